This design comes from an exercise in tuning for small area, a short achievable clock period and few clock cycles on the open sky130 flow, not from production work.
RTL that was checked went through simulation tests only; none was proved equivalent to the original.
The runs stand in the order in which they began. Some may have run side by side, so a run need not build on the results above it, and the first need not be the original design.
Some runs may be left out. An edit can pass the tests and still lose a function that they never use.
Only the layout flow was run in runs 1 to 9, 12, 13, 19, 23 to 27, 31, 34, 35, 37 and 38; the RTL was not checked for function there.
Power figures rest on the tool's default switching activity, not on a simulated workload.

## flow/run.sh

```bash
#!/bin/bash
# synth_recipe.tcl (not shown) runs the flow's synth.tcl, then flattens the netlist and writes it again
# the make line also repeats each setting of config.mk as NAME=value (left out here)
make -C /OpenROAD-flow-scripts/flow DESIGN_CONFIG=/design/flow/config.mk WORK_HOME=/design/flow/orfs CLKGATE_MAP_FILE= SYNTH_SCRIPT=/design/flow/synth_recipe.tcl finish
```

## flow/design.v

```verilog
package wpp_pkg;
    localparam int MAX_WORD_LEN_DEF  = 8;
    localparam int MAX_DOC_CHARS_DEF = 65536;
    localparam int CH_W      = 8;
    localparam int CFG_W     = 64;
    localparam int CFG_IDX_W = 2;
    localparam int LEN_CFG_W = 4;
    localparam int DIST_W    = 18;
    localparam int QUEUE_DEPTH = 2;
    typedef enum logic [CFG_IDX_W-1:0] {
        CFG_FIRST_WORD,
        CFG_FIRST_LEN,
        CFG_SECOND_WORD,
        CFG_SECOND_LEN
    } t_cfg_idx;
    localparam logic [CH_W-1:0] CH_SPACE   = 8'h20;
    localparam logic [CH_W-1:0] CH_PERIOD  = 8'h2E;
    localparam logic [CH_W-1:0] CH_COMMA   = 8'h2C;
    localparam logic [CH_W-1:0] CH_LOWER_A = 8'h61;
    localparam logic [CH_W-1:0] CH_LOWER_Z = 8'h7A;
    localparam logic [CH_W-1:0] CASE_STEP  = 8'h20;
    typedef struct packed {
        logic close_a;        
        logic hit_a_first;
        logic hit_a_second;
        logic last;           
        logic hit_b_first;
        logic hit_b_second;
    } t_close_ctl;
    function automatic logic [CH_W-1:0] fold_case(input logic [CH_W-1:0] c);
        fold_case = (c >= CH_LOWER_A && c <= CH_LOWER_Z) ? c - CASE_STEP : c;
    endfunction
    function automatic logic is_delim(input logic [CH_W-1:0] c);
        is_delim = (c == CH_SPACE) || (c == CH_PERIOD) || (c == CH_COMMA);
    endfunction
endpackage
module wpp_front (
    input  logic [wpp_pkg::CH_W-1:0] i_ch,
    input  logic [wpp_pkg::CH_W-1:0] i_tgt,
    output logic                     o_eq
);
    logic t_letter;
    assign t_letter = (i_tgt[7:5] == 3'b010 || i_tgt[7:5] == 3'b011) &&
                      (i_tgt[4:0] != 5'd0) && (i_tgt[4:0] <= 5'd26);
    assign o_eq = (i_ch[7:6] == i_tgt[7:6]) && (i_ch[4:0] == i_tgt[4:0]) &&
                  ((i_ch[5] == i_tgt[5]) || t_letter);
endmodule
module wpp_back (
    input  logic        i_m1,        
    input  logic        i_m2,        
    input  logic [3:0]  i_len,       
    input  logic [3:0]  i_l1,        
    input  logic [3:0]  i_l2,        
    input  logic [17:0] i_mid,       
    input  logic        i_any,       
    input  logic        i_last_t,    
    input  logic [17:0] i_last_mid,  
    input  logic        i_found,     
    input  logic [17:0] i_best,      
    output logic        o_hit,       
    output logic        o_hit_t,     
    output logic        o_found,
    output logic [17:0] o_best
);
    logic        hit1, hit2, cand_v, take;
    logic [17:0] cand;
    assign hit1    = i_m1 && (i_len == i_l1);
    assign hit2    = !hit1 && i_m2 && (i_len == i_l2);
    assign o_hit   = hit1 || hit2;
    assign o_hit_t = hit2;
    assign cand_v  = o_hit && i_any && (i_last_t != hit2);
    assign cand    = i_mid - i_last_mid;
    assign take    = cand_v && (!i_found || cand < i_best);
    assign o_best  = take ? cand : i_best;
    assign o_found = i_found || cand_v;
endmodule
module word_pair_proximity_scanner (
    input  logic                          i_clk,
    input  logic                          i_rst_n,
    input  logic                          i_valid,
    output logic                          o_stall,
    input  logic [wpp_pkg::CH_W-1:0]      i_ch,
    input  logic                          i_is_final,
    output logic                          o_valid,
    input  logic                          i_stall,
    output logic                          o_found,
    output logic [wpp_pkg::DIST_W-1:0]    o_distance_x2,
    input  logic                          i_cfg_wr_en,
    input  logic [wpp_pkg::CFG_IDX_W-1:0] i_cfg_index,
    input  logic [wpp_pkg::CFG_W-1:0]     i_cfg_data
);
    localparam int PW = 17;   
    localparam int MW = 18;   
    logic [63:0] r_w1, r_w2;
    logic [3:0]  r_l1, r_l2;
    logic [PW-1:0] r_pos;     
    logic [MW-1:0] r_mid;     
    logic [3:0]    r_len;     
    logic          r_m1, r_m2;
    logic          r_fin;     
    logic          r_any;     
    logic          r_last_t;  
    logic [MW-1:0] r_last_mid;
    logic          r_found;   
    logic [MW-1:0] r_best;    
    logic          r_out_valid;
    logic          r_out_found;
    logic [MW-1:0] r_out_dist;
    logic [63:0] cfg_d;
    logic [3:0]  cfg_len_d;
    logic [3:0]  cfg_en;
    assign cfg_d     = i_cfg_data & {64{i_rst_n}};
    assign cfg_len_d = i_rst_n ? i_cfg_data[3:0] : 4'd1;
    always_comb begin
        for (int k = 0; k < 4; k++)
            cfg_en[k] = !i_rst_n || (i_cfg_wr_en && i_cfg_index == 2'(k));
    end
    always_ff @(posedge i_clk) begin
        if (cfg_en[0]) r_w1 <= cfg_d;
        if (cfg_en[1]) r_l1 <= cfg_len_d;
        if (cfg_en[2]) r_w2 <= cfg_d;
        if (cfg_en[3]) r_l2 <= cfg_len_d;
    end
    logic accept, out_free, close_out;
    assign o_stall   = r_fin && r_out_valid;
    assign accept    = i_valid && !o_stall;
    assign out_free  = !r_out_valid || !i_stall;
    assign close_out = r_fin && out_free;
    logic [3:0]    len_e;
    logic          m1_e, m2_e;
    logic          delim, eq1, eq2, short;
    logic [7:0]    tb1, tb2;
    logic [PW-1:0] pos_n;
    logic [MW-1:0] mid_nd;
    logic [3:0]    len_nd;
    assign len_e  = r_fin ? 4'd0 : r_len;
    assign m1_e   = r_fin || r_m1;
    assign m2_e   = r_fin || r_m2;
    assign delim  = wpp_pkg::is_delim(i_ch);
    assign tb1    = r_w1[{len_e[2:0], 3'b000} +: 8];
    assign tb2    = r_w2[{len_e[2:0], 3'b000} +: 8];
    wpp_front u_eq1 (.i_ch(i_ch), .i_tgt(tb1), .o_eq(eq1));
    wpp_front u_eq2 (.i_ch(i_ch), .i_tgt(tb2), .o_eq(eq2));
    assign short  = (len_e < 4'd8);
    assign len_nd = (len_e < 4'd9) ? len_e + 4'd1 : len_e;
    assign pos_n  = r_fin ? PW'(1) : (r_pos[PW-1] ? r_pos : r_pos + PW'(1));
    assign mid_nd = r_fin ? MW'(1) :
                    (r_len < 4'd9 && !r_mid[MW-1]) ? r_mid + MW'(1) : r_mid;
    logic          hit, hit_t, found_c;
    logic [MW-1:0] best_c;
    logic          hit_e1, hit_e2;
    wpp_back u_close (
        .i_m1(r_m1), .i_m2(r_m2), .i_len(r_len), .i_l1(r_l1), .i_l2(r_l2), .i_mid(r_mid),
        .i_any(r_any), .i_last_t(r_last_t), .i_last_mid(r_last_mid),
        .i_found(r_found), .i_best(r_best),
        .o_hit(hit), .o_hit_t(hit_t), .o_found(found_c), .o_best(best_c)
    );
    assign hit_e1 = (r_l1 == 4'd0);
    assign hit_e2 = !hit_e1 && (r_l2 == 4'd0);
    always_ff @(posedge i_clk) begin
        if (!i_rst_n) begin
            r_pos <= '0;
            r_mid <= '0;
            r_len <= '0;
            r_m1  <= 1'b1;
            r_m2  <= 1'b1;
            r_fin <= 1'b0;
        end else if (accept) begin
            r_pos <= pos_n;
            r_fin <= i_is_final;
            if (delim) begin
                r_mid <= {pos_n, 1'b0};
                r_len <= '0;
                r_m1  <= 1'b1;
                r_m2  <= 1'b1;
            end else begin
                r_mid <= mid_nd;
                r_len <= len_nd;
                r_m1  <= m1_e && short && eq1;
                r_m2  <= m2_e && short && eq2;
            end
        end else if (close_out) begin
            r_pos <= '0;
            r_mid <= '0;
            r_len <= '0;
            r_m1  <= 1'b1;
            r_m2  <= 1'b1;
            r_fin <= 1'b0;
        end
    end
    always_ff @(posedge i_clk) begin
        if (!i_rst_n) begin
            r_any      <= 1'b0;
            r_last_t   <= 1'b0;
            r_last_mid <= '0;
            r_found    <= 1'b0;
            r_best     <= '0;
        end else if (close_out) begin
            r_any      <= accept && delim && (hit_e1 || hit_e2);
            r_last_t   <= hit_e2;
            r_last_mid <= '0;
            r_found    <= 1'b0;
            r_best     <= '0;
        end else if (accept && delim && !r_fin) begin
            if (hit) begin
                r_any      <= 1'b1;
                r_last_t   <= hit_t;
                r_last_mid <= r_mid;
            end
            r_found <= found_c;
            r_best  <= best_c;
        end
    end
    always_ff @(posedge i_clk) begin
        if (!i_rst_n) begin
            r_out_valid <= 1'b0;
        end else if (close_out) begin
            r_out_valid <= 1'b1;
        end else if (!i_stall) begin
            r_out_valid <= 1'b0;
        end
    end
    always_ff @(posedge i_clk) begin
        if (close_out) begin
            r_out_found <= found_c;
            r_out_dist  <= best_c;
        end
    end
    assign o_valid       = r_out_valid;
    assign o_found       = r_out_found;
    assign o_distance_x2 = r_out_dist;
endmodule
```

## flow/config.mk

```make
export PLATFORM = sky130hd
export DESIGN_NAME = word_pair_proximity_scanner
export DESIGN_NICKNAME = word_pair_proximity_scanner
export VERILOG_FILES = /design/flow/design.v
export SDC_FILE = /design/flow/constraint.sdc
export NUM_CORES = 4
export LEC_CHECK = 0
export CAP_MARGIN = 20
export CORE_MARGIN = 2
export CORE_UTILIZATION = 40
export SLEW_MARGIN = 20
```

## flow/constraint.sdc

```tcl
create_clock -name core_clock -period 11.0 [get_ports {i_clk}]
set_input_delay 2.2000 -clock core_clock [delete_from_list [all_inputs] [get_ports {i_clk}]]
set_output_delay 2.2000 -clock core_clock [all_outputs]
set_load 0.01 [all_outputs]
```

==> reports/metrics.csv, run 1 <==
metric,value,unit
status,timing/DRC/antenna clean,
hpwl dp,20.9,mm
std cell rows,65,
Max rail drop VDD,0.000115,V
R2R depth,19,
switching portion of total power,24.0,%
crit path DAT,5600,ps
Yosys top cell area share,36.9,%
Worst Setup Start Kind,flop,
first drt pass iteration count,5,
post-synthesis async set-or-reset flop share,0,%
Worst path max stage delay,650,ps
Worst Path Buf+Inv,2,
Final Max Tran Viols,0,
Slew @ Worst Pin,1080,ps
pin count of the biggest net entering global routing,65,
Post-Syn Nets,1329,
cts hold-fix bufs,0,
clock latency on the worst-skew pair,540,ps
Setup crit start,r_mid[0],
vias in the first global route,9188,
cts repair resizes,0,
Ys Warns,1,
DRC viols,0,
Hold Crit Depth,2,
worst setup path end,r_best[15],
Slowest cell on crit path,or2_1,
FILL cells,2844,
Min Hold Slack,451,ps
fin nets,1413,
global-route wire length before repair,48.2,mm
CP required,11440,ps
worst r2r src,r_mid[0],
cell area after synthesis,12600,um2
H-Tree Level Count,1,
"Reg clk slew, reported paths",60,ps
"Max FO, Critical Path",19,
Routed WL,30.0,mm
Rel. slew slack,28.3,%
Seq pwr share,48.5,%
area grow syn2layout,17.9,%
"Primary FF master, synth",edfxtp_1,
CTS tree,built,
Post-CTS Setup Bufs,0,
dpl cells,1667,
P per Cell Area,142,nW/um2
syn avg cell area,10.4,um2
Placer Congestion,0.830,
Post-synth EDFFs,155,
Layout Cells excl Fill,1717,
io pins,101,
die area,33000,um2
"Worst Path Class, Setup",flop to flop,
synth top area cells,"edfxtp_1 (37%), dfxtp_1 (13%), and2_1 (3.8%), ha_1 (3.8%), nand2_1 (3.1%)",
CTS Buffer Depth,3,
final hold violations,0,
CP top delay family,compound AO/OA/AOI/OAI gates,
worst hold path type,flop to flop,
Max Clock Freq,194,MHz
Synth area leader,edfxtp_1,
Yosys reg bits,237,
Initial DRC Count,633,
via count,9287,
Port Buffers,100,
Post-Syn Instances,1210,
clock share of power,41.1,%
reg2reg end,r_best[15],
RSZ-0062 raised after global routing,false,
R2R Setup Slk,5840,ps
post-layout minimum cycle time,5160,ps
initial core utilization,40.3,%
drt via density,5.41,
most common cell in the netlist,edfxtp_1,
P_int,1.61,mW
crit share post-route,46.9,%
Leakage,5.39,nW
GR Overflow Total,0,
Synth cell types,84,
share of layout cells above drive strength 1,8.90,%
Die Width,182,um
crit end category,flop,
max capacitance violation total,0,
final setup fails,0,
Global Route Usage Sum,18.1,%
CTS Buf Count,27,
clock skew after layout,18.3,ps
sequential fraction of the synthesis area,49.9,%
worst setup slack after layout,5840,ps
post-route ant nets,0,
logic gate share of total power,10.3,%
core area,31300,um2
antenna cell count,0,
clock root buffer,clkbuf_16,
most frequent cells after synthesis,"edfxtp_1 (155), nand2_1 (105), nor2_1 (84), dfxtp_1 (82), and2_1 (77)",
Setup WS pre-CTS,5350,ps
CP cell instances,inv_1 > ha_1 > inv_1 > fa_1 > a211oi_1 > o21ai_0 > a21o_1 > nand3_1 > a21oi_1 > nor2_1 > xnor2_1 > ha_1 > nand3_1 > nor2_1 > o311ai_0 > o21ai_1 > or2_1 > nor4b_1 > a311o_1,
wire per inst,17.5,um
P_sw,0.507,mW
antenna violations before repair,0,
Clock Sinks,237,
cell depth of the worst setup path,19,
total chip power,2.11,mW
setup TNS,0,ps
die height,182,um
[per-layer routing]
layer	routed length (um)	GRT usage [%]	up-vias
met1	13100	22.6	4452
met2	14800	32.0	213
li1	-	-	4571
met5	0	0	-
met4	921	6.50	0
met3	1090	2.37	51
[worst reg2reg max path, delay by kind of cell (launching register included)]
family,cells,cell delay (ps)
xor+xnor,1,100
flops,1,380
buf+inv,2,180
fa+ha+maj,3,890
compound gates,7,2050
simple gates,6,1470
[flip-flops by register name, indices dropped and copies added (netlist names)]
signal,flops
r_last_mid,18
r_last_t,1
r_l2,4
r_l1,4
r_pos,17
r_out_dist,18
r_out_valid,1
r_w1,64
r_found,1
r_m1,1
r_mid,18
r_len,4
r_best,18
r_w2,64
r_any,1
r_out_found,1
r_fin,1
r_m2,1
[power by group through the flow]
stage               sequential, mW  combinational (mW)  clock [mW]
finish                        1.03               0.218       0.869
global route                  1.03               0.238       0.923
CTS                           1.03               0.221       0.889
detailed placement            1.04               0.220           0
global placement              1.04               0.218           0
floorplan                     1.04               0.135           0
[placed cells by master, fill, tap and decap left out, types with 7 or more instances in the layout]
cell type        count
nand4_1             13
buf_4               17
a21boi_0            14
edfxtp_1           155
a21oi_1             68
or3_1                8
and3_1               7
nor4_1               8
xnor2_1             31
a22oi_1             11
xor2_1              23
ha_1                38
clkdlybuf4s50_1     99
nor2_1              83
a21o_1              10
nand2b_1            13
dfxtp_1             81
mux2i_1             39
and2_1              77
nand2_1            105
o21ai_0             59
nor2b_1             31
a211oi_1            14
mux4_2              16
o211ai_1            12
nor3_1              23
inv_1               59
clkbuf_16           27
mux2_2               8
nand3_1             25
[stage by stage]
step	instance area, um2	util [%]
floorplan	12600	-
global placement	14000	44.7
detailed placement	14000	44.7
CTS	14900	47.5
global route	14900	47.5
finish	14900	47.5
[layout make-up]
cell class	count	area (um2)	area share [%]
flip-flops and latches	237	6300	42.4
multi-input cells	851	5870	39.5
repair buffers	117	1120	7.56
clock buffers	33	698	4.70
well taps	402	503	3.38
inverters	60	225	1.51
clock inverters	17	155	1.04
[cell families after synthesis]
kind of cell	Yosys count	share of synthesized area, %
xor gates and xnor gates	54	3.75
buffers and inverters	122	3.86
and+or+nand+nor	428	17.5
AOI/OAI and AO/OA	267	14.3
muxes	63	6.67
adders and majority gates	39	3.93
DFF	237	49.9
[worst min-delay path by stage]
stage	start	end
finish	r_best[10]	r_best[10]
global route	r_best[3]	r_best[3]
CTS	r_best[10]	r_best[10]
detailed placement	r_best[10]	r_best[10]
global placement	r_best[11]	r_best[11]
floorplan	r_best[11]	r_best[11]
==> run 2, diff against run 1 <==
--- a/flow/design.v
+++ b/flow/design.v
@@ -106,4 +106,2 @@
     logic          r_out_valid;
-    logic          r_out_found;
-    logic [MW-1:0] r_out_dist;
     logic [63:0] cfg_d;
@@ -123,7 +121,6 @@
     end
-    logic accept, out_free, close_out;
-    assign o_stall   = r_fin && r_out_valid;
+    logic accept, close_out, cand_now;
+    assign o_stall   = r_out_valid && (r_fin || cand_now);
     assign accept    = i_valid && !o_stall;
-    assign out_free  = !r_out_valid || !i_stall;
-    assign close_out = r_fin && out_free;
+    assign close_out = r_fin && !r_out_valid;
     logic [3:0]    len_e;
@@ -157,2 +154,3 @@
     );
+    assign cand_now = hit && r_any && (r_last_t != hit_t);
     assign hit_e1 = (r_l1 == 4'd0);
@@ -197,10 +195,8 @@
             r_best     <= '0;
-        end else if (close_out) begin
-            r_any      <= accept && delim && (hit_e1 || hit_e2);
-            r_last_t   <= hit_e2;
-            r_last_mid <= '0;
-            r_found    <= 1'b0;
-            r_best     <= '0;
-        end else if (accept && delim && !r_fin) begin
-            if (hit) begin
+        end else begin
+            if (close_out) begin
+                r_any      <= accept && delim && (hit_e1 || hit_e2);
+                r_last_t   <= hit_e2;
+                r_last_mid <= '0;
+            end else if (accept && delim && hit) begin
                 r_any      <= 1'b1;
@@ -209,4 +205,9 @@
             end
-            r_found <= found_c;
-            r_best  <= best_c;
+            if (close_out || (accept && delim && !r_out_valid)) begin
+                r_found <= found_c;
+                r_best  <= best_c;
+            end else if (r_out_valid && !i_stall) begin
+                r_found <= 1'b0;
+                r_best  <= '0;
+            end
         end
@@ -222,11 +223,5 @@
     end
-    always_ff @(posedge i_clk) begin
-        if (close_out) begin
-            r_out_found <= found_c;
-            r_out_dist  <= best_c;
-        end
-    end
     assign o_valid       = r_out_valid;
-    assign o_found       = r_out_found;
-    assign o_distance_x2 = r_out_dist;
+    assign o_found       = r_found;
+    assign o_distance_x2 = r_best;
 endmodule
==> run 2 against run 1 <==
  * Sequential share of layout area fell by 0.75 points
  * Area after synthesis fell by 8.0%
  * Clock-buffer cell count increased by 5
  * Critical endpoint is now o_stall
  * Utilization rose by 0.60 points
  * Register-to-register slack gained 340 ps
==> reports/metrics.csv, run 2 <==
metric,value,unit,change
"Primary FF master, synth",edfxtp_1,,
global-route wire length before repair,44.8,mm,-7.0%
area grow syn2layout,18.7,%,
clock root buffer,clkbuf_16,,
synth top area cells,"edfxtp_1 (35%), dfxtp_1 (14%), ha_1 (4.1%), and2_1 (3.9%), nand2_1 (3.5%)",,
crit share post-route,45.9,%,-1.0 points
post-synthesis async set-or-reset flop share,0,%,unchanged
"Max FO, Critical Path",19,,unchanged
R2R Setup Slk,6180,ps,+340 ps
Final Max Tran Viols,0,,unchanged
via count,8666,,-6.7%
hpwl dp,19.8,mm,-5.1%
Yosys top cell area share,35.2,%,-1.7 points
Ys Warns,1,,unchanged
Layout Utilization,48.1,%,+0.60 points
Yosys reg bits,218,,-8.0%
Synth cell types,84,,unchanged
reg2reg end,r_best[1],,
Slew @ Worst Pin,1120,ps,+43.0 ps
Initial DRC Count,677,,+7.0%
H-Tree Level Count,1,,unchanged
wire per inst,17.8,um,+1.8%
main combinational cell family by area after synthesis,simple AND/OR/NAND/NOR gates,,
worst hold path type,flop to flop,,
R2R depth,19,,unchanged
"most common cell after layout, fill and taps aside",edfxtp_1,,
CTS tree,built,,
GR Overflow Total,0,,unchanged
Post-Syn Instances,1104,,-8.8%
cts repair resizes,0,,unchanged
worst r2r src,r_mid[0],,
Routed WL,28.3,mm,-5.7%
clock share of power,41.4,%,+0.3 points
pin count of the biggest net entering global routing,72,,+11%
io pins,101,,unchanged
multiplexer area fraction after synthesis,4.91,%,-1.8 points
RSZ-0062 raised after global routing,false,,
Rel. slew slack,25.2,%,-3.1 points
Clock Sinks,218,,-8.0%
CTS Buf Count,25,,-7.4%
most frequent cells in the layout,"edfxtp_1 (136), nand2_1 (108), clkdlybuf4s50_1 (99)",,
core area,28600,um2,-8.6%
post-layout minimum cycle time,5050,ps,-112 ps
first drt pass iteration count,7,,+2
cts hold-fix bufs,0,,unchanged
CTS Buffer Depth,3,,unchanged
Max Clock Freq,198,MHz,+2.2%
final setup fails,0,,unchanged
crit path DAT,2850,ps,-2750 ps
Global Route Usage Sum,18.4,%,+0.35 points
share of layout cells above drive strength 1,7.95,%,-0.94 points
clock skew after layout,20.4,ps,+2.15 ps
Setup crit start,r_len[1],,
Worst Setup Start Kind,flop,,
worst setup path end,o_stall,,
Port Buffers,100,,unchanged
Post-synth EDFFs,136,,-12%
sequential fraction of the synthesis area,49.4,%,-0.55 points
setup TNS,0,ps,unchanged
syn avg cell area,10.5,um2,+0.78%
Worst Min Path Start,r_last_mid[13],,
Seq pwr share,47.7,%,-0.8 points
xor/xnor share of the synthesized area,4.15,%,+0.40 points
Die Width,174,um,-4.0%
std cell rows,62,,-4.6%
Leakage,4.75,nW,-12%
cell area after synthesis,11600,um2,-8.0%
fin nets,1308,,-7.4%
P_int,1.52,mW,-5.4%
Placer Congestion,0.861,,+3.8%
die area,30400,um2,-7.9%
most frequent cells after synthesis,"edfxtp_1 (136), nand2_1 (108), dfxtp_1 (82), and2_1 (72), a21oi_1 (66)",,
DRC viols,0,,unchanged
crit end category,output port,,
antenna cell count,0,,unchanged
Max rail drop VDD,0.000112,V,-3.1%
antenna violations before repair,0,,unchanged
"Reg clk slew, reported paths",50,ps,about the same
drt via density,5.45,,+0.70%
P per Cell Area,144,nW/um2,+1.4%
CP required,8800,ps,-2640 ps
fraction of the mapped netlist area in adder cells,4.27,%,+0.34 points
max capacitance violation total,0,,unchanged
top flop regs,"r_w1: 64 flops, r_w2: 64 flops",,
Synth area leader,edfxtp_1,,
Post-CTS Setup Bufs,0,,unchanged
most common cell in the netlist,edfxtp_1,,
initial core utilization,40.5,%,+0.23 points
vias in the first global route,8242,,-10%
logic gate share of total power,10.9,%,+0.6 points
switching portion of total power,23.4,%,-0.59 points
Post-Syn Nets,1223,,-8.0%
final hold violations,0,,unchanged
P_sw,0.464,mW,-8.5%
clock latency on the worst-skew pair,540,ps,about the same
die height,174,um,-4.0%
status,timing/DRC/antenna clean,,
post-synthesis simple-gate area fraction,17.8,%,+0.24 points
"Worst Path Class, Setup",flop to output port,,
complex-gate fraction of the synthesized area,15.5,%,+1.1 points
post-route ant nets,0,,unchanged
## run 2: cell count changes after synthesis, moves of 10 or more
cell	change
a21boi_1	+27
edfxtp_1	-19
inv_1	-10
mux2i_1	-17
nand3b_1	+17
nor2_1	-33
nor2b_1	-12
o21ai_0	-30
o22ai_1	+10
## run 2: cells by family after synthesis
logic type,Yosys count
DFF,218
AOI/OAI and AO/OA,263
and+or+nand+nor,382
adders and majority gates,39
buffers and inverters,107
muxes,40
xor gates and xnor gates,55
## run 2: power groups by stage
stage	combinational (mW)	sequential, mW	clock (mW)
CTS	0.217	0.945	0.838
detailed placement	0.216	0.962	0
floorplan	0.138	0.959	0
global placement	0.216	0.961	0
global route	0.236	0.950	0.867
finish	0.216	0.945	0.821
## run 2: cell type report
| class | instances | area, um2 |
|---|---|---|
| Multi-Input combinational cell | 779 | 5430 |
| Sequential cell | 218 | 5730 |
| Tap cell | 384 | 480 |
| Fill cell | 2628 | 14900 |
| Clock buffer | 38 | 754 |
| Inverter | 51 | 191 |
| Timing Repair Buffer | 114 | 1110 |
| Clock inverter | 7 | 73.8 |
## run 2: layer usage
layer / vias to the layer above / GRT usage (%) / part of all wire [%]
met4: 0 / 4.45 / 2.0
met1: 4187 / 24.7 / 45
li1: 4211 / - / -
met5: - / 0 / 0
met3: 38 / 2.78 / 5.0
met2: 230 / 31.4 / 48
## run 2: through the flow
step	total power, mW	hold WS, ps	worst slack, ps	cells	area (um2)
detailed placement	1.18	445	5900	1546	12900
CTS	2.00	452	5950	1591	13800
global route	2.05	474	5830	1591	13800
finish	1.98	450	5950	1591	13800
global placement	1.18	439	5670	1545	12900
floorplan	1.10	432	3580	1104	11600
## run 2: worst min-delay path by stage
stage	endpoint	slack, ps	depth (start not counted)
floorplan	r_last_mid[16]	430	2
global placement	r_last_mid[3]	440	2
detailed placement	r_last_mid[12]	440	2
CTS	r_last_mid[12]	450	2
global route	r_last_mid[3]	470	2
finish	r_last_mid[13]	450	2
## run 2: worst max-delay path: stages (launching register included)
cell and delay, ps:
dfxtp_1 300, buf_4 310, xor2_1 160, nor4_4 360
a31o_2 260, o21ai_4 100, inv_2 170, clkdlybuf4s50_1 640
==> run 3, diff against run 2 <==
--- a/flow/config.mk
+++ b/flow/config.mk
@@ -7,2 +7,3 @@
 export LEC_CHECK = 0
+export ABC_CLOCK_PERIOD_IN_PS = 3000
 export CAP_MARGIN = 20
==> run 3 against run 2 <==
  * Largest cell class unchanged
  * Via count did not move
  * Cell area did not move
  * Critical path type unchanged
  * Non-clock buffer count did not move
  * Sequential cell count did not move
  * Critical endpoint unchanged
  * Synthesized cell count did not move
  * Setup slack did not move
  * Utilization did not move
  * First-iteration DRC count did not move
  * Sequential share of layout area did not move
==> reports/metrics.csv, run 3 <==
metric,value,unit,change
status,timing/DRC/antenna clean,,
"Reg clk slew, reported paths",50,ps,about the same
"Max FO, Critical Path",19,,unchanged
synth top area cells,"edfxtp_1 (35%), dfxtp_1 (14%), ha_1 (4.1%), and2_1 (3.9%), nand2_1 (3.5%)",,
cell area after synthesis,11600,um2,unchanged
wire per inst,17.8,um,unchanged
Yosys top cell area share,35.2,%,unchanged
Setup WS pre-CTS,5900,ps,unchanged
Clock Sinks,218,,unchanged
Slew @ Worst Pin,1120,ps,unchanged
crit end category,output port,,
cts hold-fix bufs,0,,unchanged
total chip power,1.98,mW,unchanged
Post-Syn Instances,1104,,unchanged
P per Cell Area,144,nW/um2,unchanged
Hold Crit Depth,2,,unchanged
clock latency on the worst-skew pair,540,ps,about the same
Max rail drop VDD,0.000112,V,unchanged
"Worst Path Class, Setup",flop to output port,,
R2R Setup Slk,6180,ps,about the same
Post-CTS Setup Bufs,0,,unchanged
cts repair resizes,0,,unchanged
Max Clock Freq,198,MHz,unchanged
std cell rows,62,,unchanged
CTS Buffer Depth,3,,unchanged
sequential fraction of the synthesis area,49.4,%,unchanged
worst hold path type,flop to flop,,
met2 Use GR,31.4,%,unchanged
fin nets,1308,,unchanged
CTS tree,built,,
Worst Setup Start Kind,flop,,
"most common cell after layout, fill and taps aside",edfxtp_1,,
die area,30400,um2,unchanged
Yosys reg bits,218,,unchanged
Post-synth EDFFs,136,,unchanged
share of layout cells above drive strength 1,7.95,%,unchanged
pin count of the biggest net entering global routing,72,,unchanged
most common cell in the netlist,edfxtp_1,,
clock root buffer,clkbuf_16,,
post-route ant nets,0,,unchanged
die height,174,um,unchanged
most frequent cells after synthesis,"edfxtp_1 (136), nand2_1 (108), dfxtp_1 (82), and2_1 (72), a21oi_1 (66)",,
Port Buffers,100,,unchanged
worst setup slack after layout,5950,ps,unchanged
FILL cells,2628,,unchanged
max capacitance violation total,0,,unchanged
CP required,8800,ps,about the same
DRC viols,0,,unchanged
via count,8666,,unchanged
RSZ-0062 raised after global routing,false,,
Ys Warns,1,,unchanged
Rel. slew slack,25.2,%,unchanged
final hold violations,0,,unchanged
first drt pass iteration count,7,,unchanged
busiest layer in global routing,met2,,
initial core utilization,40.5,%,unchanged
Synth cell types,84,,unchanged
post-synthesis async set-or-reset flop share,0,%,unchanged
drt via density,5.45,,unchanged
Initial DRC Count,677,,unchanged
syn avg cell area,10.5,um2,unchanged
GR Overflow Total,0,,unchanged
post-layout minimum cycle time,5050,ps,unchanged
crit share post-route,45.9,%,unchanged
Global Route Usage Sum,18.4,%,unchanged
crit path DAT,2850,ps,about the same
core area,28600,um2,unchanged
met1 usage,24.7,%,unchanged
CTS Buf Count,25,,unchanged
H-Tree Level Count,1,,unchanged
vias in the first global route,8242,,unchanged
antenna violations before repair,0,,unchanged
Placer Congestion,0.861,,unchanged
clock skew after layout,20.4,ps,unchanged
Die Width,174,um,unchanged
top flop regs,"r_w1: 64 flops, r_w2: 64 flops",,
Final Max Tran Viols,0,,unchanged
worst r2r src,r_mid[0],,
Routed WL,28.3,mm,unchanged
Leakage,4.75,nW,unchanged
hpwl dp,19.8,mm,unchanged
final setup fails,0,,unchanged
met3 GRT Util,2.78,%,unchanged
hold-critical path endpoint,r_last_mid[13],,
most frequent cells in the layout,"edfxtp_1 (136), nand2_1 (108), clkdlybuf4s50_1 (99)",,
Synth area leader,edfxtp_1,,
reg2reg end,r_best[1],,
Post-Syn Nets,1223,,unchanged
"Primary FF master, synth",edfxtp_1,,
area grow syn2layout,18.7,%,unchanged
io pins,101,,unchanged
Worst Min Path Start,r_last_mid[13],,
antenna cell count,0,,unchanged
setup TNS,0,ps,unchanged
R2R depth,19,,unchanged
global-route wire length before repair,44.8,mm,unchanged
-- run 3: cell counts in the layout (fill, tap and decap cells not counted) --
No cell type changed its count.
-- run 3: metal layers --
metal / part of all wire [%] / wire length, um
met5: 0 / 0
met4: 2.0 / 571
met3: 5.0 / 1420
met2: 48 / 13600
met1: 45 / 12700
-- run 3: final cells by class --
type                            count  area [um2]  share of cell area [%]
Sequential cell                   218        5730                    41.6
Multi-Input combinational cell    779        5430                    39.5
Timing Repair Buffer              114        1110                    8.04
Clock buffer                       38         754                    5.48
Tap cell                          384         480                    3.49
Inverter                           51         191                    1.39
Clock inverter                      7        73.8                   0.536
-- run 3: cell families after synthesis --
family | Yosys count | synth area share (%)
xor+xnor | 55 | 4.15
compound gates | 263 | 15.5
mux | 40 | 4.91
fa+ha+maj | 39 | 4.27
flops | 218 | 49.4
simple gates | 382 | 17.8
buf+inv | 107 | 4.05
-- run 3: critical path, stage by stage, from the launching register on --
cell             delay (ps)
dfxtp_1                 300
buf_4                   310
xor2_1                  160
nor4_4                  360
a31o_2                  260
o21ai_4                 100
inv_2                   170
clkdlybuf4s50_1         640
-- run 3: worst max path at each step --
stage / slack, ps / cells past startpoint / to / startpoint
2_1_floorplan: 3580 / 2 / r_w2[0] / i_cfg_index[0]
3_3_place_gp: 5670 / 10 / r_best[17] / i_ch[2]
3_5_place_dp: 5900 / 11 / r_best[0] / i_ch[4]
4_1_cts: 5950 / 8 / o_stall / r_len[1]
5_1_grt: 5830 / 7 / o_stall / r_len[1]
6_report: 5950 / 7 / o_stall / r_len[1]
-- run 3: metrics by stage --
step	util, %	area [um2]	cells	hold WS (ps)
detailed placement	45.2	12900	1546	445
floorplan	-	11600	1104	432
global placement	45.2	12900	1545	439
CTS	48.1	13800	1591	452
finish	48.1	13800	1591	450
global route	48.1	13800	1591	474
-- run 3: report_power, final --
group          total (mW)  switching, mW  internal, mW  leakage [nW]
clock network       0.821          0.326         0.496         0.413
logic               0.216          0.121        0.0955          2.33
registers           0.945         0.0182         0.927          2.01
==> run 4, diff against run 3 <==
--- a/flow/design.v
+++ b/flow/design.v
@@ -71,4 +71,11 @@
     assign cand_v  = o_hit && i_any && (i_last_t != hit2);
-    assign cand    = i_mid - i_last_mid;
-    assign take    = cand_v && (!i_found || cand < i_best);
+    logic [19:0] csa_a, csa_b, csa_c, csa_s, csa_k, csa_w;
+    assign csa_a = {2'b00, i_last_mid};
+    assign csa_b = {2'b00, i_best};
+    assign csa_c = ~{2'b00, i_mid};
+    assign csa_s = csa_a ^ csa_b ^ csa_c;
+    assign csa_k = (csa_a & csa_b) | (csa_a & csa_c) | (csa_b & csa_c);
+    assign csa_w = csa_s + {csa_k[18:0], 1'b1};
+    assign cand  = i_mid - i_last_mid;
+    assign take    = cand_v && (!i_found || !csa_w[19]);
     assign o_best  = take ? cand : i_best;
--- a/flow/config.mk
+++ b/flow/config.mk
@@ -7,3 +7,2 @@
 export LEC_CHECK = 0
-export ABC_CLOCK_PERIOD_IN_PS = 3000
 export CAP_MARGIN = 20
==> run 4 against run 3 <==
  * Total power decreased by 1.1%
  * Clock power decreased by 1%
  * Cell area increased by 4.3%
==> reports/metrics.csv, run 4 <==
metric,value,unit,change
status,timing/DRC/antenna clean,,
cell area after synthesis,12200,um2,+5.2%
Yosys top cell area share,33.5,%,-1.7 points
GR Overflow Total,0,,unchanged
clock share of power,41.4,%,about the same
post-synthesis async set-or-reset flop share,0,%,unchanged
first drt pass iteration count,5,,-2
Worst path max stage delay,580,ps,-60 ps
hpwl dp,22.1,mm,+11%
syn avg cell area,10.7,um2,+1.9%
worst hold path type,flop to flop,,
Slowest cell on crit path,clkdlybuf4s50_1,,
die height,179,um,+2.5%
Slew @ Worst Pin,933,ps,-186 ps
P_sw,0.474,mW,+2.0%
CP cell instances,buf_4 > xnor2_1 > and2_1 > a211oi_2 > o31ai_4 > inv_2 > clkdlybuf4s50_1,,
CTS Buffer Depth,3,,unchanged
crit end category,output port,,
die area,31900,um2,+5.1%
fin nets,1379,,+5.4%
Post-CTS Setup Bufs,0,,unchanged
Leakage,5.07,nW,+6.7%
Max Clock Freq,190,MHz,-4.3%
Hold Crit Depth,2,,unchanged
Worst Setup Start Kind,flop,,
sequential fraction of the synthesis area,46.9,%,-2.4 points
most frequent cells after synthesis,"edfxtp_1 (136), dfxtp_1 (82), inv_1 (79), nor2_1 (73), and2_1 (69)",,
"Reg clk slew, reported paths",60,ps,about the same
R2R depth,11,,-8
Worst Path Buf+Inv,3,,unchanged
clock latency on the worst-skew pair,550,ps,about the same
Routed met1 length,13.0,mm,+1.9%
Min Hold Slack,522,ps,+72.5 ps
io pins,101,,unchanged
antenna violations before repair,2,,+2
Final Max Tran Viols,0,,unchanged
metal2 WL,15.4,mm,+13%
RSZ-0062 raised after global routing,false,,
reg2reg end,r_best[0],,
Global Route Usage Sum,19.4,%,+1.0 points
drt via density,5.45,,about the same
Post-Syn Instances,1139,,+3.2%
H-Tree Level Count,1,,unchanged
Layout Cells excl Fill,1635,,+2.8%
"Worst Path Class, Setup",flop to output port,,
logic gate share of total power,10.3,%,-0.6 points
via count,8903,,+2.7%
Seq pwr share,48.3,%,+0.6 points
most common cell in the netlist,edfxtp_1,,
top flop regs,"r_w1: 64 flops, r_w2: 64 flops",,
Routed WL,30.7,mm,+8.7%
CTS tree,built,,
pin count of the biggest net entering global routing,65,,-9.7%
synth top area cells,"edfxtp_1 (33%), dfxtp_1 (13%), ha_1 (5.6%), mux2i_1 (3.6%), and2_1 (3.5%)",,
CP top delay family,buffers and inverters,,
cts hold-fix bufs,0,,unchanged
vias in the first global route,8767,,+6.4%
WL met3,1.41,mm,-0.70%
share of layout cells above drive strength 1,9.08,%,+1.1 points
hold-critical path endpoint,r_last_mid[1],,
most frequent cells in the layout,"edfxtp_1 (136), clkdlybuf4s50_1 (99), dfxtp_1 (81)",,
switching portion of total power,24.2,%,+0.74 points
dpl cells,1587,,+2.7%
crit share post-route,48.0,%,+2.1 points
Worst Min Path Start,r_last_mid[1],,
post-route ant nets,0,,unchanged
max capacitance violation total,0,,unchanged
cts repair resizes,0,,unchanged
clock skew after layout,16.4,ps,-3.97 ps
crit path DAT,3080,ps,+230 ps
clock root buffer,clkbuf_16,,
DRC viols,0,,unchanged
Placer Congestion,0.908,,+5.5%
cell depth of the worst setup path,7,,unchanged
final setup fails,0,,unchanged
CTS Buf Count,25,,unchanged
area grow syn2layout,17.7,%,
R2R Setup Slk,7310,ps,+1130 ps
Post-Syn Nets,1293,,+5.7%
"Primary FF master, synth",edfxtp_1,,
worst r2r src,r_mid[14],,
setup TNS,0,ps,unchanged
Yosys reg bits,218,,unchanged
std cell rows,63,,+1.6%
Port Buffers,100,,unchanged
Clock Sinks,218,,unchanged
Synth cell types,83,,-1.2%
Max rail drop VDD,0.000128,V,+15%
"Max FO, Critical Path",44,,+25
Initial DRC Count,758,,+12%
CP required,8800,ps,about the same
Rel. slew slack,37.8,%,+13 points
DR top layer,met5,,
Die Width,179,um,+2.5%
wire per inst,18.8,um,+5.8%
"most common cell after layout, fill and taps aside",edfxtp_1,,
global-route wire length before repair,47.9,mm,+6.8%
Post-synth EDFFs,136,,unchanged
P per Cell Area,137,nW/um2,-5.2%
Synth area leader,edfxtp_1,,
core area,29800,um2,+4.1%
P_int,1.49,mW,-2.0%
Ys Warns,1,,unchanged
final hold violations,0,,unchanged
post-layout minimum cycle time,5280,ps,+226 ps
initial core utilization,40.9,%,+0.42 points
[run 4: layout make-up]
class                           count  area [um2]
Antenna cell                        1        2.50
Clock buffer                       34         701
Clock inverter                     12         104
Fill cell                        2809       15400
Inverter                           82         308
Multi-Input combinational cell    785        5920
Sequential cell                   218        5730
Tap cell                          390         488
Timing Repair Buffer              113        1100
[run 4: metal layers]
layer	GRT usage, %	vias to the layer above
met5	0	-
met4	6.33	2
met3	2.98	61
met2	34.3	241
met1	24.3	4289
li1	-	4310
[run 4: how the worst max path moves through the flow]
stage	end	startpoint	slack, ps
after CTS	o_stall	r_len[2]	5640
after floorplan	r_w2[0]	i_cfg_index[0]	3580
after detailed placement	r_best[16]	i_ch[5]	5350
after global routing	o_stall	r_len[2]	5500
final	o_stall	r_len[2]	5720
after global placement	r_best[16]	i_ch[5]	5400
[run 4: through the flow]
step / utilization [%] / worst slack (ps) / cell area (um2) / total power, mW
floorplan: - / 3580 / 12200 / 1.09
global placement: 45.4 / 5400 / 13500 / 1.16
detailed placement: 45.4 / 5350 / 13500 / 1.17
CTS: 48.1 / 5640 / 14300 / 1.98
global route: 48.2 / 5500 / 14400 / 2.03
finish: 48.2 / 5720 / 14400 / 1.96
[run 4: tightest hold or removal path, delay by kind of cell, from the launching register on]
| kind | cells | cell delay [ps] |
|---|---|---|
| DFF | 1 | 350 |
| and+or+nand+nor | 1 | 70 |
| muxes | 1 | 70 |
[run 4: logic make-up after synthesis]
group	share of synthesized area, %
AND/OR/NAND/NOR	15.6
AO/OA/AOI/OAI	13.6
flip-flops	46.9
buffers and inverters	4.80
adder cells (fa/ha/maj)	8.76
multiplexers	6.75
XOR/XNOR	3.52
[run 4: power groups by stage]
| stage | sequential, mW | clock (mW) | combinational [mW] |
|---|---|---|---|
| after floorplan | 0.960 | 0 | 0.126 |
| after global placement | 0.963 | 0 | 0.201 |
| after detailed placement | 0.964 | 0 | 0.202 |
| after CTS | 0.947 | 0.829 | 0.203 |
| after global routing | 0.951 | 0.859 | 0.221 |
| final | 0.947 | 0.811 | 0.202 |
==> run 5, diff against run 4 <==
--- a/flow/config.mk
+++ b/flow/config.mk
@@ -9,3 +9,4 @@
 export CORE_MARGIN = 2
-export CORE_UTILIZATION = 40
+export CORE_UTILIZATION = 60
+export CTS_BUF_LIST = sky130_fd_sc_hd__clkbuf_4
 export SLEW_MARGIN = 20
==> run 5 against run 4 <==
  * Sequential cell count is the same
  * Clock skew increased by 40 ps
  * Critical path depth did not move
  * Area after synthesis unchanged
  * Wire length is 2.2% lower
  * Largest cell class unchanged
==> reports/metrics.csv, run 5 <==
metric,value,unit,change
H-Tree Level Count,2,,+1
max capacitance violation total,0,,unchanged
CTS tree,built,,
final hold violations,0,,unchanged
"most common cell after layout, fill and taps aside",edfxtp_1,,
cell area after synthesis,12200,um2,unchanged
CP required,8800,ps,about the same
io pins,101,,unchanged
Post-CTS Setup Bufs,0,,unchanged
crit share post-route,49.2,%,+1.3 points
Slew @ Worst Pin,1030,ps,+95.9 ps
Routed met1 length,12.2,mm,-5.5%
first drt pass iteration count,5,,unchanged
antenna violations before repair,1,,-1
die height,147,um,-18%
pin count of the biggest net entering global routing,97,,+49%
Leakage,5.08,nW,+0.20%
GR Overflow Total,0,,unchanged
"Max FO, Critical Path",44,,unchanged
Multi-input gate area,5920,um2,-0.13%
Post-Syn Instances,1139,,unchanged
top flop regs,"r_w1: 64 flops, r_w2: 64 flops",,
RSZ-0062 raised after global routing,false,,
"Reg clk slew, reported paths",80,ps,+20 ps
Routed WL,30.0,mm,-2.2%
drt via density,5.85,,+7.5%
most frequent cells in the layout,"edfxtp_1 (136), clkdlybuf4s50_1 (99), dfxtp_1 (81)",,
metal2 WL,15.2,mm,-0.93%
clock skew after layout,56.6,ps,+40.1 ps
most common cell in the netlist,edfxtp_1,,
synth top area cells,"edfxtp_1 (33%), dfxtp_1 (13%), ha_1 (5.6%), mux2i_1 (3.6%), and2_1 (3.5%)",,
FILL cells,1561,,-44%
P per Cell Area,130,nW/um2,-4.7%
Max rail drop VDD,0.000106,V,-17%
Final Max Tran Viols,0,,unchanged
Yosys reg bits,218,,unchanged
Max Clock Freq,185,MHz,-2.5%
fin nets,1410,,+2.2%
Global Route Usage Sum,28.3,%,+8.8 points
Slowest cell on crit path,clkdlybuf4s50_1,,
status,timing/DRC/antenna clean,,
post-synthesis async set-or-reset flop share,0,%,unchanged
initial core utilization,60.7,%,+20 points
sequential fraction of the synthesis area,46.9,%,unchanged
post-route ant nets,0,,unchanged
"Worst Path Class, Setup",flop to output port,,
CTS Buf Count,57,,+130%
area grow syn2layout,15.5,%,
setup TNS,0,ps,unchanged
Synth area leader,edfxtp_1,,
Worst path max stage delay,560,ps,-20 ps
clock root buffer,clkbuf_4,,
CP cell instances,buf_4 > xnor2_1 > and2_1 > a211oi_2 > o31ai_4 > inv_2 > clkdlybuf4s50_1,,
Post-synth EDFFs,136,,unchanged
worst hold path type,flop to flop,,
global-route wire length before repair,47.9,mm,about the same
DR top layer,met4,,
core area,20100,um2,-33%
Clock Sinks,218,,unchanged
Initial DRC Count,553,,-27%
die area,21500,um2,-33%
clock latency on the worst-skew pair,700,ps,+150 ps
total chip power,1.83,mW,-6.5%
crit end category,output port,,
Yosys top cell area share,33.5,%,unchanged
most frequent cells after synthesis,"edfxtp_1 (136), dfxtp_1 (82), inv_1 (79), nor2_1 (73), and2_1 (69)",,
crit path DAT,3210,ps,+130 ps
"Primary FF master, synth",edfxtp_1,,
Rel. slew slack,29.7,%,-8.2 points
share of layout cells above drive strength 1,12.1,%,+3.0 points
Port Buffers,100,,unchanged
Die Width,147,um,-18%
syn avg cell area,10.7,um2,unchanged
vias in the first global route,9145,,+4.3%
Worst Setup Start Kind,flop,,
post-layout minimum cycle time,5410,ps,+138 ps
Placer Congestion,0.951,,+4.8%
Register Area,5730,um2,unchanged
WL met3,1.51,mm,+7.2%
via count,9187,,+3.2%
std cell rows,52,,-17%
cts repair resizes,0,,unchanged
Post-Syn Nets,1293,,unchanged
Synth cell types,83,,unchanged
final setup fails,0,,unchanged
DRC viols,0,,unchanged
wire per inst,19.1,um,+1.9%
hpwl dp,21.3,mm,-3.6%
cts hold-fix bufs,0,,unchanged
CTS Buffer Depth,3,,unchanged
Ys Warns,1,,unchanged
run 5: through the flow:
| stage | util (%) | setup slack [ps] | instance area [um2] | hold WS [ps] | cells |
|---|---|---|---|---|---|
| after detailed placement | 66.5 | 5280 | 13400 | 486 | 1467 |
| after floorplan | - | 3580 | 12200 | 484 | 1139 |
| final | 70.0 | 5590 | 14100 | 493 | 1570 |
| after CTS | 70.0 | 5550 | 14100 | 495 | 1569 |
| after global routing | 70.0 | 5430 | 14100 | 534 | 1570 |
| after global placement | 66.5 | 5390 | 13400 | 486 | 1467 |
run 5: critical path: cells and delay by family (launching register included):
kind,cells,cell delay (ps)
AOI/OAI and AO/OA,2,580
xor gates and xnor gates,1,130
buffers and inverters,3,1300
DFF,1,320
and+or+nand+nor,1,210
run 5: final timing paths:
check / endpoint / cells past startpoint / slack [ps] / startpoint
setup / recovery: o_stall / 7 / 5590 / r_len[2]
hold / removal: r_found / 2 / 490 / r_found
setup reg to reg: r_best[16] / 11 / 6640 / r_mid[14]
hold reg to reg: r_found / 2 / 490 / r_found
run 5: final cells by class:
| cell class | instances | share of cell area [%] |
|---|---|---|
| Inverter | 82 | 2.19 |
| Timing Repair Buffer | 112 | 7.71 |
| Clock buffer | 77 | 4.10 |
| Antenna cell | 1 | 0.0178 |
| Clock inverter | 25 | 0.897 |
| Tap cell | 270 | 2.40 |
| Multi-Input combinational cell | 785 | 42.0 |
| Sequential cell | 218 | 40.7 |
run 5: routing by layer:
layer  track usage, %  vias to the layer above
met5                0                        -
met4             12.4                        0
met1             34.0                     4398
met2             49.9                      297
met3             5.00                       73
li1                 -                     4419
run 5: cell families after synthesis:
| family | synth area share (%) |
|---|---|
| AND/OR/NAND/NOR | 15.6 |
| XOR/XNOR | 3.52 |
| flip-flops | 46.9 |
| buffers and inverters | 4.80 |
| adder cells (fa/ha/maj) | 8.76 |
| multiplexers | 6.75 |
| AO/OA/AOI/OAI | 13.6 |
run 5: where the power goes:
part | total, mW | leakage, nW | internal [mW] | switching (mW)
clock | 0.686 | 0.423 | 0.350 | 0.336
sequential | 0.948 | 2.01 | 0.926 | 0.0219
combinational | 0.200 | 2.65 | 0.0862 | 0.113
==> run 6, diff against run 5 <==
--- a/flow/design.v
+++ b/flow/design.v
@@ -101,2 +101,3 @@
     logic [63:0] r_w1, r_w2;
+    logic        r_z1, r_z2;
     logic [3:0]  r_l1, r_l2;
@@ -107,2 +108,3 @@
     logic          r_fin;     
+    logic          r_new;     
     logic          r_any;     
@@ -113,21 +115,29 @@
     logic          r_out_valid;
-    logic [63:0] cfg_d;
-    logic [3:0]  cfg_len_d;
-    logic [3:0]  cfg_en;
-    assign cfg_d     = i_cfg_data & {64{i_rst_n}};
-    assign cfg_len_d = i_rst_n ? i_cfg_data[3:0] : 4'd1;
+    logic [3:0] cfg_en;
     always_comb begin
         for (int k = 0; k < 4; k++)
-            cfg_en[k] = !i_rst_n || (i_cfg_wr_en && i_cfg_index == 2'(k));
-    end
-    always_ff @(posedge i_clk) begin
-        if (cfg_en[0]) r_w1 <= cfg_d;
-        if (cfg_en[1]) r_l1 <= cfg_len_d;
-        if (cfg_en[2]) r_w2 <= cfg_d;
-        if (cfg_en[3]) r_l2 <= cfg_len_d;
-    end
-    logic accept, close_out, cand_now;
-    assign o_stall   = r_out_valid && (r_fin || cand_now);
+            cfg_en[k] = i_cfg_wr_en && i_cfg_index == 2'(k);
+    end
+    always_ff @(posedge i_clk) begin
+        if (cfg_en[0]) r_w1 <= i_cfg_data;
+        if (cfg_en[2]) r_w2 <= i_cfg_data;
+    end
+    always_ff @(posedge i_clk) begin
+        if (!i_rst_n) begin
+            r_z1 <= 1'b1;
+            r_z2 <= 1'b1;
+            r_l1 <= 4'd1;
+            r_l2 <= 4'd1;
+        end else begin
+            if (cfg_en[0]) r_z1 <= 1'b0;
+            if (cfg_en[1]) r_l1 <= i_cfg_data[3:0];
+            if (cfg_en[2]) r_z2 <= 1'b0;
+            if (cfg_en[3]) r_l2 <= i_cfg_data[3:0];
+        end
+    end
+    logic accept, close_out, start;
+    assign o_stall   = r_out_valid && (r_fin || r_any);
     assign accept    = i_valid && !o_stall;
     assign close_out = r_fin && !r_out_valid;
+    assign start     = r_fin || r_new;
     logic [3:0]    len_e;
@@ -139,8 +149,8 @@
     logic [3:0]    len_nd;
-    assign len_e  = r_fin ? 4'd0 : r_len;
-    assign m1_e   = r_fin || r_m1;
-    assign m2_e   = r_fin || r_m2;
+    assign len_e  = start ? 4'd0 : r_len;
+    assign m1_e   = start || r_m1;
+    assign m2_e   = start || r_m2;
     assign delim  = wpp_pkg::is_delim(i_ch);
-    assign tb1    = r_w1[{len_e[2:0], 3'b000} +: 8];
-    assign tb2    = r_w2[{len_e[2:0], 3'b000} +: 8];
+    assign tb1    = r_z1 ? 8'h00 : r_w1[{len_e[2:0], 3'b000} +: 8];
+    assign tb2    = r_z2 ? 8'h00 : r_w2[{len_e[2:0], 3'b000} +: 8];
     wpp_front u_eq1 (.i_ch(i_ch), .i_tgt(tb1), .o_eq(eq1));
@@ -149,4 +159,4 @@
     assign len_nd = (len_e < 4'd9) ? len_e + 4'd1 : len_e;
-    assign pos_n  = r_fin ? PW'(1) : (r_pos[PW-1] ? r_pos : r_pos + PW'(1));
-    assign mid_nd = r_fin ? MW'(1) :
+    assign pos_n  = start ? PW'(1) : (r_pos[PW-1] ? r_pos : r_pos + PW'(1));
+    assign mid_nd = start ? MW'(1) :
                     (r_len < 4'd9 && !r_mid[MW-1]) ? r_mid + MW'(1) : r_mid;
@@ -161,3 +171,2 @@
     );
-    assign cand_now = hit && r_any && (r_last_t != hit_t);
     assign hit_e1 = (r_l1 == 4'd0);
@@ -165,12 +174,4 @@
     always_ff @(posedge i_clk) begin
-        if (!i_rst_n) begin
-            r_pos <= '0;
-            r_mid <= '0;
-            r_len <= '0;
-            r_m1  <= 1'b1;
-            r_m2  <= 1'b1;
-            r_fin <= 1'b0;
-        end else if (accept) begin
+        if (accept) begin
             r_pos <= pos_n;
-            r_fin <= i_is_final;
             if (delim) begin
@@ -186,35 +187,44 @@
             end
+        end
+    end
+    always_ff @(posedge i_clk) begin
+        if (!i_rst_n) begin
+            r_fin <= 1'b0;
+            r_new <= 1'b1;
+        end else if (accept) begin
+            r_fin <= i_is_final;
+            r_new <= 1'b0;
         end else if (close_out) begin
-            r_pos <= '0;
-            r_mid <= '0;
-            r_len <= '0;
-            r_m1  <= 1'b1;
-            r_m2  <= 1'b1;
             r_fin <= 1'b0;
-        end
-    end
-    always_ff @(posedge i_clk) begin
-        if (!i_rst_n) begin
-            r_any      <= 1'b0;
-            r_last_t   <= 1'b0;
+            r_new <= 1'b1;
+        end
+    end
+    always_ff @(posedge i_clk) begin
+        if (accept && delim && start) begin
+            r_last_t   <= hit_e2;
             r_last_mid <= '0;
-            r_found    <= 1'b0;
-            r_best     <= '0;
-        end else begin
-            if (close_out) begin
-                r_any      <= accept && delim && (hit_e1 || hit_e2);
-                r_last_t   <= hit_e2;
-                r_last_mid <= '0;
-            end else if (accept && delim && hit) begin
-                r_any      <= 1'b1;
-                r_last_t   <= hit_t;
-                r_last_mid <= r_mid;
-            end
-            if (close_out || (accept && delim && !r_out_valid)) begin
-                r_found <= found_c;
-                r_best  <= best_c;
-            end else if (r_out_valid && !i_stall) begin
-                r_found <= 1'b0;
-                r_best  <= '0;
-            end
+        end else if (accept && delim && hit) begin
+            r_last_t   <= hit_t;
+            r_last_mid <= r_mid;
+        end
+    end
+    always_ff @(posedge i_clk) begin
+        if (!i_rst_n) begin
+            r_any <= 1'b0;
+        end else if (accept && start) begin
+            r_any <= delim && (hit_e1 || hit_e2);
+        end else if (accept && delim && hit) begin
+            r_any <= 1'b1;
+        end
+    end
+    always_ff @(posedge i_clk) begin
+        if (!i_rst_n) begin
+            r_found <= 1'b0;
+            r_best  <= '0;
+        end else if (close_out || (accept && delim && !start && !r_out_valid)) begin
+            r_found <= found_c;
+            r_best  <= best_c;
+        end else if (r_out_valid && !i_stall) begin
+            r_found <= 1'b0;
+            r_best  <= '0;
         end
--- a/flow/config.mk
+++ b/flow/config.mk
@@ -9,4 +9,3 @@
 export CORE_MARGIN = 2
-export CORE_UTILIZATION = 60
-export CTS_BUF_LIST = sky130_fd_sc_hd__clkbuf_4
+export CORE_UTILIZATION = 40
 export SLEW_MARGIN = 20
==> run 6 against run 5 <==
  * Non-clock buffer count rose by 3
  * Sequential cell count rose by 3
  * Area after synthesis fell by 2.8%
  * Critical path depth did not move
==> reports/metrics.csv, run 6 <==
metric,value,unit,change
first drt pass iteration count,5,,unchanged
cts hold-fix bufs,0,,unchanged
post-synthesis simple-gate area fraction,12.6,%,-3.0 points
antenna cell count,0,,-1
Leakage,5.15,nW,+1.4%
drt via density,5.36,,-8.5%
Rel. slew slack,31.2,%,+1.5 points
Post-Syn Instances,1042,,-8.5%
multiplexer area fraction after synthesis,5.25,%,-1.5 points
"Reg clk slew, reported paths",60,ps,-20 ps
final setup fails,0,,unchanged
worst setup slack after layout,6130,ps,+548 ps
fraction of the mapped netlist area in adder cells,9.01,%,+0.25 points
most frequent cells after synthesis,"edfxtp_1 (170), nor2_1 (93), a21oi_1 (74), inv_1 (72), nand2_1 (66)",,
main combinational cell family by area after synthesis,compound AO/OA/AOI/OAI gates,,
"Worst Path Class, Setup",primary input to flop,,
hpwl dp,19.8,mm,-7.2%
Initial DRC Count,692,,+25%
Worst Setup Start Kind,primary input,,
io pins,101,,unchanged
Yosys top cell area share,43.1,%,+9.6 points
initial core utilization,40.3,%,-20 points
status,timing/DRC/antenna clean,,
complex-gate fraction of the synthesized area,13.1,%,-0.54 points
post-layout minimum cycle time,4870,ps,-548 ps
wire per inst,18.0,um,-5.8%
total chip power,2.05,mW,+12%
Slew @ Worst Pin,1030,ps,+2.33 ps
Routed WL,27.8,mm,-7.4%
global-route wire length before repair,44.6,mm,-6.8%
clock skew after layout,20.2,ps,-36.3 ps
worst hold path type,flop to flop,,
core area,29400,um2,+46%
cell area after synthesis,11900,um2,-2.8%
Placer Congestion,0.896,,-5.9%
most frequent cells in the layout,"edfxtp_1 (170), clkdlybuf4s50_1 (100), nor2_1 (93)",,
R2R depth,10,,-1
Max rail drop VDD,0.000107,V,+0.70%
crit share post-route,44.2,%,-5.0 points
Max Clock Freq,205,MHz,+11%
CTS tree,built,,
DRC viols,0,,unchanged
Post-Syn Nets,1196,,-7.5%
std cell rows,63,,+21%
Die Width,176,um,+20%
Hold Crit Depth,1,,-1
CTS Buf Count,25,,-56%
post-synthesis async set-or-reset flop share,0,%,unchanged
Setup WS pre-CTS,5740,ps,+459 ps
Synth area leader,edfxtp_1,,
CP required,11430,ps,+2630 ps
max capacitance violation total,0,,unchanged
P per Cell Area,146,nW/um2,+12%
Clock Sinks,221,,+1.4%
most common cell in the netlist,edfxtp_1,,
sequential fraction of the synthesis area,51.7,%,+4.7 points
CTS Buffer Depth,3,,unchanged
RSZ-0062 raised after global routing,false,,
xor/xnor share of the synthesized area,3.99,%,+0.47 points
Worst path max stage delay,590,ps,+30 ps
Slowest cell on crit path,nor4_1,,
syn avg cell area,11.4,um2,+6.3%
Global Route Usage Sum,18.1,%,-10 points
top flop regs,"r_w1: 64 flops, r_w2: 64 flops",,
antenna violations before repair,1,,unchanged
synth top area cells,"edfxtp_1 (43%), dfxtp_1 (8.6%), ha_1 (5.8%), fa_1 (3.2%), a21oi_1 (3.1%)",,
setup TNS,0,ps,unchanged
Post-CTS Setup Bufs,0,,unchanged
Post-synth EDFFs,170,,+25%
clock latency on the worst-skew pair,530,ps,-170 ps
"Max FO, Critical Path",17,,-61%
vias in the first global route,8175,,-11%
clock root buffer,clkbuf_16,,
Final Max Tran Viols,0,,unchanged
Port Buffers,100,,unchanged
pin count of the biggest net entering global routing,66,,-32%
GR Overflow Total,0,,unchanged
area grow syn2layout,18.4,%,
Ys Warns,1,,unchanged
via count,8263,,-10%
post-route ant nets,0,,unchanged
share of layout cells above drive strength 1,7.81,%,-4.3 points
die height,176,um,+20%
Yosys reg bits,221,,+1.4%
CP cell instances,clkdlybuf4s50_1 > nor4_1 > o211ai_1 > nor3b_1 > o221ai_2 > or3_1 > a21oi_1,,
crit end category,flop,,
"Primary FF master, synth",edfxtp_1,,
cts repair resizes,0,,unchanged
final hold violations,0,,unchanged
H-Tree Level Count,1,,-1
Synth cell types,82,,-1.2%
crit path DAT,5300,ps,+2090 ps
"most common cell after layout, fill and taps aside",edfxtp_1,,
Min Hold Slack,501,ps,+8.44 ps
fin nets,1290,,-8.5%
die area,31000,um2,+44%
run 6: changes by cell type after synthesis, sizes merged, moves of 9 or more:
cell	before	now
dfxtp	82	51
o21ai	52	17
nor2	73	93
mux2i	44	33
o2bb2ai	0	15
o211ai	7	16
and2	69	6
edfxtp	136	170
inv	82	73
or3	16	6
run 6: where the power goes:
part | switching (mW) | internal, mW
clock | 0.335 | 0.499
sequential | 0.0269 | 0.942
combinational | 0.139 | 0.108
total | 0.501 | 1.55
run 6: area by class of cell:
type	count	area, um2
multi-input combinational	699	5220
timing repair buffer	115	1110
tap	390	488
inverter	74	278
clock inverter	15	158
sequential	221	6130
fill	2667	15400
clock buffer	29	661
run 6: through the flow:
step / std cells / utilization, % / cell area, um2
finish: 1543 / 47.8 / 14000
global route: 1543 / 47.8 / 14000
CTS: 1543 / 47.8 / 14000
detailed placement: 1499 / 45.0 / 13200
global placement: 1499 / 45.0 / 13200
floorplan: 1042 / - / 11900
run 6: cell families (layout without fill, tap and decap cells):
family / after synthesis / count (layout)
buf+inv: 122 / 233
simple gates: 296 / 296
compound gates: 224 / 224
mux: 51 / 51
fa+ha+maj: 74 / 74
flops: 221 / 221
xor+xnor: 54 / 54
run 6: final timing paths:
kind / startpoint / end / slack (ps)
worst max register to register: r_mid[2] / r_best[1] / 7520
worst min register to register: r_best[13] / r_best[13] / 500
worst min-delay path: r_best[13] / r_best[13] / 500
worst max-delay path: i_ch[0] / r_best[1] / 6130
run 6: routing by layer:
metal / vias to the layer above / wire, um / GRT usage (%)
li1: 4026 / - / -
met1: 3990 / 13000 / 25.1
met2: 208 / 12900 / 29.8
met3: 37 / 1380 / 3.04
met4: 2 / 517 / 3.72
met5: - / 13 / 0
run 6: critical path: cells and delay by family:
| family | cells | cell delay (ps) |
|---|---|---|
| simple gates | 3 | 1570 |
| compound gates | 3 | 1000 |
| buf+inv | 1 | 530 |
==> run 7, diff against run 6 <==
==> flow/flow/run.sh (new file) <==
#!/bin/bash
# The standard layout, with plain buffers (buf_2) on the ports instead of the
# default port buffer cell; ORFS's own logs stay under orfs/logs
set -euo pipefail
export BUFFER_PORTS_ARGS="-buffer_cell sky130_fd_sc_hd__buf_2"
bash standard.sh > standard_make.log 2>&1
==> flow/standard.sh (new file) <==
#!/bin/bash
# synth_recipe.tcl (not shown) runs the flow's synth.tcl, then flattens the netlist and writes it again
# the make line also repeats each setting of config.mk as NAME=value (left out here)
make -C /OpenROAD-flow-scripts/flow DESIGN_CONFIG=/design/flow/config.mk WORK_HOME=/design/flow/orfs CLKGATE_MAP_FILE= SYNTH_SCRIPT=/design/flow/synth_recipe.tcl "${@:-finish}"
removed: flow/run.sh
==> run 7 against run 6 <==
  * Still clean
  * Setup slack improved by 410 ps
  * Non-clock buffer count fell by 2
  * Sequential share of layout area rose by 1.6 points
  * Largest cell class unchanged
  * Largest power group unchanged
==> reports/metrics.csv, run 7 <==
metric,value,unit,change
most frequent cells in the layout,"edfxtp_1 (170), buf_2 (100), nor2_1 (93)",,
CP cell instances,buf_2 > nor4_1 > o211ai_1 > nor3b_1 > o221ai_2 > or3_1 > a21oi_1,,
Rel. slew slack,29.9,%,-1.3 points
core area,29400,um2,unchanged
Yosys reg bits,221,,unchanged
syn avg cell area,11.4,um2,unchanged
setup TNS,0,ps,unchanged
Clock Sinks,221,,unchanged
first drt pass iteration count,8,,+3
Yosys top cell area share,43.1,%,unchanged
sequential fraction of the synthesis area,51.7,%,unchanged
Worst Path Buf+Inv,1,,unchanged
Placer Congestion,0.856,,-4.5%
Layout Cells excl Fill,1542,,-0.065%
most common cell in the netlist,edfxtp_1,,
Max Clock Freq,225,MHz,+9.3%
Port Buffers,100,,unchanged
Synth area leader,edfxtp_1,,
Final Cell Area,13500,um2,-3.5%
clock root buffer,clkbuf_16,,
synth top area cells,"edfxtp_1 (43%), dfxtp_1 (8.6%), ha_1 (5.8%), fa_1 (3.2%), a21oi_1 (3.1%)",,
CTS tree,built,,
DRC viols,0,,unchanged
Post-Syn Nets,1196,,unchanged
die height,176,um,unchanged
Global Route Usage Sum,18.1,%,+0.078 points
initial core utilization,40.3,%,unchanged
H-Tree Level Count,1,,unchanged
clock skew after layout,24.2,ps,+3.94 ps
Setup WS pre-CTS,6120,ps,+384 ps
post-layout minimum cycle time,4450,ps,-413 ps
Initial DRC Count,552,,-20%
RSZ-0062 raised after global routing,false,,
CP required,11440,ps,about the same
Final Max Tran Viols,0,,unchanged
cts hold-fix bufs,0,,unchanged
area grow syn2layout,14.2,%,
"Max FO, Critical Path",17,,unchanged
CP top delay family,simple AND/OR/NAND/NOR gates,,
pin count of the biggest net entering global routing,66,,unchanged
dpl cells,1497,,-0.13%
post-synthesis async set-or-reset flop share,0,%,unchanged
Post-CTS Setup Bufs,0,,unchanged
clock latency on the worst-skew pair,540,ps,about the same
io pins,101,,unchanged
"most common cell after layout, fill and taps aside",edfxtp_1,,
antenna violations before repair,2,,+1
Leakage,5.19,nW,+0.76%
global-route wire length before repair,44.8,mm,+0.39%
max capacitance violation total,0,,unchanged
Slowest cell on crit path,nor4_1,,
via count,8220,,-0.52%
"Worst Path Class, Setup",primary input to flop,,
share of layout cells above drive strength 1,16.1,%,+8.3 points
Synth cell types,82,,unchanged
antenna cell count,0,,unchanged
P per Cell Area,151,nW/um2,+3.8%
CTS Buffer Depth,3,,unchanged
crit path DAT,4890,ps,-410 ps
crit share post-route,40.5,%,-3.8 points
Ys Warns,1,,unchanged
most frequent cells after synthesis,"edfxtp_1 (170), nor2_1 (93), a21oi_1 (74), inv_1 (72), nand2_1 (66)",,
Max rail drop VDD,0.000121,V,+13%
wire per inst,18.1,um,+0.14%
Worst path max stage delay,550,ps,-40 ps
Die Width,176,um,unchanged
hpwl dp,19.5,mm,-1.7%
vias in the first global route,8259,,+1.0%
"Primary FF master, synth",edfxtp_1,,
post-route ant nets,0,,unchanged
Worst Setup Start Kind,primary input,,
drt via density,5.33,,-0.46%
worst setup slack after layout,6550,ps,+413 ps
worst hold path type,flop to flop,,
status,timing/DRC/antenna clean,,
fin nets,1288,,-0.16%
"Reg clk slew, reported paths",60,ps,about the same
Slew @ Worst Pin,1050,ps,+19.7 ps
crit end category,flop,,
top flop regs,"r_w1: 64 flops, r_w2: 64 flops",,
final setup fails,0,,unchanged
final hold violations,0,,unchanged
cts repair resizes,0,,unchanged
Routed WL,27.8,mm,about the same
die area,31000,um2,unchanged
CTS Buf Count,25,,unchanged
DP Area,12700,um2,-3.9%
Post-Syn Instances,1042,,unchanged
GR Overflow Total,0,,unchanged
Post-synth EDFFs,170,,unchanged
cell area after synthesis,11900,um2,unchanged
std cell rows,63,,unchanged
==> run 7: cell counts after synthesis <==
Identical to the previous run, type by type.
==> run 7: power by group <==
part           internal (mW)  switching (mW)  leakage [nW]  total, mW
clock                  0.511           0.342         0.410      0.853
sequential             0.942          0.0262          2.01      0.968
combinational         0.0922           0.139          2.77      0.231
total                   1.55           0.507          5.19       2.05
==> run 7: cells by family after synthesis <==
| logic type | after synthesis | share of synthesized area [%] |
|---|---|---|
| compound gates | 224 | 13.1 |
| xor+xnor | 54 | 3.99 |
| fa+ha+maj | 74 | 9.01 |
| buf+inv | 122 | 4.44 |
| flops | 221 | 51.7 |
| mux | 51 | 5.25 |
| simple gates | 296 | 12.6 |
==> run 7: final timing paths <==
| path | start | to | slack, ps | cells after the start |
|---|---|---|---|---|
| worst max-delay path | i_ch[0] | r_best[0] | 6550 | 7 |
| worst max register to register | r_mid[2] | r_best[14] | 7500 | 10 |
| worst min-delay path | r_best[13] | r_best[13] | 500 | 1 |
| worst min register to register | r_best[13] | r_best[13] | 500 | 1 |
==> run 7: through the flow <==
step                      total power [mW]  hold WS (ps)  util, %
after CTS                             2.08           498     46.1
after global placement                1.21           486     43.2
after detailed placement              1.22           488     43.2
after global routing                  2.13           507     46.1
after floorplan                       1.14           480        -
final                                 2.05           495     46.1
==> run 7: cell type report <==
| class | count | area, um2 |
|---|---|---|
| fill | 2750 | 15900 |
| sequential | 221 | 6130 |
| multi-input combinational | 699 | 5220 |
| clock buffer | 27 | 633 |
| timing repair buffer | 113 | 598 |
| tap | 390 | 488 |
| inverter | 74 | 278 |
| clock inverter | 18 | 204 |
==> run 7: routing by layer <==
layer  share of wire [%]  track usage (%)
met5               0.083                0
met4                 1.9             4.17
met3                 5.1             3.21
met2                  47             30.4
met1                  46             24.6
==> run 8, diff against run 7 <==
--- a/flow/design.v
+++ b/flow/design.v
@@ -103,2 +103,5 @@
     logic [3:0]  r_l1, r_l2;
+    logic          r_pv;      
+    logic [7:0]    r_pch;
+    logic          r_pfinal;
     logic [PW-1:0] r_pos;     
@@ -137,4 +140,6 @@
     end
-    logic accept, close_out, start;
-    assign o_stall   = r_out_valid && (r_fin || r_any);
+    logic accept, hold, proc, close_out, start;
+    assign hold      = r_out_valid && (r_fin || r_any);
+    assign proc      = r_pv && !hold;
+    assign o_stall   = r_pv && hold;
     assign accept    = i_valid && !o_stall;
@@ -152,7 +157,7 @@
     assign m2_e   = start || r_m2;
-    assign delim  = wpp_pkg::is_delim(i_ch);
+    assign delim  = wpp_pkg::is_delim(r_pch);
     assign tb1    = r_z1 ? 8'h00 : r_w1[{len_e[2:0], 3'b000} +: 8];
     assign tb2    = r_z2 ? 8'h00 : r_w2[{len_e[2:0], 3'b000} +: 8];
-    wpp_front u_eq1 (.i_ch(i_ch), .i_tgt(tb1), .o_eq(eq1));
-    wpp_front u_eq2 (.i_ch(i_ch), .i_tgt(tb2), .o_eq(eq2));
+    wpp_front u_eq1 (.i_ch(r_pch), .i_tgt(tb1), .o_eq(eq1));
+    wpp_front u_eq2 (.i_ch(r_pch), .i_tgt(tb2), .o_eq(eq2));
     assign short  = (len_e < 4'd8);
@@ -174,3 +179,18 @@
     always_ff @(posedge i_clk) begin
-        if (accept) begin
+        if (!i_rst_n) begin
+            r_pv <= 1'b0;
+        end else if (accept) begin
+            r_pv <= 1'b1;
+        end else if (proc) begin
+            r_pv <= 1'b0;
+        end
+    end
+    always_ff @(posedge i_clk) begin
+        if (!o_stall) begin
+            r_pch    <= i_ch;
+            r_pfinal <= i_is_final;
+        end
+    end
+    always_ff @(posedge i_clk) begin
+        if (proc) begin
             r_pos <= pos_n;
@@ -193,4 +213,4 @@
             r_new <= 1'b1;
-        end else if (accept) begin
-            r_fin <= i_is_final;
+        end else if (proc) begin
+            r_fin <= r_pfinal;
             r_new <= 1'b0;
@@ -202,6 +222,6 @@
     always_ff @(posedge i_clk) begin
-        if (accept && delim && start) begin
+        if (proc && delim && start) begin
             r_last_t   <= hit_e2;
             r_last_mid <= '0;
-        end else if (accept && delim && hit) begin
+        end else if (proc && delim && hit) begin
             r_last_t   <= hit_t;
@@ -213,5 +233,5 @@
             r_any <= 1'b0;
-        end else if (accept && start) begin
+        end else if (proc && start) begin
             r_any <= delim && (hit_e1 || hit_e2);
-        end else if (accept && delim && hit) begin
+        end else if (proc && delim && hit) begin
             r_any <= 1'b1;
@@ -223,3 +243,3 @@
             r_best  <= '0;
-        end else if (close_out || (accept && delim && !start && !r_out_valid)) begin
+        end else if (close_out || (proc && delim && !start && !r_out_valid)) begin
             r_found <= found_c;
==> flow/run.sh (new file) <==
#!/bin/bash
# synth_recipe.tcl (not shown) runs the flow's synth.tcl, then flattens the netlist and writes it again
# the make line also repeats each setting of config.mk as NAME=value (left out here)
make -C /OpenROAD-flow-scripts/flow DESIGN_CONFIG=/design/flow/config.mk WORK_HOME=/design/flow/orfs CLKGATE_MAP_FILE= SYNTH_SCRIPT=/design/flow/synth_recipe.tcl finish
removed: flow/flow/run.sh
removed: flow/standard.sh
==> run 8 against run 7 <==
  * Clock skew is 0.89 ps lower
  * Sequential share of layout area down 0.67 points
  * Setup slack got worse by 250 ps
  * Sequential power about the same
  * Non-clock buffer count shrank 4
  * Highest routed layer is now met4
  * Cell count rose by 2.3%
  * Sequential cell count increased by 10
  * Critical path type is now flop to output port
  * Die area is 2.9% higher
  * Critical endpoint is now o_stall
  * Clock-buffer cell count rose by 4
  * Global-route usage shrank 0.31 points
  * Combinational power shrank about 20%
==> reports/metrics.csv, run 8 <==
metric,value,unit,change
status,timing/DRC/antenna clean,,
io pins,101,,unchanged
worst hold path type,flop to flop,,
post-synthesis simple-gate area fraction,12.5,%,-0.056 points
max capacitance violation total,0,,unchanged
fraction of the mapped netlist area in adder cells,8.75,%,-0.26 points
DRC viols,0,,unchanged
die area,31900,um2,+2.9%
vias in the first global route,8285,,+0.31%
"Worst Path Class, Setup",flop to output port,,
clock root buffer,clkbuf_16,,
crit path DAT,2500,ps,-2390 ps
Hold Crit Depth,2,,+1
cts hold-fix bufs,0,,unchanged
clock latency on the worst-skew pair,550,ps,about the same
wire per inst,17.6,um,-2.6%
Min Hold Slack,489,ps,-6.28 ps
Post-Syn Instances,1082,,+3.8%
Post-CTS Setup Bufs,0,,unchanged
initial core utilization,40.9,%,+0.54 points
cell area after synthesis,12200,um2,+3.0%
post-synthesis async set-or-reset flop share,0,%,unchanged
CTS Buffer Depth,3,,unchanged
Die Width,179,um,+1.4%
"Reg clk slew, reported paths",60,ps,about the same
final setup fails,0,,unchanged
std cell rows,63,,unchanged
synth top area cells,"edfxtp_1 (44%), dfxtp_1 (8.5%), ha_1 (5.6%), mux2i_1 (3.9%), nor2_1 (3.4%)",,
Synth cell types,84,,+2.4%
FILL cells,2697,,-1.9%
DP Area,13600,um2,+6.7%
Post-synth EDFFs,179,,+5.3%
Worst Setup Start Kind,flop,,
Multi-input gate area,5280,um2,+1.1%
reg2reg end,r_best[16],,
H-Tree Level Count,1,,unchanged
most common cell in the netlist,edfxtp_1,,
cts repair resizes,0,,unchanged
R2R Setup Slk,7170,ps,-330 ps
first drt pass iteration count,5,,-3
main combinational cell family by area after synthesis,simple AND/OR/NAND/NOR gates,,
Clock Sinks,231,,+4.5%
Global Route Usage Sum,17.8,%,-0.31 points
global-route wire length before repair,44.8,mm,+0.20%
complex-gate fraction of the synthesized area,12.2,%,-0.81 points
Synth area leader,edfxtp_1,,
setup TNS,0,ps,unchanged
CTS tree,built,,
drt via density,5.27,,-1.1%
R2R depth,11,,+1
post-layout minimum cycle time,4700,ps,+249 ps
"most common cell after layout, fill and taps aside",edfxtp_1,,
fin nets,1323,,+2.7%
xor/xnor share of the synthesized area,4.02,%,+0.028 points
Port Buffers,100,,unchanged
Final Max Tran Viols,0,,unchanged
post-route ant nets,0,,unchanged
Leakage,5.36,nW,+3.3%
Final Cell Area,14400,um2,+6.3%
crit end category,output port,,
top flop regs,"r_w1: 64 flops, r_w2: 64 flops",,
Rel. slew slack,27.1,%,-2.8 points
Yosys reg bits,231,,+4.5%
antenna cell count,0,,unchanged
Initial DRC Count,514,,-6.9%
crit share post-route,42.8,%,+2.3 points
Post-Syn Nets,1236,,+3.3%
worst r2r src,r_mid[1],,
die height,179,um,+1.4%
hold-critical path endpoint,r_best[9],,
Ys Warns,1,,unchanged
Routed WL,27.7,mm,-0.36%
clock skew after layout,23.3,ps,-0.894 ps
multiplexer area fraction after synthesis,5.36,%,+0.10 points
syn avg cell area,11.3,um2,-0.83%
Placer Congestion,0.817,,-4.5%
area grow syn2layout,17.9,%,
pin count of the biggest net entering global routing,66,,unchanged
GR Overflow Total,0,,unchanged
CP required,8800,ps,-2640 ps
RSZ-0062 raised after global routing,false,,
"Primary FF master, synth",edfxtp_1,,
hpwl dp,20.0,mm,+2.7%
Max Clock Freq,213,MHz,-5.3%
share of layout cells above drive strength 1,6.99,%,-9.2 points
P per Cell Area,141,nW/um2,-6.7%
Worst Min Path Start,r_best[9],,
CTS Buf Count,27,,+8.0%
Register Area,6420,um2,+4.7%
Slew @ Worst Pin,1090,ps,+41.3 ps
most frequent cells in the layout,"edfxtp_1 (179), nor2_1 (111), clkdlybuf4s50_1 (100)",,
Max rail drop VDD,0.0000969,V,-20%
core area,29900,um2,+1.6%
antenna violations before repair,0,,-2
via count,8316,,+1.2%
"Max FO, Critical Path",13,,-4
Yosys top cell area share,44.0,%,+0.97 points
sequential fraction of the synthesis area,52.5,%,+0.88 points
final hold violations,0,,unchanged
most frequent cells after synthesis,"edfxtp_1 (179), nor2_1 (111), inv_1 (79), a21oi_1 (68), nand2_1 (60)",,
[run 8: cell count changes in the layout (fill, tap and decap cells not counted), moves of 7 or more]
cell | previous run | this run
and3_1 | 5 | 15
buf_2 | 100 | 0
clkdlybuf4s50_1 | 0 | 100
edfxtp_1 | 170 | 179
inv_1 | 72 | 79
mux2i_1 | 33 | 47
nand4_1 | 9 | 20
nor2_1 | 93 | 111
o211ai_1 | 16 | 7
o21ai_0 | 17 | 24
[run 8: metal layers]
metal	wire length (um)	vias to the layer above	track usage (%)
met1	13700	3982	25.6
met5	0	-	0
met2	12500	189	28.9
li1	-	4115	-
met4	436	0	3.96
met3	1120	30	2.37
[run 8: worst max path at each step]
| stage | start | end | slack (ps) |
|---|---|---|---|
| 2_1_floorplan | i_cfg_index[1] | r_w1[0] | 3480 |
| 3_3_place_gp | i_rst_n | r_best[13] | 6500 |
| 3_5_place_dp | i_rst_n | r_best[17] | 6430 |
| 4_1_cts | r_fin | o_stall | 6260 |
| 5_1_grt | r_fin | o_stall | 6140 |
| 6_report | r_fin | o_stall | 6300 |
[run 8: report_power, final]
part / total, mW / internal, mW / switching [mW]
Sequential: 1.00 / 0.979 / 0.0257
Clock: 0.846 / 0.498 / 0.349
Combinational: 0.184 / 0.0831 / 0.101
[run 8: cell families (layout without fill, tap and decap cells)]
family	Yosys count	in the layout
XOR/XNOR	56	56
AO/OA/AOI/OAI	216	216
adder cells (fa/ha/maj)	74	74
buffers and inverters	132	238
flip-flops	231	231
AND/OR/NAND/NOR	313	313
multiplexers	60	60
[run 8: stage by stage]
step / power, mW / util (%) / worst slack, ps / std cells
after floorplan: 1.13 / - / 3480 / 1082
final: 2.04 / 48.2 / 6300 / 1578
after CTS: 2.06 / 48.2 / 6260 / 1578
after global placement: 1.20 / 45.4 / 6500 / 1530
after detailed placement: 1.21 / 45.4 / 6430 / 1530
after global routing: 2.11 / 48.2 / 6140 / 1578
[run 8: critical path: stages (launching register included)]
cell and delay, ps:
dfxtp_1 650, o21ai_0 200, or2_2 450, inv_1 120
clkdlybuf4s50_1 540
[run 8: final cells by class]
type | instances | share of cell area, %
sequential | 231 | 44.6
multi-input combinational | 719 | 36.6
timing repair buffer | 109 | 7.42
clock buffer | 31 | 4.80
tap | 390 | 3.39
inverter | 81 | 2.13
clock inverter | 17 | 1.07
==> run 9, diff against run 8 <==
==> flow/flow/run.sh (new file) <==
#!/bin/bash
# The standard layout, with plain buffers (buf_2) on the ports instead of the
# default port buffer cell; ORFS's own logs stay under orfs/logs
set -euo pipefail
export BUFFER_PORTS_ARGS="-buffer_cell sky130_fd_sc_hd__buf_2"
bash standard.sh > standard_make.log 2>&1
==> flow/standard.sh (new file) <==
#!/bin/bash
# synth_recipe.tcl (not shown) runs the flow's synth.tcl, then flattens the netlist and writes it again
# the make line also repeats each setting of config.mk as NAME=value (left out here)
make -C /OpenROAD-flow-scripts/flow DESIGN_CONFIG=/design/flow/config.mk WORK_HOME=/design/flow/orfs CLKGATE_MAP_FILE= SYNTH_SCRIPT=/design/flow/synth_recipe.tcl "${@:-finish}"
removed: flow/run.sh
==> run 9 against run 8 <==
  * Still clean on timing, DRC and antenna
  * First-iteration DRC count rose by 5.1%
  * Register-to-register slack got worse by 390 ps
  * Sequential cell count did not move
  * Critical path depth did not move
  * Cell area fell by 3.9%
  * Worst hold slack got worse by 3.6 ps
  * Via count rose by 0.57%
  * Cell count fell by 0.25%
  * Critical path type unchanged
  * Critical endpoint unchanged
  * Largest cell class unchanged
  * Largest power group unchanged
==> reports/metrics.csv, run 9 <==
metric,value,unit,change
core area,29900,um2,unchanged
post-synthesis async set-or-reset flop share,0,%,unchanged
pin count of the biggest net entering global routing,66,,unchanged
vias in the first global route,8118,,-2.0%
Max Clock Freq,228,MHz,+7.0%
"Primary FF master, synth",edfxtp_1,,
Routed WL,27.9,mm,+0.52%
Synth area leader,edfxtp_1,,
Slew @ Worst Pin,1060,ps,-33.6 ps
Ys Warns,1,,unchanged
share of layout cells above drive strength 1,15.3,%,+8.3 points
std cell rows,63,,unchanged
crit end category,output port,,
most common cell in the netlist,edfxtp_1,,
cts repair resizes,0,,unchanged
most frequent cells in the layout,"edfxtp_1 (179), nor2_1 (111), buf_2 (100)",,
cell area after synthesis,12200,um2,unchanged
initial core utilization,40.9,%,unchanged
RSZ-0062 raised after global routing,false,,
Synth cell types,84,,unchanged
via count,8363,,+0.57%
GR Overflow Total,0,,unchanged
Leakage,5.37,nW,+0.27%
"Max FO, Critical Path",13,,unchanged
Min Hold Slack,485,ps,-3.61 ps
post-layout minimum cycle time,4390,ps,-310 ps
post-route ant nets,0,,unchanged
crit share post-route,39.9,%,-2.8 points
top flop regs,"r_w1: 64 flops, r_w2: 64 flops",,
first drt pass iteration count,5,,unchanged
status,timing/DRC/antenna clean,,
DRC viols,0,,unchanged
sequential fraction of the synthesis area,52.5,%,unchanged
Post-Syn Nets,1236,,unchanged
Worst Setup Start Kind,flop,,
syn avg cell area,11.3,um2,unchanged
Clock Sinks,231,,unchanged
final hold violations,0,,unchanged
area grow syn2layout,13.3,%,
"Reg clk slew, reported paths",60,ps,about the same
worst hold path type,flop to flop,,
synth top area cells,"edfxtp_1 (44%), dfxtp_1 (8.5%), ha_1 (5.6%), mux2i_1 (3.9%), nor2_1 (3.4%)",,
Yosys reg bits,231,,unchanged
wire per inst,17.7,um,+0.78%
Placer Congestion,0.885,,+8.3%
Die Width,179,um,unchanged
Port Buffers,100,,unchanged
cts hold-fix bufs,0,,unchanged
Initial DRC Count,540,,+5.1%
Final Max Tran Viols,0,,unchanged
drt via density,5.31,,+0.82%
CP required,8800,ps,about the same
CTS tree,built,,
max capacitance violation total,0,,unchanged
Post-CTS Setup Bufs,0,,unchanged
crit path DAT,2190,ps,-310 ps
clock root buffer,clkbuf_16,,
Max rail drop VDD,0.000119,V,+23%
CTS Buffer Depth,3,,unchanged
Rel. slew slack,29.4,%,+2.2 points
P per Cell Area,143,nW/um2,+0.95%
fin nets,1320,,-0.23%
Post-synth EDFFs,179,,unchanged
H-Tree Level Count,1,,unchanged
setup TNS,0,ps,unchanged
"Worst Path Class, Setup",flop to output port,,
"most common cell after layout, fill and taps aside",edfxtp_1,,
antenna cell count,0,,unchanged
io pins,101,,unchanged
die area,31900,um2,unchanged
Yosys top cell area share,44.0,%,unchanged
CTS Buf Count,25,,-7.4%
Global Route Usage Sum,17.8,%,-0.074 points
Post-Syn Instances,1082,,unchanged
clock latency on the worst-skew pair,530,ps,-20 ps
die height,179,um,unchanged
antenna violations before repair,0,,unchanged
most frequent cells after synthesis,"edfxtp_1 (179), nor2_1 (111), inv_1 (79), a21oi_1 (68), nand2_1 (60)",,
hpwl dp,20.2,mm,+1.1%
final setup fails,0,,unchanged
clock skew after layout,11.3,ps,-12.0 ps
global-route wire length before repair,44.5,mm,-0.72%
run 9: cell counts after synthesis:
Identical to the previous run, type by type.
run 9: area by class of cell:
cell class / count / area (um2)
multi-input cells: 719 / 5280
repair buffers: 108 / 561
clock buffers: 29 / 641
clock inverters: 16 / 139
fillers: 2731 / 16000
inverters: 81 / 307
flip-flops and latches: 231 / 6420
well taps: 390 / 488
run 9: worst max-delay path, cell delays in order (launching register included):
cell     delay [ps]
dfxtp_1         710
o21ai_0         220
or2_2           480
inv_1           130
buf_2           140
run 9: logic make-up after synthesis:
family | Yosys count | synth area share, %
compound gates | 216 | 12.2
xor+xnor | 56 | 4.02
fa+ha+maj | 74 | 8.75
buf+inv | 132 | 4.55
flops | 231 | 52.5
mux | 60 | 5.36
simple gates | 313 | 12.5
run 9: power breakdown:
group / switching (mW) / internal [mW] / total (mW)
Clock: 0.337 / 0.464 / 0.800
Sequential: 0.0281 / 0.979 / 1.01
Combinational: 0.0984 / 0.0683 / 0.167
Total: 0.463 / 1.51 / 1.97
run 9: final timing paths:
| check | start | to | slack, ps | depth (start not counted) |
|---|---|---|---|---|
| hold / removal | r_best[1] | r_best[1] | 490 | 2 |
| setup reg to reg | r_mid[1] | r_best[17] | 6780 | 11 |
| hold reg to reg | r_best[1] | r_best[1] | 490 | 2 |
| setup / recovery | r_fin | o_stall | 6610 | 4 |
run 9: metal layers:
layer  vias to the layer above  part of all wire, %  GRT usage (%)
met5                         -                    0              0
met4                         0                  1.9           4.10
met3                        42                  4.0           2.33
met2                       193                   45           28.3
met1                      4035                   49           25.8
li1                       4093                    -              -
run 9: through the flow:
step | util, % | worst slack (ps) | std cells | area [um2] | power (mW)
after floorplan | - | 3480 | 1082 | 12200 | 1.13
after CTS | 46.3 | 6620 | 1574 | 13800 | 2.00
final | 46.3 | 6610 | 1574 | 13800 | 1.97
after global placement | 43.7 | 6700 | 1529 | 13000 | 1.19
after global routing | 46.3 | 6480 | 1574 | 13800 | 2.05
after detailed placement | 43.7 | 6700 | 1529 | 13000 | 1.19
==> run 10, diff against run 9 <==
--- a/flow/design.v
+++ b/flow/design.v
@@ -140,7 +140,9 @@
     end
-    logic accept, hold, proc, close_out, start;
+    logic accept, hold, stall, proc, close_out, start;
+    logic r_stall;
     assign hold      = r_out_valid && (r_fin || r_any);
     assign proc      = r_pv && !hold;
-    assign o_stall   = r_pv && hold;
-    assign accept    = i_valid && !o_stall;
+    assign stall     = r_pv && hold;
+    assign o_stall   = r_stall;
+    assign accept    = i_valid && !stall;
     assign close_out = r_fin && !r_out_valid;
@@ -178,13 +180,19 @@
     assign hit_e2 = !hit_e1 && (r_l2 == 4'd0);
-    always_ff @(posedge i_clk) begin
-        if (!i_rst_n) begin
-            r_pv <= 1'b0;
-        end else if (accept) begin
-            r_pv <= 1'b1;
-        end else if (proc) begin
-            r_pv <= 1'b0;
-        end
-    end
-    always_ff @(posedge i_clk) begin
-        if (!o_stall) begin
+    logic pv_n, fin_n, any_n, ov_n;
+    assign pv_n  = accept || (r_pv && !proc);
+    assign fin_n = proc ? r_pfinal : (r_fin && !close_out);
+    assign any_n = (proc && start) ? (delim && (hit_e1 || hit_e2)) :
+                   (proc && delim && hit) ? 1'b1 : r_any;
+    assign ov_n  = close_out || (r_out_valid && i_stall);
+    always_ff @(posedge i_clk) begin
+        if (!i_rst_n) begin
+            r_pv    <= 1'b0;
+            r_stall <= 1'b0;
+        end else begin
+            r_pv    <= pv_n;
+            r_stall <= pv_n && ov_n && (fin_n || any_n);
+        end
+    end
+    always_ff @(posedge i_clk) begin
+        if (!stall) begin
             r_pch    <= i_ch;
@@ -213,8 +221,8 @@
             r_new <= 1'b1;
-        end else if (proc) begin
-            r_fin <= r_pfinal;
-            r_new <= 1'b0;
-        end else if (close_out) begin
-            r_fin <= 1'b0;
-            r_new <= 1'b1;
+        end else begin
+            r_fin <= fin_n;
+            if (proc)
+                r_new <= 1'b0;
+            else if (close_out)
+                r_new <= 1'b1;
         end
@@ -233,6 +241,4 @@
             r_any <= 1'b0;
-        end else if (proc && start) begin
-            r_any <= delim && (hit_e1 || hit_e2);
-        end else if (proc && delim && hit) begin
-            r_any <= 1'b1;
+        end else begin
+            r_any <= any_n;
         end
@@ -254,6 +260,4 @@
             r_out_valid <= 1'b0;
-        end else if (close_out) begin
-            r_out_valid <= 1'b1;
-        end else if (!i_stall) begin
-            r_out_valid <= 1'b0;
+        end else begin
+            r_out_valid <= ov_n;
         end
==> run 10 against run 9 <==
  * Sequential cell count grew 1
  * Sequential power is essentially flat
  * Total power grew 4.6%
  * Cell area grew 0.22%
  * Largest power group unchanged
==> reports/metrics.csv, run 10 <==
metric,value,unit,change
status,timing/DRC/antenna clean,,
synth top area cells,"edfxtp_1 (44%), dfxtp_1 (8.8%), ha_1 (5.7%), a21oi_1 (3.4%), fa_1 (3.1%)",,
DRC viols,0,,unchanged
Post-Syn Instances,1067,,-1.4%
cts repair resizes,0,,unchanged
post-synthesis async set-or-reset flop share,0,%,unchanged
global-route wire length before repair,43.8,mm,-1.5%
max capacitance violation total,0,,unchanged
final hold violations,0,,unchanged
P per Cell Area,149,nW/um2,+4.3%
sequential fraction of the synthesis area,53.2,%,+0.62 points
Final Max Tran Viols,0,,unchanged
Leakage,5.38,nW,about the same
syn avg cell area,11.3,um2,+0.54%
die height,178,um,-0.42%
Hold Crit Depth,2,,unchanged
top flop regs,"r_w1: 64 flops, r_w2: 64 flops",,
vias in the first global route,8133,,+0.18%
Synth cell types,79,,-6.0%
crit path DAT,3960,ps,+1770 ps
R2R depth,9,,-2
cts hold-fix bufs,0,,unchanged
Clock Sinks,232,,+0.43%
DP Area,13000,um2,-0.59%
most frequent cells after synthesis,"edfxtp_1 (179), nor2_1 (96), a21oi_1 (83), inv_1 (75), nand2_1 (63)",,
antenna cell count,0,,unchanged
post-route ant nets,0,,unchanged
most frequent cells in the layout,"edfxtp_1 (179), buf_2 (100), nor2_1 (96)",,
H-Tree Level Count,1,,unchanged
io pins,101,,unchanged
Routed WL,27.9,mm,+0.18%
Placer Congestion,0.841,,-5.0%
hold-critical path endpoint,r_best[7],,
clock skew after layout,14.6,ps,+3.27 ps
Rel. slew slack,30.8,%,+1.4 points
Yosys reg bits,232,,+0.43%
post-layout minimum cycle time,3560,ps,-837 ps
share of layout cells above drive strength 1,15.6,%,+0.29 points
Worst Min Path Start,r_best[7],,
final setup fails,0,,unchanged
via count,8302,,-0.73%
"Primary FF master, synth",edfxtp_1,,
core area,29700,um2,-0.53%
CP top delay family,simple AND/OR/NAND/NOR gates,,
CTS Buffer Depth,3,,unchanged
crit end category,flop,,
Port Buffers,100,,unchanged
most common cell in the netlist,edfxtp_1,,
Max rail drop VDD,0.000133,V,+12%
Post-CTS Setup Bufs,0,,unchanged
drt via density,5.30,,-0.16%
Worst path max stage delay,860,ps,+150 ps
CP cell instances,nor3b_4 > inv_2 > a221oi_1 > a21oi_1 > mux2_2 > o21ai_0 > a31oi_1 > or4_1 > o21ai_1,,
Post-synth EDFFs,179,,unchanged
hpwl dp,19.7,mm,-2.7%
die area,31700,um2,-0.83%
wire per inst,17.9,um,+0.75%
Die Width,178,um,-0.42%
"Worst Path Class, Setup",flop to flop,,
setup TNS,0,ps,unchanged
RSZ-0062 raised after global routing,false,,
Ys Warns,1,,unchanged
CTS Buf Count,27,,+8.0%
total chip power,2.06,mW,+4.6%
area grow syn2layout,14.5,%,
Worst Setup Start Kind,flop,,
clock root buffer,clkbuf_16,,
antenna violations before repair,0,,unchanged
Initial DRC Count,615,,+14%
GR Overflow Total,0,,unchanged
Post-Syn Nets,1221,,-1.2%
Global Route Usage Sum,17.7,%,-0.048 points
Slew @ Worst Pin,1030,ps,-23.8 ps
reg2reg end,r_m1,,
Yosys top cell area share,44.4,%,+0.38 points
"Reg clk slew, reported paths",70,ps,about the same
FILL cells,2716,,-0.55%
crit share post-route,32.3,%,-7.6 points
std cell rows,63,,unchanged
R2R Setup Slk,7440,ps,+660 ps
Register Area,6440,um2,+0.31%
Max Clock Freq,281,MHz,+24%
Final Cell Area,13900,um2,+0.22%
Worst Path Buf+Inv,1,,-1
Multi-input gate area,5180,um2,-1.9%
"Max FO, Critical Path",18,,+5
"most common cell after layout, fill and taps aside",edfxtp_1,,
cell area after synthesis,12100,um2,-0.85%
fin nets,1309,,-0.83%
clock latency on the worst-skew pair,540,ps,about the same
first drt pass iteration count,5,,unchanged
Slowest cell on crit path,nor3b_4,,
worst r2r src,r_fin,,
Synth area leader,edfxtp_1,,
CTS tree,built,,
pin count of the biggest net entering global routing,66,,unchanged
CP required,11400,ps,+2600 ps
initial core utilization,40.7,%,-0.13 points
worst hold path type,flop to flop,,
==> run 10: report_power, final <==
| part | switching [mW] | leakage [nW] | internal [mW] | total, mW |
|---|---|---|---|---|
| combinational | 0.0965 | 2.86 | 0.0647 | 0.161 |
| clock | 0.369 | 0.421 | 0.528 | 0.897 |
| sequential | 0.0240 | 2.10 | 0.982 | 1.01 |
| total | 0.490 | 5.38 | 1.57 | 2.06 |
==> run 10: worst max path at each step <==
stage	startpoint	end	slack, ps	depth (start not counted)
final	r_fin	r_m1	7440	9
after CTS	r_fin	r_m1	7420	9
after floorplan	i_cfg_index[1]	r_w1[0]	3480	1
after global routing	r_fin	r_m1	7140	9
after global placement	i_rst_n	r_best[16]	7110	3
after detailed placement	i_rst_n	r_best[16]	7060	3
==> run 10: logic make-up (layout without fill, tap and decap cells) <==
kind of cell	after synthesis	in the layout	share of synthesized area, %
mux	49	49	4.83
simple gates	307	307	12.8
buf+inv	128	236	4.21
xor+xnor	58	58	4.20
fa+ha+maj	74	74	8.83
flops	232	232	53.2
compound gates	219	219	12.0
==> run 10: layout make-up <==
| class | count | share of cell area (%) |
|---|---|---|
| inverters | 77 | 2.08 |
| clock buffers | 31 | 4.98 |
| repair buffers | 110 | 4.15 |
| well taps | 390 | 3.52 |
| clock inverters | 18 | 1.47 |
| multi-input cells | 707 | 37.4 |
| flip-flops and latches | 232 | 46.4 |
==> run 10: routing by layer <==
layer	GRT usage [%]	wire, um	vias to the layer above
met5	0	0	-
met3	2.30	979	44
li1	-	-	4052
met2	31.0	14000	192
met1	22.9	12300	4014
met4	5.23	727	0
==> run 10: per-stage QoR <==
step	cells	setup WS, ps	util, %	hold slack, ps
after detailed placement	1516	7060	43.6	471
after global placement	1516	7110	43.6	463
after global routing	1565	7140	46.7	498
after floorplan	1067	3480	-	473
final	1565	7440	46.7	475
after CTS	1565	7420	46.7	479
==> run 10: worst min-delay path: stages, from the launching register on <==
cell,delay [ps]
dfxtp_1,320
nand3_1,60
a21oi_1,50
Testbench counts for the RTL of run 10, summed over its fixed seeds: cycles 79,669.
==> run 11, diff against run 10 <==
==> flow/flow/run.sh (replaced) <==
#!/bin/bash
# The standard layout, with plain buffers (buf_2) on the ports instead of the default
# port buffer cell, and timing repair asked to leave 8.5 ns of setup slack
# ORFS's own logs stay under orfs/logs; make's output goes to standard_make.log
set -euo pipefail
export BUFFER_PORTS_ARGS="-buffer_cell sky130_fd_sc_hd__buf_2"
export SETUP_SLACK_MARGIN=8.5
bash standard.sh > standard_make.log 2>&1
==> run 11 against run 10 <==
  * Clock skew up 13 ps
  * Setup slack better by 350 ps
  * Sequential share of layout area decreased by 7.6 points
  * Cell area up 21%
  * Register-to-register slack better by 520 ps
  * Total power is 4.0% higher
  * Critical path depth is 8 lower
==> reports/metrics.csv, run 11 <==
metric,value,unit,change
Worst path max stage delay,350,ps,-510 ps
"Max FO, Critical Path",2,,-16
DP Area,13200,um2,+1.6%
CP required,8800,ps,-2600 ps
hpwl dp,20.0,mm,+1.6%
setup TNS,0,ps,unchanged
CP top delay family,flip-flops,,
Placer Congestion,0.837,,-0.48%
CTS Buf Count,27,,unchanged
complex-gate fraction of the synthesized area,12.0,%,unchanged
GR Overflow Total,0,,unchanged
most frequent cells after synthesis,"edfxtp_1 (179), nor2_1 (96), a21oi_1 (83), inv_1 (75), nand2_1 (63)",,
syn avg cell area,11.3,um2,unchanged
Rel. slew slack,55.3,%,+25 points
Yosys top cell area share,44.4,%,unchanged
Yosys reg bits,232,,unchanged
sequential fraction of the synthesis area,53.2,%,unchanged
clock skew after layout,27.2,ps,+12.6 ps
Global Route Usage Sum,21.3,%,+3.6 points
Die Width,178,um,unchanged
vias in the first global route,9064,,+11%
global-route wire length before repair,51.6,mm,+18%
most frequent cells in the layout,"edfxtp_1 (179), nor2_1 (95), buf_4 (92)",,
post-route ant nets,0,,unchanged
Leakage,6.57,nW,+22%
die area,31700,um2,unchanged
"Worst Path Class, Setup",flop to output port,,
status,timing/DRC/antenna clean,,
final hold violations,0,,unchanged
crit path DAT,1000,ps,-2960 ps
wire per inst,20.9,um,+17%
Final Max Tran Viols,0,,unchanged
Post-Syn Instances,1067,,unchanged
Clock Sinks,232,,unchanged
fin nets,1463,,+12%
Final Cell Area,16700,um2,+21%
io pins,101,,unchanged
worst setup slack after layout,7800,ps,+354 ps
Worst Setup Start Kind,flop,,
clock root buffer,clkbuf_16,,
first drt pass iteration count,6,,+1
"Reg clk slew, reported paths",60,ps,about the same
FILL cells,2436,,-10%
Ys Warns,1,,unchanged
crit share post-route,29.1,%,-3.2 points
fraction of the mapped netlist area in adder cells,8.83,%,unchanged
Post-Syn Nets,1221,,unchanged
main combinational cell family by area after synthesis,simple AND/OR/NAND/NOR gates,,
DRC viols,0,,unchanged
CTS tree,built,,
Slew @ Worst Pin,669,ps,-365 ps
post-synthesis simple-gate area fraction,12.8,%,unchanged
antenna cell count,0,,unchanged
Layout Utilization,56.4,%,+9.7 points
"most common cell after layout, fill and taps aside",edfxtp_1,,
Slowest cell on crit path,dfxtp_4,,
Initial DRC Count,978,,+59%
synth top area cells,"edfxtp_1 (44%), dfxtp_1 (8.8%), ha_1 (5.7%), a21oi_1 (3.4%), fa_1 (3.1%)",,
Min Hold Slack,497,ps,+22.0 ps
pin count of the biggest net entering global routing,44,,-33%
post-synthesis async set-or-reset flop share,0,%,unchanged
final setup fails,0,,unchanged
Worst Path Buf+Inv,1,,unchanged
H-Tree Level Count,1,,unchanged
cts hold-fix bufs,0,,unchanged
die height,178,um,unchanged
Port Buffers,100,,unchanged
crit end category,output port,,
Synth area leader,edfxtp_1,,
Max Clock Freq,312,MHz,+11%
"Primary FF master, synth",edfxtp_1,,
area grow syn2layout,38.4,%,
CP cell instances,buf_6,,
Max rail drop VDD,0.000123,V,-7.2%
max capacitance violation total,0,,unchanged
CTS Buffer Depth,3,,unchanged
cell area after synthesis,12100,um2,unchanged
multiplexer area fraction after synthesis,4.83,%,unchanged
Routed WL,35.9,mm,+29%
std cell rows,63,,unchanged
antenna violations before repair,0,,unchanged
drt via density,5.47,,+3.1%
Post-synth EDFFs,179,,unchanged
Synth cell types,79,,unchanged
RSZ-0062 raised after global routing,true,,
core area,29700,um2,unchanged
share of layout cells above drive strength 1,35.1,%,+19 points
clock latency on the worst-skew pair,560,ps,+20 ps
via count,9399,,+13%
initial core utilization,40.7,%,unchanged
worst hold path type,flop to flop,,
P per Cell Area,128,nW/um2,-14%
xor/xnor share of the synthesized area,4.20,%,unchanged
Setup WS pre-CTS,7240,ps,+177 ps
most common cell in the netlist,edfxtp_1,,
post-layout minimum cycle time,3200,ps,-354 ps
top flop regs,"r_w1: 64 flops, r_w2: 64 flops",,
run 11: what timing repair did:
| action | in CTS | in global routing |
|---|---|---|
| pin swaps | 19 | 51 |
| resized for setup | 133 | 91 |
| setup buffers | 73 | 49 |
| setup endpoints to repair | 232 | 185 |
| cloned | 21 | 11 |
| hold endpoints to repair | 0 | 0 |
run 11: final cells by class:
cell class / count / area, um2 / area share, %
sequential: 232 / 6500 / 38.8
multi-input combinational: 714 / 5950 / 35.5
timing repair buffer: 257 / 2600 / 15.5
clock buffer: 33 / 749 / 4.47
tap: 390 / 488 / 2.91
inverter: 77 / 322 / 1.92
clock inverter: 16 / 146 / 0.874
run 11: worst reg2reg max path, cell delays in order (launching register included):
cell and delay (ps):
dfxtp_2 340, buf_6 100, buf_6 80, inv_2 30, fa_1 480, inv_2 50
ha_4 230, a21o_1 210, a2111oi_4 410, a21oi_4 120, buf_6 140, o211ai_4 360
buf_6 170, nor2_1 40, o21a_1 180
run 11: path summary, 6_finish.rpt:
| kind | slack, ps | depth (start not counted) | startpoint | end |
|---|---|---|---|---|
| hold reg to reg | 500 | 2 | r_last_mid[3] | r_last_mid[3] |
| setup reg to reg | 7960 | 14 | r_best[7] | r_best[10] |
| setup / recovery | 7800 | 1 | r_best[10] | o_distance_x2[10] |
| hold / removal | 500 | 2 | r_last_mid[3] | r_last_mid[3] |
run 11: per-stage QoR:
| stage | cells | power (mW) |
|---|---|---|
| 6_report | 1719 | 2.15 |
| 3_5_place_dp | 1516 | 1.19 |
| 2_1_floorplan | 1067 | 1.13 |
| 3_3_place_gp | 1516 | 1.18 |
| 5_1_grt | 1719 | 2.22 |
| 4_1_cts | 1659 | 2.13 |
run 11: cell families after synthesis:
| family | count (synthesis) |
|---|---|
| XOR/XNOR | 58 |
| flip-flops | 232 |
| AO/OA/AOI/OAI | 219 |
| AND/OR/NAND/NOR | 307 |
| buffers and inverters | 128 |
| adder cells (fa/ha/maj) | 74 |
| multiplexers | 49 |
run 11: power by group:
group          leakage, nW  internal, mW  switching, mW
clock network        0.445         0.532          0.371
registers             2.12         0.979         0.0233
logic                 4.01         0.111          0.131
total                 6.57          1.62          0.526
run 11: layer usage:
metal	global-route usage (%)	part of all wire [%]
met1	26.4	40
met3	2.98	4.8
met5	0	0
met2	37.6	51
met4	7.79	3.9
==> run 12, diff against run 11 <==
--- a/flow/design.v
+++ b/flow/design.v
@@ -71,11 +71,4 @@
     assign cand_v  = o_hit && i_any && (i_last_t != hit2);
-    logic [19:0] csa_a, csa_b, csa_c, csa_s, csa_k, csa_w;
-    assign csa_a = {2'b00, i_last_mid};
-    assign csa_b = {2'b00, i_best};
-    assign csa_c = ~{2'b00, i_mid};
-    assign csa_s = csa_a ^ csa_b ^ csa_c;
-    assign csa_k = (csa_a & csa_b) | (csa_a & csa_c) | (csa_b & csa_c);
-    assign csa_w = csa_s + {csa_k[18:0], 1'b1};
-    assign cand  = i_mid - i_last_mid;
-    assign take    = cand_v && (!i_found || !csa_w[19]);
+    assign cand    = i_mid - i_last_mid;
+    assign take    = cand_v && (!i_found || cand < i_best);
     assign o_best  = take ? cand : i_best;
==> flow/flow/run.sh (replaced) <==
#!/bin/bash
# The standard layout, with plain buffers (buf_2) on the ports instead of the default
# port buffer cell, and timing repair asked to leave 7.5 ns of setup slack
# ORFS's own logs stay under orfs/logs; make's output goes to standard_make.log
set -euo pipefail
export BUFFER_PORTS_ARGS="-buffer_cell sky130_fd_sc_hd__buf_2"
export SETUP_SLACK_MARGIN=7.5
bash standard.sh > standard_make.log 2>&1
==> run 12 against run 11 <==
  * Still clean
  * Via count shrank 13%
  * Critical endpoint is now r_best[15]
  * Maximum frequency shrank 18%
  * Cell count shrank 9.9%
  * First-iteration DRC count shrank 42%
==> reports/metrics.csv, run 12 <==
metric,value,unit,change
logic gate share of total power,9.3,%,-2.0 points
top flop regs,"r_w1: 64 flops, r_w2: 64 flops",,
most common cell in the netlist,edfxtp_1,,
antenna cell count,0,,unchanged
"Max FO, Critical Path",4,,+2
H-Tree Level Count,1,,unchanged
Synth area leader,edfxtp_1,,
most frequent cells in the layout,"edfxtp_1 (179), buf_2 (100), nand2_1 (97)",,
antenna violations before repair,0,,unchanged
clock skew after layout,15.4,ps,-11.8 ps
crit share post-route,35.7,%,+6.6 points
post-layout minimum cycle time,3930,ps,+726 ps
Routed WL,26.6,mm,-26%
Leakage,5.20,nW,-21%
Yosys top cell area share,46.4,%,+2.0 points
status,timing/DRC/antenna clean,,
CTS Buf Count,26,,-3.7%
syn avg cell area,11.3,um2,-0.63%
Die Width,174,um,-2.1%
Max Clock Freq,255,MHz,-18%
CP required,11420,ps,+2620 ps
crit end category,flop,,
P_int,1.50,mW,-7.4%
Global Route Usage Sum,17.5,%,-3.7 points
Worst path max stage delay,420,ps,+70 ps
std cell rows,62,,-1.6%
Port Buffers,100,,unchanged
Seq pwr share,50.9,%,+4.2 points
Synth cell types,77,,-2.5%
DRC viols,0,,unchanged
switching portion of total power,23.8,%,-0.67 points
io pins,101,,unchanged
share of layout cells above drive strength 1,20.3,%,-15 points
sequential fraction of the synthesis area,55.6,%,+2.4 points
"Primary FF master, synth",edfxtp_1,,
Worst Setup Start Kind,flop,,
CP cell instances,inv_2 > ha_4 > fa_2 > nor2b_2 > o31a_1 > o21ai_2 > a21oi_2 > o41a_1 > o41ai_2 > xnor2_1 > ha_1 > a21o_1 > a21oi_2 > o2111ai_4 > o21ai_4 > buf_12 > buf_12 > nor2_2 > a31o_2,,
CTS Buffer Depth,3,,unchanged
Worst Path Buf+Inv,3,,+2
Initial DRC Count,566,,-42%
cts hold-fix bufs,0,,unchanged
most frequent cells after synthesis,"edfxtp_1 (179), nand2_1 (99), nor2_1 (87), dfxtp_1 (53)",,
Slew @ Worst Pin,931,ps,+262 ps
die area,30300,um2,-4.3%
post-route ant nets,0,,unchanged
CP top delay family,compound AO/OA/AOI/OAI gates,,
Layout Cells excl Fill,1548,,-9.9%
dpl cells,1474,,-2.8%
die height,174,um,-2.1%
pin count of the biggest net entering global routing,66,,+50%
final hold violations,0,,unchanged
Post-synth EDFFs,179,,unchanged
"Reg clk slew, reported paths",60,ps,about the same
Post-Syn Nets,1146,,-6.1%
GR Overflow Total,0,,unchanged
clock latency on the worst-skew pair,540,ps,-20 ps
Rel. slew slack,37.9,%,-17 points
Max rail drop VDD,0.000126,V,+2.5%
Slowest cell on crit path,edfxtp_1,,
initial core utilization,40.5,%,-0.29 points
Post-Syn Instances,1027,,-3.7%
final setup fails,0,,unchanged
Ys Warns,1,,unchanged
worst hold path type,flop to flop,,
Clock Sinks,232,,unchanged
Placer Congestion,0.855,,+2.2%
via count,8182,,-13%
"Worst Path Class, Setup",flop to flop,,
"most common cell after layout, fill and taps aside",edfxtp_1,,
RSZ-0062 raised after global routing,true,,
max capacitance violation total,0,,unchanged
clock root buffer,clkbuf_16,,
area grow syn2layout,17.8,%,
P per Cell Area,145,nW/um2,+13%
Yosys reg bits,232,,unchanged
P_sw,0.469,mW,-11%
wire per inst,17.2,um,-18%
CTS tree,built,,
crit path DAT,4350,ps,+3350 ps
post-synthesis async set-or-reset flop share,0,%,unchanged
fin nets,1264,,-14%
Final Max Tran Viols,0,,unchanged
global-route wire length before repair,42.9,mm,-17%
synth top area cells,"edfxtp_1 (46%), dfxtp_1 (9.2%), mux2i_1 (4.1%), ha_1 (4.1%), nand2_1 (3.2%)",,
cell area after synthesis,11600,um2,-4.4%
core area,28600,um2,-3.7%
vias in the first global route,8040,,-11%
setup TNS,0,ps,unchanged
hpwl dp,18.3,mm,-8.5%
first drt pass iteration count,6,,unchanged
clock share of power,39.8,%,-2.3 points
drt via density,5.29,,-3.3%
[run 12: cell count changes in the layout (fill, tap and decap cells not counted), moves of 18 or more]
cell	before	now
buf_6	47	0
dfxtp_1	28	52
buf_4	92	30
buf_2	75	100
fa_1	18	0
nand2_1	59	97
[run 12: what timing repair did]
action,in CTS,in global routing
setup buffers,19,6
pin swaps,15,15
endpoints found under the hold margin,0,0
resized for setup,16,13
setup endpoints to repair,20,19
cloned,2,0
[run 12: final timing paths]
check / slack, ps / cells after the start / endpoint / start
max: 7070 / 19 / r_best[15] / r_mid[0]
min: 480 / 2 / r_best[9] / r_best[9]
max reg2reg: 7070 / 19 / r_best[15] / r_mid[0]
min reg2reg: 480 / 2 / r_best[9] / r_best[9]
[run 12: cell families (layout without fill, tap and decap cells)]
| logic type | Yosys count | count (layout) | synth area share, % |
|---|---|---|---|
| multiplexers | 63 | 63 | 6.03 |
| buffers and inverters | 101 | 237 | 3.73 |
| AND/OR/NAND/NOR | 332 | 332 | 13.9 |
| adder cells (fa/ha/maj) | 39 | 39 | 4.28 |
| XOR/XNOR | 56 | 56 | 4.24 |
| flip-flops | 232 | 232 | 55.6 |
| AO/OA/AOI/OAI | 204 | 205 | 12.2 |
[run 12: area by class of cell]
cell class | instances | area [um2]
clock inverters | 12 | 76.3
multi-input cells | 695 | 4910
clock buffers | 35 | 694
well taps | 384 | 480
flip-flops and latches | 232 | 6440
repair buffers | 135 | 827
fillers | 2599 | 15000
inverters | 55 | 210
[run 12: through the flow]
step           power, mW  setup slack [ps]  hold WS (ps)  cell area, um2  util, %
5_1_grt             2.05              6870           519           13600     47.6
4_1_cts             1.99              7020           479           13500     47.3
2_1_floorplan       1.13              6700           463           11600        -
3_3_place_gp        1.19              6640           462           12500     43.6
3_5_place_dp        1.19              6560           471           12500     43.6
6_report            1.97              7070           477           13600     47.6
[run 12: power by group through the flow]
stage	registers [mW]	logic, mW	clock network, mW
floorplan	1.01	0.120	0
global placement	1.02	0.171	0
detailed placement	1.02	0.174	0
CTS	1.00	0.182	0.806
global route	1.01	0.205	0.841
finish	1.00	0.184	0.784
[run 12: routing by layer]
layer / vias up / routed length, um / GRT usage [%]
met5: - / 0 / 0
met4: 0 / 553 / 4.27
met3: 43 / 1070 / 2.45
met2: 177 / 13500 / 31.7
met1: 3943 / 11600 / 22.1
li1: 4019 / - / -
[run 12: worst register-to-register path, cell delays in order, from the launching register on]
cell and delay, ps:
edfxtp_1 420, inv_2 110, ha_4 170, fa_2 230
nor2b_2 50, o31a_1 260, o21ai_2 170, a21oi_2 90
o41a_1 340, o41ai_2 240, xnor2_1 140, ha_1 310
a21o_1 170, a21oi_2 210, o2111ai_4 150, o21ai_4 270
buf_12 150, buf_12 100, nor2_2 30, a31o_2 200
==> run 13, diff against run 12 <==
--- a/flow/config.mk
+++ b/flow/config.mk
@@ -9,3 +9,3 @@
 export CORE_MARGIN = 2
-export CORE_UTILIZATION = 40
+export CORE_UTILIZATION = 60
 export SLEW_MARGIN = 20
==> run 13 against run 12 <==
  * Setup slack worse by 33 ps
  * Cell count down 7.3%
  * Synthesized cell count unchanged
  * Register-to-register slack lost 30 ps
  * Utilization rose by 25 points
  * Maximum frequency down 0.84%
  * Clock skew increased by 3.4 ps
  * Combinational power grew 5%
  * Largest cell class unchanged
  * Highest routed layer unchanged
==> reports/metrics.csv, run 13 <==
metric,value,unit,change
status,timing/DRC/antenna clean,,
RSZ-0062 raised after global routing,true,,
post-layout minimum cycle time,3960,ps,+33.4 ps
via count,8316,,+1.6%
Hold Crit Depth,2,,unchanged
R2R depth,19,,unchanged
Leakage,5.27,nW,+1.4%
Layout Utilization,72.6,%,+25 points
final setup fails,0,,unchanged
global-route wire length before repair,41.0,mm,-4.6%
total chip power,1.98,mW,+0.42%
GR Overflow Total,0,,unchanged
Ys Warns,1,,unchanged
CP required,11420,ps,about the same
"Max FO, Critical Path",6,,+2
Synth area leader,edfxtp_1,,
Worst Min Path Start,r_best[9],,
Post-Syn Nets,1146,,unchanged
crit end category,flop,,
drt via density,5.80,,+9.6%
clock root buffer,clkbuf_16,,
Yosys top cell area share,46.4,%,unchanged
std cell rows,50,,-19%
"most common cell after layout, fill and taps aside",edfxtp_1,,
share of layout cells above drive strength 1,21.4,%,+1.1 points
Yosys reg bits,232,,unchanged
CTS Buffer Depth,3,,unchanged
area grow syn2layout,18.1,%,
antenna violations before repair,1,,+1
P_sw,0.472,mW,+0.61%
R2R Setup Slk,7040,ps,-30 ps
"Primary FF master, synth",edfxtp_1,,
CTS tree,built,,
Synth cell types,77,,unchanged
reg2reg end,r_best[10],,
syn avg cell area,11.3,um2,unchanged
first drt pass iteration count,5,,-1
Post-synth EDFFs,179,,unchanged
clock share of power,39.5,%,-0.3 points
post-synthesis async set-or-reset flop share,0,%,unchanged
Port Buffers,100,,unchanged
io pins,101,,unchanged
clock latency on the worst-skew pair,540,ps,about the same
Max rail drop VDD,0.000139,V,+9.9%
P per Cell Area,145,nW/um2,about the same
synth top area cells,"edfxtp_1 (46%), dfxtp_1 (9.2%), mux2i_1 (4.1%), ha_1 (4.1%), nand2_1 (3.2%)",,
Worst Setup Start Kind,flop,,
initial core utilization,61.5,%,+21 points
crit path DAT,4380,ps,+30 ps
top flop regs,"r_w1: 64 flops, r_w2: 64 flops",,
vias in the first global route,8032,,-0.10%
worst r2r src,r_mid[0],,
worst hold path type,flop to flop,,
Slew @ Worst Pin,1030,ps,+98.5 ps
cts hold-fix bufs,0,,unchanged
Final Max Tran Viols,0,,unchanged
CTS Buf Count,25,,-3.8%
"Worst Path Class, Setup",flop to flop,,
P_int,1.51,mW,+0.35%
DRC viols,0,,unchanged
Rel. slew slack,31.4,%,-6.5 points
pin count of the biggest net entering global routing,66,,unchanged
clock skew after layout,18.8,ps,+3.45 ps
wire per inst,18.3,um,+6.5%
core area,18800,um2,-34%
final hold violations,0,,unchanged
cell area after synthesis,11600,um2,unchanged
most common cell in the netlist,edfxtp_1,,
Max Clock Freq,252,MHz,-0.84%
setup TNS,0,ps,unchanged
Routed WL,26.3,mm,-1.3%
post-route ant nets,0,,unchanged
die height,143,um,-18%
max capacitance violation total,0,,unchanged
logic gate share of total power,9.8,%,+0.5 points
crit share post-route,36.0,%,+0.30 points
"Reg clk slew, reported paths",60,ps,about the same
switching portion of total power,23.9,%,+0.046 points
hpwl dp,17.0,mm,-6.8%
Seq pwr share,50.7,%,-0.2 points
H-Tree Level Count,1,,unchanged
Placer Congestion,0.901,,+5.3%
die area,20400,um2,-33%
fin nets,1274,,+0.79%
most frequent cells after synthesis,"edfxtp_1 (179), nand2_1 (99), nor2_1 (87), dfxtp_1 (53)",,
most frequent cells in the layout,"edfxtp_1 (179), buf_2 (100), nand2_1 (97)",,
Post-Syn Instances,1027,,unchanged
sequential fraction of the synthesis area,55.6,%,unchanged
hold-critical path endpoint,r_best[9],,
Initial DRC Count,475,,-16%
Global Route Usage Sum,25.5,%,+7.9 points
Clock Sinks,232,,unchanged
Die Width,143,um,-18%
run 13: changes by cell type in the layout (fill, tap and decap cells not counted), moves of 3 or more:
| cell | change |
|---|---|
| ha_1 | -3 |
| clkinv_1 | +5 |
| buf_4 | +3 |
| clkbuf_1 | -3 |
| buf_6 | +6 |
run 13: cell type report:
class,instances,area [um2]
flip-flops and latches,232,6440
fillers,1338,5150
multi-input cells,695,5000
repair buffers,146,946
clock buffers,30,644
well taps,260,325
inverters,55,213
clock inverters,16,113
diodes,1,2.50
run 13: timing repair:
item                       4_1_cts  5_1_grt
gates cloned                     1        0
pin swaps                       21       21
gates resized for setup         23       25
setup endpoints to repair       19       19
setup buffers                   26       12
run 13: kinds of logic after synthesis:
group           after synthesis  share of synthesized area (%)
mux                          63                           6.03
flops                       232                           55.6
simple gates                332                           13.9
xor+xnor                     56                           4.24
compound gates              204                           12.2
buf+inv                     101                           3.73
fa+ha+maj                    39                           4.28
run 13: per-layer routing:
metal	track usage [%]	vias to the layer above	share of wire [%]
li1	-	4030	-
met1	31.8	3963	41
met2	45.4	251	50
met3	3.39	72	4.2
met4	9.28	0	4.1
met5	0	-	0
run 13: power by group through the flow:
stage | Clock [mW] | Sequential, mW | Combinational, mW
6_report | 0.782 | 1.00 | 0.194
5_1_grt | 0.828 | 1.01 | 0.214
4_1_cts | 0.791 | 1.00 | 0.182
3_5_place_dp | 0 | 1.02 | 0.170
3_3_place_gp | 0 | 1.02 | 0.169
2_1_floorplan | 0 | 1.01 | 0.120
run 13: worst max-delay path, cell delays in order, from the launching register on:
cell,delay (ps)
edfxtp_1,420
inv_2,110
ha_4,140
fa_2,230
nor2b_2,60
o31a_1,260
o21ai_2,150
a21oi_2,90
o41a_1,340
o41ai_2,260
xnor2_1,150
ha_1,350
a21o_1,200
a21oi_4,190
o2111ai_4,160
o21ai_4,240
buf_12,160
buf_8,120
mux2i_1,180
nor2b_1,60
run 13: metrics by stage:
step / area, um2 / hold WS [ps] / cells / setup WS [ps]
6_report: 13700 / 465 / 1435 / 7040
4_1_cts: 13400 / 475 / 1421 / 7050
5_1_grt: 13700 / 508 / 1434 / 6820
3_3_place_gp: 12300 / 466 / 1348 / 6690
2_1_floorplan: 11600 / 463 / 1027 / 6700
3_5_place_dp: 12300 / 469 / 1348 / 6650
run 13: worst max path at each step:
| stage | to | start | slack [ps] | cells after the start |
|---|---|---|---|---|
| after global routing | r_best[11] | r_mid[0] | 6820 | 18 |
| after CTS | r_best[11] | r_mid[0] | 7050 | 18 |
| after detailed placement | r_best[11] | r_mid[0] | 6650 | 17 |
| final | r_best[10] | r_mid[0] | 7040 | 19 |
| after global placement | r_best[8] | r_mid[1] | 6690 | 15 |
| after floorplan | r_w1[0] | i_cfg_wr_en | 6700 | 1 |
==> run 14, diff against run 13 <==
--- a/flow/design.v
+++ b/flow/design.v
@@ -71,4 +71,11 @@
     assign cand_v  = o_hit && i_any && (i_last_t != hit2);
-    assign cand    = i_mid - i_last_mid;
-    assign take    = cand_v && (!i_found || cand < i_best);
+    logic [19:0] csa_a, csa_b, csa_c, csa_s, csa_k, csa_w;
+    assign csa_a = {2'b00, i_last_mid};
+    assign csa_b = {2'b00, i_best};
+    assign csa_c = ~{2'b00, i_mid};
+    assign csa_s = csa_a ^ csa_b ^ csa_c;
+    assign csa_k = (csa_a & csa_b) | (csa_a & csa_c) | (csa_b & csa_c);
+    assign csa_w = csa_s + {csa_k[18:0], 1'b1};
+    assign cand  = i_mid - i_last_mid;
+    assign take    = cand_v && (!i_found || !csa_w[19]);
     assign o_best  = take ? cand : i_best;
--- a/flow/config.mk
+++ b/flow/config.mk
@@ -9,3 +9,3 @@
 export CORE_MARGIN = 2
-export CORE_UTILIZATION = 60
+export CORE_UTILIZATION = 40
 export SLEW_MARGIN = 20
==> run 14 against run 13 <==
  * Still clean
  * Clock-buffer cell count grew 2
  * Worst hold slack gained 9.1 ps
  * Synthesized cell count grew 3.9%
  * Setup slack gained 590 ps
==> reports/metrics.csv, run 14 <==
metric,value,unit,change
status,timing/DRC/antenna clean,,
Placer Congestion,0.825,,-8.4%
post-route ant nets,0,,unchanged
Post-Syn Nets,1221,,+6.5%
Setup crit start,r_out_valid,,
clock latency on the worst-skew pair,550,ps,about the same
DP Area,13000,um2,+5.4%
Synth area leader,edfxtp_1,,
Initial DRC Count,480,,+1.1%
antenna violations before repair,0,,-1
drt via density,5.26,,-9.2%
max capacitance violation total,0,,unchanged
antenna cell count,0,,-1
WL met3,1.04,mm,-6.8%
metal2 WL,14.0,mm,+5.7%
die height,178,um,+25%
P per Cell Area,147,nW/um2,+1.7%
die area,31700,um2,+55%
syn avg cell area,11.3,um2,+0.63%
share of layout cells above drive strength 1,15.7,%,-5.7 points
io pins,101,,unchanged
H-Tree Level Count,1,,unchanged
reg2reg end,r_best[5],,
worst setup slack after layout,7630,ps,+593 ps
Port Buffers,100,,unchanged
cell area after synthesis,12100,um2,+4.5%
"Max FO, Critical Path",7,,+1
FILL cells,2730,,+100%
crit path DAT,1170,ps,-3210 ps
crit share post-route,30.6,%,-5.4 points
clock root buffer,clkbuf_16,,
Yosys reg bits,232,,unchanged
"Primary FF master, synth",edfxtp_1,,
fin nets,1310,,+2.8%
Final Max Tran Viols,0,,unchanged
Routed WL,28.5,mm,+8.3%
cell depth of the worst setup path,1,,-18
worst hold path type,flop to flop,,
post-synthesis async set-or-reset flop share,0,%,unchanged
CP required,8800,ps,-2620 ps
Hold Crit Depth,2,,unchanged
Max rail drop VDD,0.000123,V,-11%
vias in the first global route,8118,,+1.1%
final hold violations,0,,unchanged
area grow syn2layout,14.6,%,
Global Route Usage Sum,18.0,%,-7.5 points
crit end category,output port,,
Ys Warns,1,,unchanged
Rel. slew slack,30.1,%,-1.3 points
Final Cell Area,13900,um2,+1.5%
Leakage,5.39,nW,+2.2%
Slew @ Worst Pin,1050,ps,+15.7 ps
first drt pass iteration count,5,,unchanged
GR Overflow Total,0,,unchanged
pin count of the biggest net entering global routing,66,,unchanged
most common cell in the netlist,edfxtp_1,,
Worst Path Buf+Inv,1,,-2
std cell rows,63,,+26%
Worst Setup Start Kind,flop,,
top flop regs,"r_w1: 64 flops, r_w2: 64 flops",,
Slowest cell on crit path,dfxtp_1,,
global-route wire length before repair,44.3,mm,+8.3%
most frequent cells in the layout,"edfxtp_1 (179), buf_2 (100), nor2_1 (96)",,
Die Width,178,um,+25%
worst r2r src,r_pch[7],,
most frequent cells after synthesis,"edfxtp_1 (179), nor2_1 (96), a21oi_1 (83), inv_1 (75), nand2_1 (63)",,
DR top layer,met4,,
synth top area cells,"edfxtp_1 (44%), dfxtp_1 (8.8%), ha_1 (5.7%), a21oi_1 (3.4%), fa_1 (3.1%)",,
wire per inst,18.2,um,-0.80%
via count,8244,,-0.87%
Synth cell types,79,,+2.6%
sequential fraction of the synthesis area,53.2,%,-2.4 points
setup TNS,0,ps,unchanged
CP top delay family,flip-flops,,
RSZ-0062 raised after global routing,false,,
hpwl dp,19.6,mm,+15%
CTS Buf Count,27,,+8.0%
"Worst Path Class, Setup",flop to output port,,
Setup WS pre-CTS,7010,ps,+361 ps
CTS Buffer Depth,3,,unchanged
core area,29700,um2,+58%
initial core utilization,40.7,%,-21 points
Routed met1 length,12.6,mm,+16%
"Reg clk slew, reported paths",60,ps,about the same
Yosys top cell area share,44.4,%,-2.0 points
final setup fails,0,,unchanged
Post-Syn Instances,1067,,+3.9%
post-layout minimum cycle time,3370,ps,-593 ps
CP cell instances,buf_2,,
Post-synth EDFFs,179,,unchanged
R2R depth,7,,-12
CTS tree,built,,
clock skew after layout,16.9,ps,-1.98 ps
Worst path max stage delay,440,ps,+20 ps
Max Clock Freq,297,MHz,+18%
Clock Sinks,232,,unchanged
cts hold-fix bufs,0,,unchanged
worst setup path end,o_valid,,
"most common cell after layout, fill and taps aside",edfxtp_1,,
R2R Setup Slk,7750,ps,+710 ps
DRC viols,0,,unchanged
## run 14: power breakdown
part           switching (mW)  internal [mW]
clock                   0.362          0.512
sequential             0.0233          0.982
combinational          0.0973         0.0650
total                   0.483           1.56
## run 14: per-layer routing
metal	track usage, %	vias to the layer above
li1	-	4055
met4	5.29	0
met5	0	-
met3	2.30	53
met1	23.4	3947
met2	31.4	189
## run 14: cell families after synthesis
logic type | share of synthesized area [%]
compound gates | 12.0
fa+ha+maj | 8.83
mux | 4.83
buf+inv | 4.21
flops | 53.2
simple gates | 12.8
xor+xnor | 4.20
## run 14: through the flow
stage | hold WS (ps) | total power [mW] | std cells | util (%)
4_1_cts | 479 | 2.06 | 1566 | 46.6
3_5_place_dp | 471 | 1.19 | 1515 | 43.6
6_report | 474 | 2.04 | 1567 | 46.7
3_3_place_gp | 464 | 1.18 | 1515 | 43.6
2_1_floorplan | 473 | 1.13 | 1067 | -
5_1_grt | 494 | 2.12 | 1567 | 46.7
## run 14: worst min path at each step
stage,startpoint,slack (ps),end
2_1_floorplan,r_pfinal,470,r_fin
3_3_place_gp,r_best[5],460,r_best[5]
3_5_place_dp,r_best[5],470,r_best[5]
4_1_cts,r_best[5],480,r_best[5]
5_1_grt,r_best[3],490,r_best[3]
6_report,r_best[5],470,r_best[5]
## run 14: final cells by class
type,count,area [um2],area share [%]
Sequential cell,232,6440,46.4
Timing Repair Buffer,110,576,4.15
Tap cell,390,488,3.52
Multi-Input combinational cell,708,5220,37.6
Clock inverter,18,155,1.12
Clock buffer,32,714,5.15
Inverter,77,289,2.08
## run 14: timing repair
action / 4_1_cts / 5_1_grt
gates resized for setup: 0 / 5
pin swaps: 1 / 1
gates cloned: 0 / 1
endpoints found under the setup margin: 1 / 49
setup buffers: 1 / 0
Testbench counts for the RTL of run 14, summed over its fixed seeds: cycles 79,669.
==> run 15, diff against run 14 <==
--- a/flow/config.mk
+++ b/flow/config.mk
@@ -10,2 +10,4 @@
 export CORE_UTILIZATION = 40
+export CTS_CLUSTER_DIAMETER = 120
+export CTS_CLUSTER_SIZE = 24
 export SLEW_MARGIN = 20
==> run 15 against run 14 <==
  * Still clean
  * Cell count decreased by 1.8%
  * Area after synthesis unchanged
  * Clock power decreased by 41%
  * Maximum frequency increased by 0.93%
  * Highest routed layer unchanged
==> reports/metrics.csv, run 15 <==
metric,value,unit,change
clock share of power,30.6,%,-12 points
fin nets,1296,,-1.1%
io pins,101,,unchanged
Post-Syn Instances,1067,,unchanged
Leakage,5.14,nW,-4.6%
worst setup slack after layout,7660,ps,+30.9 ps
Max Clock Freq,300,MHz,+0.93%
crit share post-route,30.3,%,-0.28 points
"Max FO, Critical Path",7,,unchanged
switching portion of total power,24.0,%,+0.40 points
Max rail drop VDD,0.0000907,V,-26%
wire per inst,18.4,um,+1.4%
CP cell instances,buf_2,,
share of layout cells above drive strength 1,14.1,%,-1.6 points
cts hold-fix bufs,0,,unchanged
initial core utilization,40.7,%,unchanged
pin count of the biggest net entering global routing,66,,unchanged
Layout Cells excl Fill,1539,,-1.8%
cell area after synthesis,12100,um2,unchanged
P_int,1.28,mW,-18%
CTS Buffer Depth,3,,unchanged
GR Overflow Total,0,,unchanged
Seq pwr share,59.7,%,+10 points
"Primary FF master, synth",edfxtp_1,,
most frequent cells after synthesis,"edfxtp_1 (179), nor2_1 (96), a21oi_1 (83), inv_1 (75), nand2_1 (63)",,
core area,29700,um2,unchanged
total chip power,1.68,mW,-18%
"Worst Path Class, Setup",flop to output port,,
clock root buffer,clkbuf_16,,
global-route wire length before repair,43.9,mm,-0.95%
final setup fails,0,,unchanged
die area,31700,um2,unchanged
Slowest cell on crit path,dfxtp_1,,
Routed WL,28.4,mm,-0.42%
Setup WS pre-CTS,7010,ps,unchanged
Die Width,178,um,unchanged
most frequent cells in the layout,"edfxtp_1 (179), buf_2 (100), nor2_1 (96)",,
setup TNS,0,ps,unchanged
post-layout minimum cycle time,3340,ps,-30.9 ps
Worst path max stage delay,470,ps,+30 ps
Ys Warns,1,,unchanged
vias in the first global route,7964,,-1.9%
P_sw,0.404,mW,-16%
area grow syn2layout,10.6,%,
Worst Path Buf+Inv,1,,unchanged
CTS Buf Count,13,,-52%
DRC viols,0,,unchanged
dpl cells,1515,,unchanged
std cell rows,63,,unchanged
Placer Congestion,0.825,,unchanged
crit end category,output port,,
Slew @ Worst Pin,1060,ps,+12.9 ps
"Reg clk slew, reported paths",100,ps,+40 ps
drt via density,5.30,,+0.71%
synth top area cells,"edfxtp_1 (44%), dfxtp_1 (8.8%), ha_1 (5.7%), a21oi_1 (3.4%), fa_1 (3.1%)",,
Clock Sinks,232,,unchanged
CTS tree,built,,
crit path DAT,1140,ps,-30 ps
sequential fraction of the synthesis area,53.2,%,unchanged
Register Area,6440,um2,unchanged
Multi-input gate area,5220,um2,unchanged
hpwl dp,19.6,mm,unchanged
Post-synth EDFFs,179,,unchanged
FILL cells,2772,,+1.5%
Yosys top cell area share,44.4,%,unchanged
H-Tree Level Count,1,,unchanged
post-synthesis async set-or-reset flop share,0,%,unchanged
max capacitance violation total,0,,unchanged
Synth area leader,edfxtp_1,,
Final Max Tran Viols,0,,unchanged
syn avg cell area,11.3,um2,unchanged
Worst Setup Start Kind,flop,,
post-route ant nets,0,,unchanged
via count,8154,,-1.1%
antenna violations before repair,1,,+1
most common cell in the netlist,edfxtp_1,,
clock skew after layout,15.9,ps,-0.983 ps
Synth cell types,79,,unchanged
CP top delay family,flip-flops,,
status,timing/DRC/antenna clean,,
"most common cell after layout, fill and taps aside",edfxtp_1,,
Initial DRC Count,436,,-9.2%
clock latency on the worst-skew pair,490,ps,-60 ps
Post-Syn Nets,1221,,unchanged
final hold violations,0,,unchanged
worst hold path type,flop to flop,,
top flop regs,"r_w1: 64 flops, r_w2: 64 flops",,
Port Buffers,100,,unchanged
die height,178,um,unchanged
Yosys reg bits,232,,unchanged
RSZ-0062 raised after global routing,false,,
Rel. slew slack,29.2,%,-0.87 points
CP required,8800,ps,about the same
first drt pass iteration count,5,,unchanged
Global Route Usage Sum,17.8,%,-0.17 points
P per Cell Area,126,nW/um2,-15%
logic gate share of total power,9.7,%,+1.7 points
run 15: cell types whose count changed in the layout (fill, tap and decap cells not counted):
| cell | before | now |
|---|---|---|
| bufinv_16 | 2 | 0 |
| clkbuf_1 | 3 | 6 |
| clkbuf_16 | 27 | 13 |
| clkbuf_8 | 2 | 1 |
| clkinv_1 | 9 | 0 |
| clkinv_2 | 4 | 0 |
| diode_2 | 0 | 1 |
| inv_16 | 1 | 0 |
| inv_6 | 1 | 0 |
run 15: power groups by stage:
stage	clock network [mW]	registers (mW)	logic, mW
6_report	0.514	1.00	0.163
5_1_grt	0.561	1.01	0.181
4_1_cts	0.531	1.00	0.164
3_5_place_dp	0	1.02	0.163
3_3_place_gp	0	1.02	0.162
2_1_floorplan	0	1.01	0.112
run 15: cell families after synthesis:
group	Yosys count	synth area share (%)
buffers and inverters	128	4.21
muxes	49	4.83
and+or+nand+nor	307	12.8
xor gates and xnor gates	58	4.20
AOI/OAI and AO/OA	219	12.0
DFF	232	53.2
adders and majority gates	74	8.83
run 15: through the flow:
stage | utilization, % | area [um2] | hold slack (ps)
2_1_floorplan | - | 12100 | 473
3_3_place_gp | 43.6 | 13000 | 464
3_5_place_dp | 43.6 | 13000 | 471
4_1_cts | 44.9 | 13300 | 486
5_1_grt | 45.0 | 13400 | 501
6_report | 45.0 | 13400 | 482
run 15: layout make-up:
| cell class | count | area share (%) |
|---|---|---|
| clock inverters | 1 | 0.0654 |
| diodes | 1 | 0.0187 |
| inverters | 77 | 2.19 |
| repair buffers | 110 | 4.30 |
| clock buffers | 20 | 2.70 |
| multi-input cells | 708 | 39.0 |
| flip-flops and latches | 232 | 48.1 |
| well taps | 390 | 3.65 |
run 15: final timing paths:
| kind | start | end | slack (ps) | cells past startpoint |
|---|---|---|---|---|
| min reg2reg | r_best[5] | r_best[5] | 480 | 2 |
| min | r_best[5] | r_best[5] | 480 | 2 |
| max | r_out_valid | o_valid | 7660 | 1 |
| max reg2reg | r_fin | r_m1 | 7730 | 8 |
run 15: metal layers:
layer,vias to the layer above,part of all wire [%],track usage [%]
met1,3940,45,23.7
met4,0,1.5,3.59
met2,183,50,31.6
li1,4004,-,-
met3,27,3.5,1.94
met5,-,0,0
run 15: timing repair:
| item | CTS | global route |
|---|---|---|
| setup endpoints to repair | 2 | 49 |
| pin swaps | 1 | 1 |
| setup buffers | 1 | 0 |
| gates cloned | 0 | 1 |
| gates resized for setup | 0 | 6 |
==> run 16, diff against run 15 <==
--- a/flow/config.mk
+++ b/flow/config.mk
@@ -7,2 +7,3 @@
 export LEC_CHECK = 0
+export ABC_AREA = 1
 export CAP_MARGIN = 20
==> run 16 against run 15 <==
  * Still clean
  * Worst hold slack better by 19 ps
  * Non-clock buffer count down 4
  * Maximum frequency up 0.91%
  * Cell area up 4.2%
==> reports/metrics.csv, run 16 <==
metric,value,unit,change
status,timing/DRC/antenna clean,,
busiest layer in global routing,met2,,
Placer Congestion,0.885,,+7.3%
"most common cell after layout, fill and taps aside",nand2_1,,
Global Route Usage Sum,19.1,%,+1.3 points
clock root buffer,clkbuf_16,,
syn avg cell area,8.81,um2,-22%
DP Area,13500,um2,+4.2%
initial core utilization,40.4,%,-0.34 points
CTS Buf Count,13,,unchanged
worst setup slack after layout,7690,ps,+30.2 ps
pin count of the biggest net entering global routing,74,,+12%
post-route ant nets,0,,unchanged
Yosys reg bits,232,,unchanged
Port Buffers,100,,unchanged
final hold violations,0,,unchanged
first drt pass iteration count,5,,unchanged
Synth cell types,49,,-38%
Routed WL,31.0,mm,+9.3%
CP required,8800,ps,about the same
cell area after synthesis,12700,um2,+4.8%
fin nets,1665,,+28%
"Primary FF master, synth",edfxtp_1,,
Yosys top cell area share,42.4,%,-2.0 points
top flop regs,"r_w1: 64 flops, r_w2: 64 flops",,
CTS tree,built,,
max capacitance violation total,0,,unchanged
met1 usage,28.1,%,+4.5 points
Synth area leader,edfxtp_1,,
hpwl dp,22.3,mm,+14%
Worst Setup Start Kind,flop,,
met2 Use GR,30.2,%,-1.4 points
share of layout cells above drive strength 1,9.88,%,-4.2 points
GR Overflow Total,0,,unchanged
"Worst Path Class, Setup",flop to output port,,
post-synthesis async set-or-reset flop share,0,%,unchanged
Final Max Tran Viols,0,,unchanged
area grow syn2layout,10.0,%,
Layout Cells excl Fill,1920,,+25%
crit share post-route,30.1,%,-0.27 points
CTS Buffer Depth,3,,unchanged
total chip power,1.84,mW,+9.2%
P per Cell Area,132,nW/um2,+4.8%
drt via density,5.17,,-2.5%
synth top area cells,"edfxtp_1 (42%), nand2_1 (10%), nand3_1 (8.7%), dfxtp_1 (8.4%), ha_1 (5.4%)",,
Max rail drop VDD,0.000117,V,+29%
global-route wire length before repair,51.0,mm,+16%
Slowest cell on crit path,dfxtp_1,,
std cell rows,65,,+3.2%
crit end category,output port,,
Worst Path Buf+Inv,1,,unchanged
clock skew after layout,36.3,ps,+20.4 ps
DRC viols,0,,unchanged
sequential fraction of the synthesis area,50.7,%,-2.4 points
Leakage,6.10,nW,+19%
Setup WS pre-CTS,7220,ps,+206 ps
via count,9917,,+22%
met3 GRT Util,2.04,%,+0.096 points
final setup fails,0,,unchanged
RSZ-0062 raised after global routing,true,,
vias in the first global route,9470,,+19%
Max Clock Freq,302,MHz,+0.91%
Slew @ Worst Pin,929,ps,-130 ps
die area,33100,um2,+4.7%
antenna cell count,0,,-1
"Reg clk slew, reported paths",100,ps,about the same
dpl cells,1896,,+25%
Worst path max stage delay,460,ps,about the same
Clock Sinks,232,,unchanged
core area,31400,um2,+5.6%
"Max FO, Critical Path",6,,-1
Post-Syn Instances,1439,,+35%
Die Width,182,um,+2.3%
most common cell in the netlist,nand2_1,,
setup TNS,0,ps,unchanged
FILL cells,3054,,+10%
crit path DAT,1110,ps,-30 ps
io pins,101,,unchanged
Rel. slew slack,38.1,%,+8.9 points
CP cell instances,buf_2,,
most frequent cells in the layout,"nand2_1 (347), nand3_1 (221), edfxtp_1 (179)",,
antenna violations before repair,0,,-1
Post-synth EDFFs,179,,unchanged
Initial DRC Count,825,,+89%
post-layout minimum cycle time,3310,ps,-30.2 ps
Ys Warns,1,,unchanged
wire per inst,16.2,um,-12%
clock latency on the worst-skew pair,500,ps,about the same
die height,182,um,+2.3%
CP top delay family,flip-flops,,
H-Tree Level Count,1,,unchanged
worst hold path type,flop to flop,,
Post-Syn Nets,1593,,+30%
Final Cell Area,14000,um2,+4.2%
most frequent cells after synthesis,"nand2_1 (348), nand3_1 (221), edfxtp_1 (179), inv_1 (166), a21oi_1 (85)",,
[run 16: cell types whose count changed after synthesis, moves of 18 or more]
| cell | delta |
|---|---|
| o21ai_0 | +32 |
| nand3_1 | +187 |
| mux2i_1 | -37 |
| buf_2 | +18 |
| clkbuf_1 | -19 |
| nand2_1 | +285 |
| inv_1 | +91 |
| xnor2_1 | -31 |
| nor2_1 | -19 |
| nand2b_1 | -19 |
[run 16: report_power, final]
group          switching [mW]  internal [mW]  total [mW]
registers              0.0274          0.989        1.02
clock network           0.286          0.249       0.534
logic                   0.185         0.0989       0.284
[run 16: stage by stage]
step,hold WS [ps],util [%]
after global placement,476,43.1
final,500,44.4
after CTS,503,44.4
after floorplan,455,-
after global routing,523,44.4
after detailed placement,487,43.1
[run 16: cell families (layout without fill, tap and decap cells)]
kind of cell	count (synthesis)	count (layout)	synth area share, %
AOI/OAI and AO/OA	173	173	7.39
buffers and inverters	222	300	6.97
and+or+nand+nor	712	713	24.7
adders and majority gates	74	74	8.42
DFF	232	232	50.7
xor gates and xnor gates	26	26	1.80
[run 16: path summary, 6_finish.rpt]
path	from	slack [ps]	end	depth (start not counted)
setup reg to reg	r_fin	7830	r_m1	15
setup / recovery	r_out_valid	7690	o_valid	1
hold reg to reg	r_best[7]	500	r_best[7]	2
hold / removal	r_best[7]	500	r_best[7]	2
[run 16: area by class of cell]
cell class	instances	area, um2	share of cell area, %
flip-flops and latches	232	6440	46.1
repair buffers	106	549	3.94
clock inverters	3	43.8	0.314
inverters	172	653	4.68
multi-input cells	986	5420	38.8
well taps	402	503	3.60
clock buffers	19	348	2.49
[run 16: what timing repair did]
action | 4_1_cts | 5_1_grt
setup buffers | 1 | 0
gates cloned | 1 | 0
gates resized for setup | 0 | 7
hold buffers | 0 | 0
endpoints found under the setup margin | 20 | 20
pin swaps | 2 | 0
hold endpoints to repair | 0 | 0
[run 16: per-layer routing]
metal  routed length, um  share of wire (%)  vias up
met3                1460                4.7       40
met5                   0                  0        -
li1                    -                  -     4962
met1               15100                 49     4661
met2               13800                 44      254
met4                 675                2.2        0
==> run 17, diff against run 16 <==
--- a/flow/config.mk
+++ b/flow/config.mk
@@ -7,3 +7,2 @@
 export LEC_CHECK = 0
-export ABC_AREA = 1
 export CAP_MARGIN = 20
@@ -11,4 +10,4 @@
 export CORE_UTILIZATION = 40
-export CTS_CLUSTER_DIAMETER = 120
-export CTS_CLUSTER_SIZE = 24
+export CTS_CLUSTER_DIAMETER = 100
+export CTS_CLUSTER_SIZE = 27
 export SLEW_MARGIN = 20
==> run 17 against run 16 <==
  * Combinational power is 43% lower
  * Setup slack worse by 25 ps
  * Non-clock buffer count is 4 higher
  * Critical path type unchanged
  * Largest power group unchanged
  * Highest routed layer unchanged
==> reports/metrics.csv, run 17 <==
metric,value,unit,change
status,timing/DRC/antenna clean,,
Worst Setup Start Kind,flop,,
Ys Warns,1,,unchanged
wire per inst,18.3,um,+13%
cell area after synthesis,12100,um2,-4.5%
pin count of the biggest net entering global routing,66,,-11%
initial core utilization,40.7,%,+0.34 points
final hold violations,0,,unchanged
RSZ-0062 raised after global routing,false,,
P per Cell Area,127,nW/um2,-3.8%
CTS Buffer Depth,3,,unchanged
die area,31700,um2,-4.5%
post-synthesis simple-gate area fraction,12.8,%,-12 points
Initial DRC Count,477,,-42%
max capacitance violation total,0,,unchanged
hpwl dp,19.6,mm,-12%
via count,8161,,-18%
sequential fraction of the synthesis area,53.2,%,+2.4 points
Yosys reg bits,232,,unchanged
share of layout cells above drive strength 1,14.2,%,+4.3 points
worst hold path type,flop to flop,,
Setup WS pre-CTS,7010,ps,-206 ps
most frequent cells after synthesis,"edfxtp_1 (179), nor2_1 (96), a21oi_1 (83), inv_1 (75), nand2_1 (63)",,
Max rail drop VDD,0.000129,V,+10%
Yosys top cell area share,44.4,%,+2.0 points
post-synthesis async set-or-reset flop share,0,%,unchanged
Port Buffers,100,,unchanged
Synth area leader,edfxtp_1,,
syn avg cell area,11.3,um2,+29%
DP Area,13000,um2,-4.1%
most frequent cells in the layout,"edfxtp_1 (179), buf_2 (100), nor2_1 (96)",,
Setup crit start,r_out_valid,,
Leakage,5.15,nW,-16%
clock root buffer,clkbuf_16,,
dpl cells,1515,,-20%
crit share post-route,30.3,%,+0.23 points
post-layout minimum cycle time,3330,ps,+25.2 ps
fin nets,1296,,-22%
first drt pass iteration count,5,,unchanged
most common cell in the netlist,edfxtp_1,,
CTS tree,built,,
antenna violations before repair,1,,+1
Slew @ Worst Pin,1050,ps,+126 ps
xor/xnor share of the synthesized area,4.20,%,+2.4 points
multiplexer area fraction after synthesis,4.83,%,+4.8 points
vias in the first global route,8007,,-15%
final setup fails,0,,unchanged
Rel. slew slack,29.4,%,-8.7 points
Routed WL,28.2,mm,-9.1%
Max Clock Freq,300,MHz,-0.75%
Final Max Tran Viols,0,,unchanged
die height,178,um,-2.3%
CTS Buf Count,13,,unchanged
area grow syn2layout,10.7,%,
std cell rows,63,,-3.1%
CP top delay family,flip-flops,,
Layout Cells excl Fill,1539,,-20%
Synth cell types,79,,+61%
Worst Path Buf+Inv,1,,unchanged
"Reg clk slew, reported paths",110,ps,about the same
main combinational cell family by area after synthesis,simple AND/OR/NAND/NOR gates,,
Placer Congestion,0.825,,-6.8%
Die Width,178,um,-2.3%
cell depth of the worst setup path,1,,unchanged
"Primary FF master, synth",edfxtp_1,,
worst r2r src,r_fin,,
Post-synth EDFFs,179,,unchanged
Post-Syn Nets,1221,,-23%
CP cell instances,buf_2,,
DRC viols,0,,unchanged
top flop regs,"r_w1: 64 flops, r_w2: 64 flops",,
GR Overflow Total,0,,unchanged
"Max FO, Critical Path",7,,+1
synth top area cells,"edfxtp_1 (44%), dfxtp_1 (8.8%), ha_1 (5.7%), a21oi_1 (3.4%), fa_1 (3.1%)",,
CP required,8800,ps,about the same
clock skew after layout,27.0,ps,-9.27 ps
"most common cell after layout, fill and taps aside",edfxtp_1,,
crit path DAT,1130,ps,+20 ps
fraction of the mapped netlist area in adder cells,8.83,%,+0.40 points
R2R Setup Slk,7720,ps,-110 ps
drt via density,5.30,,+2.7%
worst setup slack after layout,7670,ps,-25.2 ps
Post-Syn Instances,1067,,-26%
Global Route Usage Sum,17.8,%,-1.3 points
Final Cell Area,13400,um2,-3.9%
post-route ant nets,0,,unchanged
setup TNS,0,ps,unchanged
H-Tree Level Count,1,,unchanged
global-route wire length before repair,43.9,mm,-14%
Clock Sinks,232,,unchanged
Slowest cell on crit path,dfxtp_1,,
"Worst Path Class, Setup",flop to output port,,
core area,29700,um2,-5.3%
Layout Utilization,45.1,%,+0.66 points
R2R depth,10,,-5
complex-gate fraction of the synthesized area,12.0,%,+4.6 points
io pins,101,,unchanged
Worst path max stage delay,460,ps,about the same
worst setup path end,o_valid,,
reg2reg end,r_m2,,
cts hold-fix bufs,0,,unchanged
crit end category,output port,,
clock latency on the worst-skew pair,500,ps,about the same
-- run 17: changes by cell type after synthesis, moves of 18 or more --
| cell | previous run | this run |
|---|---|---|
| nand2_1 | 348 | 63 |
| nand3_1 | 221 | 34 |
| inv_1 | 166 | 75 |
| mux2i_1 | 0 | 37 |
| o21ai_0 | 62 | 30 |
| xnor2_1 | 2 | 33 |
| clkbuf_1 | 16 | 35 |
| nand2b_1 | 1 | 20 |
| nor2_1 | 77 | 96 |
| buf_2 | 28 | 10 |
-- run 17: repair_timing --
item                                    in CTS  in global routing
setup buffers                                1                  0
endpoints found under the setup margin       2                 49
resized for setup                            0                  6
cloned                                       0                  1
pin swaps                                    1                  1
-- run 17: worst min-delay path by stage --
stage	depth (start not counted)	slack, ps	start	to
2_1_floorplan	2	470	r_pfinal	r_fin
3_3_place_gp	2	460	r_best[5]	r_best[5]
3_5_place_dp	2	470	r_best[5]	r_best[5]
4_1_cts	2	490	r_best[5]	r_best[5]
5_1_grt	2	500	r_best[3]	r_best[3]
6_report	2	480	r_best[5]	r_best[5]
-- run 17: kinds of logic (layout without fill, tap and decap cells) --
group / Yosys count / in the layout
AOI/OAI and AO/OA: 219 / 220
buffers and inverters: 128 / 208
DFF: 232 / 232
xor gates and xnor gates: 58 / 58
and+or+nand+nor: 307 / 307
adders and majority gates: 74 / 74
other: 0 / 1
muxes: 49 / 49
-- run 17: power by group --
group | switching, mW | leakage [nW] | internal, mW
logic | 0.0973 | 2.86 | 0.0651
registers | 0.0232 | 2.10 | 0.981
clock network | 0.299 | 0.187 | 0.231
total | 0.420 | 5.15 | 1.28
-- run 17: metal layers --
| metal | share of wire (%) | routed length (um) | vias up | GRT usage [%] |
|---|---|---|---|---|
| li1 | - | - | 4003 | - |
| met5 | 0 | 0 | - | 0 |
| met4 | 1.9 | 543 | 0 | 4.06 |
| met3 | 3.2 | 904 | 32 | 1.96 |
| met2 | 50 | 14200 | 160 | 31.5 |
| met1 | 45 | 12600 | 3966 | 23.5 |
-- run 17: layout make-up --
class                   instances  area, um2
clock buffers                  18        344
repair buffers                110        576
inverters                      77        293
fillers                      2765      16300
diodes                          1       2.50
well taps                     390        488
flip-flops and latches        232       6440
clock inverters                 3       45.0
multi-input cells             708       5220
-- run 17: tightest hold or removal path, cell delays in order (launching register included) --
cell and delay [ps]:
dfxtp_1 330, nand3_1 60, a21oi_1 50
-- run 17: metrics by stage --
step	power [mW]	hold slack, ps
floorplan	1.13	473
global route	1.76	499
global placement	1.18	464
detailed placement	1.19	471
CTS	1.71	487
finish	1.70	482
==> run 18, diff against run 17 <==
==> flow/flow/run.sh (replaced) <==
#!/bin/bash
# The standard layout, with plain buffers (buf_1) on the ports instead of the default
# port buffer cell, and timing repair asked to leave 7.5 ns of setup slack
# ORFS's own logs stay under orfs/logs; make's output goes to standard_make.log
set -euo pipefail
export BUFFER_PORTS_ARGS="-buffer_cell sky130_fd_sc_hd__buf_1"
export SETUP_SLACK_MARGIN=7.5
bash standard.sh > standard_make.log 2>&1
--- a/flow/config.mk
+++ b/flow/config.mk
@@ -10,4 +10,4 @@
 export CORE_UTILIZATION = 40
-export CTS_CLUSTER_DIAMETER = 100
-export CTS_CLUSTER_SIZE = 27
+export CTS_CLUSTER_DIAMETER = 120
+export CTS_CLUSTER_SIZE = 24
 export SLEW_MARGIN = 20
==> run 18 against run 17 <==
  * Clock-buffer cell count increased by 1
  * Sequential cell count unchanged
  * Register-to-register slack about the same
  * Total power decreased by 1.4%
  * Cell area decreased by 1.1%
  * Clock power decreased by 4%
  * First-iteration DRC count increased by 26%
  * Utilization decreased by 0.51 points
  * Maximum frequency decreased by 0.43%
  * Combinational power decreased by 2%
  * Cell count unchanged
  * Non-clock buffer count increased by 1
  * Critical path type unchanged
  * Critical endpoint unchanged
  * Highest routed layer unchanged
==> reports/metrics.csv, run 18 <==
metric,value,unit,change
post-route ant nets,0,,unchanged
top flop regs,"r_w1: 64 flops, r_w2: 64 flops",,
most common cell in the netlist,edfxtp_1,,
most frequent cells in the layout,"edfxtp_1 (179), buf_1 (100), nor2_1 (96)",,
std cell rows,63,,unchanged
"Max FO, Critical Path",7,,unchanged
Max rail drop VDD,0.000112,V,-14%
CTS tree,built,,
Multi-input gate area,5220,um2,about the same
Die Width,178,um,unchanged
Max Clock Freq,299,MHz,-0.43%
vias in the first global route,8130,,+1.5%
antenna cell count,0,,-1
crit share post-route,30.4,%,+0.13 points
Final Max Tran Viols,0,,unchanged
share of layout cells above drive strength 1,5.31,%,-8.9 points
CTS Buffer Depth,3,,unchanged
"most common cell after layout, fill and taps aside",edfxtp_1,,
Slew @ Worst Pin,1100,ps,+43.8 ps
dpl cells,1516,,+0.066%
area grow syn2layout,9.48,%,
antenna violations before repair,0,,-1
worst setup slack after layout,7650,ps,-14.4 ps
Worst Path Buf+Inv,1,,unchanged
"Reg clk slew, reported paths",110,ps,about the same
wire per inst,18.1,um,-1.2%
status,timing/DRC/antenna clean,,
global-route wire length before repair,44.8,mm,+2.1%
Port Buffers,100,,unchanged
io pins,101,,unchanged
CP cell instances,buf_1,,
Register Area,6440,um2,unchanged
crit end category,output port,,
sequential fraction of the synthesis area,53.2,%,unchanged
final setup fails,0,,unchanged
setup TNS,0,ps,unchanged
hpwl dp,19.3,mm,-1.3%
clock latency on the worst-skew pair,510,ps,about the same
drt via density,5.29,,-0.15%
Routed WL,27.8,mm,-1.2%
Synth cell types,79,,unchanged
Post-Syn Nets,1221,,unchanged
clock skew after layout,32.7,ps,+5.71 ps
Layout Cells excl Fill,1539,,unchanged
GR Overflow Total,0,,unchanged
worst hold path type,flop to flop,,
syn avg cell area,11.3,um2,unchanged
Layout Utilization,44.6,%,-0.51 points
pin count of the biggest net entering global routing,66,,unchanged
via count,8149,,-0.15%
P per Cell Area,126,nW/um2,-0.27%
Synth area leader,edfxtp_1,,
die height,178,um,unchanged
synth top area cells,"edfxtp_1 (44%), dfxtp_1 (8.8%), ha_1 (5.7%), a21oi_1 (3.4%), fa_1 (3.1%)",,
most frequent cells after synthesis,"edfxtp_1 (179), nor2_1 (96), a21oi_1 (83), inv_1 (75), nand2_1 (63)",,
die area,31700,um2,unchanged
CP required,8800,ps,about the same
Clock Sinks,232,,unchanged
Slowest cell on crit path,dfxtp_1,,
initial core utilization,40.7,%,unchanged
core area,29700,um2,unchanged
fin nets,1297,,+0.077%
H-Tree Level Count,1,,unchanged
Worst Setup Start Kind,flop,,
Leakage,4.83,nW,-6.1%
crit path DAT,1150,ps,+20 ps
Initial DRC Count,603,,+26%
Rel. slew slack,26.5,%,-2.9 points
Yosys reg bits,232,,unchanged
first drt pass iteration count,5,,unchanged
post-synthesis async set-or-reset flop share,0,%,unchanged
post-layout minimum cycle time,3350,ps,+14.4 ps
cell area after synthesis,12100,um2,unchanged
CP top delay family,flip-flops,,
"Primary FF master, synth",edfxtp_1,,
Post-synth EDFFs,179,,unchanged
clock root buffer,clkbuf_16,,
RSZ-0062 raised after global routing,true,,
FILL cells,2814,,+1.8%
Yosys top cell area share,44.4,%,unchanged
Global Route Usage Sum,18.1,%,+0.28 points
Worst path max stage delay,470,ps,about the same
max capacitance violation total,0,,unchanged
Setup WS pre-CTS,6730,ps,-279 ps
DRC viols,0,,unchanged
CTS Buf Count,13,,unchanged
"Worst Path Class, Setup",flop to output port,,
Placer Congestion,0.853,,+3.4%
final hold violations,0,,unchanged
Post-Syn Instances,1067,,unchanged
Ys Warns,1,,unchanged
[run 18: cell types whose count changed in the layout (fill, tap and decap cells not counted), sizes merged]
| cell | change |
|---|---|
| buf | +1 |
| diode | -1 |
| clkinvlp | -1 |
| clkbuf | +1 |
[run 18: path summary, 6_finish.rpt]
path	slack, ps	end	start	cells past startpoint
setup reg to reg	7720	r_best[5]	r_mid[3]	11
hold reg to reg	480	r_best[3]	r_best[3]	2
setup / recovery	7650	o_valid	r_out_valid	1
hold / removal	480	r_best[3]	r_best[3]	2
[run 18: final cells by class]
class	count	area share (%)
Clock buffer	19	2.62
Sequential cell	232	48.6
Clock inverter	2	0.132
Multi-Input combinational cell	708	39.4
Tap cell	390	3.68
Inverter	77	2.19
Timing Repair Buffer	111	3.46
[run 18: metal layers]
metal,routed length [um],up-vias,GRT usage [%]
met5,0,-,0
met4,651,0,4.64
met3,1030,35,1.96
met2,13800,187,31.7
met1,12400,3921,23.9
li1,-,4006,-
[run 18: power by group]
part	switching, mW	total, mW	internal, mW
clock network	0.286	0.511	0.226
logic	0.0964	0.158	0.0614
registers	0.0233	1.00	0.980
total	0.405	1.67	1.27
[run 18: timing repair]
item,in CTS,in global routing
hold buffers,0,0
setup endpoints to repair,22,25
resized for setup,3,2
cloned,1,0
hold endpoints to repair,0,0
setup buffers,1,0
pin swaps,2,0
[run 18: stage by stage]
step	hold slack (ps)	power, mW	cell area (um2)
floorplan	473	1.13	12100
global placement	465	1.18	12900
detailed placement	471	1.18	12900
CTS	485	1.69	13300
global route	497	1.74	13300
finish	480	1.67	13300
[run 18: logic make-up after synthesis]
logic type,synth area share [%]
AOI/OAI and AO/OA,12.0
xor gates and xnor gates,4.20
adders and majority gates,8.83
buffers and inverters,4.21
DFF,53.2
muxes,4.83
and+or+nand+nor,12.8
==> run 19, diff against run 18 <==
--- a/flow/design.v
+++ b/flow/design.v
@@ -103,5 +103,2 @@
     logic [3:0]  r_l1, r_l2;
-    logic          r_pv;      
-    logic [7:0]    r_pch;
-    logic          r_pfinal;
     logic [PW-1:0] r_pos;     
@@ -140,9 +137,7 @@
     end
-    logic accept, hold, stall, proc, close_out, start;
+    logic stall, proc, close_out, start;
     logic r_stall;
-    assign hold      = r_out_valid && (r_fin || r_any);
-    assign proc      = r_pv && !hold;
-    assign stall     = r_pv && hold;
+    assign stall     = r_out_valid && (r_fin || r_any);
     assign o_stall   = r_stall;
-    assign accept    = i_valid && !stall;
+    assign proc      = i_valid && !stall;
     assign close_out = r_fin && !r_out_valid;
@@ -159,7 +154,7 @@
     assign m2_e   = start || r_m2;
-    assign delim  = wpp_pkg::is_delim(r_pch);
+    assign delim  = wpp_pkg::is_delim(i_ch);
     assign tb1    = r_z1 ? 8'h00 : r_w1[{len_e[2:0], 3'b000} +: 8];
     assign tb2    = r_z2 ? 8'h00 : r_w2[{len_e[2:0], 3'b000} +: 8];
-    wpp_front u_eq1 (.i_ch(r_pch), .i_tgt(tb1), .o_eq(eq1));
-    wpp_front u_eq2 (.i_ch(r_pch), .i_tgt(tb2), .o_eq(eq2));
+    wpp_front u_eq1 (.i_ch(i_ch), .i_tgt(tb1), .o_eq(eq1));
+    wpp_front u_eq2 (.i_ch(i_ch), .i_tgt(tb2), .o_eq(eq2));
     assign short  = (len_e < 4'd8);
@@ -180,5 +175,4 @@
     assign hit_e2 = !hit_e1 && (r_l2 == 4'd0);
-    logic pv_n, fin_n, any_n, ov_n;
-    assign pv_n  = accept || (r_pv && !proc);
-    assign fin_n = proc ? r_pfinal : (r_fin && !close_out);
+    logic fin_n, any_n, ov_n;
+    assign fin_n = proc ? i_is_final : (r_fin && !close_out);
     assign any_n = (proc && start) ? (delim && (hit_e1 || hit_e2)) :
@@ -188,13 +182,5 @@
         if (!i_rst_n) begin
-            r_pv    <= 1'b0;
             r_stall <= 1'b0;
         end else begin
-            r_pv    <= pv_n;
-            r_stall <= pv_n && ov_n && (fin_n || any_n);
-        end
-    end
-    always_ff @(posedge i_clk) begin
-        if (!stall) begin
-            r_pch    <= i_ch;
-            r_pfinal <= i_is_final;
+            r_stall <= ov_n && (fin_n || any_n);
         end
==> run 19 against run 18 <==
  * Non-clock buffer count increased by 24
  * Area after synthesis decreased by 0.75%
  * Largest power group unchanged
  * Sequential share of layout area decreased by 3.5 points
  * Worst hold slack improved by 13 ps
  * Combinational power increased by 51%
  * Global-route usage increased by 1.2 points
  * Utilization increased by 1.4 points
  * Sequential cell count decreased by 10
  * Register-to-register slack got worse by 150 ps
  * Cell count increased by 3.1%
==> reports/metrics.csv, run 19 <==
metric,value,unit,change
DRC viols,0,,unchanged
Worst Min Path Start,r_last_mid[5],,
antenna violations before repair,1,,+1
CP cell instances,buf_12 > nor4_4 > buf_4 > buf_4 > nand2_1 > o21ai_1 > o21ai_1 > a21oi_1 > nand4_1 > o31ai_2,,
Layout Utilization,46.0,%,+1.4 points
initial core utilization,40.5,%,-0.20 points
hold-critical path endpoint,r_last_mid[5],,
Hold Crit Depth,2,,unchanged
Synth cell types,78,,-1.3%
FILL cells,2813,,-0.036%
Max Clock Freq,280,MHz,-6.3%
global-route wire length before repair,47.5,mm,+5.9%
die area,31400,um2,-0.73%
top flop regs,"r_w1: 64 flops, r_w2: 64 flops",,
via count,8704,,+6.8%
Max rail drop VDD,0.000113,V,+1.1%
clock skew after layout,17.6,ps,-15.1 ps
H-Tree Level Count,1,,unchanged
most frequent cells in the layout,"edfxtp_1 (170), nand2_1 (109), buf_1 (93)",,
Initial DRC Count,664,,+10%
xor/xnor share of the synthesized area,3.57,%,-0.62 points
Post-Syn Nets,1241,,+1.6%
synth top area cells,"edfxtp_1 (42%), dfxtp_1 (8.7%), ha_1 (5.7%), mux2i_1 (3.7%), nand2_1 (3.5%)",,
"Reg clk slew, reported paths",100,ps,about the same
CTS tree,built,,
final hold violations,0,,unchanged
most frequent cells after synthesis,"edfxtp_1 (170), nand2_1 (111), inv_1 (78), a21oi_1 (70), nor2_1 (64)",,
CP required,11320,ps,+2520 ps
status,timing/DRC/antenna clean,,
cell area after synthesis,12000,um2,-0.75%
vias in the first global route,8496,,+4.5%
crit end category,flop,,
CTS Buffer Depth,3,,unchanged
main combinational cell family by area after synthesis,compound AO/OA/AOI/OAI gates,,
worst hold path type,flop to flop,,
worst r2r src,r_mid[1],,
Clock Sinks,222,,-4.3%
Setup crit start,i_ch[7],,
crit path DAT,3890,ps,+2740 ps
CP top delay family,compound AO/OA/AOI/OAI gates,,
crit share post-route,32.5,%,+2.0 points
R2R depth,13,,+2
Synth area leader,edfxtp_1,,
post-synthesis async set-or-reset flop share,0,%,unchanged
complex-gate fraction of the synthesized area,14.7,%,+2.7 points
Slowest cell on crit path,nor4_4,,
R2R Setup Slk,7570,ps,-150 ps
Die Width,177,um,-0.37%
hpwl dp,21.1,mm,+9.0%
Final Cell Area,13600,um2,+3.0%
io pins,101,,unchanged
first drt pass iteration count,5,,unchanged
pin count of the biggest net entering global routing,66,,unchanged
syn avg cell area,11.1,um2,-2.6%
cts hold-fix bufs,0,,unchanged
Yosys reg bits,222,,-4.3%
Rel. slew slack,29.2,%,+2.7 points
share of layout cells above drive strength 1,10.6,%,+5.3 points
setup TNS,0,ps,unchanged
"Max FO, Critical Path",4,,-3
Final Max Tran Viols,0,,unchanged
wire per inst,19.2,um,+6.1%
Ys Warns,1,,unchanged
P per Cell Area,125,nW/um2,-0.79%
RSZ-0062 raised after global routing,true,,
sequential fraction of the synthesis area,51.2,%,-2.0 points
fin nets,1343,,+3.5%
final setup fails,0,,unchanged
post-route ant nets,0,,unchanged
Worst Setup Start Kind,primary input,,
Post-Syn Instances,1087,,+1.9%
area grow syn2layout,13.6,%,
most common cell in the netlist,edfxtp_1,,
max capacitance violation total,0,,unchanged
die height,177,um,-0.37%
Placer Congestion,0.888,,+4.2%
Port Buffers,100,,unchanged
Post-synth EDFFs,170,,-5.0%
fraction of the mapped netlist area in adder cells,8.89,%,+0.067 points
Leakage,4.97,nW,+2.8%
Yosys top cell area share,42.5,%,-1.9 points
CTS Buf Count,13,,unchanged
DP Area,12800,um2,-0.33%
reg2reg end,r_best[13],,
clock root buffer,clkbuf_16,,
core area,29600,um2,-0.27%
post-layout minimum cycle time,3570,ps,+224 ps
drt via density,5.49,,+3.6%
GR Overflow Total,0,,unchanged
Routed WL,30.4,mm,+9.3%
"most common cell after layout, fill and taps aside",edfxtp_1,,
Slew @ Worst Pin,1060,ps,-35.8 ps
total chip power,1.71,mW,+2.2%
Worst path max stage delay,360,ps,-110 ps
"Worst Path Class, Setup",primary input to flop,,
clock latency on the worst-skew pair,490,ps,-20 ps
std cell rows,63,,unchanged
post-synthesis simple-gate area fraction,11.7,%,-1.1 points
"Primary FF master, synth",edfxtp_1,,
multiplexer area fraction after synthesis,5.45,%,+0.62 points
Global Route Usage Sum,19.3,%,+1.2 points
Worst Path Buf+Inv,3,,+2
[run 19: how the worst max path moves through the flow]
stage,end,cells after the start
floorplan,r_w1[0],1
global placement,r_stall,8
detailed placement,r_stall,8
CTS,r_best[0],9
global route,r_m1,10
finish,r_m1,10
[run 19: metal layers]
| metal | up-vias | track usage, % | part of all wire [%] |
|---|---|---|---|
| li1 | 4175 | - | - |
| met1 | 4301 | 26.1 | 45 |
| met5 | - | 0 | 0 |
| met3 | 24 | 1.99 | 4.2 |
| met4 | 0 | 3.83 | 1.2 |
| met2 | 204 | 33.7 | 50 |
[run 19: repair_timing]
item	4_1_cts	5_1_grt
pin swaps	9	9
gates cloned	3	1
setup buffers	21	6
endpoints found under the setup margin	81	53
gates resized for setup	34	18
[run 19: worst min-delay path, delay by kind of cell, from the launching register on]
| family | cells | cell delay (ps) |
|---|---|---|
| AOI/OAI and AO/OA | 1 | 50 |
| DFF | 1 | 340 |
| and+or+nand+nor | 1 | 70 |
[run 19: cell type report]
cell class                 instances  area (um2)  area share [%]
timing repair buffer             135         744            5.46
timing repair inverter             1        5.00          0.0367
tap                              390         488            3.58
multi-input combinational        736        5580            40.9
clock inverter                     3        23.8           0.174
inverter                          80         309            2.26
clock buffer                      18         344            2.52
sequential                       222        6150            45.0
antenna                            1        2.50          0.0183
[run 19: logic make-up after synthesis]
family                   count (synthesis)
XOR/XNOR                                49
buffers and inverters                  131
flip-flops                             222
AND/OR/NAND/NOR                        298
adder cells (fa/ha/maj)                 74
multiplexers                            60
AO/OA/AOI/OAI                          253
[run 19: power by group]
group | internal, mW | switching, mW | leakage (nW)
Combinational | 0.0922 | 0.146 | 2.77
Sequential | 0.943 | 0.0286 | 2.02
Clock | 0.225 | 0.275 | 0.178
[run 19: stage by stage]
stage	hold WS, ps	setup WS, ps	cells
after global routing	512	7280	1585
after global placement	473	6140	1533
after CTS	494	7430	1578
final	493	7430	1586
after detailed placement	476	5990	1533
after floorplan	454	6700	1087
==> run 20, diff against run 19 <==
--- a/flow/design.v
+++ b/flow/design.v
@@ -103,2 +103,5 @@
     logic [3:0]  r_l1, r_l2;
+    logic          r_pv;      
+    logic [7:0]    r_pch;
+    logic          r_pfinal;
     logic [PW-1:0] r_pos;     
@@ -137,7 +140,9 @@
     end
-    logic stall, proc, close_out, start;
+    logic accept, hold, stall, proc, close_out, start;
     logic r_stall;
-    assign stall     = r_out_valid && (r_fin || r_any);
+    assign hold      = r_out_valid && (r_fin || r_any);
+    assign proc      = r_pv && !hold;
+    assign stall     = r_pv && hold;
     assign o_stall   = r_stall;
-    assign proc      = i_valid && !stall;
+    assign accept    = i_valid && !stall;
     assign close_out = r_fin && !r_out_valid;
@@ -154,7 +159,7 @@
     assign m2_e   = start || r_m2;
-    assign delim  = wpp_pkg::is_delim(i_ch);
+    assign delim  = wpp_pkg::is_delim(r_pch);
     assign tb1    = r_z1 ? 8'h00 : r_w1[{len_e[2:0], 3'b000} +: 8];
     assign tb2    = r_z2 ? 8'h00 : r_w2[{len_e[2:0], 3'b000} +: 8];
-    wpp_front u_eq1 (.i_ch(i_ch), .i_tgt(tb1), .o_eq(eq1));
-    wpp_front u_eq2 (.i_ch(i_ch), .i_tgt(tb2), .o_eq(eq2));
+    wpp_front u_eq1 (.i_ch(r_pch), .i_tgt(tb1), .o_eq(eq1));
+    wpp_front u_eq2 (.i_ch(r_pch), .i_tgt(tb2), .o_eq(eq2));
     assign short  = (len_e < 4'd8);
@@ -175,4 +180,5 @@
     assign hit_e2 = !hit_e1 && (r_l2 == 4'd0);
-    logic fin_n, any_n, ov_n;
-    assign fin_n = proc ? i_is_final : (r_fin && !close_out);
+    logic pv_n, fin_n, any_n, ov_n;
+    assign pv_n  = accept || (r_pv && !proc);
+    assign fin_n = proc ? r_pfinal : (r_fin && !close_out);
     assign any_n = (proc && start) ? (delim && (hit_e1 || hit_e2)) :
@@ -182,5 +188,13 @@
         if (!i_rst_n) begin
+            r_pv    <= 1'b0;
             r_stall <= 1'b0;
         end else begin
-            r_stall <= ov_n && (fin_n || any_n);
+            r_pv    <= pv_n;
+            r_stall <= pv_n && ov_n && (fin_n || any_n);
+        end
+    end
+    always_ff @(posedge i_clk) begin
+        if (!stall) begin
+            r_pch    <= i_ch;
+            r_pfinal <= i_is_final;
         end
==> flow/flow/run.sh (replaced) <==
#!/bin/bash
# The standard layout, with plain buffers (buf_1) on the ports instead of the default
# port buffer cell, and timing repair asked to leave 8.0 ns of setup slack
# ORFS's own logs stay under orfs/logs; make's output goes to standard_make.log
set -euo pipefail
export BUFFER_PORTS_ARGS="-buffer_cell sky130_fd_sc_hd__buf_1"
export SETUP_SLACK_MARGIN=8.0
bash standard.sh > standard_make.log 2>&1
==> run 20 against run 19 <==
  * Non-clock buffer count is 23 higher
  * Register-to-register slack improved by 460 ps
  * Setup slack better by 380 ps
==> reports/metrics.csv, run 20 <==
metric,value,unit,change
status,timing/DRC/antenna clean,,
vias in the first global route,8339,,-1.8%
CTS Buf Count,13,,unchanged
Seq pwr share,59.2,%,+2.4 points
first drt pass iteration count,5,,unchanged
crit share post-route,29.0,%,-3.5 points
global-route wire length before repair,46.2,mm,-2.7%
Rel. slew slack,33.1,%,+3.9 points
CTS Buffer Depth,3,,unchanged
GR Overflow Total,0,,unchanged
Yosys reg bits,232,,+4.5%
post-synthesis async set-or-reset flop share,0,%,unchanged
"Reg clk slew, reported paths",110,ps,about the same
Die Width,178,um,+0.37%
Initial DRC Count,686,,+3.3%
Layout Utilization,47.5,%,+1.5 points
P_sw,0.417,mW,-7.1%
Worst Path Buf+Inv,1,,-2
Post-synth EDFFs,179,,+5.3%
Max Clock Freq,314,MHz,+12%
"Primary FF master, synth",edfxtp_1,,
"Max FO, Critical Path",2,,-2
post-route ant nets,0,,unchanged
Global Route Usage Sum,19.0,%,-0.34 points
pin count of the biggest net entering global routing,66,,unchanged
most frequent cells after synthesis,"edfxtp_1 (179), nor2_1 (96), a21oi_1 (83), inv_1 (75), nand2_1 (63)",,
synth top area cells,"edfxtp_1 (44%), dfxtp_1 (8.8%), ha_1 (5.7%), a21oi_1 (3.4%), fa_1 (3.1%)",,
crit path DAT,990,ps,-2900 ps
most common cell in the netlist,edfxtp_1,,
Port Buffers,100,,unchanged
Synth area leader,edfxtp_1,,
CP top delay family,flip-flops,,
final hold violations,0,,unchanged
clock skew after layout,34.1,ps,+16.5 ps
core area,29700,um2,+0.27%
"Worst Path Class, Setup",flop to output port,,
clock share of power,30.6,%,+1.4 points
initial core utilization,40.7,%,+0.20 points
"most common cell after layout, fill and taps aside",edfxtp_1,,
Worst path max stage delay,370,ps,about the same
total chip power,1.69,mW,-1.0%
std cell rows,63,,unchanged
max capacitance violation total,0,,unchanged
CTS tree,built,,
Final Max Tran Viols,0,,unchanged
Clock Sinks,232,,+4.5%
CP required,8800,ps,-2520 ps
share of layout cells above drive strength 1,16.2,%,+5.6 points
Slew @ Worst Pin,1000,ps,-58.5 ps
P_int,1.27,mW,+1.1%
Routed WL,30.1,mm,-1.1%
die height,178,um,+0.37%
CP cell instances,buf_6,,
top flop regs,"r_w1: 64 flops, r_w2: 64 flops",,
die area,31700,um2,+0.74%
most frequent cells in the layout,"edfxtp_1 (179), nor2_1 (95), buf_1 (78)",,
H-Tree Level Count,1,,unchanged
dpl cells,1514,,-1.2%
area grow syn2layout,16.7,%,
Post-Syn Instances,1067,,-1.8%
RSZ-0062 raised after global routing,true,,
Post-Syn Nets,1221,,-1.6%
fin nets,1349,,+0.45%
cell area after synthesis,12100,um2,+0.76%
Leakage,5.25,nW,+5.8%
setup TNS,0,ps,unchanged
worst hold path type,flop to flop,,
io pins,101,,unchanged
Synth cell types,79,,+1.3%
Yosys top cell area share,44.4,%,+1.9 points
Slowest cell on crit path,dfxtp_4,,
drt via density,5.40,,-1.5%
switching portion of total power,24.7,%,-1.6 points
logic gate share of total power,10.1,%,-3.8 points
crit end category,output port,,
post-layout minimum cycle time,3190,ps,-383 ps
FILL cells,2725,,-3.1%
Placer Congestion,0.856,,-3.6%
syn avg cell area,11.3,um2,+2.6%
wire per inst,18.9,um,-1.5%
sequential fraction of the synthesis area,53.2,%,+2.0 points
DRC viols,0,,unchanged
hpwl dp,19.5,mm,-7.3%
cts hold-fix bufs,0,,unchanged
antenna violations before repair,0,,-1
antenna cell count,0,,-1
Max rail drop VDD,0.000109,V,-3.0%
final setup fails,0,,unchanged
Worst Setup Start Kind,flop,,
clock root buffer,clkbuf_16,,
P per Cell Area,120,nW/um2,-4.4%
Layout Cells excl Fill,1592,,+0.38%
via count,8602,,-1.2%
Ys Warns,1,,unchanged
clock latency on the worst-skew pair,510,ps,+20 ps
run 20: cell type report:
type                       instances  area, um2  share of cell area [%]
sequential                       232       6480                    45.8
multi-input combinational        713       5480                    38.8
timing repair buffer             158       1020                    7.25
tap                              390        488                    3.45
clock buffer                      20        352                    2.49
inverter                          77        294                    2.08
clock inverter                     2       17.5                   0.124
run 20: final timing paths:
| path | startpoint | endpoint | slack (ps) | depth (start not counted) |
|---|---|---|---|---|
| worst max-delay path | r_best[10] | o_distance_x2[10] | 7810 | 1 |
| worst min-delay path | r_best[14] | r_best[14] | 500 | 2 |
| worst max register to register | r_best[3] | r_best[17] | 8030 | 15 |
| worst min register to register | r_best[14] | r_best[14] | 500 | 2 |
run 20: cells by family (layout without fill, tap and decap cells):
family                   count (synthesis)  in the layout  share of synthesized area, %
AO/OA/AOI/OAI                          219            222                          12.0
XOR/XNOR                                58             58                          4.20
adder cells (fa/ha/maj)                 74             74                          8.83
buffers and inverters                  128            257                          4.21
flip-flops                             232            232                          53.2
multiplexers                            49             49                          4.83
AND/OR/NAND/NOR                        307            310                          12.8
run 20: metal layers:
metal  vias up  wire, um  track usage, %
met3        44      1130            2.07
met1      4210     13100            24.3
met4         0       759            5.81
met5         -         0               0
li1       4129         -               -
met2       219     15100            33.6
run 20: timing repair:
item | in CTS | in global routing
resized for setup | 102 | 37
setup buffers | 34 | 16
gates cloned | 4 | 2
endpoints found under the setup margin | 203 | 123
pin swaps | 18 | 29
run 20: power groups by stage:
stage                     logic (mW)  registers [mW]  clock network (mW)
after floorplan                0.112            1.01                   0
after global placement         0.156            1.02                   0
after detailed placement       0.158            1.02                   0
after CTS                      0.166            1.00               0.530
after global routing           0.190            1.01               0.557
final                          0.171            1.00               0.518
run 20: metrics by stage:
step	hold slack (ps)	area (um2)	setup WS [ps]
final	503	14100	7810
after detailed placement	475	12800	7170
after CTS	507	13900	7790
after global placement	466	12800	7200
after global routing	547	14100	7790
after floorplan	473	12100	6700
Testbench counts for the RTL of run 20, summed over its fixed seeds: cycles 79,669.
==> run 21, diff against run 20 <==
==> flow/flow/run.sh (replaced) <==
#!/bin/bash
# The standard layout, with plain buffers (buf_1) on the ports instead of the default
# port buffer cell, and timing repair asked to leave 8.2 ns of setup slack
# ORFS's own logs stay under orfs/logs; make's output goes to standard_make.log
set -euo pipefail
export BUFFER_PORTS_ARGS="-buffer_cell sky130_fd_sc_hd__buf_1"
export SETUP_SLACK_MARGIN=8.2
bash standard.sh > standard_make.log 2>&1
==> run 21 against run 20 <==
  * Setup slack better by 1.5 ps
  * Via count is 0.40% higher
  * Register-to-register slack worse by 100 ps
  * Clock-buffer cell count stayed put
  * Critical path depth stayed put
  * Highest routed layer unchanged
  * Still clean on timing, DRC and antenna
==> reports/metrics.csv, run 21 <==
metric,value,unit,change
worst setup slack after layout,7810,ps,+1.49 ps
cell area after synthesis,12100,um2,unchanged
most frequent cells in the layout,"edfxtp_1 (179), nor2_1 (96), buf_1 (75)",,
switching portion of total power,24.5,%,-0.16 points
clock share of power,32.0,%,+1.4 points
Worst Setup Start Kind,flop,,
core area,29700,um2,unchanged
Register Area,6480,um2,unchanged
Post-synth EDFFs,179,,unchanged
fin nets,1352,,+0.22%
antenna cell count,0,,unchanged
crit share post-route,29.0,%,about the same
Max rail drop VDD,0.000123,V,+13%
Rel. slew slack,59.7,%,+27 points
Post-Syn Instances,1067,,unchanged
"Reg clk slew, reported paths",100,ps,about the same
Multi-input gate area,5630,um2,+2.9%
final setup fails,0,,unchanged
Layout Cells excl Fill,1595,,+0.19%
vias in the first global route,8818,,+5.7%
Yosys reg bits,232,,unchanged
setup TNS,0,ps,unchanged
hpwl dp,19.8,mm,+1.4%
Routed WL,31.3,mm,+4.0%
max capacitance violation total,0,,unchanged
Layout Utilization,48.8,%,+1.2 points
sequential fraction of the synthesis area,53.2,%,unchanged
most frequent cells after synthesis,"edfxtp_1 (179), nor2_1 (96), a21oi_1 (83), inv_1 (75), nand2_1 (63)",,
RSZ-0062 raised after global routing,true,,
GR Overflow Total,0,,unchanged
P_int,1.31,mW,+3.2%
Port Buffers,100,,unchanged
initial core utilization,40.7,%,unchanged
pin count of the biggest net entering global routing,44,,-33%
clock latency on the worst-skew pair,510,ps,about the same
status,timing/DRC/antenna clean,,
final hold violations,0,,unchanged
Yosys top cell area share,44.4,%,unchanged
"Worst Path Class, Setup",flop to output port,,
Post-Syn Nets,1221,,unchanged
P_sw,0.427,mW,+2.3%
"most common cell after layout, fill and taps aside",edfxtp_1,,
Initial DRC Count,675,,-1.6%
Seq pwr share,57.5,%,-1.7 points
Die Width,178,um,unchanged
drt via density,5.41,,+0.21%
first drt pass iteration count,5,,unchanged
Ys Warns,1,,unchanged
Final Max Tran Viols,0,,unchanged
post-synthesis async set-or-reset flop share,0,%,unchanged
Leakage,5.44,nW,+3.6%
top flop regs,"r_w1: 64 flops, r_w2: 64 flops",,
H-Tree Level Count,1,,unchanged
crit path DAT,990,ps,about the same
CP top delay family,flip-flops,,
CTS Buffer Depth,3,,unchanged
global-route wire length before repair,47.9,mm,+3.8%
Slew @ Worst Pin,600,ps,-404 ps
Worst Path Buf+Inv,1,,unchanged
"Primary FF master, synth",edfxtp_1,,
Global Route Usage Sum,19.6,%,+0.65 points
wire per inst,19.6,um,+3.8%
FILL cells,2666,,-2.2%
crit end category,output port,,
Synth area leader,edfxtp_1,,
Min Hold Slack,506,ps,+2.73 ps
Max Clock Freq,314,MHz,about the same
synth top area cells,"edfxtp_1 (44%), dfxtp_1 (8.8%), ha_1 (5.7%), a21oi_1 (3.4%), fa_1 (3.1%)",,
die height,178,um,unchanged
syn avg cell area,11.3,um2,unchanged
Placer Congestion,0.859,,+0.39%
io pins,101,,unchanged
clock root buffer,clkbuf_16,,
P per Cell Area,120,nW/um2,+0.35%
most common cell in the netlist,edfxtp_1,,
logic gate share of total power,10.5,%,+0.4 points
DRC viols,0,,unchanged
Clock Sinks,232,,unchanged
via count,8636,,+0.40%
Setup WS pre-CTS,7190,ps,+17.7 ps
Worst path max stage delay,380,ps,about the same
cts hold-fix bufs,0,,unchanged
die area,31700,um2,unchanged
Synth cell types,79,,unchanged
worst hold path type,flop to flop,,
post-layout minimum cycle time,3190,ps,-1.49 ps
CP cell instances,buf_6,,
"Max FO, Critical Path",2,,unchanged
share of layout cells above drive strength 1,18.7,%,+2.4 points
Slowest cell on crit path,dfxtp_4,,
dpl cells,1515,,+0.066%
CTS tree,built,,
area grow syn2layout,19.7,%,
std cell rows,63,,unchanged
clock skew after layout,25.4,ps,-8.73 ps
post-route ant nets,0,,unchanged
antenna violations before repair,0,,unchanged
CP required,8800,ps,about the same
CTS Buf Count,13,,unchanged
## run 21: cell counts after synthesis
No cell type changed its count.
## run 21: cell type report
cell class                      instances  area share [%]
Tap cell                              390            3.37
Clock inverter                          2           0.268
Clock buffer                           20            2.57
Sequential cell                       232            44.7
Timing Repair Buffer                  162            8.18
Inverter                               77            2.05
Multi-Input combinational cell        712            38.9
## run 21: logic make-up (layout without fill, tap and decap cells)
kind of cell / after synthesis / count (layout) / synth area share, %
AO/OA/AOI/OAI: 219 / 221 / 12.0
AND/OR/NAND/NOR: 307 / 310 / 12.8
XOR/XNOR: 58 / 58 / 4.20
buffers and inverters: 128 / 261 / 4.21
adder cells (fa/ha/maj): 74 / 74 / 8.83
multiplexers: 49 / 49 / 4.83
flip-flops: 232 / 232 / 53.2
## run 21: repair_timing
item	in CTS	in global routing
hold endpoints to repair	0	0
pin swaps	32	19
cloned	7	3
setup buffers	47	1
gates resized for setup	137	31
endpoints found under the setup margin	224	120
## run 21: final timing paths
path	startpoint	endpoint	slack, ps	cells after the start
worst min register to register	r_best[14]	r_best[14]	510	2
worst max-delay path	r_best[16]	o_distance_x2[16]	7810	1
worst min-delay path	r_best[14]	r_best[14]	510	2
worst max register to register	r_best[1]	r_best[10]	7930	15
## run 21: through the flow
stage          instance area, um2  total power, mW
2_1_floorplan               12200             1.13
3_3_place_gp                12900             1.18
3_5_place_dp                12900             1.18
4_1_cts                     14300             1.74
5_1_grt                     14500             1.80
6_report                    14500             1.74
## run 21: layer usage
| layer | part of all wire [%] | GRT usage, % | vias to the layer above |
|---|---|---|---|
| met5 | 0 | 0 | - |
| met4 | 3.1 | 6.22 | 0 |
| met3 | 3.7 | 2.45 | 57 |
| met2 | 51 | 35.6 | 229 |
| met1 | 42 | 24.2 | 4211 |
| li1 | - | - | 4139 |
## run 21: power groups by stage
stage,clock (mW),sequential (mW),combinational (mW)
after CTS,0.567,1.00,0.176
after floorplan,0,1.01,0.113
after detailed placement,0,1.02,0.160
final,0.556,1.00,0.183
after global routing,0.591,1.00,0.201
after global placement,0,1.02,0.158
==> run 22, diff against run 21 <==
==> flow/flow/run.sh (replaced) <==
#!/bin/bash
# The standard layout, with plain buffers (buf_1) on the ports instead of the default
# port buffer cell, and timing repair asked to leave 7.8 ns of setup slack
# ORFS's own logs stay under orfs/logs; make's output goes to standard_make.log
set -euo pipefail
export BUFFER_PORTS_ARGS="-buffer_cell sky130_fd_sc_hd__buf_1"
export SETUP_SLACK_MARGIN=7.8
bash standard.sh > standard_make.log 2>&1
==> run 22 against run 21 <==
  * Still clean
  * Via count is 2.0% lower
  * Setup slack better by 8.7 ps
  * Die area unchanged
  * Total power fell by 3.2%
  * First-iteration DRC count fell by 9.8%
  * Clock power fell by 7.0%
  * Area after synthesis unchanged
  * Largest cell class unchanged
  * Worst hold slack got worse by 28 ps
==> reports/metrics.csv, run 22 <==
metric,value,unit,change
first drt pass iteration count,5,,unchanged
Hold Crit Depth,2,,unchanged
reg2reg end,r_best[10],,
hpwl dp,19.3,mm,-2.6%
P_int,1.27,mW,-3.4%
Yosys top cell area share,44.4,%,unchanged
share of layout cells above drive strength 1,12.8,%,-5.9 points
Final Max Tran Viols,0,,unchanged
Seq pwr share,59.5,%,+2.0 points
post-route ant nets,0,,unchanged
Placer Congestion,0.867,,+0.95%
"Max FO, Critical Path",3,,+1
post-synthesis async set-or-reset flop share,0,%,unchanged
"most common cell after layout, fill and taps aside",edfxtp_1,,
CP required,8800,ps,about the same
Initial DRC Count,609,,-9.8%
die area,31700,um2,unchanged
Slowest cell on crit path,dfxtp_4,,
Port Buffers,100,,unchanged
crit end category,output port,,
global-route wire length before repair,45.5,mm,-5.1%
pin count of the biggest net entering global routing,66,,+50%
RSZ-0062 raised after global routing,true,,
P per Cell Area,123,nW/um2,+2.1%
Worst Setup Start Kind,flop,,
post-layout minimum cycle time,3180,ps,-8.69 ps
most common cell in the netlist,edfxtp_1,,
P_sw,0.415,mW,-2.6%
Global Route Usage Sum,18.5,%,-1.1 points
DRC viols,0,,unchanged
most frequent cells after synthesis,"edfxtp_1 (179), nor2_1 (96), a21oi_1 (83), inv_1 (75), nand2_1 (63)",,
Worst Min Path Start,r_best[3],,
antenna cell count,0,,unchanged
Max rail drop VDD,0.000108,V,-12%
CP top delay family,flip-flops,,
syn avg cell area,11.3,um2,unchanged
setup TNS,0,ps,unchanged
Clock Sinks,232,,unchanged
wire per inst,18.8,um,-4.2%
"Reg clk slew, reported paths",110,ps,about the same
worst r2r src,r_pch[3],,
Die Width,178,um,unchanged
H-Tree Level Count,1,,unchanged
synth top area cells,"edfxtp_1 (44%), dfxtp_1 (8.8%), ha_1 (5.7%), a21oi_1 (3.4%), fa_1 (3.1%)",,
Slew @ Worst Pin,992,ps,+392 ps
Rel. slew slack,33.8,%,-26 points
area grow syn2layout,13.5,%,
sequential fraction of the synthesis area,53.2,%,unchanged
hold-critical path endpoint,r_best[3],,
final setup fails,0,,unchanged
"Primary FF master, synth",edfxtp_1,,
worst hold path type,flop to flop,,
io pins,101,,unchanged
Worst path max stage delay,370,ps,about the same
switching portion of total power,24.6,%,+0.14 points
Post-Syn Nets,1221,,unchanged
Post-synth EDFFs,179,,unchanged
status,timing/DRC/antenna clean,,
Routed WL,29.5,mm,-5.7%
"Worst Path Class, Setup",flop to output port,,
clock root buffer,clkbuf_16,,
Ys Warns,1,,unchanged
Leakage,5.13,nW,-5.7%
GR Overflow Total,0,,unchanged
die height,178,um,unchanged
CP cell instances,buf_2,,
antenna violations before repair,0,,unchanged
Max Clock Freq,315,MHz,+0.27%
CTS Buf Count,13,,unchanged
drt via density,5.39,,-0.41%
Synth cell types,79,,unchanged
via count,8466,,-2.0%
DP Area,12800,um2,-0.51%
CTS tree,built,,
Post-Syn Instances,1067,,unchanged
final hold violations,0,,unchanged
std cell rows,63,,unchanged
FILL cells,2749,,+3.1%
cell area after synthesis,12100,um2,unchanged
R2R Setup Slk,7920,ps,about the same
Yosys reg bits,232,,unchanged
crit share post-route,28.9,%,-0.079 points
Worst Path Buf+Inv,1,,unchanged
crit path DAT,980,ps,about the same
cts hold-fix bufs,0,,unchanged
Layout Utilization,46.2,%,-2.5 points
CTS Buffer Depth,3,,unchanged
clock share of power,30.7,%,-1.3 points
most frequent cells in the layout,"edfxtp_1 (179), nor2_1 (95), a21oi_1 (79)",,
logic gate share of total power,9.8,%,-0.7 points
Final Cell Area,13700,um2,-5.2%
vias in the first global route,8161,,-7.5%
max capacitance violation total,0,,unchanged
top flop regs,"r_w1: 64 flops, r_w2: 64 flops",,
clock skew after layout,28.9,ps,+3.53 ps
core area,29700,um2,unchanged
initial core utilization,40.7,%,unchanged
clock latency on the worst-skew pair,510,ps,about the same
fin nets,1327,,-1.8%
R2R depth,9,,-6
Synth area leader,edfxtp_1,,
## run 22: cell types whose count changed in the layout (fill, tap and decap cells not counted), moves of 9 or more
cell,delta
nand2b_1,+9
buf_2,+17
nand3_2,-10
a21oi_2,-10
nand2b_4,-9
a21oi_1,+11
nand3_1,+11
buf_6,-29
buf_4,-12
## run 22: per-layer routing
layer  global-route usage (%)  share of wire [%]  vias to the layer above
met5                        0                  0                        -
met3                     2.15                3.5                       45
met4                     5.19                2.6                        0
li1                         -                  -                     4082
met1                     23.9                 44                     4115
met2                     32.8                 50                      224
## run 22: power by group through the flow
stage          Sequential (mW)  Clock [mW]  Combinational (mW)
3_5_place_dp              1.02           0               0.159
5_1_grt                   1.01       0.557               0.184
6_report                  1.00       0.517               0.166
3_3_place_gp              1.02           0               0.157
2_1_floorplan             1.01           0               0.112
4_1_cts                   1.00       0.529               0.161
## run 22: worst max path at each step
stage,startpoint,to,slack (ps),cells past startpoint
6_report,r_best[16],o_distance_x2[16],7820,1
3_5_place_dp,i_rst_n,r_best[16],6660,3
5_1_grt,r_mid[1],r_best[13],7760,13
2_1_floorplan,i_cfg_wr_en,r_w1[0],6700,1
4_1_cts,i_cfg_index[0],r_w2[2],7710,2
3_3_place_gp,i_rst_n,r_best[16],6750,3
## run 22: cell type report
| cell class | instances | area, um2 | share of cell area (%) |
|---|---|---|---|
| Sequential cell | 232 | 6470 | 47.1 |
| Multi-Input combinational cell | 711 | 5350 | 38.9 |
| Timing Repair Buffer | 138 | 762 | 5.55 |
| Tap cell | 390 | 488 | 3.55 |
| Clock buffer | 19 | 348 | 2.53 |
| Inverter | 77 | 294 | 2.14 |
| Clock inverter | 3 | 21.3 | 0.155 |
## run 22: what timing repair did
action / in CTS / in global routing
endpoints found under the setup margin: 134 / 185
gates resized for setup: 50 / 41
setup buffers: 9 / 19
gates cloned: 3 / 2
pin swaps: 5 / 9
## run 22: worst min-delay path, cell delays in order, from the launching register on
cell and delay, ps:
dfxtp_2 340, nand3_1 60, a21oi_1 50
## run 22: cells by family (layout without fill, tap and decap cells)
family / count (synthesis) / count (layout) / share of synthesized area [%]
AND/OR/NAND/NOR: 307 / 308 / 12.8
AO/OA/AOI/OAI: 219 / 222 / 12.0
multiplexers: 49 / 49 / 4.83
XOR/XNOR: 58 / 58 / 4.20
adder cells (fa/ha/maj): 74 / 74 / 8.83
buffers and inverters: 128 / 237 / 4.21
flip-flops: 232 / 232 / 53.2
## run 22: per-stage QoR
step	setup slack [ps]	power, mW	hold WS (ps)	cells
2_1_floorplan	6700	1.13	473	1067
3_3_place_gp	6750	1.18	465	1515
3_5_place_dp	6660	1.18	474	1515
4_1_cts	7710	1.69	486	1549
5_1_grt	7760	1.75	502	1570
6_report	7820	1.69	478	1570
==> run 23, diff against run 22 <==
--- a/flow/design.v
+++ b/flow/design.v
@@ -106,2 +106,3 @@
     logic          r_pfinal;
+    logic          r_pdelim;   
     logic [PW-1:0] r_pos;     
@@ -159,3 +160,3 @@
     assign m2_e   = start || r_m2;
-    assign delim  = wpp_pkg::is_delim(r_pch);
+    assign delim  = r_pdelim;
     assign tb1    = r_z1 ? 8'h00 : r_w1[{len_e[2:0], 3'b000} +: 8];
@@ -199,2 +200,3 @@
             r_pfinal <= i_is_final;
+            r_pdelim <= wpp_pkg::is_delim(i_ch);
         end
==> run 23 against run 22 <==
  * Still clean
  * Combinational power rose by 55%
  * Total power rose by 6.1%
  * Sequential cell count increased by 1
  * Maximum frequency grew 0.24%
  * First-iteration DRC count is 5.9% lower
  * Cell count rose by 2.7%
  * Area after synthesis is 0.96% higher
  * Non-clock buffer count shrank 1
  * Via count is 0.72% higher
  * Setup slack better by 7.5 ps
  * Critical endpoint is now o_found
==> reports/metrics.csv, run 23 <==
metric,value,unit,change
CTS Buf Count,13,,unchanged
via count,8527,,+0.72%
"most common cell after layout, fill and taps aside",edfxtp_1,,
"Reg clk slew, reported paths",110,ps,about the same
CP cell instances,buf_6,,
Post-synth EDFFs,180,,+0.56%
CTS Buffer Depth,3,,unchanged
RSZ-0062 raised after global routing,true,,
Worst Min Path Start,r_best[5],,
crit share post-route,28.8,%,-0.068 points
CP required,8800,ps,about the same
post-synthesis async set-or-reset flop share,0,%,unchanged
Synth area leader,edfxtp_1,,
H-Tree Level Count,1,,unchanged
Yosys reg bits,233,,+0.43%
Initial DRC Count,573,,-5.9%
"Max FO, Critical Path",2,,-1
Final Cell Area,13800,um2,+0.12%
CP top delay family,flip-flops,,
Slowest cell on crit path,dfxtp_2,,
worst hold path type,flop to flop,,
worst r2r src,r_len[2],,
io pins,101,,unchanged
Yosys top cell area share,44.2,%,-0.18 points
Worst Setup Start Kind,flop,,
Max Clock Freq,315,MHz,+0.24%
Slew @ Worst Pin,663,ps,-330 ps
die area,32000,um2,+0.94%
"Worst Path Class, Setup",flop to output port,,
Synth cell types,79,,unchanged
CTS tree,built,,
Worst path max stage delay,380,ps,about the same
core area,30300,um2,+2.1%
most common cell in the netlist,edfxtp_1,,
top flop regs,"r_w1: 64 flops, r_w2: 64 flops",,
initial core utilization,40.3,%,-0.46 points
R2R depth,8,,-1
status,timing/DRC/antenna clean,,
"Primary FF master, synth",edfxtp_1,,
complex-gate fraction of the synthesized area,12.9,%,+0.92 points
P per Cell Area,130,nW/um2,+6.0%
DP Area,13000,um2,+0.98%
xor/xnor share of the synthesized area,3.65,%,-0.54 points
Post-Syn Instances,1110,,+4.0%
setup TNS,0,ps,unchanged
pin count of the biggest net entering global routing,66,,unchanged
post-layout minimum cycle time,3170,ps,-7.50 ps
fraction of the mapped netlist area in adder cells,8.74,%,-0.084 points
GR Overflow Total,0,,unchanged
multiplexer area fraction after synthesis,4.16,%,-0.67 points
first drt pass iteration count,5,,unchanged
R2R Setup Slk,7920,ps,about the same
clock latency on the worst-skew pair,490,ps,-20 ps
post-synthesis simple-gate area fraction,13.1,%,+0.29 points
final setup fails,0,,unchanged
Max rail drop VDD,0.000126,V,+16%
crit path DAT,970,ps,about the same
final hold violations,0,,unchanged
std cell rows,64,,+1.6%
Port Buffers,100,,unchanged
post-route ant nets,0,,unchanged
clock root buffer,clkbuf_16,,
syn avg cell area,11.0,um2,-2.9%
clock skew after layout,17.0,ps,-11.9 ps
reg2reg end,r_m2,,
crit end category,output port,,
antenna cell count,0,,unchanged
Placer Congestion,0.878,,+1.3%
Die Width,179,um,+0.47%
Final Max Tran Viols,0,,unchanged
most frequent cells in the layout,"edfxtp_1 (180), nor2_1 (108), nand2_1 (102)",,
max capacitance violation total,0,,unchanged
Ys Warns,1,,unchanged
Worst Path Buf+Inv,1,,unchanged
fin nets,1363,,+2.7%
synth top area cells,"edfxtp_1 (44%), dfxtp_1 (8.7%), ha_1 (5.6%), nor2_1 (3.3%), a21oi_1 (3.3%)",,
wire per inst,18.1,um,-3.6%
hpwl dp,20.2,mm,+4.4%
Routed WL,29.2,mm,-1.0%
sequential fraction of the synthesis area,52.9,%,-0.26 points
die height,179,um,+0.47%
Leakage,5.14,nW,+0.11%
DRC viols,0,,unchanged
vias in the first global route,8317,,+1.9%
cell area after synthesis,12200,um2,+0.96%
Rel. slew slack,55.8,%,+22 points
hold-critical path endpoint,r_best[5],,
drt via density,5.29,,-1.9%
global-route wire length before repair,45.4,mm,-0.15%
most frequent cells after synthesis,"edfxtp_1 (180), nor2_1 (108), nand2_1 (102), a21oi_1 (80), inv_1 (79)",,
Global Route Usage Sum,18.2,%,-0.29 points
Post-Syn Nets,1264,,+3.5%
main combinational cell family by area after synthesis,simple AND/OR/NAND/NOR gates,,
share of layout cells above drive strength 1,11.6,%,-1.2 points
antenna violations before repair,0,,unchanged
area grow syn2layout,12.5,%,
Hold Crit Depth,2,,unchanged
Clock Sinks,233,,+0.43%
run 23: cell count changes after synthesis, sizes merged, moves of 10 or more:
| cell | delta |
|---|---|
| o21ai | +11 |
| nor2 | +12 |
| o2bb2ai | -11 |
| nand2b | -15 |
| nand3b | +12 |
| nand3 | -10 |
| mux2i | -11 |
| nand2 | +39 |
run 23: per-stage QoR:
step | total power, mW | cells | hold slack, ps | setup slack, ps | util, %
after floorplan | 1.21 | 1110 | 469 | 6700 | -
after global placement | 1.29 | 1566 | 484 | 6810 | 42.7
after detailed placement | 1.29 | 1566 | 491 | 6720 | 42.7
after CTS | 1.80 | 1602 | 493 | 7800 | 44.7
after global routing | 1.87 | 1612 | 507 | 7730 | 45.3
final | 1.79 | 1612 | 495 | 7830 | 45.3
run 23: worst max path at each step:
stage,slack (ps),startpoint,end,cells after the start
after floorplan,6700,i_cfg_wr_en,r_w1[0],1
after global placement,6810,i_rst_n,r_stall,4
after detailed placement,6720,i_rst_n,r_stall,4
after CTS,7800,r_out_valid,o_valid,1
after global routing,7730,r_len[0],r_m1,10
final,7830,r_found,o_found,1
run 23: power breakdown:
part,internal (mW),total (mW),switching [mW]
sequential,0.992,1.02,0.0291
combinational,0.105,0.258,0.153
clock,0.227,0.510,0.283
run 23: final cells by class:
cell class / count / area [um2]
Inverter: 81 / 309
Clock buffer: 20 / 352
Multi-Input combinational cell: 743 / 5290
Fill cell: 2813 / 16600
Timing Repair Buffer: 137 / 795
Clock inverter: 2 / 17.5
Tap cell: 396 / 495
Sequential cell: 233 / 6500
run 23: timing repair:
item / in CTS / in global routing
setup buffers: 13 / 9
resized for setup: 57 / 26
hold endpoints to repair: 0 / 0
gates cloned: 1 / 0
hold buffers: 0 / 0
endpoints found under the setup margin: 123 / 39
pin swaps: 1 / 2
run 23: logic make-up after synthesis:
family	after synthesis
and+or+nand+nor	335
AOI/OAI and AO/OA	241
DFF	233
buffers and inverters	135
adders and majority gates	74
xor gates and xnor gates	51
muxes	41
run 23: metal layers:
metal  vias up  global-route usage [%]  share of wire [%]
li1       4184                       -                  -
met1      4109                    24.3                 45
met2       196                    31.2                 49
met3        38                    2.33                3.8
met4         0                    4.84                2.3
met5         -                       0                  0
==> run 24, diff against run 23 <==
--- a/flow/design.v
+++ b/flow/design.v
@@ -104,5 +104,8 @@
     logic          r_pv;      
-    logic [7:0]    r_pch;
-    logic          r_pfinal;
-    logic          r_pdelim;   
+    logic          r_pfinal;  
+    logic          r_pdelim;  
+    logic          r_peq1;    
+    logic          r_peq2;    
+    logic          r_pe1;     
+    logic          r_pe2;     
     logic [PW-1:0] r_pos;     
@@ -154,2 +157,3 @@
     logic [7:0]    tb1, tb2;
+    logic [2:0]    idx;
     logic [PW-1:0] pos_n;
@@ -161,6 +165,8 @@
     assign delim  = r_pdelim;
-    assign tb1    = r_z1 ? 8'h00 : r_w1[{len_e[2:0], 3'b000} +: 8];
-    assign tb2    = r_z2 ? 8'h00 : r_w2[{len_e[2:0], 3'b000} +: 8];
-    wpp_front u_eq1 (.i_ch(r_pch), .i_tgt(tb1), .o_eq(eq1));
-    wpp_front u_eq2 (.i_ch(r_pch), .i_tgt(tb2), .o_eq(eq2));
+    assign idx    = (proc ? (r_pfinal || delim) : start) ? 3'd0 :
+                    proc ? len_nd[2:0] : r_len[2:0];
+    assign tb1    = r_z1 ? 8'h00 : r_w1[{idx, 3'b000} +: 8];
+    assign tb2    = r_z2 ? 8'h00 : r_w2[{idx, 3'b000} +: 8];
+    wpp_front u_eq1 (.i_ch(i_ch), .i_tgt(tb1), .o_eq(eq1));
+    wpp_front u_eq2 (.i_ch(i_ch), .i_tgt(tb2), .o_eq(eq2));
     assign short  = (len_e < 4'd8);
@@ -179,4 +185,4 @@
     );
-    assign hit_e1 = (r_l1 == 4'd0);
-    assign hit_e2 = !hit_e1 && (r_l2 == 4'd0);
+    assign hit_e1 = r_pe1;
+    assign hit_e2 = r_pe2;
     logic pv_n, fin_n, any_n, ov_n;
@@ -198,5 +204,8 @@
         if (!stall) begin
-            r_pch    <= i_ch;
             r_pfinal <= i_is_final;
             r_pdelim <= wpp_pkg::is_delim(i_ch);
+            r_peq1   <= eq1;
+            r_peq2   <= eq2;
+            r_pe1    <= (r_l1 == 4'd0);
+            r_pe2    <= (r_l1 != 4'd0) && (r_l2 == 4'd0);
         end
@@ -214,4 +223,4 @@
                 r_len <= len_nd;
-                r_m1  <= m1_e && short && eq1;
-                r_m2  <= m2_e && short && eq2;
+                r_m1  <= m1_e && short && r_peq1;
+                r_m2  <= m2_e && short && r_peq2;
             end
==> run 24 against run 23 <==
  * Area after synthesis increased by 0.96%
  * Maximum frequency decreased by 11%
  * Still clean
  * Largest cell class unchanged
  * Critical path depth increased by 14
  * Utilization increased by 2.0 points
  * Critical path type is now flop to flop
==> reports/metrics.csv, run 24 <==
metric,value,unit,change
die height,180,um,+0.47%
status,timing/DRC/antenna clean,,
total chip power,1.87,mW,+4.8%
Post-Syn Instances,1115,,+0.45%
cts hold-fix bufs,0,,unchanged
setup TNS,0,ps,unchanged
first drt pass iteration count,5,,unchanged
syn avg cell area,11.1,um2,+0.51%
Max rail drop VDD,0.000141,V,+11%
dpl cells,1575,,+0.57%
Post-Syn Nets,1269,,+0.40%
core area,30500,um2,+0.53%
synth top area cells,"edfxtp_1 (43%), dfxtp_1 (8.6%), mux2i_1 (5.7%), ha_1 (5.6%), nor2_1 (3.4%)",,
P_int,1.36,mW,+2.9%
H-Tree Level Count,1,,unchanged
fin nets,1405,,+3.1%
Die Width,180,um,+0.47%
Port Buffers,100,,unchanged
sequential fraction of the synthesis area,51.4,%,-1.5 points
CTS Buffer Depth,3,,unchanged
Worst path max stage delay,520,ps,+140 ps
clock root buffer,clkbuf_16,,
Seq pwr share,53.6,%,-3.5 points
Global Route Usage Sum,18.6,%,+0.39 points
post-layout minimum cycle time,3550,ps,+379 ps
crit end category,flop,,
hold-critical path endpoint,r_best[15],,
Synth cell types,80,,+1.3%
xor/xnor share of the synthesized area,4.47,%,+0.82 points
Yosys top cell area share,42.8,%,-1.4 points
top flop regs,"r_w1: 64 flops, r_w2: 64 flops",,
Max Clock Freq,282,MHz,-11%
post-synthesis async set-or-reset flop share,0,%,unchanged
switching portion of total power,27.4,%,+1.4 points
Slew @ Worst Pin,965,ps,+302 ps
GR Overflow Total,0,,unchanged
area grow syn2layout,17.1,%,
P_sw,0.513,mW,+10%
antenna violations before repair,1,,+1
Worst Min Path Start,r_best[15],,
hpwl dp,19.8,mm,-2.0%
complex-gate fraction of the synthesized area,11.0,%,-1.9 points
crit share post-route,32.3,%,+3.4 points
"Reg clk slew, reported paths",110,ps,about the same
max capacitance violation total,0,,unchanged
share of layout cells above drive strength 1,16.4,%,+4.8 points
via count,8826,,+3.5%
global-route wire length before repair,48.1,mm,+6.0%
clock skew after layout,14.7,ps,-2.35 ps
post-synthesis simple-gate area fraction,12.8,%,-0.32 points
worst hold path type,flop to flop,,
Worst Setup Start Kind,flop,,
CP required,11370,ps,+2570 ps
wire per inst,18.6,um,+2.5%
Worst Path Buf+Inv,3,,+2
std cell rows,64,,unchanged
Placer Congestion,0.822,,-6.4%
CP top delay family,compound AO/OA/AOI/OAI gates,,
"Primary FF master, synth",edfxtp_1,,
Initial DRC Count,658,,+15%
Leakage,5.47,nW,+6.5%
"most common cell after layout, fill and taps aside",edfxtp_1,,
multiplexer area fraction after synthesis,6.59,%,+2.4 points
FILL cells,2821,,+0.28%
R2R depth,15,,+7
DRC viols,0,,unchanged
reg2reg end,r_best[2],,
clock latency on the worst-skew pair,490,ps,about the same
worst r2r src,r_mid[1],,
io pins,101,,unchanged
"Max FO, Critical Path",14,,+12
Post-synth EDFFs,176,,-2.2%
most common cell in the netlist,edfxtp_1,,
fraction of the mapped netlist area in adder cells,8.66,%,-0.083 points
cell area after synthesis,12300,um2,+0.96%
P per Cell Area,130,nW/um2,-0.20%
vias in the first global route,8644,,+3.9%
Ys Warns,1,,unchanged
Layout Cells excl Fill,1654,,+2.6%
main combinational cell family by area after synthesis,simple AND/OR/NAND/NOR gates,,
initial core utilization,40.4,%,+0.17 points
most frequent cells in the layout,"edfxtp_1 (176), nor2_1 (111), inv_1 (94)",,
crit path DAT,3920,ps,+2950 ps
Synth area leader,edfxtp_1,,
post-route ant nets,0,,unchanged
drt via density,5.34,,+0.88%
Rel. slew slack,35.7,%,-20 points
CTS tree,built,,
most frequent cells after synthesis,"edfxtp_1 (176), nor2_1 (113), inv_1 (96), nand2_1 (78), mux2i_1 (70)",,
Final Max Tran Viols,0,,unchanged
CP cell instances,fa_1 > inv_1 > ha_1 > nor2b_1 > o21a_1 > o21a_1 > o211ai_1 > a21oi_2 > o41a_1 > o311ai_4 > buf_6 > buf_12 > nor3_1 > a31oi_1 > nor2_1,,
CTS Buf Count,13,,unchanged
final setup fails,0,,unchanged
"Worst Path Class, Setup",flop to flop,,
final hold violations,0,,unchanged
Clock Sinks,229,,-1.7%
logic gate share of total power,19.2,%,+4.8 points
Slowest cell on crit path,fa_1,,
most numerous cell on the critical path,o21a_1,,
R2R Setup Slk,7450,ps,-470 ps
clock share of power,27.2,%,-1.3 points
Routed WL,30.7,mm,+5.1%
die area,32300,um2,+0.94%
Yosys reg bits,229,,-1.7%
pin count of the biggest net entering global routing,66,,unchanged
RSZ-0062 raised after global routing,true,,
Hold Crit Depth,2,,unchanged
==> run 24: changes by cell type in the layout (fill, tap and decap cells not counted), sizes merged, moves of 14 or more <==
cell   delta
mux2i    +44
a21oi    -24
nand2    -23
buf      +18
inv      +15
nand4    +14
==> run 24: stage by stage <==
step / hold slack [ps] / setup slack, ps / instance area [um2] / util, %
4_1_cts: 487 / 7430 / 14100 / 46.4
5_1_grt: 513 / 7260 / 14400 / 47.3
3_3_place_gp: 485 / 7010 / 13100 / 43.0
6_report: 478 / 7450 / 14400 / 47.3
3_5_place_dp: 489 / 6890 / 13100 / 43.0
2_1_floorplan: 482 / 6700 / 12500 / -
==> run 24: worst min-delay path, stage by stage, from the launching register on <==
cell and delay [ps]:
dfxtp_2 340, nand4_1 60, o21ai_1 50
==> run 24: kinds of logic after synthesis <==
logic type / count (synthesis)
AOI/OAI and AO/OA: 199
xor gates and xnor gates: 63
adders and majority gates: 74
buffers and inverters: 140
DFF: 229
muxes: 80
and+or+nand+nor: 330
==> run 24: area by class of cell <==
class	count	area, um2	area share, %
Timing Repair inverter	1	5.00	0.0346
Sequential cell	229	6380	44.2
Inverter	97	375	2.60
Clock buffer	19	358	2.48
Multi-Input combinational cell	752	5750	39.8
Antenna cell	1	2.50	0.0173
Clock inverter	2	13.8	0.0953
Timing Repair Buffer	157	1060	7.37
Tap cell	396	495	3.43
==> run 24: power groups by stage <==
stage / registers [mW] / clock network (mW) / logic (mW)
final: 1.01 / 0.509 / 0.360
after detailed placement: 1.03 / 0 / 0.305
after CTS: 1.01 / 0.524 / 0.343
after global placement: 1.03 / 0 / 0.300
after global routing: 1.01 / 0.551 / 0.399
after floorplan: 1.02 / 0 / 0.238
==> run 24: worst max-delay path by stage <==
stage,from,end,slack (ps),cells past startpoint
2_1_floorplan,i_cfg_wr_en,r_w1[0],6700,1
3_3_place_gp,r_len[0],r_peq1,7010,13
3_5_place_dp,r_len[0],r_peq1,6890,13
4_1_cts,r_mid[1],r_best[13],7430,15
5_1_grt,r_mid[1],r_best[2],7260,15
6_report,r_mid[1],r_best[2],7450,15
==> run 24: what timing repair did <==
item | in CTS | in global routing
gates resized for setup | 85 | 44
endpoints found under the setup margin | 105 | 135
pin swaps | 25 | 11
setup buffers | 36 | 9
gates cloned | 9 | 3
hold endpoints to repair | 0 | 0
==> run 24: per-layer routing <==
metal	track usage, %	wire (um)	vias to the layer above
met1	24.4	13400	4265
met3	3.42	1660	58
met4	6.34	1090	0
met5	0	0	-
met2	31.0	14600	252
li1	-	-	4251
==> run 25, diff against run 24 <==
--- a/flow/config.mk
+++ b/flow/config.mk
@@ -10,4 +10,2 @@
 export CORE_UTILIZATION = 40
-export CTS_CLUSTER_DIAMETER = 120
-export CTS_CLUSTER_SIZE = 24
 export SLEW_MARGIN = 20
==> run 25 against run 24 <==
  * Critical path type unchanged
  * Wire length increased by 2.5%
  * Synthesized cell count did not move
  * Maximum frequency up 0.13%
  * Via count is 1.6% higher
  * Total power is 21% higher
  * Sequential power is essentially flat
  * Clock-buffer cell count rose by 12
  * Still clean on timing, DRC and antenna
  * Clock skew shrank 2.4 ps
  * Largest cell class unchanged
  * Die area stayed put
  * Sequential share of layout area fell by 1.7 points
  * Area after synthesis unchanged
==> reports/metrics.csv, run 25 <==
metric,value,unit,change
worst setup slack after layout,7450,ps,+4.61 ps
Post-synth EDFFs,176,,unchanged
vias in the first global route,8730,,+0.99%
Ys Warns,1,,unchanged
FILL cells,2756,,-2.3%
worst r2r src,r_mid[1],,
Hold Crit Depth,2,,unchanged
main combinational cell family by area after synthesis,simple AND/OR/NAND/NOR gates,,
Post-Syn Instances,1115,,unchanged
CP cell instances,fa_1 > inv_1 > ha_1 > nor2b_1 > o21a_1 > o21a_1 > o211ai_1 > a21oi_2 > o41a_1 > o311ai_4 > buf_6 > buf_12 > nor2_1 > a31oi_1 > nor2_1,,
final setup fails,0,,unchanged
die height,180,um,unchanged
Worst path max stage delay,520,ps,about the same
post-synthesis simple-gate area fraction,12.8,%,unchanged
final hold violations,0,,unchanged
RSZ-0062 raised after global routing,true,,
clock latency on the worst-skew pair,540,ps,+50 ps
sequential fraction of the synthesis area,51.4,%,unchanged
core area,30500,um2,unchanged
Synth cell types,80,,unchanged
DRC viols,0,,unchanged
CTS Buffer Depth,3,,unchanged
most frequent cells after synthesis,"edfxtp_1 (176), nor2_1 (113), inv_1 (96), nand2_1 (78), mux2i_1 (70)",,
clock root buffer,clkbuf_16,,
"Max FO, Critical Path",14,,unchanged
Slew @ Worst Pin,1000,ps,+39.3 ps
Yosys top cell area share,42.8,%,unchanged
drt via density,5.31,,-0.50%
post-route ant nets,0,,unchanged
fraction of the mapped netlist area in adder cells,8.66,%,unchanged
share of layout cells above drive strength 1,17.9,%,+1.6 points
antenna cell count,0,,-1
Yosys reg bits,229,,unchanged
Slowest cell on crit path,fa_1,,
Clock Sinks,229,,unchanged
most frequent cells in the layout,"edfxtp_1 (176), nor2_1 (112), inv_1 (94)",,
CTS tree,built,,
die area,32300,um2,unchanged
Initial DRC Count,617,,-6.2%
clock skew after layout,12.2,ps,-2.45 ps
"most common cell after layout, fill and taps aside",edfxtp_1,,
fin nets,1427,,+1.6%
R2R Setup Slk,7450,ps,about the same
Placer Congestion,0.822,,unchanged
Max Clock Freq,282,MHz,+0.13%
complex-gate fraction of the synthesized area,11.0,%,unchanged
pin count of the biggest net entering global routing,66,,unchanged
cell area after synthesis,12300,um2,unchanged
syn avg cell area,11.1,um2,unchanged
Routed WL,31.5,mm,+2.5%
met3 GRT Util,3.10,%,-0.32 points
reg2reg end,r_best[9],,
met1 usage,24.5,%,+0.17 points
via count,8968,,+1.6%
Worst Setup Start Kind,flop,,
H-Tree Level Count,1,,unchanged
"Reg clk slew, reported paths",60,ps,-50 ps
crit end category,flop,,
wire per inst,18.7,um,+0.39%
CP required,11400,ps,+30 ps
setup TNS,0,ps,unchanged
"Primary FF master, synth",edfxtp_1,,
global-route wire length before repair,48.7,mm,+1.2%
std cell rows,64,,unchanged
initial core utilization,40.4,%,unchanged
area grow syn2layout,21.7,%,
R2R depth,15,,unchanged
Die Width,180,um,unchanged
Global Route Usage Sum,18.8,%,+0.18 points
Min Hold Slack,520,ps,+42.3 ps
Rel. slew slack,33.1,%,-2.6 points
Synth area leader,edfxtp_1,,
worst hold path type,flop to flop,,
CTS Buf Count,27,,+14
antenna violations before repair,0,,-1
io pins,101,,unchanged
"Worst Path Class, Setup",flop to flop,,
synth top area cells,"edfxtp_1 (43%), dfxtp_1 (8.6%), mux2i_1 (5.7%), ha_1 (5.6%), nor2_1 (3.4%)",,
P per Cell Area,151,nW/um2,+16%
Post-Syn Nets,1269,,unchanged
GR Overflow Total,0,,unchanged
Worst Min Path Start,r_best[0],,
hold-critical path endpoint,r_best[0],,
post-synthesis async set-or-reset flop share,0,%,unchanged
hpwl dp,19.8,mm,unchanged
max capacitance violation total,0,,unchanged
status,timing/DRC/antenna clean,,
crit share post-route,32.2,%,-0.042 points
crit path DAT,3950,ps,+30 ps
Max rail drop VDD,0.000130,V,-7.3%
met2 Use GR,32.3,%,+1.3 points
post-layout minimum cycle time,3550,ps,-4.61 ps
first drt pass iteration count,7,,+2
Port Buffers,100,,unchanged
Final Max Tran Viols,0,,unchanged
xor/xnor share of the synthesized area,4.47,%,unchanged
cts hold-fix bufs,0,,unchanged
Leakage,5.76,nW,+5.3%
Setup WS pre-CTS,6890,ps,unchanged
top flop regs,"r_w1: 64 flops, r_w2: 64 flops",,
busiest layer in global routing,met2,,
multiplexer area fraction after synthesis,6.59,%,unchanged
most common cell in the netlist,edfxtp_1,,
[run 25: cell counts after synthesis]
No cell type changed its count.
[run 25: report_power, final]
group | internal (mW) | total [mW] | switching [mW]
Clock | 0.543 | 0.902 | 0.358
Sequential | 0.979 | 1.01 | 0.0290
Combinational | 0.153 | 0.355 | 0.202
[run 25: layer usage]
metal | routed length [um] | up-vias
li1 | - | 4308
met1 | 13800 | 4369
met2 | 15300 | 237
met3 | 1660 | 54
met4 | 729 | 0
met5 | 0 | -
[run 25: kinds of logic (layout without fill, tap and decap cells)]
logic type	count (synthesis)	after routing
and+or+nand+nor	330	336
DFF	229	229
AOI/OAI and AO/OA	199	199
buffers and inverters	140	312
muxes	80	80
adders and majority gates	74	74
xor gates and xnor gates	63	63
[run 25: final cells by class]
| cell class | instances | area (um2) | area share (%) |
|---|---|---|---|
| Clock inverter | 18 | 199 | 1.32 |
| Sequential cell | 229 | 6380 | 42.5 |
| Clock buffer | 31 | 691 | 4.60 |
| Inverter | 97 | 375 | 2.50 |
| Timing Repair Buffer | 165 | 1210 | 8.04 |
| Tap cell | 396 | 495 | 3.30 |
| Timing Repair inverter | 1 | 5.00 | 0.0333 |
| Multi-Input combinational cell | 752 | 5670 | 37.7 |
[run 25: worst max-delay path by stage]
stage / slack [ps] / start / cells after the start / to
global placement: 7010 / r_len[0] / 13 / r_peq1
finish: 7450 / r_mid[1] / 15 / r_best[9]
CTS: 7380 / r_mid[1] / 14 / r_best[1]
global route: 7300 / r_mid[1] / 15 / r_best[9]
floorplan: 6700 / i_cfg_wr_en / 1 / r_w1[0]
detailed placement: 6890 / r_len[0] / 13 / r_peq1
[run 25: through the flow]
stage	std cells	util [%]	area [um2]	power, mW
floorplan	1115	-	12500	1.25
global placement	1575	43.0	13100	1.33
detailed placement	1575	43.0	13100	1.33
CTS	1667	48.2	14700	2.26
global route	1689	49.2	15000	2.36
finish	1689	49.2	15000	2.26
[run 25: worst max-delay path, delay by kind of cell, from the launching register on]
kind                       cells  cell delay (ps)
adders and majority gates      2              770
buffers and inverters          3              330
DFF                            1              430
and+or+nand+nor                3              230
AOI/OAI and AO/OA              7             1620
[run 25: what timing repair did]
action / in CTS / in global routing
setup endpoints to repair: 106 / 136
setup buffers: 34 / 18
cloned: 9 / 4
resized for setup: 90 / 39
pin swaps: 20 / 16
==> run 26, diff against run 25 <==
--- a/flow/config.mk
+++ b/flow/config.mk
@@ -10,2 +10,5 @@
 export CORE_UTILIZATION = 40
+export CTS_CLUSTER_DIAMETER = 120
+export CTS_CLUSTER_SIZE = 24
+export PLACE_DENSITY = 0.7
 export SLEW_MARGIN = 20
==> run 26 against run 25 <==
  * Critical endpoint is now r_best[4]
  * Worst hold slack worse by 38 ps
  * Die area stayed put
  * First-iteration DRC count grew 8.6%
  * Largest cell class unchanged
  * Sequential cell count unchanged
==> reports/metrics.csv, run 26 <==
metric,value,unit,change
Slew @ Worst Pin,908,ps,-96.7 ps
final setup fails,0,,unchanged
GR Overflow Total,0,,unchanged
R2R depth,15,,unchanged
clock skew after layout,26.8,ps,+14.5 ps
synth top area cells,"edfxtp_1 (43%), dfxtp_1 (8.6%), mux2i_1 (5.7%), ha_1 (5.6%), nor2_1 (3.4%)",,
Die Width,180,um,unchanged
hold-critical path endpoint,r_best[15],,
first drt pass iteration count,5,,-2
initial core utilization,40.4,%,unchanged
drt via density,5.41,,+1.9%
Rel. slew slack,39.5,%,+6.4 points
antenna violations before repair,2,,+2
std cell rows,64,,unchanged
post-synthesis async set-or-reset flop share,0,%,unchanged
Clock Sinks,229,,unchanged
max capacitance violation total,0,,unchanged
"Reg clk slew, reported paths",110,ps,+50 ps
R2R Setup Slk,7540,ps,+80 ps
post-route ant nets,0,,unchanged
Layout Utilization,47.2,%,-2.1 points
fin nets,1403,,-1.7%
pin count of the biggest net entering global routing,66,,unchanged
reg2reg end,r_best[4],,
P per Cell Area,132,nW/um2,-12%
"most common cell after layout, fill and taps aside",edfxtp_1,,
die area,32300,um2,unchanged
Global Route Usage Sum,18.1,%,-0.72 points
Routed WL,30.1,mm,-4.4%
DP Area,13100,um2,about the same
crit end category,flop,,
Min Hold Slack,483,ps,-37.8 ps
post-layout minimum cycle time,3460,ps,-81.8 ps
vias in the first global route,8895,,+1.9%
most frequent cells after synthesis,"edfxtp_1 (176), nor2_1 (113), inv_1 (96), nand2_1 (78), mux2i_1 (70)",,
share of layout cells above drive strength 1,15.9,%,-2.0 points
cell area after synthesis,12300,um2,unchanged
Synth cell types,80,,unchanged
total chip power,1.90,mW,-16%
area grow syn2layout,16.6,%,
Worst path max stage delay,530,ps,about the same
Register Area,6380,um2,about the same
dpl cells,1576,,+0.063%
die height,180,um,unchanged
CTS Buffer Depth,3,,unchanged
Worst Min Path Start,r_best[15],,
most numerous cell on the critical path,o21a_1,,
top flop regs,"r_w1: 64 flops, r_w2: 64 flops",,
Worst Path Buf+Inv,4,,+1
crit path DAT,3860,ps,-90 ps
final hold violations,0,,unchanged
Port Buffers,100,,unchanged
Post-synth EDFFs,176,,unchanged
worst setup slack after layout,7540,ps,+81.8 ps
H-Tree Level Count,1,,unchanged
CTS Buf Count,13,,-52%
clock root buffer,clkbuf_16,,
"Primary FF master, synth",edfxtp_1,,
Final Max Tran Viols,0,,unchanged
cts hold-fix bufs,0,,unchanged
most frequent cells in the layout,"edfxtp_1 (176), nor2_1 (111), inv_1 (94)",,
Placer Congestion,0.903,,+9.8%
DRC viols,0,,unchanged
sequential fraction of the synthesis area,51.4,%,unchanged
Max rail drop VDD,0.000149,V,+14%
Yosys reg bits,229,,unchanged
status,timing/DRC/antenna clean,,
Ys Warns,1,,unchanged
"Worst Path Class, Setup",flop to flop,,
Final Cell Area,14400,um2,-4.2%
core area,30500,um2,unchanged
via count,8947,,-0.23%
clock latency on the worst-skew pair,500,ps,-40 ps
Post-Syn Instances,1115,,unchanged
Post-Syn Nets,1269,,unchanged
Worst Setup Start Kind,flop,,
most common cell in the netlist,edfxtp_1,,
Layout Cells excl Fill,1653,,-2.1%
hpwl dp,19.6,mm,-0.62%
wire per inst,18.2,um,-2.3%
Hold Crit Depth,2,,unchanged
Leakage,5.49,nW,-4.8%
Setup WS pre-CTS,7130,ps,+245 ps
io pins,101,,unchanged
worst r2r src,r_mid[1],,
RSZ-0062 raised after global routing,true,,
CTS tree,built,,
CP required,11390,ps,about the same
Initial DRC Count,670,,+8.6%
Slowest cell on crit path,fa_1,,
worst hold path type,flop to flop,,
Max Clock Freq,289,MHz,+2.4%
setup TNS,0,ps,unchanged
CP top delay family,compound AO/OA/AOI/OAI gates,,
FILL cells,2748,,-0.29%
Multi-input gate area,5680,um2,+0.13%
crit share post-route,31.5,%,-0.74 points
"Max FO, Critical Path",7,,-7
CP cell instances,fa_1 > inv_1 > ha_1 > nor2b_4 > o21a_1 > o21a_1 > o211ai_1 > a21oi_2 > o41a_1 > o311ai_4 > buf_6 > buf_12 > buf_16 > o31ai_2 > and2_1,,
global-route wire length before repair,47.2,mm,-3.1%
Yosys top cell area share,42.8,%,unchanged
syn avg cell area,11.1,um2,unchanged
Synth area leader,edfxtp_1,,
run 26: cell families after synthesis:
group	synth area share, %
AOI/OAI and AO/OA	11.0
xor gates and xnor gates	4.47
adders and majority gates	8.66
buffers and inverters	5.11
DFF	51.4
muxes	6.59
and+or+nand+nor	12.8
run 26: power breakdown:
group	total, mW	switching [mW]	internal (mW)	leakage, nW
Clock	0.541	0.286	0.255	0.196
Combinational	0.355	0.203	0.152	3.19
Sequential	1.00	0.0282	0.976	2.09
run 26: worst max-delay path by stage:
stage	start	end	slack, ps	cells after the start
2_1_floorplan	i_cfg_wr_en	r_w1[0]	6700	1
3_3_place_gp	i_rst_n	r_stall	7050	4
3_5_place_dp	i_rst_n	r_stall	7130	4
4_1_cts	r_mid[1]	r_best[2]	7570	15
5_1_grt	r_mid[1]	r_best[13]	7380	15
6_report	r_mid[1]	r_best[4]	7540	15
run 26: layout make-up:
type                            instances  share of cell area, %
Multi-Input combinational cell        751                   39.5
Clock buffer                           19                   2.49
Clock inverter                          3                  0.313
Inverter                               97                   2.57
Timing Repair inverter                  1                 0.0522
Timing Repair Buffer                  156                   7.30
Antenna cell                            1                 0.0174
Tap cell                              396                   3.44
Sequential cell                       229                   44.4
run 26: worst min-delay path: stages, from the launching register on:
cell,delay (ps)
dfxtp_2,340
nand4_1,60
o21ai_1,60
run 26: what timing repair did:
item / CTS / global route
pin swaps: 21 / 7
cloned: 8 / 2
endpoints found under the setup margin: 106 / 136
setup buffers: 34 / 10
hold endpoints to repair: 0 / 0
gates resized for setup: 87 / 34
run 26: routing by layer:
layer  vias up  routed length (um)  track usage (%)
met1      4334               13000             23.4
li1       4242                   -                -
met3        62                1980             3.59
met2       307               14100             29.9
met4         2                1030             6.70
met5         -                  16                0
==> run 27, diff against run 26 <==
==> flow/flow/run.sh (replaced) <==
#!/bin/bash
# The standard layout, with plain buffers (buf_1) on the ports instead of the default
# port buffer cell, and timing repair asked to leave 7.5 ns of setup slack
# ORFS's own logs stay under orfs/logs; make's output goes to standard_make.log
set -euo pipefail
export BUFFER_PORTS_ARGS="-buffer_cell sky130_fd_sc_hd__buf_1"
export SETUP_SLACK_MARGIN=7.5
bash standard.sh > standard_make.log 2>&1
--- a/flow/config.mk
+++ b/flow/config.mk
@@ -12,3 +12,2 @@
 export CTS_CLUSTER_SIZE = 24
-export PLACE_DENSITY = 0.7
 export SLEW_MARGIN = 20
==> run 27 against run 26 <==
  * Still clean on timing, DRC and antenna
  * Setup slack worse by 150 ps
  * Global-route usage is 0.24 points lower
  * Die area stayed put
==> reports/metrics.csv, run 27 <==
metric,value,unit,change
Synth area leader,edfxtp_1,,
syn avg cell area,11.1,um2,unchanged
Clock Sinks,229,,unchanged
max capacitance violation total,0,,unchanged
Post-Syn Instances,1115,,unchanged
Max Clock Freq,277,MHz,-4.2%
Initial DRC Count,563,,-16%
Synth cell types,80,,unchanged
hpwl dp,20.1,mm,+2.5%
std cell rows,64,,unchanged
Leakage,5.23,nW,-4.6%
Global Route Usage Sum,17.8,%,-0.24 points
via count,8603,,-3.8%
status,timing/DRC/antenna clean,,
crit share post-route,32.9,%,+1.4 points
Final Max Tran Viols,0,,unchanged
Port Buffers,100,,unchanged
CTS Buffer Depth,3,,unchanged
clock latency on the worst-skew pair,480,ps,-20 ps
"Max FO, Critical Path",7,,unchanged
global-route wire length before repair,46.2,mm,-2.2%
io pins,101,,unchanged
CP required,11350,ps,-40 ps
initial core utilization,40.4,%,unchanged
Post-Syn Nets,1269,,unchanged
DRC viols,0,,unchanged
CTS tree,built,,
Min Hold Slack,504,ps,+21.7 ps
first drt pass iteration count,5,,unchanged
final hold violations,0,,unchanged
die height,180,um,unchanged
Placer Congestion,0.820,,-9.2%
most common cell in the netlist,edfxtp_1,,
Rel. slew slack,33.0,%,-6.5 points
H-Tree Level Count,1,,unchanged
P per Cell Area,132,nW/um2,about the same
CP top delay family,compound AO/OA/AOI/OAI gates,,
wire per inst,18.0,um,-1.2%
Ys Warns,1,,unchanged
Worst Path Buf+Inv,3,,-1
Max rail drop VDD,0.000160,V,+7.6%
most numerous cell on the critical path,o21a_1,,
"Primary FF master, synth",edfxtp_1,,
share of layout cells above drive strength 1,9.53,%,-6.4 points
cts hold-fix bufs,0,,unchanged
area grow syn2layout,13.4,%,
final setup fails,0,,unchanged
"Reg clk slew, reported paths",100,ps,about the same
setup TNS,0,ps,unchanged
CTS Buf Count,13,,unchanged
Routed WL,29.4,mm,-2.3%
CP cell instances,fa_1 > inv_1 > ha_1 > nor2b_1 > o21a_1 > o21a_1 > o211ai_1 > a21oi_2 > o41a_1 > o311ai_4 > buf_6 > buf_12 > nor3_2 > a31oi_1 > nor2_1,,
sequential fraction of the synthesis area,51.4,%,unchanged
GR Overflow Total,0,,unchanged
RSZ-0062 raised after global routing,true,,
Post-synth EDFFs,176,,unchanged
synth top area cells,"edfxtp_1 (43%), dfxtp_1 (8.6%), mux2i_1 (5.7%), ha_1 (5.6%), nor2_1 (3.4%)",,
most frequent cells in the layout,"edfxtp_1 (176), nor2_1 (110), buf_1 (100)",,
crit end category,flop,,
most frequent cells after synthesis,"edfxtp_1 (176), nor2_1 (113), inv_1 (96), nand2_1 (78), mux2i_1 (70)",,
vias in the first global route,8214,,-7.7%
pin count of the biggest net entering global routing,66,,unchanged
clock root buffer,clkbuf_16,,
top flop regs,"r_w1: 64 flops, r_w2: 64 flops",,
die area,32300,um2,unchanged
Yosys top cell area share,42.8,%,unchanged
Die Width,180,um,unchanged
post-synthesis async set-or-reset flop share,0,%,unchanged
clock skew after layout,17.4,ps,-9.32 ps
"Worst Path Class, Setup",flop to flop,,
Worst path max stage delay,560,ps,+30 ps
Yosys reg bits,229,,unchanged
"most common cell after layout, fill and taps aside",edfxtp_1,,
drt via density,5.26,,-2.8%
Slew @ Worst Pin,1000,ps,+97.1 ps
cell area after synthesis,12300,um2,unchanged
Worst Setup Start Kind,flop,,
fin nets,1386,,-1.2%
worst hold path type,flop to flop,,
post-route ant nets,0,,unchanged
antenna violations before repair,1,,-1
Slowest cell on crit path,fa_1,,
core area,30500,um2,unchanged
crit path DAT,3960,ps,+100 ps
post-layout minimum cycle time,3610,ps,+151 ps
run 27: per-layer routing:
layer  part of all wire [%]  track usage [%]  wire length (um)  vias to the layer above
met5                      0                0                 0                        -
met4                    2.7             5.07               801                        0
met3                    5.0             2.69              1480                       48
met2                     46             28.7             13500                      224
met1                     46             25.0             13700                     4118
li1                       -                -                 -                     4213
run 27: cell families after synthesis:
family | share of synthesized area, %
AO/OA/AOI/OAI | 11.0
XOR/XNOR | 4.47
adder cells (fa/ha/maj) | 8.66
buffers and inverters | 5.11
flip-flops | 51.4
multiplexers | 6.59
AND/OR/NAND/NOR | 12.8
run 27: final timing paths:
check,to,cells past startpoint,start,slack [ps]
max reg2reg,r_best[13],15,r_mid[1],7390
min reg2reg,r_best[15],2,r_best[15],500
max,r_best[13],15,r_mid[1],7390
min,r_best[15],2,r_best[15],500
run 27: repair_timing:
item / in CTS / in global routing
endpoints found under the setup margin: 17 / 20
setup buffers: 14 / 15
pin swaps: 14 / 15
endpoints found under the hold margin: 0 / 0
gates resized for setup: 26 / 27
gates cloned: 4 / 3
run 27: report_power, final:
part | internal [mW] | switching [mW]
sequential | 0.977 | 0.0287
clock | 0.232 | 0.279
combinational | 0.141 | 0.193
total | 1.35 | 0.501
run 27: stage by stage:
stage | utilization [%] | cell area (um2) | power, mW | std cells | worst slack [ps]
after detailed placement | 42.8 | 13100 | 1.33 | 1576 | 6290
final | 45.9 | 14000 | 1.85 | 1635 | 7390
after floorplan | - | 12400 | 1.25 | 1115 | 6700
after global routing | 45.9 | 14000 | 1.94 | 1635 | 7230
after global placement | 42.8 | 13100 | 1.32 | 1576 | 6420
after CTS | 44.9 | 13700 | 1.85 | 1615 | 7280
run 27: area by class of cell:
cell class | instances | area, um2
antenna | 1 | 2.50
clock buffer | 20 | 362
clock inverter | 1 | 11.3
fill | 2848 | 16500
inverter | 97 | 367
multi-input combinational | 748 | 5570
sequential | 229 | 6350
tap | 396 | 495
timing repair buffer | 143 | 841
run 27: worst min-delay path, stage by stage (launching register included):
cell     delay, ps
dfxtp_1        340
nand4_1         70
o21ai_1         60
==> run 28, diff against run 27 <==
--- a/flow/design.v
+++ b/flow/design.v
@@ -104,4 +104,4 @@
     logic          r_pv;      
-    logic          r_pfinal;  
-    logic          r_pdelim;  
+    logic [7:0]    r_pch;
+    logic          r_pfinal;
     logic          r_peq1;    
@@ -155,5 +155,4 @@
     logic          m1_e, m2_e;
-    logic          delim, eq1, eq2, short;
-    logic [7:0]    tb1, tb2;
-    logic [2:0]    idx;
+    logic          delim, eq1, eq2, eqw1, eqw2, eqi1, eqi2, short;
+    logic [7:0]    tb1, tb2, ti1, ti2;
     logic [PW-1:0] pos_n;
@@ -164,9 +163,13 @@
     assign m2_e   = start || r_m2;
-    assign delim  = r_pdelim;
-    assign idx    = (proc ? (r_pfinal || delim) : start) ? 3'd0 :
-                    proc ? len_nd[2:0] : r_len[2:0];
-    assign tb1    = r_z1 ? 8'h00 : r_w1[{idx, 3'b000} +: 8];
-    assign tb2    = r_z2 ? 8'h00 : r_w2[{idx, 3'b000} +: 8];
-    wpp_front u_eq1 (.i_ch(i_ch), .i_tgt(tb1), .o_eq(eq1));
-    wpp_front u_eq2 (.i_ch(i_ch), .i_tgt(tb2), .o_eq(eq2));
+    assign delim  = wpp_pkg::is_delim(r_pch);
+    assign tb1    = r_z1 ? 8'h00 : r_w1[{len_e[2:0], 3'b000} +: 8];
+    assign tb2    = r_z2 ? 8'h00 : r_w2[{len_e[2:0], 3'b000} +: 8];
+    wpp_front u_eq1 (.i_ch(r_pch), .i_tgt(tb1), .o_eq(eqw1));
+    wpp_front u_eq2 (.i_ch(r_pch), .i_tgt(tb2), .o_eq(eqw2));
+    assign eq1 = start ? r_peq1 : eqw1;
+    assign eq2 = start ? r_peq2 : eqw2;
+    assign ti1 = r_z1 ? 8'h00 : r_w1[7:0];
+    assign ti2 = r_z2 ? 8'h00 : r_w2[7:0];
+    wpp_front u_eqi1 (.i_ch(i_ch), .i_tgt(ti1), .o_eq(eqi1));
+    wpp_front u_eqi2 (.i_ch(i_ch), .i_tgt(ti2), .o_eq(eqi2));
     assign short  = (len_e < 4'd8);
@@ -204,6 +207,6 @@
         if (!stall) begin
+            r_pch    <= i_ch;
             r_pfinal <= i_is_final;
-            r_pdelim <= wpp_pkg::is_delim(i_ch);
-            r_peq1   <= eq1;
-            r_peq2   <= eq2;
+            r_peq1   <= eqi1;
+            r_peq2   <= eqi2;
             r_pe1    <= (r_l1 == 4'd0);
@@ -223,4 +226,4 @@
                 r_len <= len_nd;
-                r_m1  <= m1_e && short && r_peq1;
-                r_m2  <= m2_e && short && r_peq2;
+                r_m1  <= m1_e && short && eq1;
+                r_m2  <= m2_e && short && eq2;
             end
==> flow/flow/run.sh (replaced) <==
#!/bin/bash
# The standard layout, with plain buffers (buf_1) on the ports instead of the default
# port buffer cell, and timing repair asked to leave 7.8 ns of setup slack
# ORFS's own logs stay under orfs/logs; make's output goes to standard_make.log
set -euo pipefail
export BUFFER_PORTS_ARGS="-buffer_cell sky130_fd_sc_hd__buf_1"
export SETUP_SLACK_MARGIN=7.8
bash standard.sh > standard_make.log 2>&1
==> run 28 against run 27 <==
  * Clock skew shrank 1.9 ps
  * Utilization fell by 0.74 points
  * Non-clock buffer count is 9 lower
  * Maximum frequency grew 11%
  * First-iteration DRC count up 1.8%
  * Synthesized cell count rose by 4.8%
  * Largest cell class unchanged
  * Largest power group unchanged
  * Highest routed layer unchanged
==> reports/metrics.csv, run 28 <==
metric,value,unit,change
status,timing/DRC/antenna clean,,
post-synthesis async set-or-reset flop share,0,%,unchanged
logic gate share of total power,10.3,%,-7.7 points
wire per inst,18.4,um,+2.3%
Final Cell Area,14200,um2,+1.2%
Clock Sinks,236,,+3.1%
Post-Syn Nets,1323,,+4.3%
Slowest cell on crit path,and3b_2,,
Worst path max stage delay,820,ps,+260 ps
reg2reg end,r_best[0],,
FILL cells,2968,,+4.2%
Synth cell types,77,,-3.8%
post-route ant nets,0,,unchanged
Max rail drop VDD,0.000105,V,-34%
Final Max Tran Viols,0,,unchanged
final setup fails,0,,unchanged
Synth area leader,edfxtp_1,,
Yosys reg bits,236,,+3.1%
R2R depth,12,,-3
GR Overflow Total,0,,unchanged
Placer Congestion,0.889,,+8.4%
post-layout minimum cycle time,3260,ps,-353 ps
max capacitance violation total,0,,unchanged
RSZ-0062 raised after global routing,true,,
Slew @ Worst Pin,852,ps,-153 ps
"Reg clk slew, reported paths",100,ps,about the same
hpwl dp,21.5,mm,+6.9%
clock root buffer,clkbuf_16,,
setup TNS,0,ps,unchanged
Global Route Usage Sum,18.0,%,+0.23 points
first drt pass iteration count,7,,+2
std cell rows,65,,+1.6%
P_int,1.31,mW,-2.6%
P_sw,0.421,mW,-16%
CP cell instances,buf_1 > and3b_2,,
DP Area,13500,um2,+3.1%
worst r2r src,r_mid[8],,
area grow syn2layout,11.4,%,
crit end category,flop,,
final hold violations,0,,unchanged
P per Cell Area,122,nW/um2,-7.4%
CP required,11110,ps,-240 ps
Worst Min Path Start,r_found,,
crit path DAT,3370,ps,-590 ps
"most common cell after layout, fill and taps aside",edfxtp_1,,
Initial DRC Count,573,,+1.8%
Worst Path Buf+Inv,1,,-2
clock skew after layout,15.6,ps,-1.87 ps
Seq pwr share,59.1,%,+4.8 points
Rel. slew slack,43.1,%,+10 points
die height,182,um,+1.5%
Leakage,5.23,nW,about the same
sequential fraction of the synthesis area,51.6,%,+0.14 points
initial core utilization,40.5,%,+0.058 points
CP top delay family,simple AND/OR/NAND/NOR gates,,
DRC viols,0,,unchanged
CTS Buf Count,13,,unchanged
global-route wire length before repair,47.7,mm,+3.4%
Worst Setup Start Kind,primary input,,
CTS Buffer Depth,3,,unchanged
worst hold path type,flop to flop,,
H-Tree Level Count,1,,unchanged
via count,9069,,+5.4%
Ys Warns,1,,unchanged
vias in the first global route,8600,,+4.7%
share of layout cells above drive strength 1,11.0,%,+1.5 points
io pins,101,,unchanged
Port Buffers,100,,unchanged
antenna violations before repair,0,,-1
total chip power,1.73,mW,-6.2%
syn avg cell area,10.9,um2,-1.7%
CTS tree,built,,
die area,33200,um2,+3.0%
hold-critical path endpoint,r_found,,
cts hold-fix bufs,0,,unchanged
Post-Syn Instances,1169,,+4.8%
crit share post-route,29.7,%,-3.2 points
Hold Crit Depth,2,,unchanged
cell area after synthesis,12700,um2,+3.0%
"Primary FF master, synth",edfxtp_1,,
most common cell in the netlist,edfxtp_1,,
core area,31400,um2,+2.9%
top flop regs,"r_w1: 64 flops, r_w2: 64 flops",,
drt via density,5.42,,+3.0%
pin count of the biggest net entering global routing,66,,unchanged
Post-synth EDFFs,183,,+4.0%
R2R Setup Slk,7880,ps,+490 ps
clock latency on the worst-skew pair,490,ps,about the same
Die Width,182,um,+1.5%
Routed WL,30.8,mm,+4.6%
fin nets,1419,,+2.4%
antenna cell count,0,,-1
Yosys top cell area share,43.2,%,+0.39 points
"Worst Path Class, Setup",primary input to flop,,
most frequent cells in the layout,"edfxtp_1 (183), nor2_1 (107), nand2_1 (95)",,
clock share of power,30.6,%,+3.0 points
synth top area cells,"edfxtp_1 (43%), dfxtp_1 (8.3%), ha_1 (5.4%), a21oi_1 (3.7%), nor2_1 (3.2%)",,
most frequent cells after synthesis,"edfxtp_1 (183), nor2_1 (107), nand2_1 (95), a21oi_1 (93), inv_1 (79)",,
"Max FO, Critical Path",32,,+25
Max Clock Freq,307,MHz,+11%
switching portion of total power,24.3,%,-2.8 points
-- run 28: worst max-delay path by stage --
| stage | slack, ps | to | cells past startpoint | from |
|---|---|---|---|---|
| global route | 7700 | r_w2[0] | 2 | i_cfg_index[1] |
| finish | 7740 | r_w2[2] | 2 | i_cfg_index[1] |
| detailed placement | 7180 | r_w2[48] | 2 | i_cfg_index[0] |
| global placement | 7210 | r_w2[49] | 2 | i_cfg_index[0] |
| floorplan | 6700 | r_w1[0] | 1 | i_cfg_wr_en |
| CTS | 7710 | r_w2[48] | 2 | i_cfg_index[0] |
-- run 28: final cells by class --
cell class	instances	area, um2	share of cell area, %
tap	402	503	3.55
sequential	236	6590	46.5
multi-input combinational	799	5680	40.1
timing repair buffer	134	702	4.95
inverter	81	304	2.15
clock inverter	2	38.8	0.274
clock buffer	19	348	2.45
-- run 28: logic make-up after synthesis --
kind of cell    count (synthesis)  share of synthesized area (%)
flops                         236                           51.6
buf+inv                       136                           4.38
xor+xnor                       57                           3.93
simple gates                  347                           13.4
mux                            40                           3.84
fa+ha+maj                      74                           8.40
compound gates                279                           14.5
-- run 28: stage by stage --
stage | utilization (%) | setup WS [ps] | instances | hold WS [ps]
floorplan | - | 6700 | 1169 | 473
global placement | 42.9 | 7210 | 1628 | 473
detailed placement | 42.9 | 7180 | 1628 | 487
CTS | 44.7 | 7710 | 1665 | 483
global route | 45.1 | 7700 | 1673 | 507
finish | 45.1 | 7740 | 1673 | 476
-- run 28: what timing repair did --
| item | CTS | global route |
|---|---|---|
| pin swaps | 2 | 2 |
| resized for setup | 46 | 20 |
| setup buffers | 15 | 7 |
| endpoints found under the setup margin | 103 | 159 |
| cloned | 1 | 1 |
-- run 28: power groups by stage --
| stage | logic [mW] | clock network (mW) | registers, mW |
|---|---|---|---|
| 2_1_floorplan | 0.125 | 0 | 1.03 |
| 5_1_grt | 0.198 | 0.577 | 1.03 |
| 6_report | 0.179 | 0.530 | 1.03 |
| 3_5_place_dp | 0.172 | 0 | 1.05 |
| 3_3_place_gp | 0.170 | 0 | 1.05 |
| 4_1_cts | 0.177 | 0.550 | 1.03 |
-- run 28: metal layers --
metal	global-route usage, %	up-vias	part of all wire [%]	wire [um]
met4	5.10	0	2.7	839
met3	2.26	39	4.6	1420
li1	-	4453	-	-
met1	24.2	4347	44	13600
met2	30.9	230	48	14900
met5	0	-	0	0
Testbench counts for the RTL of run 28, summed over its fixed seeds: cycles 79,669.
==> run 29, diff against run 28 <==
==> flow/flow/run.sh (replaced) <==
#!/bin/bash
# The standard layout, with plain buffers (buf_1) on the ports instead of the default
# port buffer cell, and timing repair asked to leave 8.0 ns of setup slack
# ORFS's own logs stay under orfs/logs; make's output goes to standard_make.log
set -euo pipefail
export BUFFER_PORTS_ARGS="-buffer_cell sky130_fd_sc_hd__buf_1"
export SETUP_SLACK_MARGIN=8.0
bash standard.sh > standard_make.log 2>&1
==> run 29 against run 28 <==
  * Clock skew grew 10 ps
  * Global-route usage is 1.3 points higher
  * Critical path depth down 1
  * Register-to-register slack improved by 190 ps
  * First-iteration DRC count down 4.2%
  * Sequential power hardly changed
  * Sequential cell count unchanged
  * Worst hold slack gained 36 ps
  * Clock power down 2%
  * Non-clock buffer count is 36 higher
  * Sequential share of layout area decreased by 2.1 points
  * Critical endpoint is now o_distance_x2[14]
==> reports/metrics.csv, run 29 <==
metric,value,unit,change
Setup WS pre-CTS,6970,ps,-213 ps
Yosys top cell area share,43.2,%,unchanged
"Primary FF master, synth",edfxtp_1,,
CTS Buffer Depth,3,,unchanged
logic gate share of total power,11.2,%,+0.9 points
post-route ant nets,0,,unchanged
hpwl dp,21.9,mm,+2.0%
DRC viols,0,,unchanged
setup TNS,0,ps,unchanged
Global Route Usage Sum,19.3,%,+1.3 points
Die Width,182,um,unchanged
Post-Syn Instances,1169,,unchanged
GR Overflow Total,0,,unchanged
Worst Path Buf+Inv,1,,unchanged
fin nets,1457,,+2.7%
pin count of the biggest net entering global routing,39,,-41%
most common cell in the netlist,edfxtp_1,,
CP required,8800,ps,-2310 ps
worst r2r src,r_best[11],,
total chip power,1.74,mW,+0.34%
Setup crit start,r_best[14],,
CP cell instances,buf_6,,
synth top area cells,"edfxtp_1 (43%), dfxtp_1 (8.3%), ha_1 (5.4%), a21oi_1 (3.7%), nor2_1 (3.2%)",,
switching portion of total power,24.9,%,+0.61 points
crit path DAT,980,ps,-2390 ps
Seq pwr share,59.0,%,about the same
first drt pass iteration count,7,,unchanged
"Reg clk slew, reported paths",100,ps,about the same
Post-Syn Nets,1323,,unchanged
via count,9421,,+3.9%
"Max FO, Critical Path",3,,-91%
CTS Buf Count,13,,unchanged
R2R depth,17,,+5
Clock Sinks,236,,unchanged
most frequent cells in the layout,"edfxtp_1 (183), nor2_1 (104), nand2_1 (95)",,
Port Buffers,100,,unchanged
H-Tree Level Count,1,,unchanged
CTS tree,built,,
Yosys reg bits,236,,unchanged
"Worst Path Class, Setup",flop to output port,,
Leakage,5.50,nW,+5.2%
post-layout minimum cycle time,3180,ps,-85.8 ps
final hold violations,0,,unchanged
FILL cells,2916,,-1.8%
initial core utilization,40.5,%,unchanged
drt via density,5.50,,+1.5%
antenna cell count,0,,unchanged
cell depth of the worst setup path,1,,-1
RSZ-0062 raised after global routing,true,,
Hold Crit Depth,2,,unchanged
Slew @ Worst Pin,1000,ps,+150 ps
status,timing/DRC/antenna clean,,
Initial DRC Count,549,,-4.2%
sequential fraction of the synthesis area,51.6,%,unchanged
P_sw,0.433,mW,+2.9%
Min Hold Slack,511,ps,+35.8 ps
clock share of power,29.8,%,-0.8 points
io pins,101,,unchanged
Max Clock Freq,315,MHz,+2.7%
P_int,1.31,mW,-0.46%
std cell rows,65,,unchanged
Ys Warns,1,,unchanged
clock skew after layout,25.7,ps,+10.2 ps
P per Cell Area,117,nW/um2,-4.1%
Worst Min Path Start,r_pfinal,,
global-route wire length before repair,50.6,mm,+6.0%
worst hold path type,flop to flop,,
most frequent cells after synthesis,"edfxtp_1 (183), nor2_1 (107), nand2_1 (95), a21oi_1 (93), inv_1 (79)",,
antenna violations before repair,0,,unchanged
Rel. slew slack,32.8,%,-10 points
final setup fails,0,,unchanged
top flop regs,"r_w1: 64 flops, r_w2: 64 flops",,
wire per inst,19.3,um,+4.6%
core area,31400,um2,unchanged
vias in the first global route,9032,,+5.0%
crit end category,output port,,
CP top delay family,flip-flops,,
Synth cell types,77,,unchanged
clock root buffer,clkbuf_16,,
post-synthesis async set-or-reset flop share,0,%,unchanged
area grow syn2layout,16.5,%,
die area,33200,um2,unchanged
share of layout cells above drive strength 1,16.3,%,+5.3 points
Placer Congestion,0.876,,-1.5%
Layout Cells excl Fill,1712,,+2.3%
Slowest cell on crit path,dfxtp_4,,
Final Max Tran Viols,0,,unchanged
syn avg cell area,10.9,um2,unchanged
dpl cells,1626,,-0.12%
Routed WL,33.0,mm,+7.1%
clock latency on the worst-skew pair,490,ps,about the same
max capacitance violation total,0,,unchanged
Worst path max stage delay,380,ps,-440 ps
crit share post-route,28.9,%,-0.78 points
Max rail drop VDD,0.000110,V,+4.7%
Post-synth EDFFs,183,,unchanged
Synth area leader,edfxtp_1,,
"most common cell after layout, fill and taps aside",edfxtp_1,,
cell area after synthesis,12700,um2,unchanged
Worst Setup Start Kind,flop,,
worst setup slack after layout,7820,ps,+85.8 ps
die height,182,um,unchanged
==> run 29: path summary, 6_finish.rpt <==
check                           end  slack (ps)
setup / recovery  o_distance_x2[14]        7820
setup reg to reg          r_best[0]        8070
hold reg to reg               r_fin         510
hold / removal                r_fin         510
==> run 29: kinds of logic (layout without fill, tap and decap cells) <==
kind of cell | Yosys count | after routing | share of synthesized area, %
AO/OA/AOI/OAI | 279 | 279 | 14.5
buffers and inverters | 136 | 274 | 4.38
adder cells (fa/ha/maj) | 74 | 74 | 8.40
AND/OR/NAND/NOR | 347 | 350 | 13.4
flip-flops | 236 | 236 | 51.6
multiplexers | 40 | 40 | 3.84
XOR/XNOR | 57 | 57 | 3.93
==> run 29: timing repair <==
action,CTS,global route
pin swaps,2,19
setup endpoints to repair,184,141
hold buffers,0,0
resized for setup,92,53
setup buffers,42,15
cloned,5,2
==> run 29: per-stage QoR <==
stage | instance area (um2) | utilization (%)
final | 14800 | 47.2
after global routing | 14800 | 47.2
after CTS | 14500 | 46.2
after detailed placement | 13400 | 42.8
after global placement | 13400 | 42.8
after floorplan | 12700 | -
==> run 29: cell type report <==
class                   instances  area [um2]  share of cell area (%)
clock inverters                 2        12.5                  0.0844
flip-flops and latches        236        6590                    44.5
inverters                      81         310                    2.09
repair buffers                170        1200                    8.09
clock buffers                  20         362                    2.44
multi-input cells             800        5830                    39.4
repair inverters                1        7.51                  0.0507
well taps                     402         503                    3.39
==> run 29: worst register-to-register path, stage by stage, from the launching register on <==
cell	delay, ps
dfxtp_2	360
buf_4	110
buf_6	80
buf_6	90
inv_2	30
fa_2	520
inv_2	40
ha_4	240
nand4_1	120
nor2_2	180
nand2_1	100
o211ai_1	120
o22ai_2	120
buf_6	150
nor2_4	100
buf_6	120
mux2_4	290
nor2_2	90
==> run 29: layer usage <==
layer	part of all wire (%)	up-vias	wire (um)	GRT usage (%)
met2	49	265	16300	33.5
met4	2.4	0	787	5.55
li1	-	4532	-	-
met3	4.2	40	1380	2.69
met5	0	-	0	0
met1	44	4584	14500	25.4
==> run 29: power by group through the flow <==
stage / registers, mW / logic [mW] / clock network (mW)
after floorplan: 1.03 / 0.125 / 0
after global placement: 1.05 / 0.171 / 0
after detailed placement: 1.05 / 0.173 / 0
after global routing: 1.03 / 0.215 / 0.559
final: 1.03 / 0.195 / 0.519
after CTS: 1.03 / 0.186 / 0.533
==> run 30, diff against run 29 <==
==> flow/flow/run.sh (replaced) <==
#!/bin/bash
# The standard layout, with plain buffers (buf_2) on the ports instead of the default
# port buffer cell, and timing repair asked to leave 7.8 ns of setup slack
# ORFS's own logs stay under orfs/logs; make's output goes to standard_make.log
set -euo pipefail
export BUFFER_PORTS_ARGS="-buffer_cell sky130_fd_sc_hd__buf_2"
export SETUP_SLACK_MARGIN=7.8
bash standard.sh > standard_make.log 2>&1
==> run 30 against run 29 <==
  * Setup slack better by 6.1 ps
  * Sequential share of layout area is 2.0 points higher
  * Combinational power is 7% lower
  * Cell count is 2.7% lower
  * Total power is 2.0% lower
  * Sequential power hardly changed
  * Largest cell class unchanged
==> reports/metrics.csv, run 30 <==
metric,value,unit,change
Synth area leader,edfxtp_1,,
cts hold-fix bufs,0,,unchanged
multiplexer area fraction after synthesis,3.84,%,unchanged
complex-gate fraction of the synthesized area,14.5,%,unchanged
P per Cell Area,120,nW/um2,+2.4%
CP required,8800,ps,about the same
"most common cell after layout, fill and taps aside",edfxtp_1,,
Yosys reg bits,236,,unchanged
most frequent cells in the layout,"edfxtp_1 (183), nor2_1 (107), buf_2 (97)",,
antenna cell count,0,,unchanged
first drt pass iteration count,6,,-1
FILL cells,2964,,+1.6%
Post-synth EDFFs,183,,unchanged
Port Buffers,100,,unchanged
vias in the first global route,8606,,-4.7%
"Reg clk slew, reported paths",100,ps,about the same
Leakage,5.41,nW,-1.7%
main combinational cell family by area after synthesis,compound AO/OA/AOI/OAI gates,,
RSZ-0062 raised after global routing,true,,
"Max FO, Critical Path",2,,-1
Final Max Tran Viols,0,,unchanged
via count,9127,,-3.1%
die area,33200,um2,unchanged
Routed WL,30.4,mm,-7.8%
wire per inst,18.3,um,-5.2%
Die Width,182,um,unchanged
crit share post-route,28.8,%,-0.056 points
Multi-input gate area,5660,um2,-2.9%
H-Tree Level Count,1,,unchanged
Max Clock Freq,315,MHz,+0.19%
fin nets,1415,,-2.9%
die height,182,um,unchanged
Placer Congestion,0.884,,+0.95%
hpwl dp,21.6,mm,-1.8%
Post-Syn Nets,1323,,unchanged
"Worst Path Class, Setup",flop to output port,,
Slowest cell on crit path,dfxtp_4,,
top flop regs,"r_w1: 64 flops, r_w2: 64 flops",,
most frequent cells after synthesis,"edfxtp_1 (183), nor2_1 (107), nand2_1 (95), a21oi_1 (93), inv_1 (79)",,
Clock Sinks,236,,unchanged
clock root buffer,clkbuf_16,,
CTS tree,built,,
post-synthesis simple-gate area fraction,13.4,%,unchanged
Max rail drop VDD,0.000120,V,+9.0%
share of layout cells above drive strength 1,16.9,%,+0.59 points
total chip power,1.71,mW,-2.0%
Synth cell types,77,,unchanged
fraction of the mapped netlist area in adder cells,8.40,%,unchanged
std cell rows,65,,unchanged
io pins,101,,unchanged
clock skew after layout,17.0,ps,-8.77 ps
Yosys top cell area share,43.2,%,unchanged
crit end category,output port,,
CP cell instances,buf_2,,
CTS Buffer Depth,3,,unchanged
area grow syn2layout,11.6,%,
initial core utilization,40.5,%,unchanged
Worst Path Buf+Inv,1,,unchanged
Register Area,6590,um2,about the same
Slew @ Worst Pin,856,ps,-146 ps
setup TNS,0,ps,unchanged
CTS Buf Count,13,,unchanged
status,timing/DRC/antenna clean,,
clock latency on the worst-skew pair,480,ps,about the same
Global Route Usage Sum,18.1,%,-1.2 points
post-synthesis async set-or-reset flop share,0,%,unchanged
DRC viols,0,,unchanged
global-route wire length before repair,48.1,mm,-4.9%
Min Hold Slack,470,ps,-41.9 ps
drt via density,5.48,,-0.45%
pin count of the biggest net entering global routing,66,,+69%
crit path DAT,970,ps,about the same
Post-Syn Instances,1169,,unchanged
Initial DRC Count,760,,+38%
"Primary FF master, synth",edfxtp_1,,
Worst Setup Start Kind,flop,,
Rel. slew slack,42.9,%,+10 points
worst hold path type,flop to flop,,
post-route ant nets,0,,unchanged
final hold violations,0,,unchanged
antenna violations before repair,0,,unchanged
synth top area cells,"edfxtp_1 (43%), dfxtp_1 (8.3%), ha_1 (5.4%), a21oi_1 (3.7%), nor2_1 (3.2%)",,
Worst path max stage delay,360,ps,-20 ps
syn avg cell area,10.9,um2,unchanged
CP top delay family,flip-flops,,
post-layout minimum cycle time,3170,ps,-6.14 ps
Final Cell Area,14200,um2,-4.3%
DP Area,13600,um2,+1.0%
xor/xnor share of the synthesized area,3.93,%,unchanged
most common cell in the netlist,edfxtp_1,,
final setup fails,0,,unchanged
Ys Warns,1,,unchanged
core area,31400,um2,unchanged
sequential fraction of the synthesis area,51.6,%,unchanged
max capacitance violation total,0,,unchanged
cell area after synthesis,12700,um2,unchanged
GR Overflow Total,0,,unchanged
[run 30: changes by cell type in the layout (fill, tap and decap cells not counted), moves of 6 or more]
cell | previous run | this run
buf_4 | 56 | 24
buf_2 | 1 | 97
buf_6 | 30 | 10
buf_1 | 73 | 0
a21oi_1 | 87 | 93
a21oi_2 | 7 | 1
inv_1 | 71 | 77
[run 30: final cells by class]
class / instances / share of cell area (%)
Clock inverter: 1 / 0.0353
Timing Repair Buffer: 131 / 5.49
Sequential cell: 236 / 46.5
Tap cell: 402 / 3.55
Inverter: 81 / 2.14
Clock buffer: 17 / 2.40
Multi-Input combinational cell: 798 / 39.9
[run 30: path summary, 6_finish.rpt]
check	from	endpoint	slack, ps	cells after the start
max	r_best[12]	o_distance_x2[12]	7830	1
min	r_found	r_found	470	2
max reg2reg	r_mid[4]	r_best[16]	7960	11
min reg2reg	r_found	r_found	470	2
[run 30: per-stage QoR]
step	worst slack [ps]	utilization (%)	instances
global placement	7280	43.3	1628
detailed placement	7260	43.3	1628
global route	7780	45.2	1666
CTS	7800	44.9	1660
finish	7830	45.2	1666
floorplan	6700	-	1169
[run 30: per-layer routing]
metal | up-vias | GRT usage [%] | wire [um]
met5 | - | 0 | 0
met3 | 37 | 2.04 | 1390
met4 | 0 | 3.10 | 503
met1 | 4390 | 25.0 | 13700
met2 | 252 | 31.2 | 14800
li1 | 4448 | - | -
[run 30: where the power goes]
part           switching [mW]  total (mW)  internal, mW  leakage [nW]
Sequential             0.0286        1.03         0.997          2.16
Clock                   0.279       0.498         0.220         0.169
Combinational           0.109       0.181        0.0725          3.08
Total                   0.416        1.71          1.29          5.41
[run 30: logic make-up after synthesis]
family	after synthesis
AND/OR/NAND/NOR	347
AO/OA/AOI/OAI	279
flip-flops	236
buffers and inverters	136
adder cells (fa/ha/maj)	74
XOR/XNOR	57
multiplexers	40
[run 30: repair_timing]
action,in CTS,in global routing
gates resized for setup,31,13
setup endpoints to repair,89,77
pin swaps,3,1
cloned,0,1
setup buffers,14,5
==> run 31, diff against run 30 <==
--- a/flow/design.v
+++ b/flow/design.v
@@ -104,4 +104,4 @@
     logic          r_pv;      
-    logic [7:0]    r_pch;
-    logic          r_pfinal;
+    logic          r_pfinal;  
+    logic          r_pdelim;  
     logic          r_peq1;    
@@ -155,4 +155,5 @@
     logic          m1_e, m2_e;
-    logic          delim, eq1, eq2, eqw1, eqw2, eqi1, eqi2, short;
-    logic [7:0]    tb1, tb2, ti1, ti2;
+    logic          delim, eq1, eq2, short;
+    logic [7:0]    tb1, tb2;
+    logic [2:0]    idx;
     logic [PW-1:0] pos_n;
@@ -163,13 +164,9 @@
     assign m2_e   = start || r_m2;
-    assign delim  = wpp_pkg::is_delim(r_pch);
-    assign tb1    = r_z1 ? 8'h00 : r_w1[{len_e[2:0], 3'b000} +: 8];
-    assign tb2    = r_z2 ? 8'h00 : r_w2[{len_e[2:0], 3'b000} +: 8];
-    wpp_front u_eq1 (.i_ch(r_pch), .i_tgt(tb1), .o_eq(eqw1));
-    wpp_front u_eq2 (.i_ch(r_pch), .i_tgt(tb2), .o_eq(eqw2));
-    assign eq1 = start ? r_peq1 : eqw1;
-    assign eq2 = start ? r_peq2 : eqw2;
-    assign ti1 = r_z1 ? 8'h00 : r_w1[7:0];
-    assign ti2 = r_z2 ? 8'h00 : r_w2[7:0];
-    wpp_front u_eqi1 (.i_ch(i_ch), .i_tgt(ti1), .o_eq(eqi1));
-    wpp_front u_eqi2 (.i_ch(i_ch), .i_tgt(ti2), .o_eq(eqi2));
+    assign delim  = r_pdelim;
+    assign idx    = (proc ? (r_pfinal || delim) : start) ? 3'd0 :
+                    proc ? len_nd[2:0] : r_len[2:0];
+    assign tb1    = r_z1 ? 8'h00 : r_w1[{idx, 3'b000} +: 8];
+    assign tb2    = r_z2 ? 8'h00 : r_w2[{idx, 3'b000} +: 8];
+    wpp_front u_eq1 (.i_ch(i_ch), .i_tgt(tb1), .o_eq(eq1));
+    wpp_front u_eq2 (.i_ch(i_ch), .i_tgt(tb2), .o_eq(eq2));
     assign short  = (len_e < 4'd8);
@@ -207,6 +204,6 @@
         if (!stall) begin
-            r_pch    <= i_ch;
             r_pfinal <= i_is_final;
-            r_peq1   <= eqi1;
-            r_peq2   <= eqi2;
+            r_pdelim <= wpp_pkg::is_delim(i_ch);
+            r_peq1   <= eq1;
+            r_peq2   <= eq2;
             r_pe1    <= (r_l1 == 4'd0);
@@ -226,4 +223,4 @@
                 r_len <= len_nd;
-                r_m1  <= m1_e && short && eq1;
-                r_m2  <= m2_e && short && eq2;
+                r_m1  <= m1_e && short && r_peq1;
+                r_m2  <= m2_e && short && r_peq2;
             end
==> run 31 against run 30 <==
  * Still clean
  * Sequential cell count fell by 7
  * Wire length rose by 0.74%
  * Clock power rose by 2%
  * Cell area rose by 2.5%
  * Maximum frequency fell by 8.8%
  * Critical path depth rose by 12
  * Combinational power rose by 98%
  * Clock-buffer cell count rose by 3
  * First-iteration DRC count fell by 31%
  * Synthesized cell count fell by 4.6%
  * Cell count fell by 0.96%
  * Register-to-register slack got worse by 440 ps
  * Critical endpoint is now r_peq1
  * Largest power group unchanged
==> reports/metrics.csv, run 31 <==
metric,value,unit,change
status,timing/DRC/antenna clean,,
Yosys top cell area share,42.8,%,-0.39 points
Slew @ Worst Pin,932,ps,+75.9 ps
Rel. slew slack,37.9,%,-5.0 points
Post-synth EDFFs,176,,-3.8%
die height,180,um,-1.5%
Leakage,5.68,nW,+5.0%
crit end category,flop,,
"Primary FF master, synth",edfxtp_1,,
cell area after synthesis,12300,um2,-3.0%
CP required,11290,ps,+2490 ps
worst hold path type,flop to flop,,
final setup fails,0,,unchanged
clock latency on the worst-skew pair,490,ps,about the same
initial core utilization,40.4,%,-0.058 points
Port Buffers,100,,unchanged
Synth cell types,80,,+3.9%
Ys Warns,1,,unchanged
worst setup slack after layout,7520,ps,-307 ps
Clock Sinks,229,,-3.0%
CTS tree,built,,
Post-Syn Instances,1115,,-4.6%
GR Overflow Total,0,,unchanged
post-layout minimum cycle time,3480,ps,+307 ps
setup TNS,0,ps,unchanged
Routed WL,30.6,mm,+0.74%
final hold violations,0,,unchanged
top flop regs,"r_w1: 64 flops, r_w2: 64 flops",,
"most common cell after layout, fill and taps aside",edfxtp_1,,
Post-Syn Nets,1269,,-4.1%
Worst Setup Start Kind,flop,,
std cell rows,64,,-1.5%
Synth area leader,edfxtp_1,,
area grow syn2layout,17.8,%,
Yosys reg bits,229,,-3.0%
Max Clock Freq,288,MHz,-8.8%
share of layout cells above drive strength 1,21.9,%,+4.9 points
cts hold-fix bufs,0,,unchanged
R2R depth,13,,+2
crit path DAT,3770,ps,+2800 ps
syn avg cell area,11.1,um2,+1.7%
sequential fraction of the synthesis area,51.4,%,-0.14 points
clock root buffer,clkbuf_16,,
wire per inst,18.6,um,+1.7%
RSZ-0062 raised after global routing,true,,
crit share post-route,31.6,%,+2.8 points
first drt pass iteration count,5,,-1
post-route ant nets,0,,unchanged
dpl cells,1575,,-3.3%
Setup WS pre-CTS,6910,ps,-343 ps
drt via density,5.32,,-2.8%
Layout Cells excl Fill,1650,,-0.96%
die area,32300,um2,-2.9%
clock skew after layout,22.6,ps,+5.65 ps
Global Route Usage Sum,18.5,%,+0.36 points
io pins,101,,unchanged
Die Width,180,um,-1.5%
most frequent cells in the layout,"edfxtp_1 (176), nor2_1 (109), inv_1 (95)",,
synth top area cells,"edfxtp_1 (43%), dfxtp_1 (8.6%), mux2i_1 (5.7%), ha_1 (5.6%), nor2_1 (3.4%)",,
H-Tree Level Count,1,,unchanged
DRC viols,0,,unchanged
CTS Buf Count,13,,unchanged
antenna violations before repair,5,,+5
pin count of the biggest net entering global routing,66,,unchanged
core area,30500,um2,-2.8%
"Max FO, Critical Path",5,,+3
Max rail drop VDD,0.000143,V,+19%
max capacitance violation total,0,,unchanged
CTS Buffer Depth,3,,unchanged
"Reg clk slew, reported paths",100,ps,about the same
Final Max Tran Viols,0,,unchanged
most frequent cells after synthesis,"edfxtp_1 (176), nor2_1 (113), inv_1 (96), nand2_1 (78), mux2i_1 (70)",,
hpwl dp,19.9,mm,-7.7%
fin nets,1400,,-1.1%
global-route wire length before repair,48.0,mm,-0.37%
most common cell in the netlist,edfxtp_1,,
Hold Crit Depth,2,,unchanged
Initial DRC Count,527,,-31%
P per Cell Area,129,nW/um2,+7.1%
post-synthesis async set-or-reset flop share,0,%,unchanged
FILL cells,2773,,-6.4%
"Worst Path Class, Setup",flop to flop,,
Placer Congestion,0.848,,-4.1%
vias in the first global route,8546,,-0.70%
via count,8785,,-3.7%
==> run 31: layer usage <==
metal / global-route usage (%) / part of all wire (%) / vias to the layer above
li1: - / - / 4223
met1: 24.8 / 44 / 4252
met2: 31.7 / 48 / 248
met3: 2.59 / 4.7 / 56
met4: 4.52 / 2.4 / 6
met5: 0 / 0.11 / -
==> run 31: stage by stage <==
step | hold slack, ps | util (%) | instance area [um2] | total power [mW]
2_1_floorplan | 482 | - | 12500 | 1.25
3_3_place_gp | 482 | 43.4 | 13300 | 1.33
3_5_place_dp | 493 | 43.4 | 13300 | 1.33
4_1_cts | 500 | 46.6 | 14200 | 1.88
5_1_grt | 548 | 47.7 | 14500 | 1.96
6_report | 509 | 47.7 | 14500 | 1.87
==> run 31: kinds of logic (layout without fill, tap and decap cells) <==
group | count (synthesis) | in the layout | share of synthesized area [%]
AOI/OAI and AO/OA | 199 | 199 | 11.0
xor gates and xnor gates | 63 | 63 | 4.47
adders and majority gates | 74 | 74 | 8.66
buffers and inverters | 140 | 273 | 5.11
DFF | 229 | 229 | 51.4
muxes | 80 | 80 | 6.59
other | 0 | 1 | 0
and+or+nand+nor | 330 | 335 | 12.8
==> run 31: path summary, 6_finish.rpt <==
kind	from	to	slack, ps
max	r_fin	r_peq1	7520
min	r_best[1]	r_best[1]	510
max reg2reg	r_fin	r_peq1	7520
min reg2reg	r_best[1]	r_best[1]	510
==> run 31: critical path: stages (launching register included) <==
cell       delay, ps
dfxtp_4          370
or3b_4           420
ha_4             190
or3b_4           390
a21oi_4          180
o41a_1           320
buf_6            150
nor3_1            40
o211ai_1         180
and4_4           270
and2_4           160
xnor2_2          100
nand4_1          190
a2111oi_4        320
==> run 31: report_power, final <==
group	internal, mW	switching (mW)
logic	0.156	0.203
registers	0.977	0.0283
clock network	0.228	0.282
total	1.36	0.513
==> run 31: cell type report <==
cell class	instances	area, um2	area share, %
flip-flops and latches	229	6380	43.9
multi-input cells	751	5710	39.3
repair buffers	154	1200	8.29
well taps	396	495	3.41
inverters	97	372	2.56
clock buffers	20	352	2.42
clock inverters	2	20.0	0.138
diodes	1	2.50	0.0172
==> run 31: repair_timing <==
item / in CTS / in global routing
gates cloned: 9 / 2
pin swaps: 23 / 26
setup buffers: 32 / 9
resized for setup: 58 / 52
setup endpoints to repair: 101 / 101
==> run 32, diff against run 31 <==
--- a/flow/design.v
+++ b/flow/design.v
@@ -104,4 +104,4 @@
     logic          r_pv;      
-    logic          r_pfinal;  
-    logic          r_pdelim;  
+    logic [7:0]    r_pch;
+    logic          r_pfinal;
     logic          r_peq1;    
@@ -155,5 +155,4 @@
     logic          m1_e, m2_e;
-    logic          delim, eq1, eq2, short;
-    logic [7:0]    tb1, tb2;
-    logic [2:0]    idx;
+    logic          delim, eq1, eq2, eqw1, eqw2, eqi1, eqi2, short;
+    logic [7:0]    tb1, tb2, ti1, ti2;
     logic [PW-1:0] pos_n;
@@ -164,9 +163,13 @@
     assign m2_e   = start || r_m2;
-    assign delim  = r_pdelim;
-    assign idx    = (proc ? (r_pfinal || delim) : start) ? 3'd0 :
-                    proc ? len_nd[2:0] : r_len[2:0];
-    assign tb1    = r_z1 ? 8'h00 : r_w1[{idx, 3'b000} +: 8];
-    assign tb2    = r_z2 ? 8'h00 : r_w2[{idx, 3'b000} +: 8];
-    wpp_front u_eq1 (.i_ch(i_ch), .i_tgt(tb1), .o_eq(eq1));
-    wpp_front u_eq2 (.i_ch(i_ch), .i_tgt(tb2), .o_eq(eq2));
+    assign delim  = wpp_pkg::is_delim(r_pch);
+    assign tb1    = r_z1 ? 8'h00 : r_w1[{len_e[2:0], 3'b000} +: 8];
+    assign tb2    = r_z2 ? 8'h00 : r_w2[{len_e[2:0], 3'b000} +: 8];
+    wpp_front u_eq1 (.i_ch(r_pch), .i_tgt(tb1), .o_eq(eqw1));
+    wpp_front u_eq2 (.i_ch(r_pch), .i_tgt(tb2), .o_eq(eqw2));
+    assign eq1 = start ? r_peq1 : eqw1;
+    assign eq2 = start ? r_peq2 : eqw2;
+    assign ti1 = r_z1 ? 8'h00 : r_w1[7:0];
+    assign ti2 = r_z2 ? 8'h00 : r_w2[7:0];
+    wpp_front u_eqi1 (.i_ch(i_ch), .i_tgt(ti1), .o_eq(eqi1));
+    wpp_front u_eqi2 (.i_ch(i_ch), .i_tgt(ti2), .o_eq(eqi2));
     assign short  = (len_e < 4'd8);
@@ -204,6 +207,6 @@
         if (!stall) begin
+            r_pch    <= i_ch;
             r_pfinal <= i_is_final;
-            r_pdelim <= wpp_pkg::is_delim(i_ch);
-            r_peq1   <= eq1;
-            r_peq2   <= eq2;
+            r_peq1   <= eqi1;
+            r_peq2   <= eqi2;
             r_pe1    <= (r_l1 == 4'd0);
@@ -223,4 +226,4 @@
                 r_len <= len_nd;
-                r_m1  <= m1_e && short && r_peq1;
-                r_m2  <= m2_e && short && r_peq2;
+                r_m1  <= m1_e && short && eq1;
+                r_m2  <= m2_e && short && eq2;
             end
--- a/flow/config.mk
+++ b/flow/config.mk
@@ -10,4 +10,4 @@
 export CORE_UTILIZATION = 40
-export CTS_CLUSTER_DIAMETER = 120
-export CTS_CLUSTER_SIZE = 24
+export CTS_CLUSTER_DIAMETER = 100
+export CTS_CLUSTER_SIZE = 20
 export SLEW_MARGIN = 20
==> run 32 against run 31 <==
  * Critical path depth down 12
  * Sequential cell count up 7
  * Via count up 4.8%
  * Wire length up 1.2%
  * Worst hold slack worse by 41 ps
  * Combinational power down 49%
  * Largest power group unchanged
  * Highest routed layer is now met4
==> reports/metrics.csv, run 32 <==
metric,value,unit,change
Post-Syn Nets,1323,,+4.3%
Die Width,182,um,+1.5%
R2R depth,12,,-1
"Reg clk slew, reported paths",80,ps,-20 ps
Yosys reg bits,236,,+3.1%
Initial DRC Count,676,,+28%
Layout Cells excl Fill,1678,,+1.7%
H-Tree Level Count,1,,unchanged
DP Area,13600,um2,+2.5%
via count,9203,,+4.8%
Clock Sinks,236,,+3.1%
CTS tree,built,,
most frequent cells in the layout,"edfxtp_1 (183), nor2_1 (107), nand2_1 (95), buf_2 (95), a21oi_1 (93)",,
Post-Syn Instances,1169,,+4.8%
sequential fraction of the synthesis area,51.6,%,+0.14 points
share of layout cells above drive strength 1,17.6,%,-4.3 points
P_sw,0.452,mW,-12%
final hold violations,0,,unchanged
fin nets,1420,,+1.4%
Min Hold Slack,468,ps,-40.8 ps
Yosys top cell area share,43.2,%,+0.39 points
post-synthesis async set-or-reset flop share,0,%,unchanged
"most common cell after layout, fill and taps aside",edfxtp_1,,
core area,31400,um2,+2.9%
crit share post-route,28.9,%,-2.7 points
Worst Setup Start Kind,flop,,
hpwl dp,21.6,mm,+8.4%
wire per inst,18.5,um,-0.54%
worst hold path type,flop to flop,,
worst setup slack after layout,7820,ps,+300 ps
Synth cell types,77,,-3.8%
Placer Congestion,0.884,,+4.2%
most common cell in the netlist,edfxtp_1,,
clock share of power,34.2,%,+7.0 points
post-route ant nets,0,,unchanged
CTS Buf Count,16,,+3
Layout Utilization,45.8,%,-1.8 points
pin count of the biggest net entering global routing,66,,unchanged
first drt pass iteration count,7,,+2
Leakage,5.49,nW,-3.4%
die area,33200,um2,+3.0%
die height,182,um,+1.5%
CP cell instances,buf_2,,
Hold Crit Depth,2,,unchanged
setup TNS,0,ps,unchanged
Synth area leader,edfxtp_1,,
Final Max Tran Viols,0,,unchanged
CTS Buffer Depth,3,,unchanged
drt via density,5.48,,+3.0%
status,timing/DRC/antenna clean,,
total chip power,1.84,mW,-2.0%
switching portion of total power,24.6,%,-2.8 points
Slew @ Worst Pin,872,ps,-60.0 ps
logic gate share of total power,9.9,%,-9.2 points
CP top delay family,flip-flops,,
GR Overflow Total,0,,unchanged
synth top area cells,"edfxtp_1 (43%), dfxtp_1 (8.3%), ha_1 (5.4%), a21oi_1 (3.7%), nor2_1 (3.2%)",,
syn avg cell area,10.9,um2,-1.7%
initial core utilization,40.5,%,+0.058 points
antenna cell count,0,,-1
Worst Path Buf+Inv,1,,unchanged
dpl cells,1628,,+3.4%
clock latency on the worst-skew pair,500,ps,about the same
Rel. slew slack,41.8,%,+3.9 points
cell area after synthesis,12700,um2,+3.0%
area grow syn2layout,13.2,%,
Max Clock Freq,315,MHz,+9.4%
Slowest cell on crit path,dfxtp_4,,
Worst path max stage delay,360,ps,-60 ps
crit end category,output port,,
Final Cell Area,14400,um2,-1.0%
Max rail drop VDD,0.000133,V,-7.2%
most frequent cells after synthesis,"edfxtp_1 (183), nor2_1 (107), nand2_1 (95), a21oi_1 (93), inv_1 (79)",,
P_int,1.38,mW,+1.7%
RSZ-0062 raised after global routing,true,,
DRC viols,0,,unchanged
vias in the first global route,8708,,+1.9%
Port Buffers,100,,unchanged
Post-synth EDFFs,183,,+4.0%
max capacitance violation total,0,,unchanged
Routed WL,31.0,mm,+1.2%
antenna violations before repair,0,,-5
crit path DAT,980,ps,-2790 ps
post-layout minimum cycle time,3180,ps,-300 ps
Ys Warns,1,,unchanged
"Max FO, Critical Path",2,,-3
"Worst Path Class, Setup",flop to output port,,
top flop regs,"r_w1: 64 flops, r_w2: 64 flops",,
cell depth of the worst setup path,1,,-12
P per Cell Area,128,nW/um2,-0.99%
clock root buffer,clkbuf_16,,
clock skew after layout,22.6,ps,-0.0347 ps
std cell rows,65,,+1.6%
"Primary FF master, synth",edfxtp_1,,
Seq pwr share,55.9,%,+2.2 points
Setup WS pre-CTS,7260,ps,+343 ps
CP required,8800,ps,-2490 ps
io pins,101,,unchanged
global-route wire length before repair,48.6,mm,+1.3%
cts hold-fix bufs,0,,unchanged
final setup fails,0,,unchanged
Global Route Usage Sum,18.4,%,-0.13 points
==> run 32: changes by cell type in the layout (fill, tap and decap cells not counted), moves of 9 or more <==
cell	previous run	this run
a21oi_1	47	93
buf_4	34	24
buf_6	21	12
inv_1	95	76
mux2i_1	70	24
nand2_1	74	95
nand4_1	17	7
o21ai_0	34	43
o22ai_1	0	11
o2bb2ai_1	1	12
==> run 32: final timing paths <==
path | slack (ps) | endpoint | from
worst max-delay path | 7820 | o_distance_x2[12] | r_best[12]
worst min-delay path | 470 | r_found | r_found
worst max register to register | 7920 | r_best[1] | r_mid[1]
worst min register to register | 470 | r_found | r_found
==> run 32: layer usage <==
layer / GRT usage (%) / share of wire (%)
met1: 25.2 / 45
met2: 31.2 / 48
met3: 2.16 / 4.6
met4: 4.29 / 2.2
met5: 0 / 0
==> run 32: cell type report <==
class	count	area, um2
multi-input cells	798	5660
inverters	81	308
clock buffers	24	452
flip-flops and latches	236	6590
repair buffers	132	811
repair inverters	1	5.00
well taps	402	503
fillers	2926	17000
clock inverters	4	55.1
==> run 32: power by group through the flow <==
stage          combinational, mW  sequential [mW]  clock, mW
3_5_place_dp               0.177             1.05          0
3_3_place_gp               0.175             1.05          0
2_1_floorplan              0.125             1.03          0
4_1_cts                    0.181             1.03      0.641
6_report                   0.182             1.03      0.628
5_1_grt                    0.202             1.03      0.672
==> run 32: what timing repair did <==
| item | CTS | global route |
|---|---|---|
| setup buffers | 14 | 6 |
| gates cloned | 1 | 1 |
| pin swaps | 3 | 0 |
| resized for setup | 30 | 18 |
| setup endpoints to repair | 81 | 53 |
==> run 32: kinds of logic after synthesis <==
| logic type | synth area share (%) |
|---|---|
| multiplexers | 3.84 |
| AND/OR/NAND/NOR | 13.4 |
| flip-flops | 51.6 |
| adder cells (fa/ha/maj) | 8.40 |
| XOR/XNOR | 3.93 |
| buffers and inverters | 4.38 |
| AO/OA/AOI/OAI | 14.5 |
Testbench counts for the RTL of run 32, summed over its fixed seeds: cycles 79,669.
==> run 33, diff against run 32 <==
--- a/flow/config.mk
+++ b/flow/config.mk
@@ -9,5 +9,5 @@
 export CORE_MARGIN = 2
-export CORE_UTILIZATION = 40
-export CTS_CLUSTER_DIAMETER = 100
-export CTS_CLUSTER_SIZE = 20
+export CORE_UTILIZATION = 50
+export CTS_CLUSTER_DIAMETER = 120
+export CTS_CLUSTER_SIZE = 24
 export SLEW_MARGIN = 20
==> run 33 against run 32 <==
  * Setup slack gained 7.8 ps
  * Total power shrank 5.9%
  * Utilization grew 11 points
  * Worst hold slack gained 42 ps
  * Non-clock buffer count grew 10
  * Clock-buffer cell count shrank 4
  * Sequential power is essentially flat
  * Combinational power is essentially flat
  * Sequential cell count is the same
  * Via count shrank 0.30%
  * First-iteration DRC count shrank 7.8%
==> reports/metrics.csv, run 33 <==
metric,value,unit,change
status,timing/DRC/antenna clean,,
Clock Sinks,236,,unchanged
GR Overflow Total,0,,unchanged
Ys Warns,1,,unchanged
CP cell instances,buf_6,,
"Primary FF master, synth",edfxtp_1,,
vias in the first global route,9015,,+3.5%
xor/xnor share of the synthesized area,3.93,%,unchanged
clock root buffer,clkbuf_16,,
Synth cell types,77,,unchanged
via count,9175,,-0.30%
area grow syn2layout,12.1,%,
Worst path max stage delay,370,ps,about the same
complex-gate fraction of the synthesized area,14.5,%,unchanged
post-synthesis simple-gate area fraction,13.4,%,unchanged
Max rail drop VDD,0.000136,V,+2.2%
cell depth of the worst setup path,1,,unchanged
CP top delay family,flip-flops,,
"Reg clk slew, reported paths",110,ps,+30 ps
worst setup path end,o_stall,,
drt via density,5.70,,+3.9%
most common cell in the netlist,edfxtp_1,,
worst r2r src,r_mid[1],,
sequential fraction of the synthesis area,51.6,%,unchanged
"Max FO, Critical Path",1,,-1
post-layout minimum cycle time,3170,ps,-7.78 ps
fin nets,1426,,+0.42%
total chip power,1.73,mW,-5.9%
share of layout cells above drive strength 1,17.7,%,+0.12 points
clock skew after layout,27.2,ps,+4.60 ps
Post-Syn Instances,1169,,unchanged
crit end category,output port,,
final hold violations,0,,unchanged
FILL cells,2252,,-23%
top flop regs,"r_w1: 64 flops, r_w2: 64 flops",,
hpwl dp,22.4,mm,+3.7%
Worst Path Buf+Inv,1,,unchanged
Slew @ Worst Pin,948,ps,+76.3 ps
first drt pass iteration count,5,,-2
Rel. slew slack,36.7,%,-5.1 points
syn avg cell area,10.9,um2,unchanged
Final Max Tran Viols,0,,unchanged
RSZ-0062 raised after global routing,true,,
io pins,101,,unchanged
Leakage,5.48,nW,-0.18%
post-synthesis async set-or-reset flop share,0,%,unchanged
cts hold-fix bufs,0,,unchanged
Post-synth EDFFs,183,,unchanged
Routed WL,31.5,mm,+1.8%
R2R depth,12,,unchanged
CTS tree,built,,
P per Cell Area,121,nW/um2,-5.0%
crit share post-route,28.8,%,-0.071 points
die height,163,um,-10%
"most common cell after layout, fill and taps aside",edfxtp_1,,
crit path DAT,970,ps,about the same
multiplexer area fraction after synthesis,3.84,%,unchanged
Initial DRC Count,623,,-7.8%
R2R Setup Slk,7910,ps,about the same
"Worst Path Class, Setup",flop to output port,,
die area,26700,um2,-20%
Max Clock Freq,316,MHz,+0.25%
worst hold path type,flop to flop,,
wire per inst,19.6,um,+6.1%
H-Tree Level Count,1,,unchanged
post-route ant nets,0,,unchanged
Yosys reg bits,236,,unchanged
Die Width,163,um,-10%
Slowest cell on crit path,dfxtp_2,,
Global Route Usage Sum,23.8,%,+5.4 points
max capacitance violation total,0,,unchanged
synth top area cells,"edfxtp_1 (43%), dfxtp_1 (8.3%), ha_1 (5.4%), a21oi_1 (3.7%), nor2_1 (3.2%)",,
global-route wire length before repair,49.2,mm,+1.3%
initial core utilization,50.6,%,+10 points
main combinational cell family by area after synthesis,compound AO/OA/AOI/OAI gates,,
DRC viols,0,,unchanged
Yosys top cell area share,43.2,%,unchanged
setup TNS,0,ps,unchanged
CP required,8800,ps,about the same
reg2reg end,r_best[1],,
Worst Setup Start Kind,flop,,
Setup crit start,r_stall,,
clock latency on the worst-skew pair,500,ps,about the same
Synth area leader,edfxtp_1,,
most frequent cells in the layout,"edfxtp_1 (183), nor2_1 (107), nand2_1 (95)",,
Placer Congestion,0.920,,+4.1%
cell area after synthesis,12700,um2,unchanged
CTS Buffer Depth,3,,unchanged
antenna violations before repair,0,,unchanged
Post-Syn Nets,1323,,unchanged
core area,25100,um2,-20%
pin count of the biggest net entering global routing,66,,unchanged
CTS Buf Count,13,,-3
most frequent cells after synthesis,"edfxtp_1 (183), nor2_1 (107), nand2_1 (95), a21oi_1 (93), inv_1 (79)",,
fraction of the mapped netlist area in adder cells,8.40,%,unchanged
Port Buffers,100,,unchanged
final setup fails,0,,unchanged
std cell rows,58,,-11%
[run 33: layout make-up]
class,instances,area [um2],area share (%)
clock inverters,2,12.5,0.0877
multi-input cells,798,5640,39.5
well taps,330,413,2.90
clock buffers,20,362,2.54
repair buffers,142,933,6.55
diodes,1,2.50,0.0175
inverters,81,307,2.15
flip-flops and latches,236,6590,46.2
[run 33: kinds of logic (layout without fill, tap and decap cells)]
family | Yosys count | count (layout)
simple gates | 347 | 348
compound gates | 279 | 279
fa+ha+maj | 74 | 74
buf+inv | 136 | 245
flops | 236 | 236
mux | 40 | 40
xor+xnor | 57 | 57
other cells | 0 | 1
[run 33: worst min path at each step]
stage / startpoint / end / depth (start not counted)
3_3_place_gp: r_found / r_found / 2
5_1_grt: r_best[5] / r_best[5] / 2
4_1_cts: r_best[5] / r_best[5] / 2
6_report: r_best[3] / r_best[3] / 2
3_5_place_dp: r_found / r_found / 2
2_1_floorplan: r_pfinal / r_fin / 2
[run 33: timing repair]
action,CTS,global route
setup endpoints to repair,91,71
resized for setup,27,24
setup buffers,19,8
pin swaps,1,1
gates cloned,1,1
[run 33: power breakdown]
part | total, mW | switching [mW] | internal, mW
clock network | 0.519 | 0.287 | 0.232
registers | 1.03 | 0.0301 | 0.997
logic | 0.181 | 0.108 | 0.0734
total | 1.73 | 0.425 | 1.30
[run 33: through the flow]
| step | setup slack [ps] | util (%) | cells | area (um2) | hold WS, ps |
|---|---|---|---|---|---|
| after floorplan | 6700 | - | 1169 | 12700 | 473 |
| after global placement | 7260 | 53.7 | 1557 | 13500 | 490 |
| after detailed placement | 7230 | 53.8 | 1558 | 13500 | 494 |
| after CTS | 7800 | 56.1 | 1600 | 14100 | 505 |
| after global routing | 7800 | 56.8 | 1609 | 14300 | 529 |
| final | 7830 | 56.8 | 1610 | 14300 | 510 |
[run 33: per-layer routing]
metal / up-vias / track usage [%] / part of all wire, %
met5: - / 0 / 0
met4: 0 / 6.86 / 2.9
met3: 53 / 2.36 / 3.5
met2: 199 / 44.1 / 52
met1: 4451 / 29.2 / 41
li1: 4472 / - / -
==> run 34, diff against run 33 <==
--- a/flow/design.v
+++ b/flow/design.v
@@ -98,3 +98,2 @@
 );
-    localparam int PW = 17;   
     localparam int MW = 18;   
@@ -110,4 +109,3 @@
     logic          r_pe2;     
-    logic [PW-1:0] r_pos;     
-    logic [MW-1:0] r_mid;     
+    logic [MW-1:0] r_q;
     logic [3:0]    r_len;     
@@ -157,4 +155,4 @@
     logic [7:0]    tb1, tb2, ti1, ti2;
-    logic [PW-1:0] pos_n;
-    logic [MW-1:0] mid_nd;
+    logic [MW-1:0] q_e, q_n, mid;
+    logic [3:0]    q_inc;
     logic [3:0]    len_nd;
@@ -176,5 +174,6 @@
     assign len_nd = (len_e < 4'd9) ? len_e + 4'd1 : len_e;
-    assign pos_n  = start ? PW'(1) : (r_pos[PW-1] ? r_pos : r_pos + PW'(1));
-    assign mid_nd = start ? MW'(1) :
-                    (r_len < 4'd9 && !r_mid[MW-1]) ? r_mid + MW'(1) : r_mid;
+    assign q_e    = start ? '0 : r_q;
+    assign q_inc  = delim ? len_e + 4'd2 : (len_e < 4'd9) ? 4'd1 : 4'd2;
+    assign q_n    = q_e[MW-1] ? q_e : q_e + MW'(q_inc);
+    assign mid    = {r_q[MW-1], r_q[MW-2:0] & {(MW-1){!r_q[MW-1]}}};
     logic          hit, hit_t, found_c;
@@ -183,3 +182,3 @@
     wpp_back u_close (
-        .i_m1(r_m1), .i_m2(r_m2), .i_len(r_len), .i_l1(r_l1), .i_l2(r_l2), .i_mid(r_mid),
+        .i_m1(r_m1), .i_m2(r_m2), .i_len(r_len), .i_l1(r_l1), .i_l2(r_l2), .i_mid(mid),
         .i_any(r_any), .i_last_t(r_last_t), .i_last_mid(r_last_mid),
@@ -217,5 +216,4 @@
         if (proc) begin
-            r_pos <= pos_n;
+            r_q   <= q_n;
             if (delim) begin
-                r_mid <= {pos_n, 1'b0};
                 r_len <= '0;
@@ -224,3 +222,2 @@
             end else begin
-                r_mid <= mid_nd;
                 r_len <= len_nd;
@@ -249,3 +246,3 @@
             r_last_t   <= hit_t;
-            r_last_mid <= r_mid;
+            r_last_mid <= mid;
         end
--- a/flow/config.mk
+++ b/flow/config.mk
@@ -9,3 +9,3 @@
 export CORE_MARGIN = 2
-export CORE_UTILIZATION = 50
+export CORE_UTILIZATION = 40
 export CTS_CLUSTER_DIAMETER = 120
==> run 34 against run 33 <==
  * Die area is 16% higher
  * Global-route usage is 3.0 points lower
  * Wire length is 4.7% higher
  * First-iteration DRC count is 2.6% higher
  * Setup slack worse by 140 ps
  * Largest cell class unchanged
==> reports/metrics.csv, run 34 <==
metric,value,unit,change
status,timing/DRC/antenna clean,,
max capacitance violation total,0,,unchanged
Slew @ Worst Pin,1140,ps,+191 ps
R2R depth,12,,unchanged
H-Tree Level Count,1,,unchanged
"Reg clk slew, reported paths",110,ps,about the same
vias in the first global route,8836,,-2.0%
Ys Warns,1,,unchanged
share of layout cells above drive strength 1,24.3,%,+6.7 points
hpwl dp,22.5,mm,+0.85%
most frequent cells in the layout,"edfxtp_1 (166), buf_2 (96), nand2_1 (86)",,
"Primary FF master, synth",edfxtp_1,,
post-route ant nets,0,,unchanged
"Worst Path Class, Setup",flop to flop,,
Final Max Tran Viols,0,,unchanged
global-route wire length before repair,49.9,mm,+1.5%
most numerous cell on the critical path,buf_4,,
final setup fails,0,,unchanged
Post-synth EDFFs,166,,-9.3%
Layout Cells excl Fill,1619,,+0.56%
core area,29400,um2,+17%
Placer Congestion,0.929,,+0.97%
CTS Buf Count,13,,unchanged
first drt pass iteration count,5,,unchanged
Max Clock Freq,302,MHz,-4.3%
GR Overflow Total,0,,unchanged
dpl cells,1537,,-1.3%
wire per inst,20.4,um,+4.1%
worst hold path type,flop to flop,,
Worst Setup Start Kind,flop,,
worst setup path end,r_best[4],,
WL met3,1.62,mm,+46%
Routed WL,33.0,mm,+4.7%
setup TNS,0,ps,unchanged
fin nets,1364,,-4.3%
crit end category,flop,,
CTS tree,built,,
Worst Path Buf+Inv,3,,+2
sequential fraction of the synthesis area,50.9,%,-0.63 points
crit share post-route,30.1,%,+1.3 points
Clock Sinks,219,,-7.2%
P per Cell Area,122,nW/um2,+0.34%
RSZ-0062 raised after global routing,true,,
Setup crit start,r_q[17],,
Global Route Usage Sum,20.7,%,-3.0 points
Post-Syn Nets,1230,,-7.0%
Synth area leader,edfxtp_1,,
Worst path max stage delay,450,ps,+80 ps
Routed met1 length,14.0,mm,+7.1%
DR top layer,met4,,
Port Buffers,100,,unchanged
antenna violations before repair,0,,unchanged
post-synthesis async set-or-reset flop share,0,%,unchanged
Yosys top cell area share,42.0,%,-1.2 points
Synth cell types,74,,-3.9%
cell area after synthesis,11900,um2,-6.6%
die height,176,um,+7.8%
top flop regs,"r_w1: 64 flops, r_w2: 64 flops",,
Slowest cell on crit path,edfxtp_1,,
"Max FO, Critical Path",7,,+6
io pins,101,,unchanged
antenna cell count,0,,-1
Register Area,6090,um2,-7.5%
syn avg cell area,10.9,um2,+0.31%
"most common cell after layout, fill and taps aside",edfxtp_1,,
total chip power,1.73,mW,about the same
Post-Syn Instances,1088,,-6.9%
Die Width,176,um,+7.8%
final hold violations,0,,unchanged
via count,9112,,-0.69%
Layout Utilization,48.3,%,-8.5 points
Yosys reg bits,219,,-7.2%
most frequent cells after synthesis,"edfxtp_1 (166), nand2_1 (92), inv_1 (78), nor2_1 (70), a21oi_1 (60)",,
DRC viols,0,,unchanged
Max rail drop VDD,0.000121,V,-11%
CP required,11370,ps,+2570 ps
CTS Buffer Depth,3,,unchanged
FILL cells,2706,,+20%
initial core utilization,40.4,%,-10 points
synth top area cells,"edfxtp_1 (42%), dfxtp_1 (8.9%), ha_1 (4.4%), fa_1 (3.4%), nand2_1 (2.9%)",,
Rel. slew slack,23.9,%,-13 points
clock root buffer,clkbuf_16,,
crit path DAT,3680,ps,+2710 ps
reg2reg end,r_best[4],,
clock skew after layout,27.6,ps,+0.432 ps
Initial DRC Count,639,,+2.6%
Multi-input gate area,5740,um2,+1.8%
CP top delay family,compound AO/OA/AOI/OAI gates,,
worst r2r src,r_q[17],,
post-layout minimum cycle time,3310,ps,+143 ps
pin count of the biggest net entering global routing,68,,+3.0%
Min Hold Slack,491,ps,-19.6 ps
most common cell in the netlist,edfxtp_1,,
metal2 WL,16.1,mm,-2.1%
area grow syn2layout,19.7,%,
cell depth of the worst setup path,12,,+11
drt via density,5.63,,-1.2%
clock latency on the worst-skew pair,490,ps,about the same
die area,31100,um2,+16%
Leakage,5.58,nW,+1.8%
CP cell instances,clkinvlp_4 > buf_4 > nand2_1 > fa_1 > ha_1 > a2111oi_4 > a221oi_2 > o31a_1 > buf_4 > o221a_4 > and3_4 > o21a_1,,
R2R Setup Slk,7690,ps,-220 ps
std cell rows,63,,+8.6%
run 34: metal layers:
| layer | GRT usage (%) | vias up |
|---|---|---|
| met1 | 27.2 | 4417 |
| li1 | - | 4333 |
| met3 | 2.48 | 73 |
| met2 | 35.5 | 289 |
| met4 | 7.30 | 0 |
| met5 | 0 | - |
run 34: kinds of logic after synthesis:
family / count (synthesis) / share of synthesized area [%]
and+or+nand+nor: 331 / 14.3
buffers and inverters: 133 / 4.46
muxes: 39 / 4.01
adders and majority gates: 62 / 7.80
AOI/OAI and AO/OA: 263 / 15.5
DFF: 219 / 50.9
xor gates and xnor gates: 41 / 3.02
run 34: how the worst min path moves through the flow:
stage / start / endpoint / slack, ps / cells after the start
after floorplan: r_pfinal / r_fin / 470 / 2
final: r_best[5] / r_best[5] / 490 / 2
after global routing: r_best[5] / r_best[5] / 510 / 2
after CTS: r_best[9] / r_best[9] / 480 / 2
after detailed placement: r_best[3] / r_best[3] / 480 / 2
after global placement: r_best[9] / r_best[9] / 460 / 2
run 34: worst reg2reg max path, stage by stage, from the launching register on:
cell	delay (ps)
edfxtp_1	450
clkinvlp_4	220
buf_4	200
nand2_1	90
fa_1	440
ha_1	240
a2111oi_4	320
a221oi_2	120
o31a_1	360
buf_4	150
o221a_4	280
and3_4	170
o21a_1	150
run 34: cell type report:
class	instances	share of cell area [%]
clock inverter	3	0.255
tap	390	3.43
inverter	83	2.36
clock buffer	19	2.45
timing repair buffer	167	8.20
multi-input combinational	738	40.4
sequential	219	42.9
run 34: where the power goes:
| part | internal, mW | switching (mW) |
|---|---|---|
| logic | 0.109 | 0.151 |
| registers | 0.927 | 0.0281 |
| clock network | 0.229 | 0.283 |
run 34: per-stage QoR:
step                      area (um2)  setup slack [ps]
after floorplan                12000              6700
after global placement         12800              6860
after global routing           14200              7560
final                          14200              7690
after CTS                      13800              7740
after detailed placement       12800              6790
run 34: what timing repair did:
| item | in CTS | in global routing |
|---|---|---|
| hold buffers | 0 | 0 |
| gates cloned | 3 | 1 |
| pin swaps | 19 | 34 |
| endpoints found under the setup margin | 73 | 98 |
| gates resized for setup | 86 | 50 |
| setup buffers | 35 | 21 |
==> run 35, diff against run 34 <==
--- a/flow/design.v
+++ b/flow/design.v
@@ -114,2 +114,3 @@
     logic          r_new;     
+    logic          r_one;     
     logic          r_any;     
@@ -155,3 +156,3 @@
     logic [7:0]    tb1, tb2, ti1, ti2;
-    logic [MW-1:0] q_e, q_n, mid;
+    logic [MW-1:0] q_e, q_s, q_n, mid;
     logic [3:0]    q_inc;
@@ -176,4 +177,5 @@
     assign q_inc  = delim ? len_e + 4'd2 : (len_e < 4'd9) ? 4'd1 : 4'd2;
-    assign q_n    = q_e[MW-1] ? q_e : q_e + MW'(q_inc);
-    assign mid    = {r_q[MW-1], r_q[MW-2:0] & {(MW-1){!r_q[MW-1]}}};
+    assign q_s    = q_e + MW'(q_inc);
+    assign q_n    = q_e[MW-1] ? q_e : q_s[MW-1] ? {1'b1, {(MW-1){1'b0}}} : q_s;
+    assign mid    = r_q;
     logic          hit, hit_t, found_c;
@@ -183,3 +185,3 @@
         .i_m1(r_m1), .i_m2(r_m2), .i_len(r_len), .i_l1(r_l1), .i_l2(r_l2), .i_mid(mid),
-        .i_any(r_any), .i_last_t(r_last_t), .i_last_mid(r_last_mid),
+        .i_any(r_any && !(r_fin && r_one)), .i_last_t(r_last_t), .i_last_mid(r_last_mid),
         .i_found(r_found), .i_best(r_best),
@@ -217,2 +219,3 @@
             r_q   <= q_n;
+            r_one <= start;
             if (delim) begin
==> run 35 against run 34 <==
  * Setup slack got worse by 370 ps
  * Global-route usage fell by 0.54 points
  * Non-clock buffer count did not move
  * Sequential share of layout area rose by 0.50 points
  * Total power fell by 3.8%
  * Utilization fell by 0.66 points
  * First-iteration DRC count rose by 10%
  * Critical path type unchanged
  * Largest cell class unchanged
  * Largest power group unchanged
==> reports/metrics.csv, run 35 <==
metric,value,unit,change
Post-synth EDFFs,167,,+0.60%
R2R depth,15,,+3
RSZ-0062 raised after global routing,true,,
syn avg cell area,10.9,um2,-0.37%
crit path DAT,3920,ps,+240 ps
die area,31300,um2,+0.71%
fin nets,1374,,+0.73%
max capacitance violation total,0,,unchanged
Worst Path Buf+Inv,1,,-2
setup TNS,0,ps,unchanged
Clock Sinks,220,,+0.46%
GR Overflow Total,0,,unchanged
post-synthesis simple-gate area fraction,13.7,%,-0.61 points
pin count of the biggest net entering global routing,66,,-2.9%
drt via density,5.58,,-0.91%
sequential fraction of the synthesis area,50.8,%,-0.12 points
clock root buffer,clkbuf_16,,
Die Width,177,um,+0.35%
CTS Buffer Depth,3,,unchanged
"Max FO, Critical Path",4,,-3
wire per inst,19.6,um,-3.8%
worst hold path type,flop to flop,,
Leakage,5.55,nW,-0.43%
most frequent cells in the layout,"edfxtp_1 (167), buf_2 (95), nand2_1 (90)",,
DRC viols,0,,unchanged
most frequent cells after synthesis,"edfxtp_1 (167), nand2_1 (92), nor2_1 (92), a21oi_1 (79), inv_1 (71)",,
Worst Setup Start Kind,flop,,
Slowest cell on crit path,or4_4,,
"most common cell after layout, fill and taps aside",edfxtp_1,,
total chip power,1.66,mW,-3.8%
crit end category,flop,,
synth top area cells,"edfxtp_1 (42%), dfxtp_1 (8.9%), ha_1 (4.4%), fa_1 (3.3%), mux2i_1 (3.3%)",,
cell depth of the worst setup path,15,,+3
"Primary FF master, synth",edfxtp_1,,
Ys Warns,1,,unchanged
"Worst Path Class, Setup",flop to flop,,
hpwl dp,21.4,mm,-5.2%
global-route wire length before repair,49.0,mm,-1.8%
top flop regs,"r_w1: 64 flops, r_w2: 64 flops",,
initial core utilization,40.5,%,+0.077 points
complex-gate fraction of the synthesized area,14.9,%,-0.57 points
first drt pass iteration count,8,,+3
Slew @ Worst Pin,879,ps,-260 ps
share of layout cells above drive strength 1,22.6,%,-1.7 points
CP top delay family,simple AND/OR/NAND/NOR gates,,
main combinational cell family by area after synthesis,compound AO/OA/AOI/OAI gates,,
area grow syn2layout,17.8,%,
Port Buffers,100,,unchanged
die height,177,um,+0.35%
P per Cell Area,118,nW/um2,-3.0%
post-route ant nets,0,,unchanged
CTS Buf Count,13,,unchanged
via count,9090,,-0.24%
Initial DRC Count,705,,+10%
io pins,101,,unchanged
Max Clock Freq,271,MHz,-10%
Worst path max stage delay,530,ps,+80 ps
Rel. slew slack,41.4,%,+17 points
CP cell instances,buf_12 > or3b_4 > ha_4 > a21o_4 > nor2_4 > a21o_1 > fa_2 > a21oi_2 > nor2_2 > nor2_2 > or4_4 > or2_4 > o21a_1 > o21ai_0 > a21oi_2,,
crit share post-route,33.5,%,+3.4 points
vias in the first global route,8672,,-1.9%
post-synthesis async set-or-reset flop share,0,%,unchanged
multiplexer area fraction after synthesis,5.04,%,+1.0 points
H-Tree Level Count,1,,unchanged
Final Max Tran Viols,0,,unchanged
xor/xnor share of the synthesized area,3.00,%,-0.022 points
Placer Congestion,0.884,,-4.8%
core area,29600,um2,+0.54%
cts hold-fix bufs,0,,unchanged
Post-Syn Instances,1100,,+1.1%
fraction of the mapped netlist area in adder cells,7.74,%,-0.056 points
final setup fails,0,,unchanged
Global Route Usage Sum,20.2,%,-0.54 points
CTS tree,built,,
Max rail drop VDD,0.000121,V,+0.42%
Synth cell types,87,,+18%
Hold Crit Depth,2,,unchanged
Routed WL,32.0,mm,-3.1%
final hold violations,0,,unchanged
std cell rows,63,,unchanged
status,timing/DRC/antenna clean,,
Yosys top cell area share,41.9,%,-0.052 points
cell area after synthesis,12000,um2,+0.73%
most common cell in the netlist,edfxtp_1,,
Synth area leader,edfxtp_1,,
antenna violations before repair,1,,+1
clock latency on the worst-skew pair,500,ps,about the same
"Reg clk slew, reported paths",100,ps,about the same
Post-Syn Nets,1242,,+0.98%
post-layout minimum cycle time,3680,ps,+372 ps
clock skew after layout,23.0,ps,-4.64 ps
CP required,11240,ps,-130 ps
Yosys reg bits,220,,+0.46%
==> run 35: changes by cell type in the layout (fill, tap and decap cells not counted), moves of 7 or more <==
cell	previous run	this run
nor2_1	65	87
buf_6	11	18
a21boi_1	0	11
a21oi_1	47	70
a211oi_1	12	4
and2_1	16	9
o211ai_1	13	3
mux2i_1	25	40
nand2b_1	6	17
==> run 35: power by group <==
part / leakage (nW) / total (mW) / internal, mW / switching (mW)
registers: 2.01 / 0.951 / 0.927 / 0.0241
logic: 3.36 / 0.204 / 0.0850 / 0.119
clock network: 0.183 / 0.507 / 0.230 / 0.277
==> run 35: metal layers <==
metal	GRT usage, %	vias to the layer above	routed length (um)
li1	-	4312	-
met1	26.3	4357	13400
met2	34.9	347	15700
met3	2.53	74	1890
met4	6.44	0	1040
met5	0	-	0
==> run 35: worst register-to-register path: stages, from the launching register on <==
cell      delay (ps)
edfxtp_1         430
buf_12           120
or3b_4           400
ha_4             180
a21o_4           210
nor2_4            90
a21o_1           140
fa_2             230
a21oi_2           70
nor2_2           120
nor2_2            50
or4_4            530
or2_4            290
o21a_1           180
o21ai_0          310
a21oi_2          100
==> run 35: layout make-up <==
cell class,instances,area (um2)
clock buffer,20,352
multi-input combinational,754,5630
sequential,220,6110
antenna,1,2.50
clock inverter,2,28.8
fill,2734,15500
timing repair buffer,167,1160
tap,390,488
inverter,76,315
==> run 35: cell families (layout without fill, tap and decap cells) <==
family          Yosys count  after routing
buf+inv                 130            265
xor+xnor                 41             41
compound gates          263            263
mux                      54             54
simple gates            330            334
other cells               0              1
flops                   220            220
fa+ha+maj                62             62
==> run 35: through the flow <==
stage / utilization (%) / cells / hold WS [ps] / instance area [um2] / setup WS, ps
global placement: 43.3 / 1543 / 472 / 12800 / 6160
floorplan: - / 1100 / 464 / 12100 / 6700
global route: 47.7 / 1629 / 537 / 14100 / 7210
detailed placement: 43.3 / 1543 / 483 / 12800 / 6050
CTS: 46.5 / 1608 / 498 / 13700 / 7450
finish: 47.7 / 1630 / 503 / 14100 / 7320
==> run 35: worst paths after layout <==
path	startpoint	slack, ps	end
worst max-delay path	r_len[0]	7320	r_q[16]
worst min-delay path	r_last_mid[15]	500	r_last_mid[15]
worst max register to register	r_len[0]	7320	r_q[16]
worst min register to register	r_last_mid[15]	500	r_last_mid[15]
==> run 35: what timing repair did <==
action | in CTS | in global routing
setup endpoints to repair | 108 | 104
pin swaps | 23 | 28
cloned | 6 | 2
setup buffers | 37 | 19
gates resized for setup | 57 | 43
hold endpoints to repair | 0 | 0
==> run 36, diff against run 35 <==
--- a/flow/design.v
+++ b/flow/design.v
@@ -98,2 +98,3 @@
 );
+    localparam int PW = 17;   
     localparam int MW = 18;   
@@ -109,3 +110,4 @@
     logic          r_pe2;     
-    logic [MW-1:0] r_q;
+    logic [PW-1:0] r_pos;     
+    logic [MW-1:0] r_mid;     
     logic [3:0]    r_len;     
@@ -156,4 +158,4 @@
     logic [7:0]    tb1, tb2, ti1, ti2;
-    logic [MW-1:0] q_e, q_s, q_n, mid;
-    logic [3:0]    q_inc;
+    logic [PW-1:0] pos_n;
+    logic [MW-1:0] mid_nd;
     logic [3:0]    len_nd;
@@ -175,7 +177,5 @@
     assign len_nd = (len_e < 4'd9) ? len_e + 4'd1 : len_e;
-    assign q_e    = start ? '0 : r_q;
-    assign q_inc  = delim ? len_e + 4'd2 : (len_e < 4'd9) ? 4'd1 : 4'd2;
-    assign q_s    = q_e + MW'(q_inc);
-    assign q_n    = q_e[MW-1] ? q_e : q_s[MW-1] ? {1'b1, {(MW-1){1'b0}}} : q_s;
-    assign mid    = r_q;
+    assign pos_n  = start ? PW'(1) : (r_pos[PW-1] ? r_pos : r_pos + PW'(1));
+    assign mid_nd = start ? MW'(1) :
+                    (r_len < 4'd9 && !r_mid[MW-1]) ? r_mid + MW'(1) : r_mid;
     logic          hit, hit_t, found_c;
@@ -184,3 +184,3 @@
     wpp_back u_close (
-        .i_m1(r_m1), .i_m2(r_m2), .i_len(r_len), .i_l1(r_l1), .i_l2(r_l2), .i_mid(mid),
+        .i_m1(r_m1), .i_m2(r_m2), .i_len(r_len), .i_l1(r_l1), .i_l2(r_l2), .i_mid(r_mid),
         .i_any(r_any && !(r_fin && r_one)), .i_last_t(r_last_t), .i_last_mid(r_last_mid),
@@ -218,5 +218,6 @@
         if (proc) begin
-            r_q   <= q_n;
+            r_pos <= pos_n;
             r_one <= start;
             if (delim) begin
+                r_mid <= {pos_n, 1'b0};
                 r_len <= '0;
@@ -225,2 +226,3 @@
             end else begin
+                r_mid <= mid_nd;
                 r_len <= len_nd;
@@ -249,3 +251,3 @@
             r_last_t   <= hit_t;
-            r_last_mid <= mid;
+            r_last_mid <= r_mid;
         end
==> run 36 against run 35 <==
  * Total power up 3.1%
  * Maximum frequency is 15% higher
  * Global-route usage shrank 2.0 points
  * Cell count is 1.8% higher
  * Register-to-register slack better by 600 ps
  * Sequential share of layout area rose by 3.0 points
  * Critical path depth is 8 lower
  * Critical endpoint is now r_peq2
==> reports/metrics.csv, run 36 <==
metric,value,unit,change
Max rail drop VDD,0.000105,V,-13%
"Reg clk slew, reported paths",100,ps,about the same
switching portion of total power,24.2,%,-1.1 points
clock latency on the worst-skew pair,490,ps,about the same
most frequent cells in the layout,"edfxtp_1 (184), nor2_1 (111), a21oi_1 (97)",,
Slew @ Worst Pin,798,ps,-81.4 ps
Die Width,182,um,+2.9%
crit path DAT,3470,ps,-450 ps
Rel. slew slack,46.8,%,+5.4 points
P per Cell Area,120,nW/um2,+1.9%
hpwl dp,21.7,mm,+1.5%
Yosys reg bits,237,,+7.7%
clock skew after layout,12.2,ps,-10.8 ps
Setup WS pre-CTS,7240,ps,+1190 ps
dpl cells,1608,,+4.2%
Setup crit start,i_ch[2],,
Leakage,5.45,nW,-1.8%
std cell rows,65,,+3.2%
most common cell in the netlist,edfxtp_1,,
Slowest cell on crit path,a2111oi_0,,
Layout Cells excl Fill,1659,,+1.8%
setup TNS,0,ps,unchanged
Routed WL,30.3,mm,-5.2%
fin nets,1408,,+2.5%
logic gate share of total power,10.9,%,-1.4 points
fraction of the mapped netlist area in adder cells,8.43,%,+0.68 points
total chip power,1.71,mW,+3.1%
drt via density,5.41,,-3.0%
share of layout cells above drive strength 1,17.4,%,-5.2 points
Synth cell types,83,,-4.6%
Post-Syn Instances,1147,,+4.3%
Worst path max stage delay,410,ps,-120 ps
Max Clock Freq,311,MHz,+15%
antenna cell count,0,,-1
worst setup slack after layout,7790,ps,+470 ps
die height,182,um,+2.9%
post-synthesis async set-or-reset flop share,0,%,unchanged
complex-gate fraction of the synthesized area,14.5,%,-0.43 points
clock root buffer,clkbuf_16,,
Final Max Tran Viols,0,,unchanged
Global Route Usage Sum,18.2,%,-2.0 points
P_sw,0.415,mW,-1.3%
multiplexer area fraction after synthesis,4.03,%,-1.0 points
post-layout minimum cycle time,3210,ps,-470 ps
io pins,101,,unchanged
vias in the first global route,8612,,-0.69%
"most common cell after layout, fill and taps aside",edfxtp_1,,
"Primary FF master, synth",edfxtp_1,,
cts hold-fix bufs,0,,unchanged
CTS Buffer Depth,3,,unchanged
die area,33100,um2,+5.9%
wire per inst,18.3,um,-6.9%
pin count of the biggest net entering global routing,66,,unchanged
CP top delay family,compound AO/OA/AOI/OAI gates,,
DRC viols,0,,unchanged
cell area after synthesis,12700,um2,+6.0%
"Max FO, Critical Path",7,,+3
worst r2r src,r_mid[12],,
FILL cells,2944,,+7.7%
Worst Setup Start Kind,primary input,,
Post-Syn Nets,1301,,+4.8%
Placer Congestion,0.876,,-0.88%
Worst Min Path Start,r_best[11],,
P_int,1.30,mW,+4.6%
crit end category,flop,,
Yosys top cell area share,43.6,%,+1.6 points
Worst Path Buf+Inv,1,,unchanged
initial core utilization,40.4,%,-0.066 points
Ys Warns,1,,unchanged
status,timing/DRC/antenna clean,,
CP cell instances,buf_8 > nor4bb_2 > a31oi_1 > o32a_1 > a221oi_2 > a21oi_1 > a2111oi_0,,
xor/xnor share of the synthesized area,4.01,%,+1.0 points
final hold violations,0,,unchanged
RSZ-0062 raised after global routing,true,,
antenna violations before repair,0,,-1
Port Buffers,100,,unchanged
H-Tree Level Count,1,,unchanged
CP required,11260,ps,+20 ps
final setup fails,0,,unchanged
Initial DRC Count,644,,-8.7%
core area,31400,um2,+6.2%
top flop regs,"r_w1: 64 flops, r_w2: 64 flops",,
synth top area cells,"edfxtp_1 (44%), dfxtp_1 (8.4%), ha_1 (5.4%), a21oi_1 (3.8%), nor2_1 (3.3%)",,
Post-synth EDFFs,184,,+10%
sequential fraction of the synthesis area,51.9,%,+1.1 points
GR Overflow Total,0,,unchanged
via count,8974,,-1.3%
Seq pwr share,60.2,%,+3.0 points
post-route ant nets,0,,unchanged
first drt pass iteration count,5,,-3
worst hold path type,flop to flop,,
post-synthesis simple-gate area fraction,12.6,%,-1.0 points
"Worst Path Class, Setup",primary input to flop,,
global-route wire length before repair,47.7,mm,-2.7%
main combinational cell family by area after synthesis,compound AO/OA/AOI/OAI gates,,
max capacitance violation total,0,,unchanged
Clock Sinks,237,,+7.7%
Synth area leader,edfxtp_1,,
CTS Buf Count,13,,unchanged
area grow syn2layout,12.4,%,
crit share post-route,29.2,%,-4.3 points
clock share of power,28.8,%,-1.7 points
most frequent cells after synthesis,"edfxtp_1 (184), nor2_1 (112), a21oi_1 (97), inv_1 (79), nand2_1 (75)",,
syn avg cell area,11.1,um2,+1.7%
CTS tree,built,,
-- run 36: metrics by stage --
| step | hold slack, ps | util (%) | cell area [um2] |
|---|---|---|---|
| 2_1_floorplan | 473 | - | 12700 |
| 3_3_place_gp | 462 | 43.0 | 13500 |
| 3_5_place_dp | 474 | 43.1 | 13500 |
| 4_1_cts | 482 | 44.7 | 14000 |
| 5_1_grt | 495 | 45.4 | 14200 |
| 6_report | 478 | 45.4 | 14200 |
-- run 36: tightest hold or removal path: cells and delay by family, from the launching register on --
| family | cells | cell delay (ps) |
|---|---|---|
| AO/OA/AOI/OAI | 1 | 50 |
| flip-flops | 1 | 340 |
| AND/OR/NAND/NOR | 1 | 60 |
-- run 36: timing repair --
item	4_1_cts	5_1_grt
pin swaps	1	3
gates resized for setup	25	21
setup buffers	18	13
cloned	0	2
setup endpoints to repair	93	87
-- run 36: cell families (layout without fill, tap and decap cells) --
logic type | after synthesis | after routing
flops | 237 | 237
compound gates | 272 | 274
buf+inv | 133 | 241
fa+ha+maj | 74 | 74
mux | 45 | 45
xor+xnor | 58 | 58
simple gates | 328 | 328
-- run 36: path summary, 6_finish.rpt --
kind                 to  depth (start not counted)  slack, ps
max              r_peq2                          7       7790
min          r_best[11]                          2        480
max reg2reg  r_best[17]                         11       7920
min reg2reg  r_best[11]                          2        480
-- run 36: cell type report --
type	count	area, um2	area share, %
repair buffers	141	855	6.00
well taps	402	503	3.53
flip-flops and latches	237	6620	46.4
clock inverters	1	3.75	0.0263
inverters	82	308	2.16
multi-input cells	779	5620	39.5
clock buffers	17	340	2.39
-- run 36: power groups by stage --
stage | clock, mW | sequential [mW] | combinational, mW
3_5_place_dp | 0 | 1.05 | 0.180
3_3_place_gp | 0 | 1.05 | 0.178
5_1_grt | 0.538 | 1.04 | 0.209
6_report | 0.494 | 1.03 | 0.187
2_1_floorplan | 0 | 1.04 | 0.129
4_1_cts | 0.514 | 1.03 | 0.184
-- run 36: per-layer routing --
layer | global-route usage (%) | share of wire, % | vias to the layer above
met5 | 0 | 0 | -
met4 | 4.58 | 2.2 | 0
met3 | 2.07 | 4.0 | 44
met2 | 30.8 | 48 | 220
met1 | 24.9 | 46 | 4319
li1 | - | - | 4391
Testbench counts for the RTL of run 36, summed over its fixed seeds: cycles 79,669.
==> run 37, diff against run 36 <==
--- a/flow/design.v
+++ b/flow/design.v
@@ -98,3 +98,2 @@
 );
-    localparam int PW = 17;   
     localparam int MW = 18;   
@@ -110,4 +109,3 @@
     logic          r_pe2;     
-    logic [PW-1:0] r_pos;     
-    logic [MW-1:0] r_mid;     
+    logic [MW-1:0] r_q;
     logic [3:0]    r_len;     
@@ -158,4 +156,4 @@
     logic [7:0]    tb1, tb2, ti1, ti2;
-    logic [PW-1:0] pos_n;
-    logic [MW-1:0] mid_nd;
+    logic [MW-1:0] q_e, q_s, q_n, mid;
+    logic [3:0]    q_inc;
     logic [3:0]    len_nd;
@@ -177,5 +175,10 @@
     assign len_nd = (len_e < 4'd9) ? len_e + 4'd1 : len_e;
-    assign pos_n  = start ? PW'(1) : (r_pos[PW-1] ? r_pos : r_pos + PW'(1));
-    assign mid_nd = start ? MW'(1) :
-                    (r_len < 4'd9 && !r_mid[MW-1]) ? r_mid + MW'(1) : r_mid;
+    assign q_e    = start ? '0 : r_q;
+    assign q_inc  = delim ? len_e + 4'd2 : (len_e < 4'd9) ? 4'd1 : 4'd2;
+    logic q_hi, q_c4;
+    assign q_hi   = !start && (r_q[MW-2:4] == '1);
+    assign q_s    = q_e + MW'(q_inc);
+    assign q_c4   = ({1'b0, q_e[3:0]} + {1'b0, q_inc}) > 5'd15;
+    assign q_n    = q_e[MW-1] ? q_e : (q_hi && q_c4) ? {1'b1, {(MW-1){1'b0}}} : q_s;
+    assign mid    = r_q;
     logic          hit, hit_t, found_c;
@@ -184,3 +187,3 @@
     wpp_back u_close (
-        .i_m1(r_m1), .i_m2(r_m2), .i_len(r_len), .i_l1(r_l1), .i_l2(r_l2), .i_mid(r_mid),
+        .i_m1(r_m1), .i_m2(r_m2), .i_len(r_len), .i_l1(r_l1), .i_l2(r_l2), .i_mid(mid),
         .i_any(r_any && !(r_fin && r_one)), .i_last_t(r_last_t), .i_last_mid(r_last_mid),
@@ -218,6 +221,5 @@
         if (proc) begin
-            r_pos <= pos_n;
+            r_q   <= q_n;
             r_one <= start;
             if (delim) begin
-                r_mid <= {pos_n, 1'b0};
                 r_len <= '0;
@@ -226,3 +228,2 @@
             end else begin
-                r_mid <= mid_nd;
                 r_len <= len_nd;
@@ -251,3 +252,3 @@
             r_last_t   <= hit_t;
-            r_last_mid <= r_mid;
+            r_last_mid <= mid;
         end
==> run 37 against run 36 <==
  * Clock power up 4.3%
  * Register-to-register slack got worse by 250 ps
  * Clock-buffer cell count increased by 1
  * Setup slack worse by 120 ps
  * Combinational power grew 11%
  * Utilization is 2.3 points higher
  * First-iteration DRC count is 23% higher
  * Sequential cell count fell by 17
==> reports/metrics.csv, run 37 <==
metric,value,unit,change
status,timing/DRC/antenna clean,,
Rel. slew slack,40.6,%,-6.2 points
Post-Syn Instances,1136,,-0.96%
Max rail drop VDD,0.000119,V,+14%
synth top area cells,"edfxtp_1 (41%), dfxtp_1 (8.6%), ha_1 (4.4%), fa_1 (3.3%), mux2i_1 (3.1%)",,
P per Cell Area,115,nW/um2,-4.0%
P_int,1.24,mW,-4.3%
Global Route Usage Sum,20.7,%,+2.5 points
Min Hold Slack,482,ps,+3.58 ps
Synth area leader,edfxtp_1,,
Seq pwr share,56.9,%,-3.3 points
wire per inst,20.1,um,+9.8%
Worst Setup Start Kind,flop,,
H-Tree Level Count,1,,unchanged
std cell rows,64,,-1.5%
Placer Congestion,0.906,,+3.3%
post-synthesis async set-or-reset flop share,0,%,unchanged
hpwl dp,22.3,mm,+2.8%
CTS tree,built,,
most common cell in the netlist,edfxtp_1,,
clock root buffer,clkbuf_16,,
worst hold path type,flop to flop,,
most frequent cells after synthesis,"edfxtp_1 (167), nor2_1 (98), inv_1 (95), a21oi_1 (62), nand2_1 (58)",,
top flop regs,"r_w1: 64 flops, r_w2: 64 flops",,
"Primary FF master, synth",edfxtp_1,,
P_sw,0.434,mW,+4.5%
syn avg cell area,10.8,um2,-2.3%
CP required,11240,ps,-20 ps
Final Max Tran Viols,0,,unchanged
fraction of the mapped netlist area in adder cells,7.65,%,-0.78 points
share of layout cells above drive strength 1,23.8,%,+6.4 points
clock skew after layout,33.3,ps,+21.1 ps
"most common cell after layout, fill and taps aside",edfxtp_1,,
"Reg clk slew, reported paths",100,ps,about the same
Synth cell types,92,,+11%
FILL cells,2828,,-3.9%
Leakage,5.75,nW,+5.5%
via count,9513,,+6.0%
cts hold-fix bufs,0,,unchanged
final hold violations,0,,unchanged
Yosys reg bits,220,,-7.2%
max capacitance violation total,0,,unchanged
CTS Buf Count,13,,unchanged
io pins,101,,unchanged
Ys Warns,1,,unchanged
most frequent cells in the layout,"edfxtp_1 (167), inv_1 (94), nor2_1 (93)",,
CTS Buffer Depth,3,,unchanged
pin count of the biggest net entering global routing,66,,unchanged
Layout Cells excl Fill,1671,,+0.72%
core area,30400,um2,-3.1%
Routed WL,33.5,mm,+11%
cell area after synthesis,12300,um2,-3.2%
antenna cell count,0,,unchanged
die height,179,um,-1.6%
setup TNS,0,ps,unchanged
initial core utilization,40.3,%,-0.054 points
Slew @ Worst Pin,889,ps,+91.4 ps
crit share post-route,30.3,%,+1.1 points
post-route ant nets,0,,unchanged
CP cell instances,or3_4 > a211oi_4 > nor2_4 > a21oi_4 > ha_4 > inv_2 > fa_2 > nor2b_1 > o21a_2 > o211a_4 > or2_4 > o21ai_2 > a32o_1,,
Max Clock Freq,300,MHz,-3.5%
xor/xnor share of the synthesized area,2.07,%,-1.9 points
final setup fails,0,,unchanged
Die Width,179,um,-1.6%
clock share of power,30.7,%,+1.9 points
Worst path max stage delay,490,ps,+80 ps
GR Overflow Total,0,,unchanged
post-layout minimum cycle time,3330,ps,+118 ps
total chip power,1.68,mW,-2.2%
die area,32100,um2,-3.1%
main combinational cell family by area after synthesis,compound AO/OA/AOI/OAI gates,,
crit path DAT,3570,ps,+100 ps
Post-synth EDFFs,167,,-9.2%
logic gate share of total power,12.3,%,+1.4 points
Port Buffers,100,,unchanged
drt via density,5.69,,+5.2%
switching portion of total power,25.9,%,+1.7 points
post-synthesis simple-gate area fraction,13.7,%,+1.1 points
complex-gate fraction of the synthesized area,16.2,%,+1.7 points
Yosys top cell area share,40.9,%,-2.7 points
area grow syn2layout,18.3,%,
clock latency on the worst-skew pair,510,ps,+20 ps
antenna violations before repair,0,,unchanged
Initial DRC Count,791,,+23%
crit end category,flop,,
DRC viols,0,,unchanged
multiplexer area fraction after synthesis,5.48,%,+1.5 points
"Worst Path Class, Setup",flop to flop,,
fin nets,1411,,+0.21%
vias in the first global route,9021,,+4.7%
Slowest cell on crit path,edfxtp_1,,
dpl cells,1585,,-1.4%
RSZ-0062 raised after global routing,true,,
first drt pass iteration count,6,,+1
Layout Utilization,47.7,%,+2.3 points
Post-Syn Nets,1279,,-1.7%
Clock Sinks,220,,-7.2%
global-route wire length before repair,51.3,mm,+7.4%
sequential fraction of the synthesis area,49.5,%,-2.4 points
"Max FO, Critical Path",5,,-2
[run 37: changes by cell type in the layout (fill, tap and decap cells not counted), moves of 10 or more]
cell       previous run  this run
nor2_1              111        93
xnor2_1              42        21
edfxtp_1            184       167
buf_4                37        57
a21oi_1              97        54
a21o_1                7        17
nor2b_1              10        26
o2bb2ai_1            13         0
nand2_1              75        56
ha_1                 55        39
nand3_1              35        15
inv_1                79        94
[run 37: power by group through the flow]
stage | clock [mW] | combinational, mW | sequential, mW
finish | 0.515 | 0.207 | 0.954
global route | 0.553 | 0.226 | 0.957
CTS | 0.527 | 0.194 | 0.955
detailed placement | 0 | 0.178 | 0.976
global placement | 0 | 0.176 | 0.975
floorplan | 0 | 0.128 | 0.960
[run 37: final cells by class]
cell class	instances	area, um2	share of cell area, %
clock buffer	18	344	2.37
clock inverter	4	36.3	0.250
inverter	99	387	2.66
multi-input combinational	762	5900	40.6
sequential	220	6110	42.1
tap	396	495	3.41
timing repair buffer	171	1240	8.53
timing repair inverter	1	6.26	0.0431
[run 37: metrics by stage]
| step | worst slack, ps | area [um2] |
|---|---|---|
| CTS | 7680 | 14100 |
| global route | 7590 | 14500 |
| detailed placement | 6740 | 13200 |
| global placement | 6830 | 13200 |
| finish | 7670 | 14500 |
| floorplan | 6700 | 12400 |
[run 37: kinds of logic (layout without fill, tap and decap cells)]
| kind of cell | count (synthesis) | after routing |
|---|---|---|
| and+or+nand+nor | 327 | 329 |
| AOI/OAI and AO/OA | 283 | 284 |
| DFF | 220 | 220 |
| buffers and inverters | 157 | 293 |
| adders and majority gates | 63 | 63 |
| muxes | 57 | 57 |
| xor gates and xnor gates | 29 | 29 |
[run 37: metal layers]
metal	share of wire, %	global-route usage (%)
met1	42	26.9
met2	49	36.0
met3	5.5	2.08
met4	3.8	6.82
met5	0	0
[run 37: what timing repair did]
action | 4_1_cts | 5_1_grt
pin swaps | 19 | 17
setup endpoints to repair | 109 | 106
gates cloned | 6 | 1
setup buffers | 30 | 27
resized for setup | 61 | 47
[run 37: path summary, 6_finish.rpt]
kind,start,to,cells past startpoint,slack (ps)
max reg2reg,r_pch[1],r_q[11],13,7670
min reg2reg,r_best[11],r_best[11],2,480
min,r_best[11],r_best[11],2,480
max,r_pch[1],r_q[11],13,7670
[run 37: worst max-delay path: cells and delay by family, from the launching register on]
kind | cells | cell delay (ps)
buf+inv | 1 | 30
simple gates | 4 | 870
fa+ha+maj | 2 | 490
compound gates | 6 | 1190
flops | 1 | 490
==> run 38, diff against run 37 <==
==> flow/flow/run.sh (replaced) <==
#!/bin/bash
# The standard layout, with plain buffers (buf_2) on the ports instead of the default
# port buffer cell, and timing repair asked to leave 7.5 ns of setup slack
# ORFS's own logs stay under orfs/logs; make's output goes to standard_make.log
set -euo pipefail
export BUFFER_PORTS_ARGS="-buffer_cell sky130_fd_sc_hd__buf_2"
export SETUP_SLACK_MARGIN=7.5
bash standard.sh > standard_make.log 2>&1
==> run 38 against run 37 <==
  * Still clean on timing, DRC and antenna
  * First-iteration DRC count down 18%
  * Via count fell by 3.4%
  * Total power down 0.18%
  * Clock skew is 11 ps lower
  * Largest cell class unchanged
  * Largest power group unchanged
==> reports/metrics.csv, run 38 <==
metric,value,unit,change
status,timing/DRC/antenna clean,,
CTS tree,built,,
post-layout minimum cycle time,3520,ps,+184 ps
most frequent cells after synthesis,"edfxtp_1 (167), nor2_1 (98), inv_1 (95), a21oi_1 (62), nand2_1 (58)",,
vias in the first global route,8795,,-2.5%
"most common cell after layout, fill and taps aside",edfxtp_1,,
Post-Syn Instances,1136,,unchanged
crit path DAT,3860,ps,+290 ps
"Worst Path Class, Setup",flop to flop,,
crit end category,flop,,
drt via density,5.60,,-1.7%
hpwl dp,22.1,mm,-0.67%
Clock Sinks,220,,unchanged
syn avg cell area,10.8,um2,unchanged
Post-synth EDFFs,167,,unchanged
Setup crit start,r_pch[7],,
Routed WL,32.0,mm,-4.5%
via count,9186,,-3.4%
setup TNS,0,ps,unchanged
io pins,101,,unchanged
top flop regs,"r_w1: 64 flops, r_w2: 64 flops",,
Min Hold Slack,495,ps,+13.0 ps
Post-Syn Nets,1279,,unchanged
Worst Setup Start Kind,flop,,
global-route wire length before repair,49.4,mm,-3.7%
Die Width,179,um,unchanged
WL met3,1.65,mm,-10%
Slew @ Worst Pin,1070,ps,+185 ps
area grow syn2layout,13.9,%,
worst hold path type,flop to flop,,
"Reg clk slew, reported paths",100,ps,about the same
clock share of power,31.6,%,+0.9 points
dpl cells,1584,,-0.063%
DR top layer,met4,,
share of layout cells above drive strength 1,18.7,%,-5.1 points
crit share post-route,32.0,%,+1.7 points
reg2reg end,r_q[10],,
sequential fraction of the synthesis area,49.5,%,unchanged
RSZ-0062 raised after global routing,true,,
Seq pwr share,57.2,%,+0.3 points
CP required,11350,ps,+110 ps
most frequent cells in the layout,"edfxtp_1 (167), buf_2 (100), nor2_1 (95)",,
GR Overflow Total,0,,unchanged
std cell rows,64,,unchanged
R2R Setup Slk,7480,ps,-180 ps
first drt pass iteration count,5,,-1
wire per inst,19.5,um,-2.8%
P_sw,0.424,mW,-2.3%
cell area after synthesis,12300,um2,unchanged
CTS Buffer Depth,3,,unchanged
Placer Congestion,0.917,,+1.2%
most common cell in the netlist,edfxtp_1,,
H-Tree Level Count,1,,unchanged
DRC viols,0,,unchanged
Final Max Tran Viols,0,,unchanged
clock skew after layout,22.6,ps,-10.7 ps
core area,30400,um2,unchanged
"Max FO, Critical Path",8,,+3
Initial DRC Count,645,,-18%
clock root buffer,clkbuf_16,,
antenna cell count,0,,unchanged
antenna violations before repair,1,,+1
Max Clock Freq,284,MHz,-5.2%
Layout Utilization,45.9,%,-1.8 points
clock latency on the worst-skew pair,500,ps,about the same
"Primary FF master, synth",edfxtp_1,,
die height,179,um,unchanged
max capacitance violation total,0,,unchanged
Yosys top cell area share,40.9,%,unchanged
final hold violations,0,,unchanged
switching portion of total power,25.3,%,-0.54 points
Rel. slew slack,28.4,%,-12 points
worst r2r src,r_pch[7],,
Routed met1 length,13.8,mm,-1.8%
Global Route Usage Sum,20.0,%,-0.72 points
Yosys reg bits,220,,unchanged
synth top area cells,"edfxtp_1 (41%), dfxtp_1 (8.6%), ha_1 (4.4%), fa_1 (3.3%), mux2i_1 (3.1%)",,
Leakage,5.52,nW,-4.0%
Ys Warns,1,,unchanged
post-route ant nets,0,,unchanged
CTS Buf Count,13,,unchanged
P per Cell Area,120,nW/um2,+3.6%
Max rail drop VDD,0.000119,V,-0.33%
Synth cell types,92,,unchanged
post-synthesis async set-or-reset flop share,0,%,unchanged
initial core utilization,40.3,%,unchanged
worst setup path end,r_q[10],,
final setup fails,0,,unchanged
logic gate share of total power,11.3,%,-1.0 points
die area,32100,um2,unchanged
Layout Cells excl Fill,1641,,-1.8%
pin count of the biggest net entering global routing,66,,unchanged
P_int,1.25,mW,+0.54%
Synth area leader,edfxtp_1,,
metal2 WL,15.5,mm,-5.4%
total chip power,1.67,mW,-0.18%
fin nets,1381,,-2.1%
R2R depth,15,,+2
Port Buffers,100,,unchanged
[run 38: cell counts after synthesis]
Identical to the previous run, type by type.
[run 38: layout make-up]
class / count / area [um2]
clock buffers: 20 / 373
repair buffers: 142 / 885
repair inverters: 1 / 6.26
inverters: 99 / 392
multi-input cells: 761 / 5720
fillers: 2869 / 16400
clock inverters: 2 / 25.0
well taps: 396 / 495
flip-flops and latches: 220 / 6080
[run 38: worst min path at each step]
stage | slack (ps) | to | cells past startpoint | start
floorplan | 450 | r_last_mid[15] | 2 | r_last_mid[15]
global placement | 460 | r_best[11] | 2 | r_best[11]
detailed placement | 480 | r_last_mid[8] | 2 | r_last_mid[8]
CTS | 500 | r_best[3] | 2 | r_best[3]
global route | 520 | r_best[11] | 2 | r_best[11]
finish | 490 | r_best[3] | 2 | r_best[3]
[run 38: through the flow]
stage	worst slack, ps	area [um2]
floorplan	6700	12400
global placement	6780	13100
detailed placement	6660	13100
CTS	7500	13700
global route	7350	14000
finish	7480	14000
[run 38: power by group through the flow]
stage / Combinational [mW] / Sequential [mW] / Clock (mW)
after detailed placement: 0.175 / 0.977 / 0
final: 0.188 / 0.956 / 0.529
after global placement: 0.172 / 0.976 / 0
after global routing: 0.207 / 0.960 / 0.571
after CTS: 0.184 / 0.956 / 0.539
after floorplan: 0.126 / 0.960 / 0
[run 38: cells by family (layout without fill, tap and decap cells)]
group	Yosys count	in the layout	share of synthesized area [%]
simple gates	327	329	13.7
fa+ha+maj	63	63	7.65
mux	57	57	5.48
flops	220	220	49.5
xor+xnor	29	29	2.07
compound gates	283	283	16.2
buf+inv	157	264	5.37
[run 38: layer usage]
layer | track usage [%] | up-vias
met5 | 0 | -
met1 | 26.4 | 4422
met2 | 33.8 | 296
li1 | - | 4413
met4 | 6.75 | 0
met3 | 2.57 | 55
[run 38: critical path, cell delays in order (launching register included)]
cell,delay (ps)
edfxtp_1,490
or4_4,580
a211oi_4,290
buf_4,170
buf_6,110
a21oi_4,60
ha_4,160
inv_2,50
fa_2,210
nor2b_2,50
o21a_1,210
o211a_4,280
or2_4,280
nor2_4,120
nand4_1,110
a21oi_1,180
[run 38: repair_timing]
item / in CTS / in global routing
setup buffers: 13 / 18
setup endpoints to repair: 29 / 21
resized for setup: 25 / 23
gates cloned: 4 / 0
hold buffers: 0 / 0
pin swaps: 2 / 18
==> run 39, diff against run 38 <==
--- a/flow/design.v
+++ b/flow/design.v
@@ -98,2 +98,3 @@
 );
+    localparam int PW = 17;   
     localparam int MW = 18;   
@@ -109,3 +110,4 @@
     logic          r_pe2;     
-    logic [MW-1:0] r_q;
+    logic [PW-1:0] r_pos;     
+    logic [MW-1:0] r_mid;     
     logic [3:0]    r_len;     
@@ -156,4 +158,4 @@
     logic [7:0]    tb1, tb2, ti1, ti2;
-    logic [MW-1:0] q_e, q_s, q_n, mid;
-    logic [3:0]    q_inc;
+    logic [PW-1:0] pos_n;
+    logic [MW-1:0] mid_nd;
     logic [3:0]    len_nd;
@@ -175,10 +177,5 @@
     assign len_nd = (len_e < 4'd9) ? len_e + 4'd1 : len_e;
-    assign q_e    = start ? '0 : r_q;
-    assign q_inc  = delim ? len_e + 4'd2 : (len_e < 4'd9) ? 4'd1 : 4'd2;
-    logic q_hi, q_c4;
-    assign q_hi   = !start && (r_q[MW-2:4] == '1);
-    assign q_s    = q_e + MW'(q_inc);
-    assign q_c4   = ({1'b0, q_e[3:0]} + {1'b0, q_inc}) > 5'd15;
-    assign q_n    = q_e[MW-1] ? q_e : (q_hi && q_c4) ? {1'b1, {(MW-1){1'b0}}} : q_s;
-    assign mid    = r_q;
+    assign pos_n  = start ? PW'(1) : (r_pos[PW-1] ? r_pos : r_pos + PW'(1));
+    assign mid_nd = start ? MW'(1) :
+                    (r_len < 4'd9 && !r_mid[MW-1]) ? r_mid + MW'(1) : r_mid;
     logic          hit, hit_t, found_c;
@@ -187,3 +184,3 @@
     wpp_back u_close (
-        .i_m1(r_m1), .i_m2(r_m2), .i_len(r_len), .i_l1(r_l1), .i_l2(r_l2), .i_mid(mid),
+        .i_m1(r_m1), .i_m2(r_m2), .i_len(r_len), .i_l1(r_l1), .i_l2(r_l2), .i_mid(r_mid),
         .i_any(r_any && !(r_fin && r_one)), .i_last_t(r_last_t), .i_last_mid(r_last_mid),
@@ -221,5 +218,6 @@
         if (proc) begin
-            r_q   <= q_n;
+            r_pos <= pos_n;
             r_one <= start;
             if (delim) begin
+                r_mid <= {pos_n, 1'b0};
                 r_len <= '0;
@@ -228,2 +226,3 @@
             end else begin
+                r_mid <= mid_nd;
                 r_len <= len_nd;
@@ -252,3 +251,3 @@
             r_last_t   <= hit_t;
-            r_last_mid <= mid;
+            r_last_mid <= r_mid;
         end
==> run 39 against run 38 <==
  * Cell area shrank 0.37%
  * Global-route usage shrank 1.9 points
  * Register-to-register slack gained 280 ps
  * Synthesized cell count grew 0.97%
  * Worst hold slack lost 13 ps
  * Total power grew 2.7%
  * Combinational power shrank 3%
  * Area after synthesis grew 3.3%
  * Clock-buffer cell count is the same
  * Clock power shrank 4.7%
  * Critical path type is now flop to output port
==> reports/metrics.csv, run 39 <==
metric,value,unit,change
status,timing/DRC/antenna clean,,
CP required,8800,ps,-2550 ps
fin nets,1379,,-0.14%
main combinational cell family by area after synthesis,compound AO/OA/AOI/OAI gates,,
Synth cell types,83,,-9.8%
most frequent cells in the layout,"edfxtp_1 (184), nor2_1 (112), buf_2 (100)",,
GR Overflow Total,0,,unchanged
final hold violations,0,,unchanged
post-synthesis async set-or-reset flop share,0,%,unchanged
setup TNS,0,ps,unchanged
P per Cell Area,123,nW/um2,+3.1%
crit share post-route,30.5,%,-1.5 points
"most common cell after layout, fill and taps aside",edfxtp_1,,
die height,182,um,+1.6%
Slew @ Worst Pin,880,ps,-195 ps
post-synthesis simple-gate area fraction,12.6,%,-1.1 points
Setup WS pre-CTS,7260,ps,+598 ps
CP top delay family,flip-flops,,
via count,8795,,-4.3%
Ys Warns,1,,unchanged
logic gate share of total power,10.6,%,-0.7 points
"Max FO, Critical Path",7,,-1
Initial DRC Count,647,,+0.31%
clock root buffer,clkbuf_16,,
max capacitance violation total,0,,unchanged
Clock Sinks,237,,+7.7%
post-route ant nets,0,,unchanged
Routed WL,30.1,mm,-6.2%
post-layout minimum cycle time,3350,ps,-166 ps
drt via density,5.39,,-3.8%
initial core utilization,40.4,%,+0.054 points
fraction of the mapped netlist area in adder cells,8.43,%,+0.78 points
wire per inst,18.4,um,-5.7%
final setup fails,0,,unchanged
Final Max Tran Viols,0,,unchanged
Global Route Usage Sum,18.1,%,-1.9 points
crit path DAT,1150,ps,-2710 ps
crit end category,output port,,
core area,31400,um2,+3.2%
multiplexer area fraction after synthesis,4.03,%,-1.5 points
syn avg cell area,11.1,um2,+2.3%
CP cell instances,buf_2,,
area grow syn2layout,9.86,%,
clock share of power,29.3,%,-2.3 points
P_int,1.30,mW,+4.1%
Synth area leader,edfxtp_1,,
Yosys top cell area share,43.6,%,+2.7 points
hpwl dp,21.7,mm,-1.9%
share of layout cells above drive strength 1,13.3,%,-5.4 points
global-route wire length before repair,47.7,mm,-3.4%
most common cell in the netlist,edfxtp_1,,
die area,33100,um2,+3.2%
Rel. slew slack,41.4,%,+13 points
io pins,101,,unchanged
synth top area cells,"edfxtp_1 (44%), dfxtp_1 (8.4%), ha_1 (5.4%), a21oi_1 (3.8%), nor2_1 (3.3%)",,
complex-gate fraction of the synthesized area,14.5,%,-1.7 points
H-Tree Level Count,1,,unchanged
clock latency on the worst-skew pair,480,ps,-20 ps
"Reg clk slew, reported paths",110,ps,about the same
Post-synth EDFFs,184,,+10%
Max Clock Freq,299,MHz,+5.0%
top flop regs,"r_w1: 64 flops, r_w2: 64 flops",,
first drt pass iteration count,6,,+1
xor/xnor share of the synthesized area,4.01,%,+1.9 points
Seq pwr share,60.1,%,+2.9 points
most frequent cells after synthesis,"edfxtp_1 (184), nor2_1 (112), a21oi_1 (97), inv_1 (79), nand2_1 (75)",,
Worst Path Buf+Inv,1,,-2
Max rail drop VDD,0.000118,V,-0.56%
clock skew after layout,26.2,ps,+3.53 ps
pin count of the biggest net entering global routing,66,,unchanged
vias in the first global route,8734,,-0.69%
CTS Buffer Depth,3,,unchanged
RSZ-0062 raised after global routing,false,,
Worst Setup Start Kind,flop,,
"Primary FF master, synth",edfxtp_1,,
Die Width,182,um,+1.6%
CTS tree,built,,
antenna cell count,0,,unchanged
worst hold path type,flop to flop,,
Leakage,5.28,nW,-4.5%
antenna violations before repair,0,,-1
Slowest cell on crit path,dfxtp_1,,
CTS Buf Count,13,,unchanged
DRC viols,0,,unchanged
Post-Syn Nets,1301,,+1.7%
Port Buffers,100,,unchanged
P_sw,0.418,mW,-1.2%
Placer Congestion,0.877,,-4.4%
sequential fraction of the synthesis area,51.9,%,+2.4 points
std cell rows,65,,+1.6%
"Worst Path Class, Setup",flop to output port,,
Yosys reg bits,237,,+7.7%
switching portion of total power,24.3,%,-0.98 points
Worst path max stage delay,480,ps,-100 ps
Post-Syn Instances,1147,,+0.97%
worst setup slack after layout,7650,ps,+166 ps
cell area after synthesis,12700,um2,+3.3%
[run 39: cell count changes after synthesis, sizes merged, moves of 11 or more]
| cell | previous run | this run |
|---|---|---|
| o2bb2ai | 0 | 13 |
| xnor2 | 21 | 42 |
| nand3 | 16 | 35 |
| nor2 | 99 | 113 |
| a21o | 18 | 7 |
| nor2b | 28 | 10 |
| inv | 97 | 81 |
| edfxtp | 167 | 184 |
| a21oi | 62 | 98 |
| ha | 43 | 55 |
| nand2 | 58 | 75 |
[run 39: layout make-up]
| cell class | count | area, um2 |
|---|---|---|
| multi-input combinational | 777 | 5550 |
| fill | 2949 | 17500 |
| inverter | 82 | 308 |
| sequential | 237 | 6590 |
| timing repair buffer | 114 | 622 |
| tap | 402 | 503 |
| clock buffer | 20 | 352 |
| clock inverter | 1 | 5.00 |
[run 39: what timing repair did]
action	in CTS	in global routing
pin swaps	1	0
hold buffers	0	0
endpoints found under the setup margin	2	11
setup buffers	5	1
gates resized for setup	1	3
[run 39: final timing paths]
path / end / depth (start not counted) / start / slack [ps]
setup / recovery: o_valid / 1 / r_out_valid / 7650
hold / removal: r_best[11] / 2 / r_best[11] / 480
setup reg to reg: r_best[10] / 11 / r_mid[1] / 7760
hold reg to reg: r_best[11] / 2 / r_best[11] / 480
[run 39: cell families after synthesis]
group                    count (synthesis)
AO/OA/AOI/OAI                          272
XOR/XNOR                                58
adder cells (fa/ha/maj)                 74
buffers and inverters                  133
flip-flops                             237
multiplexers                            45
AND/OR/NAND/NOR                        328
[run 39: metrics by stage]
step	hold WS (ps)	instance area (um2)	utilization, %	instances	power (mW)
final	482	13900	44.4	1633	1.72
after global placement	460	13500	43.0	1606	1.23
after global routing	503	13900	44.4	1633	1.79
after floorplan	473	12700	-	1147	1.17
after CTS	485	13900	44.3	1632	1.74
after detailed placement	470	13500	43.0	1606	1.23
[run 39: power groups by stage]
| stage | logic, mW | clock network, mW | registers (mW) |
|---|---|---|---|
| detailed placement | 0.180 | 0 | 1.05 |
| global placement | 0.177 | 0 | 1.05 |
| CTS | 0.183 | 0.520 | 1.03 |
| finish | 0.182 | 0.504 | 1.03 |
| global route | 0.203 | 0.552 | 1.04 |
| floorplan | 0.129 | 0 | 1.04 |
[run 39: routing by layer]
metal | GRT usage [%] | up-vias | share of wire (%)
met5 | 0 | - | 0
li1 | - | 4324 | -
met3 | 1.78 | 26 | 3.8
met4 | 3.32 | 0 | 1.3
met2 | 30.8 | 196 | 47
met1 | 25.3 | 4249 | 47
Testbench counts for the RTL of run 39, summed over its fixed seeds: cycles 79,669.

[separate check: timing with driven ports]
In the flow no input, the clock included, has a driving cell. The finished layouts below were timed again as built, in two steps.
Step 1 sets driving cells, clkbuf_16 on the clock port and buf_2 on the other inputs (assumed; they add their load-dependent delay and slew).
Step 2 also shifts input and output timing later by t, the mid clock arrival at the registers, as if the neighbouring blocks saw the same clock.
a / b / c = ideal / step 1 / step 2; a / b = the first two.
run | t, ns | setup slack, ns | hold slack, ns | worst setup path after step 2 | worst data-port slew with drivers (ns)
run 1 | 0.587 | 5.837 / 5.837 / 5.483 | 0.451 / 0.451 / 0.451 | input to register | 0.05
run 2 | 0.579 | 5.949 / 5.899 / 5.893 | 0.450 / 0.450 / 0.450 | input to register | 0.05
run 3 | 0.579 | 5.949 / 5.899 / 5.893 | 0.450 / 0.450 / 0.450 | input to register | 0.05
run 4 | 0.581 | 5.723 / 5.678 / 5.389 | 0.522 / 0.522 / 0.522 | input to register | 0.07
run 5 | 0.717 | 5.585 / 5.539 / 5.292 | 0.493 / 0.493 / 0.493 | input to register | 0.07
run 6 | 0.565 | 6.134 / 6.146 / 5.581 | 0.501 / 0.501 / 0.501 | input to register | 0.07
run 7 | 0.584 | 6.546 / 6.561 / 5.977 | 0.495 / 0.495 / 0.495 | input to register | 0.07
run 8 | 0.583 | 6.297 / 6.249 / 6.437 | 0.489 / 0.489 / 0.489 | input to register | 0.04
run 9 | 0.571 | 6.607 / 6.560 / 6.777 | 0.485 / 0.485 / 0.485 | register to register | 0.05
run 10 | 0.583 | 7.444 / 7.444 / 7.079 | 0.475 / 0.475 / 0.475 | input to register | 0.05
run 11 | 0.597 | 7.798 / 7.745 / 7.632 | 0.497 / 0.497 / 0.497 | input to register | 0.05
run 12 | 0.580 | 7.071 / 7.071 / 7.071 | 0.477 / 0.477 / 0.477 | register to register | 0.04
run 13 | 0.577 | 7.038 / 7.038 / 7.038 | 0.465 / 0.465 / 0.465 | register to register | 0.07
run 14 | 0.591 | 7.631 / 7.583 / 7.112 | 0.474 / 0.474 / 0.474 | input to register | 0.04
run 15 | 0.525 | 7.662 / 7.614 / 7.245 | 0.482 / 0.482 / 0.482 | input to register | 0.05
run 16 | 0.535 | 7.692 / 7.641 / 7.296 | 0.500 / 0.500 / 0.500 | input to register | 0.06
run 17 | 0.532 | 7.667 / 7.618 / 7.252 | 0.482 / 0.482 / 0.482 | input to register | 0.05
run 18 | 0.538 | 7.653 / 7.604 / 7.262 | 0.480 / 0.480 / 0.480 | input to register | 0.05
run 19 | 0.522 | 7.428 / 7.421 / 6.899 | 0.493 / 0.493 / 0.493 | input to register | 0.08
run 20 | 0.542 | 7.811 / 7.761 / 7.413 | 0.503 / 0.503 / 0.503 | input to register | 0.05
run 21 | 0.542 | 7.813 / 7.766 / 7.682 | 0.506 / 0.506 / 0.506 | input to register | 0.04
run 22 | 0.538 | 7.821 / 7.775 / 7.379 | 0.478 / 0.478 / 0.478 | input to register | 0.05
run 23 | 0.529 | 7.829 / 7.782 / 7.435 | 0.495 / 0.495 / 0.495 | input to register | 0.09
run 24 | 0.528 | 7.450 / 7.450 / 7.338 | 0.478 / 0.478 / 0.478 | input to register | 0.08
run 25 | 0.587 | 7.454 / 7.454 / 7.326 | 0.520 / 0.520 / 0.520 | input to register | 0.07
run 26 | 0.537 | 7.536 / 7.536 / 7.268 | 0.483 / 0.483 / 0.483 | input to register | 0.08
run 27 | 0.520 | 7.385 / 7.385 / 7.199 | 0.504 / 0.504 / 0.504 | input to register | 0.09
run 28 | 0.534 | 7.738 / 7.766 / 7.233 | 0.476 / 0.476 / 0.476 | input to register | 0.07
run 29 | 0.535 | 7.824 / 7.771 / 7.488 | 0.511 / 0.511 / 0.511 | input to register | 0.07
run 30 | 0.520 | 7.830 / 7.783 / 7.429 | 0.470 / 0.470 / 0.470 | input to register | 0.07
run 31 | 0.532 | 7.523 / 7.523 / 7.435 | 0.509 / 0.509 / 0.509 | input to register | 0.05
run 32 | 0.543 | 7.823 / 7.774 / 7.383 | 0.468 / 0.468 / 0.468 | input to register | 0.07
run 33 | 0.536 | 7.830 / 7.781 / 7.438 | 0.510 / 0.510 / 0.510 | input to register | 0.06
run 34 | 0.528 | 7.688 / 7.688 / 7.295 | 0.491 / 0.491 / 0.491 | input to register | 0.04
run 35 | 0.536 | 7.316 / 7.316 / 7.316 | 0.503 / 0.503 / 0.503 | register to register | 0.05
run 36 | 0.520 | 7.786 / 7.785 / 7.268 | 0.478 / 0.478 / 0.478 | input to register | 0.05
run 37 | 0.537 | 7.668 / 7.668 / 7.332 | 0.482 / 0.482 / 0.482 | input to register | 0.07
run 38 | 0.544 | 7.484 / 7.484 / 7.230 | 0.495 / 0.495 / 0.495 | input to register | 0.05
run 39 | 0.514 | 7.650 / 7.604 / 7.268 | 0.482 / 0.482 / 0.482 | input to register | 0.06
After both steps every run listed still meets setup and hold. The setup slack of run 7, which loses most, moves by +0.015 ns with the drivers and by -0.569 ns with both steps.
